Context: an optimization exercise on an open-source flow, tuned for small area, a short achievable clock period and few clock cycles per item. The choices shown serve that exercise and are no tape-out recipe. Where RTL was checked, it was by simulation tests only, not by an equivalence proof against the original. Order is by start time. A run may have started before the one above it ended, and the first run may already hold edits. Some runs may be left out. An edit can pass the tests and still lose a function that they never use. For runs 1, 2 and 6 to 8, only the layout was checked, not whether the RTL still works.

## constraint.sdc

```tcl
create_clock -name core_clock -period 6.0 [get_ports {clk}]
set_input_delay 1.2000 -clock core_clock [delete_from_list [all_inputs] [get_ports {clk}]]
set_output_delay 1.2000 -clock core_clock [all_outputs]
set_load 0.01 [all_outputs]
```

## design.v

```verilog
package jaj_pkg;
  localparam int AXIS_W     = 16;
  localparam int IN_DATA_W  = 104;
  localparam int OUT_DATA_W = 120;
  localparam int CFG_ADDR_W = 3;
  localparam int CFG_DATA_W = 16;
  localparam int CLAW_W     = 8;
  localparam logic signed [15:0] K_SH_FWD = 16'sd25559;    
  localparam logic signed [15:0] K_SH_BWD = -16'sd29491;
  localparam logic signed [15:0] K_UA_FWD = 16'sd30147;
  localparam logic signed [15:0] K_UA_BWD = -16'sd26214;
  localparam logic signed [15:0] DZ_SH    = 16'sd3277;
  localparam logic signed [15:0] DZ_EL    = 16'sd6554;
endpackage
module joystick_to_arm_joint_rates (
  input  logic                             clk,
  input  logic                             rst_n,
  input  logic                             in_tvalid,
  output logic                             in_tready,
  input  logic [jaj_pkg::IN_DATA_W-1:0]    in_tdata,
  output logic                             out_tvalid,
  input  logic                             out_tready,
  output logic [jaj_pkg::OUT_DATA_W-1:0]   out_tdata,
  input  logic                             cfg_we,
  input  logic [jaj_pkg::CFG_ADDR_W-1:0]   cfg_addr,
  input  logic [jaj_pkg::CFG_DATA_W-1:0]   cfg_wdata
);
  localparam int PW = 80 + 2 + 2 + 1;    
  logic               thr_en_r;
  logic signed [15:0] thr_min_r, thr_max_r;
  logic [7:0]         claw_min_r, claw_max_r, claw_port_r;
  logic               wr_thr;
  assign wr_thr = cfg_we && (cfg_addr == 3'd1 || cfg_addr == 3'd2);
  always_ff @(posedge clk) begin
    if (!rst_n) begin
      thr_en_r    <= 1'b1;
      thr_min_r   <= -16'sd32768;
      thr_max_r   <= 16'sd32767;
      claw_min_r  <= 8'd8;
      claw_max_r  <= 8'd63;
      claw_port_r <= 8'd12;
    end else if (cfg_we) begin
      case (cfg_addr)
        3'd0: thr_en_r    <= cfg_wdata[0];
        3'd1: thr_min_r   <= cfg_wdata;
        3'd2: thr_max_r   <= cfg_wdata;
        3'd3: claw_min_r  <= cfg_wdata[7:0];
        3'd4: claw_max_r  <= cfg_wdata[7:0];
        3'd5: claw_port_r <= cfg_wdata[7:0];
        default: ;
      endcase
    end
  end
  typedef enum logic [1:0] {CU_IDLE, CU_NORM, CU_DIV} cu_t;
  cu_t         cu_st;
  logic        cu_gt;      
  logic [3:0]  cu_k;       
  logic [15:0] cu_rn;      
  logic [15:0] cu_minn;    
  logic [15:0] cu_rf;      
  logic [16:0] cu_rem;
  logic [2:0]  cu_cnt;
  logic signed [16:0] wr_diff;
  assign wr_diff = (cfg_addr == 3'd2) ? 17'(signed'(cfg_wdata)) - 17'(thr_min_r)
                                      : 17'(thr_max_r) - 17'(signed'(cfg_wdata));
  always_ff @(posedge clk) begin
    if (!rst_n) begin
      cu_st   <= CU_IDLE;
      cu_gt   <= 1'b1;
      cu_k    <= 4'd0;
      cu_rn   <= 16'hffff;
      cu_minn <= 16'h8000;
      cu_rf   <= 16'd1;
      cu_rem  <= '0;
      cu_cnt  <= '0;
    end else if (wr_thr) begin
      cu_gt   <= (wr_diff > 17'sd0);
      cu_st   <= (wr_diff > 17'sd0) ? CU_NORM : CU_IDLE;
      cu_rn   <= wr_diff[15:0];
      cu_minn <= (cfg_addr == 3'd1) ? cfg_wdata : thr_min_r;
      cu_k    <= 4'd0;
    end else begin
      case (cu_st)
        CU_NORM: begin
          if (cu_rn[15]) begin
            cu_rem <= 17'h10000 - 17'(cu_rn);
            cu_cnt <= '0;
            cu_st  <= CU_DIV;
          end else if (cu_rn[15:8] == 8'd0) begin
            cu_rn <= cu_rn << 8; cu_minn <= cu_minn << 8; cu_k <= cu_k + 4'd8;
          end else if (cu_rn[15:12] == 4'd0) begin
            cu_rn <= cu_rn << 4; cu_minn <= cu_minn << 4; cu_k <= cu_k + 4'd4;
          end else begin
            cu_rn <= cu_rn << 1; cu_minn <= cu_minn << 1; cu_k <= cu_k + 4'd1;
          end
        end
        CU_DIV: begin
          logic [16:0] r1, r2;
          logic [17:0] t1, t2;
          logic        b1, b2;
          t1 = {cu_rem, 1'b0} - {2'b00, cu_rn};
          b1 = !t1[17];
          r1 = b1 ? t1[16:0] : {cu_rem[15:0], 1'b0};
          t2 = {r1, 1'b0} - {2'b00, cu_rn};
          b2 = !t2[17];
          r2 = b2 ? t2[16:0] : {r1[15:0], 1'b0};
          cu_rem <= r2;
          cu_rf  <= {cu_rf[13:0], b1, b2};
          cu_cnt <= cu_cnt + 3'd1;
          if (cu_cnt == 3'd7) cu_st <= CU_IDLE;
        end
        default: ;
      endcase
    end
  end
  logic byp;    
  assign byp = !thr_en_r || !cu_gt;
  logic out_valid_r, adv;
  assign adv        = !out_valid_r || out_tready;
  assign in_tready  = adv && (cu_st == CU_IDLE || byp || (cu_st == CU_DIV && cu_cnt == 3'd7));
  assign out_tvalid = out_valid_r;
  logic [PW-1:0] a_pay;
  logic [15:0]   a_dn;
  always_comb begin
    logic signed [15:0] ax [6];
    logic [5:0]         btn;
    logic signed [15:0] thr, xb, xr, xs, xu, xe;
    logic               fwd, bwd, tsgn, tnz, full;
    for (int i = 0; i < 6; i++) ax[i] = in_tdata[i*16 +: 16];
    btn  = in_tdata[101:96];
    thr  = ax[5];
    full = byp || (thr >= thr_max_r);
    if (thr <= thr_min_r) a_dn = '0;
    else                  a_dn = 16'(thr << cu_k) - cu_minn;
    fwd = btn[4];
    bwd = btn[5];
    xb  = ax[0];
    xr  = ax[1];
    xe  = (ax[4] >= jaj_pkg::DZ_EL || ax[4] <= -jaj_pkg::DZ_EL) ? ax[4] : 16'sd0;
    if (fwd) begin
      xs = jaj_pkg::K_SH_FWD; xu = jaj_pkg::K_UA_FWD; tsgn = 1'b1; tnz = 1'b1;
    end else if (bwd) begin
      xs = jaj_pkg::K_SH_BWD; xu = jaj_pkg::K_UA_BWD; tsgn = 1'b0; tnz = 1'b1;
    end else begin
      xs   = (ax[2] >= jaj_pkg::DZ_SH || ax[2] <= -jaj_pkg::DZ_SH) ? ax[2] : 16'sd0;
      xu   = ax[3];
      tsgn = btn[1];
      tnz  = btn[0] ^ btn[1];
    end
    a_pay = {btn[3:2], tnz, tsgn, xe, xu, xs, xr, xb, full};
  end
  logic [PW-1:0] b_pay, c_pay, d_pay;
  logic          b_v, c_v, d_v;
  logic [15:0]   b_dn;
  logic [15:0]   c_qe;
  logic          c_d0;
  logic [16:0]   d_q;
  logic [15:0] b_qe;
  jaj_qest u_qest (.d(b_dn), .rf(cu_rf), .qe(b_qe));
  logic [16:0] c_q;
  logic        c_c;
  jaj_qfix u_qfix (.qe(c_qe), .d0(c_d0), .rn(cu_rn), .c(c_c));
  logic [16:0] c_qe1;
  assign c_qe1 = 17'(c_qe) + 17'd1;
  assign c_q   = c_pay[0] ? 17'h10000 : (c_c ? c_qe1 : 17'(c_qe));
  always_ff @(posedge clk) begin
    if (!rst_n) begin
      b_v <= 1'b0; c_v <= 1'b0; d_v <= 1'b0;
    end else if (adv) begin
      b_v <= in_tvalid && in_tready;
      c_v <= b_v;
      d_v <= c_v;
    end
    if (adv) begin
      b_pay <= a_pay; b_dn <= a_dn;
      c_pay <= b_pay; c_qe <= b_qe; c_d0 <= b_dn[0];
      d_pay <= c_pay; d_q <= c_q;
    end
  end
  logic [16:0] tb, ts, tr, tu, te;
  jaj_lane_n u_base  (.x(d_pay[16:1]),  .q(d_q), .t(tb));
  jaj_lane_p u_roll  (.x(d_pay[32:17]), .q(d_q), .t(tr));
  jaj_lane_n u_shldr (.x(d_pay[48:33]), .q(d_q), .t(ts));
  jaj_lane_p u_upper (.x(d_pay[64:49]), .q(d_q), .t(tu));
  jaj_lane_p u_elbow (.x(d_pay[80:65]), .q(d_q), .t(te));
  function automatic logic [15:0] neg_sat(input logic [16:0] t);
    neg_sat = (t[16] != t[15]) ? 16'h7fff : ~t[15:0];
  endfunction
  logic [15:0] lane [6];
  logic        tsgn, tnz, bopen, bclose;
  always_comb begin
    logic [16:0] tmag;
    lane[0] = neg_sat(tb);
    lane[1] = neg_sat(ts);
    lane[2] = tu[15:0];
    lane[3] = te[15:0];
    lane[5] = tr[15:0];
    tsgn   = d_pay[81];
    tnz    = d_pay[82];
    bopen  = d_pay[83];
    bclose = d_pay[84];
    tmag   = 17'((18'(d_q) + 18'd1) >> 1);
    if (!tnz)          lane[4] = '0;
    else if (tsgn)     lane[4] = 16'(-tmag);
    else if (tmag[15]) lane[4] = 16'h7fff;
    else               lane[4] = tmag[15:0];
  end
  logic [7:0]        claw_pos_r, claw_pos_nxt;
  logic              latch_r, latch_nxt, claw_req, claw_lim;
  logic signed [8:0] cdiff, step;
  logic signed [9:0] up_tgt, dn_tgt, step_ext, pos_x;
  logic              up_ok, dn_ok;
  always_ff @(posedge clk) begin
    step <= (cdiff + $signed({8'd0, cdiff[8]})) >>> 1;
  end
  always_comb begin
    cdiff    = $signed({1'b0, claw_max_r}) - $signed({1'b0, claw_min_r});
    step_ext = 10'(step);
    pos_x    = $signed({2'b00, claw_pos_r});
    up_tgt   = pos_x + step_ext;
    dn_tgt   = pos_x - step_ext;
    up_ok    = (up_tgt <= $signed({2'b00, claw_max_r})) && (up_tgt >= 0) && (up_tgt <= 255);
    dn_ok    = (dn_tgt >= $signed({2'b00, claw_min_r})) && (dn_tgt >= 0) && (dn_tgt <= 255);
    claw_pos_nxt = claw_pos_r;
    latch_nxt    = latch_r;
    claw_req     = 1'b0;
    claw_lim     = 1'b0;
    if (bopen && !latch_r) begin
      latch_nxt = 1'b1;
      if (!up_ok) claw_lim = 1'b1;
      else if (step != 0) begin claw_pos_nxt = up_tgt[7:0]; claw_req = 1'b1; end
    end else if (bclose && !latch_r) begin
      latch_nxt = 1'b1;
      if (!dn_ok) claw_lim = 1'b1;
      else if (step != 0) begin claw_pos_nxt = dn_tgt[7:0]; claw_req = 1'b1; end
    end else if (!bopen && !bclose) begin
      latch_nxt = 1'b0;
    end
  end
  logic load;
  assign load = adv && d_v;
  logic [113:0] out_r;
  always_ff @(posedge clk) begin
    if (!rst_n) begin
      out_valid_r <= 1'b0;
      claw_pos_r  <= 8'd63;
      latch_r     <= 1'b0;
    end else begin
      if (adv) out_valid_r <= d_v;
      if (load) begin
        claw_pos_r <= claw_pos_nxt;
        latch_r    <= latch_nxt;
      end
    end
    if (load) out_r <= {claw_lim, claw_port_r, claw_pos_nxt, claw_req,
                        lane[5], lane[4], lane[3], lane[2], lane[1], lane[0]};
  end
  assign out_tdata = {6'd0, out_r};
endmodule
module jaj_lane_p (
  input  logic [15:0] x,
  input  logic [16:0] q,
  output logic [16:0] t
);
  logic [7:0] b_s1, b_s2, b_ng;
  assign b_s1[0] = x[0] ^ 1'b0;
  assign b_s2[0] = (x[1] & ~x[0] & ~1'b0) | (~x[1] & x[0] & 1'b0);
  assign b_ng[0] = x[1];
  wire b_p0_0 = ((b_s1[0] & q[0])) ^ b_ng[0];
  wire b_p0_1 = ((b_s1[0] & q[1]) | (b_s2[0] & q[0])) ^ b_ng[0];
  wire b_p0_2 = ((b_s1[0] & q[2]) | (b_s2[0] & q[1])) ^ b_ng[0];
  wire b_p0_3 = ((b_s1[0] & q[3]) | (b_s2[0] & q[2])) ^ b_ng[0];
  wire b_p0_4 = ((b_s1[0] & q[4]) | (b_s2[0] & q[3])) ^ b_ng[0];
  wire b_p0_5 = ((b_s1[0] & q[5]) | (b_s2[0] & q[4])) ^ b_ng[0];
  wire b_p0_6 = ((b_s1[0] & q[6]) | (b_s2[0] & q[5])) ^ b_ng[0];
  wire b_p0_7 = ((b_s1[0] & q[7]) | (b_s2[0] & q[6])) ^ b_ng[0];
  wire b_p0_8 = ((b_s1[0] & q[8]) | (b_s2[0] & q[7])) ^ b_ng[0];
  wire b_p0_9 = ((b_s1[0] & q[9]) | (b_s2[0] & q[8])) ^ b_ng[0];
  wire b_p0_10 = ((b_s1[0] & q[10]) | (b_s2[0] & q[9])) ^ b_ng[0];
  wire b_p0_11 = ((b_s1[0] & q[11]) | (b_s2[0] & q[10])) ^ b_ng[0];
  wire b_p0_12 = ((b_s1[0] & q[12]) | (b_s2[0] & q[11])) ^ b_ng[0];
  wire b_p0_13 = ((b_s1[0] & q[13]) | (b_s2[0] & q[12])) ^ b_ng[0];
  wire b_p0_14 = ((b_s1[0] & q[14]) | (b_s2[0] & q[13])) ^ b_ng[0];
  wire b_p0_15 = ((b_s1[0] & q[15]) | (b_s2[0] & q[14])) ^ b_ng[0];
  wire b_p0_16 = ((b_s1[0] & q[16]) | (b_s2[0] & q[15])) ^ b_ng[0];
  wire b_p0_17 = ((b_s2[0] & q[16])) ^ b_ng[0];
  assign b_s1[1] = x[2] ^ x[1];
  assign b_s2[1] = (x[3] & ~x[2] & ~x[1]) | (~x[3] & x[2] & x[1]);
  assign b_ng[1] = x[3];
  wire b_p1_0 = ((b_s1[1] & q[0])) ^ b_ng[1];
  wire b_p1_1 = ((b_s1[1] & q[1]) | (b_s2[1] & q[0])) ^ b_ng[1];
  wire b_p1_2 = ((b_s1[1] & q[2]) | (b_s2[1] & q[1])) ^ b_ng[1];
  wire b_p1_3 = ((b_s1[1] & q[3]) | (b_s2[1] & q[2])) ^ b_ng[1];
  wire b_p1_4 = ((b_s1[1] & q[4]) | (b_s2[1] & q[3])) ^ b_ng[1];
  wire b_p1_5 = ((b_s1[1] & q[5]) | (b_s2[1] & q[4])) ^ b_ng[1];
  wire b_p1_6 = ((b_s1[1] & q[6]) | (b_s2[1] & q[5])) ^ b_ng[1];
  wire b_p1_7 = ((b_s1[1] & q[7]) | (b_s2[1] & q[6])) ^ b_ng[1];
  wire b_p1_8 = ((b_s1[1] & q[8]) | (b_s2[1] & q[7])) ^ b_ng[1];
  wire b_p1_9 = ((b_s1[1] & q[9]) | (b_s2[1] & q[8])) ^ b_ng[1];
  wire b_p1_10 = ((b_s1[1] & q[10]) | (b_s2[1] & q[9])) ^ b_ng[1];
  wire b_p1_11 = ((b_s1[1] & q[11]) | (b_s2[1] & q[10])) ^ b_ng[1];
  wire b_p1_12 = ((b_s1[1] & q[12]) | (b_s2[1] & q[11])) ^ b_ng[1];
  wire b_p1_13 = ((b_s1[1] & q[13]) | (b_s2[1] & q[12])) ^ b_ng[1];
  wire b_p1_14 = ((b_s1[1] & q[14]) | (b_s2[1] & q[13])) ^ b_ng[1];
  wire b_p1_15 = ((b_s1[1] & q[15]) | (b_s2[1] & q[14])) ^ b_ng[1];
  wire b_p1_16 = ((b_s1[1] & q[16]) | (b_s2[1] & q[15])) ^ b_ng[1];
  wire b_p1_17 = ((b_s2[1] & q[16])) ^ b_ng[1];
  assign b_s1[2] = x[4] ^ x[3];
  assign b_s2[2] = (x[5] & ~x[4] & ~x[3]) | (~x[5] & x[4] & x[3]);
  assign b_ng[2] = x[5];
  wire b_p2_0 = ((b_s1[2] & q[0])) ^ b_ng[2];
  wire b_p2_1 = ((b_s1[2] & q[1]) | (b_s2[2] & q[0])) ^ b_ng[2];
  wire b_p2_2 = ((b_s1[2] & q[2]) | (b_s2[2] & q[1])) ^ b_ng[2];
  wire b_p2_3 = ((b_s1[2] & q[3]) | (b_s2[2] & q[2])) ^ b_ng[2];
  wire b_p2_4 = ((b_s1[2] & q[4]) | (b_s2[2] & q[3])) ^ b_ng[2];
  wire b_p2_5 = ((b_s1[2] & q[5]) | (b_s2[2] & q[4])) ^ b_ng[2];
  wire b_p2_6 = ((b_s1[2] & q[6]) | (b_s2[2] & q[5])) ^ b_ng[2];
  wire b_p2_7 = ((b_s1[2] & q[7]) | (b_s2[2] & q[6])) ^ b_ng[2];
  wire b_p2_8 = ((b_s1[2] & q[8]) | (b_s2[2] & q[7])) ^ b_ng[2];
  wire b_p2_9 = ((b_s1[2] & q[9]) | (b_s2[2] & q[8])) ^ b_ng[2];
  wire b_p2_10 = ((b_s1[2] & q[10]) | (b_s2[2] & q[9])) ^ b_ng[2];
  wire b_p2_11 = ((b_s1[2] & q[11]) | (b_s2[2] & q[10])) ^ b_ng[2];
  wire b_p2_12 = ((b_s1[2] & q[12]) | (b_s2[2] & q[11])) ^ b_ng[2];
  wire b_p2_13 = ((b_s1[2] & q[13]) | (b_s2[2] & q[12])) ^ b_ng[2];
  wire b_p2_14 = ((b_s1[2] & q[14]) | (b_s2[2] & q[13])) ^ b_ng[2];
  wire b_p2_15 = ((b_s1[2] & q[15]) | (b_s2[2] & q[14])) ^ b_ng[2];
  wire b_p2_16 = ((b_s1[2] & q[16]) | (b_s2[2] & q[15])) ^ b_ng[2];
  wire b_p2_17 = ((b_s2[2] & q[16])) ^ b_ng[2];
  assign b_s1[3] = x[6] ^ x[5];
  assign b_s2[3] = (x[7] & ~x[6] & ~x[5]) | (~x[7] & x[6] & x[5]);
  assign b_ng[3] = x[7];
  wire b_p3_0 = ((b_s1[3] & q[0])) ^ b_ng[3];
  wire b_p3_1 = ((b_s1[3] & q[1]) | (b_s2[3] & q[0])) ^ b_ng[3];
  wire b_p3_2 = ((b_s1[3] & q[2]) | (b_s2[3] & q[1])) ^ b_ng[3];
  wire b_p3_3 = ((b_s1[3] & q[3]) | (b_s2[3] & q[2])) ^ b_ng[3];
  wire b_p3_4 = ((b_s1[3] & q[4]) | (b_s2[3] & q[3])) ^ b_ng[3];
  wire b_p3_5 = ((b_s1[3] & q[5]) | (b_s2[3] & q[4])) ^ b_ng[3];
  wire b_p3_6 = ((b_s1[3] & q[6]) | (b_s2[3] & q[5])) ^ b_ng[3];
  wire b_p3_7 = ((b_s1[3] & q[7]) | (b_s2[3] & q[6])) ^ b_ng[3];
  wire b_p3_8 = ((b_s1[3] & q[8]) | (b_s2[3] & q[7])) ^ b_ng[3];
  wire b_p3_9 = ((b_s1[3] & q[9]) | (b_s2[3] & q[8])) ^ b_ng[3];
  wire b_p3_10 = ((b_s1[3] & q[10]) | (b_s2[3] & q[9])) ^ b_ng[3];
  wire b_p3_11 = ((b_s1[3] & q[11]) | (b_s2[3] & q[10])) ^ b_ng[3];
  wire b_p3_12 = ((b_s1[3] & q[12]) | (b_s2[3] & q[11])) ^ b_ng[3];
  wire b_p3_13 = ((b_s1[3] & q[13]) | (b_s2[3] & q[12])) ^ b_ng[3];
  wire b_p3_14 = ((b_s1[3] & q[14]) | (b_s2[3] & q[13])) ^ b_ng[3];
  wire b_p3_15 = ((b_s1[3] & q[15]) | (b_s2[3] & q[14])) ^ b_ng[3];
  wire b_p3_16 = ((b_s1[3] & q[16]) | (b_s2[3] & q[15])) ^ b_ng[3];
  wire b_p3_17 = ((b_s2[3] & q[16])) ^ b_ng[3];
  assign b_s1[4] = x[8] ^ x[7];
  assign b_s2[4] = (x[9] & ~x[8] & ~x[7]) | (~x[9] & x[8] & x[7]);
  assign b_ng[4] = x[9];
  wire b_p4_0 = ((b_s1[4] & q[0])) ^ b_ng[4];
  wire b_p4_1 = ((b_s1[4] & q[1]) | (b_s2[4] & q[0])) ^ b_ng[4];
  wire b_p4_2 = ((b_s1[4] & q[2]) | (b_s2[4] & q[1])) ^ b_ng[4];
  wire b_p4_3 = ((b_s1[4] & q[3]) | (b_s2[4] & q[2])) ^ b_ng[4];
  wire b_p4_4 = ((b_s1[4] & q[4]) | (b_s2[4] & q[3])) ^ b_ng[4];
  wire b_p4_5 = ((b_s1[4] & q[5]) | (b_s2[4] & q[4])) ^ b_ng[4];
  wire b_p4_6 = ((b_s1[4] & q[6]) | (b_s2[4] & q[5])) ^ b_ng[4];
  wire b_p4_7 = ((b_s1[4] & q[7]) | (b_s2[4] & q[6])) ^ b_ng[4];
  wire b_p4_8 = ((b_s1[4] & q[8]) | (b_s2[4] & q[7])) ^ b_ng[4];
  wire b_p4_9 = ((b_s1[4] & q[9]) | (b_s2[4] & q[8])) ^ b_ng[4];
  wire b_p4_10 = ((b_s1[4] & q[10]) | (b_s2[4] & q[9])) ^ b_ng[4];
  wire b_p4_11 = ((b_s1[4] & q[11]) | (b_s2[4] & q[10])) ^ b_ng[4];
  wire b_p4_12 = ((b_s1[4] & q[12]) | (b_s2[4] & q[11])) ^ b_ng[4];
  wire b_p4_13 = ((b_s1[4] & q[13]) | (b_s2[4] & q[12])) ^ b_ng[4];
  wire b_p4_14 = ((b_s1[4] & q[14]) | (b_s2[4] & q[13])) ^ b_ng[4];
  wire b_p4_15 = ((b_s1[4] & q[15]) | (b_s2[4] & q[14])) ^ b_ng[4];
  wire b_p4_16 = ((b_s1[4] & q[16]) | (b_s2[4] & q[15])) ^ b_ng[4];
  wire b_p4_17 = ((b_s2[4] & q[16])) ^ b_ng[4];
  assign b_s1[5] = x[10] ^ x[9];
  assign b_s2[5] = (x[11] & ~x[10] & ~x[9]) | (~x[11] & x[10] & x[9]);
  assign b_ng[5] = x[11];
  wire b_p5_0 = ((b_s1[5] & q[0])) ^ b_ng[5];
  wire b_p5_1 = ((b_s1[5] & q[1]) | (b_s2[5] & q[0])) ^ b_ng[5];
  wire b_p5_2 = ((b_s1[5] & q[2]) | (b_s2[5] & q[1])) ^ b_ng[5];
  wire b_p5_3 = ((b_s1[5] & q[3]) | (b_s2[5] & q[2])) ^ b_ng[5];
  wire b_p5_4 = ((b_s1[5] & q[4]) | (b_s2[5] & q[3])) ^ b_ng[5];
  wire b_p5_5 = ((b_s1[5] & q[5]) | (b_s2[5] & q[4])) ^ b_ng[5];
  wire b_p5_6 = ((b_s1[5] & q[6]) | (b_s2[5] & q[5])) ^ b_ng[5];
  wire b_p5_7 = ((b_s1[5] & q[7]) | (b_s2[5] & q[6])) ^ b_ng[5];
  wire b_p5_8 = ((b_s1[5] & q[8]) | (b_s2[5] & q[7])) ^ b_ng[5];
  wire b_p5_9 = ((b_s1[5] & q[9]) | (b_s2[5] & q[8])) ^ b_ng[5];
  wire b_p5_10 = ((b_s1[5] & q[10]) | (b_s2[5] & q[9])) ^ b_ng[5];
  wire b_p5_11 = ((b_s1[5] & q[11]) | (b_s2[5] & q[10])) ^ b_ng[5];
  wire b_p5_12 = ((b_s1[5] & q[12]) | (b_s2[5] & q[11])) ^ b_ng[5];
  wire b_p5_13 = ((b_s1[5] & q[13]) | (b_s2[5] & q[12])) ^ b_ng[5];
  wire b_p5_14 = ((b_s1[5] & q[14]) | (b_s2[5] & q[13])) ^ b_ng[5];
  wire b_p5_15 = ((b_s1[5] & q[15]) | (b_s2[5] & q[14])) ^ b_ng[5];
  wire b_p5_16 = ((b_s1[5] & q[16]) | (b_s2[5] & q[15])) ^ b_ng[5];
  wire b_p5_17 = ((b_s2[5] & q[16])) ^ b_ng[5];
  assign b_s1[6] = x[12] ^ x[11];
  assign b_s2[6] = (x[13] & ~x[12] & ~x[11]) | (~x[13] & x[12] & x[11]);
  assign b_ng[6] = x[13];
  wire b_p6_0 = ((b_s1[6] & q[0])) ^ b_ng[6];
  wire b_p6_1 = ((b_s1[6] & q[1]) | (b_s2[6] & q[0])) ^ b_ng[6];
  wire b_p6_2 = ((b_s1[6] & q[2]) | (b_s2[6] & q[1])) ^ b_ng[6];
  wire b_p6_3 = ((b_s1[6] & q[3]) | (b_s2[6] & q[2])) ^ b_ng[6];
  wire b_p6_4 = ((b_s1[6] & q[4]) | (b_s2[6] & q[3])) ^ b_ng[6];
  wire b_p6_5 = ((b_s1[6] & q[5]) | (b_s2[6] & q[4])) ^ b_ng[6];
  wire b_p6_6 = ((b_s1[6] & q[6]) | (b_s2[6] & q[5])) ^ b_ng[6];
  wire b_p6_7 = ((b_s1[6] & q[7]) | (b_s2[6] & q[6])) ^ b_ng[6];
  wire b_p6_8 = ((b_s1[6] & q[8]) | (b_s2[6] & q[7])) ^ b_ng[6];
  wire b_p6_9 = ((b_s1[6] & q[9]) | (b_s2[6] & q[8])) ^ b_ng[6];
  wire b_p6_10 = ((b_s1[6] & q[10]) | (b_s2[6] & q[9])) ^ b_ng[6];
  wire b_p6_11 = ((b_s1[6] & q[11]) | (b_s2[6] & q[10])) ^ b_ng[6];
  wire b_p6_12 = ((b_s1[6] & q[12]) | (b_s2[6] & q[11])) ^ b_ng[6];
  wire b_p6_13 = ((b_s1[6] & q[13]) | (b_s2[6] & q[12])) ^ b_ng[6];
  wire b_p6_14 = ((b_s1[6] & q[14]) | (b_s2[6] & q[13])) ^ b_ng[6];
  wire b_p6_15 = ((b_s1[6] & q[15]) | (b_s2[6] & q[14])) ^ b_ng[6];
  wire b_p6_16 = ((b_s1[6] & q[16]) | (b_s2[6] & q[15])) ^ b_ng[6];
  wire b_p6_17 = ((b_s2[6] & q[16])) ^ b_ng[6];
  assign b_s1[7] = x[14] ^ x[13];
  assign b_s2[7] = (x[15] & ~x[14] & ~x[13]) | (~x[15] & x[14] & x[13]);
  assign b_ng[7] = x[15];
  wire b_p7_0 = ((b_s1[7] & q[0])) ^ b_ng[7];
  wire b_p7_1 = ((b_s1[7] & q[1]) | (b_s2[7] & q[0])) ^ b_ng[7];
  wire b_p7_2 = ((b_s1[7] & q[2]) | (b_s2[7] & q[1])) ^ b_ng[7];
  wire b_p7_3 = ((b_s1[7] & q[3]) | (b_s2[7] & q[2])) ^ b_ng[7];
  wire b_p7_4 = ((b_s1[7] & q[4]) | (b_s2[7] & q[3])) ^ b_ng[7];
  wire b_p7_5 = ((b_s1[7] & q[5]) | (b_s2[7] & q[4])) ^ b_ng[7];
  wire b_p7_6 = ((b_s1[7] & q[6]) | (b_s2[7] & q[5])) ^ b_ng[7];
  wire b_p7_7 = ((b_s1[7] & q[7]) | (b_s2[7] & q[6])) ^ b_ng[7];
  wire b_p7_8 = ((b_s1[7] & q[8]) | (b_s2[7] & q[7])) ^ b_ng[7];
  wire b_p7_9 = ((b_s1[7] & q[9]) | (b_s2[7] & q[8])) ^ b_ng[7];
  wire b_p7_10 = ((b_s1[7] & q[10]) | (b_s2[7] & q[9])) ^ b_ng[7];
  wire b_p7_11 = ((b_s1[7] & q[11]) | (b_s2[7] & q[10])) ^ b_ng[7];
  wire b_p7_12 = ((b_s1[7] & q[12]) | (b_s2[7] & q[11])) ^ b_ng[7];
  wire b_p7_13 = ((b_s1[7] & q[13]) | (b_s2[7] & q[12])) ^ b_ng[7];
  wire b_p7_14 = ((b_s1[7] & q[14]) | (b_s2[7] & q[13])) ^ b_ng[7];
  wire b_p7_15 = ((b_s1[7] & q[15]) | (b_s2[7] & q[14])) ^ b_ng[7];
  wire b_p7_16 = ((b_s1[7] & q[16]) | (b_s2[7] & q[15])) ^ b_ng[7];
  wire b_p7_17 = ((b_s2[7] & q[16])) ^ b_ng[7];
  logic w1, w2, w3, w4, w5, w6, w7, w8, w9, w10, w11, w12, w13, w14, w15, w16;
  logic w17, w18, w19, w20, w21, w22, w23, w24, w25, w26, w27, w28, w29, w30, w31, w32;
  logic w33, w34, w35, w36, w37, w38, w39, w40, w41, w42, w43, w44, w45, w46, w47, w48;
  logic w49, w50, w51, w52, w53, w54, w55, w56, w57, w58, w59, w60, w61, w62, w63, w64;
  logic w65, w66, w67, w68, w69, w70, w71, w72, w73, w74, w75, w76, w77, w78, w79, w80;
  logic w81, w82, w83, w84, w85, w86, w87, w88, w89, w90, w91, w92, w93, w94, w95, w96;
  logic w97, w98, w99, w100, w101, w102, w103, w104, w105, w106, w107, w108, w109, w110, w111, w112;
  logic w113, w114, w115, w116, w117, w118, w119, w120, w121, w122, w123, w124, w125, w126, w127, w128;
  logic w129, w130, w131, w132, w133, w134, w135, w136, w137, w138, w139, w140, w141, w142, w143, w144;
  logic w145, w146, w147, w148, w149, w150, w151, w152, w153, w154, w155, w156, w157, w158, w159, w160;
  logic w161, w162, w163, w164, w165, w166, w167, w168, w169, w170, w171, w172, w173, w174, w175, w176;
  logic w177, w178, w179, w180, w181, w182, w183, w184, w185, w186, w187, w188, w189, w190, w191, w192;
  logic w193, w194, w195, w196, w197, w198, w199, w200, w201, w202, w203, w204, w205, w206, w207, w208;
  logic w209, w210, w211, w212, w213, w214, w215, w216, w217, w218, w219, w220, w221, w222, w223, w224;
  logic w225, w226, w227, w228, w229, w230, w231, w232, w233, w234, w235, w236, w237, w238, w239, w240;
  logic w241, w242, w243, w244, w245, w246, w247, w248, w249, w250, w251, w252, w253, w254, w255, w256;
  logic w257, w258, w259, w260, w261, w262, w263, w264, w265, w266, w267, w268, w269, w270, w271, w272;
  logic w273, w274, w275, w276, w277, w278, w279, w280, w281, w282;
  assign w1 = b_p0_8 ^ b_p1_6;
  assign w2 = b_p0_8 & b_p1_6;
  assign w3 = b_p0_9 ^ b_p1_7;
  assign w4 = b_p0_9 & b_p1_7;
  assign w5 = b_p0_10 ^ b_p1_8 ^ b_p2_6;
  assign w6 = (b_p0_10 & b_p1_8) | (b_p2_6 & (b_p0_10 ^ b_p1_8));
  assign w7 = b_p3_4 ^ b_p4_2;
  assign w8 = b_p3_4 & b_p4_2;
  assign w9 = b_p0_11 ^ b_p1_9 ^ b_p2_7;
  assign w10 = (b_p0_11 & b_p1_9) | (b_p2_7 & (b_p0_11 ^ b_p1_9));
  assign w11 = b_p3_5 ^ b_p4_3;
  assign w12 = b_p3_5 & b_p4_3;
  assign w13 = b_p0_12 ^ b_p1_10 ^ b_p2_8;
  assign w14 = (b_p0_12 & b_p1_10) | (b_p2_8 & (b_p0_12 ^ b_p1_10));
  assign w15 = b_p3_6 ^ b_p4_4 ^ b_p5_2;
  assign w16 = (b_p3_6 & b_p4_4) | (b_p5_2 & (b_p3_6 ^ b_p4_4));
  assign w17 = b_p6_0 ^ b_ng[6];
  assign w18 = b_p6_0 & b_ng[6];
  assign w19 = b_p0_13 ^ b_p1_11 ^ b_p2_9;
  assign w20 = (b_p0_13 & b_p1_11) | (b_p2_9 & (b_p0_13 ^ b_p1_11));
  assign w21 = b_p3_7 ^ b_p4_5 ^ b_p5_3;
  assign w22 = (b_p3_7 & b_p4_5) | (b_p5_3 & (b_p3_7 ^ b_p4_5));
  assign w23 = b_p6_1 ^ 1'b1;
  assign w24 = b_p6_1 & 1'b1;
  assign w25 = b_p0_14 ^ b_p1_12 ^ b_p2_10;
  assign w26 = (b_p0_14 & b_p1_12) | (b_p2_10 & (b_p0_14 ^ b_p1_12));
  assign w27 = b_p3_8 ^ b_p4_6 ^ b_p5_4;
  assign w28 = (b_p3_8 & b_p4_6) | (b_p5_4 & (b_p3_8 ^ b_p4_6));
  assign w29 = b_p6_2 ^ b_p7_0 ^ ~b_ng[7];
  assign w30 = (b_p6_2 & b_p7_0) | (~b_ng[7] & (b_p6_2 ^ b_p7_0));
  assign w31 = b_p0_15 ^ b_p1_13 ^ b_p2_11;
  assign w32 = (b_p0_15 & b_p1_13) | (b_p2_11 & (b_p0_15 ^ b_p1_13));
  assign w33 = b_p3_9 ^ b_p4_7 ^ b_p5_5;
  assign w34 = (b_p3_9 & b_p4_7) | (b_p5_5 & (b_p3_9 ^ b_p4_7));
  assign w35 = b_p6_3 ^ b_p7_1 ^ b_ng[7];
  assign w36 = (b_p6_3 & b_p7_1) | (b_ng[7] & (b_p6_3 ^ b_p7_1));
  assign w37 = b_p0_16 ^ b_p1_14 ^ b_p2_12;
  assign w38 = (b_p0_16 & b_p1_14) | (b_p2_12 & (b_p0_16 ^ b_p1_14));
  assign w39 = b_p3_10 ^ b_p4_8 ^ b_p5_6;
  assign w40 = (b_p3_10 & b_p4_8) | (b_p5_6 & (b_p3_10 ^ b_p4_8));
  assign w41 = b_p6_4 ^ b_p7_2;
  assign w42 = b_p6_4 & b_p7_2;
  assign w43 = b_p0_17 ^ b_p1_15 ^ b_p2_13;
  assign w44 = (b_p0_17 & b_p1_15) | (b_p2_13 & (b_p0_17 ^ b_p1_15));
  assign w45 = b_p3_11 ^ b_p4_9 ^ b_p5_7;
  assign w46 = (b_p3_11 & b_p4_9) | (b_p5_7 & (b_p3_11 ^ b_p4_9));
  assign w47 = b_p6_5 ^ b_p7_3;
  assign w48 = b_p6_5 & b_p7_3;
  assign w49 = ~b_ng[0] ^ b_p1_16 ^ b_p2_14;
  assign w50 = (~b_ng[0] & b_p1_16) | (b_p2_14 & (~b_ng[0] ^ b_p1_16));
  assign w51 = b_p3_12 ^ b_p4_10 ^ b_p5_8;
  assign w52 = (b_p3_12 & b_p4_10) | (b_p5_8 & (b_p3_12 ^ b_p4_10));
  assign w53 = b_p6_6 ^ b_p7_4 ^ 1'b1;
  assign w54 = (b_p6_6 & b_p7_4) | (1'b1 & (b_p6_6 ^ b_p7_4));
  assign w55 = b_p1_17 ^ b_p2_15 ^ b_p3_13;
  assign w56 = (b_p1_17 & b_p2_15) | (b_p3_13 & (b_p1_17 ^ b_p2_15));
  assign w57 = b_p4_11 ^ b_p5_9 ^ b_p6_7;
  assign w58 = (b_p4_11 & b_p5_9) | (b_p6_7 & (b_p4_11 ^ b_p5_9));
  assign w59 = b_p7_5 ^ 1'b1;
  assign w60 = b_p7_5 & 1'b1;
  assign w61 = ~b_ng[1] ^ b_p2_16 ^ b_p3_14;
  assign w62 = (~b_ng[1] & b_p2_16) | (b_p3_14 & (~b_ng[1] ^ b_p2_16));
  assign w63 = b_p4_12 ^ b_p5_10 ^ b_p6_8;
  assign w64 = (b_p4_12 & b_p5_10) | (b_p6_8 & (b_p4_12 ^ b_p5_10));
  assign w65 = b_p2_17 ^ b_p3_15 ^ b_p4_13;
  assign w66 = (b_p2_17 & b_p3_15) | (b_p4_13 & (b_p2_17 ^ b_p3_15));
  assign w67 = b_p5_11 ^ b_p6_9;
  assign w68 = b_p5_11 & b_p6_9;
  assign w69 = ~b_ng[2] ^ b_p3_16 ^ b_p4_14;
  assign w70 = (~b_ng[2] & b_p3_16) | (b_p4_14 & (~b_ng[2] ^ b_p3_16));
  assign w71 = b_p3_17 ^ b_p4_15;
  assign w72 = b_p3_17 & b_p4_15;
  assign w73 = b_p0_4 ^ b_p1_2;
  assign w74 = b_p0_4 & b_p1_2;
  assign w75 = b_p0_5 ^ b_p1_3;
  assign w76 = b_p0_5 & b_p1_3;
  assign w77 = b_p0_6 ^ b_p1_4 ^ b_p2_2;
  assign w78 = (b_p0_6 & b_p1_4) | (b_p2_2 & (b_p0_6 ^ b_p1_4));
  assign w79 = b_p3_0 ^ b_ng[3];
  assign w80 = b_p3_0 & b_ng[3];
  assign w81 = b_p0_7 ^ b_p1_5 ^ b_p2_3;
  assign w82 = (b_p0_7 & b_p1_5) | (b_p2_3 & (b_p0_7 ^ b_p1_5));
  assign w83 = b_p3_1 ^ 1'b1;
  assign w84 = b_p3_1 & 1'b1;
  assign w85 = b_p2_4 ^ b_p3_2 ^ b_p4_0;
  assign w86 = (b_p2_4 & b_p3_2) | (b_p4_0 & (b_p2_4 ^ b_p3_2));
  assign w87 = b_ng[4] ^ 1'b1 ^ w1;
  assign w88 = (b_ng[4] & 1'b1) | (w1 & (b_ng[4] ^ 1'b1));
  assign w89 = b_p2_5 ^ b_p3_3 ^ b_p4_1;
  assign w90 = (b_p2_5 & b_p3_3) | (b_p4_1 & (b_p2_5 ^ b_p3_3));
  assign w91 = 1'b1 ^ w2 ^ w3;
  assign w92 = (1'b1 & w2) | (w3 & (1'b1 ^ w2));
  assign w93 = b_p5_0 ^ b_ng[5] ^ 1'b1;
  assign w94 = (b_p5_0 & b_ng[5]) | (1'b1 & (b_p5_0 ^ b_ng[5]));
  assign w95 = w4 ^ w5 ^ w7;
  assign w96 = (w4 & w5) | (w7 & (w4 ^ w5));
  assign w97 = b_p5_1 ^ 1'b1 ^ w6;
  assign w98 = (b_p5_1 & 1'b1) | (w6 & (b_p5_1 ^ 1'b1));
  assign w99 = w8 ^ w9 ^ w11;
  assign w100 = (w8 & w9) | (w11 & (w8 ^ w9));
  assign w101 = 1'b1 ^ w10 ^ w12;
  assign w102 = (1'b1 & w10) | (w12 & (1'b1 ^ w10));
  assign w103 = w13 ^ w15 ^ w17;
  assign w104 = (w13 & w15) | (w17 & (w13 ^ w15));
  assign w105 = w14 ^ w16 ^ w18;
  assign w106 = (w14 & w16) | (w18 & (w14 ^ w16));
  assign w107 = w19 ^ w21 ^ w23;
  assign w108 = (w19 & w21) | (w23 & (w19 ^ w21));
  assign w109 = w20 ^ w22 ^ w24;
  assign w110 = (w20 & w22) | (w24 & (w20 ^ w22));
  assign w111 = w25 ^ w27 ^ w29;
  assign w112 = (w25 & w27) | (w29 & (w25 ^ w27));
  assign w113 = w26 ^ w28 ^ w30;
  assign w114 = (w26 & w28) | (w30 & (w26 ^ w28));
  assign w115 = w31 ^ w33 ^ w35;
  assign w116 = (w31 & w33) | (w35 & (w31 ^ w33));
  assign w117 = w32 ^ w34 ^ w36;
  assign w118 = (w32 & w34) | (w36 & (w32 ^ w34));
  assign w119 = w37 ^ w39 ^ w41;
  assign w120 = (w37 & w39) | (w41 & (w37 ^ w39));
  assign w121 = w38 ^ w40 ^ w42;
  assign w122 = (w38 & w40) | (w42 & (w38 ^ w40));
  assign w123 = w43 ^ w45 ^ w47;
  assign w124 = (w43 & w45) | (w47 & (w43 ^ w45));
  assign w125 = w44 ^ w46 ^ w48;
  assign w126 = (w44 & w46) | (w48 & (w44 ^ w46));
  assign w127 = w49 ^ w51 ^ w53;
  assign w128 = (w49 & w51) | (w53 & (w49 ^ w51));
  assign w129 = w50 ^ w52 ^ w54;
  assign w130 = (w50 & w52) | (w54 & (w50 ^ w52));
  assign w131 = w55 ^ w57 ^ w59;
  assign w132 = (w55 & w57) | (w59 & (w55 ^ w57));
  assign w133 = b_p7_6 ^ w56 ^ w58;
  assign w134 = (b_p7_6 & w56) | (w58 & (b_p7_6 ^ w56));
  assign w135 = w60 ^ w61 ^ w63;
  assign w136 = (w60 & w61) | (w63 & (w60 ^ w61));
  assign w137 = b_p7_7 ^ 1'b1 ^ w62;
  assign w138 = (b_p7_7 & 1'b1) | (w62 & (b_p7_7 ^ 1'b1));
  assign w139 = w64 ^ w65 ^ w67;
  assign w140 = (w64 & w65) | (w67 & (w64 ^ w65));
  assign w141 = b_p5_12 ^ b_p6_10 ^ b_p7_8;
  assign w142 = (b_p5_12 & b_p6_10) | (b_p7_8 & (b_p5_12 ^ b_p6_10));
  assign w143 = w66 ^ w68 ^ w69;
  assign w144 = (w66 & w68) | (w69 & (w66 ^ w68));
  assign w145 = b_p5_13 ^ b_p6_11 ^ b_p7_9;
  assign w146 = (b_p5_13 & b_p6_11) | (b_p7_9 & (b_p5_13 ^ b_p6_11));
  assign w147 = 1'b1 ^ w70 ^ w71;
  assign w148 = (1'b1 & w70) | (w71 & (1'b1 ^ w70));
  assign w149 = ~b_ng[3] ^ b_p4_16 ^ b_p5_14;
  assign w150 = (~b_ng[3] & b_p4_16) | (b_p5_14 & (~b_ng[3] ^ b_p4_16));
  assign w151 = b_p6_12 ^ b_p7_10 ^ w72;
  assign w152 = (b_p6_12 & b_p7_10) | (w72 & (b_p6_12 ^ b_p7_10));
  assign w153 = b_p4_17 ^ b_p5_15 ^ b_p6_13;
  assign w154 = (b_p4_17 & b_p5_15) | (b_p6_13 & (b_p4_17 ^ b_p5_15));
  assign w155 = b_p7_11 ^ 1'b1;
  assign w156 = b_p7_11 & 1'b1;
  assign w157 = ~b_ng[4] ^ b_p5_16 ^ b_p6_14;
  assign w158 = (~b_ng[4] & b_p5_16) | (b_p6_14 & (~b_ng[4] ^ b_p5_16));
  assign w159 = b_p5_17 ^ b_p6_15;
  assign w160 = b_p5_17 & b_p6_15;
  assign w161 = b_p0_0 ^ b_ng[0];
  assign w162 = b_p0_0 & b_ng[0];
  assign w163 = b_p0_2 ^ b_p1_0;
  assign w164 = b_p0_2 & b_p1_0;
  assign w165 = b_p0_3 ^ b_p1_1;
  assign w166 = b_p0_3 & b_p1_1;
  assign w167 = b_p2_0 ^ b_ng[2] ^ 1'b1;
  assign w168 = (b_p2_0 & b_ng[2]) | (1'b1 & (b_p2_0 ^ b_ng[2]));
  assign w169 = b_p2_1 ^ 1'b1 ^ w74;
  assign w170 = (b_p2_1 & 1'b1) | (w74 & (b_p2_1 ^ 1'b1));
  assign w171 = 1'b1 ^ w76 ^ w77;
  assign w172 = (1'b1 & w76) | (w77 & (1'b1 ^ w76));
  assign w173 = w78 ^ w80 ^ w81;
  assign w174 = (w78 & w80) | (w81 & (w78 ^ w80));
  assign w175 = w82 ^ w84 ^ w85;
  assign w176 = (w82 & w84) | (w85 & (w82 ^ w84));
  assign w177 = w86 ^ w88 ^ w89;
  assign w178 = (w86 & w88) | (w89 & (w86 ^ w88));
  assign w179 = w90 ^ w92 ^ w93;
  assign w180 = (w90 & w92) | (w93 & (w90 ^ w92));
  assign w181 = w94 ^ w96 ^ w97;
  assign w182 = (w94 & w96) | (w97 & (w94 ^ w96));
  assign w183 = w98 ^ w100 ^ w101;
  assign w184 = (w98 & w100) | (w101 & (w98 ^ w100));
  assign w185 = w102 ^ w104 ^ w105;
  assign w186 = (w102 & w104) | (w105 & (w102 ^ w104));
  assign w187 = w106 ^ w108 ^ w109;
  assign w188 = (w106 & w108) | (w109 & (w106 ^ w108));
  assign w189 = w110 ^ w112 ^ w113;
  assign w190 = (w110 & w112) | (w113 & (w110 ^ w112));
  assign w191 = w114 ^ w116 ^ w117;
  assign w192 = (w114 & w116) | (w117 & (w114 ^ w116));
  assign w193 = w118 ^ w120 ^ w121;
  assign w194 = (w118 & w120) | (w121 & (w118 ^ w120));
  assign w195 = w122 ^ w124 ^ w125;
  assign w196 = (w122 & w124) | (w125 & (w122 ^ w124));
  assign w197 = w126 ^ w128 ^ w129;
  assign w198 = (w126 & w128) | (w129 & (w126 ^ w128));
  assign w199 = w130 ^ w132 ^ w133;
  assign w200 = (w130 & w132) | (w133 & (w130 ^ w132));
  assign w201 = w134 ^ w136 ^ w137;
  assign w202 = (w134 & w136) | (w137 & (w134 ^ w136));
  assign w203 = w138 ^ w140 ^ w141;
  assign w204 = (w138 & w140) | (w141 & (w138 ^ w140));
  assign w205 = w142 ^ w144 ^ w145;
  assign w206 = (w142 & w144) | (w145 & (w142 ^ w144));
  assign w207 = w146 ^ w148 ^ w149;
  assign w208 = (w146 & w148) | (w149 & (w146 ^ w148));
  assign w209 = w150 ^ w152 ^ w153;
  assign w210 = (w150 & w152) | (w153 & (w150 ^ w152));
  assign w211 = b_p7_12 ^ w154 ^ w156;
  assign w212 = (b_p7_12 & w154) | (w156 & (b_p7_12 ^ w154));
  assign w213 = b_p7_13 ^ 1'b1 ^ w158;
  assign w214 = (b_p7_13 & 1'b1) | (w158 & (b_p7_13 ^ 1'b1));
  assign w215 = ~b_ng[5] ^ b_p6_16 ^ b_p7_14;
  assign w216 = (~b_ng[5] & b_p6_16) | (b_p7_14 & (~b_ng[5] ^ b_p6_16));
  assign w217 = b_p6_17 ^ b_p7_15;
  assign w218 = b_p6_17 & b_p7_15;
  assign w219 = ~x[15] ^ 1'b1;
  assign w220 = ~x[15] & 1'b1;
  assign w221 = b_p0_1 ^ 1'b1 ^ w162;
  assign w222 = (b_p0_1 & 1'b1) | (w162 & (b_p0_1 ^ 1'b1));
  assign w223 = b_ng[1] ^ 1'b1 ^ w163;
  assign w224 = (b_ng[1] & 1'b1) | (w163 & (b_ng[1] ^ 1'b1));
  assign w225 = 1'b1 ^ w164 ^ w165;
  assign w226 = (1'b1 & w164) | (w165 & (1'b1 ^ w164));
  assign w227 = w73 ^ w166 ^ w167;
  assign w228 = (w73 & w166) | (w167 & (w73 ^ w166));
  assign w229 = w75 ^ w168 ^ w169;
  assign w230 = (w75 & w168) | (w169 & (w75 ^ w168));
  assign w231 = w79 ^ w170 ^ w171;
  assign w232 = (w79 & w170) | (w171 & (w79 ^ w170));
  assign w233 = w83 ^ w172 ^ w173;
  assign w234 = (w83 & w172) | (w173 & (w83 ^ w172));
  assign w235 = w87 ^ w174 ^ w175;
  assign w236 = (w87 & w174) | (w175 & (w87 ^ w174));
  assign w237 = w91 ^ w176 ^ w177;
  assign w238 = (w91 & w176) | (w177 & (w91 ^ w176));
  assign w239 = w95 ^ w178 ^ w179;
  assign w240 = (w95 & w178) | (w179 & (w95 ^ w178));
  assign w241 = w99 ^ w180 ^ w181;
  assign w242 = (w99 & w180) | (w181 & (w99 ^ w180));
  assign w243 = w103 ^ w182 ^ w183;
  assign w244 = (w103 & w182) | (w183 & (w103 ^ w182));
  assign w245 = w107 ^ w184 ^ w185;
  assign w246 = (w107 & w184) | (w185 & (w107 ^ w184));
  assign w247 = w111 ^ w186 ^ w187;
  assign w248 = (w111 & w186) | (w187 & (w111 ^ w186));
  assign w249 = w115 ^ w188 ^ w189;
  assign w250 = (w115 & w188) | (w189 & (w115 ^ w188));
  assign w251 = w119 ^ w190 ^ w191;
  assign w252 = (w119 & w190) | (w191 & (w119 ^ w190));
  assign w253 = w123 ^ w192 ^ w193;
  assign w254 = (w123 & w192) | (w193 & (w123 ^ w192));
  assign w255 = w127 ^ w194 ^ w195;
  assign w256 = (w127 & w194) | (w195 & (w127 ^ w194));
  assign w257 = w131 ^ w196 ^ w197;
  assign w258 = (w131 & w196) | (w197 & (w131 ^ w196));
  assign w259 = w135 ^ w198 ^ w199;
  assign w260 = (w135 & w198) | (w199 & (w135 ^ w198));
  assign w261 = w139 ^ w200 ^ w201;
  assign w262 = (w139 & w200) | (w201 & (w139 ^ w200));
  assign w263 = w143 ^ w202 ^ w203;
  assign w264 = (w143 & w202) | (w203 & (w143 ^ w202));
  assign w265 = w147 ^ w204 ^ w205;
  assign w266 = (w147 & w204) | (w205 & (w147 ^ w204));
  assign w267 = w151 ^ w206 ^ w207;
  assign w268 = (w151 & w206) | (w207 & (w151 ^ w206));
  assign w269 = w155 ^ w208 ^ w209;
  assign w270 = (w155 & w208) | (w209 & (w155 ^ w208));
  assign w271 = w157 ^ w210 ^ w211;
  assign w272 = (w157 & w210) | (w211 & (w157 ^ w210));
  assign w273 = w159 ^ w212 ^ w213;
  assign w274 = (w159 & w212) | (w213 & (w159 ^ w212));
  assign w275 = w160 ^ w214 ^ w215;
  assign w276 = (w160 & w214) | (w215 & (w160 ^ w214));
  assign w277 = 1'b1 ^ w216 ^ w217;
  assign w278 = (1'b1 & w216) | (w217 & (1'b1 ^ w216));
  assign w279 = ~b_ng[6] ^ b_p7_16 ^ w218;
  assign w280 = (~b_ng[6] & b_p7_16) | (w218 & (~b_ng[6] ^ b_p7_16));
  assign w281 = b_p7_17 ^ 1'b1;
  assign w282 = b_p7_17 & 1'b1;
  logic [32:0] ra, rb, sum;
  assign ra = {~b_ng[7], w280, w278, w276, w274, w272, w270, w268, w266, w264, w262, w260, w258, w256, w254, w252, w250, w248, w246, w244, w242, w240, w238, w236, w234, w232, w230, w228, w226, w224, w222, w220, w161};
  assign rb = {w282, w281, w279, w277, w275, w273, w271, w269, w267, w265, w263, w261, w259, w257, w255, w253, w251, w249, w247, w245, w243, w241, w239, w237, w235, w233, w231, w229, w227, w225, w223, w221, w219};
  assign sum = ra + rb;
  assign t = sum[32:16];
endmodule
module jaj_lane_n (
  input  logic [15:0] x,
  input  logic [16:0] q,
  output logic [16:0] t
);
  logic [7:0] b_s1, b_s2, b_ng;
  assign b_s1[0] = x[0] ^ 1'b0;
  assign b_s2[0] = (x[1] & ~x[0] & ~1'b0) | (~x[1] & x[0] & 1'b0);
  assign b_ng[0] = x[1];
  wire b_p0_0 = ((b_s1[0] & q[0])) ^ b_ng[0];
  wire b_p0_1 = ((b_s1[0] & q[1]) | (b_s2[0] & q[0])) ^ b_ng[0];
  wire b_p0_2 = ((b_s1[0] & q[2]) | (b_s2[0] & q[1])) ^ b_ng[0];
  wire b_p0_3 = ((b_s1[0] & q[3]) | (b_s2[0] & q[2])) ^ b_ng[0];
  wire b_p0_4 = ((b_s1[0] & q[4]) | (b_s2[0] & q[3])) ^ b_ng[0];
  wire b_p0_5 = ((b_s1[0] & q[5]) | (b_s2[0] & q[4])) ^ b_ng[0];
  wire b_p0_6 = ((b_s1[0] & q[6]) | (b_s2[0] & q[5])) ^ b_ng[0];
  wire b_p0_7 = ((b_s1[0] & q[7]) | (b_s2[0] & q[6])) ^ b_ng[0];
  wire b_p0_8 = ((b_s1[0] & q[8]) | (b_s2[0] & q[7])) ^ b_ng[0];
  wire b_p0_9 = ((b_s1[0] & q[9]) | (b_s2[0] & q[8])) ^ b_ng[0];
  wire b_p0_10 = ((b_s1[0] & q[10]) | (b_s2[0] & q[9])) ^ b_ng[0];
  wire b_p0_11 = ((b_s1[0] & q[11]) | (b_s2[0] & q[10])) ^ b_ng[0];
  wire b_p0_12 = ((b_s1[0] & q[12]) | (b_s2[0] & q[11])) ^ b_ng[0];
  wire b_p0_13 = ((b_s1[0] & q[13]) | (b_s2[0] & q[12])) ^ b_ng[0];
  wire b_p0_14 = ((b_s1[0] & q[14]) | (b_s2[0] & q[13])) ^ b_ng[0];
  wire b_p0_15 = ((b_s1[0] & q[15]) | (b_s2[0] & q[14])) ^ b_ng[0];
  wire b_p0_16 = ((b_s1[0] & q[16]) | (b_s2[0] & q[15])) ^ b_ng[0];
  wire b_p0_17 = ((b_s2[0] & q[16])) ^ b_ng[0];
  assign b_s1[1] = x[2] ^ x[1];
  assign b_s2[1] = (x[3] & ~x[2] & ~x[1]) | (~x[3] & x[2] & x[1]);
  assign b_ng[1] = x[3];
  wire b_p1_0 = ((b_s1[1] & q[0])) ^ b_ng[1];
  wire b_p1_1 = ((b_s1[1] & q[1]) | (b_s2[1] & q[0])) ^ b_ng[1];
  wire b_p1_2 = ((b_s1[1] & q[2]) | (b_s2[1] & q[1])) ^ b_ng[1];
  wire b_p1_3 = ((b_s1[1] & q[3]) | (b_s2[1] & q[2])) ^ b_ng[1];
  wire b_p1_4 = ((b_s1[1] & q[4]) | (b_s2[1] & q[3])) ^ b_ng[1];
  wire b_p1_5 = ((b_s1[1] & q[5]) | (b_s2[1] & q[4])) ^ b_ng[1];
  wire b_p1_6 = ((b_s1[1] & q[6]) | (b_s2[1] & q[5])) ^ b_ng[1];
  wire b_p1_7 = ((b_s1[1] & q[7]) | (b_s2[1] & q[6])) ^ b_ng[1];
  wire b_p1_8 = ((b_s1[1] & q[8]) | (b_s2[1] & q[7])) ^ b_ng[1];
  wire b_p1_9 = ((b_s1[1] & q[9]) | (b_s2[1] & q[8])) ^ b_ng[1];
  wire b_p1_10 = ((b_s1[1] & q[10]) | (b_s2[1] & q[9])) ^ b_ng[1];
  wire b_p1_11 = ((b_s1[1] & q[11]) | (b_s2[1] & q[10])) ^ b_ng[1];
  wire b_p1_12 = ((b_s1[1] & q[12]) | (b_s2[1] & q[11])) ^ b_ng[1];
  wire b_p1_13 = ((b_s1[1] & q[13]) | (b_s2[1] & q[12])) ^ b_ng[1];
  wire b_p1_14 = ((b_s1[1] & q[14]) | (b_s2[1] & q[13])) ^ b_ng[1];
  wire b_p1_15 = ((b_s1[1] & q[15]) | (b_s2[1] & q[14])) ^ b_ng[1];
  wire b_p1_16 = ((b_s1[1] & q[16]) | (b_s2[1] & q[15])) ^ b_ng[1];
  wire b_p1_17 = ((b_s2[1] & q[16])) ^ b_ng[1];
  assign b_s1[2] = x[4] ^ x[3];
  assign b_s2[2] = (x[5] & ~x[4] & ~x[3]) | (~x[5] & x[4] & x[3]);
  assign b_ng[2] = x[5];
  wire b_p2_0 = ((b_s1[2] & q[0])) ^ b_ng[2];
  wire b_p2_1 = ((b_s1[2] & q[1]) | (b_s2[2] & q[0])) ^ b_ng[2];
  wire b_p2_2 = ((b_s1[2] & q[2]) | (b_s2[2] & q[1])) ^ b_ng[2];
  wire b_p2_3 = ((b_s1[2] & q[3]) | (b_s2[2] & q[2])) ^ b_ng[2];
  wire b_p2_4 = ((b_s1[2] & q[4]) | (b_s2[2] & q[3])) ^ b_ng[2];
  wire b_p2_5 = ((b_s1[2] & q[5]) | (b_s2[2] & q[4])) ^ b_ng[2];
  wire b_p2_6 = ((b_s1[2] & q[6]) | (b_s2[2] & q[5])) ^ b_ng[2];
  wire b_p2_7 = ((b_s1[2] & q[7]) | (b_s2[2] & q[6])) ^ b_ng[2];
  wire b_p2_8 = ((b_s1[2] & q[8]) | (b_s2[2] & q[7])) ^ b_ng[2];
  wire b_p2_9 = ((b_s1[2] & q[9]) | (b_s2[2] & q[8])) ^ b_ng[2];
  wire b_p2_10 = ((b_s1[2] & q[10]) | (b_s2[2] & q[9])) ^ b_ng[2];
  wire b_p2_11 = ((b_s1[2] & q[11]) | (b_s2[2] & q[10])) ^ b_ng[2];
  wire b_p2_12 = ((b_s1[2] & q[12]) | (b_s2[2] & q[11])) ^ b_ng[2];
  wire b_p2_13 = ((b_s1[2] & q[13]) | (b_s2[2] & q[12])) ^ b_ng[2];
  wire b_p2_14 = ((b_s1[2] & q[14]) | (b_s2[2] & q[13])) ^ b_ng[2];
  wire b_p2_15 = ((b_s1[2] & q[15]) | (b_s2[2] & q[14])) ^ b_ng[2];
  wire b_p2_16 = ((b_s1[2] & q[16]) | (b_s2[2] & q[15])) ^ b_ng[2];
  wire b_p2_17 = ((b_s2[2] & q[16])) ^ b_ng[2];
  assign b_s1[3] = x[6] ^ x[5];
  assign b_s2[3] = (x[7] & ~x[6] & ~x[5]) | (~x[7] & x[6] & x[5]);
  assign b_ng[3] = x[7];
  wire b_p3_0 = ((b_s1[3] & q[0])) ^ b_ng[3];
  wire b_p3_1 = ((b_s1[3] & q[1]) | (b_s2[3] & q[0])) ^ b_ng[3];
  wire b_p3_2 = ((b_s1[3] & q[2]) | (b_s2[3] & q[1])) ^ b_ng[3];
  wire b_p3_3 = ((b_s1[3] & q[3]) | (b_s2[3] & q[2])) ^ b_ng[3];
  wire b_p3_4 = ((b_s1[3] & q[4]) | (b_s2[3] & q[3])) ^ b_ng[3];
  wire b_p3_5 = ((b_s1[3] & q[5]) | (b_s2[3] & q[4])) ^ b_ng[3];
  wire b_p3_6 = ((b_s1[3] & q[6]) | (b_s2[3] & q[5])) ^ b_ng[3];
  wire b_p3_7 = ((b_s1[3] & q[7]) | (b_s2[3] & q[6])) ^ b_ng[3];
  wire b_p3_8 = ((b_s1[3] & q[8]) | (b_s2[3] & q[7])) ^ b_ng[3];
  wire b_p3_9 = ((b_s1[3] & q[9]) | (b_s2[3] & q[8])) ^ b_ng[3];
  wire b_p3_10 = ((b_s1[3] & q[10]) | (b_s2[3] & q[9])) ^ b_ng[3];
  wire b_p3_11 = ((b_s1[3] & q[11]) | (b_s2[3] & q[10])) ^ b_ng[3];
  wire b_p3_12 = ((b_s1[3] & q[12]) | (b_s2[3] & q[11])) ^ b_ng[3];
  wire b_p3_13 = ((b_s1[3] & q[13]) | (b_s2[3] & q[12])) ^ b_ng[3];
  wire b_p3_14 = ((b_s1[3] & q[14]) | (b_s2[3] & q[13])) ^ b_ng[3];
  wire b_p3_15 = ((b_s1[3] & q[15]) | (b_s2[3] & q[14])) ^ b_ng[3];
  wire b_p3_16 = ((b_s1[3] & q[16]) | (b_s2[3] & q[15])) ^ b_ng[3];
  wire b_p3_17 = ((b_s2[3] & q[16])) ^ b_ng[3];
  assign b_s1[4] = x[8] ^ x[7];
  assign b_s2[4] = (x[9] & ~x[8] & ~x[7]) | (~x[9] & x[8] & x[7]);
  assign b_ng[4] = x[9];
  wire b_p4_0 = ((b_s1[4] & q[0])) ^ b_ng[4];
  wire b_p4_1 = ((b_s1[4] & q[1]) | (b_s2[4] & q[0])) ^ b_ng[4];
  wire b_p4_2 = ((b_s1[4] & q[2]) | (b_s2[4] & q[1])) ^ b_ng[4];
  wire b_p4_3 = ((b_s1[4] & q[3]) | (b_s2[4] & q[2])) ^ b_ng[4];
  wire b_p4_4 = ((b_s1[4] & q[4]) | (b_s2[4] & q[3])) ^ b_ng[4];
  wire b_p4_5 = ((b_s1[4] & q[5]) | (b_s2[4] & q[4])) ^ b_ng[4];
  wire b_p4_6 = ((b_s1[4] & q[6]) | (b_s2[4] & q[5])) ^ b_ng[4];
  wire b_p4_7 = ((b_s1[4] & q[7]) | (b_s2[4] & q[6])) ^ b_ng[4];
  wire b_p4_8 = ((b_s1[4] & q[8]) | (b_s2[4] & q[7])) ^ b_ng[4];
  wire b_p4_9 = ((b_s1[4] & q[9]) | (b_s2[4] & q[8])) ^ b_ng[4];
  wire b_p4_10 = ((b_s1[4] & q[10]) | (b_s2[4] & q[9])) ^ b_ng[4];
  wire b_p4_11 = ((b_s1[4] & q[11]) | (b_s2[4] & q[10])) ^ b_ng[4];
  wire b_p4_12 = ((b_s1[4] & q[12]) | (b_s2[4] & q[11])) ^ b_ng[4];
  wire b_p4_13 = ((b_s1[4] & q[13]) | (b_s2[4] & q[12])) ^ b_ng[4];
  wire b_p4_14 = ((b_s1[4] & q[14]) | (b_s2[4] & q[13])) ^ b_ng[4];
  wire b_p4_15 = ((b_s1[4] & q[15]) | (b_s2[4] & q[14])) ^ b_ng[4];
  wire b_p4_16 = ((b_s1[4] & q[16]) | (b_s2[4] & q[15])) ^ b_ng[4];
  wire b_p4_17 = ((b_s2[4] & q[16])) ^ b_ng[4];
  assign b_s1[5] = x[10] ^ x[9];
  assign b_s2[5] = (x[11] & ~x[10] & ~x[9]) | (~x[11] & x[10] & x[9]);
  assign b_ng[5] = x[11];
  wire b_p5_0 = ((b_s1[5] & q[0])) ^ b_ng[5];
  wire b_p5_1 = ((b_s1[5] & q[1]) | (b_s2[5] & q[0])) ^ b_ng[5];
  wire b_p5_2 = ((b_s1[5] & q[2]) | (b_s2[5] & q[1])) ^ b_ng[5];
  wire b_p5_3 = ((b_s1[5] & q[3]) | (b_s2[5] & q[2])) ^ b_ng[5];
  wire b_p5_4 = ((b_s1[5] & q[4]) | (b_s2[5] & q[3])) ^ b_ng[5];
  wire b_p5_5 = ((b_s1[5] & q[5]) | (b_s2[5] & q[4])) ^ b_ng[5];
  wire b_p5_6 = ((b_s1[5] & q[6]) | (b_s2[5] & q[5])) ^ b_ng[5];
  wire b_p5_7 = ((b_s1[5] & q[7]) | (b_s2[5] & q[6])) ^ b_ng[5];
  wire b_p5_8 = ((b_s1[5] & q[8]) | (b_s2[5] & q[7])) ^ b_ng[5];
  wire b_p5_9 = ((b_s1[5] & q[9]) | (b_s2[5] & q[8])) ^ b_ng[5];
  wire b_p5_10 = ((b_s1[5] & q[10]) | (b_s2[5] & q[9])) ^ b_ng[5];
  wire b_p5_11 = ((b_s1[5] & q[11]) | (b_s2[5] & q[10])) ^ b_ng[5];
  wire b_p5_12 = ((b_s1[5] & q[12]) | (b_s2[5] & q[11])) ^ b_ng[5];
  wire b_p5_13 = ((b_s1[5] & q[13]) | (b_s2[5] & q[12])) ^ b_ng[5];
  wire b_p5_14 = ((b_s1[5] & q[14]) | (b_s2[5] & q[13])) ^ b_ng[5];
  wire b_p5_15 = ((b_s1[5] & q[15]) | (b_s2[5] & q[14])) ^ b_ng[5];
  wire b_p5_16 = ((b_s1[5] & q[16]) | (b_s2[5] & q[15])) ^ b_ng[5];
  wire b_p5_17 = ((b_s2[5] & q[16])) ^ b_ng[5];
  assign b_s1[6] = x[12] ^ x[11];
  assign b_s2[6] = (x[13] & ~x[12] & ~x[11]) | (~x[13] & x[12] & x[11]);
  assign b_ng[6] = x[13];
  wire b_p6_0 = ((b_s1[6] & q[0])) ^ b_ng[6];
  wire b_p6_1 = ((b_s1[6] & q[1]) | (b_s2[6] & q[0])) ^ b_ng[6];
  wire b_p6_2 = ((b_s1[6] & q[2]) | (b_s2[6] & q[1])) ^ b_ng[6];
  wire b_p6_3 = ((b_s1[6] & q[3]) | (b_s2[6] & q[2])) ^ b_ng[6];
  wire b_p6_4 = ((b_s1[6] & q[4]) | (b_s2[6] & q[3])) ^ b_ng[6];
  wire b_p6_5 = ((b_s1[6] & q[5]) | (b_s2[6] & q[4])) ^ b_ng[6];
  wire b_p6_6 = ((b_s1[6] & q[6]) | (b_s2[6] & q[5])) ^ b_ng[6];
  wire b_p6_7 = ((b_s1[6] & q[7]) | (b_s2[6] & q[6])) ^ b_ng[6];
  wire b_p6_8 = ((b_s1[6] & q[8]) | (b_s2[6] & q[7])) ^ b_ng[6];
  wire b_p6_9 = ((b_s1[6] & q[9]) | (b_s2[6] & q[8])) ^ b_ng[6];
  wire b_p6_10 = ((b_s1[6] & q[10]) | (b_s2[6] & q[9])) ^ b_ng[6];
  wire b_p6_11 = ((b_s1[6] & q[11]) | (b_s2[6] & q[10])) ^ b_ng[6];
  wire b_p6_12 = ((b_s1[6] & q[12]) | (b_s2[6] & q[11])) ^ b_ng[6];
  wire b_p6_13 = ((b_s1[6] & q[13]) | (b_s2[6] & q[12])) ^ b_ng[6];
  wire b_p6_14 = ((b_s1[6] & q[14]) | (b_s2[6] & q[13])) ^ b_ng[6];
  wire b_p6_15 = ((b_s1[6] & q[15]) | (b_s2[6] & q[14])) ^ b_ng[6];
  wire b_p6_16 = ((b_s1[6] & q[16]) | (b_s2[6] & q[15])) ^ b_ng[6];
  wire b_p6_17 = ((b_s2[6] & q[16])) ^ b_ng[6];
  assign b_s1[7] = x[14] ^ x[13];
  assign b_s2[7] = (x[15] & ~x[14] & ~x[13]) | (~x[15] & x[14] & x[13]);
  assign b_ng[7] = x[15];
  wire b_p7_0 = ((b_s1[7] & q[0])) ^ b_ng[7];
  wire b_p7_1 = ((b_s1[7] & q[1]) | (b_s2[7] & q[0])) ^ b_ng[7];
  wire b_p7_2 = ((b_s1[7] & q[2]) | (b_s2[7] & q[1])) ^ b_ng[7];
  wire b_p7_3 = ((b_s1[7] & q[3]) | (b_s2[7] & q[2])) ^ b_ng[7];
  wire b_p7_4 = ((b_s1[7] & q[4]) | (b_s2[7] & q[3])) ^ b_ng[7];
  wire b_p7_5 = ((b_s1[7] & q[5]) | (b_s2[7] & q[4])) ^ b_ng[7];
  wire b_p7_6 = ((b_s1[7] & q[6]) | (b_s2[7] & q[5])) ^ b_ng[7];
  wire b_p7_7 = ((b_s1[7] & q[7]) | (b_s2[7] & q[6])) ^ b_ng[7];
  wire b_p7_8 = ((b_s1[7] & q[8]) | (b_s2[7] & q[7])) ^ b_ng[7];
  wire b_p7_9 = ((b_s1[7] & q[9]) | (b_s2[7] & q[8])) ^ b_ng[7];
  wire b_p7_10 = ((b_s1[7] & q[10]) | (b_s2[7] & q[9])) ^ b_ng[7];
  wire b_p7_11 = ((b_s1[7] & q[11]) | (b_s2[7] & q[10])) ^ b_ng[7];
  wire b_p7_12 = ((b_s1[7] & q[12]) | (b_s2[7] & q[11])) ^ b_ng[7];
  wire b_p7_13 = ((b_s1[7] & q[13]) | (b_s2[7] & q[12])) ^ b_ng[7];
  wire b_p7_14 = ((b_s1[7] & q[14]) | (b_s2[7] & q[13])) ^ b_ng[7];
  wire b_p7_15 = ((b_s1[7] & q[15]) | (b_s2[7] & q[14])) ^ b_ng[7];
  wire b_p7_16 = ((b_s1[7] & q[16]) | (b_s2[7] & q[15])) ^ b_ng[7];
  wire b_p7_17 = ((b_s2[7] & q[16])) ^ b_ng[7];
  logic w1, w2, w3, w4, w5, w6, w7, w8, w9, w10, w11, w12, w13, w14, w15, w16;
  logic w17, w18, w19, w20, w21, w22, w23, w24, w25, w26, w27, w28, w29, w30, w31, w32;
  logic w33, w34, w35, w36, w37, w38, w39, w40, w41, w42, w43, w44, w45, w46, w47, w48;
  logic w49, w50, w51, w52, w53, w54, w55, w56, w57, w58, w59, w60, w61, w62, w63, w64;
  logic w65, w66, w67, w68, w69, w70, w71, w72, w73, w74, w75, w76, w77, w78, w79, w80;
  logic w81, w82, w83, w84, w85, w86, w87, w88, w89, w90, w91, w92, w93, w94, w95, w96;
  logic w97, w98, w99, w100, w101, w102, w103, w104, w105, w106, w107, w108, w109, w110, w111, w112;
  logic w113, w114, w115, w116, w117, w118, w119, w120, w121, w122, w123, w124, w125, w126, w127, w128;
  logic w129, w130, w131, w132, w133, w134, w135, w136, w137, w138, w139, w140, w141, w142, w143, w144;
  logic w145, w146, w147, w148, w149, w150, w151, w152, w153, w154, w155, w156, w157, w158, w159, w160;
  logic w161, w162, w163, w164, w165, w166, w167, w168, w169, w170, w171, w172, w173, w174, w175, w176;
  logic w177, w178, w179, w180, w181, w182, w183, w184, w185, w186, w187, w188, w189, w190, w191, w192;
  logic w193, w194, w195, w196, w197, w198, w199, w200, w201, w202, w203, w204, w205, w206, w207, w208;
  logic w209, w210, w211, w212, w213, w214, w215, w216, w217, w218, w219, w220, w221, w222, w223, w224;
  logic w225, w226, w227, w228, w229, w230, w231, w232, w233, w234, w235, w236, w237, w238, w239, w240;
  logic w241, w242, w243, w244, w245, w246, w247, w248, w249, w250, w251, w252, w253, w254, w255, w256;
  logic w257, w258, w259, w260, w261, w262, w263, w264, w265, w266, w267, w268, w269, w270, w271, w272;
  logic w273, w274, w275, w276, w277, w278, w279, w280, w281, w282;
  assign w1 = b_p0_8 ^ b_p1_6;
  assign w2 = b_p0_8 & b_p1_6;
  assign w3 = b_p0_9 ^ b_p1_7;
  assign w4 = b_p0_9 & b_p1_7;
  assign w5 = b_p0_10 ^ b_p1_8 ^ b_p2_6;
  assign w6 = (b_p0_10 & b_p1_8) | (b_p2_6 & (b_p0_10 ^ b_p1_8));
  assign w7 = b_p3_4 ^ b_p4_2;
  assign w8 = b_p3_4 & b_p4_2;
  assign w9 = b_p0_11 ^ b_p1_9 ^ b_p2_7;
  assign w10 = (b_p0_11 & b_p1_9) | (b_p2_7 & (b_p0_11 ^ b_p1_9));
  assign w11 = b_p3_5 ^ b_p4_3;
  assign w12 = b_p3_5 & b_p4_3;
  assign w13 = b_p0_12 ^ b_p1_10 ^ b_p2_8;
  assign w14 = (b_p0_12 & b_p1_10) | (b_p2_8 & (b_p0_12 ^ b_p1_10));
  assign w15 = b_p3_6 ^ b_p4_4 ^ b_p5_2;
  assign w16 = (b_p3_6 & b_p4_4) | (b_p5_2 & (b_p3_6 ^ b_p4_4));
  assign w17 = b_p6_0 ^ b_ng[6];
  assign w18 = b_p6_0 & b_ng[6];
  assign w19 = b_p0_13 ^ b_p1_11 ^ b_p2_9;
  assign w20 = (b_p0_13 & b_p1_11) | (b_p2_9 & (b_p0_13 ^ b_p1_11));
  assign w21 = b_p3_7 ^ b_p4_5 ^ b_p5_3;
  assign w22 = (b_p3_7 & b_p4_5) | (b_p5_3 & (b_p3_7 ^ b_p4_5));
  assign w23 = b_p6_1 ^ 1'b1;
  assign w24 = b_p6_1 & 1'b1;
  assign w25 = b_p0_14 ^ b_p1_12 ^ b_p2_10;
  assign w26 = (b_p0_14 & b_p1_12) | (b_p2_10 & (b_p0_14 ^ b_p1_12));
  assign w27 = b_p3_8 ^ b_p4_6 ^ b_p5_4;
  assign w28 = (b_p3_8 & b_p4_6) | (b_p5_4 & (b_p3_8 ^ b_p4_6));
  assign w29 = b_p6_2 ^ b_p7_0 ^ ~b_ng[7];
  assign w30 = (b_p6_2 & b_p7_0) | (~b_ng[7] & (b_p6_2 ^ b_p7_0));
  assign w31 = b_p0_15 ^ b_p1_13 ^ b_p2_11;
  assign w32 = (b_p0_15 & b_p1_13) | (b_p2_11 & (b_p0_15 ^ b_p1_13));
  assign w33 = b_p3_9 ^ b_p4_7 ^ b_p5_5;
  assign w34 = (b_p3_9 & b_p4_7) | (b_p5_5 & (b_p3_9 ^ b_p4_7));
  assign w35 = b_p6_3 ^ b_p7_1 ^ b_ng[7];
  assign w36 = (b_p6_3 & b_p7_1) | (b_ng[7] & (b_p6_3 ^ b_p7_1));
  assign w37 = b_p0_16 ^ b_p1_14 ^ b_p2_12;
  assign w38 = (b_p0_16 & b_p1_14) | (b_p2_12 & (b_p0_16 ^ b_p1_14));
  assign w39 = b_p3_10 ^ b_p4_8 ^ b_p5_6;
  assign w40 = (b_p3_10 & b_p4_8) | (b_p5_6 & (b_p3_10 ^ b_p4_8));
  assign w41 = b_p6_4 ^ b_p7_2 ^ 1'b1;
  assign w42 = (b_p6_4 & b_p7_2) | (1'b1 & (b_p6_4 ^ b_p7_2));
  assign w43 = b_p0_17 ^ b_p1_15 ^ b_p2_13;
  assign w44 = (b_p0_17 & b_p1_15) | (b_p2_13 & (b_p0_17 ^ b_p1_15));
  assign w45 = b_p3_11 ^ b_p4_9 ^ b_p5_7;
  assign w46 = (b_p3_11 & b_p4_9) | (b_p5_7 & (b_p3_11 ^ b_p4_9));
  assign w47 = b_p6_5 ^ b_p7_3 ^ 1'b1;
  assign w48 = (b_p6_5 & b_p7_3) | (1'b1 & (b_p6_5 ^ b_p7_3));
  assign w49 = ~b_ng[0] ^ b_p1_16 ^ b_p2_14;
  assign w50 = (~b_ng[0] & b_p1_16) | (b_p2_14 & (~b_ng[0] ^ b_p1_16));
  assign w51 = b_p3_12 ^ b_p4_10 ^ b_p5_8;
  assign w52 = (b_p3_12 & b_p4_10) | (b_p5_8 & (b_p3_12 ^ b_p4_10));
  assign w53 = b_p6_6 ^ b_p7_4;
  assign w54 = b_p6_6 & b_p7_4;
  assign w55 = b_p1_17 ^ b_p2_15 ^ b_p3_13;
  assign w56 = (b_p1_17 & b_p2_15) | (b_p3_13 & (b_p1_17 ^ b_p2_15));
  assign w57 = b_p4_11 ^ b_p5_9 ^ b_p6_7;
  assign w58 = (b_p4_11 & b_p5_9) | (b_p6_7 & (b_p4_11 ^ b_p5_9));
  assign w59 = b_p7_5 ^ 1'b1;
  assign w60 = b_p7_5 & 1'b1;
  assign w61 = ~b_ng[1] ^ b_p2_16 ^ b_p3_14;
  assign w62 = (~b_ng[1] & b_p2_16) | (b_p3_14 & (~b_ng[1] ^ b_p2_16));
  assign w63 = b_p4_12 ^ b_p5_10 ^ b_p6_8;
  assign w64 = (b_p4_12 & b_p5_10) | (b_p6_8 & (b_p4_12 ^ b_p5_10));
  assign w65 = b_p2_17 ^ b_p3_15 ^ b_p4_13;
  assign w66 = (b_p2_17 & b_p3_15) | (b_p4_13 & (b_p2_17 ^ b_p3_15));
  assign w67 = b_p5_11 ^ b_p6_9;
  assign w68 = b_p5_11 & b_p6_9;
  assign w69 = ~b_ng[2] ^ b_p3_16 ^ b_p4_14;
  assign w70 = (~b_ng[2] & b_p3_16) | (b_p4_14 & (~b_ng[2] ^ b_p3_16));
  assign w71 = b_p3_17 ^ b_p4_15;
  assign w72 = b_p3_17 & b_p4_15;
  assign w73 = b_p0_4 ^ b_p1_2;
  assign w74 = b_p0_4 & b_p1_2;
  assign w75 = b_p0_5 ^ b_p1_3;
  assign w76 = b_p0_5 & b_p1_3;
  assign w77 = b_p0_6 ^ b_p1_4 ^ b_p2_2;
  assign w78 = (b_p0_6 & b_p1_4) | (b_p2_2 & (b_p0_6 ^ b_p1_4));
  assign w79 = b_p3_0 ^ b_ng[3];
  assign w80 = b_p3_0 & b_ng[3];
  assign w81 = b_p0_7 ^ b_p1_5 ^ b_p2_3;
  assign w82 = (b_p0_7 & b_p1_5) | (b_p2_3 & (b_p0_7 ^ b_p1_5));
  assign w83 = b_p3_1 ^ 1'b1;
  assign w84 = b_p3_1 & 1'b1;
  assign w85 = b_p2_4 ^ b_p3_2 ^ b_p4_0;
  assign w86 = (b_p2_4 & b_p3_2) | (b_p4_0 & (b_p2_4 ^ b_p3_2));
  assign w87 = b_ng[4] ^ 1'b1 ^ w1;
  assign w88 = (b_ng[4] & 1'b1) | (w1 & (b_ng[4] ^ 1'b1));
  assign w89 = b_p2_5 ^ b_p3_3 ^ b_p4_1;
  assign w90 = (b_p2_5 & b_p3_3) | (b_p4_1 & (b_p2_5 ^ b_p3_3));
  assign w91 = 1'b1 ^ w2 ^ w3;
  assign w92 = (1'b1 & w2) | (w3 & (1'b1 ^ w2));
  assign w93 = b_p5_0 ^ b_ng[5] ^ 1'b1;
  assign w94 = (b_p5_0 & b_ng[5]) | (1'b1 & (b_p5_0 ^ b_ng[5]));
  assign w95 = w4 ^ w5 ^ w7;
  assign w96 = (w4 & w5) | (w7 & (w4 ^ w5));
  assign w97 = b_p5_1 ^ 1'b1 ^ w6;
  assign w98 = (b_p5_1 & 1'b1) | (w6 & (b_p5_1 ^ 1'b1));
  assign w99 = w8 ^ w9 ^ w11;
  assign w100 = (w8 & w9) | (w11 & (w8 ^ w9));
  assign w101 = 1'b1 ^ w10 ^ w12;
  assign w102 = (1'b1 & w10) | (w12 & (1'b1 ^ w10));
  assign w103 = w13 ^ w15 ^ w17;
  assign w104 = (w13 & w15) | (w17 & (w13 ^ w15));
  assign w105 = w14 ^ w16 ^ w18;
  assign w106 = (w14 & w16) | (w18 & (w14 ^ w16));
  assign w107 = w19 ^ w21 ^ w23;
  assign w108 = (w19 & w21) | (w23 & (w19 ^ w21));
  assign w109 = w20 ^ w22 ^ w24;
  assign w110 = (w20 & w22) | (w24 & (w20 ^ w22));
  assign w111 = w25 ^ w27 ^ w29;
  assign w112 = (w25 & w27) | (w29 & (w25 ^ w27));
  assign w113 = w26 ^ w28 ^ w30;
  assign w114 = (w26 & w28) | (w30 & (w26 ^ w28));
  assign w115 = w31 ^ w33 ^ w35;
  assign w116 = (w31 & w33) | (w35 & (w31 ^ w33));
  assign w117 = w32 ^ w34 ^ w36;
  assign w118 = (w32 & w34) | (w36 & (w32 ^ w34));
  assign w119 = w37 ^ w39 ^ w41;
  assign w120 = (w37 & w39) | (w41 & (w37 ^ w39));
  assign w121 = w38 ^ w40 ^ w42;
  assign w122 = (w38 & w40) | (w42 & (w38 ^ w40));
  assign w123 = w43 ^ w45 ^ w47;
  assign w124 = (w43 & w45) | (w47 & (w43 ^ w45));
  assign w125 = w44 ^ w46 ^ w48;
  assign w126 = (w44 & w46) | (w48 & (w44 ^ w46));
  assign w127 = w49 ^ w51 ^ w53;
  assign w128 = (w49 & w51) | (w53 & (w49 ^ w51));
  assign w129 = w50 ^ w52 ^ w54;
  assign w130 = (w50 & w52) | (w54 & (w50 ^ w52));
  assign w131 = w55 ^ w57 ^ w59;
  assign w132 = (w55 & w57) | (w59 & (w55 ^ w57));
  assign w133 = b_p7_6 ^ w56 ^ w58;
  assign w134 = (b_p7_6 & w56) | (w58 & (b_p7_6 ^ w56));
  assign w135 = w60 ^ w61 ^ w63;
  assign w136 = (w60 & w61) | (w63 & (w60 ^ w61));
  assign w137 = b_p7_7 ^ 1'b1 ^ w62;
  assign w138 = (b_p7_7 & 1'b1) | (w62 & (b_p7_7 ^ 1'b1));
  assign w139 = w64 ^ w65 ^ w67;
  assign w140 = (w64 & w65) | (w67 & (w64 ^ w65));
  assign w141 = b_p5_12 ^ b_p6_10 ^ b_p7_8;
  assign w142 = (b_p5_12 & b_p6_10) | (b_p7_8 & (b_p5_12 ^ b_p6_10));
  assign w143 = w66 ^ w68 ^ w69;
  assign w144 = (w66 & w68) | (w69 & (w66 ^ w68));
  assign w145 = b_p5_13 ^ b_p6_11 ^ b_p7_9;
  assign w146 = (b_p5_13 & b_p6_11) | (b_p7_9 & (b_p5_13 ^ b_p6_11));
  assign w147 = 1'b1 ^ w70 ^ w71;
  assign w148 = (1'b1 & w70) | (w71 & (1'b1 ^ w70));
  assign w149 = ~b_ng[3] ^ b_p4_16 ^ b_p5_14;
  assign w150 = (~b_ng[3] & b_p4_16) | (b_p5_14 & (~b_ng[3] ^ b_p4_16));
  assign w151 = b_p6_12 ^ b_p7_10 ^ w72;
  assign w152 = (b_p6_12 & b_p7_10) | (w72 & (b_p6_12 ^ b_p7_10));
  assign w153 = b_p4_17 ^ b_p5_15 ^ b_p6_13;
  assign w154 = (b_p4_17 & b_p5_15) | (b_p6_13 & (b_p4_17 ^ b_p5_15));
  assign w155 = b_p7_11 ^ 1'b1;
  assign w156 = b_p7_11 & 1'b1;
  assign w157 = ~b_ng[4] ^ b_p5_16 ^ b_p6_14;
  assign w158 = (~b_ng[4] & b_p5_16) | (b_p6_14 & (~b_ng[4] ^ b_p5_16));
  assign w159 = b_p5_17 ^ b_p6_15;
  assign w160 = b_p5_17 & b_p6_15;
  assign w161 = b_p0_0 ^ b_ng[0];
  assign w162 = b_p0_0 & b_ng[0];
  assign w163 = b_p0_2 ^ b_p1_0;
  assign w164 = b_p0_2 & b_p1_0;
  assign w165 = b_p0_3 ^ b_p1_1;
  assign w166 = b_p0_3 & b_p1_1;
  assign w167 = b_p2_0 ^ b_ng[2] ^ 1'b1;
  assign w168 = (b_p2_0 & b_ng[2]) | (1'b1 & (b_p2_0 ^ b_ng[2]));
  assign w169 = b_p2_1 ^ 1'b1 ^ w74;
  assign w170 = (b_p2_1 & 1'b1) | (w74 & (b_p2_1 ^ 1'b1));
  assign w171 = 1'b1 ^ w76 ^ w77;
  assign w172 = (1'b1 & w76) | (w77 & (1'b1 ^ w76));
  assign w173 = w78 ^ w80 ^ w81;
  assign w174 = (w78 & w80) | (w81 & (w78 ^ w80));
  assign w175 = w82 ^ w84 ^ w85;
  assign w176 = (w82 & w84) | (w85 & (w82 ^ w84));
  assign w177 = w86 ^ w88 ^ w89;
  assign w178 = (w86 & w88) | (w89 & (w86 ^ w88));
  assign w179 = w90 ^ w92 ^ w93;
  assign w180 = (w90 & w92) | (w93 & (w90 ^ w92));
  assign w181 = w94 ^ w96 ^ w97;
  assign w182 = (w94 & w96) | (w97 & (w94 ^ w96));
  assign w183 = w98 ^ w100 ^ w101;
  assign w184 = (w98 & w100) | (w101 & (w98 ^ w100));
  assign w185 = w102 ^ w104 ^ w105;
  assign w186 = (w102 & w104) | (w105 & (w102 ^ w104));
  assign w187 = w106 ^ w108 ^ w109;
  assign w188 = (w106 & w108) | (w109 & (w106 ^ w108));
  assign w189 = w110 ^ w112 ^ w113;
  assign w190 = (w110 & w112) | (w113 & (w110 ^ w112));
  assign w191 = w114 ^ w116 ^ w117;
  assign w192 = (w114 & w116) | (w117 & (w114 ^ w116));
  assign w193 = w118 ^ w120 ^ w121;
  assign w194 = (w118 & w120) | (w121 & (w118 ^ w120));
  assign w195 = w122 ^ w124 ^ w125;
  assign w196 = (w122 & w124) | (w125 & (w122 ^ w124));
  assign w197 = w126 ^ w128 ^ w129;
  assign w198 = (w126 & w128) | (w129 & (w126 ^ w128));
  assign w199 = w130 ^ w132 ^ w133;
  assign w200 = (w130 & w132) | (w133 & (w130 ^ w132));
  assign w201 = w134 ^ w136 ^ w137;
  assign w202 = (w134 & w136) | (w137 & (w134 ^ w136));
  assign w203 = w138 ^ w140 ^ w141;
  assign w204 = (w138 & w140) | (w141 & (w138 ^ w140));
  assign w205 = w142 ^ w144 ^ w145;
  assign w206 = (w142 & w144) | (w145 & (w142 ^ w144));
  assign w207 = w146 ^ w148 ^ w149;
  assign w208 = (w146 & w148) | (w149 & (w146 ^ w148));
  assign w209 = w150 ^ w152 ^ w153;
  assign w210 = (w150 & w152) | (w153 & (w150 ^ w152));
  assign w211 = b_p7_12 ^ w154 ^ w156;
  assign w212 = (b_p7_12 & w154) | (w156 & (b_p7_12 ^ w154));
  assign w213 = b_p7_13 ^ 1'b1 ^ w158;
  assign w214 = (b_p7_13 & 1'b1) | (w158 & (b_p7_13 ^ 1'b1));
  assign w215 = ~b_ng[5] ^ b_p6_16 ^ b_p7_14;
  assign w216 = (~b_ng[5] & b_p6_16) | (b_p7_14 & (~b_ng[5] ^ b_p6_16));
  assign w217 = b_p6_17 ^ b_p7_15;
  assign w218 = b_p6_17 & b_p7_15;
  assign w219 = ~x[15] ^ 1'b1;
  assign w220 = ~x[15] & 1'b1;
  assign w221 = b_p0_1 ^ 1'b1 ^ w162;
  assign w222 = (b_p0_1 & 1'b1) | (w162 & (b_p0_1 ^ 1'b1));
  assign w223 = b_ng[1] ^ 1'b1 ^ w163;
  assign w224 = (b_ng[1] & 1'b1) | (w163 & (b_ng[1] ^ 1'b1));
  assign w225 = 1'b1 ^ w164 ^ w165;
  assign w226 = (1'b1 & w164) | (w165 & (1'b1 ^ w164));
  assign w227 = w73 ^ w166 ^ w167;
  assign w228 = (w73 & w166) | (w167 & (w73 ^ w166));
  assign w229 = w75 ^ w168 ^ w169;
  assign w230 = (w75 & w168) | (w169 & (w75 ^ w168));
  assign w231 = w79 ^ w170 ^ w171;
  assign w232 = (w79 & w170) | (w171 & (w79 ^ w170));
  assign w233 = w83 ^ w172 ^ w173;
  assign w234 = (w83 & w172) | (w173 & (w83 ^ w172));
  assign w235 = w87 ^ w174 ^ w175;
  assign w236 = (w87 & w174) | (w175 & (w87 ^ w174));
  assign w237 = w91 ^ w176 ^ w177;
  assign w238 = (w91 & w176) | (w177 & (w91 ^ w176));
  assign w239 = w95 ^ w178 ^ w179;
  assign w240 = (w95 & w178) | (w179 & (w95 ^ w178));
  assign w241 = w99 ^ w180 ^ w181;
  assign w242 = (w99 & w180) | (w181 & (w99 ^ w180));
  assign w243 = w103 ^ w182 ^ w183;
  assign w244 = (w103 & w182) | (w183 & (w103 ^ w182));
  assign w245 = w107 ^ w184 ^ w185;
  assign w246 = (w107 & w184) | (w185 & (w107 ^ w184));
  assign w247 = w111 ^ w186 ^ w187;
  assign w248 = (w111 & w186) | (w187 & (w111 ^ w186));
  assign w249 = w115 ^ w188 ^ w189;
  assign w250 = (w115 & w188) | (w189 & (w115 ^ w188));
  assign w251 = w119 ^ w190 ^ w191;
  assign w252 = (w119 & w190) | (w191 & (w119 ^ w190));
  assign w253 = w123 ^ w192 ^ w193;
  assign w254 = (w123 & w192) | (w193 & (w123 ^ w192));
  assign w255 = w127 ^ w194 ^ w195;
  assign w256 = (w127 & w194) | (w195 & (w127 ^ w194));
  assign w257 = w131 ^ w196 ^ w197;
  assign w258 = (w131 & w196) | (w197 & (w131 ^ w196));
  assign w259 = w135 ^ w198 ^ w199;
  assign w260 = (w135 & w198) | (w199 & (w135 ^ w198));
  assign w261 = w139 ^ w200 ^ w201;
  assign w262 = (w139 & w200) | (w201 & (w139 ^ w200));
  assign w263 = w143 ^ w202 ^ w203;
  assign w264 = (w143 & w202) | (w203 & (w143 ^ w202));
  assign w265 = w147 ^ w204 ^ w205;
  assign w266 = (w147 & w204) | (w205 & (w147 ^ w204));
  assign w267 = w151 ^ w206 ^ w207;
  assign w268 = (w151 & w206) | (w207 & (w151 ^ w206));
  assign w269 = w155 ^ w208 ^ w209;
  assign w270 = (w155 & w208) | (w209 & (w155 ^ w208));
  assign w271 = w157 ^ w210 ^ w211;
  assign w272 = (w157 & w210) | (w211 & (w157 ^ w210));
  assign w273 = w159 ^ w212 ^ w213;
  assign w274 = (w159 & w212) | (w213 & (w159 ^ w212));
  assign w275 = w160 ^ w214 ^ w215;
  assign w276 = (w160 & w214) | (w215 & (w160 ^ w214));
  assign w277 = 1'b1 ^ w216 ^ w217;
  assign w278 = (1'b1 & w216) | (w217 & (1'b1 ^ w216));
  assign w279 = ~b_ng[6] ^ b_p7_16 ^ w218;
  assign w280 = (~b_ng[6] & b_p7_16) | (w218 & (~b_ng[6] ^ b_p7_16));
  assign w281 = b_p7_17 ^ 1'b1;
  assign w282 = b_p7_17 & 1'b1;
  logic [32:0] ra, rb, sum;
  assign ra = {~b_ng[7], w280, w278, w276, w274, w272, w270, w268, w266, w264, w262, w260, w258, w256, w254, w252, w250, w248, w246, w244, w242, w240, w238, w236, w234, w232, w230, w228, w226, w224, w222, w220, w161};
  assign rb = {w282, w281, w279, w277, w275, w273, w271, w269, w267, w265, w263, w261, w259, w257, w255, w253, w251, w249, w247, w245, w243, w241, w239, w237, w235, w233, w231, w229, w227, w225, w223, w221, w219};
  assign sum = ra + rb;
  assign t = sum[32:16];
endmodule
module jaj_qest (
  input  logic [15:0] d,
  input  logic [15:0] rf,
  output logic [15:0] qe
);
  logic [8:0] b_s1, b_s2, b_ng;
  assign b_s1[0] = d[0] ^ 1'b0;
  assign b_s2[0] = (d[1] & ~d[0] & ~1'b0) | (~d[1] & d[0] & 1'b0);
  assign b_ng[0] = d[1];
  wire b_p0_0 = ((b_s1[0] & rf[0])) ^ b_ng[0];
  wire b_p0_1 = ((b_s1[0] & rf[1]) | (b_s2[0] & rf[0])) ^ b_ng[0];
  wire b_p0_2 = ((b_s1[0] & rf[2]) | (b_s2[0] & rf[1])) ^ b_ng[0];
  wire b_p0_3 = ((b_s1[0] & rf[3]) | (b_s2[0] & rf[2])) ^ b_ng[0];
  wire b_p0_4 = ((b_s1[0] & rf[4]) | (b_s2[0] & rf[3])) ^ b_ng[0];
  wire b_p0_5 = ((b_s1[0] & rf[5]) | (b_s2[0] & rf[4])) ^ b_ng[0];
  wire b_p0_6 = ((b_s1[0] & rf[6]) | (b_s2[0] & rf[5])) ^ b_ng[0];
  wire b_p0_7 = ((b_s1[0] & rf[7]) | (b_s2[0] & rf[6])) ^ b_ng[0];
  wire b_p0_8 = ((b_s1[0] & rf[8]) | (b_s2[0] & rf[7])) ^ b_ng[0];
  wire b_p0_9 = ((b_s1[0] & rf[9]) | (b_s2[0] & rf[8])) ^ b_ng[0];
  wire b_p0_10 = ((b_s1[0] & rf[10]) | (b_s2[0] & rf[9])) ^ b_ng[0];
  wire b_p0_11 = ((b_s1[0] & rf[11]) | (b_s2[0] & rf[10])) ^ b_ng[0];
  wire b_p0_12 = ((b_s1[0] & rf[12]) | (b_s2[0] & rf[11])) ^ b_ng[0];
  wire b_p0_13 = ((b_s1[0] & rf[13]) | (b_s2[0] & rf[12])) ^ b_ng[0];
  wire b_p0_14 = ((b_s1[0] & rf[14]) | (b_s2[0] & rf[13])) ^ b_ng[0];
  wire b_p0_15 = ((b_s1[0] & rf[15]) | (b_s2[0] & rf[14])) ^ b_ng[0];
  wire b_p0_16 = ((b_s1[0] & 1'b1) | (b_s2[0] & rf[15])) ^ b_ng[0];
  wire b_p0_17 = ((b_s2[0] & 1'b1)) ^ b_ng[0];
  assign b_s1[1] = d[2] ^ d[1];
  assign b_s2[1] = (d[3] & ~d[2] & ~d[1]) | (~d[3] & d[2] & d[1]);
  assign b_ng[1] = d[3];
  wire b_p1_0 = ((b_s1[1] & rf[0])) ^ b_ng[1];
  wire b_p1_1 = ((b_s1[1] & rf[1]) | (b_s2[1] & rf[0])) ^ b_ng[1];
  wire b_p1_2 = ((b_s1[1] & rf[2]) | (b_s2[1] & rf[1])) ^ b_ng[1];
  wire b_p1_3 = ((b_s1[1] & rf[3]) | (b_s2[1] & rf[2])) ^ b_ng[1];
  wire b_p1_4 = ((b_s1[1] & rf[4]) | (b_s2[1] & rf[3])) ^ b_ng[1];
  wire b_p1_5 = ((b_s1[1] & rf[5]) | (b_s2[1] & rf[4])) ^ b_ng[1];
  wire b_p1_6 = ((b_s1[1] & rf[6]) | (b_s2[1] & rf[5])) ^ b_ng[1];
  wire b_p1_7 = ((b_s1[1] & rf[7]) | (b_s2[1] & rf[6])) ^ b_ng[1];
  wire b_p1_8 = ((b_s1[1] & rf[8]) | (b_s2[1] & rf[7])) ^ b_ng[1];
  wire b_p1_9 = ((b_s1[1] & rf[9]) | (b_s2[1] & rf[8])) ^ b_ng[1];
  wire b_p1_10 = ((b_s1[1] & rf[10]) | (b_s2[1] & rf[9])) ^ b_ng[1];
  wire b_p1_11 = ((b_s1[1] & rf[11]) | (b_s2[1] & rf[10])) ^ b_ng[1];
  wire b_p1_12 = ((b_s1[1] & rf[12]) | (b_s2[1] & rf[11])) ^ b_ng[1];
  wire b_p1_13 = ((b_s1[1] & rf[13]) | (b_s2[1] & rf[12])) ^ b_ng[1];
  wire b_p1_14 = ((b_s1[1] & rf[14]) | (b_s2[1] & rf[13])) ^ b_ng[1];
  wire b_p1_15 = ((b_s1[1] & rf[15]) | (b_s2[1] & rf[14])) ^ b_ng[1];
  wire b_p1_16 = ((b_s1[1] & 1'b1) | (b_s2[1] & rf[15])) ^ b_ng[1];
  wire b_p1_17 = ((b_s2[1] & 1'b1)) ^ b_ng[1];
  assign b_s1[2] = d[4] ^ d[3];
  assign b_s2[2] = (d[5] & ~d[4] & ~d[3]) | (~d[5] & d[4] & d[3]);
  assign b_ng[2] = d[5];
  wire b_p2_0 = ((b_s1[2] & rf[0])) ^ b_ng[2];
  wire b_p2_1 = ((b_s1[2] & rf[1]) | (b_s2[2] & rf[0])) ^ b_ng[2];
  wire b_p2_2 = ((b_s1[2] & rf[2]) | (b_s2[2] & rf[1])) ^ b_ng[2];
  wire b_p2_3 = ((b_s1[2] & rf[3]) | (b_s2[2] & rf[2])) ^ b_ng[2];
  wire b_p2_4 = ((b_s1[2] & rf[4]) | (b_s2[2] & rf[3])) ^ b_ng[2];
  wire b_p2_5 = ((b_s1[2] & rf[5]) | (b_s2[2] & rf[4])) ^ b_ng[2];
  wire b_p2_6 = ((b_s1[2] & rf[6]) | (b_s2[2] & rf[5])) ^ b_ng[2];
  wire b_p2_7 = ((b_s1[2] & rf[7]) | (b_s2[2] & rf[6])) ^ b_ng[2];
  wire b_p2_8 = ((b_s1[2] & rf[8]) | (b_s2[2] & rf[7])) ^ b_ng[2];
  wire b_p2_9 = ((b_s1[2] & rf[9]) | (b_s2[2] & rf[8])) ^ b_ng[2];
  wire b_p2_10 = ((b_s1[2] & rf[10]) | (b_s2[2] & rf[9])) ^ b_ng[2];
  wire b_p2_11 = ((b_s1[2] & rf[11]) | (b_s2[2] & rf[10])) ^ b_ng[2];
  wire b_p2_12 = ((b_s1[2] & rf[12]) | (b_s2[2] & rf[11])) ^ b_ng[2];
  wire b_p2_13 = ((b_s1[2] & rf[13]) | (b_s2[2] & rf[12])) ^ b_ng[2];
  wire b_p2_14 = ((b_s1[2] & rf[14]) | (b_s2[2] & rf[13])) ^ b_ng[2];
  wire b_p2_15 = ((b_s1[2] & rf[15]) | (b_s2[2] & rf[14])) ^ b_ng[2];
  wire b_p2_16 = ((b_s1[2] & 1'b1) | (b_s2[2] & rf[15])) ^ b_ng[2];
  wire b_p2_17 = ((b_s2[2] & 1'b1)) ^ b_ng[2];
  assign b_s1[3] = d[6] ^ d[5];
  assign b_s2[3] = (d[7] & ~d[6] & ~d[5]) | (~d[7] & d[6] & d[5]);
  assign b_ng[3] = d[7];
  wire b_p3_0 = ((b_s1[3] & rf[0])) ^ b_ng[3];
  wire b_p3_1 = ((b_s1[3] & rf[1]) | (b_s2[3] & rf[0])) ^ b_ng[3];
  wire b_p3_2 = ((b_s1[3] & rf[2]) | (b_s2[3] & rf[1])) ^ b_ng[3];
  wire b_p3_3 = ((b_s1[3] & rf[3]) | (b_s2[3] & rf[2])) ^ b_ng[3];
  wire b_p3_4 = ((b_s1[3] & rf[4]) | (b_s2[3] & rf[3])) ^ b_ng[3];
  wire b_p3_5 = ((b_s1[3] & rf[5]) | (b_s2[3] & rf[4])) ^ b_ng[3];
  wire b_p3_6 = ((b_s1[3] & rf[6]) | (b_s2[3] & rf[5])) ^ b_ng[3];
  wire b_p3_7 = ((b_s1[3] & rf[7]) | (b_s2[3] & rf[6])) ^ b_ng[3];
  wire b_p3_8 = ((b_s1[3] & rf[8]) | (b_s2[3] & rf[7])) ^ b_ng[3];
  wire b_p3_9 = ((b_s1[3] & rf[9]) | (b_s2[3] & rf[8])) ^ b_ng[3];
  wire b_p3_10 = ((b_s1[3] & rf[10]) | (b_s2[3] & rf[9])) ^ b_ng[3];
  wire b_p3_11 = ((b_s1[3] & rf[11]) | (b_s2[3] & rf[10])) ^ b_ng[3];
  wire b_p3_12 = ((b_s1[3] & rf[12]) | (b_s2[3] & rf[11])) ^ b_ng[3];
  wire b_p3_13 = ((b_s1[3] & rf[13]) | (b_s2[3] & rf[12])) ^ b_ng[3];
  wire b_p3_14 = ((b_s1[3] & rf[14]) | (b_s2[3] & rf[13])) ^ b_ng[3];
  wire b_p3_15 = ((b_s1[3] & rf[15]) | (b_s2[3] & rf[14])) ^ b_ng[3];
  wire b_p3_16 = ((b_s1[3] & 1'b1) | (b_s2[3] & rf[15])) ^ b_ng[3];
  wire b_p3_17 = ((b_s2[3] & 1'b1)) ^ b_ng[3];
  assign b_s1[4] = d[8] ^ d[7];
  assign b_s2[4] = (d[9] & ~d[8] & ~d[7]) | (~d[9] & d[8] & d[7]);
  assign b_ng[4] = d[9];
  wire b_p4_0 = ((b_s1[4] & rf[0])) ^ b_ng[4];
  wire b_p4_1 = ((b_s1[4] & rf[1]) | (b_s2[4] & rf[0])) ^ b_ng[4];
  wire b_p4_2 = ((b_s1[4] & rf[2]) | (b_s2[4] & rf[1])) ^ b_ng[4];
  wire b_p4_3 = ((b_s1[4] & rf[3]) | (b_s2[4] & rf[2])) ^ b_ng[4];
  wire b_p4_4 = ((b_s1[4] & rf[4]) | (b_s2[4] & rf[3])) ^ b_ng[4];
  wire b_p4_5 = ((b_s1[4] & rf[5]) | (b_s2[4] & rf[4])) ^ b_ng[4];
  wire b_p4_6 = ((b_s1[4] & rf[6]) | (b_s2[4] & rf[5])) ^ b_ng[4];
  wire b_p4_7 = ((b_s1[4] & rf[7]) | (b_s2[4] & rf[6])) ^ b_ng[4];
  wire b_p4_8 = ((b_s1[4] & rf[8]) | (b_s2[4] & rf[7])) ^ b_ng[4];
  wire b_p4_9 = ((b_s1[4] & rf[9]) | (b_s2[4] & rf[8])) ^ b_ng[4];
  wire b_p4_10 = ((b_s1[4] & rf[10]) | (b_s2[4] & rf[9])) ^ b_ng[4];
  wire b_p4_11 = ((b_s1[4] & rf[11]) | (b_s2[4] & rf[10])) ^ b_ng[4];
  wire b_p4_12 = ((b_s1[4] & rf[12]) | (b_s2[4] & rf[11])) ^ b_ng[4];
  wire b_p4_13 = ((b_s1[4] & rf[13]) | (b_s2[4] & rf[12])) ^ b_ng[4];
  wire b_p4_14 = ((b_s1[4] & rf[14]) | (b_s2[4] & rf[13])) ^ b_ng[4];
  wire b_p4_15 = ((b_s1[4] & rf[15]) | (b_s2[4] & rf[14])) ^ b_ng[4];
  wire b_p4_16 = ((b_s1[4] & 1'b1) | (b_s2[4] & rf[15])) ^ b_ng[4];
  wire b_p4_17 = ((b_s2[4] & 1'b1)) ^ b_ng[4];
  assign b_s1[5] = d[10] ^ d[9];
  assign b_s2[5] = (d[11] & ~d[10] & ~d[9]) | (~d[11] & d[10] & d[9]);
  assign b_ng[5] = d[11];
  wire b_p5_0 = ((b_s1[5] & rf[0])) ^ b_ng[5];
  wire b_p5_1 = ((b_s1[5] & rf[1]) | (b_s2[5] & rf[0])) ^ b_ng[5];
  wire b_p5_2 = ((b_s1[5] & rf[2]) | (b_s2[5] & rf[1])) ^ b_ng[5];
  wire b_p5_3 = ((b_s1[5] & rf[3]) | (b_s2[5] & rf[2])) ^ b_ng[5];
  wire b_p5_4 = ((b_s1[5] & rf[4]) | (b_s2[5] & rf[3])) ^ b_ng[5];
  wire b_p5_5 = ((b_s1[5] & rf[5]) | (b_s2[5] & rf[4])) ^ b_ng[5];
  wire b_p5_6 = ((b_s1[5] & rf[6]) | (b_s2[5] & rf[5])) ^ b_ng[5];
  wire b_p5_7 = ((b_s1[5] & rf[7]) | (b_s2[5] & rf[6])) ^ b_ng[5];
  wire b_p5_8 = ((b_s1[5] & rf[8]) | (b_s2[5] & rf[7])) ^ b_ng[5];
  wire b_p5_9 = ((b_s1[5] & rf[9]) | (b_s2[5] & rf[8])) ^ b_ng[5];
  wire b_p5_10 = ((b_s1[5] & rf[10]) | (b_s2[5] & rf[9])) ^ b_ng[5];
  wire b_p5_11 = ((b_s1[5] & rf[11]) | (b_s2[5] & rf[10])) ^ b_ng[5];
  wire b_p5_12 = ((b_s1[5] & rf[12]) | (b_s2[5] & rf[11])) ^ b_ng[5];
  wire b_p5_13 = ((b_s1[5] & rf[13]) | (b_s2[5] & rf[12])) ^ b_ng[5];
  wire b_p5_14 = ((b_s1[5] & rf[14]) | (b_s2[5] & rf[13])) ^ b_ng[5];
  wire b_p5_15 = ((b_s1[5] & rf[15]) | (b_s2[5] & rf[14])) ^ b_ng[5];
  wire b_p5_16 = ((b_s1[5] & 1'b1) | (b_s2[5] & rf[15])) ^ b_ng[5];
  wire b_p5_17 = ((b_s2[5] & 1'b1)) ^ b_ng[5];
  assign b_s1[6] = d[12] ^ d[11];
  assign b_s2[6] = (d[13] & ~d[12] & ~d[11]) | (~d[13] & d[12] & d[11]);
  assign b_ng[6] = d[13];
  wire b_p6_0 = ((b_s1[6] & rf[0])) ^ b_ng[6];
  wire b_p6_1 = ((b_s1[6] & rf[1]) | (b_s2[6] & rf[0])) ^ b_ng[6];
  wire b_p6_2 = ((b_s1[6] & rf[2]) | (b_s2[6] & rf[1])) ^ b_ng[6];
  wire b_p6_3 = ((b_s1[6] & rf[3]) | (b_s2[6] & rf[2])) ^ b_ng[6];
  wire b_p6_4 = ((b_s1[6] & rf[4]) | (b_s2[6] & rf[3])) ^ b_ng[6];
  wire b_p6_5 = ((b_s1[6] & rf[5]) | (b_s2[6] & rf[4])) ^ b_ng[6];
  wire b_p6_6 = ((b_s1[6] & rf[6]) | (b_s2[6] & rf[5])) ^ b_ng[6];
  wire b_p6_7 = ((b_s1[6] & rf[7]) | (b_s2[6] & rf[6])) ^ b_ng[6];
  wire b_p6_8 = ((b_s1[6] & rf[8]) | (b_s2[6] & rf[7])) ^ b_ng[6];
  wire b_p6_9 = ((b_s1[6] & rf[9]) | (b_s2[6] & rf[8])) ^ b_ng[6];
  wire b_p6_10 = ((b_s1[6] & rf[10]) | (b_s2[6] & rf[9])) ^ b_ng[6];
  wire b_p6_11 = ((b_s1[6] & rf[11]) | (b_s2[6] & rf[10])) ^ b_ng[6];
  wire b_p6_12 = ((b_s1[6] & rf[12]) | (b_s2[6] & rf[11])) ^ b_ng[6];
  wire b_p6_13 = ((b_s1[6] & rf[13]) | (b_s2[6] & rf[12])) ^ b_ng[6];
  wire b_p6_14 = ((b_s1[6] & rf[14]) | (b_s2[6] & rf[13])) ^ b_ng[6];
  wire b_p6_15 = ((b_s1[6] & rf[15]) | (b_s2[6] & rf[14])) ^ b_ng[6];
  wire b_p6_16 = ((b_s1[6] & 1'b1) | (b_s2[6] & rf[15])) ^ b_ng[6];
  wire b_p6_17 = ((b_s2[6] & 1'b1)) ^ b_ng[6];
  assign b_s1[7] = d[14] ^ d[13];
  assign b_s2[7] = (d[15] & ~d[14] & ~d[13]) | (~d[15] & d[14] & d[13]);
  assign b_ng[7] = d[15];
  wire b_p7_0 = ((b_s1[7] & rf[0])) ^ b_ng[7];
  wire b_p7_1 = ((b_s1[7] & rf[1]) | (b_s2[7] & rf[0])) ^ b_ng[7];
  wire b_p7_2 = ((b_s1[7] & rf[2]) | (b_s2[7] & rf[1])) ^ b_ng[7];
  wire b_p7_3 = ((b_s1[7] & rf[3]) | (b_s2[7] & rf[2])) ^ b_ng[7];
  wire b_p7_4 = ((b_s1[7] & rf[4]) | (b_s2[7] & rf[3])) ^ b_ng[7];
  wire b_p7_5 = ((b_s1[7] & rf[5]) | (b_s2[7] & rf[4])) ^ b_ng[7];
  wire b_p7_6 = ((b_s1[7] & rf[6]) | (b_s2[7] & rf[5])) ^ b_ng[7];
  wire b_p7_7 = ((b_s1[7] & rf[7]) | (b_s2[7] & rf[6])) ^ b_ng[7];
  wire b_p7_8 = ((b_s1[7] & rf[8]) | (b_s2[7] & rf[7])) ^ b_ng[7];
  wire b_p7_9 = ((b_s1[7] & rf[9]) | (b_s2[7] & rf[8])) ^ b_ng[7];
  wire b_p7_10 = ((b_s1[7] & rf[10]) | (b_s2[7] & rf[9])) ^ b_ng[7];
  wire b_p7_11 = ((b_s1[7] & rf[11]) | (b_s2[7] & rf[10])) ^ b_ng[7];
  wire b_p7_12 = ((b_s1[7] & rf[12]) | (b_s2[7] & rf[11])) ^ b_ng[7];
  wire b_p7_13 = ((b_s1[7] & rf[13]) | (b_s2[7] & rf[12])) ^ b_ng[7];
  wire b_p7_14 = ((b_s1[7] & rf[14]) | (b_s2[7] & rf[13])) ^ b_ng[7];
  wire b_p7_15 = ((b_s1[7] & rf[15]) | (b_s2[7] & rf[14])) ^ b_ng[7];
  wire b_p7_16 = ((b_s1[7] & 1'b1) | (b_s2[7] & rf[15])) ^ b_ng[7];
  wire b_p7_17 = ((b_s2[7] & 1'b1)) ^ b_ng[7];
  assign b_s1[8] = 1'b0 ^ d[15];
  assign b_s2[8] = (1'b0 & ~1'b0 & ~d[15]) | (~1'b0 & 1'b0 & d[15]);
  assign b_ng[8] = 1'b0;
  wire b_p8_0 = b_s1[8] & rf[0];
  wire b_p8_1 = b_s1[8] & rf[1];
  wire b_p8_2 = b_s1[8] & rf[2];
  wire b_p8_3 = b_s1[8] & rf[3];
  wire b_p8_4 = b_s1[8] & rf[4];
  wire b_p8_5 = b_s1[8] & rf[5];
  wire b_p8_6 = b_s1[8] & rf[6];
  wire b_p8_7 = b_s1[8] & rf[7];
  wire b_p8_8 = b_s1[8] & rf[8];
  wire b_p8_9 = b_s1[8] & rf[9];
  wire b_p8_10 = b_s1[8] & rf[10];
  wire b_p8_11 = b_s1[8] & rf[11];
  wire b_p8_12 = b_s1[8] & rf[12];
  wire b_p8_13 = b_s1[8] & rf[13];
  wire b_p8_14 = b_s1[8] & rf[14];
  wire b_p8_15 = b_s1[8] & rf[15];
  logic w1, w2, w3, w4, w5, w6, w7, w8, w9, w10, w11, w12, w13, w14, w15, w16;
  logic w17, w18, w19, w20, w21, w22, w23, w24, w25, w26, w27, w28, w29, w30, w31, w32;
  logic w33, w34, w35, w36, w37, w38, w39, w40, w41, w42, w43, w44, w45, w46, w47, w48;
  logic w49, w50, w51, w52, w53, w54, w55, w56, w57, w58, w59, w60, w61, w62, w63, w64;
  logic w65, w66, w67, w68, w69, w70, w71, w72, w73, w74, w75, w76, w77, w78, w79, w80;
  logic w81, w82, w83, w84, w85, w86, w87, w88, w89, w90, w91, w92, w93, w94, w95, w96;
  logic w97, w98, w99, w100, w101, w102, w103, w104, w105, w106, w107, w108, w109, w110, w111, w112;
  logic w113, w114, w115, w116, w117, w118, w119, w120, w121, w122, w123, w124, w125, w126, w127, w128;
  logic w129, w130, w131, w132, w133, w134, w135, w136, w137, w138, w139, w140, w141, w142, w143, w144;
  logic w145, w146, w147, w148, w149, w150, w151, w152, w153, w154, w155, w156, w157, w158, w159, w160;
  logic w161, w162, w163, w164, w165, w166, w167, w168, w169, w170, w171, w172, w173, w174, w175, w176;
  logic w177, w178, w179, w180, w181, w182, w183, w184, w185, w186, w187, w188, w189, w190, w191, w192;
  logic w193, w194, w195, w196, w197, w198, w199, w200, w201, w202, w203, w204, w205, w206, w207, w208;
  logic w209, w210, w211, w212, w213, w214, w215, w216, w217, w218, w219, w220, w221, w222, w223, w224;
  logic w225, w226, w227, w228, w229, w230, w231, w232, w233, w234, w235, w236, w237, w238, w239, w240;
  logic w241, w242, w243, w244, w245, w246, w247, w248, w249, w250, w251, w252, w253, w254, w255, w256;
  logic w257, w258, w259, w260, w261, w262, w263, w264, w265, w266, w267, w268, w269, w270, w271, w272;
  logic w273, w274, w275, w276;
  assign w1 = b_p0_10 ^ b_p1_8;
  assign w2 = b_p0_10 & b_p1_8;
  assign w3 = b_p0_11 ^ b_p1_9;
  assign w4 = b_p0_11 & b_p1_9;
  assign w5 = b_p0_12 ^ b_p1_10 ^ b_p2_8;
  assign w6 = (b_p0_12 & b_p1_10) | (b_p2_8 & (b_p0_12 ^ b_p1_10));
  assign w7 = b_p3_6 ^ b_p4_4;
  assign w8 = b_p3_6 & b_p4_4;
  assign w9 = b_p0_13 ^ b_p1_11 ^ b_p2_9;
  assign w10 = (b_p0_13 & b_p1_11) | (b_p2_9 & (b_p0_13 ^ b_p1_11));
  assign w11 = b_p3_7 ^ b_p4_5;
  assign w12 = b_p3_7 & b_p4_5;
  assign w13 = b_p0_14 ^ b_p1_12 ^ b_p2_10;
  assign w14 = (b_p0_14 & b_p1_12) | (b_p2_10 & (b_p0_14 ^ b_p1_12));
  assign w15 = b_p3_8 ^ b_p4_6 ^ b_p5_4;
  assign w16 = (b_p3_8 & b_p4_6) | (b_p5_4 & (b_p3_8 ^ b_p4_6));
  assign w17 = b_p6_2 ^ b_p7_0;
  assign w18 = b_p6_2 & b_p7_0;
  assign w19 = b_p0_15 ^ b_p1_13 ^ b_p2_11;
  assign w20 = (b_p0_15 & b_p1_13) | (b_p2_11 & (b_p0_15 ^ b_p1_13));
  assign w21 = b_p3_9 ^ b_p4_7 ^ b_p5_5;
  assign w22 = (b_p3_9 & b_p4_7) | (b_p5_5 & (b_p3_9 ^ b_p4_7));
  assign w23 = b_p6_3 ^ b_p7_1;
  assign w24 = b_p6_3 & b_p7_1;
  assign w25 = b_p0_16 ^ b_p1_14 ^ b_p2_12;
  assign w26 = (b_p0_16 & b_p1_14) | (b_p2_12 & (b_p0_16 ^ b_p1_14));
  assign w27 = b_p3_10 ^ b_p4_8 ^ b_p5_6;
  assign w28 = (b_p3_10 & b_p4_8) | (b_p5_6 & (b_p3_10 ^ b_p4_8));
  assign w29 = b_p6_4 ^ b_p7_2 ^ b_p8_0;
  assign w30 = (b_p6_4 & b_p7_2) | (b_p8_0 & (b_p6_4 ^ b_p7_2));
  assign w31 = b_p0_17 ^ b_p1_15 ^ b_p2_13;
  assign w32 = (b_p0_17 & b_p1_15) | (b_p2_13 & (b_p0_17 ^ b_p1_15));
  assign w33 = b_p3_11 ^ b_p4_9 ^ b_p5_7;
  assign w34 = (b_p3_11 & b_p4_9) | (b_p5_7 & (b_p3_11 ^ b_p4_9));
  assign w35 = b_p6_5 ^ b_p7_3 ^ b_p8_1;
  assign w36 = (b_p6_5 & b_p7_3) | (b_p8_1 & (b_p6_5 ^ b_p7_3));
  assign w37 = b_p1_16 ^ b_p2_14 ^ b_p3_12;
  assign w38 = (b_p1_16 & b_p2_14) | (b_p3_12 & (b_p1_16 ^ b_p2_14));
  assign w39 = b_p4_10 ^ b_p5_8 ^ b_p6_6;
  assign w40 = (b_p4_10 & b_p5_8) | (b_p6_6 & (b_p4_10 ^ b_p5_8));
  assign w41 = b_p7_4 ^ b_p8_2 ^ b_ng[0];
  assign w42 = (b_p7_4 & b_p8_2) | (b_ng[0] & (b_p7_4 ^ b_p8_2));
  assign w43 = b_p2_15 ^ b_p3_13 ^ b_p4_11;
  assign w44 = (b_p2_15 & b_p3_13) | (b_p4_11 & (b_p2_15 ^ b_p3_13));
  assign w45 = b_p5_9 ^ b_p6_7 ^ b_p7_5;
  assign w46 = (b_p5_9 & b_p6_7) | (b_p7_5 & (b_p5_9 ^ b_p6_7));
  assign w47 = b_p8_3 ^ ~b_ng[0] ^ ~b_p1_17;
  assign w48 = (b_p8_3 & ~b_ng[0]) | (~b_p1_17 & (b_p8_3 ^ ~b_ng[0]));
  assign w49 = ~b_ng[1] ^ b_p2_16 ^ b_p3_14;
  assign w50 = (~b_ng[1] & b_p2_16) | (b_p3_14 & (~b_ng[1] ^ b_p2_16));
  assign w51 = b_p4_12 ^ b_p5_10 ^ b_p6_8;
  assign w52 = (b_p4_12 & b_p5_10) | (b_p6_8 & (b_p4_12 ^ b_p5_10));
  assign w53 = b_p7_6 ^ b_p8_4 ^ b_p1_17;
  assign w54 = (b_p7_6 & b_p8_4) | (b_p1_17 & (b_p7_6 ^ b_p8_4));
  assign w55 = b_p2_17 ^ b_p3_15 ^ b_p4_13;
  assign w56 = (b_p2_17 & b_p3_15) | (b_p4_13 & (b_p2_17 ^ b_p3_15));
  assign w57 = b_p5_11 ^ b_p6_9 ^ b_p7_7;
  assign w58 = (b_p5_11 & b_p6_9) | (b_p7_7 & (b_p5_11 ^ b_p6_9));
  assign w59 = b_p8_5 ^ 1'b1;
  assign w60 = b_p8_5 & 1'b1;
  assign w61 = ~b_ng[2] ^ b_p3_16 ^ b_p4_14;
  assign w62 = (~b_ng[2] & b_p3_16) | (b_p4_14 & (~b_ng[2] ^ b_p3_16));
  assign w63 = b_p5_12 ^ b_p6_10 ^ b_p7_8;
  assign w64 = (b_p5_12 & b_p6_10) | (b_p7_8 & (b_p5_12 ^ b_p6_10));
  assign w65 = b_p3_17 ^ b_p4_15 ^ b_p5_13;
  assign w66 = (b_p3_17 & b_p4_15) | (b_p5_13 & (b_p3_17 ^ b_p4_15));
  assign w67 = b_p6_11 ^ b_p7_9;
  assign w68 = b_p6_11 & b_p7_9;
  assign w69 = ~b_ng[3] ^ b_p4_16 ^ b_p5_14;
  assign w70 = (~b_ng[3] & b_p4_16) | (b_p5_14 & (~b_ng[3] ^ b_p4_16));
  assign w71 = b_p4_17 ^ b_p5_15;
  assign w72 = b_p4_17 & b_p5_15;
  assign w73 = b_p0_6 ^ b_p1_4;
  assign w74 = b_p0_6 & b_p1_4;
  assign w75 = b_p0_7 ^ b_p1_5;
  assign w76 = b_p0_7 & b_p1_5;
  assign w77 = b_p0_8 ^ b_p1_6 ^ b_p2_4;
  assign w78 = (b_p0_8 & b_p1_6) | (b_p2_4 & (b_p0_8 ^ b_p1_6));
  assign w79 = b_p3_2 ^ b_p4_0;
  assign w80 = b_p3_2 & b_p4_0;
  assign w81 = b_p0_9 ^ b_p1_7 ^ b_p2_5;
  assign w82 = (b_p0_9 & b_p1_7) | (b_p2_5 & (b_p0_9 ^ b_p1_7));
  assign w83 = b_p3_3 ^ b_p4_1;
  assign w84 = b_p3_3 & b_p4_1;
  assign w85 = b_p2_6 ^ b_p3_4 ^ b_p4_2;
  assign w86 = (b_p2_6 & b_p3_4) | (b_p4_2 & (b_p2_6 ^ b_p3_4));
  assign w87 = b_p5_0 ^ b_ng[5] ^ w1;
  assign w88 = (b_p5_0 & b_ng[5]) | (w1 & (b_p5_0 ^ b_ng[5]));
  assign w89 = b_p2_7 ^ b_p3_5 ^ b_p4_3;
  assign w90 = (b_p2_7 & b_p3_5) | (b_p4_3 & (b_p2_7 ^ b_p3_5));
  assign w91 = b_p5_1 ^ w2 ^ w3;
  assign w92 = (b_p5_1 & w2) | (w3 & (b_p5_1 ^ w2));
  assign w93 = b_p5_2 ^ b_p6_0 ^ b_ng[6];
  assign w94 = (b_p5_2 & b_p6_0) | (b_ng[6] & (b_p5_2 ^ b_p6_0));
  assign w95 = w4 ^ w5 ^ w7;
  assign w96 = (w4 & w5) | (w7 & (w4 ^ w5));
  assign w97 = b_p5_3 ^ b_p6_1 ^ w6;
  assign w98 = (b_p5_3 & b_p6_1) | (w6 & (b_p5_3 ^ b_p6_1));
  assign w99 = w8 ^ w9 ^ w11;
  assign w100 = (w8 & w9) | (w11 & (w8 ^ w9));
  assign w101 = b_ng[7] ^ w10 ^ w12;
  assign w102 = (b_ng[7] & w10) | (w12 & (b_ng[7] ^ w10));
  assign w103 = w13 ^ w15 ^ w17;
  assign w104 = (w13 & w15) | (w17 & (w13 ^ w15));
  assign w105 = w14 ^ w16 ^ w18;
  assign w106 = (w14 & w16) | (w18 & (w14 ^ w16));
  assign w107 = w19 ^ w21 ^ w23;
  assign w108 = (w19 & w21) | (w23 & (w19 ^ w21));
  assign w109 = w20 ^ w22 ^ w24;
  assign w110 = (w20 & w22) | (w24 & (w20 ^ w22));
  assign w111 = w25 ^ w27 ^ w29;
  assign w112 = (w25 & w27) | (w29 & (w25 ^ w27));
  assign w113 = w26 ^ w28 ^ w30;
  assign w114 = (w26 & w28) | (w30 & (w26 ^ w28));
  assign w115 = w31 ^ w33 ^ w35;
  assign w116 = (w31 & w33) | (w35 & (w31 ^ w33));
  assign w117 = w32 ^ w34 ^ w36;
  assign w118 = (w32 & w34) | (w36 & (w32 ^ w34));
  assign w119 = w37 ^ w39 ^ w41;
  assign w120 = (w37 & w39) | (w41 & (w37 ^ w39));
  assign w121 = w38 ^ w40 ^ w42;
  assign w122 = (w38 & w40) | (w42 & (w38 ^ w40));
  assign w123 = w43 ^ w45 ^ w47;
  assign w124 = (w43 & w45) | (w47 & (w43 ^ w45));
  assign w125 = w44 ^ w46 ^ w48;
  assign w126 = (w44 & w46) | (w48 & (w44 ^ w46));
  assign w127 = w49 ^ w51 ^ w53;
  assign w128 = (w49 & w51) | (w53 & (w49 ^ w51));
  assign w129 = w50 ^ w52 ^ w54;
  assign w130 = (w50 & w52) | (w54 & (w50 ^ w52));
  assign w131 = w55 ^ w57 ^ w59;
  assign w132 = (w55 & w57) | (w59 & (w55 ^ w57));
  assign w133 = b_p8_6 ^ w56 ^ w58;
  assign w134 = (b_p8_6 & w56) | (w58 & (b_p8_6 ^ w56));
  assign w135 = w60 ^ w61 ^ w63;
  assign w136 = (w60 & w61) | (w63 & (w60 ^ w61));
  assign w137 = b_p8_7 ^ 1'b1 ^ w62;
  assign w138 = (b_p8_7 & 1'b1) | (w62 & (b_p8_7 ^ 1'b1));
  assign w139 = w64 ^ w65 ^ w67;
  assign w140 = (w64 & w65) | (w67 & (w64 ^ w65));
  assign w141 = b_p6_12 ^ b_p7_10 ^ b_p8_8;
  assign w142 = (b_p6_12 & b_p7_10) | (b_p8_8 & (b_p6_12 ^ b_p7_10));
  assign w143 = w66 ^ w68 ^ w69;
  assign w144 = (w66 & w68) | (w69 & (w66 ^ w68));
  assign w145 = b_p6_13 ^ b_p7_11 ^ b_p8_9;
  assign w146 = (b_p6_13 & b_p7_11) | (b_p8_9 & (b_p6_13 ^ b_p7_11));
  assign w147 = 1'b1 ^ w70 ^ w71;
  assign w148 = (1'b1 & w70) | (w71 & (1'b1 ^ w70));
  assign w149 = ~b_ng[4] ^ b_p5_16 ^ b_p6_14;
  assign w150 = (~b_ng[4] & b_p5_16) | (b_p6_14 & (~b_ng[4] ^ b_p5_16));
  assign w151 = b_p7_12 ^ b_p8_10 ^ w72;
  assign w152 = (b_p7_12 & b_p8_10) | (w72 & (b_p7_12 ^ b_p8_10));
  assign w153 = b_p5_17 ^ b_p6_15 ^ b_p7_13;
  assign w154 = (b_p5_17 & b_p6_15) | (b_p7_13 & (b_p5_17 ^ b_p6_15));
  assign w155 = b_p8_11 ^ 1'b1;
  assign w156 = b_p8_11 & 1'b1;
  assign w157 = ~b_ng[5] ^ b_p6_16 ^ b_p7_14;
  assign w158 = (~b_ng[5] & b_p6_16) | (b_p7_14 & (~b_ng[5] ^ b_p6_16));
  assign w159 = b_p6_17 ^ b_p7_15;
  assign w160 = b_p6_17 & b_p7_15;
  assign w161 = b_p0_4 ^ b_p1_2;
  assign w162 = b_p0_4 & b_p1_2;
  assign w163 = b_p0_5 ^ b_p1_3;
  assign w164 = b_p0_5 & b_p1_3;
  assign w165 = b_p2_2 ^ b_p3_0 ^ b_ng[3];
  assign w166 = (b_p2_2 & b_p3_0) | (b_ng[3] & (b_p2_2 ^ b_p3_0));
  assign w167 = b_p2_3 ^ b_p3_1 ^ w74;
  assign w168 = (b_p2_3 & b_p3_1) | (w74 & (b_p2_3 ^ b_p3_1));
  assign w169 = b_ng[4] ^ w76 ^ w77;
  assign w170 = (b_ng[4] & w76) | (w77 & (b_ng[4] ^ w76));
  assign w171 = w78 ^ w80 ^ w81;
  assign w172 = (w78 & w80) | (w81 & (w78 ^ w80));
  assign w173 = w82 ^ w84 ^ w85;
  assign w174 = (w82 & w84) | (w85 & (w82 ^ w84));
  assign w175 = w86 ^ w88 ^ w89;
  assign w176 = (w86 & w88) | (w89 & (w86 ^ w88));
  assign w177 = w90 ^ w92 ^ w93;
  assign w178 = (w90 & w92) | (w93 & (w90 ^ w92));
  assign w179 = w94 ^ w96 ^ w97;
  assign w180 = (w94 & w96) | (w97 & (w94 ^ w96));
  assign w181 = w98 ^ w100 ^ w101;
  assign w182 = (w98 & w100) | (w101 & (w98 ^ w100));
  assign w183 = w102 ^ w104 ^ w105;
  assign w184 = (w102 & w104) | (w105 & (w102 ^ w104));
  assign w185 = w106 ^ w108 ^ w109;
  assign w186 = (w106 & w108) | (w109 & (w106 ^ w108));
  assign w187 = w110 ^ w112 ^ w113;
  assign w188 = (w110 & w112) | (w113 & (w110 ^ w112));
  assign w189 = w114 ^ w116 ^ w117;
  assign w190 = (w114 & w116) | (w117 & (w114 ^ w116));
  assign w191 = w118 ^ w120 ^ w121;
  assign w192 = (w118 & w120) | (w121 & (w118 ^ w120));
  assign w193 = w122 ^ w124 ^ w125;
  assign w194 = (w122 & w124) | (w125 & (w122 ^ w124));
  assign w195 = w126 ^ w128 ^ w129;
  assign w196 = (w126 & w128) | (w129 & (w126 ^ w128));
  assign w197 = w130 ^ w132 ^ w133;
  assign w198 = (w130 & w132) | (w133 & (w130 ^ w132));
  assign w199 = w134 ^ w136 ^ w137;
  assign w200 = (w134 & w136) | (w137 & (w134 ^ w136));
  assign w201 = w138 ^ w140 ^ w141;
  assign w202 = (w138 & w140) | (w141 & (w138 ^ w140));
  assign w203 = w142 ^ w144 ^ w145;
  assign w204 = (w142 & w144) | (w145 & (w142 ^ w144));
  assign w205 = w146 ^ w148 ^ w149;
  assign w206 = (w146 & w148) | (w149 & (w146 ^ w148));
  assign w207 = w150 ^ w152 ^ w153;
  assign w208 = (w150 & w152) | (w153 & (w150 ^ w152));
  assign w209 = b_p8_12 ^ w154 ^ w156;
  assign w210 = (b_p8_12 & w154) | (w156 & (b_p8_12 ^ w154));
  assign w211 = b_p8_13 ^ 1'b1 ^ w158;
  assign w212 = (b_p8_13 & 1'b1) | (w158 & (b_p8_13 ^ 1'b1));
  assign w213 = ~b_ng[6] ^ b_p7_16 ^ b_p8_14;
  assign w214 = (~b_ng[6] & b_p7_16) | (b_p8_14 & (~b_ng[6] ^ b_p7_16));
  assign w215 = b_p7_17 ^ b_p8_15;
  assign w216 = b_p7_17 & b_p8_15;
  assign w217 = b_p0_2 ^ b_p1_0;
  assign w218 = b_p0_2 & b_p1_0;
  assign w219 = b_p0_3 ^ b_p1_1;
  assign w220 = b_p0_3 & b_p1_1;
  assign w221 = b_p2_0 ^ b_ng[2] ^ w161;
  assign w222 = (b_p2_0 & b_ng[2]) | (w161 & (b_p2_0 ^ b_ng[2]));
  assign w223 = b_p2_1 ^ w162 ^ w163;
  assign w224 = (b_p2_1 & w162) | (w163 & (b_p2_1 ^ w162));
  assign w225 = w73 ^ w164 ^ w165;
  assign w226 = (w73 & w164) | (w165 & (w73 ^ w164));
  assign w227 = w75 ^ w166 ^ w167;
  assign w228 = (w75 & w166) | (w167 & (w75 ^ w166));
  assign w229 = w79 ^ w168 ^ w169;
  assign w230 = (w79 & w168) | (w169 & (w79 ^ w168));
  assign w231 = w83 ^ w170 ^ w171;
  assign w232 = (w83 & w170) | (w171 & (w83 ^ w170));
  assign w233 = w87 ^ w172 ^ w173;
  assign w234 = (w87 & w172) | (w173 & (w87 ^ w172));
  assign w235 = w91 ^ w174 ^ w175;
  assign w236 = (w91 & w174) | (w175 & (w91 ^ w174));
  assign w237 = w95 ^ w176 ^ w177;
  assign w238 = (w95 & w176) | (w177 & (w95 ^ w176));
  assign w239 = w99 ^ w178 ^ w179;
  assign w240 = (w99 & w178) | (w179 & (w99 ^ w178));
  assign w241 = w103 ^ w180 ^ w181;
  assign w242 = (w103 & w180) | (w181 & (w103 ^ w180));
  assign w243 = w107 ^ w182 ^ w183;
  assign w244 = (w107 & w182) | (w183 & (w107 ^ w182));
  assign w245 = w111 ^ w184 ^ w185;
  assign w246 = (w111 & w184) | (w185 & (w111 ^ w184));
  assign w247 = w115 ^ w186 ^ w187;
  assign w248 = (w115 & w186) | (w187 & (w115 ^ w186));
  assign w249 = w119 ^ w188 ^ w189;
  assign w250 = (w119 & w188) | (w189 & (w119 ^ w188));
  assign w251 = w123 ^ w190 ^ w191;
  assign w252 = (w123 & w190) | (w191 & (w123 ^ w190));
  assign w253 = w127 ^ w192 ^ w193;
  assign w254 = (w127 & w192) | (w193 & (w127 ^ w192));
  assign w255 = w131 ^ w194 ^ w195;
  assign w256 = (w131 & w194) | (w195 & (w131 ^ w194));
  assign w257 = w135 ^ w196 ^ w197;
  assign w258 = (w135 & w196) | (w197 & (w135 ^ w196));
  assign w259 = w139 ^ w198 ^ w199;
  assign w260 = (w139 & w198) | (w199 & (w139 ^ w198));
  assign w261 = w143 ^ w200 ^ w201;
  assign w262 = (w143 & w200) | (w201 & (w143 ^ w200));
  assign w263 = w147 ^ w202 ^ w203;
  assign w264 = (w147 & w202) | (w203 & (w147 ^ w202));
  assign w265 = w151 ^ w204 ^ w205;
  assign w266 = (w151 & w204) | (w205 & (w151 ^ w204));
  assign w267 = w155 ^ w206 ^ w207;
  assign w268 = (w155 & w206) | (w207 & (w155 ^ w206));
  assign w269 = w157 ^ w208 ^ w209;
  assign w270 = (w157 & w208) | (w209 & (w157 ^ w208));
  assign w271 = w159 ^ w210 ^ w211;
  assign w272 = (w159 & w210) | (w211 & (w159 ^ w210));
  assign w273 = w160 ^ w212 ^ w213;
  assign w274 = (w160 & w212) | (w213 & (w160 ^ w212));
  assign w275 = 1'b1 ^ w214 ^ w215;
  assign w276 = (1'b1 & w214) | (w215 & (1'b1 ^ w214));
  logic [31:0] ra, rb, sum;
  assign ra = {w274, w272, w270, w268, w266, w264, w262, w260, w258, w256, w254, w252, w250, w248, w246, w244, w242, w240, w238, w236, w234, w232, w230, w228, w226, w224, w222, w220, w218, b_ng[1], b_p0_1, b_p0_0};
  assign rb = {w275, w273, w271, w269, w267, w265, w263, w261, w259, w257, w255, w253, w251, w249, w247, w245, w243, w241, w239, w237, w235, w233, w231, w229, w227, w225, w223, w221, w219, w217, 1'b0, b_ng[0]};
  assign sum = ra + rb;
  assign qe = sum[31:16];
endmodule
module jaj_qfix (
  input  logic [15:0] qe,
  input  logic        d0,
  input  logic [15:0] rn,
  output logic        c
);
  logic [8:0] b_s1, b_s2, b_ng;
  assign b_s1[0] = qe[0] ^ 1'b1;
  assign b_s2[0] = (qe[1] & ~qe[0] & ~1'b1) | (~qe[1] & qe[0] & 1'b1);
  assign b_ng[0] = qe[1];
  wire b_p0_0 = ((b_s1[0] & rn[0])) ^ b_ng[0];
  wire b_p0_1 = ((b_s1[0] & rn[1]) | (b_s2[0] & rn[0])) ^ b_ng[0];
  wire b_p0_2 = ((b_s1[0] & rn[2]) | (b_s2[0] & rn[1])) ^ b_ng[0];
  wire b_p0_3 = ((b_s1[0] & rn[3]) | (b_s2[0] & rn[2])) ^ b_ng[0];
  wire b_p0_4 = ((b_s1[0] & rn[4]) | (b_s2[0] & rn[3])) ^ b_ng[0];
  wire b_p0_5 = ((b_s1[0] & rn[5]) | (b_s2[0] & rn[4])) ^ b_ng[0];
  wire b_p0_6 = ((b_s1[0] & rn[6]) | (b_s2[0] & rn[5])) ^ b_ng[0];
  wire b_p0_7 = ((b_s1[0] & rn[7]) | (b_s2[0] & rn[6])) ^ b_ng[0];
  wire b_p0_8 = ((b_s1[0] & rn[8]) | (b_s2[0] & rn[7])) ^ b_ng[0];
  wire b_p0_9 = ((b_s1[0] & rn[9]) | (b_s2[0] & rn[8])) ^ b_ng[0];
  wire b_p0_10 = ((b_s1[0] & rn[10]) | (b_s2[0] & rn[9])) ^ b_ng[0];
  wire b_p0_11 = ((b_s1[0] & rn[11]) | (b_s2[0] & rn[10])) ^ b_ng[0];
  wire b_p0_12 = ((b_s1[0] & rn[12]) | (b_s2[0] & rn[11])) ^ b_ng[0];
  wire b_p0_13 = ((b_s1[0] & rn[13]) | (b_s2[0] & rn[12])) ^ b_ng[0];
  wire b_p0_14 = ((b_s1[0] & rn[14]) | (b_s2[0] & rn[13])) ^ b_ng[0];
  wire b_p0_15 = ((b_s1[0] & rn[15]) | (b_s2[0] & rn[14])) ^ b_ng[0];
  wire b_p0_16 = ((b_s2[0] & rn[15])) ^ b_ng[0];
  assign b_s1[1] = qe[2] ^ qe[1];
  assign b_s2[1] = (qe[3] & ~qe[2] & ~qe[1]) | (~qe[3] & qe[2] & qe[1]);
  assign b_ng[1] = qe[3];
  wire b_p1_0 = ((b_s1[1] & rn[0])) ^ b_ng[1];
  wire b_p1_1 = ((b_s1[1] & rn[1]) | (b_s2[1] & rn[0])) ^ b_ng[1];
  wire b_p1_2 = ((b_s1[1] & rn[2]) | (b_s2[1] & rn[1])) ^ b_ng[1];
  wire b_p1_3 = ((b_s1[1] & rn[3]) | (b_s2[1] & rn[2])) ^ b_ng[1];
  wire b_p1_4 = ((b_s1[1] & rn[4]) | (b_s2[1] & rn[3])) ^ b_ng[1];
  wire b_p1_5 = ((b_s1[1] & rn[5]) | (b_s2[1] & rn[4])) ^ b_ng[1];
  wire b_p1_6 = ((b_s1[1] & rn[6]) | (b_s2[1] & rn[5])) ^ b_ng[1];
  wire b_p1_7 = ((b_s1[1] & rn[7]) | (b_s2[1] & rn[6])) ^ b_ng[1];
  wire b_p1_8 = ((b_s1[1] & rn[8]) | (b_s2[1] & rn[7])) ^ b_ng[1];
  wire b_p1_9 = ((b_s1[1] & rn[9]) | (b_s2[1] & rn[8])) ^ b_ng[1];
  wire b_p1_10 = ((b_s1[1] & rn[10]) | (b_s2[1] & rn[9])) ^ b_ng[1];
  wire b_p1_11 = ((b_s1[1] & rn[11]) | (b_s2[1] & rn[10])) ^ b_ng[1];
  wire b_p1_12 = ((b_s1[1] & rn[12]) | (b_s2[1] & rn[11])) ^ b_ng[1];
  wire b_p1_13 = ((b_s1[1] & rn[13]) | (b_s2[1] & rn[12])) ^ b_ng[1];
  wire b_p1_14 = ((b_s1[1] & rn[14]) | (b_s2[1] & rn[13])) ^ b_ng[1];
  assign b_s1[2] = qe[4] ^ qe[3];
  assign b_s2[2] = (qe[5] & ~qe[4] & ~qe[3]) | (~qe[5] & qe[4] & qe[3]);
  assign b_ng[2] = qe[5];
  wire b_p2_0 = ((b_s1[2] & rn[0])) ^ b_ng[2];
  wire b_p2_1 = ((b_s1[2] & rn[1]) | (b_s2[2] & rn[0])) ^ b_ng[2];
  wire b_p2_2 = ((b_s1[2] & rn[2]) | (b_s2[2] & rn[1])) ^ b_ng[2];
  wire b_p2_3 = ((b_s1[2] & rn[3]) | (b_s2[2] & rn[2])) ^ b_ng[2];
  wire b_p2_4 = ((b_s1[2] & rn[4]) | (b_s2[2] & rn[3])) ^ b_ng[2];
  wire b_p2_5 = ((b_s1[2] & rn[5]) | (b_s2[2] & rn[4])) ^ b_ng[2];
  wire b_p2_6 = ((b_s1[2] & rn[6]) | (b_s2[2] & rn[5])) ^ b_ng[2];
  wire b_p2_7 = ((b_s1[2] & rn[7]) | (b_s2[2] & rn[6])) ^ b_ng[2];
  wire b_p2_8 = ((b_s1[2] & rn[8]) | (b_s2[2] & rn[7])) ^ b_ng[2];
  wire b_p2_9 = ((b_s1[2] & rn[9]) | (b_s2[2] & rn[8])) ^ b_ng[2];
  wire b_p2_10 = ((b_s1[2] & rn[10]) | (b_s2[2] & rn[9])) ^ b_ng[2];
  wire b_p2_11 = ((b_s1[2] & rn[11]) | (b_s2[2] & rn[10])) ^ b_ng[2];
  wire b_p2_12 = ((b_s1[2] & rn[12]) | (b_s2[2] & rn[11])) ^ b_ng[2];
  assign b_s1[3] = qe[6] ^ qe[5];
  assign b_s2[3] = (qe[7] & ~qe[6] & ~qe[5]) | (~qe[7] & qe[6] & qe[5]);
  assign b_ng[3] = qe[7];
  wire b_p3_0 = ((b_s1[3] & rn[0])) ^ b_ng[3];
  wire b_p3_1 = ((b_s1[3] & rn[1]) | (b_s2[3] & rn[0])) ^ b_ng[3];
  wire b_p3_2 = ((b_s1[3] & rn[2]) | (b_s2[3] & rn[1])) ^ b_ng[3];
  wire b_p3_3 = ((b_s1[3] & rn[3]) | (b_s2[3] & rn[2])) ^ b_ng[3];
  wire b_p3_4 = ((b_s1[3] & rn[4]) | (b_s2[3] & rn[3])) ^ b_ng[3];
  wire b_p3_5 = ((b_s1[3] & rn[5]) | (b_s2[3] & rn[4])) ^ b_ng[3];
  wire b_p3_6 = ((b_s1[3] & rn[6]) | (b_s2[3] & rn[5])) ^ b_ng[3];
  wire b_p3_7 = ((b_s1[3] & rn[7]) | (b_s2[3] & rn[6])) ^ b_ng[3];
  wire b_p3_8 = ((b_s1[3] & rn[8]) | (b_s2[3] & rn[7])) ^ b_ng[3];
  wire b_p3_9 = ((b_s1[3] & rn[9]) | (b_s2[3] & rn[8])) ^ b_ng[3];
  wire b_p3_10 = ((b_s1[3] & rn[10]) | (b_s2[3] & rn[9])) ^ b_ng[3];
  assign b_s1[4] = qe[8] ^ qe[7];
  assign b_s2[4] = (qe[9] & ~qe[8] & ~qe[7]) | (~qe[9] & qe[8] & qe[7]);
  assign b_ng[4] = qe[9];
  wire b_p4_0 = ((b_s1[4] & rn[0])) ^ b_ng[4];
  wire b_p4_1 = ((b_s1[4] & rn[1]) | (b_s2[4] & rn[0])) ^ b_ng[4];
  wire b_p4_2 = ((b_s1[4] & rn[2]) | (b_s2[4] & rn[1])) ^ b_ng[4];
  wire b_p4_3 = ((b_s1[4] & rn[3]) | (b_s2[4] & rn[2])) ^ b_ng[4];
  wire b_p4_4 = ((b_s1[4] & rn[4]) | (b_s2[4] & rn[3])) ^ b_ng[4];
  wire b_p4_5 = ((b_s1[4] & rn[5]) | (b_s2[4] & rn[4])) ^ b_ng[4];
  wire b_p4_6 = ((b_s1[4] & rn[6]) | (b_s2[4] & rn[5])) ^ b_ng[4];
  wire b_p4_7 = ((b_s1[4] & rn[7]) | (b_s2[4] & rn[6])) ^ b_ng[4];
  wire b_p4_8 = ((b_s1[4] & rn[8]) | (b_s2[4] & rn[7])) ^ b_ng[4];
  assign b_s1[5] = qe[10] ^ qe[9];
  assign b_s2[5] = (qe[11] & ~qe[10] & ~qe[9]) | (~qe[11] & qe[10] & qe[9]);
  assign b_ng[5] = qe[11];
  wire b_p5_0 = ((b_s1[5] & rn[0])) ^ b_ng[5];
  wire b_p5_1 = ((b_s1[5] & rn[1]) | (b_s2[5] & rn[0])) ^ b_ng[5];
  wire b_p5_2 = ((b_s1[5] & rn[2]) | (b_s2[5] & rn[1])) ^ b_ng[5];
  wire b_p5_3 = ((b_s1[5] & rn[3]) | (b_s2[5] & rn[2])) ^ b_ng[5];
  wire b_p5_4 = ((b_s1[5] & rn[4]) | (b_s2[5] & rn[3])) ^ b_ng[5];
  wire b_p5_5 = ((b_s1[5] & rn[5]) | (b_s2[5] & rn[4])) ^ b_ng[5];
  wire b_p5_6 = ((b_s1[5] & rn[6]) | (b_s2[5] & rn[5])) ^ b_ng[5];
  assign b_s1[6] = qe[12] ^ qe[11];
  assign b_s2[6] = (qe[13] & ~qe[12] & ~qe[11]) | (~qe[13] & qe[12] & qe[11]);
  assign b_ng[6] = qe[13];
  wire b_p6_0 = ((b_s1[6] & rn[0])) ^ b_ng[6];
  wire b_p6_1 = ((b_s1[6] & rn[1]) | (b_s2[6] & rn[0])) ^ b_ng[6];
  wire b_p6_2 = ((b_s1[6] & rn[2]) | (b_s2[6] & rn[1])) ^ b_ng[6];
  wire b_p6_3 = ((b_s1[6] & rn[3]) | (b_s2[6] & rn[2])) ^ b_ng[6];
  wire b_p6_4 = ((b_s1[6] & rn[4]) | (b_s2[6] & rn[3])) ^ b_ng[6];
  assign b_s1[7] = qe[14] ^ qe[13];
  assign b_s2[7] = (qe[15] & ~qe[14] & ~qe[13]) | (~qe[15] & qe[14] & qe[13]);
  assign b_ng[7] = qe[15];
  wire b_p7_0 = ((b_s1[7] & rn[0])) ^ b_ng[7];
  wire b_p7_1 = ((b_s1[7] & rn[1]) | (b_s2[7] & rn[0])) ^ b_ng[7];
  wire b_p7_2 = ((b_s1[7] & rn[2]) | (b_s2[7] & rn[1])) ^ b_ng[7];
  assign b_s1[8] = 1'b0 ^ qe[15];
  assign b_s2[8] = (1'b0 & ~1'b0 & ~qe[15]) | (~1'b0 & 1'b0 & qe[15]);
  assign b_ng[8] = 1'b0;
  wire b_p8_0 = b_s1[8] & rn[0];
  logic w1, w2, w3, w4, w5, w6, w7, w8, w9, w10, w11, w12, w13, w14, w15, w16;
  logic w17, w18, w19, w20, w21, w22, w23, w24, w25, w26, w27, w28, w29, w30, w31, w32;
  logic w33, w34, w35, w36, w37, w38, w39, w40, w41, w42, w43, w44, w45, w46, w47, w48;
  logic w49, w50, w51, w52, w53, w54, w55, w56, w57, w58, w59, w60, w61, w62, w63, w64;
  logic w65, w66, w67, w68, w69, w70, w71, w72, w73, w74, w75, w76, w77, w78, w79, w80;
  logic w81, w82, w83, w84, w85, w86, w87, w88, w89, w90, w91, w92, w93, w94, w95, w96;
  logic w97, w98, w99, w100, w101, w102, w103, w104, w105, w106, w107, w108, w109, w110, w111, w112;
  logic w113, w114, w115, w116, w117, w118, w119, w120, w121, w122, w123, w124, w125, w126, w127, w128;
  logic w129, w130, w131, w132, w133, w134, w135, w136, w137, w138, w139, w140, w141, w142, w143, w144;
  logic w145, w146, w147, w148, w149, w150, w151, w152, w153, w154, w155, w156, w157, w158;
  assign w1 = b_p0_8 ^ b_p1_6;
  assign w2 = b_p0_8 & b_p1_6;
  assign w3 = b_p0_9 ^ b_p1_7;
  assign w4 = b_p0_9 & b_p1_7;
  assign w5 = b_p0_10 ^ b_p1_8 ^ b_p2_6;
  assign w6 = (b_p0_10 & b_p1_8) | (b_p2_6 & (b_p0_10 ^ b_p1_8));
  assign w7 = b_p3_4 ^ b_p4_2;
  assign w8 = b_p3_4 & b_p4_2;
  assign w9 = b_p0_11 ^ b_p1_9 ^ b_p2_7;
  assign w10 = (b_p0_11 & b_p1_9) | (b_p2_7 & (b_p0_11 ^ b_p1_9));
  assign w11 = b_p3_5 ^ b_p4_3;
  assign w12 = b_p3_5 & b_p4_3;
  assign w13 = b_p0_12 ^ b_p1_10 ^ b_p2_8;
  assign w14 = (b_p0_12 & b_p1_10) | (b_p2_8 & (b_p0_12 ^ b_p1_10));
  assign w15 = b_p3_6 ^ b_p4_4 ^ b_p5_2;
  assign w16 = (b_p3_6 & b_p4_4) | (b_p5_2 & (b_p3_6 ^ b_p4_4));
  assign w17 = b_p6_0 ^ b_ng[6];
  assign w18 = b_p6_0 & b_ng[6];
  assign w19 = b_p0_13 ^ b_p1_11 ^ b_p2_9;
  assign w20 = (b_p0_13 & b_p1_11) | (b_p2_9 & (b_p0_13 ^ b_p1_11));
  assign w21 = b_p3_7 ^ b_p4_5 ^ b_p5_3;
  assign w22 = (b_p3_7 & b_p4_5) | (b_p5_3 & (b_p3_7 ^ b_p4_5));
  assign w23 = b_p6_1 ^ 1'b1;
  assign w24 = b_p6_1 & 1'b1;
  assign w25 = b_p1_12 ^ b_p2_10 ^ b_p3_8;
  assign w26 = (b_p1_12 & b_p2_10) | (b_p3_8 & (b_p1_12 ^ b_p2_10));
  assign w27 = b_p4_6 ^ b_p5_4 ^ b_p6_2;
  assign w28 = (b_p4_6 & b_p5_4) | (b_p6_2 & (b_p4_6 ^ b_p5_4));
  assign w29 = b_p7_0 ^ b_ng[7] ^ ~b_p0_14;
  assign w30 = (b_p7_0 & b_ng[7]) | (~b_p0_14 & (b_p7_0 ^ b_ng[7]));
  assign w31 = b_p1_13 ^ b_p2_11 ^ b_p3_9;
  assign w32 = (b_p1_13 & b_p2_11) | (b_p3_9 & (b_p1_13 ^ b_p2_11));
  assign w33 = b_p4_7 ^ b_p5_5 ^ b_p6_3;
  assign w34 = (b_p4_7 & b_p5_5) | (b_p6_3 & (b_p4_7 ^ b_p5_5));
  assign w35 = b_p7_1 ^ b_p0_14 ^ ~b_p0_15;
  assign w36 = (b_p7_1 & b_p0_14) | (~b_p0_15 & (b_p7_1 ^ b_p0_14));
  assign w37 = b_p0_16 ^ b_p1_14 ^ b_p2_12;
  assign w38 = (b_p0_16 & b_p1_14) | (b_p2_12 & (b_p0_16 ^ b_p1_14));
  assign w39 = b_p3_10 ^ b_p4_8 ^ b_p5_6;
  assign w40 = (b_p3_10 & b_p4_8) | (b_p5_6 & (b_p3_10 ^ b_p4_8));
  assign w41 = b_p6_4 ^ b_p7_2 ^ b_p8_0;
  assign w42 = (b_p6_4 & b_p7_2) | (b_p8_0 & (b_p6_4 ^ b_p7_2));
  assign w43 = d0 ^ 1'b1 ^ b_p0_15;
  assign w44 = (d0 & 1'b1) | (b_p0_15 & (d0 ^ 1'b1));
  assign w45 = b_p0_4 ^ b_p1_2;
  assign w46 = b_p0_4 & b_p1_2;
  assign w47 = b_p0_5 ^ b_p1_3;
  assign w48 = b_p0_5 & b_p1_3;
  assign w49 = b_p0_6 ^ b_p1_4 ^ b_p2_2;
  assign w50 = (b_p0_6 & b_p1_4) | (b_p2_2 & (b_p0_6 ^ b_p1_4));
  assign w51 = b_p3_0 ^ b_ng[3];
  assign w52 = b_p3_0 & b_ng[3];
  assign w53 = b_p0_7 ^ b_p1_5 ^ b_p2_3;
  assign w54 = (b_p0_7 & b_p1_5) | (b_p2_3 & (b_p0_7 ^ b_p1_5));
  assign w55 = b_p3_1 ^ 1'b1;
  assign w56 = b_p3_1 & 1'b1;
  assign w57 = b_p2_4 ^ b_p3_2 ^ b_p4_0;
  assign w58 = (b_p2_4 & b_p3_2) | (b_p4_0 & (b_p2_4 ^ b_p3_2));
  assign w59 = b_ng[4] ^ 1'b1 ^ w1;
  assign w60 = (b_ng[4] & 1'b1) | (w1 & (b_ng[4] ^ 1'b1));
  assign w61 = b_p2_5 ^ b_p3_3 ^ b_p4_1;
  assign w62 = (b_p2_5 & b_p3_3) | (b_p4_1 & (b_p2_5 ^ b_p3_3));
  assign w63 = 1'b1 ^ w2 ^ w3;
  assign w64 = (1'b1 & w2) | (w3 & (1'b1 ^ w2));
  assign w65 = b_p5_0 ^ b_ng[5] ^ 1'b1;
  assign w66 = (b_p5_0 & b_ng[5]) | (1'b1 & (b_p5_0 ^ b_ng[5]));
  assign w67 = w4 ^ w5 ^ w7;
  assign w68 = (w4 & w5) | (w7 & (w4 ^ w5));
  assign w69 = b_p5_1 ^ 1'b1 ^ w6;
  assign w70 = (b_p5_1 & 1'b1) | (w6 & (b_p5_1 ^ 1'b1));
  assign w71 = w8 ^ w9 ^ w11;
  assign w72 = (w8 & w9) | (w11 & (w8 ^ w9));
  assign w73 = 1'b1 ^ w10 ^ w12;
  assign w74 = (1'b1 & w10) | (w12 & (1'b1 ^ w10));
  assign w75 = w13 ^ w15 ^ w17;
  assign w76 = (w13 & w15) | (w17 & (w13 ^ w15));
  assign w77 = w14 ^ w16 ^ w18;
  assign w78 = (w14 & w16) | (w18 & (w14 ^ w16));
  assign w79 = w19 ^ w21 ^ w23;
  assign w80 = (w19 & w21) | (w23 & (w19 ^ w21));
  assign w81 = w20 ^ w22 ^ w24;
  assign w82 = (w20 & w22) | (w24 & (w20 ^ w22));
  assign w83 = w25 ^ w27 ^ w29;
  assign w84 = (w25 & w27) | (w29 & (w25 ^ w27));
  assign w85 = w26 ^ w28 ^ w30;
  assign w86 = (w26 & w28) | (w30 & (w26 ^ w28));
  assign w87 = w31 ^ w33 ^ w35;
  assign w88 = (w31 & w33) | (w35 & (w31 ^ w33));
  assign w89 = w32 ^ w34 ^ w36;
  assign w90 = (w32 & w34) | (w36 & (w32 ^ w34));
  assign w91 = w37 ^ w39 ^ w41;
  assign w92 = (w37 & w39) | (w41 & (w37 ^ w39));
  assign w93 = b_p0_2 ^ b_p1_0;
  assign w94 = b_p0_2 & b_p1_0;
  assign w95 = b_p0_3 ^ b_p1_1;
  assign w96 = b_p0_3 & b_p1_1;
  assign w97 = b_p2_0 ^ b_ng[2] ^ 1'b1;
  assign w98 = (b_p2_0 & b_ng[2]) | (1'b1 & (b_p2_0 ^ b_ng[2]));
  assign w99 = b_p2_1 ^ 1'b1 ^ w46;
  assign w100 = (b_p2_1 & 1'b1) | (w46 & (b_p2_1 ^ 1'b1));
  assign w101 = 1'b1 ^ w48 ^ w49;
  assign w102 = (1'b1 & w48) | (w49 & (1'b1 ^ w48));
  assign w103 = w50 ^ w52 ^ w53;
  assign w104 = (w50 & w52) | (w53 & (w50 ^ w52));
  assign w105 = w54 ^ w56 ^ w57;
  assign w106 = (w54 & w56) | (w57 & (w54 ^ w56));
  assign w107 = w58 ^ w60 ^ w61;
  assign w108 = (w58 & w60) | (w61 & (w58 ^ w60));
  assign w109 = w62 ^ w64 ^ w65;
  assign w110 = (w62 & w64) | (w65 & (w62 ^ w64));
  assign w111 = w66 ^ w68 ^ w69;
  assign w112 = (w66 & w68) | (w69 & (w66 ^ w68));
  assign w113 = w70 ^ w72 ^ w73;
  assign w114 = (w70 & w72) | (w73 & (w70 ^ w72));
  assign w115 = w74 ^ w76 ^ w77;
  assign w116 = (w74 & w76) | (w77 & (w74 ^ w76));
  assign w117 = w78 ^ w80 ^ w81;
  assign w118 = (w78 & w80) | (w81 & (w78 ^ w80));
  assign w119 = w82 ^ w84 ^ w85;
  assign w120 = (w82 & w84) | (w85 & (w82 ^ w84));
  assign w121 = w43 ^ w86 ^ w88;
  assign w122 = (w43 & w86) | (w88 & (w43 ^ w86));
  assign w123 = w89 ^ w91;
  assign w124 = w89 & w91;
  assign w125 = b_p0_0 ^ b_ng[0];
  assign w126 = b_p0_0 & b_ng[0];
  assign w127 = b_p0_1 ^ 1'b1;
  assign w128 = b_p0_1 & 1'b1;
  assign w129 = b_ng[1] ^ 1'b1 ^ w93;
  assign w130 = (b_ng[1] & 1'b1) | (w93 & (b_ng[1] ^ 1'b1));
  assign w131 = 1'b1 ^ w94 ^ w95;
  assign w132 = (1'b1 & w94) | (w95 & (1'b1 ^ w94));
  assign w133 = w45 ^ w96 ^ w97;
  assign w134 = (w45 & w96) | (w97 & (w45 ^ w96));
  assign w135 = w47 ^ w98 ^ w99;
  assign w136 = (w47 & w98) | (w99 & (w47 ^ w98));
  assign w137 = w51 ^ w100 ^ w101;
  assign w138 = (w51 & w100) | (w101 & (w51 ^ w100));
  assign w139 = w55 ^ w102 ^ w103;
  assign w140 = (w55 & w102) | (w103 & (w55 ^ w102));
  assign w141 = w59 ^ w104 ^ w105;
  assign w142 = (w59 & w104) | (w105 & (w59 ^ w104));
  assign w143 = w63 ^ w106 ^ w107;
  assign w144 = (w63 & w106) | (w107 & (w63 ^ w106));
  assign w145 = w67 ^ w108 ^ w109;
  assign w146 = (w67 & w108) | (w109 & (w67 ^ w108));
  assign w147 = w71 ^ w110 ^ w111;
  assign w148 = (w71 & w110) | (w111 & (w71 ^ w110));
  assign w149 = w75 ^ w112 ^ w113;
  assign w150 = (w75 & w112) | (w113 & (w75 ^ w112));
  assign w151 = w79 ^ w114 ^ w115;
  assign w152 = (w79 & w114) | (w115 & (w79 ^ w114));
  assign w153 = w83 ^ w116 ^ w117;
  assign w154 = (w83 & w116) | (w117 & (w83 ^ w116));
  assign w155 = w87 ^ w118 ^ w119;
  assign w156 = (w87 & w118) | (w119 & (w87 ^ w118));
  assign w157 = w120 ^ w121 ^ w123;
  assign w158 = (w120 & w121) | (w123 & (w120 ^ w121));
  logic [16:0] ra, rb, sum;
  assign ra = {w156, w154, w152, w150, w148, w146, w144, w142, w140, w138, w136, w134, w132, w130, w128, w126, 1'b1};
  assign rb = {w157, w155, w153, w151, w149, w147, w145, w143, w141, w139, w137, w135, w133, w131, w129, w127, w125};
  assign sum = ra + rb;
  assign c = sum[16];
endmodule
```

## run.sh

```bash
#!/bin/bash
# synth_recipe.tcl (not shown) runs the flow's synth.tcl, then flattens the netlist and writes it again
# the make line also repeats each setting of config.mk as NAME=value (left out here)
make -C /OpenROAD-flow-scripts/flow DESIGN_CONFIG=/design/flow/config.mk WORK_HOME=/design/flow/orfs CLKGATE_MAP_FILE= SYNTH_SCRIPT=/design/flow/synth_recipe.tcl finish
```

## config.mk

```make
export PLATFORM = sky130hd
export DESIGN_NAME = joystick_to_arm_joint_rates
export DESIGN_NICKNAME = joystick_to_arm_joint_rates
export VERILOG_FILES = /design/flow/design.v
export SDC_FILE = /design/flow/constraint.sdc
export NUM_CORES = 4
export LEC_CHECK = 0
export ABC_AREA = 1
export CAP_MARGIN = 20
export CORE_MARGIN = 2
export CORE_UTILIZATION = 40
export SLEW_MARGIN = 20
```

==> results of run 1 <==
[Yosys cell counts, drive strengths merged, types with 69 or more instances]
cell type	instances
inv	1571
nand2	1215
xor2	1029
o22ai	828
fa	662
ha	569
a21oi	541
nor2	511
edfxtp	418
o21ai	406
clkbuf	349
nand3	248
dfxtp	153
buf	114
o211ai	72
nor3	69
[worst max-delay path, delay by kind of cell, from the launching register on]
| kind | cells | cell delay, ps |
|---|---|---|
| simple gates | 4 | 620 |
| buf+inv | 5 | 660 |
| compound gates | 6 | 1100 |
| xor+xnor | 2 | 310 |
| fa+ha+maj | 5 | 2310 |
| flops | 1 | 490 |
[cells by family after synthesis]
family	count (synthesis)
fa+ha+maj	1231
compound gates	2032
xor+xnor	1093
flops	571
mux	5
buf+inv	2076
simple gates	2168
other cells	1
[registers in the layout, summed over array words and instances, names as in the netlist, 4 cells and up]
signal       cells
b_dn            16
claw_pos_r       8
cu_rf           16
d_q             17
b_pay           85
cu_rem          17
claw_min_r       8
out_r          114
d_pay           84
step             8
cu_k             4
c_qe            16
c_pay           85
cu_rn           16
claw_port_r      8
thr_max_r       16
thr_min_r       16
claw_max_r       8
cu_minn         16
[metrics by stage]
stage / std cells / TNS, ps / cell area (sq um) / utilization / worst slack (ps)
4_1_cts: 11900 / 0 / 83600 / 0.451 / 144
3_3_place_gp: 11800 / 0 / 81200 / 0.438 / 123
3_5_place_dp: 11800 / 0 / 81200 / 0.438 / 225
2_1_floorplan: 9182 / -98470 / 74500 / - / -324
5_1_grt: 11900 / 0 / 83800 / 0.452 / 6.96
6_report: 11900 / 0 / 83800 / 0.452 / 240
[routing by layer]
layer	routed length (um)	global-route usage
met5	13	0
met4	10900	0.105
met3	15200	0.0336
met2	111000	0.404
met1	101000	0.323
[repair_timing]
| action | CTS | global route |
|---|---|---|
| resized for setup | 0 | 28 |
| setup endpoints to repair | 0 | 37 |
| setup buffers | 0 | 18 |
[layout make-up]
type,instances,area share
clock inverters,53,0.00635
flip-flops and latches,571,0.186
clock buffers,79,0.0218
inverters,1613,0.0727
repair buffers,605,0.0666
diodes,2,0.0000597
well taps,2480,0.0370
multi-input cells,6535,0.609
[worst min-delay path by stage]
| stage | to | slack, ps |
|---|---|---|
| after global routing | d_pay[3] | 380 |
| after detailed placement | c_pay[44] | 400 |
| final | d_pay[24] | 380 |
| after CTS | d_pay[3] | 380 |
| after global placement | d_pay[41] | 400 |
| after floorplan | c_pay[0] | 400 |
==> summary.md, run 1 <==
| Metric | Value |
|---|---|
| DRC Markers | `0` |
| Largest net degree at the start of global routing | `100` |
| Xor and xnor area share after synthesis | `0.129` |
| Critical Path Start Type | `flip-flop` |
| Ranking of synthesized cells by area | `fa_1, edfxtp_1, xor2_1` |
| Clk slew on worst S/H paths | `60 ps` |
| Compound-gate portion of the synthesized area | `0.160` |
| Hold buffer count at cts | `0` |
| Cell row count | `158` |
| Initial DRC count | `5522` |
| Overall Global Routing Usage | `0.246` |
| Crit path DAT | `6230 ps` |
| Setup-failing EPs final | `0` |
| Die width | `435 um` |
| Top-area cell type share of the netlist area | `0.178` |
| Slew Viols, Final | `0` |
| Die area | `190000 sq um` |
| Main combinational cell family by area after synthesis | `adder cells` |
| First-pass GRT wire length | `370000 um` |
| Io pins | `250` |
| Reg area | `15600 sq um` |
| Synth Instances | `9177` |
| CP max-delay cell | `fa_1` |
| Multiplexer area fraction after synthesis | `0.000689` |
| Asr flop ratio synth | `0` |
| Layout fillers | `18.3k` |
| Vias | `65.4k` |
| Post-synth cell types | `73` |
| Post-synth EDFFs | `418` |
| WS Path Type | `reg -> reg` |
| Fmax | `174 MHz` |
| Number of global-route vias before repair | `65.0k` |
| Area leader, netlist | `fa_1` |
| Seq/Total Area, Yosys | `0.210` |
| R2R Path End | `out_r[46]` |
| Worst hold path stage count | `0` |
| Initial core utilization | `0.402` |
| RSZ-0062 raised after global routing | `false` |
| Final Hold Vio Count | `0` |
| Simple-gate share of the synthesized area | `0.121` |
| Drt via density | `5.48` |
| Slew HR | `0.311` |
| Worst Setup SP | `d_pay[52]` |
| Placer Congestion | `0.946` |
| Hold/Removal Path Class | `reg -> reg` |
| Post-Syn Area per Cell | `8.11 sq um` |
| Seq cells post-synth | `571` |
| Layout area overhead | `12.5%` |
| Cell Chain, Critical Path | `nand2_1 > inv_1 > nor2_1 > clkinvlp_4 > buf_4 > o22ai_1 > xor2_1 > fa_1 > fa_1 > inv_1 > fa_1 > fa_1 > ha_1 > a21oi_1 > o21ai_0 > inv_1 > o31ai_1 > nand2_1 > nand3_1 > a21oi_1 > o21ai_0 > xor2_1` |
| Share of cells above drive strength 1 | `0.0651` |
| Worst Tran Pin Value | `1030 ps` |
| Yosys warns | `3` |
| CTS tree | `built` |
| Adder-cell area share of the yosys netlist | `0.274` |
| Antenna violations before repair | `8` |
| Nets | `10.8k` |
| Core ar. | `185000 sq um` |
| Pre-Repair DR Iteration Count | `6` |
| CTS H-tree lvls | `3` |
| Reg2reg setup slack | `240 ps` |
| Post-Route WL | `237000 um` |
| Status | `no timing/DRC/antenna violations` |
| Commonest non-fill, non-tap cell in the layout | `inv_1` |
| Overflow after GRT | `0` |
| Period utilization | `0.960` |
| MaxCap Viol Count | `0` |
| Worst hold slack | `377 ps` |
| R2R Path Start | `d_pay[52]` |
| Clk buf depth | `3` |
| Min-Delay Startpoint | `c_pay[24]` |
| Remaining antenna violation count | `0` |
| Post-DP HPWL | `187000 um` |
| Clock Root Buffer | `clkbuf_16` |
| Worst Path Max Fanout | `9` |
| Crit path largest cell delay | `540 ps` |
| Clock latency (worst-skew pair) | `730 ps` |
| Height of the die | `435 um` |
| WP data required | `6470 ps` |
| Area of the multi-input gates | `51000 sq um` |
| TritonCTS buffer count | `72` |
| TritonCTS Sinks | `571` |
| Final Critical Period | `5760 ps` |
| Syn Std Cell Area | `74500 sq um` |
| Crit path to | `out_r[46]` |
| Clock Skew | `60.8 ps` |
| Worst r2r path cells | `22` |
| Crit-path most repeated cell | `fa_1` |
| Top FF cell, synth | `edfxtp_1` |
| Crit end category | `flip-flop` |
| Most frequent cells in the layout | `inv_1, nand2_1, xor2_1` |
| Routed length per instance | `19.9 um` |
| I/O Buffers | `241` |
Power of run 1 is left out: the tool's default activity adds up to more than one toggle a clock period on the data nets, which glitch-free logic cannot reach.
==> run 2: changes to the inputs <==
--- a/config.mk
+++ b/config.mk
@@ -5,7 +5,6 @@
 export SDC_FILE = /design/flow/constraint.sdc
 export NUM_CORES = 4
 export LEC_CHECK = 0
-export ABC_AREA = 1
 export CAP_MARGIN = 20
 export CORE_MARGIN = 2
 export CORE_UTILIZATION = 40
==> summary.md, run 2 <==
| Metric | Value |
|---|---|
| Clock Root Buffer | `clkbuf_16 (unchanged)` |
| Worst hold slack | `392 ps (was 377 ps)` |
| Crit path DAT | `6480 ps (was 6230 ps)` |
| Hold buffer count at cts | `0 (unchanged)` |
| Nets | `12.3k (was 10.8k)` |
| Antenna violations before repair | `6 (was 8)` |
| Post-Route WL | `279000 um (was 237000 um)` |
| WS Path Type | `reg -> reg (unchanged)` |
| Slew Viols, Final | `0 (unchanged)` |
| Area leader, netlist | `fa_1 (unchanged)` |
| Final Hold Vio Count | `0 (unchanged)` |
| Area of the multi-input gates | `59300 sq um (was 51000 sq um)` |
| Syn Std Cell Area | `80900 sq um (was 74500 sq um)` |
| Main combinational cell family by area after synthesis | `adder cells (unchanged)` |
| Post-synth cell types | `97 (was 73)` |
| Ranking of synthesized cells by area | `fa_1, edfxtp_1, ha_1 (was fa_1, edfxtp_1, xor2_1)` |
| Core ar. | `202000 sq um (was 185000 sq um)` |
| Number of global-route vias before repair | `74.9k (was 65.0k)` |
| I/O Buffers | `241 (unchanged)` |
| Post-synth EDFFs | `418 (unchanged)` |
| Adder-cell area share of the yosys netlist | `0.260 (was 0.274)` |
| TritonCTS buffer count | `75 (was 72)` |
| Crit end category | `flip-flop (unchanged)` |
| Top FF cell, synth | `edfxtp_1 (unchanged)` |
| Seq cells post-synth | `571 (unchanged)` |
| Critical Path Start Type | `flip-flop (unchanged)` |
| Clk slew on worst S/H paths | `60 ps (about the same)` |
| Non-Filler Instances | `13.7k (was 11.9k)` |
| Clock latency (worst-skew pair) | `740 ps (was 730 ps)` |
| Die width | `454 um (was 435 um)` |
| Initial DRC count | `7089 (was 5522)` |
| Xor and xnor area share after synthesis | `0.0443 (was 0.129)` |
| Post-DP HPWL | `214000 um (was 187000 um)` |
| Drt via density | `5.68 (was 5.48)` |
| Setup-failing EPs final | `7 (was 0)` |
| Most frequent cells in the layout | `nand2_1, buf_4, inv_1 (was inv_1, nand2_1, xor2_1)` |
| Number of flip-flops in the largest register | `114 (unchanged)` |
| Routed length per instance | `20.4 um (was 19.9 um)` |
| Remaining antenna violation count | `0 (unchanged)` |
| Seq/Total Area, Yosys | `0.193 (was 0.210)` |
| Post-Syn Area per Cell | `7.83 sq um (was 8.11 sq um)` |
| RSZ-0062 raised after global routing | `true (was false)` |
| Overflow after GRT | `0 (unchanged)` |
| Final Critical Period | `6030 ps (was 5760 ps)` |
| Crit-path most repeated cell | `fa_1 (unchanged)` |
| Most common library cells after synthesis | `nand2_1, inv_1, nor2_1, clkbuf_1, a21oi_1 (was inv_1, nand2_1, xor2_1, o22ai_1, fa_1)` |
| Clk buf depth | `3 (unchanged)` |
| CTS tree | `built (unchanged)` |
| Period utilization | `1.01 (was 0.960)` |
| Commonest non-fill, non-tap cell in the layout | `nand2_1 (was inv_1)` |
| Reg area | `15600 sq um (about the same)` |
| Initial core utilization | `0.401 (was 0.402)` |
| Overall Global Routing Usage | `0.263 (was 0.246)` |
| Dominant cell by count in the synthesized netlist | `nand2_1 (was inv_1)` |
| Yosys warns | `3 (unchanged)` |
| Final setup margin | `-32.7 ps (was 240 ps)` |
| Die area | `206000 sq um (was 190000 sq um)` |
| MaxCap Viol Count | `0 (unchanged)` |
| Violated Checks | `negative setup slack` |
| Biggest register | `out_r (unchanged)` |
| Design area | `99000 sq um (was 83800 sq um)` |
| Clock Skew | `64.2 ps (was 60.8 ps)` |
| Share of cells above drive strength 1 | `0.179 (was 0.0651)` |
| Worst Tran Pin Value | `1150 ps (was 1030 ps)` |
| WP data required | `6450 ps (was 6470 ps)` |
| Synth Instances | `10.3k (was 9177)` |
| Placer Congestion | `0.938 (was 0.946)` |
| Crit path largest cell delay | `580 ps (was 540 ps)` |
| Compound-gate portion of the synthesized area | `0.246 (was 0.160)` |
| Largest registers | `out_r x114, b_pay x85, c_pay x85 (unchanged)` |
| Delay-heaviest family, CP | `adder cells (unchanged)` |
| CP max-delay cell | `fa_1 (unchanged)` |
| TNS Setup | `-119 ps (was 0 ps)` |
| Worst Path Max Fanout | `8 (was 9)` |
| Hold/Removal Path Class | `reg -> reg (unchanged)` |
| Height of the die | `454 um (was 435 um)` |
| Dpl cell area | `93100 sq um (was 81200 sq um)` |
| Asr flop ratio synth | `0 (unchanged)` |
| Layout fillers | `19.2k (was 18.3k)` |
| Largest net degree at the start of global routing | `128 (was 100)` |
| Layout area overhead | `22.4% (was 12.5%)` |
| Pre-Repair DR Iteration Count | `9 (was 6)` |
| Simple-gate share of the synthesized area | `0.141 (was 0.121)` |
| CTS H-tree lvls | `3 (unchanged)` |
| Status | `finished with violations (was no timing/DRC/antenna violations)` |
| Slew HR | `0.232 (was 0.311)` |
| CP bufs+invs | `5 (unchanged)` |
| Io pins | `250 (unchanged)` |
| TritonCTS Sinks | `571 (unchanged)` |
| Fmax | `166 MHz (was 174 MHz)` |
| Vias | `77.8k (was 65.4k)` |
| Placed cells | `13.4k (was 11.8k)` |
| First-pass GRT wire length | `430000 um (was 370000 um)` |
| Top-area cell type share of the netlist area | `0.164 (was 0.178)` |
| Multiplexer area fraction after synthesis | `0.0165 (was 0.000689)` |
| DRC Markers | `0 (unchanged)` |
| Cell row count | `165 (was 158)` |
run 2: changes by cell type after synthesis, sizes merged, moves of 178 or more:
cell / delta
xor2: -863
o22ai: -726
clkbuf: +503
inv: -460
a22oi: +450
nor2: +380
a21oi: +289
a221oi: +275
o21ai: +274
a211oi: +212
nand3: -178
run 2: final timing paths:
check             from         to  slack [ps]  cells after the start
min reg2reg  c_pay[65]  d_pay[65]         390                      0
max reg2reg  d_pay[36]  out_r[27]         -30                     25
min          c_pay[65]  d_pay[65]         390                      0
max          d_pay[36]  out_r[27]         -30                     25
run 2: what timing repair did:
item                                    4_1_cts  5_1_grt
setup buffers                                70       42
resized for setup                           270      428
pin swaps                                   105      181
hold endpoints to repair                      0        0
endpoints found under the setup margin       51       88
cloned                                        2        7
run 2: worst reg2reg max path: stages (launching register included):
cell and delay (ps):
edfxtp_1 520, xor2_1 230, and2_4 190, buf_6 120, a22oi_2 130, o21ai_2 90
fa_2 420, fa_1 580, inv_2 40, fa_1 470, inv_1 50, fa_1 490
inv_2 50, ha_4 270, nand2_4 50, a32oi_2 240, nand3_2 160, o21ai_4 250
o311ai_4 160, o31ai_4 250, a41oi_2 180, xnor2_1 160, mux2i_1 160, xor2_1 200
buf_4 200, nand3b_1 90
run 2: layout make-up:
cell class | count | area share
clock buffer | 87 | 0.0198
antenna | 2 | 0.0000505
sequential | 571 | 0.158
inverter | 1118 | 0.0426
clock inverter | 51 | 0.00622
timing repair buffer | 1564 | 0.141
multi-input combinational | 7631 | 0.599
tap | 2672 | 0.0338
run 2: kinds of logic (layout without fill, tap and decap cells):
| family | Yosys count | count (layout) |
|---|---|---|
| AO/OA/AOI/OAI | 3076 | 3076 |
| AND/OR/NAND/NOR | 2721 | 2721 |
| buffers and inverters | 2135 | 2820 |
| adder cells (fa/ha/maj) | 1294 | 1294 |
| flip-flops | 571 | 571 |
| XOR/XNOR | 406 | 406 |
| multiplexers | 128 | 128 |
| other | 1 | 8 |
run 2: metal layers:
layer | GRT usage | vias to the layer above | wire (um)
li1 | - | 36900 | -
met1 | 0.352 | 37700 | 120000
met2 | 0.432 | 2785 | 131000
met3 | 0.0283 | 518 | 16300
met4 | 0.112 | 4 | 12000
met5 | 0 | - | 30
run 2: metrics by stage:
| stage | util | setup slack, ps |
|---|---|---|
| after floorplan | - | -2430 |
| after global placement | 0.461 | -386 |
| after detailed placement | 0.461 | -465 |
| after CTS | 0.481 | -104 |
| after global routing | 0.491 | -209 |
| final | 0.491 | -32.7 |
Power of run 2 is left out for the same reason.
==> run 3: changes to the inputs <==
--- a/design.v
+++ b/design.v
@@ -211,16 +211,16 @@
   logic signed [9:0] up_tgt, dn_tgt, step_ext, pos_x;
   logic              up_ok, dn_ok;
   always_ff @(posedge clk) begin
-    step <= (cdiff + $signed({8'd0, cdiff[8]})) >>> 1;
+    step <= (cdiff + signed'({8'd0, cdiff[8]})) >>> 1;
   end
   always_comb begin
-    cdiff    = $signed({1'b0, claw_max_r}) - $signed({1'b0, claw_min_r});
+    cdiff    = signed'({1'b0, claw_max_r}) - signed'({1'b0, claw_min_r});
     step_ext = 10'(step);
-    pos_x    = $signed({2'b00, claw_pos_r});
+    pos_x    = signed'({2'b00, claw_pos_r});
     up_tgt   = pos_x + step_ext;
     dn_tgt   = pos_x - step_ext;
-    up_ok    = (up_tgt <= $signed({2'b00, claw_max_r})) && (up_tgt >= 0) && (up_tgt <= 255);
-    dn_ok    = (dn_tgt >= $signed({2'b00, claw_min_r})) && (dn_tgt >= 0) && (dn_tgt <= 255);
+    up_ok    = (up_tgt <= signed'({2'b00, claw_max_r})) && (up_tgt >= 0) && (up_tgt <= 255);
+    dn_ok    = (dn_tgt >= signed'({2'b00, claw_min_r})) && (dn_tgt >= 0) && (dn_tgt <= 255);
     claw_pos_nxt = claw_pos_r;
     latch_nxt    = latch_r;
     claw_req     = 1'b0;
--- a/config.mk
+++ b/config.mk
@@ -5,6 +5,7 @@
 export SDC_FILE = /design/flow/constraint.sdc
 export NUM_CORES = 4
 export LEC_CHECK = 0
+export ABC_AREA = 1
 export CAP_MARGIN = 20
 export CORE_MARGIN = 2
 export CORE_UTILIZATION = 40
==> summary.md, run 3 <==
| Metric | Value |
|---|---|
| Ranking of synthesized cells by area | `fa_1, edfxtp_1, xor2_1 (was fa_1, edfxtp_1, ha_1)` |
| Die width | `435 um (was 454 um)` |
| CTS H-tree lvls | `3 (unchanged)` |
| Worst Tran Pin Value | `1030 ps (was 1150 ps)` |
| Die area | `190000 sq um (was 206000 sq um)` |
| Critical Path Start Type | `flip-flop (unchanged)` |
| Initial core utilization | `0.402 (was 0.401)` |
| Post-synth EDFFs | `418 (unchanged)` |
| Yosys warns | `3 (unchanged)` |
| Slew Viols, Final | `0 (unchanged)` |
| Biggest register | `out_r (unchanged)` |
| Worst hold path stage count | `0 (unchanged)` |
| Metal2 WL | `111000 um (was 131000 um)` |
| Post-Syn Area per Cell | `8.11 sq um (was 7.83 sq um)` |
| Nets | `10.8k (was 12.3k)` |
| Worst Path Max Fanout | `9 (was 8)` |
| First-pass GRT wire length | `370000 um (was 430000 um)` |
| Io pins | `250 (unchanged)` |
| Routed length per instance | `19.9 um (was 20.4 um)` |
| Clock Skew | `60.8 ps (was 64.2 ps)` |
| Largest net degree at the start of global routing | `100 (was 128)` |
| Share of cells above drive strength 1 | `0.0651 (was 0.179)` |
| RSZ-0062 raised after global routing | `false (was true)` |
| Hold/Removal Path Class | `reg -> reg (unchanged)` |
| Worst r2r path cells | `22 (was 25)` |
| Met1 wire length | `101000 um (was 120000 um)` |
| Seq cells post-synth | `571 (unchanged)` |
| Most frequent cells in the layout | `inv_1, nand2_1, xor2_1 (was nand2_1, buf_4, inv_1)` |
| Overall Global Routing Usage | `0.246 (was 0.263)` |
| Status | `no timing/DRC/antenna violations (was finished with violations)` |
| Top-area cell type share of the netlist area | `0.178 (was 0.164)` |
| Clk slew on worst S/H paths | `60 ps (about the same)` |
| Layout fillers | `18.3k (was 19.2k)` |
| Placer Congestion | `0.946 (was 0.938)` |
| I/O Buffers | `241 (unchanged)` |
| Height of the die | `435 um (was 454 um)` |
| Drt via density | `5.48 (was 5.68)` |
| Synth Instances | `9177 (was 10.3k)` |
| R2R Path Start | `d_pay[52] (was d_pay[36])` |
| Most common library cells after synthesis | `inv_1, nand2_1, xor2_1, o22ai_1, fa_1 (was nand2_1, inv_1, nor2_1, clkbuf_1, a21oi_1)` |
| Crit path DAT | `6230 ps (was 6480 ps)` |
| Vias | `65.4k (was 77.8k)` |
| Syn Std Cell Area | `74500 sq um (was 80900 sq um)` |
| MaxCap Viol Count | `0 (unchanged)` |
| Crit end category | `flip-flop (unchanged)` |
| Asr flop ratio synth | `0 (unchanged)` |
| R2R Path End | `out_r[46] (was out_r[27])` |
| CTS tree | `built (unchanged)` |
| Top routing layer used | `met5 (unchanged)` |
| Fmax | `174 MHz (was 166 MHz)` |
| TritonCTS Sinks | `571 (unchanged)` |
| Setup-failing EPs final | `0 (was 7)` |
| Layout area overhead | `12.5% (was 22.4%)` |
| Hold buffer count at cts | `0 (unchanged)` |
| Post-DP HPWL | `187000 um (was 214000 um)` |
| Core ar. | `185000 sq um (was 202000 sq um)` |
| Clock latency (worst-skew pair) | `730 ps (was 740 ps)` |
| DRC Markers | `0 (unchanged)` |
| Clock Root Buffer | `clkbuf_16 (unchanged)` |
| Dominant cell by count in the synthesized netlist | `inv_1 (was nand2_1)` |
| TritonCTS buffer count | `72 (was 75)` |
| Largest registers | `out_r x114, b_pay x85, c_pay x85 (unchanged)` |
| Initial DRC count | `5522 (was 7089)` |
| Hold worst-path end | `d_pay[24] (was d_pay[65])` |
| Met3 wire length | `15200 um (was 16300 um)` |
| Top FF cell, synth | `edfxtp_1 (unchanged)` |
| Antenna violations before repair | `8 (was 6)` |
| Area leader, netlist | `fa_1 (unchanged)` |
| WS Path Type | `reg -> reg (unchanged)` |
| Post-Route WL | `237000 um (was 279000 um)` |
| Final Critical Period | `5760 ps (was 6030 ps)` |
| Final Hold Vio Count | `0 (unchanged)` |
| Min-Delay Startpoint | `c_pay[24] (was c_pay[65])` |
| Slew HR | `0.311 (was 0.232)` |
| Number of global-route vias before repair | `65.0k (was 74.9k)` |
| Cell row count | `158 (was 165)` |
| Reg2reg setup slack | `240 ps (was -30 ps)` |
| Seq/Total Area, Yosys | `0.210 (was 0.193)` |
| Remaining antenna violation count | `0 (unchanged)` |
| Post-synth cell types | `73 (was 97)` |
| Number of flip-flops in the largest register | `114 (unchanged)` |
| Clk buf depth | `3 (unchanged)` |
| Pre-Repair DR Iteration Count | `6 (was 9)` |
| WP data required | `6470 ps (was 6450 ps)` |
| Period utilization | `0.960 (was 1.01)` |
| Worst hold slack | `377 ps (was 392 ps)` |
| Overflow after GRT | `0 (unchanged)` |
| Commonest non-fill, non-tap cell in the layout | `inv_1 (was nand2_1)` |
-- run 3: how the worst max path moves through the flow --
| stage | cells after the start | from | endpoint |
|---|---|---|---|
| floorplan | 2 | out_tready | b_dn[0] |
| global placement | 18 | d_pay[72] | out_r[60] |
| detailed placement | 24 | d_pay[3] | out_r[13] |
| CTS | 25 | d_pay[3] | out_r[13] |
| global route | 22 | d_pay[52] | out_r[46] |
| finish | 22 | d_pay[52] | out_r[46] |
-- run 3: cells by family after synthesis --
logic type | share of synthesized area
buffers and inverters | 0.106
muxes | 0.000689
DFF | 0.210
other | 0.0000504
AOI/OAI and AO/OA | 0.160
xor gates and xnor gates | 0.129
adders and majority gates | 0.274
and+or+nand+nor | 0.121
-- run 3: what timing repair did --
action,in CTS,in global routing
endpoints found under the setup margin,0,37
hold endpoints to repair,0,0
gates resized for setup,0,28
setup buffers,0,18
-- run 3: final cells by class --
class / instances / area, sq um / share of cell area
timing repair buffer: 605 / 5580 / 0.0666
sequential: 571 / 15600 / 0.186
antenna: 2 / 5.00 / 0.0000597
clock buffer: 79 / 1830 / 0.0218
tap: 2480 / 3100 / 0.0370
clock inverter: 53 / 532 / 0.00635
multi-input combinational: 6535 / 51000 / 0.609
inverter: 1613 / 6090 / 0.0727
-- run 3: stage by stage --
stage	worst slack, ps	std cells	area, sq um	setup TNS, ps	utilization
2_1_floorplan	-324	9182	74500	-98470	-
3_3_place_gp	123	11800	81200	0	0.438
3_5_place_dp	225	11800	81200	0	0.438
4_1_cts	144	11900	83600	0	0.451
5_1_grt	6.96	11900	83800	0	0.452
6_report	240	11900	83800	0	0.452
-- run 3: worst max-delay path, cell delays in order (launching register included) --
cell and delay (ps):
edfxtp_1 490, nand2_1 130, inv_1 40, nor2_1 250, clkinvlp_4 290, buf_4 220
o22ai_1 180, xor2_1 130, fa_1 460, fa_1 490, inv_1 50, fa_1 540
fa_1 500, ha_1 320, a21oi_1 230, o21ai_0 120, inv_1 60, o31ai_1 80
nand2_1 90, nand3_1 150, a21oi_1 330, o21ai_0 160, xor2_1 180
-- run 3: metal layers --
metal  global-route usage  vias to the layer above
li1                     -                    30800
met1                0.323                    31600
met2                0.404                     2457
met3               0.0336                      488
met4                0.105                        2
met5                    0                        -
Testbench counts for the RTL of run 3, summed over its fixed seeds: cycles 8,251, items 8,000.
Power of run 3 is left out for the same reason.
==> run 4: changes to the inputs <==
--- a/design.v
+++ b/design.v
@@ -56,10 +56,9 @@
   logic        cu_gt;      
   logic [3:0]  cu_k;       
   logic [15:0] cu_rn;      
-  logic [15:0] cu_minn;    
-  logic [15:0] cu_rf;      
+  logic [17:0] cu_rf;      
   logic [16:0] cu_rem;
-  logic [2:0]  cu_cnt;
+  logic [3:0]  cu_cnt;
   logic signed [16:0] wr_diff;
   assign wr_diff = (cfg_addr == 3'd2) ? 17'(signed'(cfg_wdata)) - 17'(thr_min_r)
                                       : 17'(thr_max_r) - 17'(signed'(cfg_wdata));
@@ -69,15 +68,13 @@
       cu_gt   <= 1'b1;
       cu_k    <= 4'd0;
       cu_rn   <= 16'hffff;
-      cu_minn <= 16'h8000;
-      cu_rf   <= 16'd1;
+      cu_rf   <= 18'd4;
       cu_rem  <= '0;
       cu_cnt  <= '0;
     end else if (wr_thr) begin
       cu_gt   <= (wr_diff > 17'sd0);
       cu_st   <= (wr_diff > 17'sd0) ? CU_NORM : CU_IDLE;
       cu_rn   <= wr_diff[15:0];
-      cu_minn <= (cfg_addr == 3'd1) ? cfg_wdata : thr_min_r;
       cu_k    <= 4'd0;
     end else begin
       case (cu_st)
@@ -87,11 +84,11 @@
             cu_cnt <= '0;
             cu_st  <= CU_DIV;
           end else if (cu_rn[15:8] == 8'd0) begin
-            cu_rn <= cu_rn << 8; cu_minn <= cu_minn << 8; cu_k <= cu_k + 4'd8;
+            cu_rn <= cu_rn << 8; cu_k <= cu_k + 4'd8;
           end else if (cu_rn[15:12] == 4'd0) begin
-            cu_rn <= cu_rn << 4; cu_minn <= cu_minn << 4; cu_k <= cu_k + 4'd4;
+            cu_rn <= cu_rn << 4; cu_k <= cu_k + 4'd4;
           end else begin
-            cu_rn <= cu_rn << 1; cu_minn <= cu_minn << 1; cu_k <= cu_k + 4'd1;
+            cu_rn <= cu_rn << 1; cu_k <= cu_k + 4'd1;
           end
         end
         CU_DIV: begin
@@ -105,9 +102,9 @@
           b2 = !t2[17];
           r2 = b2 ? t2[16:0] : {r1[15:0], 1'b0};
           cu_rem <= r2;
-          cu_rf  <= {cu_rf[13:0], b1, b2};
-          cu_cnt <= cu_cnt + 3'd1;
-          if (cu_cnt == 3'd7) cu_st <= CU_IDLE;
+          cu_rf  <= {cu_rf[15:0], b1, b2};
+          cu_cnt <= cu_cnt + 4'd1;
+          if (cu_cnt == 4'd8) cu_st <= CU_IDLE;
         end
         default: ;
       endcase
@@ -117,7 +114,7 @@
   assign byp = !thr_en_r || !cu_gt;
   logic out_valid_r, adv;
   assign adv        = !out_valid_r || out_tready;
-  assign in_tready  = adv && (cu_st == CU_IDLE || byp || (cu_st == CU_DIV && cu_cnt == 3'd7));
+  assign in_tready  = adv && (cu_st == CU_IDLE || byp || (cu_st == CU_DIV && cu_cnt == 4'd8));
   assign out_tvalid = out_valid_r;
   logic [PW-1:0] a_pay;
   logic [15:0]   a_dn;
@@ -125,13 +122,15 @@
     logic signed [15:0] ax [6];
     logic [5:0]         btn;
     logic signed [15:0] thr, xb, xr, xs, xu, xe;
+    logic signed [16:0] dif;
     logic               fwd, bwd, tsgn, tnz, full;
     for (int i = 0; i < 6; i++) ax[i] = in_tdata[i*16 +: 16];
     btn  = in_tdata[101:96];
     thr  = ax[5];
     full = byp || (thr >= thr_max_r);
-    if (thr <= thr_min_r) a_dn = '0;
-    else                  a_dn = 16'(thr << cu_k) - cu_minn;
+    dif  = 17'(thr) - 17'(thr_min_r);
+    if (dif[16]) a_dn = '0;
+    else         a_dn = dif[15:0] << cu_k;
     fwd = btn[4];
     bwd = btn[5];
     xb  = ax[0];
@@ -199,11 +198,10 @@
     tnz    = d_pay[82];
     bopen  = d_pay[83];
     bclose = d_pay[84];
-    tmag   = 17'((18'(d_q) + 18'd1) >> 1);
-    if (!tnz)          lane[4] = '0;
-    else if (tsgn)     lane[4] = 16'(-tmag);
-    else if (tmag[15]) lane[4] = 16'h7fff;
-    else               lane[4] = tmag[15:0];
+    tmag   = 17'(d_q[16:1] ^ {16{tsgn}}) + 17'(d_q[0] ^ tsgn);
+    if (!tnz)                    lane[4] = '0;
+    else if (!tsgn && tmag[15])  lane[4] = 16'h7fff;
+    else                         lane[4] = tmag[15:0];
   end
   logic [7:0]        claw_pos_r, claw_pos_nxt;
   logic              latch_r, latch_nxt, claw_req, claw_lim;
@@ -239,7 +237,8 @@
   end
   logic load;
   assign load = adv && d_v;
-  logic [113:0] out_r;
+  logic [95:0] out_r;
+  logic        out_req, out_lim;
   always_ff @(posedge clk) begin
     if (!rst_n) begin
       out_valid_r <= 1'b0;
@@ -252,10 +251,13 @@
         latch_r    <= latch_nxt;
       end
     end
-    if (load) out_r <= {claw_lim, claw_port_r, claw_pos_nxt, claw_req,
-                        lane[5], lane[4], lane[3], lane[2], lane[1], lane[0]};
+    if (load) begin
+      out_r   <= {lane[5], lane[4], lane[3], lane[2], lane[1], lane[0]};
+      out_req <= claw_req;
+      out_lim <= claw_lim;
+    end
   end
-  assign out_tdata = {6'd0, out_r};
+  assign out_tdata = {6'd0, out_lim, claw_port_r, claw_pos_r, out_req, out_r};
 endmodule
 module jaj_lane_p (
   input  logic [15:0] x,
@@ -1219,84 +1221,46 @@
 endmodule
 module jaj_qest (
   input  logic [15:0] d,
-  input  logic [15:0] rf,
+  input  logic [17:0] rf,
   output logic [15:0] qe
 );
   logic [8:0] b_s1, b_s2, b_ng;
   assign b_s1[0] = d[0] ^ 1'b0;
   assign b_s2[0] = (d[1] & ~d[0] & ~1'b0) | (~d[1] & d[0] & 1'b0);
   assign b_ng[0] = d[1];
-  wire b_p0_0 = ((b_s1[0] & rf[0])) ^ b_ng[0];
-  wire b_p0_1 = ((b_s1[0] & rf[1]) | (b_s2[0] & rf[0])) ^ b_ng[0];
-  wire b_p0_2 = ((b_s1[0] & rf[2]) | (b_s2[0] & rf[1])) ^ b_ng[0];
-  wire b_p0_3 = ((b_s1[0] & rf[3]) | (b_s2[0] & rf[2])) ^ b_ng[0];
-  wire b_p0_4 = ((b_s1[0] & rf[4]) | (b_s2[0] & rf[3])) ^ b_ng[0];
-  wire b_p0_5 = ((b_s1[0] & rf[5]) | (b_s2[0] & rf[4])) ^ b_ng[0];
-  wire b_p0_6 = ((b_s1[0] & rf[6]) | (b_s2[0] & rf[5])) ^ b_ng[0];
-  wire b_p0_7 = ((b_s1[0] & rf[7]) | (b_s2[0] & rf[6])) ^ b_ng[0];
-  wire b_p0_8 = ((b_s1[0] & rf[8]) | (b_s2[0] & rf[7])) ^ b_ng[0];
-  wire b_p0_9 = ((b_s1[0] & rf[9]) | (b_s2[0] & rf[8])) ^ b_ng[0];
-  wire b_p0_10 = ((b_s1[0] & rf[10]) | (b_s2[0] & rf[9])) ^ b_ng[0];
-  wire b_p0_11 = ((b_s1[0] & rf[11]) | (b_s2[0] & rf[10])) ^ b_ng[0];
-  wire b_p0_12 = ((b_s1[0] & rf[12]) | (b_s2[0] & rf[11])) ^ b_ng[0];
-  wire b_p0_13 = ((b_s1[0] & rf[13]) | (b_s2[0] & rf[12])) ^ b_ng[0];
   wire b_p0_14 = ((b_s1[0] & rf[14]) | (b_s2[0] & rf[13])) ^ b_ng[0];
   wire b_p0_15 = ((b_s1[0] & rf[15]) | (b_s2[0] & rf[14])) ^ b_ng[0];
-  wire b_p0_16 = ((b_s1[0] & 1'b1) | (b_s2[0] & rf[15])) ^ b_ng[0];
-  wire b_p0_17 = ((b_s2[0] & 1'b1)) ^ b_ng[0];
+  wire b_p0_16 = ((b_s1[0] & rf[16]) | (b_s2[0] & rf[15])) ^ b_ng[0];
+  wire b_p0_17 = ((b_s1[0] & rf[17]) | (b_s2[0] & rf[16])) ^ b_ng[0];
+  wire b_p0_18 = ((b_s1[0] & 1'b1) | (b_s2[0] & rf[17])) ^ b_ng[0];
+  wire b_p0_19 = ((b_s2[0] & 1'b1)) ^ b_ng[0];
   assign b_s1[1] = d[2] ^ d[1];
   assign b_s2[1] = (d[3] & ~d[2] & ~d[1]) | (~d[3] & d[2] & d[1]);
   assign b_ng[1] = d[3];
-  wire b_p1_0 = ((b_s1[1] & rf[0])) ^ b_ng[1];
-  wire b_p1_1 = ((b_s1[1] & rf[1]) | (b_s2[1] & rf[0])) ^ b_ng[1];
-  wire b_p1_2 = ((b_s1[1] & rf[2]) | (b_s2[1] & rf[1])) ^ b_ng[1];
-  wire b_p1_3 = ((b_s1[1] & rf[3]) | (b_s2[1] & rf[2])) ^ b_ng[1];
-  wire b_p1_4 = ((b_s1[1] & rf[4]) | (b_s2[1] & rf[3])) ^ b_ng[1];
-  wire b_p1_5 = ((b_s1[1] & rf[5]) | (b_s2[1] & rf[4])) ^ b_ng[1];
-  wire b_p1_6 = ((b_s1[1] & rf[6]) | (b_s2[1] & rf[5])) ^ b_ng[1];
-  wire b_p1_7 = ((b_s1[1] & rf[7]) | (b_s2[1] & rf[6])) ^ b_ng[1];
-  wire b_p1_8 = ((b_s1[1] & rf[8]) | (b_s2[1] & rf[7])) ^ b_ng[1];
-  wire b_p1_9 = ((b_s1[1] & rf[9]) | (b_s2[1] & rf[8])) ^ b_ng[1];
-  wire b_p1_10 = ((b_s1[1] & rf[10]) | (b_s2[1] & rf[9])) ^ b_ng[1];
-  wire b_p1_11 = ((b_s1[1] & rf[11]) | (b_s2[1] & rf[10])) ^ b_ng[1];
   wire b_p1_12 = ((b_s1[1] & rf[12]) | (b_s2[1] & rf[11])) ^ b_ng[1];
   wire b_p1_13 = ((b_s1[1] & rf[13]) | (b_s2[1] & rf[12])) ^ b_ng[1];
   wire b_p1_14 = ((b_s1[1] & rf[14]) | (b_s2[1] & rf[13])) ^ b_ng[1];
   wire b_p1_15 = ((b_s1[1] & rf[15]) | (b_s2[1] & rf[14])) ^ b_ng[1];
-  wire b_p1_16 = ((b_s1[1] & 1'b1) | (b_s2[1] & rf[15])) ^ b_ng[1];
-  wire b_p1_17 = ((b_s2[1] & 1'b1)) ^ b_ng[1];
+  wire b_p1_16 = ((b_s1[1] & rf[16]) | (b_s2[1] & rf[15])) ^ b_ng[1];
+  wire b_p1_17 = ((b_s1[1] & rf[17]) | (b_s2[1] & rf[16])) ^ b_ng[1];
+  wire b_p1_18 = ((b_s1[1] & 1'b1) | (b_s2[1] & rf[17])) ^ b_ng[1];
+  wire b_p1_19 = ((b_s2[1] & 1'b1)) ^ b_ng[1];
   assign b_s1[2] = d[4] ^ d[3];
   assign b_s2[2] = (d[5] & ~d[4] & ~d[3]) | (~d[5] & d[4] & d[3]);
   assign b_ng[2] = d[5];
-  wire b_p2_0 = ((b_s1[2] & rf[0])) ^ b_ng[2];
-  wire b_p2_1 = ((b_s1[2] & rf[1]) | (b_s2[2] & rf[0])) ^ b_ng[2];
-  wire b_p2_2 = ((b_s1[2] & rf[2]) | (b_s2[2] & rf[1])) ^ b_ng[2];
-  wire b_p2_3 = ((b_s1[2] & rf[3]) | (b_s2[2] & rf[2])) ^ b_ng[2];
-  wire b_p2_4 = ((b_s1[2] & rf[4]) | (b_s2[2] & rf[3])) ^ b_ng[2];
-  wire b_p2_5 = ((b_s1[2] & rf[5]) | (b_s2[2] & rf[4])) ^ b_ng[2];
-  wire b_p2_6 = ((b_s1[2] & rf[6]) | (b_s2[2] & rf[5])) ^ b_ng[2];
-  wire b_p2_7 = ((b_s1[2] & rf[7]) | (b_s2[2] & rf[6])) ^ b_ng[2];
-  wire b_p2_8 = ((b_s1[2] & rf[8]) | (b_s2[2] & rf[7])) ^ b_ng[2];
-  wire b_p2_9 = ((b_s1[2] & rf[9]) | (b_s2[2] & rf[8])) ^ b_ng[2];
   wire b_p2_10 = ((b_s1[2] & rf[10]) | (b_s2[2] & rf[9])) ^ b_ng[2];
   wire b_p2_11 = ((b_s1[2] & rf[11]) | (b_s2[2] & rf[10])) ^ b_ng[2];
   wire b_p2_12 = ((b_s1[2] & rf[12]) | (b_s2[2] & rf[11])) ^ b_ng[2];
   wire b_p2_13 = ((b_s1[2] & rf[13]) | (b_s2[2] & rf[12])) ^ b_ng[2];
   wire b_p2_14 = ((b_s1[2] & rf[14]) | (b_s2[2] & rf[13])) ^ b_ng[2];
   wire b_p2_15 = ((b_s1[2] & rf[15]) | (b_s2[2] & rf[14])) ^ b_ng[2];
-  wire b_p2_16 = ((b_s1[2] & 1'b1) | (b_s2[2] & rf[15])) ^ b_ng[2];
-  wire b_p2_17 = ((b_s2[2] & 1'b1)) ^ b_ng[2];
+  wire b_p2_16 = ((b_s1[2] & rf[16]) | (b_s2[2] & rf[15])) ^ b_ng[2];
+  wire b_p2_17 = ((b_s1[2] & rf[17]) | (b_s2[2] & rf[16])) ^ b_ng[2];
+  wire b_p2_18 = ((b_s1[2] & 1'b1) | (b_s2[2] & rf[17])) ^ b_ng[2];
+  wire b_p2_19 = ((b_s2[2] & 1'b1)) ^ b_ng[2];
   assign b_s1[3] = d[6] ^ d[5];
   assign b_s2[3] = (d[7] & ~d[6] & ~d[5]) | (~d[7] & d[6] & d[5]);
   assign b_ng[3] = d[7];
-  wire b_p3_0 = ((b_s1[3] & rf[0])) ^ b_ng[3];
-  wire b_p3_1 = ((b_s1[3] & rf[1]) | (b_s2[3] & rf[0])) ^ b_ng[3];
-  wire b_p3_2 = ((b_s1[3] & rf[2]) | (b_s2[3] & rf[1])) ^ b_ng[3];
-  wire b_p3_3 = ((b_s1[3] & rf[3]) | (b_s2[3] & rf[2])) ^ b_ng[3];
-  wire b_p3_4 = ((b_s1[3] & rf[4]) | (b_s2[3] & rf[3])) ^ b_ng[3];
-  wire b_p3_5 = ((b_s1[3] & rf[5]) | (b_s2[3] & rf[4])) ^ b_ng[3];
-  wire b_p3_6 = ((b_s1[3] & rf[6]) | (b_s2[3] & rf[5])) ^ b_ng[3];
-  wire b_p3_7 = ((b_s1[3] & rf[7]) | (b_s2[3] & rf[6])) ^ b_ng[3];
   wire b_p3_8 = ((b_s1[3] & rf[8]) | (b_s2[3] & rf[7])) ^ b_ng[3];
   wire b_p3_9 = ((b_s1[3] & rf[9]) | (b_s2[3] & rf[8])) ^ b_ng[3];
   wire b_p3_10 = ((b_s1[3] & rf[10]) | (b_s2[3] & rf[9])) ^ b_ng[3];
@@ -1305,17 +1269,13 @@
   wire b_p3_13 = ((b_s1[3] & rf[13]) | (b_s2[3] & rf[12])) ^ b_ng[3];
   wire b_p3_14 = ((b_s1[3] & rf[14]) | (b_s2[3] & rf[13])) ^ b_ng[3];
   wire b_p3_15 = ((b_s1[3] & rf[15]) | (b_s2[3] & rf[14])) ^ b_ng[3];
-  wire b_p3_16 = ((b_s1[3] & 1'b1) | (b_s2[3] & rf[15])) ^ b_ng[3];
-  wire b_p3_17 = ((b_s2[3] & 1'b1)) ^ b_ng[3];
+  wire b_p3_16 = ((b_s1[3] & rf[16]) | (b_s2[3] & rf[15])) ^ b_ng[3];
+  wire b_p3_17 = ((b_s1[3] & rf[17]) | (b_s2[3] & rf[16])) ^ b_ng[3];
+  wire b_p3_18 = ((b_s1[3] & 1'b1) | (b_s2[3] & rf[17])) ^ b_ng[3];
+  wire b_p3_19 = ((b_s2[3] & 1'b1)) ^ b_ng[3];
   assign b_s1[4] = d[8] ^ d[7];
   assign b_s2[4] = (d[9] & ~d[8] & ~d[7]) | (~d[9] & d[8] & d[7]);
   assign b_ng[4] = d[9];
-  wire b_p4_0 = ((b_s1[4] & rf[0])) ^ b_ng[4];
-  wire b_p4_1 = ((b_s1[4] & rf[1]) | (b_s2[4] & rf[0])) ^ b_ng[4];
-  wire b_p4_2 = ((b_s1[4] & rf[2]) | (b_s2[4] & rf[1])) ^ b_ng[4];
-  wire b_p4_3 = ((b_s1[4] & rf[3]) | (b_s2[4] & rf[2])) ^ b_ng[4];
-  wire b_p4_4 = ((b_s1[4] & rf[4]) | (b_s2[4] & rf[3])) ^ b_ng[4];
-  wire b_p4_5 = ((b_s1[4] & rf[5]) | (b_s2[4] & rf[4])) ^ b_ng[4];
   wire b_p4_6 = ((b_s1[4] & rf[6]) | (b_s2[4] & rf[5])) ^ b_ng[4];
   wire b_p4_7 = ((b_s1[4] & rf[7]) | (b_s2[4] & rf[6])) ^ b_ng[4];
   wire b_p4_8 = ((b_s1[4] & rf[8]) | (b_s2[4] & rf[7])) ^ b_ng[4];
@@ -1326,15 +1286,13 @@
   wire b_p4_13 = ((b_s1[4] & rf[13]) | (b_s2[4] & rf[12])) ^ b_ng[4];
   wire b_p4_14 = ((b_s1[4] & rf[14]) | (b_s2[4] & rf[13])) ^ b_ng[4];
   wire b_p4_15 = ((b_s1[4] & rf[15]) | (b_s2[4] & rf[14])) ^ b_ng[4];
-  wire b_p4_16 = ((b_s1[4] & 1'b1) | (b_s2[4] & rf[15])) ^ b_ng[4];
-  wire b_p4_17 = ((b_s2[4] & 1'b1)) ^ b_ng[4];
+  wire b_p4_16 = ((b_s1[4] & rf[16]) | (b_s2[4] & rf[15])) ^ b_ng[4];
+  wire b_p4_17 = ((b_s1[4] & rf[17]) | (b_s2[4] & rf[16])) ^ b_ng[4];
+  wire b_p4_18 = ((b_s1[4] & 1'b1) | (b_s2[4] & rf[17])) ^ b_ng[4];
+  wire b_p4_19 = ((b_s2[4] & 1'b1)) ^ b_ng[4];
   assign b_s1[5] = d[10] ^ d[9];
   assign b_s2[5] = (d[11] & ~d[10] & ~d[9]) | (~d[11] & d[10] & d[9]);
   assign b_ng[5] = d[11];
-  wire b_p5_0 = ((b_s1[5] & rf[0])) ^ b_ng[5];
-  wire b_p5_1 = ((b_s1[5] & rf[1]) | (b_s2[5] & rf[0])) ^ b_ng[5];
-  wire b_p5_2 = ((b_s1[5] & rf[2]) | (b_s2[5] & rf[1])) ^ b_ng[5];
-  wire b_p5_3 = ((b_s1[5] & rf[3]) | (b_s2[5] & rf[2])) ^ b_ng[5];
   wire b_p5_4 = ((b_s1[5] & rf[4]) | (b_s2[5] & rf[3])) ^ b_ng[5];
   wire b_p5_5 = ((b_s1[5] & rf[5]) | (b_s2[5] & rf[4])) ^ b_ng[5];
   wire b_p5_6 = ((b_s1[5] & rf[6]) | (b_s2[5] & rf[5])) ^ b_ng[5];
@@ -1347,13 +1305,13 @@
   wire b_p5_13 = ((b_s1[5] & rf[13]) | (b_s2[5] & rf[12])) ^ b_ng[5];
   wire b_p5_14 = ((b_s1[5] & rf[14]) | (b_s2[5] & rf[13])) ^ b_ng[5];
   wire b_p5_15 = ((b_s1[5] & rf[15]) | (b_s2[5] & rf[14])) ^ b_ng[5];
-  wire b_p5_16 = ((b_s1[5] & 1'b1) | (b_s2[5] & rf[15])) ^ b_ng[5];
-  wire b_p5_17 = ((b_s2[5] & 1'b1)) ^ b_ng[5];
+  wire b_p5_16 = ((b_s1[5] & rf[16]) | (b_s2[5] & rf[15])) ^ b_ng[5];
+  wire b_p5_17 = ((b_s1[5] & rf[17]) | (b_s2[5] & rf[16])) ^ b_ng[5];
+  wire b_p5_18 = ((b_s1[5] & 1'b1) | (b_s2[5] & rf[17])) ^ b_ng[5];
+  wire b_p5_19 = ((b_s2[5] & 1'b1)) ^ b_ng[5];
   assign b_s1[6] = d[12] ^ d[11];
   assign b_s2[6] = (d[13] & ~d[12] & ~d[11]) | (~d[13] & d[12] & d[11]);
   assign b_ng[6] = d[13];
-  wire b_p6_0 = ((b_s1[6] & rf[0])) ^ b_ng[6];
-  wire b_p6_1 = ((b_s1[6] & rf[1]) | (b_s2[6] & rf[0])) ^ b_ng[6];
   wire b_p6_2 = ((b_s1[6] & rf[2]) | (b_s2[6] & rf[1])) ^ b_ng[6];
   wire b_p6_3 = ((b_s1[6] & rf[3]) | (b_s2[6] & rf[2])) ^ b_ng[6];
   wire b_p6_4 = ((b_s1[6] & rf[4]) | (b_s2[6] & rf[3])) ^ b_ng[6];
@@ -1368,8 +1326,10 @@
   wire b_p6_13 = ((b_s1[6] & rf[13]) | (b_s2[6] & rf[12])) ^ b_ng[6];
   wire b_p6_14 = ((b_s1[6] & rf[14]) | (b_s2[6] & rf[13])) ^ b_ng[6];
   wire b_p6_15 = ((b_s1[6] & rf[15]) | (b_s2[6] & rf[14])) ^ b_ng[6];
-  wire b_p6_16 = ((b_s1[6] & 1'b1) | (b_s2[6] & rf[15])) ^ b_ng[6];
-  wire b_p6_17 = ((b_s2[6] & 1'b1)) ^ b_ng[6];
+  wire b_p6_16 = ((b_s1[6] & rf[16]) | (b_s2[6] & rf[15])) ^ b_ng[6];
+  wire b_p6_17 = ((b_s1[6] & rf[17]) | (b_s2[6] & rf[16])) ^ b_ng[6];
+  wire b_p6_18 = ((b_s1[6] & 1'b1) | (b_s2[6] & rf[17])) ^ b_ng[6];
+  wire b_p6_19 = ((b_s2[6] & 1'b1)) ^ b_ng[6];
   assign b_s1[7] = d[14] ^ d[13];
   assign b_s2[7] = (d[15] & ~d[14] & ~d[13]) | (~d[15] & d[14] & d[13]);
   assign b_ng[7] = d[15];
@@ -1389,8 +1349,10 @@
   wire b_p7_13 = ((b_s1[7] & rf[13]) | (b_s2[7] & rf[12])) ^ b_ng[7];
   wire b_p7_14 = ((b_s1[7] & rf[14]) | (b_s2[7] & rf[13])) ^ b_ng[7];
   wire b_p7_15 = ((b_s1[7] & rf[15]) | (b_s2[7] & rf[14])) ^ b_ng[7];
-  wire b_p7_16 = ((b_s1[7] & 1'b1) | (b_s2[7] & rf[15])) ^ b_ng[7];
-  wire b_p7_17 = ((b_s2[7] & 1'b1)) ^ b_ng[7];
+  wire b_p7_16 = ((b_s1[7] & rf[16]) | (b_s2[7] & rf[15])) ^ b_ng[7];
+  wire b_p7_17 = ((b_s1[7] & rf[17]) | (b_s2[7] & rf[16])) ^ b_ng[7];
+  wire b_p7_18 = ((b_s1[7] & 1'b1) | (b_s2[7] & rf[17])) ^ b_ng[7];
+  wire b_p7_19 = ((b_s2[7] & 1'b1)) ^ b_ng[7];
   assign b_s1[8] = 1'b0 ^ d[15];
   assign b_s2[8] = (1'b0 & ~1'b0 & ~d[15]) | (~1'b0 & 1'b0 & d[15]);
   assign b_ng[8] = 1'b0;
@@ -1410,6 +1372,8 @@
   wire b_p8_13 = b_s1[8] & rf[13];
   wire b_p8_14 = b_s1[8] & rf[14];
   wire b_p8_15 = b_s1[8] & rf[15];
+  wire b_p8_16 = b_s1[8] & rf[16];
+  wire b_p8_17 = b_s1[8] & rf[17];
   logic w1, w2, w3, w4, w5, w6, w7, w8, w9, w10, w11, w12, w13, w14, w15, w16;
   logic w17, w18, w19, w20, w21, w22, w23, w24, w25, w26, w27, w28, w29, w30, w31, w32;
   logic w33, w34, w35, w36, w37, w38, w39, w40, w41, w42, w43, w44, w45, w46, w47, w48;
@@ -1423,292 +1387,226 @@
   logic w161, w162, w163, w164, w165, w166, w167, w168, w169, w170, w171, w172, w173, w174, w175, w176;
   logic w177, w178, w179, w180, w181, w182, w183, w184, w185, w186, w187, w188, w189, w190, w191, w192;
   logic w193, w194, w195, w196, w197, w198, w199, w200, w201, w202, w203, w204, w205, w206, w207, w208;
-  logic w209, w210, w211, w212, w213, w214, w215, w216, w217, w218, w219, w220, w221, w222, w223, w224;
-  logic w225, w226, w227, w228, w229, w230, w231, w232, w233, w234, w235, w236, w237, w238, w239, w240;
-  logic w241, w242, w243, w244, w245, w246, w247, w248, w249, w250, w251, w252, w253, w254, w255, w256;
-  logic w257, w258, w259, w260, w261, w262, w263, w264, w265, w266, w267, w268, w269, w270, w271, w272;
-  logic w273, w274, w275, w276;
-  assign w1 = b_p0_10 ^ b_p1_8;
-  assign w2 = b_p0_10 & b_p1_8;
-  assign w3 = b_p0_11 ^ b_p1_9;
-  assign w4 = b_p0_11 & b_p1_9;
-  assign w5 = b_p0_12 ^ b_p1_10 ^ b_p2_8;
-  assign w6 = (b_p0_12 & b_p1_10) | (b_p2_8 & (b_p0_12 ^ b_p1_10));
-  assign w7 = b_p3_6 ^ b_p4_4;
-  assign w8 = b_p3_6 & b_p4_4;
-  assign w9 = b_p0_13 ^ b_p1_11 ^ b_p2_9;
-  assign w10 = (b_p0_13 & b_p1_11) | (b_p2_9 & (b_p0_13 ^ b_p1_11));
-  assign w11 = b_p3_7 ^ b_p4_5;
-  assign w12 = b_p3_7 & b_p4_5;
-  assign w13 = b_p0_14 ^ b_p1_12 ^ b_p2_10;
-  assign w14 = (b_p0_14 & b_p1_12) | (b_p2_10 & (b_p0_14 ^ b_p1_12));
-  assign w15 = b_p3_8 ^ b_p4_6 ^ b_p5_4;
-  assign w16 = (b_p3_8 & b_p4_6) | (b_p5_4 & (b_p3_8 ^ b_p4_6));
-  assign w17 = b_p6_2 ^ b_p7_0;
-  assign w18 = b_p6_2 & b_p7_0;
-  assign w19 = b_p0_15 ^ b_p1_13 ^ b_p2_11;
-  assign w20 = (b_p0_15 & b_p1_13) | (b_p2_11 & (b_p0_15 ^ b_p1_13));
-  assign w21 = b_p3_9 ^ b_p4_7 ^ b_p5_5;
-  assign w22 = (b_p3_9 & b_p4_7) | (b_p5_5 & (b_p3_9 ^ b_p4_7));
-  assign w23 = b_p6_3 ^ b_p7_1;
-  assign w24 = b_p6_3 & b_p7_1;
-  assign w25 = b_p0_16 ^ b_p1_14 ^ b_p2_12;
-  assign w26 = (b_p0_16 & b_p1_14) | (b_p2_12 & (b_p0_16 ^ b_p1_14));
-  assign w27 = b_p3_10 ^ b_p4_8 ^ b_p5_6;
-  assign w28 = (b_p3_10 & b_p4_8) | (b_p5_6 & (b_p3_10 ^ b_p4_8));
-  assign w29 = b_p6_4 ^ b_p7_2 ^ b_p8_0;
-  assign w30 = (b_p6_4 & b_p7_2) | (b_p8_0 & (b_p6_4 ^ b_p7_2));
-  assign w31 = b_p0_17 ^ b_p1_15 ^ b_p2_13;
-  assign w32 = (b_p0_17 & b_p1_15) | (b_p2_13 & (b_p0_17 ^ b_p1_15));
-  assign w33 = b_p3_11 ^ b_p4_9 ^ b_p5_7;
-  assign w34 = (b_p3_11 & b_p4_9) | (b_p5_7 & (b_p3_11 ^ b_p4_9));
-  assign w35 = b_p6_5 ^ b_p7_3 ^ b_p8_1;
-  assign w36 = (b_p6_5 & b_p7_3) | (b_p8_1 & (b_p6_5 ^ b_p7_3));
-  assign w37 = b_p1_16 ^ b_p2_14 ^ b_p3_12;
-  assign w38 = (b_p1_16 & b_p2_14) | (b_p3_12 & (b_p1_16 ^ b_p2_14));
-  assign w39 = b_p4_10 ^ b_p5_8 ^ b_p6_6;
-  assign w40 = (b_p4_10 & b_p5_8) | (b_p6_6 & (b_p4_10 ^ b_p5_8));
-  assign w41 = b_p7_4 ^ b_p8_2 ^ b_ng[0];
-  assign w42 = (b_p7_4 & b_p8_2) | (b_ng[0] & (b_p7_4 ^ b_p8_2));
-  assign w43 = b_p2_15 ^ b_p3_13 ^ b_p4_11;
-  assign w44 = (b_p2_15 & b_p3_13) | (b_p4_11 & (b_p2_15 ^ b_p3_13));
-  assign w45 = b_p5_9 ^ b_p6_7 ^ b_p7_5;
-  assign w46 = (b_p5_9 & b_p6_7) | (b_p7_5 & (b_p5_9 ^ b_p6_7));
-  assign w47 = b_p8_3 ^ ~b_ng[0] ^ ~b_p1_17;
-  assign w48 = (b_p8_3 & ~b_ng[0]) | (~b_p1_17 & (b_p8_3 ^ ~b_ng[0]));
-  assign w49 = ~b_ng[1] ^ b_p2_16 ^ b_p3_14;
-  assign w50 = (~b_ng[1] & b_p2_16) | (b_p3_14 & (~b_ng[1] ^ b_p2_16));
-  assign w51 = b_p4_12 ^ b_p5_10 ^ b_p6_8;
-  assign w52 = (b_p4_12 & b_p5_10) | (b_p6_8 & (b_p4_12 ^ b_p5_10));
-  assign w53 = b_p7_6 ^ b_p8_4 ^ b_p1_17;
-  assign w54 = (b_p7_6 & b_p8_4) | (b_p1_17 & (b_p7_6 ^ b_p8_4));
-  assign w55 = b_p2_17 ^ b_p3_15 ^ b_p4_13;
-  assign w56 = (b_p2_17 & b_p3_15) | (b_p4_13 & (b_p2_17 ^ b_p3_15));
-  assign w57 = b_p5_11 ^ b_p6_9 ^ b_p7_7;
-  assign w58 = (b_p5_11 & b_p6_9) | (b_p7_7 & (b_p5_11 ^ b_p6_9));
-  assign w59 = b_p8_5 ^ 1'b1;
-  assign w60 = b_p8_5 & 1'b1;
-  assign w61 = ~b_ng[2] ^ b_p3_16 ^ b_p4_14;
-  assign w62 = (~b_ng[2] & b_p3_16) | (b_p4_14 & (~b_ng[2] ^ b_p3_16));
-  assign w63 = b_p5_12 ^ b_p6_10 ^ b_p7_8;
-  assign w64 = (b_p5_12 & b_p6_10) | (b_p7_8 & (b_p5_12 ^ b_p6_10));
-  assign w65 = b_p3_17 ^ b_p4_15 ^ b_p5_13;
-  assign w66 = (b_p3_17 & b_p4_15) | (b_p5_13 & (b_p3_17 ^ b_p4_15));
-  assign w67 = b_p6_11 ^ b_p7_9;
-  assign w68 = b_p6_11 & b_p7_9;
-  assign w69 = ~b_ng[3] ^ b_p4_16 ^ b_p5_14;
-  assign w70 = (~b_ng[3] & b_p4_16) | (b_p5_14 & (~b_ng[3] ^ b_p4_16));
-  assign w71 = b_p4_17 ^ b_p5_15;
-  assign w72 = b_p4_17 & b_p5_15;
-  assign w73 = b_p0_6 ^ b_p1_4;
-  assign w74 = b_p0_6 & b_p1_4;
-  assign w75 = b_p0_7 ^ b_p1_5;
-  assign w76 = b_p0_7 & b_p1_5;
-  assign w77 = b_p0_8 ^ b_p1_6 ^ b_p2_4;
-  assign w78 = (b_p0_8 & b_p1_6) | (b_p2_4 & (b_p0_8 ^ b_p1_6));
-  assign w79 = b_p3_2 ^ b_p4_0;
-  assign w80 = b_p3_2 & b_p4_0;
-  assign w81 = b_p0_9 ^ b_p1_7 ^ b_p2_5;
-  assign w82 = (b_p0_9 & b_p1_7) | (b_p2_5 & (b_p0_9 ^ b_p1_7));
-  assign w83 = b_p3_3 ^ b_p4_1;
-  assign w84 = b_p3_3 & b_p4_1;
-  assign w85 = b_p2_6 ^ b_p3_4 ^ b_p4_2;
-  assign w86 = (b_p2_6 & b_p3_4) | (b_p4_2 & (b_p2_6 ^ b_p3_4));
-  assign w87 = b_p5_0 ^ b_ng[5] ^ w1;
-  assign w88 = (b_p5_0 & b_ng[5]) | (w1 & (b_p5_0 ^ b_ng[5]));
-  assign w89 = b_p2_7 ^ b_p3_5 ^ b_p4_3;
-  assign w90 = (b_p2_7 & b_p3_5) | (b_p4_3 & (b_p2_7 ^ b_p3_5));
-  assign w91 = b_p5_1 ^ w2 ^ w3;
-  assign w92 = (b_p5_1 & w2) | (w3 & (b_p5_1 ^ w2));
-  assign w93 = b_p5_2 ^ b_p6_0 ^ b_ng[6];
-  assign w94 = (b_p5_2 & b_p6_0) | (b_ng[6] & (b_p5_2 ^ b_p6_0));
-  assign w95 = w4 ^ w5 ^ w7;
-  assign w96 = (w4 & w5) | (w7 & (w4 ^ w5));
-  assign w97 = b_p5_3 ^ b_p6_1 ^ w6;
-  assign w98 = (b_p5_3 & b_p6_1) | (w6 & (b_p5_3 ^ b_p6_1));
-  assign w99 = w8 ^ w9 ^ w11;
-  assign w100 = (w8 & w9) | (w11 & (w8 ^ w9));
-  assign w101 = b_ng[7] ^ w10 ^ w12;
-  assign w102 = (b_ng[7] & w10) | (w12 & (b_ng[7] ^ w10));
-  assign w103 = w13 ^ w15 ^ w17;
-  assign w104 = (w13 & w15) | (w17 & (w13 ^ w15));
-  assign w105 = w14 ^ w16 ^ w18;
-  assign w106 = (w14 & w16) | (w18 & (w14 ^ w16));
-  assign w107 = w19 ^ w21 ^ w23;
-  assign w108 = (w19 & w21) | (w23 & (w19 ^ w21));
-  assign w109 = w20 ^ w22 ^ w24;
-  assign w110 = (w20 & w22) | (w24 & (w20 ^ w22));
-  assign w111 = w25 ^ w27 ^ w29;
-  assign w112 = (w25 & w27) | (w29 & (w25 ^ w27));
-  assign w113 = w26 ^ w28 ^ w30;
-  assign w114 = (w26 & w28) | (w30 & (w26 ^ w28));
-  assign w115 = w31 ^ w33 ^ w35;
-  assign w116 = (w31 & w33) | (w35 & (w31 ^ w33));
-  assign w117 = w32 ^ w34 ^ w36;
-  assign w118 = (w32 & w34) | (w36 & (w32 ^ w34));
-  assign w119 = w37 ^ w39 ^ w41;
-  assign w120 = (w37 & w39) | (w41 & (w37 ^ w39));
-  assign w121 = w38 ^ w40 ^ w42;
-  assign w122 = (w38 & w40) | (w42 & (w38 ^ w40));
-  assign w123 = w43 ^ w45 ^ w47;
-  assign w124 = (w43 & w45) | (w47 & (w43 ^ w45));
-  assign w125 = w44 ^ w46 ^ w48;
-  assign w126 = (w44 & w46) | (w48 & (w44 ^ w46));
-  assign w127 = w49 ^ w51 ^ w53;
-  assign w128 = (w49 & w51) | (w53 & (w49 ^ w51));
-  assign w129 = w50 ^ w52 ^ w54;
-  assign w130 = (w50 & w52) | (w54 & (w50 ^ w52));
-  assign w131 = w55 ^ w57 ^ w59;
-  assign w132 = (w55 & w57) | (w59 & (w55 ^ w57));
-  assign w133 = b_p8_6 ^ w56 ^ w58;
-  assign w134 = (b_p8_6 & w56) | (w58 & (b_p8_6 ^ w56));
-  assign w135 = w60 ^ w61 ^ w63;
-  assign w136 = (w60 & w61) | (w63 & (w60 ^ w61));
-  assign w137 = b_p8_7 ^ 1'b1 ^ w62;
-  assign w138 = (b_p8_7 & 1'b1) | (w62 & (b_p8_7 ^ 1'b1));
-  assign w139 = w64 ^ w65 ^ w67;
-  assign w140 = (w64 & w65) | (w67 & (w64 ^ w65));
-  assign w141 = b_p6_12 ^ b_p7_10 ^ b_p8_8;
-  assign w142 = (b_p6_12 & b_p7_10) | (b_p8_8 & (b_p6_12 ^ b_p7_10));
-  assign w143 = w66 ^ w68 ^ w69;
-  assign w144 = (w66 & w68) | (w69 & (w66 ^ w68));
-  assign w145 = b_p6_13 ^ b_p7_11 ^ b_p8_9;
-  assign w146 = (b_p6_13 & b_p7_11) | (b_p8_9 & (b_p6_13 ^ b_p7_11));
-  assign w147 = 1'b1 ^ w70 ^ w71;
-  assign w148 = (1'b1 & w70) | (w71 & (1'b1 ^ w70));
-  assign w149 = ~b_ng[4] ^ b_p5_16 ^ b_p6_14;
-  assign w150 = (~b_ng[4] & b_p5_16) | (b_p6_14 & (~b_ng[4] ^ b_p5_16));
-  assign w151 = b_p7_12 ^ b_p8_10 ^ w72;
-  assign w152 = (b_p7_12 & b_p8_10) | (w72 & (b_p7_12 ^ b_p8_10));
-  assign w153 = b_p5_17 ^ b_p6_15 ^ b_p7_13;
-  assign w154 = (b_p5_17 & b_p6_15) | (b_p7_13 & (b_p5_17 ^ b_p6_15));
-  assign w155 = b_p8_11 ^ 1'b1;
-  assign w156 = b_p8_11 & 1'b1;
-  assign w157 = ~b_ng[5] ^ b_p6_16 ^ b_p7_14;
-  assign w158 = (~b_ng[5] & b_p6_16) | (b_p7_14 & (~b_ng[5] ^ b_p6_16));
-  assign w159 = b_p6_17 ^ b_p7_15;
-  assign w160 = b_p6_17 & b_p7_15;
-  assign w161 = b_p0_4 ^ b_p1_2;
-  assign w162 = b_p0_4 & b_p1_2;
-  assign w163 = b_p0_5 ^ b_p1_3;
-  assign w164 = b_p0_5 & b_p1_3;
-  assign w165 = b_p2_2 ^ b_p3_0 ^ b_ng[3];
-  assign w166 = (b_p2_2 & b_p3_0) | (b_ng[3] & (b_p2_2 ^ b_p3_0));
-  assign w167 = b_p2_3 ^ b_p3_1 ^ w74;
-  assign w168 = (b_p2_3 & b_p3_1) | (w74 & (b_p2_3 ^ b_p3_1));
-  assign w169 = b_ng[4] ^ w76 ^ w77;
-  assign w170 = (b_ng[4] & w76) | (w77 & (b_ng[4] ^ w76));
-  assign w171 = w78 ^ w80 ^ w81;
-  assign w172 = (w78 & w80) | (w81 & (w78 ^ w80));
-  assign w173 = w82 ^ w84 ^ w85;
-  assign w174 = (w82 & w84) | (w85 & (w82 ^ w84));
-  assign w175 = w86 ^ w88 ^ w89;
-  assign w176 = (w86 & w88) | (w89 & (w86 ^ w88));
-  assign w177 = w90 ^ w92 ^ w93;
-  assign w178 = (w90 & w92) | (w93 & (w90 ^ w92));
-  assign w179 = w94 ^ w96 ^ w97;
-  assign w180 = (w94 & w96) | (w97 & (w94 ^ w96));
-  assign w181 = w98 ^ w100 ^ w101;
-  assign w182 = (w98 & w100) | (w101 & (w98 ^ w100));
-  assign w183 = w102 ^ w104 ^ w105;
-  assign w184 = (w102 & w104) | (w105 & (w102 ^ w104));
-  assign w185 = w106 ^ w108 ^ w109;
-  assign w186 = (w106 & w108) | (w109 & (w106 ^ w108));
-  assign w187 = w110 ^ w112 ^ w113;
-  assign w188 = (w110 & w112) | (w113 & (w110 ^ w112));
-  assign w189 = w114 ^ w116 ^ w117;
-  assign w190 = (w114 & w116) | (w117 & (w114 ^ w116));
-  assign w191 = w118 ^ w120 ^ w121;
-  assign w192 = (w118 & w120) | (w121 & (w118 ^ w120));
-  assign w193 = w122 ^ w124 ^ w125;
-  assign w194 = (w122 & w124) | (w125 & (w122 ^ w124));
-  assign w195 = w126 ^ w128 ^ w129;
-  assign w196 = (w126 & w128) | (w129 & (w126 ^ w128));
-  assign w197 = w130 ^ w132 ^ w133;
-  assign w198 = (w130 & w132) | (w133 & (w130 ^ w132));
-  assign w199 = w134 ^ w136 ^ w137;
-  assign w200 = (w134 & w136) | (w137 & (w134 ^ w136));
-  assign w201 = w138 ^ w140 ^ w141;
-  assign w202 = (w138 & w140) | (w141 & (w138 ^ w140));
-  assign w203 = w142 ^ w144 ^ w145;
-  assign w204 = (w142 & w144) | (w145 & (w142 ^ w144));
-  assign w205 = w146 ^ w148 ^ w149;
-  assign w206 = (w146 & w148) | (w149 & (w146 ^ w148));
-  assign w207 = w150 ^ w152 ^ w153;
-  assign w208 = (w150 & w152) | (w153 & (w150 ^ w152));
-  assign w209 = b_p8_12 ^ w154 ^ w156;
-  assign w210 = (b_p8_12 & w154) | (w156 & (b_p8_12 ^ w154));
-  assign w211 = b_p8_13 ^ 1'b1 ^ w158;
-  assign w212 = (b_p8_13 & 1'b1) | (w158 & (b_p8_13 ^ 1'b1));
-  assign w213 = ~b_ng[6] ^ b_p7_16 ^ b_p8_14;
-  assign w214 = (~b_ng[6] & b_p7_16) | (b_p8_14 & (~b_ng[6] ^ b_p7_16));
-  assign w215 = b_p7_17 ^ b_p8_15;
-  assign w216 = b_p7_17 & b_p8_15;
-  assign w217 = b_p0_2 ^ b_p1_0;
-  assign w218 = b_p0_2 & b_p1_0;
-  assign w219 = b_p0_3 ^ b_p1_1;
-  assign w220 = b_p0_3 & b_p1_1;
-  assign w221 = b_p2_0 ^ b_ng[2] ^ w161;
-  assign w222 = (b_p2_0 & b_ng[2]) | (w161 & (b_p2_0 ^ b_ng[2]));
-  assign w223 = b_p2_1 ^ w162 ^ w163;
-  assign w224 = (b_p2_1 & w162) | (w163 & (b_p2_1 ^ w162));
-  assign w225 = w73 ^ w164 ^ w165;
-  assign w226 = (w73 & w164) | (w165 & (w73 ^ w164));
-  assign w227 = w75 ^ w166 ^ w167;
-  assign w228 = (w75 & w166) | (w167 & (w75 ^ w166));
-  assign w229 = w79 ^ w168 ^ w169;
-  assign w230 = (w79 & w168) | (w169 & (w79 ^ w168));
-  assign w231 = w83 ^ w170 ^ w171;
-  assign w232 = (w83 & w170) | (w171 & (w83 ^ w170));
-  assign w233 = w87 ^ w172 ^ w173;
-  assign w234 = (w87 & w172) | (w173 & (w87 ^ w172));
-  assign w235 = w91 ^ w174 ^ w175;
-  assign w236 = (w91 & w174) | (w175 & (w91 ^ w174));
-  assign w237 = w95 ^ w176 ^ w177;
-  assign w238 = (w95 & w176) | (w177 & (w95 ^ w176));
-  assign w239 = w99 ^ w178 ^ w179;
-  assign w240 = (w99 & w178) | (w179 & (w99 ^ w178));
-  assign w241 = w103 ^ w180 ^ w181;
-  assign w242 = (w103 & w180) | (w181 & (w103 ^ w180));
-  assign w243 = w107 ^ w182 ^ w183;
-  assign w244 = (w107 & w182) | (w183 & (w107 ^ w182));
-  assign w245 = w111 ^ w184 ^ w185;
-  assign w246 = (w111 & w184) | (w185 & (w111 ^ w184));
-  assign w247 = w115 ^ w186 ^ w187;
-  assign w248 = (w115 & w186) | (w187 & (w115 ^ w186));
-  assign w249 = w119 ^ w188 ^ w189;
-  assign w250 = (w119 & w188) | (w189 & (w119 ^ w188));
-  assign w251 = w123 ^ w190 ^ w191;
-  assign w252 = (w123 & w190) | (w191 & (w123 ^ w190));
-  assign w253 = w127 ^ w192 ^ w193;
-  assign w254 = (w127 & w192) | (w193 & (w127 ^ w192));
-  assign w255 = w131 ^ w194 ^ w195;
-  assign w256 = (w131 & w194) | (w195 & (w131 ^ w194));
-  assign w257 = w135 ^ w196 ^ w197;
-  assign w258 = (w135 & w196) | (w197 & (w135 ^ w196));
-  assign w259 = w139 ^ w198 ^ w199;
-  assign w260 = (w139 & w198) | (w199 & (w139 ^ w198));
-  assign w261 = w143 ^ w200 ^ w201;
-  assign w262 = (w143 & w200) | (w201 & (w143 ^ w200));
-  assign w263 = w147 ^ w202 ^ w203;
-  assign w264 = (w147 & w202) | (w203 & (w147 ^ w202));
-  assign w265 = w151 ^ w204 ^ w205;
-  assign w266 = (w151 & w204) | (w205 & (w151 ^ w204));
-  assign w267 = w155 ^ w206 ^ w207;
-  assign w268 = (w155 & w206) | (w207 & (w155 ^ w206));
-  assign w269 = w157 ^ w208 ^ w209;
-  assign w270 = (w157 & w208) | (w209 & (w157 ^ w208));
-  assign w271 = w159 ^ w210 ^ w211;
-  assign w272 = (w159 & w210) | (w211 & (w159 ^ w210));
-  assign w273 = w160 ^ w212 ^ w213;
-  assign w274 = (w160 & w212) | (w213 & (w160 ^ w212));
-  assign w275 = 1'b1 ^ w214 ^ w215;
-  assign w276 = (1'b1 & w214) | (w215 & (1'b1 ^ w214));
-  logic [31:0] ra, rb, sum;
-  assign ra = {w274, w272, w270, w268, w266, w264, w262, w260, w258, w256, w254, w252, w250, w248, w246, w244, w242, w240, w238, w236, w234, w232, w230, w228, w226, w224, w222, w220, w218, b_ng[1], b_p0_1, b_p0_0};
-  assign rb = {w275, w273, w271, w269, w267, w265, w263, w261, w259, w257, w255, w253, w251, w249, w247, w245, w243, w241, w239, w237, w235, w233, w231, w229, w227, w225, w223, w221, w219, w217, 1'b0, b_ng[0]};
+  logic w209, w210, w211, w212, w213, w214;
+  assign w1 = b_p0_14 ^ b_p1_12 ^ b_p2_10;
+  assign w2 = (b_p0_14 & b_p1_12) | (b_p2_10 & (b_p0_14 ^ b_p1_12));
+  assign w3 = b_p3_8 ^ b_p4_6;
+  assign w4 = b_p3_8 & b_p4_6;
+  assign w5 = b_p0_15 ^ b_p1_13 ^ b_p2_11;
+  assign w6 = (b_p0_15 & b_p1_13) | (b_p2_11 & (b_p0_15 ^ b_p1_13));
+  assign w7 = b_p3_9 ^ b_p4_7 ^ b_p5_5;
+  assign w8 = (b_p3_9 & b_p4_7) | (b_p5_5 & (b_p3_9 ^ b_p4_7));
+  assign w9 = b_p0_16 ^ b_p1_14 ^ b_p2_12;
+  assign w10 = (b_p0_16 & b_p1_14) | (b_p2_12 & (b_p0_16 ^ b_p1_14));
+  assign w11 = b_p3_10 ^ b_p4_8 ^ b_p5_6;
+  assign w12 = (b_p3_10 & b_p4_8) | (b_p5_6 & (b_p3_10 ^ b_p4_8));
+  assign w13 = b_p6_4 ^ b_p7_2;
+  assign w14 = b_p6_4 & b_p7_2;
+  assign w15 = b_p0_17 ^ b_p1_15 ^ b_p2_13;
+  assign w16 = (b_p0_17 & b_p1_15) | (b_p2_13 & (b_p0_17 ^ b_p1_15));
+  assign w17 = b_p3_11 ^ b_p4_9 ^ b_p5_7;
+  assign w18 = (b_p3_11 & b_p4_9) | (b_p5_7 & (b_p3_11 ^ b_p4_9));
+  assign w19 = b_p6_5 ^ b_p7_3 ^ b_p8_1;
+  assign w20 = (b_p6_5 & b_p7_3) | (b_p8_1 & (b_p6_5 ^ b_p7_3));
+  assign w21 = b_p0_18 ^ b_p1_16 ^ b_p2_14;
+  assign w22 = (b_p0_18 & b_p1_16) | (b_p2_14 & (b_p0_18 ^ b_p1_16));
+  assign w23 = b_p3_12 ^ b_p4_10 ^ b_p5_8;
+  assign w24 = (b_p3_12 & b_p4_10) | (b_p5_8 & (b_p3_12 ^ b_p4_10));
+  assign w25 = b_p6_6 ^ b_p7_4 ^ b_p8_2;
+  assign w26 = (b_p6_6 & b_p7_4) | (b_p8_2 & (b_p6_6 ^ b_p7_4));
+  assign w27 = b_p0_19 ^ b_p1_17 ^ b_p2_15;
+  assign w28 = (b_p0_19 & b_p1_17) | (b_p2_15 & (b_p0_19 ^ b_p1_17));
+  assign w29 = b_p3_13 ^ b_p4_11 ^ b_p5_9;
+  assign w30 = (b_p3_13 & b_p4_11) | (b_p5_9 & (b_p3_13 ^ b_p4_11));
+  assign w31 = b_p6_7 ^ b_p7_5 ^ b_p8_3;
+  assign w32 = (b_p6_7 & b_p7_5) | (b_p8_3 & (b_p6_7 ^ b_p7_5));
+  assign w33 = b_p1_18 ^ b_p2_16 ^ b_p3_14;
+  assign w34 = (b_p1_18 & b_p2_16) | (b_p3_14 & (b_p1_18 ^ b_p2_16));
+  assign w35 = b_p4_12 ^ b_p5_10 ^ b_p6_8;
+  assign w36 = (b_p4_12 & b_p5_10) | (b_p6_8 & (b_p4_12 ^ b_p5_10));
+  assign w37 = b_p7_6 ^ b_p8_4 ^ b_ng[0];
+  assign w38 = (b_p7_6 & b_p8_4) | (b_ng[0] & (b_p7_6 ^ b_p8_4));
+  assign w39 = b_p2_17 ^ b_p3_15 ^ b_p4_13;
+  assign w40 = (b_p2_17 & b_p3_15) | (b_p4_13 & (b_p2_17 ^ b_p3_15));
+  assign w41 = b_p5_11 ^ b_p6_9 ^ b_p7_7;
+  assign w42 = (b_p5_11 & b_p6_9) | (b_p7_7 & (b_p5_11 ^ b_p6_9));
+  assign w43 = b_p8_5 ^ ~b_ng[0] ^ ~b_p1_19;
+  assign w44 = (b_p8_5 & ~b_ng[0]) | (~b_p1_19 & (b_p8_5 ^ ~b_ng[0]));
+  assign w45 = ~b_ng[1] ^ b_p2_18 ^ b_p3_16;
+  assign w46 = (~b_ng[1] & b_p2_18) | (b_p3_16 & (~b_ng[1] ^ b_p2_18));
+  assign w47 = b_p4_14 ^ b_p5_12 ^ b_p6_10;
+  assign w48 = (b_p4_14 & b_p5_12) | (b_p6_10 & (b_p4_14 ^ b_p5_12));
+  assign w49 = b_p7_8 ^ b_p8_6 ^ b_p1_19;
+  assign w50 = (b_p7_8 & b_p8_6) | (b_p1_19 & (b_p7_8 ^ b_p8_6));
+  assign w51 = b_p2_19 ^ b_p3_17 ^ b_p4_15;
+  assign w52 = (b_p2_19 & b_p3_17) | (b_p4_15 & (b_p2_19 ^ b_p3_17));
+  assign w53 = b_p5_13 ^ b_p6_11 ^ b_p7_9;
+  assign w54 = (b_p5_13 & b_p6_11) | (b_p7_9 & (b_p5_13 ^ b_p6_11));
+  assign w55 = b_p8_7 ^ 1'b1;
+  assign w56 = b_p8_7 & 1'b1;
+  assign w57 = ~b_ng[2] ^ b_p3_18 ^ b_p4_16;
+  assign w58 = (~b_ng[2] & b_p3_18) | (b_p4_16 & (~b_ng[2] ^ b_p3_18));
+  assign w59 = b_p5_14 ^ b_p6_12 ^ b_p7_10;
+  assign w60 = (b_p5_14 & b_p6_12) | (b_p7_10 & (b_p5_14 ^ b_p6_12));
+  assign w61 = b_p3_19 ^ b_p4_17 ^ b_p5_15;
+  assign w62 = (b_p3_19 & b_p4_17) | (b_p5_15 & (b_p3_19 ^ b_p4_17));
+  assign w63 = b_p6_13 ^ b_p7_11;
+  assign w64 = b_p6_13 & b_p7_11;
+  assign w65 = ~b_ng[3] ^ b_p4_18 ^ b_p5_16;
+  assign w66 = (~b_ng[3] & b_p4_18) | (b_p5_16 & (~b_ng[3] ^ b_p4_18));
+  assign w67 = b_p4_19 ^ b_p5_17;
+  assign w68 = b_p4_19 & b_p5_17;
+  assign w69 = b_p5_4 ^ b_p6_2 ^ b_p7_0;
+  assign w70 = (b_p5_4 & b_p6_2) | (b_p7_0 & (b_p5_4 ^ b_p6_2));
+  assign w71 = b_p6_3 ^ b_p7_1 ^ w2;
+  assign w72 = (b_p6_3 & b_p7_1) | (w2 & (b_p6_3 ^ b_p7_1));
+  assign w73 = w4 ^ w5;
+  assign w74 = w4 & w5;
+  assign w75 = b_p8_0 ^ w6 ^ w8;
+  assign w76 = (b_p8_0 & w6) | (w8 & (b_p8_0 ^ w6));
+  assign w77 = w9 ^ w11 ^ w13;
+  assign w78 = (w9 & w11) | (w13 & (w9 ^ w11));
+  assign w79 = w10 ^ w12 ^ w14;
+  assign w80 = (w10 & w12) | (w14 & (w10 ^ w12));
+  assign w81 = w15 ^ w17 ^ w19;
+  assign w82 = (w15 & w17) | (w19 & (w15 ^ w17));
+  assign w83 = w16 ^ w18 ^ w20;
+  assign w84 = (w16 & w18) | (w20 & (w16 ^ w18));
+  assign w85 = w21 ^ w23 ^ w25;
+  assign w86 = (w21 & w23) | (w25 & (w21 ^ w23));
+  assign w87 = w22 ^ w24 ^ w26;
+  assign w88 = (w22 & w24) | (w26 & (w22 ^ w24));
+  assign w89 = w27 ^ w29 ^ w31;
+  assign w90 = (w27 & w29) | (w31 & (w27 ^ w29));
+  assign w91 = w28 ^ w30 ^ w32;
+  assign w92 = (w28 & w30) | (w32 & (w28 ^ w30));
+  assign w93 = w33 ^ w35 ^ w37;
+  assign w94 = (w33 & w35) | (w37 & (w33 ^ w35));
+  assign w95 = w34 ^ w36 ^ w38;
+  assign w96 = (w34 & w36) | (w38 & (w34 ^ w36));
+  assign w97 = w39 ^ w41 ^ w43;
+  assign w98 = (w39 & w41) | (w43 & (w39 ^ w41));
+  assign w99 = w40 ^ w42 ^ w44;
+  assign w100 = (w40 & w42) | (w44 & (w40 ^ w42));
+  assign w101 = w45 ^ w47 ^ w49;
+  assign w102 = (w45 & w47) | (w49 & (w45 ^ w47));
+  assign w103 = w46 ^ w48 ^ w50;
+  assign w104 = (w46 & w48) | (w50 & (w46 ^ w48));
+  assign w105 = w51 ^ w53 ^ w55;
+  assign w106 = (w51 & w53) | (w55 & (w51 ^ w53));
+  assign w107 = b_p8_8 ^ w52 ^ w54;
+  assign w108 = (b_p8_8 & w52) | (w54 & (b_p8_8 ^ w52));
+  assign w109 = w56 ^ w57 ^ w59;
+  assign w110 = (w56 & w57) | (w59 & (w56 ^ w57));
+  assign w111 = b_p8_9 ^ 1'b1 ^ w58;
+  assign w112 = (b_p8_9 & 1'b1) | (w58 & (b_p8_9 ^ 1'b1));
+  assign w113 = w60 ^ w61 ^ w63;
+  assign w114 = (w60 & w61) | (w63 & (w60 ^ w61));
+  assign w115 = b_p6_14 ^ b_p7_12 ^ b_p8_10;
+  assign w116 = (b_p6_14 & b_p7_12) | (b_p8_10 & (b_p6_14 ^ b_p7_12));
+  assign w117 = w62 ^ w64 ^ w65;
+  assign w118 = (w62 & w64) | (w65 & (w62 ^ w64));
+  assign w119 = b_p6_15 ^ b_p7_13 ^ b_p8_11;
+  assign w120 = (b_p6_15 & b_p7_13) | (b_p8_11 & (b_p6_15 ^ b_p7_13));
+  assign w121 = 1'b1 ^ w66 ^ w67;
+  assign w122 = (1'b1 & w66) | (w67 & (1'b1 ^ w66));
+  assign w123 = ~b_ng[4] ^ b_p5_18 ^ b_p6_16;
+  assign w124 = (~b_ng[4] & b_p5_18) | (b_p6_16 & (~b_ng[4] ^ b_p5_18));
+  assign w125 = b_p7_14 ^ b_p8_12 ^ w68;
+  assign w126 = (b_p7_14 & b_p8_12) | (w68 & (b_p7_14 ^ b_p8_12));
+  assign w127 = b_p5_19 ^ b_p6_17 ^ b_p7_15;
+  assign w128 = (b_p5_19 & b_p6_17) | (b_p7_15 & (b_p5_19 ^ b_p6_17));
+  assign w129 = b_p8_13 ^ 1'b1;
+  assign w130 = b_p8_13 & 1'b1;
+  assign w131 = ~b_ng[5] ^ b_p6_18 ^ b_p7_16;
+  assign w132 = (~b_ng[5] & b_p6_18) | (b_p7_16 & (~b_ng[5] ^ b_p6_18));
+  assign w133 = b_p6_19 ^ b_p7_17;
+  assign w134 = b_p6_19 & b_p7_17;
+  assign w135 = b_ng[7] ^ w1;
+  assign w136 = b_ng[7] & w1;
+  assign w137 = w7 ^ w70 ^ w71;
+  assign w138 = (w7 & w70) | (w71 & (w7 ^ w70));
+  assign w139 = w72 ^ w74 ^ w75;
+  assign w140 = (w72 & w74) | (w75 & (w72 ^ w74));
+  assign w141 = w76 ^ w78 ^ w79;
+  assign w142 = (w76 & w78) | (w79 & (w76 ^ w78));
+  assign w143 = w80 ^ w82 ^ w83;
+  assign w144 = (w80 & w82) | (w83 & (w80 ^ w82));
+  assign w145 = w84 ^ w86 ^ w87;
+  assign w146 = (w84 & w86) | (w87 & (w84 ^ w86));
+  assign w147 = w88 ^ w90 ^ w91;
+  assign w148 = (w88 & w90) | (w91 & (w88 ^ w90));
+  assign w149 = w92 ^ w94 ^ w95;
+  assign w150 = (w92 & w94) | (w95 & (w92 ^ w94));
+  assign w151 = w96 ^ w98 ^ w99;
+  assign w152 = (w96 & w98) | (w99 & (w96 ^ w98));
+  assign w153 = w100 ^ w102 ^ w103;
+  assign w154 = (w100 & w102) | (w103 & (w100 ^ w102));
+  assign w155 = w104 ^ w106 ^ w107;
+  assign w156 = (w104 & w106) | (w107 & (w104 ^ w106));
+  assign w157 = w108 ^ w110 ^ w111;
+  assign w158 = (w108 & w110) | (w111 & (w108 ^ w110));
+  assign w159 = w112 ^ w114 ^ w115;
+  assign w160 = (w112 & w114) | (w115 & (w112 ^ w114));
+  assign w161 = w116 ^ w118 ^ w119;
+  assign w162 = (w116 & w118) | (w119 & (w116 ^ w118));
+  assign w163 = w120 ^ w122 ^ w123;
+  assign w164 = (w120 & w122) | (w123 & (w120 ^ w122));
+  assign w165 = w124 ^ w126 ^ w127;
+  assign w166 = (w124 & w126) | (w127 & (w124 ^ w126));
+  assign w167 = b_p8_14 ^ w128 ^ w130;
+  assign w168 = (b_p8_14 & w128) | (w130 & (b_p8_14 ^ w128));
+  assign w169 = b_p8_15 ^ 1'b1 ^ w132;
+  assign w170 = (b_p8_15 & 1'b1) | (w132 & (b_p8_15 ^ 1'b1));
+  assign w171 = ~b_ng[6] ^ b_p7_18 ^ b_p8_16;
+  assign w172 = (~b_ng[6] & b_p7_18) | (b_p8_16 & (~b_ng[6] ^ b_p7_18));
+  assign w173 = b_p7_19 ^ b_p8_17;
+  assign w174 = b_p7_19 & b_p8_17;
+  assign w175 = w3 ^ w69;
+  assign w176 = w3 & w69;
+  assign w177 = w73 ^ w136 ^ w137;
+  assign w178 = (w73 & w136) | (w137 & (w73 ^ w136));
+  assign w179 = w77 ^ w138 ^ w139;
+  assign w180 = (w77 & w138) | (w139 & (w77 ^ w138));
+  assign w181 = w81 ^ w140 ^ w141;
+  assign w182 = (w81 & w140) | (w141 & (w81 ^ w140));
+  assign w183 = w85 ^ w142 ^ w143;
+  assign w184 = (w85 & w142) | (w143 & (w85 ^ w142));
+  assign w185 = w89 ^ w144 ^ w145;
+  assign w186 = (w89 & w144) | (w145 & (w89 ^ w144));
+  assign w187 = w93 ^ w146 ^ w147;
+  assign w188 = (w93 & w146) | (w147 & (w93 ^ w146));
+  assign w189 = w97 ^ w148 ^ w149;
+  assign w190 = (w97 & w148) | (w149 & (w97 ^ w148));
+  assign w191 = w101 ^ w150 ^ w151;
+  assign w192 = (w101 & w150) | (w151 & (w101 ^ w150));
+  assign w193 = w105 ^ w152 ^ w153;
+  assign w194 = (w105 & w152) | (w153 & (w105 ^ w152));
+  assign w195 = w109 ^ w154 ^ w155;
+  assign w196 = (w109 & w154) | (w155 & (w109 ^ w154));
+  assign w197 = w113 ^ w156 ^ w157;
+  assign w198 = (w113 & w156) | (w157 & (w113 ^ w156));
+  assign w199 = w117 ^ w158 ^ w159;
+  assign w200 = (w117 & w158) | (w159 & (w117 ^ w158));
+  assign w201 = w121 ^ w160 ^ w161;
+  assign w202 = (w121 & w160) | (w161 & (w121 ^ w160));
+  assign w203 = w125 ^ w162 ^ w163;
+  assign w204 = (w125 & w162) | (w163 & (w125 ^ w162));
+  assign w205 = w129 ^ w164 ^ w165;
+  assign w206 = (w129 & w164) | (w165 & (w129 ^ w164));
+  assign w207 = w131 ^ w166 ^ w167;
+  assign w208 = (w131 & w166) | (w167 & (w131 ^ w166));
+  assign w209 = w133 ^ w168 ^ w169;
+  assign w210 = (w133 & w168) | (w169 & (w133 ^ w168));
+  assign w211 = w134 ^ w170 ^ w171;
+  assign w212 = (w134 & w170) | (w171 & (w134 ^ w170));
+  assign w213 = 1'b1 ^ w172 ^ w173;
+  assign w214 = (1'b1 & w172) | (w173 & (1'b1 ^ w172));
+  logic [19:0] ra, rb, sum;
+  assign ra = {w212, w210, w208, w206, w204, w202, w200, w198, w196, w194, w192, w190, w188, w186, w184, w182, w180, w178, w176, w135};
+  assign rb = {w213, w211, w209, w207, w205, w203, w201, w199, w197, w195, w193, w191, w189, w187, w185, w183, w181, w179, w177, w175};
   assign sum = ra + rb;
-  assign qe = sum[31:16];
+  assign qe = sum[19:4];
 endmodule
 module jaj_qfix (
   input  logic [15:0] qe,
--- a/config.mk
+++ b/config.mk
@@ -6,7 +6,7 @@
 export NUM_CORES = 4
 export LEC_CHECK = 0
 export ABC_AREA = 1
-export CAP_MARGIN = 20
+export CAP_MARGIN = 5
 export CORE_MARGIN = 2
 export CORE_UTILIZATION = 40
-export SLEW_MARGIN = 20
+export SLEW_MARGIN = 5
==> summary.md, run 4 <==
| Metric | Value |
|---|---|
| Non-Filler Instances | `11.2k (was 11.9k)` |
| Overall Global Routing Usage | `0.235 (was 0.246)` |
| Antenna violations before repair | `0 (was 8)` |
| Worst Tran Pin Value | `1100 ps (was 1030 ps)` |
| Drt via density | `5.41 (was 5.48)` |
| Largest net degree at the start of global routing | `186 (was 100)` |
| Crit end category | `flip-flop (unchanged)` |
| Io pins | `250 (unchanged)` |
| Seq/Total Area, Yosys | `0.211 (was 0.210)` |
| Number of flip-flops in the largest register | `96 (was 114)` |
| Post-Syn Area per Cell | `8.20 sq um (was 8.11 sq um)` |
| Height of the die | `424 um (was 435 um)` |
| Hold/Removal Path Class | `reg -> reg (unchanged)` |
| Clock latency (worst-skew pair) | `740 ps (was 730 ps)` |
| Period utilization | `0.954 (was 0.960)` |
| Placer Congestion | `0.916 (was 0.946)` |
| Asr flop ratio synth | `0 (unchanged)` |
| Final Hold Vio Count | `0 (unchanged)` |
| Worst Path Max Fanout | `15 (was 9)` |
| Layout fillers | `17.3k (was 18.3k)` |
| Crit path largest cell delay | `550 ps (was 540 ps)` |
| Die area | `180000 sq um (was 190000 sq um)` |
| Top-area cell type share of the netlist area | `0.182 (was 0.178)` |
| Most common library cells after synthesis | `inv_1, nand2_1, xor2_1, o22ai_1, fa_1 (unchanged)` |
| Biggest register | `out_r (unchanged)` |
| CP max-delay cell | `fa_1 (unchanged)` |
| Clk slew on worst S/H paths | `60 ps (about the same)` |
| Final Critical Period | `5720 ps (was 5760 ps)` |
| Nets | `10.1k (was 10.8k)` |
| Fmax | `175 MHz (was 174 MHz)` |
| WS Path Type | `reg -> reg (unchanged)` |
| Dominant cell by count in the synthesized netlist | `inv_1 (unchanged)` |
| Setup-failing EPs final | `0 (unchanged)` |
| Design area | `79700 sq um (was 83800 sq um)` |
| CP bufs+invs | `6 (was 5)` |
| Crit path DAT | `6180 ps (was 6230 ps)` |
| Share of cells above drive strength 1 | `0.0684 (was 0.0651)` |
| Routed length per instance | `19.2 um (was 19.9 um)` |
| Top FF cell, synth | `edfxtp_1 (unchanged)` |
| Most frequent cells in the layout | `inv_1, nand2_1, xor2_1 (unchanged)` |
| Post-synth cell types | `69 (was 73)` |
| Vias | `60.7k (was 65.4k)` |
| Post-synth EDFFs | `402 (was 418)` |
| CTS H-tree lvls | `3 (unchanged)` |
| Ranking of synthesized cells by area | `fa_1, edfxtp_1, xor2_1 (unchanged)` |
| WP data required | `6460 ps (was 6470 ps)` |
| Status | `no timing/DRC/antenna violations (unchanged)` |
| Slew HR | `0.268 (was 0.311)` |
| Crit-path most repeated cell | `fa_1 (unchanged)` |
| I/O Buffers | `241 (unchanged)` |
| Area leader, netlist | `fa_1 (unchanged)` |
| Post-DP HPWL | `166000 um (was 187000 um)` |
| CTS tree | `built (unchanged)` |
| Dpl cell area | `77100 sq um (was 81200 sq um)` |
| M1 GR Usage | `0.303 (was 0.323)` |
| MaxCap Viol Count | `0 (unchanged)` |
| Grt met2 use | `0.398 (was 0.404)` |
| Commonest non-fill, non-tap cell in the layout | `inv_1 (unchanged)` |
| Critical Path Start Type | `flip-flop (unchanged)` |
| Die width | `424 um (was 435 um)` |
| TritonCTS buffer count | `68 (was 72)` |
| Cell row count | `154 (was 158)` |
| Cell Chain, Critical Path | `clkinvlp_4 > nand2_1 > buf_4 > o22ai_1 > xor2_1 > fa_1 > fa_1 > inv_1 > fa_1 > fa_1 > ha_1 > a21oi_1 > inv_1 > a21oi_1 > o21bai_1 > a31oi_1 > nand2_1 > xnor2_2 > inv_1 > nand3_1 > buf_12 > nand3b_1 (was nand2_1 > inv_1 > nor2_1 > clkinvlp_4 > buf_4 > o22ai_1 > xor2_1 > fa_1 > fa_1 > inv_1 > fa_1 > fa_1 > ha_1 > a21oi_1 > o21ai_0 > inv_1 > o31ai_1 > nand2_1 > nand3_1 > a21oi_1 > o21ai_0 > xor2_1)` |
| TritonCTS Sinks | `542 (was 571)` |
| Largest registers | `out_r x96, b_pay x85, c_pay x85 (was out_r x114, b_pay x85, c_pay x85)` |
| Seq cells post-synth | `542 (was 571)` |
| Layout area overhead | `12.8% (was 12.5%)` |
| Clk buf depth | `3 (unchanged)` |
| Gr busiest metal | `met2 (unchanged)` |
| DRC Markers | `0 (unchanged)` |
| Overflow after GRT | `0 (unchanged)` |
| First-pass GRT wire length | `337000 um (was 370000 um)` |
| Synth Instances | `8615 (was 9177)` |
| Hold buffer count at cts | `0 (unchanged)` |
| Initial DRC count | `5091 (was 5522)` |
| Core ar. | `176000 sq um (was 185000 sq um)` |
| Clock Root Buffer | `clkbuf_16 (unchanged)` |
| Slew Viols, Final | `0 (unchanged)` |
| Initial core utilization | `0.402 (about the same)` |
| Delay-heaviest family, CP | `adder cells (unchanged)` |
| Yosys warns | `3 (unchanged)` |
| GRT met3 Usage | `0.0324 (was 0.0336)` |
| Syn Std Cell Area | `70700 sq um (was 74500 sq um)` |
| Clock Skew | `44.7 ps (was 60.8 ps)` |
| Pre-Repair DR Iteration Count | `9 (was 6)` |
| Placed cells | `11.1k (was 11.8k)` |
| Post-Route WL | `215000 um (was 237000 um)` |
| Final core occ | `0.453 (was 0.452)` |
| Number of global-route vias before repair | `60.8k (was 65.0k)` |
| Remaining antenna violation count | `0 (unchanged)` |
-- run 4: changes by cell type after synthesis, moves of 18 or more --
cell	previous run	this run
a21oi_1	538	495
fa_1	662	644
ha_1	569	534
buf_1	78	56
nand2_1	1206	1063
o22ai_1	828	790
o21ai_0	382	346
o211ai_1	72	51
xor2_1	1029	999
nor2_1	501	463
inv_1	1518	1437
-- run 4: cell type report --
cell class | instances | area [sq um] | share of cell area
multi-input combinational | 6112 | 48400 | 0.607
sequential | 542 | 14900 | 0.187
inverter | 1518 | 5740 | 0.0719
timing repair buffer | 593 | 5450 | 0.0684
tap | 2340 | 2930 | 0.0367
clock buffer | 85 | 1790 | 0.0224
clock inverter | 39 | 571 | 0.00716
antenna | 1 | 2.50 | 0.0000314
-- run 4: routing by layer --
layer | up-vias | wire length, um
met5 | - | 0
met4 | 0 | 9070
met3 | 422 | 12200
met2 | 2004 | 103000
met1 | 29400 | 91200
li1 | 28900 | -
-- run 4: path summary, 6_finish.rpt --
check / start / endpoint / slack [ps] / depth (start not counted)
max: d_pay[33] / out_r[26] / 280 / 22
min: b_pay[56] / c_pay[56] / 400 / 0
max reg2reg: d_pay[33] / out_r[26] / 280 / 22
min reg2reg: b_pay[56] / c_pay[56] / 400 / 0
-- run 4: per-stage QoR --
| step | setup TNS (ps) | hold slack [ps] | worst slack (ps) |
|---|---|---|---|
| after floorplan | -108920 | 400 | -358 |
| after global placement | 0 | 403 | 252 |
| after detailed placement | 0 | 405 | 207 |
| after CTS | 0 | 402 | 189 |
| after global routing | -118 | 408 | -26.1 |
| final | 0 | 404 | 278 |
-- run 4: worst reg2reg max path, cell delays in order (launching register included) --
cell	delay [ps]
edfxtp_1	530
clkinvlp_4	280
nand2_1	130
buf_4	220
o22ai_1	120
xor2_1	200
fa_1	500
fa_1	550
inv_1	50
fa_1	490
fa_1	470
ha_1	400
a21oi_1	180
inv_1	80
a21oi_1	230
o21bai_1	100
a31oi_1	190
nand2_1	150
xnor2_2	180
inv_1	80
nand3_1	120
buf_12	150
nand3b_1	90
-- run 4: logic make-up (layout without fill, tap and decap cells) --
group           after synthesis  after routing  share of synthesized area
simple gates               1991           1991                      0.118
buf+inv                    1966           2235                      0.106
compound gates             1865           1865                      0.155
fa+ha+maj                  1178           1178                      0.277
xor+xnor                   1065           1065                      0.132
flops                       542            542                      0.211
mux                           7              7                    0.00101
other cells                   1              7                  0.0000531
-- run 4: repair_timing --
action / in CTS / in global routing
setup endpoints to repair: 0 / 43
resized for setup: 0 / 34
setup buffers: 0 / 26
Testbench counts for the RTL of run 4, summed over its fixed seeds: cycles 8,267, items 8,000.
Power of run 4 is left out for the same reason.
==> run 5: changes to the inputs <==
--- a/config.mk
+++ b/config.mk
@@ -6,7 +6,7 @@
 export NUM_CORES = 4
 export LEC_CHECK = 0
 export ABC_AREA = 1
-export CAP_MARGIN = 5
+export CAP_MARGIN = 20
 export CORE_MARGIN = 2
 export CORE_UTILIZATION = 40
-export SLEW_MARGIN = 5
+export SLEW_MARGIN = 20
==> summary.md, run 5 <==
| Metric | Value |
|---|---|
| Layout area overhead | `12.8% (unchanged)` |
| CP max-delay cell | `fa_1 (unchanged)` |
| Dominant cell by count in the synthesized netlist | `inv_1 (unchanged)` |
| I/O Buffers | `241 (unchanged)` |
| Crit path DAT | `6180 ps (about the same)` |
| First-pass GRT wire length | `337000 um (unchanged)` |
| Height of the die | `424 um (unchanged)` |
| Crit path largest cell delay | `550 ps (about the same)` |
| Cell Chain, Critical Path | `clkinvlp_4 > nand2_1 > buf_4 > o22ai_1 > xor2_1 > fa_1 > fa_1 > inv_1 > fa_1 > fa_1 > ha_1 > a21oi_1 > inv_1 > a21oi_1 > o21bai_1 > a31oi_1 > nand2_1 > xnor2_2 > inv_1 > nand3_1 > buf_12 > nand3b_1 (unchanged)` |
| Post-Syn Area per Cell | `8.20 sq um (unchanged)` |
| Top FF cell, synth | `edfxtp_1 (unchanged)` |
| Slew HR | `0.268 (unchanged)` |
| Commonest non-fill, non-tap cell in the layout | `inv_1 (unchanged)` |
| Layout fillers | `17.3k (unchanged)` |
| Largest net degree at the start of global routing | `186 (unchanged)` |
| Biggest register | `out_r (unchanged)` |
| Largest registers | `out_r x96, b_pay x85, c_pay x85 (unchanged)` |
| Reg area | `14900 sq um (unchanged)` |
| Remaining antenna violation count | `0 (unchanged)` |
| Yosys warns | `3 (unchanged)` |
| Hold buffer count at cts | `0 (unchanged)` |
| Pre-Repair DR Iteration Count | `9 (unchanged)` |
| Setup-failing EPs final | `0 (unchanged)` |
| Post-synth cell types | `69 (unchanged)` |
| Reg2reg setup slack | `280 ps (about the same)` |
| Area of the multi-input gates | `48400 sq um (unchanged)` |
| Placed cells | `11.1k (unchanged)` |
| CTS H-tree lvls | `3 (unchanged)` |
| Final Hold Vio Count | `0 (unchanged)` |
| Top-area cell type share of the netlist area | `0.182 (unchanged)` |
| Delay-heaviest family, CP | `adder cells (unchanged)` |
| MaxCap Viol Count | `0 (unchanged)` |
| Number of flip-flops in the largest register | `96 (unchanged)` |
| CP bufs+invs | `6 (unchanged)` |
| Routed length per instance | `19.2 um (unchanged)` |
| Ranking of synthesized cells by area | `fa_1, edfxtp_1, xor2_1 (unchanged)` |
| Critical Path Start Type | `flip-flop (unchanged)` |
| Worst hold path stage count | `0 (unchanged)` |
| Dpl cell area | `77100 sq um (unchanged)` |
| Design area | `79700 sq um (unchanged)` |
| Final Critical Period | `5720 ps (unchanged)` |
| Cell row count | `154 (unchanged)` |
| Period utilization | `0.954 (unchanged)` |
| Placer Congestion | `0.916 (unchanged)` |
| Post-Route WL | `215000 um (unchanged)` |
| Worst path depth | `22 (unchanged)` |
| TNS Setup | `0 ps (unchanged)` |
| Synth Instances | `8615 (unchanged)` |
| Die width | `424 um (unchanged)` |
| Seq cells post-synth | `542 (unchanged)` |
| WP data required | `6460 ps (about the same)` |
| Nets | `10.1k (unchanged)` |
| Seq/Total Area, Yosys | `0.211 (unchanged)` |
| Share of cells above drive strength 1 | `0.0684 (unchanged)` |
| Drt via density | `5.41 (unchanged)` |
| Antenna violations before repair | `0 (unchanged)` |
| Slew Viols, Final | `0 (unchanged)` |
| Worst Tran Pin Value | `1100 ps (unchanged)` |
| Vias | `60.7k (unchanged)` |
| Final core occ | `0.453 (unchanged)` |
| Crit-path most repeated cell | `fa_1 (unchanged)` |
| Area leader, netlist | `fa_1 (unchanged)` |
| Overall Global Routing Usage | `0.235 (unchanged)` |
| Io pins | `250 (unchanged)` |
| Worst Path Max Fanout | `15 (unchanged)` |
| Clock latency (worst-skew pair) | `740 ps (about the same)` |
| Die area | `180000 sq um (unchanged)` |
| Initial core utilization | `0.402 (unchanged)` |
| CTS tree | `built (unchanged)` |
| Initial DRC count | `5091 (unchanged)` |
| Most frequent cells in the layout | `inv_1, nand2_1, xor2_1 (unchanged)` |
| Syn Std Cell Area | `70700 sq um (unchanged)` |
| Clock Skew | `44.7 ps (unchanged)` |
| TritonCTS buffer count | `68 (unchanged)` |
| Crit end category | `flip-flop (unchanged)` |
| Clock Root Buffer | `clkbuf_16 (unchanged)` |
| Post-DP HPWL | `166000 um (unchanged)` |
| Core ar. | `176000 sq um (unchanged)` |
| Post-synth EDFFs | `402 (unchanged)` |
| Worst r2r path cells | `22 (unchanged)` |
| Hold/Removal Path Class | `reg -> reg (unchanged)` |
| Non-Filler Instances | `11.2k (unchanged)` |
| Clk buf depth | `3 (unchanged)` |
| TritonCTS Sinks | `542 (unchanged)` |
| Most common library cells after synthesis | `inv_1, nand2_1, xor2_1, o22ai_1, fa_1 (unchanged)` |
| Overflow after GRT | `0 (unchanged)` |
| Status | `no timing/DRC/antenna violations (unchanged)` |
| Number of global-route vias before repair | `60.8k (unchanged)` |
| Clk slew on worst S/H paths | `60 ps (about the same)` |
| Asr flop ratio synth | `0 (unchanged)` |
| WS Path Type | `reg -> reg (unchanged)` |
| DRC Markers | `0 (unchanged)` |
| Fmax | `175 MHz (unchanged)` |
-- run 5: cell counts after synthesis --
No cell type changed its count.
-- run 5: worst register-to-register path, stage by stage, from the launching register on --
cell        delay [ps]
edfxtp_1           530
clkinvlp_4         280
nand2_1            130
buf_4              220
o22ai_1            120
xor2_1             200
fa_1               500
fa_1               550
inv_1               50
fa_1               490
fa_1               470
ha_1               400
a21oi_1            180
inv_1               80
a21oi_1            230
o21bai_1           100
a31oi_1            190
nand2_1            150
xnor2_2            180
inv_1               80
nand3_1            120
buf_12             150
nand3b_1            90
-- run 5: layout make-up --
cell class | count | share of cell area
multi-input combinational | 6112 | 0.607
sequential | 542 | 0.187
inverter | 1518 | 0.0719
timing repair buffer | 593 | 0.0684
tap | 2340 | 0.0367
clock buffer | 85 | 0.0224
clock inverter | 39 | 0.00716
antenna | 1 | 0.0000314
-- run 5: cell families after synthesis --
group / share of synthesized area
adder cells (fa/ha/maj): 0.277
buffers and inverters: 0.106
multiplexers: 0.00101
AO/OA/AOI/OAI: 0.155
flip-flops: 0.211
other: 0.0000531
AND/OR/NAND/NOR: 0.118
XOR/XNOR: 0.132
-- run 5: final timing paths --
kind / start / to
hold / removal: b_pay[56] / c_pay[56]
setup reg to reg: d_pay[33] / out_r[26]
setup / recovery: d_pay[33] / out_r[26]
hold reg to reg: b_pay[56] / c_pay[56]
-- run 5: repair_timing --
item	in CTS	in global routing
gates resized for setup	0	34
setup buffers	0	26
endpoints found under the hold margin	0	0
setup endpoints to repair	0	43
-- run 5: per-layer routing --
layer,GRT usage,part of all wire,up-vias
met5,0,0,-
met4,0.0958,0.042,0
met3,0.0324,0.057,422
met2,0.398,0.48,2004
met1,0.303,0.42,29400
li1,-,-,28900
-- run 5: through the flow --
step / setup slack [ps] / hold WS (ps)
after detailed placement: 207 / 405
final: 278 / 404
after global routing: -26.1 / 408
after global placement: 252 / 403
after CTS: 189 / 402
after floorplan: -358 / 400
Power of run 5 is left out for the same reason.
==> run 6: too many edits to list; what changed since run 5 <==
design.v: 1899 -> 1818 lines; modules unchanged: 0
  joystick_to_arm_joint_rates: edited, 247 -> 272 lines
  jaj_lane_p: edited, 480 -> 455 lines, not shown
  jaj_lane_n: edited, 480 -> 455 lines, shown in part
  jaj_qest: edited, 389 -> 361 lines, not shown
  jaj_qfix: edited, 289 -> 261 lines
==> module joystick_to_arm_joint_rates, changes in run 6 <==
@@ -12,6 +12,28 @@
   input  logic [jaj_pkg::CFG_DATA_W-1:0]   cfg_wdata
 );
   localparam int PW = 80 + 2 + 2 + 1;    
+  function automatic logic [26:0] rec_u(input logic [15:0] m, input logic cin);
+    logic [18:0] e;
+    logic [8:0]  s1, s2, ng;
+    e = {2'b00, m, cin};
+    for (int k = 0; k < 9; k++) begin
+      s1[k] = e[2*k+1] ^ e[2*k];
+      s2[k] = (e[2*k+2] & ~e[2*k+1] & ~e[2*k]) | (~e[2*k+2] & e[2*k+1] & e[2*k]);
+      ng[k] = e[2*k+2];
+    end
+    rec_u = {ng, s2, s1};
+  endfunction
+  function automatic logic [23:0] rec_s(input logic [15:0] x);
+    logic [16:0] e;
+    logic [7:0]  s1, s2, ng;
+    e = {x, 1'b0};
+    for (int k = 0; k < 8; k++) begin
+      s1[k] = e[2*k+1] ^ e[2*k];
+      s2[k] = (e[2*k+2] & ~e[2*k+1] & ~e[2*k]) | (~e[2*k+2] & e[2*k+1] & e[2*k]);
+      ng[k] = e[2*k+2];
+    end
+    rec_s = {ng, s2, s1};
+  endfunction
   logic               thr_en_r;
   logic signed [15:0] thr_min_r, thr_max_r;
   logic [7:0]         claw_min_r, claw_max_r, claw_port_r;
@@ -134,17 +156,19 @@
     end
     a_pay = {btn[3:2], tnz, tsgn, xe, xu, xs, xr, xb, full};
   end
-  logic [PW-1:0] b_pay, c_pay, d_pay;
+  logic [PW-1:0] b_pay, c_pay;
+  logic [3:0]    d_ctl;           
+  logic [23:0]   d_dig [5];       
   logic          b_v, c_v, d_v;
-  logic [15:0]   b_dn;
+  logic [26:0]   b_dig, c_dig;    
   logic [15:0]   c_qe;
   logic          c_d0;
   logic [16:0]   d_q;
   logic [15:0] b_qe;
-  jaj_qest u_qest (.d(b_dn), .rf(cu_rf), .qe(b_qe));
+  jaj_qest u_qest (.s1(b_dig[8:0]), .s2(b_dig[17:9]), .ng(b_dig[26:18]), .rf(cu_rf), .qe(b_qe));
   logic [16:0] c_q;
   logic        c_c;
-  jaj_qfix u_qfix (.qe(c_qe), .d0(c_d0), .rn(cu_rn), .c(c_c));
+  jaj_qfix u_qfix (.s1(c_dig[8:0]), .s2(c_dig[17:9]), .ng(c_dig[26:18]), .d0(c_d0), .rn(cu_rn), .c(c_c));
   logic [16:0] c_qe1;
   assign c_qe1 = 17'(c_qe) + 17'd1;
   assign c_q   = c_pay[0] ? 17'h10000 : (c_c ? c_qe1 : 17'(c_qe));
@@ -157,17 +181,18 @@
       d_v <= c_v;
     end
     if (adv) begin
-      b_pay <= a_pay; b_dn <= a_dn;
-      c_pay <= b_pay; c_qe <= b_qe; c_d0 <= b_dn[0];
-      d_pay <= c_pay; d_q <= c_q;
+      b_pay <= a_pay; b_dig <= rec_u(a_dn, 1'b0);
+      c_pay <= b_pay; c_qe <= b_qe; c_dig <= rec_u(b_qe, 1'b1); c_d0 <= b_dig[0];
+      d_ctl <= c_pay[84:81]; d_q <= c_q;
+      for (int l = 0; l < 5; l++) d_dig[l] <= rec_s(c_pay[1 + 16*l +: 16]);
     end
   end
   logic [16:0] tb, ts, tr, tu, te;
-  jaj_lane_n u_base  (.x(d_pay[16:1]),  .q(d_q), .t(tb));
-  jaj_lane_p u_roll  (.x(d_pay[32:17]), .q(d_q), .t(tr));
-  jaj_lane_n u_shldr (.x(d_pay[48:33]), .q(d_q), .t(ts));
-  jaj_lane_p u_upper (.x(d_pay[64:49]), .q(d_q), .t(tu));
-  jaj_lane_p u_elbow (.x(d_pay[80:65]), .q(d_q), .t(te));
+  jaj_lane_n u_base  (.s1(d_dig[0][7:0]), .s2(d_dig[0][15:8]), .ng(d_dig[0][23:16]), .q(d_q), .t(tb));
+  jaj_lane_p u_roll  (.s1(d_dig[1][7:0]), .s2(d_dig[1][15:8]), .ng(d_dig[1][23:16]), .q(d_q), .t(tr));
+  jaj_lane_n u_shldr (.s1(d_dig[2][7:0]), .s2(d_dig[2][15:8]), .ng(d_dig[2][23:16]), .q(d_q), .t(ts));
+  jaj_lane_p u_upper (.s1(d_dig[3][7:0]), .s2(d_dig[3][15:8]), .ng(d_dig[3][23:16]), .q(d_q), .t(tu));
+  jaj_lane_p u_elbow (.s1(d_dig[4][7:0]), .s2(d_dig[4][15:8]), .ng(d_dig[4][23:16]), .q(d_q), .t(te));
   function automatic logic [15:0] neg_sat(input logic [16:0] t);
     neg_sat = (t[16] != t[15]) ? 16'h7fff : ~t[15:0];
   endfunction
@@ -180,10 +205,10 @@
     lane[2] = tu[15:0];
     lane[3] = te[15:0];
     lane[5] = tr[15:0];
-    tsgn   = d_pay[81];
-    tnz    = d_pay[82];
-    bopen  = d_pay[83];
-    bclose = d_pay[84];
+    tsgn   = d_ctl[0];
+    tnz    = d_ctl[1];
+    bopen  = d_ctl[2];
+    bclose = d_ctl[3];
     tmag   = 17'(d_q[16:1] ^ {16{tsgn}}) + 17'(d_q[0] ^ tsgn);
     if (!tnz)                    lane[4] = '0;
     else if (!tsgn && tmag[15])  lane[4] = 16'h7fff;
==> module jaj_lane_n as of run 6, first 34 of 455 lines <==
module jaj_lane_n (
  input  logic [7:0]  s1, s2, ng,
  input  logic [16:0] q,
  output logic [16:0] t
);
  wire b_p0_0 = ((s1[0] & q[0])) ^ ng[0];
  wire b_p0_1 = ((s1[0] & q[1]) | (s2[0] & q[0])) ^ ng[0];
  wire b_p0_2 = ((s1[0] & q[2]) | (s2[0] & q[1])) ^ ng[0];
  wire b_p0_3 = ((s1[0] & q[3]) | (s2[0] & q[2])) ^ ng[0];
  wire b_p0_4 = ((s1[0] & q[4]) | (s2[0] & q[3])) ^ ng[0];
  wire b_p0_5 = ((s1[0] & q[5]) | (s2[0] & q[4])) ^ ng[0];
  wire b_p0_6 = ((s1[0] & q[6]) | (s2[0] & q[5])) ^ ng[0];
  wire b_p0_7 = ((s1[0] & q[7]) | (s2[0] & q[6])) ^ ng[0];
  wire b_p0_8 = ((s1[0] & q[8]) | (s2[0] & q[7])) ^ ng[0];
  wire b_p0_9 = ((s1[0] & q[9]) | (s2[0] & q[8])) ^ ng[0];
  wire b_p0_10 = ((s1[0] & q[10]) | (s2[0] & q[9])) ^ ng[0];
  wire b_p0_11 = ((s1[0] & q[11]) | (s2[0] & q[10])) ^ ng[0];
  wire b_p0_12 = ((s1[0] & q[12]) | (s2[0] & q[11])) ^ ng[0];
  wire b_p0_13 = ((s1[0] & q[13]) | (s2[0] & q[12])) ^ ng[0];
  wire b_p0_14 = ((s1[0] & q[14]) | (s2[0] & q[13])) ^ ng[0];
  wire b_p0_15 = ((s1[0] & q[15]) | (s2[0] & q[14])) ^ ng[0];
  wire b_p0_16 = ((s1[0] & q[16]) | (s2[0] & q[15])) ^ ng[0];
  wire b_p0_17 = ((s2[0] & q[16])) ^ ng[0];
  wire b_p1_0 = ((s1[1] & q[0])) ^ ng[1];
  wire b_p1_1 = ((s1[1] & q[1]) | (s2[1] & q[0])) ^ ng[1];
  wire b_p1_2 = ((s1[1] & q[2]) | (s2[1] & q[1])) ^ ng[1];
  wire b_p1_3 = ((s1[1] & q[3]) | (s2[1] & q[2])) ^ ng[1];
  wire b_p1_4 = ((s1[1] & q[4]) | (s2[1] & q[3])) ^ ng[1];
  wire b_p1_5 = ((s1[1] & q[5]) | (s2[1] & q[4])) ^ ng[1];
  wire b_p1_6 = ((s1[1] & q[6]) | (s2[1] & q[5])) ^ ng[1];
  wire b_p1_7 = ((s1[1] & q[7]) | (s2[1] & q[6])) ^ ng[1];
  wire b_p1_8 = ((s1[1] & q[8]) | (s2[1] & q[7])) ^ ng[1];
  wire b_p1_9 = ((s1[1] & q[9]) | (s2[1] & q[8])) ^ ng[1];
  wire b_p1_10 = ((s1[1] & q[10]) | (s2[1] & q[9])) ^ ng[1];
==> module jaj_qfix as of run 6 <==
module jaj_qfix (
  input  logic [8:0]  s1, s2, ng,
  input  logic        d0,
  input  logic [15:0] rn,
  output logic        c
);
  wire b_p0_0 = ((s1[0] & rn[0])) ^ ng[0];
  wire b_p0_1 = ((s1[0] & rn[1]) | (s2[0] & rn[0])) ^ ng[0];
  wire b_p0_2 = ((s1[0] & rn[2]) | (s2[0] & rn[1])) ^ ng[0];
  wire b_p0_3 = ((s1[0] & rn[3]) | (s2[0] & rn[2])) ^ ng[0];
  wire b_p0_4 = ((s1[0] & rn[4]) | (s2[0] & rn[3])) ^ ng[0];
  wire b_p0_5 = ((s1[0] & rn[5]) | (s2[0] & rn[4])) ^ ng[0];
  wire b_p0_6 = ((s1[0] & rn[6]) | (s2[0] & rn[5])) ^ ng[0];
  wire b_p0_7 = ((s1[0] & rn[7]) | (s2[0] & rn[6])) ^ ng[0];
  wire b_p0_8 = ((s1[0] & rn[8]) | (s2[0] & rn[7])) ^ ng[0];
  wire b_p0_9 = ((s1[0] & rn[9]) | (s2[0] & rn[8])) ^ ng[0];
  wire b_p0_10 = ((s1[0] & rn[10]) | (s2[0] & rn[9])) ^ ng[0];
  wire b_p0_11 = ((s1[0] & rn[11]) | (s2[0] & rn[10])) ^ ng[0];
  wire b_p0_12 = ((s1[0] & rn[12]) | (s2[0] & rn[11])) ^ ng[0];
  wire b_p0_13 = ((s1[0] & rn[13]) | (s2[0] & rn[12])) ^ ng[0];
  wire b_p0_14 = ((s1[0] & rn[14]) | (s2[0] & rn[13])) ^ ng[0];
  wire b_p0_15 = ((s1[0] & rn[15]) | (s2[0] & rn[14])) ^ ng[0];
  wire b_p0_16 = ((s2[0] & rn[15])) ^ ng[0];
  wire b_p1_0 = ((s1[1] & rn[0])) ^ ng[1];
  wire b_p1_1 = ((s1[1] & rn[1]) | (s2[1] & rn[0])) ^ ng[1];
  wire b_p1_2 = ((s1[1] & rn[2]) | (s2[1] & rn[1])) ^ ng[1];
  wire b_p1_3 = ((s1[1] & rn[3]) | (s2[1] & rn[2])) ^ ng[1];
  wire b_p1_4 = ((s1[1] & rn[4]) | (s2[1] & rn[3])) ^ ng[1];
  wire b_p1_5 = ((s1[1] & rn[5]) | (s2[1] & rn[4])) ^ ng[1];
  wire b_p1_6 = ((s1[1] & rn[6]) | (s2[1] & rn[5])) ^ ng[1];
  wire b_p1_7 = ((s1[1] & rn[7]) | (s2[1] & rn[6])) ^ ng[1];
  wire b_p1_8 = ((s1[1] & rn[8]) | (s2[1] & rn[7])) ^ ng[1];
  wire b_p1_9 = ((s1[1] & rn[9]) | (s2[1] & rn[8])) ^ ng[1];
  wire b_p1_10 = ((s1[1] & rn[10]) | (s2[1] & rn[9])) ^ ng[1];
  wire b_p1_11 = ((s1[1] & rn[11]) | (s2[1] & rn[10])) ^ ng[1];
  wire b_p1_12 = ((s1[1] & rn[12]) | (s2[1] & rn[11])) ^ ng[1];
  wire b_p1_13 = ((s1[1] & rn[13]) | (s2[1] & rn[12])) ^ ng[1];
  wire b_p1_14 = ((s1[1] & rn[14]) | (s2[1] & rn[13])) ^ ng[1];
  wire b_p2_0 = ((s1[2] & rn[0])) ^ ng[2];
  wire b_p2_1 = ((s1[2] & rn[1]) | (s2[2] & rn[0])) ^ ng[2];
  wire b_p2_2 = ((s1[2] & rn[2]) | (s2[2] & rn[1])) ^ ng[2];
  wire b_p2_3 = ((s1[2] & rn[3]) | (s2[2] & rn[2])) ^ ng[2];
  wire b_p2_4 = ((s1[2] & rn[4]) | (s2[2] & rn[3])) ^ ng[2];
  wire b_p2_5 = ((s1[2] & rn[5]) | (s2[2] & rn[4])) ^ ng[2];
  wire b_p2_6 = ((s1[2] & rn[6]) | (s2[2] & rn[5])) ^ ng[2];
  wire b_p2_7 = ((s1[2] & rn[7]) | (s2[2] & rn[6])) ^ ng[2];
  wire b_p2_8 = ((s1[2] & rn[8]) | (s2[2] & rn[7])) ^ ng[2];
  wire b_p2_9 = ((s1[2] & rn[9]) | (s2[2] & rn[8])) ^ ng[2];
  wire b_p2_10 = ((s1[2] & rn[10]) | (s2[2] & rn[9])) ^ ng[2];
  wire b_p2_11 = ((s1[2] & rn[11]) | (s2[2] & rn[10])) ^ ng[2];
  wire b_p2_12 = ((s1[2] & rn[12]) | (s2[2] & rn[11])) ^ ng[2];
  wire b_p3_0 = ((s1[3] & rn[0])) ^ ng[3];
  wire b_p3_1 = ((s1[3] & rn[1]) | (s2[3] & rn[0])) ^ ng[3];
  wire b_p3_2 = ((s1[3] & rn[2]) | (s2[3] & rn[1])) ^ ng[3];
  wire b_p3_3 = ((s1[3] & rn[3]) | (s2[3] & rn[2])) ^ ng[3];
  wire b_p3_4 = ((s1[3] & rn[4]) | (s2[3] & rn[3])) ^ ng[3];
  wire b_p3_5 = ((s1[3] & rn[5]) | (s2[3] & rn[4])) ^ ng[3];
  wire b_p3_6 = ((s1[3] & rn[6]) | (s2[3] & rn[5])) ^ ng[3];
  wire b_p3_7 = ((s1[3] & rn[7]) | (s2[3] & rn[6])) ^ ng[3];
  wire b_p3_8 = ((s1[3] & rn[8]) | (s2[3] & rn[7])) ^ ng[3];
  wire b_p3_9 = ((s1[3] & rn[9]) | (s2[3] & rn[8])) ^ ng[3];
  wire b_p3_10 = ((s1[3] & rn[10]) | (s2[3] & rn[9])) ^ ng[3];
  wire b_p4_0 = ((s1[4] & rn[0])) ^ ng[4];
  wire b_p4_1 = ((s1[4] & rn[1]) | (s2[4] & rn[0])) ^ ng[4];
  wire b_p4_2 = ((s1[4] & rn[2]) | (s2[4] & rn[1])) ^ ng[4];
  wire b_p4_3 = ((s1[4] & rn[3]) | (s2[4] & rn[2])) ^ ng[4];
  wire b_p4_4 = ((s1[4] & rn[4]) | (s2[4] & rn[3])) ^ ng[4];
  wire b_p4_5 = ((s1[4] & rn[5]) | (s2[4] & rn[4])) ^ ng[4];
  wire b_p4_6 = ((s1[4] & rn[6]) | (s2[4] & rn[5])) ^ ng[4];
  wire b_p4_7 = ((s1[4] & rn[7]) | (s2[4] & rn[6])) ^ ng[4];
  wire b_p4_8 = ((s1[4] & rn[8]) | (s2[4] & rn[7])) ^ ng[4];
  wire b_p5_0 = ((s1[5] & rn[0])) ^ ng[5];
  wire b_p5_1 = ((s1[5] & rn[1]) | (s2[5] & rn[0])) ^ ng[5];
  wire b_p5_2 = ((s1[5] & rn[2]) | (s2[5] & rn[1])) ^ ng[5];
  wire b_p5_3 = ((s1[5] & rn[3]) | (s2[5] & rn[2])) ^ ng[5];
  wire b_p5_4 = ((s1[5] & rn[4]) | (s2[5] & rn[3])) ^ ng[5];
  wire b_p5_5 = ((s1[5] & rn[5]) | (s2[5] & rn[4])) ^ ng[5];
  wire b_p5_6 = ((s1[5] & rn[6]) | (s2[5] & rn[5])) ^ ng[5];
  wire b_p6_0 = ((s1[6] & rn[0])) ^ ng[6];
  wire b_p6_1 = ((s1[6] & rn[1]) | (s2[6] & rn[0])) ^ ng[6];
  wire b_p6_2 = ((s1[6] & rn[2]) | (s2[6] & rn[1])) ^ ng[6];
  wire b_p6_3 = ((s1[6] & rn[3]) | (s2[6] & rn[2])) ^ ng[6];
  wire b_p6_4 = ((s1[6] & rn[4]) | (s2[6] & rn[3])) ^ ng[6];
  wire b_p7_0 = ((s1[7] & rn[0])) ^ ng[7];
  wire b_p7_1 = ((s1[7] & rn[1]) | (s2[7] & rn[0])) ^ ng[7];
  wire b_p7_2 = ((s1[7] & rn[2]) | (s2[7] & rn[1])) ^ ng[7];
  wire b_p8_0 = s1[8] & rn[0];
  logic w1, w2, w3, w4, w5, w6, w7, w8, w9, w10, w11, w12, w13, w14, w15, w16;
  logic w17, w18, w19, w20, w21, w22, w23, w24, w25, w26, w27, w28, w29, w30, w31, w32;
  logic w33, w34, w35, w36, w37, w38, w39, w40, w41, w42, w43, w44, w45, w46, w47, w48;
  logic w49, w50, w51, w52, w53, w54, w55, w56, w57, w58, w59, w60, w61, w62, w63, w64;
  logic w65, w66, w67, w68, w69, w70, w71, w72, w73, w74, w75, w76, w77, w78, w79, w80;
  logic w81, w82, w83, w84, w85, w86, w87, w88, w89, w90, w91, w92, w93, w94, w95, w96;
  logic w97, w98, w99, w100, w101, w102, w103, w104, w105, w106, w107, w108, w109, w110, w111, w112;
  logic w113, w114, w115, w116, w117, w118, w119, w120, w121, w122, w123, w124, w125, w126, w127, w128;
  logic w129, w130, w131, w132, w133, w134, w135, w136, w137, w138, w139, w140, w141, w142, w143, w144;
  logic w145, w146, w147, w148, w149, w150, w151, w152, w153, w154, w155, w156, w157, w158;
  assign w1 = b_p0_8 ^ b_p1_6;
  assign w2 = b_p0_8 & b_p1_6;
  assign w3 = b_p0_9 ^ b_p1_7;
  assign w4 = b_p0_9 & b_p1_7;
  assign w5 = b_p0_10 ^ b_p1_8 ^ b_p2_6;
  assign w6 = (b_p0_10 & b_p1_8) | (b_p2_6 & (b_p0_10 ^ b_p1_8));
  assign w7 = b_p3_4 ^ b_p4_2;
  assign w8 = b_p3_4 & b_p4_2;
  assign w9 = b_p0_11 ^ b_p1_9 ^ b_p2_7;
  assign w10 = (b_p0_11 & b_p1_9) | (b_p2_7 & (b_p0_11 ^ b_p1_9));
  assign w11 = b_p3_5 ^ b_p4_3;
  assign w12 = b_p3_5 & b_p4_3;
  assign w13 = b_p0_12 ^ b_p1_10 ^ b_p2_8;
  assign w14 = (b_p0_12 & b_p1_10) | (b_p2_8 & (b_p0_12 ^ b_p1_10));
  assign w15 = b_p3_6 ^ b_p4_4 ^ b_p5_2;
  assign w16 = (b_p3_6 & b_p4_4) | (b_p5_2 & (b_p3_6 ^ b_p4_4));
  assign w17 = b_p6_0 ^ ng[6];
  assign w18 = b_p6_0 & ng[6];
  assign w19 = b_p0_13 ^ b_p1_11 ^ b_p2_9;
  assign w20 = (b_p0_13 & b_p1_11) | (b_p2_9 & (b_p0_13 ^ b_p1_11));
  assign w21 = b_p3_7 ^ b_p4_5 ^ b_p5_3;
  assign w22 = (b_p3_7 & b_p4_5) | (b_p5_3 & (b_p3_7 ^ b_p4_5));
  assign w23 = b_p6_1 ^ 1'b1;
  assign w24 = b_p6_1 & 1'b1;
  assign w25 = b_p1_12 ^ b_p2_10 ^ b_p3_8;
  assign w26 = (b_p1_12 & b_p2_10) | (b_p3_8 & (b_p1_12 ^ b_p2_10));
  assign w27 = b_p4_6 ^ b_p5_4 ^ b_p6_2;
  assign w28 = (b_p4_6 & b_p5_4) | (b_p6_2 & (b_p4_6 ^ b_p5_4));
  assign w29 = b_p7_0 ^ ng[7] ^ ~b_p0_14;
  assign w30 = (b_p7_0 & ng[7]) | (~b_p0_14 & (b_p7_0 ^ ng[7]));
  assign w31 = b_p1_13 ^ b_p2_11 ^ b_p3_9;
  assign w32 = (b_p1_13 & b_p2_11) | (b_p3_9 & (b_p1_13 ^ b_p2_11));
  assign w33 = b_p4_7 ^ b_p5_5 ^ b_p6_3;
  assign w34 = (b_p4_7 & b_p5_5) | (b_p6_3 & (b_p4_7 ^ b_p5_5));
  assign w35 = b_p7_1 ^ b_p0_14 ^ ~b_p0_15;
  assign w36 = (b_p7_1 & b_p0_14) | (~b_p0_15 & (b_p7_1 ^ b_p0_14));
  assign w37 = b_p0_16 ^ b_p1_14 ^ b_p2_12;
  assign w38 = (b_p0_16 & b_p1_14) | (b_p2_12 & (b_p0_16 ^ b_p1_14));
  assign w39 = b_p3_10 ^ b_p4_8 ^ b_p5_6;
  assign w40 = (b_p3_10 & b_p4_8) | (b_p5_6 & (b_p3_10 ^ b_p4_8));
  assign w41 = b_p6_4 ^ b_p7_2 ^ b_p8_0;
  assign w42 = (b_p6_4 & b_p7_2) | (b_p8_0 & (b_p6_4 ^ b_p7_2));
  assign w43 = d0 ^ 1'b1 ^ b_p0_15;
  assign w44 = (d0 & 1'b1) | (b_p0_15 & (d0 ^ 1'b1));
  assign w45 = b_p0_4 ^ b_p1_2;
  assign w46 = b_p0_4 & b_p1_2;
  assign w47 = b_p0_5 ^ b_p1_3;
  assign w48 = b_p0_5 & b_p1_3;
  assign w49 = b_p0_6 ^ b_p1_4 ^ b_p2_2;
  assign w50 = (b_p0_6 & b_p1_4) | (b_p2_2 & (b_p0_6 ^ b_p1_4));
  assign w51 = b_p3_0 ^ ng[3];
  assign w52 = b_p3_0 & ng[3];
  assign w53 = b_p0_7 ^ b_p1_5 ^ b_p2_3;
  assign w54 = (b_p0_7 & b_p1_5) | (b_p2_3 & (b_p0_7 ^ b_p1_5));
  assign w55 = b_p3_1 ^ 1'b1;
  assign w56 = b_p3_1 & 1'b1;
  assign w57 = b_p2_4 ^ b_p3_2 ^ b_p4_0;
  assign w58 = (b_p2_4 & b_p3_2) | (b_p4_0 & (b_p2_4 ^ b_p3_2));
  assign w59 = ng[4] ^ 1'b1 ^ w1;
  assign w60 = (ng[4] & 1'b1) | (w1 & (ng[4] ^ 1'b1));
  assign w61 = b_p2_5 ^ b_p3_3 ^ b_p4_1;
  assign w62 = (b_p2_5 & b_p3_3) | (b_p4_1 & (b_p2_5 ^ b_p3_3));
  assign w63 = 1'b1 ^ w2 ^ w3;
  assign w64 = (1'b1 & w2) | (w3 & (1'b1 ^ w2));
  assign w65 = b_p5_0 ^ ng[5] ^ 1'b1;
  assign w66 = (b_p5_0 & ng[5]) | (1'b1 & (b_p5_0 ^ ng[5]));
  assign w67 = w4 ^ w5 ^ w7;
  assign w68 = (w4 & w5) | (w7 & (w4 ^ w5));
  assign w69 = b_p5_1 ^ 1'b1 ^ w6;
  assign w70 = (b_p5_1 & 1'b1) | (w6 & (b_p5_1 ^ 1'b1));
  assign w71 = w8 ^ w9 ^ w11;
  assign w72 = (w8 & w9) | (w11 & (w8 ^ w9));
  assign w73 = 1'b1 ^ w10 ^ w12;
  assign w74 = (1'b1 & w10) | (w12 & (1'b1 ^ w10));
  assign w75 = w13 ^ w15 ^ w17;
  assign w76 = (w13 & w15) | (w17 & (w13 ^ w15));
  assign w77 = w14 ^ w16 ^ w18;
  assign w78 = (w14 & w16) | (w18 & (w14 ^ w16));
  assign w79 = w19 ^ w21 ^ w23;
  assign w80 = (w19 & w21) | (w23 & (w19 ^ w21));
  assign w81 = w20 ^ w22 ^ w24;
  assign w82 = (w20 & w22) | (w24 & (w20 ^ w22));
  assign w83 = w25 ^ w27 ^ w29;
  assign w84 = (w25 & w27) | (w29 & (w25 ^ w27));
  assign w85 = w26 ^ w28 ^ w30;
  assign w86 = (w26 & w28) | (w30 & (w26 ^ w28));
  assign w87 = w31 ^ w33 ^ w35;
  assign w88 = (w31 & w33) | (w35 & (w31 ^ w33));
  assign w89 = w32 ^ w34 ^ w36;
  assign w90 = (w32 & w34) | (w36 & (w32 ^ w34));
  assign w91 = w37 ^ w39 ^ w41;
  assign w92 = (w37 & w39) | (w41 & (w37 ^ w39));
  assign w93 = b_p0_2 ^ b_p1_0;
  assign w94 = b_p0_2 & b_p1_0;
  assign w95 = b_p0_3 ^ b_p1_1;
  assign w96 = b_p0_3 & b_p1_1;
  assign w97 = b_p2_0 ^ ng[2] ^ 1'b1;
  assign w98 = (b_p2_0 & ng[2]) | (1'b1 & (b_p2_0 ^ ng[2]));
  assign w99 = b_p2_1 ^ 1'b1 ^ w46;
  assign w100 = (b_p2_1 & 1'b1) | (w46 & (b_p2_1 ^ 1'b1));
  assign w101 = 1'b1 ^ w48 ^ w49;
  assign w102 = (1'b1 & w48) | (w49 & (1'b1 ^ w48));
  assign w103 = w50 ^ w52 ^ w53;
  assign w104 = (w50 & w52) | (w53 & (w50 ^ w52));
  assign w105 = w54 ^ w56 ^ w57;
  assign w106 = (w54 & w56) | (w57 & (w54 ^ w56));
  assign w107 = w58 ^ w60 ^ w61;
  assign w108 = (w58 & w60) | (w61 & (w58 ^ w60));
  assign w109 = w62 ^ w64 ^ w65;
  assign w110 = (w62 & w64) | (w65 & (w62 ^ w64));
  assign w111 = w66 ^ w68 ^ w69;
  assign w112 = (w66 & w68) | (w69 & (w66 ^ w68));
  assign w113 = w70 ^ w72 ^ w73;
  assign w114 = (w70 & w72) | (w73 & (w70 ^ w72));
  assign w115 = w74 ^ w76 ^ w77;
  assign w116 = (w74 & w76) | (w77 & (w74 ^ w76));
  assign w117 = w78 ^ w80 ^ w81;
  assign w118 = (w78 & w80) | (w81 & (w78 ^ w80));
  assign w119 = w82 ^ w84 ^ w85;
  assign w120 = (w82 & w84) | (w85 & (w82 ^ w84));
  assign w121 = w43 ^ w86 ^ w88;
  assign w122 = (w43 & w86) | (w88 & (w43 ^ w86));
  assign w123 = w89 ^ w91;
  assign w124 = w89 & w91;
  assign w125 = b_p0_0 ^ ng[0];
  assign w126 = b_p0_0 & ng[0];
  assign w127 = b_p0_1 ^ 1'b1;
  assign w128 = b_p0_1 & 1'b1;
  assign w129 = ng[1] ^ 1'b1 ^ w93;
  assign w130 = (ng[1] & 1'b1) | (w93 & (ng[1] ^ 1'b1));
  assign w131 = 1'b1 ^ w94 ^ w95;
  assign w132 = (1'b1 & w94) | (w95 & (1'b1 ^ w94));
  assign w133 = w45 ^ w96 ^ w97;
  assign w134 = (w45 & w96) | (w97 & (w45 ^ w96));
  assign w135 = w47 ^ w98 ^ w99;
  assign w136 = (w47 & w98) | (w99 & (w47 ^ w98));
  assign w137 = w51 ^ w100 ^ w101;
  assign w138 = (w51 & w100) | (w101 & (w51 ^ w100));
  assign w139 = w55 ^ w102 ^ w103;
  assign w140 = (w55 & w102) | (w103 & (w55 ^ w102));
  assign w141 = w59 ^ w104 ^ w105;
  assign w142 = (w59 & w104) | (w105 & (w59 ^ w104));
  assign w143 = w63 ^ w106 ^ w107;
  assign w144 = (w63 & w106) | (w107 & (w63 ^ w106));
  assign w145 = w67 ^ w108 ^ w109;
  assign w146 = (w67 & w108) | (w109 & (w67 ^ w108));
  assign w147 = w71 ^ w110 ^ w111;
  assign w148 = (w71 & w110) | (w111 & (w71 ^ w110));
  assign w149 = w75 ^ w112 ^ w113;
  assign w150 = (w75 & w112) | (w113 & (w75 ^ w112));
  assign w151 = w79 ^ w114 ^ w115;
  assign w152 = (w79 & w114) | (w115 & (w79 ^ w114));
  assign w153 = w83 ^ w116 ^ w117;
  assign w154 = (w83 & w116) | (w117 & (w83 ^ w116));
  assign w155 = w87 ^ w118 ^ w119;
  assign w156 = (w87 & w118) | (w119 & (w87 ^ w118));
  assign w157 = w120 ^ w121 ^ w123;
  assign w158 = (w120 & w121) | (w123 & (w120 ^ w121));
  logic [16:0] ra, rb, sum;
  assign ra = {w156, w154, w152, w150, w148, w146, w144, w142, w140, w138, w136, w134, w132, w130, w128, w126, 1'b1};
  assign rb = {w157, w155, w153, w151, w149, w147, w145, w143, w141, w139, w137, w135, w133, w131, w129, w127, w125};
  assign sum = ra + rb;
  assign c = sum[16];
endmodule
==> summary.md, run 6 <==
| Metric | Value |
|---|---|
| Status | `no timing/DRC/antenna violations (unchanged)` |
| Worst Path Max Fanout | `10 (was 15)` |
| I/O Buffers | `241 (unchanged)` |
| Largest net degree at the start of global routing | `102 (was 186)` |
| Routed length per instance | `19.3 um (was 19.2 um)` |
| Crit end category | `flip-flop (unchanged)` |
| Drt via density | `5.37 (was 5.41)` |
| Seq cells post-synth | `606 (was 542)` |
| Yosys warns | `7 (was 3)` |
| Height of the die | `432 um (was 424 um)` |
| Post-DP HPWL | `172000 um (was 166000 um)` |
| Clock Root Buffer | `clkbuf_16 (unchanged)` |
| Initial DRC count | `4822 (was 5091)` |
| Worst Tran Pin Value | `1070 ps (was 1100 ps)` |
| Design area | `81500 sq um (was 79700 sq um)` |
| Clock Skew | `42.1 ps (was 44.7 ps)` |
| Commonest non-fill, non-tap cell in the layout | `inv_1 (unchanged)` |
| RSZ-0062 raised after global routing | `false` |
| Post-Route WL | `220000 um (was 215000 um)` |
| Seq/Total Area, Yosys | `0.229 (was 0.211)` |
| Initial core utilization | `0.401 (was 0.402)` |
| Remaining antenna violation count | `0 (unchanged)` |
| Layout fillers | `17.9k (was 17.3k)` |
| CTS tree | `built (unchanged)` |
| Post-synth cell types | `70 (was 69)` |
| WP data required | `6440 ps (was 6460 ps)` |
| Final Critical Period | `5630 ps (was 5720 ps)` |
| Slew Viols, Final | `0 (unchanged)` |
| Most common library cells after synthesis | `inv_1, nand2_1, xor2_1, o22ai_1, fa_1 (unchanged)` |
| Pre-Repair DR Iteration Count | `6 (was 9)` |
| Nets | `10.2k (was 10.1k)` |
| Number of flip-flops in the largest register | `120 (was 96)` |
| Final setup margin | `371 ps (was 278 ps)` |
| Hold/Removal Path Class | `reg -> reg (unchanged)` |
| Post-synth EDFFs | `466 (was 402)` |
| Clk buf depth | `3 (unchanged)` |
| Dominant cell by count in the synthesized netlist | `inv_1 (unchanged)` |
| Largest registers | `d_dig x120, out_r x96 (was out_r x96, b_pay x85, c_pay x85)` |
| Cell row count | `157 (was 154)` |
| WS Path Type | `reg -> reg (unchanged)` |
| MaxCap Viol Count | `0 (unchanged)` |
| Synth Instances | `8786 (was 8615)` |
| Core ar. | `182000 sq um (was 176000 sq um)` |
| Syn Std Cell Area | `73200 sq um (was 70700 sq um)` |
| Placer Congestion | `0.974 (was 0.916)` |
| TritonCTS Sinks | `606 (was 542)` |
| Die width | `432 um (was 424 um)` |
| # Post-CTS Setup Buffers | `0 (unchanged)` |
| Clock latency (worst-skew pair) | `700 ps (was 740 ps)` |
| Resized cells post-CTS | `0 (unchanged)` |
| Top FF cell, synth | `edfxtp_1 (unchanged)` |
| Asr flop ratio synth | `0 (unchanged)` |
| Ranking of synthesized cells by area | `edfxtp_1, fa_1, xor2_1 (was fa_1, edfxtp_1, xor2_1)` |
| CTS H-tree lvls | `3 (unchanged)` |
| Slew HR | `0.287 (was 0.268)` |
| Hold buffer count at cts | `0 (unchanged)` |
| Critical Path Start Type | `flip-flop (unchanged)` |
| TritonCTS buffer count | `73 (was 68)` |
| Overflow after GRT | `0 (unchanged)` |
| Layout area overhead | `11.4% (was 12.8%)` |
| Overall Global Routing Usage | `0.233 (was 0.235)` |
| Post-Syn Area per Cell | `8.33 sq um (was 8.20 sq um)` |
| Top-area cell type share of the netlist area | `0.191 (was 0.182)` |
| Fmax | `178 MHz (was 175 MHz)` |
| Worst hold slack | `396 ps (was 404 ps)` |
| Die area | `187000 sq um (was 180000 sq um)` |
| First-pass GRT wire length | `346000 um (was 337000 um)` |
| Final Hold Vio Count | `0 (unchanged)` |
| Vias | `61.0k (was 60.7k)` |
| Io pins | `250 (unchanged)` |
| Period utilization | `0.938 (was 0.954)` |
| Share of cells above drive strength 1 | `0.0601 (was 0.0684)` |
| Pre-CTS setup slack | `282 ps (was 207 ps)` |
| Area leader, netlist | `edfxtp_1 (was fa_1)` |
| Antenna violations before repair | `2 (was 0)` |
| Biggest register | `d_dig (was out_r)` |
| Most frequent cells in the layout | `inv_1, nand2_1, xor2_1 (unchanged)` |
| Dpl cell area | `79000 sq um (was 77100 sq um)` |
| Crit path DAT | `6070 ps (was 6180 ps)` |
| Clk slew on worst S/H paths | `60 ps (about the same)` |
| Final core occ | `0.447 (was 0.453)` |
| Setup-failing EPs final | `0 (unchanged)` |
| Number of global-route vias before repair | `61.8k (was 60.8k)` |
| DRC Markers | `0 (unchanged)` |
run 6: cell count changes after synthesis, sizes merged, moves of 14 or more:
cell / previous run / this run
a21oi: 504 / 445
a31oi: 35 / 16
inv: 1482 / 1618
nor2: 467 / 452
nand3: 263 / 336
xor2: 1002 / 1016
mux2: 1 / 35
nand2: 1081 / 1116
edfxtp: 402 / 466
ha: 534 / 510
clkbuf: 353 / 329
o21ai: 360 / 290
o21a: 9 / 24
run 6: routing by layer:
metal	vias to the layer above	routed length, um	GRT usage	share of wire
met4	2	11400	0.116	0.052
li1	29200	-	-	-
met3	463	12500	0.0251	0.057
met2	2112	103000	0.389	0.47
met5	-	13	0	0.000059
met1	29300	93200	0.301	0.42
run 6: cell type report:
| class | count | area [sq um] | area share |
|---|---|---|---|
| Antenna cell | 1 | 2.50 | 0.0000307 |
| Clock buffer | 95 | 2040 | 0.0250 |
| Clock inverter | 39 | 425 | 0.00522 |
| Inverter | 1645 | 6210 | 0.0762 |
| Multi-Input combinational cell | 6127 | 48600 | 0.597 |
| Sequential cell | 606 | 16800 | 0.206 |
| Tap cell | 2385 | 2980 | 0.0366 |
| Timing Repair Buffer | 471 | 4450 | 0.0545 |
run 6: cells by family after synthesis:
logic type,count (synthesis),synth area share
AO/OA/AOI/OAI,1748,0.142
other,1,0.0000512
multiplexers,38,0.00579
AND/OR/NAND/NOR,2090,0.121
flip-flops,606,0.229
buffers and inverters,2058,0.107
adder cells (fa/ha/maj),1154,0.263
XOR/XNOR,1091,0.131
run 6: path summary, 6_finish.rpt:
path	startpoint	slack (ps)	end	cells after the start
setup / recovery	b_dig[23]	370	c_dig[16]	18
hold / removal	b_pay[63]	400	c_pay[63]	0
setup reg to reg	b_dig[23]	370	c_dig[16]	18
hold reg to reg	b_pay[63]	400	c_pay[63]	0
run 6: worst max-delay path, stage by stage (launching register included):
cell and delay [ps]:
edfxtp_1 460, clkinv_1 330, buf_4 320, xor2_1 200, fa_1 450, fa_1 530
inv_1 60, fa_1 530, fa_1 490, ha_1 420, nand2_1 150, nor4_1 290
nand3_1 110, o211ai_1 330, nand2_1 80, nand2_1 100, xor2_1 310, nand3b_1 160
nand2_1 60
run 6: metrics by stage:
| stage | TNS (ps) | std cells |
|---|---|---|
| after floorplan | -505930 | 8791 |
| after detailed placement | 0 | 11200 |
| after global routing | 0 | 11400 |
| after CTS | 0 | 11400 |
| final | 0 | 11400 |
| after global placement | 0 | 11200 |
Power of run 6 is left out for the same reason.
==> run 7: changes to the inputs <==
--- a/design.v
+++ b/design.v
@@ -80,6 +80,7 @@
   logic [15:0] cu_rn;      
   logic [17:0] cu_rf;      
   logic [16:0] cu_rem;
+  logic [17:0] cu_rn3;     
   logic [3:0]  cu_cnt;
   logic signed [16:0] wr_diff;
   assign wr_diff = (cfg_addr == 3'd2) ? 17'(signed'(cfg_wdata)) - 17'(thr_min_r)
@@ -92,6 +93,7 @@
       cu_rn   <= 16'hffff;
       cu_rf   <= 18'd4;
       cu_rem  <= '0;
+      cu_rn3  <= '0;
       cu_cnt  <= '0;
     end else if (wr_thr) begin
       cu_gt   <= (wr_diff > 17'sd0);
@@ -103,6 +105,7 @@
         CU_NORM: begin
           if (cu_rn[15]) begin
             cu_rem <= 17'h10000 - 17'(cu_rn);
+            cu_rn3 <= 18'(cu_rn) + {1'b0, cu_rn, 1'b0};
             cu_cnt <= '0;
             cu_st  <= CU_DIV;
           end else if (cu_rn[15:8] == 8'd0) begin
@@ -114,17 +117,16 @@
           end
         end
         CU_DIV: begin
-          logic [16:0] r1, r2;
-          logic [17:0] t1, t2;
-          logic        b1, b2;
-          t1 = {cu_rem, 1'b0} - {2'b00, cu_rn};
-          b1 = !t1[17];
-          r1 = b1 ? t1[16:0] : {cu_rem[15:0], 1'b0};
-          t2 = {r1, 1'b0} - {2'b00, cu_rn};
-          b2 = !t2[17];
-          r2 = b2 ? t2[16:0] : {r1[15:0], 1'b0};
-          cu_rem <= r2;
-          cu_rf  <= {cu_rf[15:0], b1, b2};
+          logic [18:0] w;
+          logic [19:0] t1, t2, t3;
+          w  = {cu_rem, 2'b00};
+          t1 = {1'b0, w} - {4'b0000, cu_rn};
+          t2 = {1'b0, w} - {3'b000, cu_rn, 1'b0};
+          t3 = {1'b0, w} - {2'b00, cu_rn3};
+          if (!t3[19])      begin cu_rem <= t3[16:0]; cu_rf <= {cu_rf[15:0], 2'd3}; end
+          else if (!t2[19]) begin cu_rem <= t2[16:0]; cu_rf <= {cu_rf[15:0], 2'd2}; end
+          else if (!t1[19]) begin cu_rem <= t1[16:0]; cu_rf <= {cu_rf[15:0], 2'd1}; end
+          else              begin cu_rem <= w[16:0];  cu_rf <= {cu_rf[15:0], 2'd0}; end
           cu_cnt <= cu_cnt + 4'd1;
           if (cu_cnt == 4'd8) cu_st <= CU_IDLE;
         end
--- a/config.mk
+++ b/config.mk
@@ -9,4 +9,5 @@
 export CAP_MARGIN = 20
 export CORE_MARGIN = 2
 export CORE_UTILIZATION = 40
+export SETUP_SLACK_MARGIN = 0.6
 export SLEW_MARGIN = 20
==> summary.md, run 7 <==
| Metric | Value |
|---|---|
| Status | `no timing/DRC/antenna violations (unchanged)` |
| Seq/Total Area, Yosys | `0.225 (was 0.229)` |
| Non-Filler Instances | `12.2k (was 11.4k)` |
| Most frequent cells in the layout | `inv_1, nand2_1, xor2_1 (unchanged)` |
| Ranking of synthesized cells by area | `edfxtp_1, fa_1, xor2_1 (unchanged)` |
| CP max-delay cell | `fa_1 (unchanged)` |
| Layout fillers | `18.4k (was 17.9k)` |
| Clock latency (worst-skew pair) | `740 ps (was 700 ps)` |
| Clock Root Buffer | `clkbuf_16 (unchanged)` |
| Final core occ | `0.462 (was 0.447)` |
| Clock Skew | `45.5 ps (was 42.1 ps)` |
| Cell row count | `160 (was 157)` |
| Placer Congestion | `0.970 (was 0.974)` |
| Layout area overhead | `15.1% (was 11.4%)` |
| CTS tree | `built (unchanged)` |
| Area of the multi-input gates | `51700 sq um (was 48600 sq um)` |
| Setup-failing EPs final | `0 (unchanged)` |
| Post-DP HPWL | `184000 um (was 172000 um)` |
| I/O Buffers | `241 (unchanged)` |
| Dominant cell by count in the synthesized netlist | `inv_1 (unchanged)` |
| Post-synth cell types | `68 (was 70)` |
| Final Critical Period | `5290 ps (was 5630 ps)` |
| Fmax | `189 MHz (was 178 MHz)` |
| Hold buffer count at cts | `0 (unchanged)` |
| Largest net degree at the start of global routing | `188 (was 102)` |
| Crit path DAT | `5750 ps (was 6070 ps)` |
| Io pins | `250 (unchanged)` |
| Post-synth EDFFs | `466 (unchanged)` |
| MaxCap Viol Count | `0 (unchanged)` |
| Worst hold path stage count | `0 (unchanged)` |
| Post-Syn Area per Cell | `8.20 sq um (was 8.33 sq um)` |
| Worst path depth | `22 (was 18)` |
| TritonCTS buffer count | `81 (was 73)` |
| Vias | `66.0k (was 61.0k)` |
| CTS H-tree lvls | `3 (unchanged)` |
| Nets | `10.9k (was 10.2k)` |
| Synth Instances | `9283 (was 8786)` |
| Core ar. | `190000 sq um (was 182000 sq um)` |
| Hold/Removal Path Class | `reg -> reg (unchanged)` |
| Height of the die | `440 um (was 432 um)` |
| Initial core utilization | `0.402 (was 0.401)` |
| Largest registers | `d_dig x120, out_r x96 (unchanged)` |
| Reg area | `17200 sq um (was 16800 sq um)` |
| Placed cells | `11.9k (was 11.2k)` |
| Pre-Repair DR Iteration Count | `8 (was 6)` |
| Clk slew on worst S/H paths | `60 ps (about the same)` |
| Reg2reg setup slack | `710 ps (was 370 ps)` |
| Worst Path Max Fanout | `13 (was 10)` |
| Period utilization | `0.882 (was 0.938)` |
| RSZ-0062 raised after global routing | `true (was false)` |
| Crit end category | `flip-flop (unchanged)` |
| Min-Delay Startpoint | `b_pay[48] (was b_pay[63])` |
| Commonest non-fill, non-tap cell in the layout | `inv_1 (unchanged)` |
| Routed length per instance | `20.0 um (was 19.3 um)` |
| Worst r2r path cells | `22 (was 18)` |
| Dpl cell area | `82300 sq um (was 79000 sq um)` |
| Slew Viols, Final | `0 (unchanged)` |
| Design area | `87600 sq um (was 81500 sq um)` |
| TNS Setup | `0 ps (unchanged)` |
| Crit-path most repeated cell | `fa_1` |
| Worst Tran Pin Value | `1140 ps (was 1070 ps)` |
| CP bufs+invs | `4 (was 3)` |
| WP data required | `6460 ps (was 6440 ps)` |
| R2R Path End | `out_r[9] (was c_dig[16])` |
| Share of cells above drive strength 1 | `0.0913 (was 0.0601)` |
| Most common library cells after synthesis | `inv_1, nand2_1, xor2_1, o22ai_1, fa_1 (unchanged)` |
| Number of global-route vias before repair | `65.2k (was 61.8k)` |
| Antenna violations before repair | `5 (was 2)` |
| Asr flop ratio synth | `0 (unchanged)` |
| Yosys warns | `7 (unchanged)` |
| Top FF cell, synth | `edfxtp_1 (unchanged)` |
| Final Hold Vio Count | `0 (unchanged)` |
| Delay-heaviest family, CP | `adder cells (unchanged)` |
| Clk buf depth | `3 (unchanged)` |
| Die area | `194000 sq um (was 187000 sq um)` |
| Drt via density | `5.42 (was 5.37)` |
| Critical Path Start Type | `flip-flop (unchanged)` |
| Biggest register | `d_dig (unchanged)` |
| Slew HR | `0.239 (was 0.287)` |
| DRC Markers | `0 (unchanged)` |
| Cell Chain, Critical Path | `clkinv_4 > buf_12 > o22ai_1 > xor2_1 > fa_1 > fa_1 > inv_1 > fa_1 > fa_1 > ha_4 > a21oi_2 > inv_1 > a21oi_2 > o21ai_1 > a21oi_1 > nand2_1 > nand2_2 > nand2_1 > nand2_4 > nand2_4 > nand2_4 > nand3_1 (was clkinv_1 > buf_4 > xor2_1 > fa_1 > fa_1 > inv_1 > fa_1 > fa_1 > ha_1 > nand2_1 > nor4_1 > nand3_1 > o211ai_1 > nand2_1 > nand2_1 > xor2_1 > nand3b_1 > nand2_1)` |
| Overflow after GRT | `0 (unchanged)` |
| Top-area cell type share of the netlist area | `0.184 (was 0.191)` |
| First-pass GRT wire length | `368000 um (was 346000 um)` |
| Number of flip-flops in the largest register | `120 (unchanged)` |
| Crit path largest cell delay | `630 ps (was 530 ps)` |
| R2R Path Start | `d_q[8] (was b_dig[23])` |
| Hold worst-path end | `c_pay[48] (was c_pay[63])` |
| Post-Route WL | `243000 um (was 220000 um)` |
| TritonCTS Sinks | `624 (was 606)` |
| Seq cells post-synth | `624 (was 606)` |
| Die width | `440 um (was 432 um)` |
| Overall Global Routing Usage | `0.240 (was 0.233)` |
| Remaining antenna violation count | `0 (unchanged)` |
| Initial DRC count | `5783 (was 4822)` |
| WS Path Type | `reg -> reg (unchanged)` |
| Syn Std Cell Area | `76100 sq um (was 73200 sq um)` |
| Area leader, netlist | `edfxtp_1 (unchanged)` |
run 7: cell types whose count changed in the layout (fill, tap and decap cells not counted), moves of 14 or more:
cell        delta
clkinvlp_4    +35
a21o_1        +19
ha_4          +34
xor2_1        +18
a21oi_1       +32
inv_2         -14
o21bai_1      +18
buf_4        +131
nand2_1      +151
nand3_1       +52
inv_1         +80
a21oi_2       +25
nor2_1        -39
run 7: layout make-up:
class | instances | share of cell area
Timing Repair Buffer | 628 | 0.0683
Antenna cell | 2 | 0.0000571
Sequential cell | 624 | 0.196
Timing Repair inverter | 9 | 0.000643
Multi-Input combinational cell | 6497 | 0.590
Clock buffer | 93 | 0.0241
Clock inverter | 55 | 0.00753
Inverter | 1753 | 0.0774
Tap cell | 2511 | 0.0359
run 7: per-layer routing:
layer	part of all wire	global-route usage	vias up
met1	0.42	0.310	31700
met4	0.049	0.105	2
met3	0.064	0.0288	546
li1	-	-	31100
met5	0.000053	0	-
met2	0.47	0.404	2614
run 7: what timing repair did:
item / 4_1_cts / 5_1_grt
endpoints found under the hold margin: 0 / 0
setup buffers: 28 / 101
setup endpoints to repair: 71 / 94
cloned: 0 / 21
pin swaps: 2 / 23
resized for setup: 37 / 254
run 7: worst max-delay path by stage:
stage | startpoint | end | slack, ps
floorplan | out_tready | b_dig[0] | -1290
global placement | d_q[3] | out_r[25] | 400
detailed placement | d_q[3] | out_r[9] | 360
CTS | d_q[8] | out_r[61] | 570
global route | d_q[10] | out_r[13] | 500
finish | d_q[8] | out_r[9] | 710
run 7: stage by stage:
| stage | hold slack [ps] | worst slack [ps] |
|---|---|---|
| 5_1_grt | 418 | 498 |
| 3_3_place_gp | 402 | 402 |
| 2_1_floorplan | 400 | -1290 |
| 4_1_cts | 416 | 572 |
| 6_report | 411 | 708 |
| 3_5_place_dp | 405 | 359 |
run 7: cell families after synthesis:
group / count (synthesis) / share of synthesized area
AOI/OAI and AO/OA: 1861 / 0.145
xor gates and xnor gates: 1109 / 0.128
adders and majority gates: 1202 / 0.261
buffers and inverters: 2170 / 0.109
DFF: 624 / 0.225
muxes: 37 / 0.00546
other: 1 / 0.0000493
and+or+nand+nor: 2279 / 0.126
Power of run 7 is left out for the same reason.
==> run 8: changes to the inputs <==
--- a/design.v
+++ b/design.v
@@ -80,7 +80,6 @@
   logic [15:0] cu_rn;      
   logic [17:0] cu_rf;      
   logic [16:0] cu_rem;
-  logic [17:0] cu_rn3;     
   logic [3:0]  cu_cnt;
   logic signed [16:0] wr_diff;
   assign wr_diff = (cfg_addr == 3'd2) ? 17'(signed'(cfg_wdata)) - 17'(thr_min_r)
@@ -93,7 +92,6 @@
       cu_rn   <= 16'hffff;
       cu_rf   <= 18'd4;
       cu_rem  <= '0;
-      cu_rn3  <= '0;
       cu_cnt  <= '0;
     end else if (wr_thr) begin
       cu_gt   <= (wr_diff > 17'sd0);
@@ -105,7 +103,6 @@
         CU_NORM: begin
           if (cu_rn[15]) begin
             cu_rem <= 17'h10000 - 17'(cu_rn);
-            cu_rn3 <= 18'(cu_rn) + {1'b0, cu_rn, 1'b0};
             cu_cnt <= '0;
             cu_st  <= CU_DIV;
           end else if (cu_rn[15:8] == 8'd0) begin
@@ -117,16 +114,17 @@
           end
         end
         CU_DIV: begin
-          logic [18:0] w;
-          logic [19:0] t1, t2, t3;
-          w  = {cu_rem, 2'b00};
-          t1 = {1'b0, w} - {4'b0000, cu_rn};
-          t2 = {1'b0, w} - {3'b000, cu_rn, 1'b0};
-          t3 = {1'b0, w} - {2'b00, cu_rn3};
-          if (!t3[19])      begin cu_rem <= t3[16:0]; cu_rf <= {cu_rf[15:0], 2'd3}; end
-          else if (!t2[19]) begin cu_rem <= t2[16:0]; cu_rf <= {cu_rf[15:0], 2'd2}; end
-          else if (!t1[19]) begin cu_rem <= t1[16:0]; cu_rf <= {cu_rf[15:0], 2'd1}; end
-          else              begin cu_rem <= w[16:0];  cu_rf <= {cu_rf[15:0], 2'd0}; end
+          logic [16:0] r1, r2;
+          logic [17:0] t1, t2;
+          logic        b1, b2;
+          t1 = {cu_rem, 1'b0} - {2'b00, cu_rn};
+          b1 = !t1[17];
+          r1 = b1 ? t1[16:0] : {cu_rem[15:0], 1'b0};
+          t2 = {r1, 1'b0} - {2'b00, cu_rn};
+          b2 = !t2[17];
+          r2 = b2 ? t2[16:0] : {r1[15:0], 1'b0};
+          cu_rem <= r2;
+          cu_rf  <= {cu_rf[15:0], b1, b2};
           cu_cnt <= cu_cnt + 4'd1;
           if (cu_cnt == 4'd8) cu_st <= CU_IDLE;
         end
==> summary.md, run 8 <==
| Metric | Value |
|---|---|
| Status | `no timing/DRC/antenna violations (unchanged)` |
| Clk buf depth | `3 (unchanged)` |
| Initial core utilization | `0.401 (was 0.402)` |
| CTS tree | `built (unchanged)` |
| Crit end category | `flip-flop (unchanged)` |
| Crit path largest cell delay | `610 ps (was 630 ps)` |
| Post-synth cell types | `70 (was 68)` |
| Overall Global Routing Usage | `0.235 (was 0.240)` |
| Core ar. | `182000 sq um (was 190000 sq um)` |
| Most frequent cells in the layout | `inv_1, nand2_1, xor2_1 (unchanged)` |
| Largest registers | `d_dig x120, out_r x96 (unchanged)` |
| Area leader, netlist | `edfxtp_1 (unchanged)` |
| Critical Path Start Type | `flip-flop (unchanged)` |
| Syn Std Cell Area | `73200 sq um (was 76100 sq um)` |
| Remaining antenna violation count | `0 (unchanged)` |
| Nets | `10.4k (was 10.9k)` |
| Crit path DAT | `5690 ps (was 5750 ps)` |
| Biggest register | `d_dig (unchanged)` |
| Number of global-route vias before repair | `62.2k (was 65.2k)` |
| Worst Path Max Fanout | `7 (was 13)` |
| Number of flip-flops in the largest register | `120 (unchanged)` |
| WS Path Type | `reg -> reg (unchanged)` |
| TritonCTS buffer count | `73 (was 81)` |
| CP max-delay cell | `fa_2 (was fa_1)` |
| Height of the die | `432 um (was 440 um)` |
| Commonest non-fill, non-tap cell in the layout | `inv_1 (unchanged)` |
| Ranking of synthesized cells by area | `edfxtp_1, fa_1, xor2_1 (unchanged)` |
| DRC Markers | `0 (unchanged)` |
| CP bufs+invs | `5 (was 4)` |
| Top-area cell type share of the netlist area | `0.191 (was 0.184)` |
| CTS H-tree lvls | `3 (unchanged)` |
| Placed cells | `11.2k (was 11.9k)` |
| Die area | `187000 sq um (was 194000 sq um)` |
| WP data required | `6410 ps (was 6460 ps)` |
| Non-Filler Instances | `11.5k (was 12.2k)` |
| Cell Chain, Critical Path | `clkinvlp_4 > buf_12 > buf_4 > o22ai_1 > xor2_1 > fa_1 > fa_1 > inv_1 > fa_1 > fa_2 > ha_4 > a21oi_1 > inv_1 > a31oi_4 > o21ai_0 > a21oi_1 > nand2_1 > nand2_2 > nand2_1 > nand2_1 > nand2_1 > nand2_2 > nand3b_1 (was clkinv_4 > buf_12 > o22ai_1 > xor2_1 > fa_1 > fa_1 > inv_1 > fa_1 > fa_1 > ha_4 > a21oi_2 > inv_1 > a21oi_2 > o21ai_1 > a21oi_1 > nand2_1 > nand2_2 > nand2_1 > nand2_4 > nand2_4 > nand2_4 > nand3_1)` |
| Antenna violations before repair | `3 (was 5)` |
| Placer Congestion | `0.974 (was 0.970)` |
| Cell row count | `157 (was 160)` |
| TNS Setup | `0 ps (unchanged)` |
| I/O Buffers | `241 (unchanged)` |
| Overflow after GRT | `0 (unchanged)` |
| Layout area overhead | `15.3% (was 15.1%)` |
| Clock latency (worst-skew pair) | `710 ps (was 740 ps)` |
| Routed length per instance | `19.6 um (was 20.0 um)` |
| Final Hold Vio Count | `0 (unchanged)` |
| Asr flop ratio synth | `0 (unchanged)` |
| Largest net degree at the start of global routing | `102 (was 188)` |
| Top FF cell, synth | `edfxtp_1 (unchanged)` |
| Initial DRC count | `5078 (was 5783)` |
| Period utilization | `0.879 (was 0.882)` |
| Vias | `62.2k (was 66.0k)` |
| Delay-heaviest family, CP | `adder cells (unchanged)` |
| Clock Skew | `43.5 ps (was 45.5 ps)` |
| Yosys warns | `7 (unchanged)` |
| Seq/Total Area, Yosys | `0.229 (was 0.225)` |
| Hold buffer count at cts | `0 (unchanged)` |
| Slew HR | `0.281 (was 0.239)` |
| Final Critical Period | `5280 ps (was 5290 ps)` |
| MaxCap Viol Count | `0 (unchanged)` |
| Fmax | `190 MHz (was 189 MHz)` |
| Dpl cell area | `79000 sq um (was 82300 sq um)` |
| Dominant cell by count in the synthesized netlist | `inv_1 (unchanged)` |
| Slew Viols, Final | `0 (unchanged)` |
| Die width | `432 um (was 440 um)` |
| Io pins | `250 (unchanged)` |
| Pre-Repair DR Iteration Count | `8 (unchanged)` |
| Share of cells above drive strength 1 | `0.102 (was 0.0913)` |
| Worst Tran Pin Value | `1080 ps (was 1140 ps)` |
| Post-synth EDFFs | `466 (unchanged)` |
| Synth Instances | `8786 (was 9283)` |
| Setup-failing EPs final | `0 (unchanged)` |
| Clk slew on worst S/H paths | `60 ps (about the same)` |
| TritonCTS Sinks | `606 (was 624)` |
| Post-DP HPWL | `172000 um (was 184000 um)` |
| Post-Syn Area per Cell | `8.33 sq um (was 8.20 sq um)` |
| Layout fillers | `17.6k (was 18.4k)` |
| Hold/Removal Path Class | `reg -> reg (unchanged)` |
| Most common library cells after synthesis | `inv_1, nand2_1, xor2_1, o22ai_1, fa_1 (unchanged)` |
| RSZ-0062 raised after global routing | `true (unchanged)` |
| Drt via density | `5.39 (was 5.42)` |
| Seq cells post-synth | `606 (was 624)` |
| Post-Route WL | `226000 um (was 243000 um)` |
| Clock Root Buffer | `clkbuf_16 (unchanged)` |
| First-pass GRT wire length | `349000 um (was 368000 um)` |
| Crit-path most repeated cell | `nand2_1 (was fa_1)` |
| Design area | `84400 sq um (was 87600 sq um)` |
run 8: cell count changes after synthesis, moves of 17 or more:
cell,delta
a21o_1,-19
nor2_1,+34
a21oi_1,-56
nand2_1,-163
ha_1,-47
o21bai_1,-19
dfxtp_1,-18
inv_1,-112
xor2_1,-17
nand3_1,-56
run 8: cell families (layout without fill, tap and decap cells):
logic type | after synthesis | count (layout) | synth area share
xor+xnor | 1091 | 1091 | 0.131
compound gates | 1748 | 1748 | 0.142
fa+ha+maj | 1154 | 1154 | 0.263
flops | 606 | 606 | 0.229
other cells | 1 | 7 | 0.0000512
simple gates | 2090 | 2094 | 0.121
mux | 38 | 38 | 0.00579
buf+inv | 2058 | 2419 | 0.107
run 8: final timing paths:
| path | startpoint | to | slack (ps) | depth (start not counted) |
|---|---|---|---|---|
| max | d_dig[0][11] | out_r[10] | 720 | 23 |
| min | b_pay[60] | c_pay[60] | 400 | 0 |
| max reg2reg | d_dig[0][11] | out_r[10] | 720 | 23 |
| min reg2reg | b_pay[60] | c_pay[60] | 400 | 0 |
run 8: stage by stage:
| stage | setup WS [ps] | hold WS [ps] | util |
|---|---|---|---|
| 3_5_place_dp | 282 | 405 | 0.433 |
| 6_report | 723 | 396 | 0.463 |
| 4_1_cts | 607 | 393 | 0.450 |
| 5_1_grt | 529 | 402 | 0.463 |
| 3_3_place_gp | 374 | 401 | 0.433 |
| 2_1_floorplan | -1310 | 400 | - |
run 8: final cells by class:
cell class / count / area, sq um / share of cell area
sequential: 606 / 16800 / 0.199
antenna: 1 / 2.50 / 0.0000296
clock inverter: 39 / 425 / 0.00504
timing repair inverter: 5 / 28.8 / 0.000341
timing repair buffer: 635 / 6060 / 0.0718
tap: 2385 / 2980 / 0.0353
inverter: 1645 / 6420 / 0.0760
multi-input combinational: 6131 / 49700 / 0.588
clock buffer: 95 / 2040 / 0.0241
run 8: repair_timing:
action | CTS | global route
resized for setup | 53 | 281
gates cloned | 2 | 12
endpoints found under the setup margin | 65 | 97
pin swaps | 1 | 60
setup buffers | 44 | 115
run 8: layer usage:
layer / track usage / routed length [um]
met2: 0.389 / 105000
met4: 0.122 / 12900
met5: 0 / 26
met1: 0.303 / 94700
met3: 0.0265 / 13600
Power of run 8 is left out for the same reason.
==> run 9: changes to the inputs <==
==> design.v: back to that of run 4 <==
--- a/config.mk
+++ b/config.mk
@@ -9,5 +9,5 @@
 export CAP_MARGIN = 20
 export CORE_MARGIN = 2
 export CORE_UTILIZATION = 40
-export SETUP_SLACK_MARGIN = 0.6
+export SETUP_SLACK_MARGIN = 0.4
 export SLEW_MARGIN = 20
==> summary.md, run 9 <==
| Metric | Value |
|---|---|
| Critical Path Start Type | `flip-flop (unchanged)` |
| CTS H-tree lvls | `3 (unchanged)` |
| Worst hold path stage count | `0 (unchanged)` |
| Syn Std Cell Area | `70700 sq um (was 73200 sq um)` |
| Hold buffer count at cts | `0 (unchanged)` |
| Min-Delay Startpoint | `c_pay[54] (was b_pay[60])` |
| Simple-gate share of the synthesized area | `0.118 (was 0.121)` |
| Ranking of synthesized cells by area | `fa_1, edfxtp_1, xor2_1 (was edfxtp_1, fa_1, xor2_1)` |
| Most common library cells after synthesis | `inv_1, nand2_1, xor2_1, o22ai_1, fa_1 (unchanged)` |
| Most frequent cells in the layout | `inv_1, nand2_1, xor2_1 (unchanged)` |
| WP data required | `6440 ps (was 6410 ps)` |
| Routed length per instance | `19.1 um (was 19.6 um)` |
| Final core occ | `0.466 (was 0.463)` |
| Core ar. | `176000 sq um (was 182000 sq um)` |
| Crit end category | `flip-flop (unchanged)` |
| Share of cells above drive strength 1 | `0.107 (was 0.102)` |
| Crit path DAT | `5890 ps (was 5690 ps)` |
| Post-Syn Area per Cell | `8.20 sq um (was 8.33 sq um)` |
| Top FF cell, synth | `edfxtp_1 (unchanged)` |
| Largest registers | `out_r x96, b_pay x85, c_pay x85 (was d_dig x120, out_r x96)` |
| Reg2reg setup slack | `550 ps (was 720 ps)` |
| Xor and xnor area share after synthesis | `0.132 (was 0.131)` |
| Die area | `180000 sq um (was 187000 sq um)` |
| Setup-failing EPs final | `0 (unchanged)` |
| First-pass GRT wire length | `336000 um (was 349000 um)` |
| Synth Instances | `8615 (was 8786)` |
| Period utilization | `0.909 (was 0.879)` |
| Clock latency (worst-skew pair) | `710 ps (about the same)` |
| Antenna violations before repair | `0 (was 3)` |
| Post-synth cell types | `69 (was 70)` |
| Yosys warns | `3 (was 7)` |
| Worst r2r path cells | `20 (was 23)` |
| Area leader, netlist | `fa_1 (was edfxtp_1)` |
| WS Path Type | `reg -> reg (unchanged)` |
| Clock Root Buffer | `clkbuf_16 (unchanged)` |
| Io pins | `250 (unchanged)` |
| I/O Buffers | `241 (unchanged)` |
| RSZ-0062 raised after global routing | `true (unchanged)` |
| Final Hold Vio Count | `0 (unchanged)` |
| Status | `no timing/DRC/antenna violations (unchanged)` |
| Largest net degree at the start of global routing | `106 (was 102)` |
| Fmax | `183 MHz (was 190 MHz)` |
| Compound-gate portion of the synthesized area | `0.155 (was 0.142)` |
| Top routing layer used | `met4 (was met5)` |
| Met3 wire length | `12300 um (was 13600 um)` |
| Hold/Removal Path Class | `reg -> reg (unchanged)` |
| Post-synth EDFFs | `402 (was 466)` |
| Number of flip-flops in the largest register | `96 (was 120)` |
| Layout area overhead | `16.0% (was 15.3%)` |
| Post-Route WL | `217000 um (was 226000 um)` |
| Vias | `61.4k (was 62.2k)` |
| Pre-Repair DR Iteration Count | `6 (was 8)` |
| Nets | `10.3k (was 10.4k)` |
| R2R Path End | `out_r[89] (was out_r[10])` |
| Commonest non-fill, non-tap cell in the layout | `inv_1 (unchanged)` |
| Number of global-route vias before repair | `61.0k (was 62.2k)` |
| Worst Path Max Fanout | `17 (was 7)` |
| Main combinational cell family by area after synthesis | `adder cells (unchanged)` |
| Multiplexer area fraction after synthesis | `0.00101 (was 0.00579)` |
| Clk slew on worst S/H paths | `60 ps (about the same)` |
| Remaining antenna violation count | `0 (unchanged)` |
| Clk buf depth | `3 (unchanged)` |
| Height of the die | `424 um (was 432 um)` |
| Slew Viols, Final | `0 (unchanged)` |
| Seq/Total Area, Yosys | `0.211 (was 0.229)` |
| R2R Path Start | `d_q[13] (was d_dig[0][11])` |
| TNS Setup | `0 ps (unchanged)` |
| TritonCTS Sinks | `542 (was 606)` |
| MaxCap Viol Count | `0 (unchanged)` |
| Clock Skew | `31.6 ps (was 43.5 ps)` |
| Post-DP HPWL | `168000 um (was 172000 um)` |
| TritonCTS buffer count | `68 (was 73)` |
| Seq cells post-synth | `542 (was 606)` |
| Number of diodes | `0 (was 1)` |
| Layout fillers | `17.1k (was 17.6k)` |
| Adder-cell area share of the yosys netlist | `0.277 (was 0.263)` |
| Die width | `424 um (was 432 um)` |
| Met1 wire length | `92600 um (was 94700 um)` |
| Overall Global Routing Usage | `0.235 (about the same)` |
| Worst hold slack | `406 ps (was 396 ps)` |
| DRC Markers | `0 (unchanged)` |
| Placer Congestion | `0.948 (was 0.974)` |
| Asr flop ratio synth | `0 (unchanged)` |
| Dominant cell by count in the synthesized netlist | `inv_1 (unchanged)` |
| Final Critical Period | `5450 ps (was 5280 ps)` |
| Initial DRC count | `4860 (was 5078)` |
| Drt via density | `5.41 (was 5.39)` |
| Top-area cell type share of the netlist area | `0.182 (was 0.191)` |
| Slew HR | `0.339 (was 0.281)` |
| Overflow after GRT | `0 (unchanged)` |
| Hold worst-path end | `d_pay[54] (was c_pay[60])` |
| Worst Tran Pin Value | `992 ps (was 1080 ps)` |
| Biggest register | `out_r (was d_dig)` |
| Cell row count | `154 (was 157)` |
| Metal2 WL | `103000 um (was 105000 um)` |
| CTS tree | `built (unchanged)` |
| Initial core utilization | `0.402 (was 0.401)` |
[run 9: cell count changes in the layout (fill, tap and decap cells not counted), sizes merged, moves of 24 or more]
| cell | change |
|---|---|
| mux2 | -34 |
| a21oi | +59 |
| inv | -109 |
| o21ai | +70 |
| nand2 | -38 |
| nand3 | -74 |
| buf | +77 |
| edfxtp | -64 |
| ha | +24 |
[run 9: layout make-up]
class,instances,area [sq um],area share
inverter,1518,5830,0.0711
sequential,542,14900,0.181
clock buffer,80,1780,0.0217
timing repair inverter,2,15.0,0.000183
multi-input combinational,6112,49500,0.604
tap,2340,2930,0.0357
timing repair buffer,709,6510,0.0794
clock inverter,44,507,0.00618
[run 9: cells by family after synthesis]
kind of cell / Yosys count
fa+ha+maj: 1178
flops: 542
compound gates: 1865
other cells: 1
xor+xnor: 1065
simple gates: 1991
buf+inv: 1966
mux: 7
[run 9: critical path: stages (launching register included)]
cell and delay, ps:
edfxtp_1 450, inv_4 220, buf_12 210, buf_4 280, o22ai_1 140, xor2_1 170, fa_1 510, fa_1 500
inv_1 50, fa_1 520, fa_1 550, ha_1 350, buf_4 170, nand2_1 90, nor2_1 60, a21oi_1 220
nand3_1 160, a31o_2 250, nand2_1 60, nand2_1 60, xor2_1 150
[run 9: repair_timing]
item                                    4_1_cts  5_1_grt
endpoints found under the hold margin         0        0
gates resized for setup                      21      359
endpoints found under the setup margin       45       93
cloned                                        0        4
pin swaps                                     2      100
setup buffers                                19       87
[run 9: how the worst max path moves through the flow]
stage	cells past startpoint	slack, ps	from	to
floorplan	2	-360	out_tready	b_dn[0]
CTS	25	400	d_pay[35]	out_r[30]
global placement	26	100	d_pay[38]	out_r[24]
finish	20	550	d_q[13]	out_r[89]
detailed placement	26	110	d_pay[38]	out_r[30]
global route	29	340	d_pay[6]	out_r[13]
[run 9: stage by stage]
step / instance area (sq um) / std cells / setup slack (ps)
after floorplan: 70700 / 8620 / -358
after global placement: 77300 / 11100 / 103
after detailed placement: 77300 / 11100 / 109
after CTS: 79800 / 11300 / 399
after global routing: 82000 / 11300 / 342
final: 82000 / 11300 / 546
[run 9: metal layers]
layer	vias to the layer above	track usage
li1	29100	-
met1	29800	0.305
met2	2090	0.396
met3	414	0.0280
met4	0	0.0951
met5	-	0
Testbench counts for the RTL of run 9, summed over its fixed seeds: cycles 8,267, items 8,000.
Power of run 9 is left out for the same reason.
==> run 10: changes to the inputs <==
--- a/config.mk
+++ b/config.mk
@@ -8,6 +8,7 @@
 export ABC_AREA = 1
 export CAP_MARGIN = 20
 export CORE_MARGIN = 2
-export CORE_UTILIZATION = 40
+export CORE_UTILIZATION = 55
+export CTS_BUF_LIST = sky130_fd_sc_hd__clkbuf_8
 export SETUP_SLACK_MARGIN = 0.4
 export SLEW_MARGIN = 20
==> summary.md, run 10 <==
| Metric | Value |
|---|---|
| Die area | `131000 sq um (was 180000 sq um)` |
| Crit path DAT | `6000 ps (was 5890 ps)` |
| Pre-Repair DR Iteration Count | `6 (unchanged)` |
| Top-area cell type share of the netlist area | `0.182 (unchanged)` |
| WP data required | `6520 ps (was 6440 ps)` |
| Final Hold Vio Count | `0 (unchanged)` |
| Setup-failing EPs final | `0 (unchanged)` |
| Post-Syn Area per Cell | `8.20 sq um (unchanged)` |
| Final core occ | `0.639 (was 0.466)` |
| Placer Congestion | `0.969 (was 0.948)` |
| Post-synth EDFFs | `402 (unchanged)` |
| Largest registers | `out_r x96, b_pay x85, c_pay x85 (unchanged)` |
| Most frequent cells in the layout | `inv_1, nand2_1, xor2_1 (unchanged)` |
| Initial core utilization | `0.554 (was 0.402)` |
| Critical Path Start Type | `flip-flop (unchanged)` |
| Hold buffer count at cts | `0 (unchanged)` |
| Slew Viols, Final | `0 (unchanged)` |
| Seq cells post-synth | `542 (unchanged)` |
| Core ar. | `128000 sq um (was 176000 sq um)` |
| Routed length per instance | `20.3 um (was 19.1 um)` |
| Dominant cell by count in the synthesized netlist | `inv_1 (unchanged)` |
| Final setup margin | `523 ps (was 546 ps)` |
| Clock Skew | `60.5 ps (was 31.6 ps)` |
| Worst Path Max Fanout | `7 (was 17)` |
| Layout area overhead | `15.3% (was 16.0%)` |
| Yosys warns | `3 (unchanged)` |
| TritonCTS Sinks | `542 (unchanged)` |
| Synth Instances | `8615 (unchanged)` |
| Asr flop ratio synth | `0 (unchanged)` |
| Io pins | `250 (unchanged)` |
| TritonCTS buffer count | `97 (was 68)` |
| Most common library cells after synthesis | `inv_1, nand2_1, xor2_1, o22ai_1, fa_1 (unchanged)` |
| Post-synth cell types | `69 (unchanged)` |
| Die width | `362 um (was 424 um)` |
| Syn Std Cell Area | `70700 sq um (unchanged)` |
| Final Critical Period | `5480 ps (was 5450 ps)` |
| Initial DRC count | `4890 (was 4860)` |
| Overflow after GRT | `0 (unchanged)` |
| Clock Root Buffer | `clkbuf_8 (was clkbuf_16)` |
| Number of flip-flops in the largest register | `96 (unchanged)` |
| Overall Global Routing Usage | `0.320 (was 0.235)` |
| Status | `no timing/DRC/antenna violations (unchanged)` |
| Fmax | `183 MHz (about the same)` |
| Biggest register | `out_r (unchanged)` |
| Clk buf depth | `3 (unchanged)` |
| Layout fillers | `11.2k (was 17.1k)` |
| Delay-heaviest family, CP | `adder cells (unchanged)` |
| Hold/Removal Path Class | `reg -> reg (unchanged)` |
| CP bufs+invs | `7 (was 5)` |
| MaxCap Viol Count | `0 (unchanged)` |
| CP max-delay cell | `fa_1 (unchanged)` |
| Post-DP HPWL | `164000 um (was 168000 um)` |
| CTS H-tree lvls | `3 (unchanged)` |
| Area leader, netlist | `fa_1 (unchanged)` |
| Crit path largest cell delay | `540 ps (was 550 ps)` |
| Crit end category | `flip-flop (unchanged)` |
| Post-Route WL | `217000 um (about the same)` |
| Area of the multi-input gates | `50000 sq um (was 49500 sq um)` |
| Cell row count | `131 (was 154)` |
| Non-Filler Instances | `10.7k (was 11.3k)` |
| Worst hold slack | `410 ps (was 406 ps)` |
| Nets | `10.3k (about the same)` |
| First-pass GRT wire length | `332000 um (was 336000 um)` |
| Period utilization | `0.913 (was 0.909)` |
| Pre-CTS setup slack | `91.2 ps (was 109 ps)` |
| DRC Markers | `0 (unchanged)` |
| Vias | `61.9k (was 61.4k)` |
| Clk slew on worst S/H paths | `60 ps (about the same)` |
| Clock latency (worst-skew pair) | `820 ps (was 710 ps)` |
| Placed cells | `10.4k (was 11.1k)` |
| Seq/Total Area, Yosys | `0.211 (unchanged)` |
| Share of cells above drive strength 1 | `0.119 (was 0.107)` |
| CTS tree | `built (unchanged)` |
| Ranking of synthesized cells by area | `fa_1, edfxtp_1, xor2_1 (unchanged)` |
| Commonest non-fill, non-tap cell in the layout | `inv_1 (unchanged)` |
| Reg area | `14900 sq um (about the same)` |
| Slew HR | `0.316 (was 0.339)` |
| Remaining antenna violation count | `0 (unchanged)` |
| Height of the die | `362 um (was 424 um)` |
| I/O Buffers | `241 (unchanged)` |
| Largest net degree at the start of global routing | `164 (was 106)` |
| Top FF cell, synth | `edfxtp_1 (unchanged)` |
| Worst Tran Pin Value | `1030 ps (was 992 ps)` |
| Antenna violations before repair | `2 (was 0)` |
| Drt via density | `5.77 (was 5.41)` |
| Number of global-route vias before repair | `61.1k (was 61.0k)` |
| WS Path Type | `reg -> reg (unchanged)` |
| RSZ-0062 raised after global routing | `true (unchanged)` |
-- run 10: cell count changes in the layout (fill, tap and decap cells not counted), sizes merged --
cell,previous run,this run
diode,0,3
nand2,1081,1082
buf,468,467
clkinvlp,28,27
clkbuf,81,109
clkinv,56,55
inv,1475,1500
bufinv,5,6
nand3,263,264
-- run 10: layout make-up --
class / instances / area share
Timing Repair Buffer: 715 / 0.0835
Inverter: 1518 / 0.0718
Sequential cell: 542 / 0.183
Multi-Input combinational cell: 6114 / 0.613
Antenna cell: 3 / 0.0000921
Clock buffer: 101 / 0.0171
Clock inverter: 68 / 0.00590
Tap cell: 1662 / 0.0255
Timing Repair inverter: 2 / 0.000184
-- run 10: per-layer routing --
metal | GRT usage | wire, um | up-vias
met5 | 0 | 0 | -
met4 | 0.138 | 10000 | 0
met3 | 0.0441 | 14600 | 545
met2 | 0.547 | 105000 | 2332
met1 | 0.406 | 88100 | 29800
li1 | - | - | 29200
-- run 10: kinds of logic (layout without fill, tap and decap cells) --
logic type	Yosys count	after routing	share of synthesized area
AND/OR/NAND/NOR	1991	1993	0.118
buffers and inverters	1966	2404	0.106
AO/OA/AOI/OAI	1865	1865	0.155
adder cells (fa/ha/maj)	1178	1178	0.277
XOR/XNOR	1065	1065	0.132
flip-flops	542	542	0.211
multiplexers	7	7	0.00101
other	1	9	0.0000531
-- run 10: final timing paths --
kind	startpoint	endpoint	slack, ps	depth (start not counted)
max	d_pay[36]	out_r[18]	520	27
min reg2reg	b_pay[63]	c_pay[63]	410	0
min	b_pay[63]	c_pay[63]	410	0
max reg2reg	d_pay[36]	out_r[18]	520	27
-- run 10: timing repair --
action / in CTS / in global routing
resized for setup: 48 / 455
cloned: 0 / 12
setup endpoints to repair: 48 / 101
pin swaps: 4 / 133
setup buffers: 27 / 113
-- run 10: through the flow --
stage                     TNS (ps)  cell area, sq um
after detailed placement         0             76300
after global routing             0             81500
after global placement           0             76300
final                            0             81500
after CTS                        0             78500
after floorplan            -108830             70700
Power of run 10 is left out for the same reason.
==> run 11: changes to the inputs <==
--- a/config.mk
+++ b/config.mk
@@ -8,7 +8,6 @@
 export ABC_AREA = 1
 export CAP_MARGIN = 20
 export CORE_MARGIN = 2
-export CORE_UTILIZATION = 55
-export CTS_BUF_LIST = sky130_fd_sc_hd__clkbuf_8
-export SETUP_SLACK_MARGIN = 0.4
+export CORE_UTILIZATION = 40
+export SETUP_SLACK_MARGIN = 0.7
 export SLEW_MARGIN = 20
==> summary.md, run 11 <==
| Metric | Value |
|---|---|
| Status | `no timing/DRC/antenna violations (unchanged)` |
| Pre-Repair DR Iteration Count | `6 (unchanged)` |
| Dpl cell area | `77400 sq um (was 76300 sq um)` |
| CP max-delay cell | `fa_2 (was fa_1)` |
| Compound-gate portion of the synthesized area | `0.155 (unchanged)` |
| Area leader, netlist | `fa_1 (unchanged)` |
| DRC Markers | `0 (unchanged)` |
| CTS H-tree lvls | `3 (unchanged)` |
| Vias | `63.3k (was 61.9k)` |
| Number of global-route vias before repair | `61.8k (was 61.1k)` |
| TritonCTS buffer count | `68 (was 97)` |
| Dominant cell by count in the synthesized netlist | `inv_1 (unchanged)` |
| Initial core utilization | `0.402 (was 0.554)` |
| TritonCTS Sinks | `542 (unchanged)` |
| Die area | `180000 sq um (was 131000 sq um)` |
| Syn Std Cell Area | `70700 sq um (unchanged)` |
| Number of flip-flops in the largest register | `96 (unchanged)` |
| Post-Route WL | `228000 um (was 217000 um)` |
| Overall Global Routing Usage | `0.239 (was 0.320)` |
| Hold worst-path end | `d_pay[49] (was c_pay[63])` |
| Placed cells | `11.1k (was 10.4k)` |
| Clk buf depth | `3 (unchanged)` |
| Slew HR | `0.306 (was 0.316)` |
| Reg2reg setup slack | `560 ps (was 520 ps)` |
| Share of cells above drive strength 1 | `0.196 (was 0.119)` |
| Post-synth cell types | `69 (unchanged)` |
| Multiplexer area fraction after synthesis | `0.00101 (unchanged)` |
| Crit path DAT | `5850 ps (was 6000 ps)` |
| Setup-failing EPs final | `0 (unchanged)` |
| Worst Tran Pin Value | `1040 ps (was 1030 ps)` |
| Adder-cell area share of the yosys netlist | `0.277 (unchanged)` |
| Final Hold Vio Count | `0 (unchanged)` |
| Post-DP HPWL | `166000 um (was 164000 um)` |
| R2R Path Start | `d_pay[40] (was d_pay[36])` |
| Fmax | `184 MHz (was 183 MHz)` |
| Crit path largest cell delay | `590 ps (was 540 ps)` |
| WS Path Type | `reg -> reg (unchanged)` |
| Initial DRC count | `4951 (was 4890)` |
| Slew Viols, Final | `0 (unchanged)` |
| Clk slew on worst S/H paths | `60 ps (about the same)` |
| Area of the multi-input gates | `52900 sq um (was 50000 sq um)` |
| Main combinational cell family by area after synthesis | `adder cells (unchanged)` |
| Clock Root Buffer | `clkbuf_16 (was clkbuf_8)` |
| Critical Path Start Type | `flip-flop (unchanged)` |
| WP data required | `6420 ps (was 6520 ps)` |
| Synth Instances | `8615 (unchanged)` |
| Seq/Total Area, Yosys | `0.211 (unchanged)` |
| MaxCap Viol Count | `0 (unchanged)` |
| Height of the die | `424 um (was 362 um)` |
| Delay-heaviest family, CP | `adder cells (unchanged)` |
| Xor and xnor area share after synthesis | `0.132 (unchanged)` |
| Worst hold path stage count | `0 (unchanged)` |
| I/O Buffers | `241 (unchanged)` |
| Antenna violations before repair | `1 (was 2)` |
| Io pins | `250 (unchanged)` |
| Top-area cell type share of the netlist area | `0.182 (unchanged)` |
| Remaining antenna violation count | `0 (unchanged)` |
| Worst r2r path cells | `27 (unchanged)` |
| Placer Congestion | `0.953 (was 0.969)` |
| CP bufs+invs | `6 (was 7)` |
| Reg area | `14900 sq um (about the same)` |
| TNS Setup | `0 ps (unchanged)` |
| Most frequent cells in the layout | `inv_1, xor2_1, nand2_1 (was inv_1, nand2_1, xor2_1)` |
| Most common library cells after synthesis | `inv_1, nand2_1, xor2_1, o22ai_1, fa_1 (unchanged)` |
| Layout fillers | `16.4k (was 11.2k)` |
| Core ar. | `176000 sq um (was 128000 sq um)` |
| Routed length per instance | `19.6 um (was 20.3 um)` |
| Worst Path Max Fanout | `8 (was 7)` |
| Simple-gate share of the synthesized area | `0.118 (unchanged)` |
| Seq cells post-synth | `542 (unchanged)` |
| Nets | `10.5k (was 10.3k)` |
| Clock Skew | `40.6 ps (was 60.5 ps)` |
| Overflow after GRT | `0 (unchanged)` |
| Non-Filler Instances | `11.6k (was 10.7k)` |
| Clock latency (worst-skew pair) | `700 ps (was 820 ps)` |
| Min-Delay Startpoint | `c_pay[49] (was b_pay[63])` |
| Hold/Removal Path Class | `reg -> reg (unchanged)` |
| Post-Syn Area per Cell | `8.20 sq um (unchanged)` |
| Top FF cell, synth | `edfxtp_1 (unchanged)` |
| Period utilization | `0.906 (was 0.913)` |
| Final core occ | `0.500 (was 0.639)` |
| Largest registers | `out_r x96, b_pay x85, c_pay x85 (unchanged)` |
| Biggest register | `out_r (unchanged)` |
| Crit end category | `flip-flop (unchanged)` |
| Design area | `88000 sq um (was 81500 sq um)` |
| RSZ-0062 raised after global routing | `true (unchanged)` |
| Drt via density | `5.45 (was 5.77)` |
| First-pass GRT wire length | `343000 um (was 332000 um)` |
| Asr flop ratio synth | `0 (unchanged)` |
| Die width | `424 um (was 362 um)` |
| Cell row count | `154 (was 131)` |
| Largest net degree at the start of global routing | `168 (was 164)` |
| Commonest non-fill, non-tap cell in the layout | `inv_1 (unchanged)` |
| Post-synth EDFFs | `402 (unchanged)` |
| R2R Path End | `out_r[28] (was out_r[18])` |
| Ranking of synthesized cells by area | `fa_1, edfxtp_1, xor2_1 (unchanged)` |
| Final Critical Period | `5440 ps (was 5480 ps)` |
| Yosys warns | `3 (unchanged)` |
| Layout area overhead | `24.5% (was 15.3%)` |
| CTS tree | `built (unchanged)` |
[run 11: cell counts after synthesis]
Identical to the previous run, type by type.
[run 11: worst max path at each step]
stage                     from        end  cells after the start
detailed placement    b_dn[13]   c_qe[15]                     23
global route         d_pay[42]  out_r[28]                     27
floorplan           out_tready    b_dn[0]                      2
CTS                  d_pay[40]  out_r[28]                     28
global placement      b_dn[13]   c_qe[15]                     23
finish               d_pay[40]  out_r[28]                     27
[run 11: cells by family (layout without fill, tap and decap cells)]
family | after synthesis | count (layout)
compound gates | 1865 | 1866
xor+xnor | 1065 | 1065
fa+ha+maj | 1178 | 1178
buf+inv | 1966 | 2622
flops | 542 | 542
mux | 7 | 7
other cells | 1 | 7
simple gates | 1991 | 1994
[run 11: area by class of cell]
class | instances | area share
Antenna cell | 1 | 0.0000284
Timing Repair Buffer | 979 | 0.104
Timing Repair inverter | 2 | 0.000185
Clock inverter | 40 | 0.00469
Clock buffer | 83 | 0.0205
Inverter | 1518 | 0.0676
Sequential cell | 542 | 0.169
Multi-Input combinational cell | 6116 | 0.601
Tap cell | 2340 | 0.0333
[run 11: timing repair]
item | in CTS | in global routing
cloned | 7 | 15
setup endpoints to repair | 92 | 116
hold endpoints to repair | 0 | 0
pin swaps | 82 | 382
hold buffers | 0 | 0
setup buffers | 105 | 244
gates resized for setup | 327 | 932
[run 11: layer usage]
layer | track usage | wire [um]
met1 | 0.308 | 93200
met3 | 0.0279 | 14200
met5 | 0 | 0
met4 | 0.104 | 10600
met2 | 0.405 | 110000
[run 11: through the flow]
stage | setup slack (ps) | hold slack, ps
3_5_place_dp | 163 | 405
6_report | 565 | 395
4_1_cts | 638 | 391
2_1_floorplan | -358 | 400
3_3_place_gp | 224 | 403
5_1_grt | 385 | 408
Power of run 11 is left out for the same reason.
==> run 12: changes to the inputs <==
--- a/config.mk
+++ b/config.mk
@@ -9,5 +9,6 @@
 export CAP_MARGIN = 20
 export CORE_MARGIN = 2
 export CORE_UTILIZATION = 40
-export SETUP_SLACK_MARGIN = 0.7
+export SETUP_SLACK_MARGIN = 0.5
 export SLEW_MARGIN = 20
+export TNS_END_PERCENT = 30
==> summary.md, run 12 <==
| Metric | Value |
|---|---|
| Status | `no timing/DRC/antenna violations (unchanged)` |
| Slew HR | `0.231 (was 0.306)` |
| Main combinational cell family by area after synthesis | `adder cells (unchanged)` |
| Layout fillers | `16.9k (was 16.4k)` |
| Layout area overhead | `18.3% (was 24.5%)` |
| Routed length per instance | `19.4 um (was 19.6 um)` |
| Share of cells above drive strength 1 | `0.131 (was 0.196)` |
| CTS H-tree lvls | `3 (unchanged)` |
| Post-synth EDFFs | `402 (unchanged)` |
| Pre-Repair DR Iteration Count | `6 (unchanged)` |
| Die width | `424 um (unchanged)` |
| Area leader, netlist | `fa_1 (unchanged)` |
| Clock Root Buffer | `clkbuf_16 (unchanged)` |
| Worst Path Max Fanout | `8 (unchanged)` |
| Seq cells post-synth | `542 (unchanged)` |
| Clock Skew | `44.1 ps (was 40.6 ps)` |
| Number of global-route vias before repair | `61.0k (was 61.8k)` |
| Asr flop ratio synth | `0 (unchanged)` |
| Initial DRC count | `4847 (was 4951)` |
| Reg area | `14900 sq um (about the same)` |
| Ranking of synthesized cells by area | `fa_1, edfxtp_1, xor2_1 (unchanged)` |
| Largest registers | `out_r x96, b_pay x85, c_pay x85 (unchanged)` |
| WS Path Type | `reg -> reg (unchanged)` |
| RSZ-0062 raised after global routing | `true (unchanged)` |
| Post-synth cell types | `69 (unchanged)` |
| Final setup margin | `555 ps (was 565 ps)` |
| Biggest register | `out_r (unchanged)` |
| Worst hold path stage count | `0 (unchanged)` |
| Core ar. | `176000 sq um (unchanged)` |
| R2R Path End | `out_r[17] (was out_r[28])` |
| Synth Instances | `8615 (unchanged)` |
| Hold buffer count at cts | `0 (unchanged)` |
| Worst Tran Pin Value | `1150 ps (was 1040 ps)` |
| Hold worst-path end | `c_pay[56] (was d_pay[49])` |
| Antenna violations before repair | `0 (was 1)` |
| Remaining antenna violation count | `0 (unchanged)` |
| Nets | `10.3k (was 10.5k)` |
| Setup-failing EPs final | `0 (unchanged)` |
| Most common library cells after synthesis | `inv_1, nand2_1, xor2_1, o22ai_1, fa_1 (unchanged)` |
| Syn Std Cell Area | `70700 sq um (unchanged)` |
| Top FF cell, synth | `edfxtp_1 (unchanged)` |
| Commonest non-fill, non-tap cell in the layout | `inv_1 (unchanged)` |
| Post-Syn Area per Cell | `8.20 sq um (unchanged)` |
| R2R Path Start | `d_pay[36] (was d_pay[40])` |
| Multiplexer area fraction after synthesis | `0.00101 (unchanged)` |
| Crit end category | `flip-flop (unchanged)` |
| Io pins | `250 (unchanged)` |
| Xor and xnor area share after synthesis | `0.132 (unchanged)` |
| DRC Markers | `0 (unchanged)` |
| WP data required | `6460 ps (was 6420 ps)` |
| I/O Buffers | `241 (unchanged)` |
| Clk buf depth | `3 (unchanged)` |
| Worst r2r path cells | `23 (was 27)` |
| Clk slew on worst S/H paths | `60 ps (about the same)` |
| Fmax | `184 MHz (about the same)` |
| Yosys warns | `3 (unchanged)` |
| Overflow after GRT | `0 (unchanged)` |
| MaxCap Viol Count | `0 (unchanged)` |
| Min-Delay Startpoint | `b_pay[56] (was c_pay[49])` |
| TritonCTS buffer count | `68 (unchanged)` |
| Reg2reg setup slack | `550 ps (was 560 ps)` |
| Simple-gate share of the synthesized area | `0.118 (unchanged)` |
| Post-DP HPWL | `166000 um (about the same)` |
| Post-Route WL | `221000 um (was 228000 um)` |
| Hold/Removal Path Class | `reg -> reg (unchanged)` |
| Placer Congestion | `0.916 (was 0.953)` |
| Number of flip-flops in the largest register | `96 (unchanged)` |
| Area of the multi-input gates | `50600 sq um (was 52900 sq um)` |
| Period utilization | `0.908 (was 0.906)` |
| Vias | `61.8k (was 63.3k)` |
| Crit path DAT | `5900 ps (was 5850 ps)` |
| Cell row count | `154 (unchanged)` |
| Drt via density | `5.44 (was 5.45)` |
| Clock latency (worst-skew pair) | `750 ps (was 700 ps)` |
| Critical Path Start Type | `flip-flop (unchanged)` |
| CTS tree | `built (unchanged)` |
| Most frequent cells in the layout | `inv_1, nand2_1, xor2_1 (was inv_1, xor2_1, nand2_1)` |
| Pre-CTS setup slack | `207 ps (was 163 ps)` |
| Slew Viols, Final | `0 (unchanged)` |
| Adder-cell area share of the yosys netlist | `0.277 (unchanged)` |
| Seq/Total Area, Yosys | `0.211 (unchanged)` |
| First-pass GRT wire length | `338000 um (was 343000 um)` |
| Die area | `180000 sq um (unchanged)` |
| Compound-gate portion of the synthesized area | `0.155 (unchanged)` |
| Final Hold Vio Count | `0 (unchanged)` |
| Top-area cell type share of the netlist area | `0.182 (unchanged)` |
| Final Critical Period | `5450 ps (was 5440 ps)` |
| Overall Global Routing Usage | `0.236 (was 0.239)` |
| Dominant cell by count in the synthesized netlist | `inv_1 (unchanged)` |
| Largest net degree at the start of global routing | `186 (was 168)` |
| Height of the die | `424 um (unchanged)` |
| Initial core utilization | `0.402 (unchanged)` |
| TritonCTS Sinks | `542 (unchanged)` |
==> run 12: cell counts after synthesis <==
Identical to the previous run, type by type.
==> run 12: layer usage <==
| metal | global-route usage | routed length [um] | up-vias |
|---|---|---|---|
| met3 | 0.0327 | 13600 | 456 |
| met1 | 0.303 | 92200 | 30000 |
| met2 | 0.399 | 106000 | 2229 |
| met4 | 0.0972 | 9570 | 0 |
| li1 | - | - | 29100 |
| met5 | 0 | 0 | - |
==> run 12: final cells by class <==
| class | count | share of cell area |
|---|---|---|
| Multi-Input combinational cell | 6114 | 0.606 |
| Clock inverter | 39 | 0.00683 |
| Inverter | 1518 | 0.0705 |
| Tap cell | 2340 | 0.0350 |
| Sequential cell | 542 | 0.178 |
| Timing Repair Buffer | 726 | 0.0821 |
| Timing Repair inverter | 1 | 0.0000899 |
| Clock buffer | 85 | 0.0214 |
| Antenna cell | 2 | 0.0000599 |
==> run 12: cells by family (layout without fill, tap and decap cells) <==
kind of cell / Yosys count / after routing
buf+inv: 1966 / 2369
xor+xnor: 1065 / 1065
fa+ha+maj: 1178 / 1178
other cells: 1 / 8
compound gates: 1865 / 1865
simple gates: 1991 / 1993
flops: 542 / 542
mux: 7 / 7
==> run 12: worst max path at each step <==
stage / start / end / slack, ps / depth (start not counted)
after floorplan: out_tready / b_dn[0] / -360 / 2
after global placement: d_pay[38] / out_r[24] / 250 / 26
after detailed placement: d_pay[40] / out_r[28] / 210 / 25
after CTS: c_qe[1] / d_q[12] / 420 / 19
after global routing: d_pay[36] / out_r[26] / 340 / 23
final: d_pay[36] / out_r[17] / 550 / 23
==> run 12: metrics by stage <==
| step | instances | hold WS [ps] | utilization | setup TNS (ps) | cell area (sq um) |
|---|---|---|---|---|---|
| after floorplan | 8620 | 400 | - | -108920 | 70700 |
| after global placement | 11100 | 403 | 0.438 | 0 | 77100 |
| after detailed placement | 11100 | 405 | 0.438 | 0 | 77100 |
| after CTS | 11200 | 402 | 0.454 | 0 | 79800 |
| after global routing | 11400 | 408 | 0.475 | 0 | 83500 |
| final | 11400 | 405 | 0.475 | 0 | 83600 |
==> run 12: critical path, cell delays in order (launching register included) <==
cell and delay, ps:
edfxtp_1 510, nor2_2 210, a21oi_4 50, buf_12 130, buf_12 130, o22ai_1 160, xor2_1 220, fa_2 500
fa_1 430, inv_1 70, fa_1 440, fa_2 640, ha_4 240, a21oi_2 130, inv_1 90, a21oi_2 180
o21bai_1 90, a31oi_1 230, nand2_2 110, xnor2_2 150, buf_4 150, nand2_4 80, clkbuf_16 150, nand3_1 60
==> run 12: timing repair <==
item                                    in CTS  in global routing
resized for setup                           53                619
gates cloned                                 0                 10
endpoints found under the setup margin      71                118
pin swaps                                    7                207
setup buffers                               30                122
Power of run 12 is left out for the same reason.
==> run 13: changes to the inputs <==
--- a/config.mk
+++ b/config.mk
@@ -9,6 +9,6 @@
 export CAP_MARGIN = 20
 export CORE_MARGIN = 2
 export CORE_UTILIZATION = 40
-export SETUP_SLACK_MARGIN = 0.5
+export SETUP_SLACK_MARGIN = 0.4
 export SLEW_MARGIN = 20
-export TNS_END_PERCENT = 30
+export TNS_END_PERCENT = 10
==> summary.md, run 13 <==
| Metric | Value |
|---|---|
| Cell row count | `154 (unchanged)` |
| Final Critical Period | `5520 ps (was 5450 ps)` |
| Final setup margin | `476 ps (was 555 ps)` |
| Hold/Removal Path Class | `reg -> reg (unchanged)` |
| Overall Global Routing Usage | `0.235 (was 0.236)` |
| Post-Route WL | `217000 um (was 221000 um)` |
| Worst r2r path cells | `20 (was 23)` |
| Io pins | `250 (unchanged)` |
| Antenna violations before repair | `0 (unchanged)` |
| Area leader, netlist | `fa_1 (unchanged)` |
| Share of cells above drive strength 1 | `0.0982 (was 0.131)` |
| CTS tree | `built (unchanged)` |
| CP bufs+invs | `4 (was 6)` |
| DRC Markers | `0 (unchanged)` |
| Final Hold Vio Count | `0 (unchanged)` |
| Yosys warns | `3 (unchanged)` |
| GRT met3 Usage | `0.0322 (was 0.0327)` |
| Seq cells post-synth | `542 (unchanged)` |
| Period utilization | `0.921 (was 0.908)` |
| WP data required | `6550 ps (was 6460 ps)` |
| Number of flip-flops in the largest register | `96 (unchanged)` |
| TritonCTS buffer count | `68 (unchanged)` |
| Pre-Repair DR Iteration Count | `6 (unchanged)` |
| Ranking of synthesized cells by area | `fa_1, edfxtp_1, xor2_1 (unchanged)` |
| First-pass GRT wire length | `337000 um (was 338000 um)` |
| TritonCTS Sinks | `542 (unchanged)` |
| Largest registers | `out_r x96, b_pay x85, c_pay x85 (unchanged)` |
| Overflow after GRT | `0 (unchanged)` |
| Crit end category | `flip-flop (unchanged)` |
| Initial DRC count | `4787 (was 4847)` |
| Critical Path Start Type | `flip-flop (unchanged)` |
| I/O Buffers | `241 (unchanged)` |
| Clock Root Buffer | `clkbuf_16 (unchanged)` |
| Grt met2 use | `0.397 (was 0.399)` |
| Remaining antenna violation count | `0 (unchanged)` |
| CP max-delay cell | `fa_1 (was fa_2)` |
| Most common library cells after synthesis | `inv_1, nand2_1, xor2_1, o22ai_1, fa_1 (unchanged)` |
| Worst Tran Pin Value | `1120 ps (was 1150 ps)` |
| Top FF cell, synth | `edfxtp_1 (unchanged)` |
| Post-Syn Area per Cell | `8.20 sq um (unchanged)` |
| Synth Instances | `8615 (unchanged)` |
| Post-synth cell types | `69 (unchanged)` |
| Gr busiest metal | `met2 (unchanged)` |
| Routed length per instance | `19.2 um (was 19.4 um)` |
| Dominant cell by count in the synthesized netlist | `inv_1 (unchanged)` |
| CTS H-tree lvls | `3 (unchanged)` |
| Vias | `61.1k (was 61.8k)` |
| Crit path DAT | `6080 ps (was 5900 ps)` |
| Most frequent cells in the layout | `inv_1, nand2_1, xor2_1 (unchanged)` |
| R2R Path End | `out_r[61] (was out_r[17])` |
| Initial core utilization | `0.402 (unchanged)` |
| Delay-heaviest family, CP | `adder cells (unchanged)` |
| WS Path Type | `reg -> reg (unchanged)` |
| Top-area cell type share of the netlist area | `0.182 (unchanged)` |
| Seq/Total Area, Yosys | `0.211 (unchanged)` |
| Height of the die | `424 um (unchanged)` |
| Number of global-route vias before repair | `60.9k (was 61.0k)` |
| Setup-failing EPs final | `0 (unchanged)` |
| Clk buf depth | `3 (unchanged)` |
| Largest net degree at the start of global routing | `186 (unchanged)` |
| Clock latency (worst-skew pair) | `750 ps (about the same)` |
| Cell Chain, Critical Path | `inv_6 > buf_12 > buf_4 > o22ai_1 > xor2_1 > fa_1 > fa_1 > inv_1 > fa_1 > fa_1 > ha_1 > nand2_1 > nor4_1 > nand3_1 > nand3_1 > nand2_1 > o211ai_1 > nand2_1 > nand2_1 > xor2_1 (was nor2_2 > a21oi_4 > buf_12 > buf_12 > o22ai_1 > xor2_1 > fa_2 > fa_1 > inv_1 > fa_1 > fa_2 > ha_4 > a21oi_2 > inv_1 > a21oi_2 > o21bai_1 > a31oi_1 > nand2_2 > xnor2_2 > buf_4 > nand2_4 > clkbuf_16 > nand3_1)` |
| Drt via density | `5.41 (was 5.44)` |
| Min-Delay Startpoint | `b_pay[56] (unchanged)` |
| Clk slew on worst S/H paths | `70 ps (was 60 ps)` |
| Number of diodes | `0 (was 2)` |
| R2R Path Start | `d_q[15] (was d_pay[36])` |
| Clock Skew | `46.1 ps (was 44.1 ps)` |
| Pre-CTS setup slack | `207 ps (unchanged)` |
| Syn Std Cell Area | `70700 sq um (unchanged)` |
| Status | `no timing/DRC/antenna violations (unchanged)` |
| Biggest register | `out_r (unchanged)` |
| Slew HR | `0.250 (was 0.231)` |
| Die width | `424 um (unchanged)` |
| Die area | `180000 sq um (unchanged)` |
| MaxCap Viol Count | `0 (unchanged)` |
| Placer Congestion | `0.916 (unchanged)` |
| Crit path largest cell delay | `540 ps (was 640 ps)` |
| RSZ-0062 raised after global routing | `true (unchanged)` |
| Nets | `10.2k (was 10.3k)` |
| Post-synth EDFFs | `402 (unchanged)` |
| Commonest non-fill, non-tap cell in the layout | `inv_1 (unchanged)` |
| Slew Viols, Final | `0 (unchanged)` |
| Asr flop ratio synth | `0 (unchanged)` |
| Core ar. | `176000 sq um (unchanged)` |
| Post-DP HPWL | `166000 um (unchanged)` |
| M1 GR Usage | `0.303 (about the same)` |
| Reg2reg setup slack | `480 ps (was 550 ps)` |
| Fmax | `181 MHz (was 184 MHz)` |
| Worst hold path stage count | `0 (unchanged)` |
| Hold worst-path end | `c_pay[56] (unchanged)` |
| Worst Path Max Fanout | `22 (was 8)` |
| Layout area overhead | `15.2% (was 18.3%)` |
-- run 13: changes by cell type in the layout (fill, tap and decap cells not counted), sizes merged --
cell,previous run,this run
buf,480,420
inv,1464,1469
clkbuf,91,87
clkinv,51,48
diode,2,0
bufinv,8,7
clkinvlp,35,34
nand2,1082,1081
nand3,264,263
-- run 13: worst register-to-register path, delay by kind of cell, from the launching register on --
kind / cells / cell delay, ps
simple gates: 7 / 1080
compound gates: 2 / 270
flops: 1 / 490
fa+ha+maj: 5 / 2340
xor+xnor: 2 / 360
buf+inv: 4 / 820
-- run 13: how the worst max path moves through the flow --
stage,cells after the start,slack (ps),endpoint,from
after floorplan,2,-360,b_dn[0],out_tready
after global placement,26,250,out_r[24],d_pay[38]
after detailed placement,25,210,out_r[28],d_pay[40]
after CTS,18,310,out_r[46],d_pay[60]
after global routing,29,290,out_r[26],d_pay[38]
final,20,480,out_r[61],d_q[15]
-- run 13: repair_timing --
action                                  4_1_cts  5_1_grt
pin swaps                                     0       72
resized for setup                            15      301
hold endpoints to repair                      0        0
setup buffers                                 4       89
hold buffers                                  0        0
endpoints found under the setup margin       48      117
cloned                                        0        3
-- run 13: cell type report --
class / count / area [sq um]
timing repair inverter: 1 / 5.00
sequential: 542 / 14900
clock buffer: 85 / 1790
inverter: 1518 / 5830
tap: 2340 / 2930
multi-input combinational: 6112 / 49300
clock inverter: 39 / 571
fill: 17200 / 94500
timing repair buffer: 662 / 6110
-- run 13: logic make-up after synthesis --
kind of cell    synth area share
buf+inv                    0.106
compound gates             0.155
other cells            0.0000531
fa+ha+maj                  0.277
xor+xnor                   0.132
simple gates               0.118
mux                      0.00101
flops                      0.211
-- run 13: per-layer routing --
| layer | vias to the layer above | wire length [um] | share of wire |
|---|---|---|---|
| met5 | - | 0 | 0 |
| met4 | 0 | 9200 | 0.042 |
| met3 | 438 | 12500 | 0.058 |
| met2 | 2081 | 104000 | 0.48 |
| met1 | 29600 | 91600 | 0.42 |
| li1 | 29000 | - | - |
-- run 13: through the flow --
stage                     utilization  std cells  setup TNS (ps)  area (sq um)  hold slack (ps)
after detailed placement        0.438      11100               0         77100              405
after floorplan                     -       8620         -108920         70700              400
after CTS                       0.452      11200               0         79500              402
after global placement          0.438      11100               0         77100              403
final                           0.463      11300               0         81400              404
after global routing            0.463      11300               0         81400              408
Power of run 13 is left out for the same reason.

## static timing again, ports no longer ideal
No port has a modelled driver above. Below, the same layouts with a new extraction and two added sets of constraints. Step 1 sets driving cells, clkbuf_16 on the clock port and buf_2 on the other inputs (assumed; they add their load-dependent delay and slew). Step 2 adds t to the input delays and takes it off the output delays; t is the mean of the earliest and latest rising clock arrival at the registers after step 1. Input paths then give back, and output paths get back, about the clock's delay inside the block. Three values: ideal, step 1, step 2; two values: the first two.
run	t (ns)	slack for setup (ns)	worst data-port slew with drivers (ns)	pins driven straight from the clock port
run 1	0.792	0.240 / 0.240 / 0.240	0.15	1
run 2	0.797	-0.033 / -0.033 / -0.033	0.18	1
run 3	0.792	0.240 / 0.240 / 0.240	0.15	1
run 4	0.797	0.278 / 0.278 / 0.278	0.05	1
run 5	0.797	0.278 / 0.278 / 0.278	0.05	1
run 6	0.766	0.371 / 0.371 / 0.371	0.08	1
run 7	0.810	0.708 / 0.708 / 0.708	0.10	1
run 8	0.772	0.723 / 0.723 / 0.723	0.08	1
run 9	0.780	0.546 / 0.546 / 0.546	0.08	1
run 10	0.859	0.523 / 0.523 / 0.523	0.07	1
run 11	0.764	0.565 / 0.565 / 0.565	0.08	1
run 12	0.804	0.555 / 0.555 / 0.555	0.05	1
run 13	0.799	0.476 / 0.476 / 0.476	0.05	1
